Context: an optimization exercise on an open-source flow, tuned for small area and a short achievable clock period. The choices shown serve that exercise and are no tape-out recipe.
RTL that was checked went through simulation tests only; none was proved equivalent to the original.
The runs stand in the order in which they began. Some may have run side by side, so a run need not build on the results above it, and the first need not be the original design.
The series may have gaps, and a smaller design here may also do less where the tests do not look.
For runs 4, 12, 13, 16, 17, 21 and 23, only the layout was checked, not whether the RTL still works.

**constraint.sdc**
```tcl
create_clock -name core_clock -period 7.0 [get_ports {alg_clk}]
set_input_delay 1.4000 -clock core_clock [delete_from_list [all_inputs] [get_ports {alg_clk}]]
set_output_delay 1.4000 -clock core_clock [all_outputs]
set_load 0.01 [all_outputs]
```
**config.mk**
```make
export PLATFORM = sky130hd
export DESIGN_NAME = lockin_top
export DESIGN_NICKNAME = lockin_top
export VERILOG_FILES = /design/flow/design.v
export SDC_FILE = /design/flow/constraint.sdc
export NUM_CORES = 4
export LEC_CHECK = 0
export CAP_MARGIN = 20
export CORE_MARGIN = 2
export CORE_UTILIZATION = 40
export SLEW_MARGIN = 20
```
**run.sh**
```bash
#!/bin/bash
# synth_recipe.tcl (not shown) runs the flow's synth.tcl, then flattens the netlist and writes it again
# the make line also repeats each setting of config.mk as NAME=value (left out here)
make -C /OpenROAD-flow-scripts/flow DESIGN_CONFIG=/design/flow/config.mk WORK_HOME=/design/flow/orfs CLKGATE_MAP_FILE= SYNTH_SCRIPT=/design/flow/synth_recipe.tcl finish
```
**design.v**
```verilog
`timescale 1ns/10ps
`default_nettype none
module pem_frame_seq (
  input  wire                          alg_clk,
  input  wire                          alg_rst_n,
  input  wire                          search_end,      
  input  wire                          pem_posedge,     
  input  wire [16-1:0]   ref_dat,
  input  wire                          ref_dat_valid,
  output logic                         wave_req,        
  output logic [9-1:0]    wave_addr,       
  output logic                         buf_refresh,     
  output logic                         frm_sample_stb,  
  output logic                         frm_frame_end,   
  output logic                         frm_bank,        
  output logic [16-1:0]  frm_ref_sample   
);
  localparam logic [1:0] SEQ_IDLE   = 2'd0;   
  localparam logic [1:0] SEQ_ARMED  = 2'd1;   
  localparam logic [1:0] SEQ_SYNCED = 2'd2;   
  logic [1:0]                state;
  logic [1:0]                state_nxt;
  logic [3-1:0]  period_cnt;   
  logic [9-1:0] addr_r;       
  logic                      bank_r;       
  logic                      synced;
  logic                      boundary;
  always_comb
  begin
    state_nxt = state;
    case (state)
      SEQ_IDLE:   if (search_end)  state_nxt = SEQ_ARMED;
      SEQ_ARMED:  if (pem_posedge) state_nxt = SEQ_SYNCED;   
      SEQ_SYNCED: state_nxt = SEQ_SYNCED;                    
      default:    state_nxt = SEQ_IDLE;
    endcase
  end
  always_ff @(posedge alg_clk or negedge alg_rst_n)
  begin
    if (!alg_rst_n)
      state <= SEQ_IDLE;
    else
      state <= state_nxt;
  end
  assign synced   = (state == SEQ_SYNCED);
  assign boundary = synced && pem_posedge &&
                    (period_cnt == 3'(5 - 1));
  always_ff @(posedge alg_clk or negedge alg_rst_n)
  begin
    if (!alg_rst_n)
    begin
      period_cnt <= '0;
      bank_r     <= 1'b0;
    end
    else
    begin
      if (state == SEQ_ARMED && pem_posedge)
        period_cnt <= '0;                           
      else if (boundary)
        period_cnt <= '0;
      else if (synced && pem_posedge)
        period_cnt <= period_cnt + 3'(1);
      if (boundary)
        bank_r <= ~bank_r;                          
    end
  end
  assign wave_req  = synced && ref_dat_valid;
  assign wave_addr = (wave_req && boundary) ? '0 : addr_r;   
  always_ff @(posedge alg_clk or negedge alg_rst_n)
  begin
    if (!alg_rst_n)
      addr_r <= '0;
    else if (boundary)
      addr_r <= wave_req ? 9'(1) : '0;    
    else if (wave_req)
      addr_r <= addr_r + 9'(1);           
  end
  assign buf_refresh = boundary;
  assign frm_sample_stb = wave_req;
  assign frm_frame_end  = boundary;
  assign frm_bank       = bank_r;    
  assign frm_ref_sample = ref_dat;
endmodule
`default_nettype wire
`timescale 1ns/10ps
`default_nettype none
module lockin_mixer (
  input  wire                           alg_clk,
  input  wire                           alg_rst_n,
  input  wire                           frm_sample_stb,
  input  wire                           frm_frame_end,
  input  wire                           frm_bank,
  input  wire signed [16-1:0] frm_ref_sample,
  input  wire signed [16-1:0]   wave_sine,    
  input  wire signed [16-1:0]   wave_cosine,
  output logic                          prod_valid,
  output logic signed [32-1:0]  prod_i,       
  output logic signed [32-1:0]  prod_q,       
  output logic                          prod_bank,        
  output logic                          prod_frame_end,   
  output logic                          prod_end_bank
);
  logic signed [16-1:0] s1_sample;    
  logic                               s1_valid;
  logic                               s1_bank;
  logic                               s1_end;
  logic                               s1_end_bank;
  always_ff @(posedge alg_clk or negedge alg_rst_n)
  begin
    if (!alg_rst_n)
    begin
      s1_valid <= 1'b0;
      s1_end   <= 1'b0;
    end
    else
    begin
      s1_valid <= frm_sample_stb;
      s1_end   <= frm_frame_end;
    end
  end
  always_ff @(posedge alg_clk)
  begin
    s1_sample   <= frm_ref_sample;
    s1_bank     <= frm_frame_end ? ~frm_bank : frm_bank;   
    s1_end_bank <= frm_bank;                               
  end
  always_ff @(posedge alg_clk or negedge alg_rst_n)
  begin
    if (!alg_rst_n)
    begin
      prod_valid     <= 1'b0;
      prod_frame_end <= 1'b0;
    end
    else
    begin
      prod_valid     <= s1_valid;
      prod_frame_end <= s1_end;    
    end
  end
  always_ff @(posedge alg_clk)
  begin
    prod_i        <= 32'(s1_sample) * 32'(wave_sine);
    prod_q        <= 32'(s1_sample) * 32'(wave_cosine);
    prod_bank     <= s1_bank;
    prod_end_bank <= s1_end_bank;
  end
endmodule
`default_nettype wire
`timescale 1ns/10ps
`default_nettype none
module frame_accum (
  input  wire                                alg_clk,
  input  wire                                alg_rst_n,
  input  wire                                prod_valid,
  input  wire signed [32-1:0]    prod_i,
  input  wire signed [32-1:0]    prod_q,
  input  wire                                prod_bank,        
  input  wire                                prod_frame_end,   
  input  wire                                prod_end_bank,    
  output logic signed [40-1:0]    i_sum,            
  output logic signed [40-1:0]    q_sum,            
  output logic                               sum_valid         
);
  logic signed [40-1:0] acc_i [2];    
  logic signed [40-1:0] acc_q [2];    
  logic signed [40-1:0] nxt_i [2];    
  logic signed [40-1:0] nxt_q [2];
  logic signed [40-1:0] add_i;
  logic signed [40-1:0] add_q;
  assign add_i = 40'(prod_i);    
  assign add_q = 40'(prod_q);
  always_comb
  begin
    for (int b = 0; b < 2; b++)
    begin
      nxt_i[b] = acc_i[b];
      nxt_q[b] = acc_q[b];
      if (prod_valid && (prod_bank == 1'(b)))
      begin
        nxt_i[b] = acc_i[b] + add_i;
        nxt_q[b] = acc_q[b] + add_q;
      end
    end
  end
  always_ff @(posedge alg_clk or negedge alg_rst_n)
  begin
    if (!alg_rst_n)
    begin
      for (int b = 0; b < 2; b++)
      begin
        acc_i[b] <= '0;
        acc_q[b] <= '0;
      end
    end
    else
    begin
      for (int b = 0; b < 2; b++)
      begin
        if (prod_frame_end && (prod_end_bank == 1'(b)))
        begin
          acc_i[b] <= '0;        
          acc_q[b] <= '0;
        end
        else
        begin
          acc_i[b] <= nxt_i[b];
          acc_q[b] <= nxt_q[b];
        end
      end
    end
  end
  always_ff @(posedge alg_clk)
  begin
    if (prod_frame_end)
    begin
      i_sum <= prod_end_bank ? nxt_i[1] : nxt_i[0];
      q_sum <= prod_end_bank ? nxt_q[1] : nxt_q[0];
    end
  end
  always_ff @(posedge alg_clk or negedge alg_rst_n)
  begin
    if (!alg_rst_n)
      sum_valid <= 1'b0;
    else
      sum_valid <= prod_frame_end;    
  end
endmodule
`default_nettype wire
`timescale 1ns/10ps
`default_nettype none
module lockin_top (
  input  wire                          alg_clk,
  input  wire                          alg_rst_n,
  input  wire                          search_end,
  input  wire                          pem_posedge,
  input  wire [16-1:0]   ref_dat,
  input  wire                          ref_dat_valid,
  input  wire [16-1:0]     wave_sine,
  input  wire [16-1:0]     wave_cosine,
  output wire                          wave_req,
  output wire [9-1:0]     wave_addr,
  output wire                          buf_refresh,
  output wire [40-1:0]      i_sum,
  output wire [40-1:0]      q_sum,
  output wire                          sum_valid
);
  logic                        prod_valid;
  logic [32-1:0]   prod_i;
  logic [32-1:0]   prod_q;
  logic                        prod_bank;
  logic                        prod_frame_end;
  logic                        prod_end_bank;
  logic                        frm_sample_stb;
  logic                        frm_frame_end;
  logic                        frm_bank;
  logic [16-1:0] frm_ref_sample;
  pem_frame_seq u_seq (
    .alg_clk        (alg_clk),
    .alg_rst_n      (alg_rst_n),
    .search_end     (search_end),
    .pem_posedge    (pem_posedge),
    .ref_dat        (ref_dat),
    .ref_dat_valid  (ref_dat_valid),
    .wave_req       (wave_req),
    .wave_addr      (wave_addr),
    .buf_refresh    (buf_refresh),
    .frm_sample_stb (frm_sample_stb),
    .frm_frame_end  (frm_frame_end),
    .frm_bank       (frm_bank),
    .frm_ref_sample (frm_ref_sample)
  );
  lockin_mixer u_mixer (
    .alg_clk        (alg_clk),
    .alg_rst_n      (alg_rst_n),
    .frm_sample_stb (frm_sample_stb),
    .frm_frame_end  (frm_frame_end),
    .frm_bank       (frm_bank),
    .frm_ref_sample (frm_ref_sample),
    .wave_sine      (wave_sine),       
    .wave_cosine    (wave_cosine),
    .prod_valid     (prod_valid),
    .prod_i         (prod_i),
    .prod_q         (prod_q),
    .prod_bank      (prod_bank),
    .prod_frame_end (prod_frame_end),
    .prod_end_bank  (prod_end_bank)
  );
  frame_accum u_accum (
    .alg_clk        (alg_clk),
    .alg_rst_n      (alg_rst_n),
    .prod_valid     (prod_valid),
    .prod_i         (prod_i),
    .prod_q         (prod_q),
    .prod_bank      (prod_bank),
    .prod_frame_end (prod_frame_end),
    .prod_end_bank  (prod_end_bank),
    .i_sum          (i_sum),
    .q_sum          (q_sum),
    .sum_valid      (sum_valid)
  );
endmodule
`default_nettype wire
```
==> impl_results.md, run 1 <==
- First-pass GRT wire length: 171000 µm
- Initial Util: 40.3%
- CP arrival: just over 7000 ps
- Count leader, synth: inv_1
- Layout cell share with drive strength beyond 1: around 8.7%
- Initial DRC Count: about 1900
- Post-synthesis cell type count: 85
- Actual slew at the worst max-slew pin: approximately 1000 ps
- Flops & latches, synth: 344
- Synth top area cells: fa_1 (26%), dfrtp_1 (11%), ha_1 (10%), inv_1 (6.1%), edfxtp_1 (6.0%)
- Port bufs: ~140
- Crit share post-route: between 90% and 100%
- Drt drc: 0
- Clk sinks: 344
- Number of synthesized flops with an enable pin: 80
- Asr flop ratio synth: a little over half
- Floorplan row count: around 120
- # fillers: around 9600
- Worst skew pair latency: a little under 600 ps
- Synth-to-Final Area Change: 15.6%
- Crit Path Max Fanout: 7
- Gr usage total: between 20% and 30%
- Layer with the highest usage: met2
- I/O pin cnt: roughly 150
- R2R Setup Slk: 440 ps
- Clock transition at path regs: around 60 ps
- Multi-input gate area: 28700 µm²
- Final Wtd Congestion: 0.904
- Rel. slew slack: 31.7%
- Final #Nets: between 5000 and 6000
- M2 GR Usage: between 30% and 40%
- Setup Skew: ~22 ps
- CTS tree: built
- Run status: complete, no violations
- Top cell types by occurrence after synthesis: inv_1 (651), fa_1 (528), nand2_1 (395)
- GR Util met1: 29.7%
- Sequential cell area: roughly 8600 µm²
- Die height: approximately 320 µm
- Syn Std Cell Area: approximately 40000 µm²
- Post-DR vias/cell: about 5
- Crit path launch type: primary input
- Syn Inst Count: ~4400
- HPWL Detailed: approximately 83000 µm
- Die area: a little over 100000 µm²
- TritonRoute pass-1 iters: 5
- Final ANT Viol Nets: 0
- CP Capture Type: flip-flop
- Crit Path Class: in -> reg
- Final Hold Viols: 0
- Drt wl/cell: about 17 µm
- Remaining global-route overflow: 0
- Vias: roughly 31000
- Maxcap violations: 0
- Met3 Use GR: 2.44%
- Vias in the first global route: approximately 32000
- Die width: between 300 and 400 µm
- Synth top area share: a little over a quarter
- Mean post-synth cell area: ~9.2 µm²
- H-Tree Depth: 2
- Clock root buffer: clkbuf_16
- Post-synthesis sequential area ratio: 21.4%
- Initial antenna violation count: 0
- Finished Layout Cells: approximately 6000
- Core area: roughly 100000 µm²
- WL final: ~100000 µm
- FMAX: 0.147 GHz
- Required time worst endpoint: about 7500 ps
- Post-placement cell count: just under 6000
- Area leader, netlist: fa_1
- Finish-stage setup viols: 0
- Antenna diode count: 0
- Largest net degree at the start of global routing: 76
- Ys Warns: 7
- Max Transition Viols Final: 0
- CTS Buf Count: between 40 and 50
- Clock period minus final worst setup slack: 6800 ps
- Top FF cell, synth: dfrtp_1
- HP Class: reg -> reg
- Maximum clock path buffer count: 3
-- cells in the final DEF, fill, tap and decap left out, types with 23 or more instances in the layout --
cell             synthesis  final
nor2_1                 342    340
dfxtp_1                 84     83
a31oi_1                 26     25
buf_4                    0    266
nand3_1                 54     54
nand2b_1                44     43
clkbuf_16                0     47
inv_1                  651    649
nand4_1                 25     25
a21o_1                  83     83
mux2i_1                 94     94
a21oi_1                301    297
dfrtp_1                180    179
nand2_1                395    392
xor2_1                  67     67
o21bai_1                27     27
nor3_1                  32     31
and3_1                  33     32
fa_1                   528    524
o211ai_1                32     32
edfxtp_1                80     80
clkdlybuf4s50_1          0    124
ha_1                   326    324
and2_1                 264    262
a211oi_1                24     23
o21ai_0                126    121
o21a_1                  49     49
xnor2_1                123    123
-- cell type report --
class	instances	area share, %
clock buffer	65	2.76
inverter	652	5.27
clock inverter	17	0.552
timing repair buffer	421	7.75
multi-input combinational	3217	61.7
sequential	344	18.5
tap	1298	3.49
-- worst max-delay path: stages --
cell and delay (ps):
clkdlybuf4s50_1 480, buf_6 140, buf_4 110, nand2_1 60, fa_1 520, fa_1 520
fa_1 510, inv_1 60, fa_1 490, fa_1 510, inv_1 60, fa_1 490
inv_1 50, ha_1 170, or4_1 510, nor2_1 130, a211oi_2 70, a211o_1 320
and3_1 190, a311o_1 320, xor2_1 150
-- through the flow --
stage | setup slack (ps) | util [%] | setup TNS, ps | area, µm² | hold WS [ps]
2_1_floorplan | 0.608 | - | 0 | 40200 | 310
3_3_place_gp | -782 | 44.8 | -11750 | 44700 | 311
3_5_place_dp | -751 | 44.8 | -12640 | 44700 | 319
4_1_cts | 3.96 | 46.3 | 0 | 46300 | 320
5_1_grt | -16.9 | 46.5 | -38.0 | 46500 | 321
6_report | 202 | 46.5 | 0 | 46500 | 320
-- layer usage --
metal | up-vias | part of all wire, %
met5 | - | 0
met4 | 0 | 1.9
met3 | 126 | 5.3
met2 | 697 | 45
met1 | 15200 | 48
li1 | 14900 | -
-- registers in the layout, summed over array words and instances (netlist names), 2 cells and up --
signal,cells
u_mixer.prod_q,32
u_seq.addr_r,9
u_seq.period_cnt,3
u_seq.state,2
u_accum.acc_i,80
u_accum.acc_q,80
u_mixer.prod_i,32
u_accum.i_sum,40
u_mixer.s1_sample,16
u_accum.q_sum,40
-- cells by family (layout without fill, tap and decap cells) --
kind of cell / after synthesis / count (layout) / share of synthesized area, %
simple gates: 1269 / 1269 / 15.1
fa+ha+maj: 854 / 854 / 36.4
flops: 344 / 344 / 21.4
mux: 95 / 95 / 2.37
buf+inv: 825 / 1155 / 7.71
xor+xnor: 190 / 190 / 4.14
compound gates: 809 / 809 / 12.9
-- final timing paths --
check,from,endpoint,cells past startpoint
hold / removal,u_mixer.s1_bank,u_mixer.prod_bank,0
setup reg to reg,u_mixer.s1_sample[7],u_mixer.prod_i[31],22
setup / recovery,wave_sine[1],u_mixer.prod_i[30],21
max in group asynchronous,alg_rst_n,u_mixer.prod_frame_end,2
min in group asynchronous,alg_rst_n,u_accum.acc_q[1][18],1
hold reg to reg,u_mixer.s1_bank,u_mixer.prod_bank,0
-- repair_timing --
item                                    4_1_cts  5_1_grt
hold endpoints to repair                      0        0
hold buffers                                  0        0
resized for setup                            13       51
endpoints found under the setup margin        4       18
pin swaps                                     0       19
setup buffers                                 0        9
Power of run 1 is not shown: default switching activity piles up to over one toggle a cycle in this logic, so the estimate is an artifact.
==> inputs of run 2 (changes only) <==
==> design.v (replaced) <==
`timescale 1ns/10ps
`default_nettype none
module pem_frame_seq (
  input  wire                          alg_clk,
  input  wire                          alg_rst_n,
  input  wire                          search_end,      
  input  wire                          pem_posedge,     
  input  wire                          ref_dat_valid,
  output logic                         wave_req,        
  output logic [9-1:0]    wave_addr,       
  output logic                         buf_refresh,     
  output logic                         synced           
);
  logic                      armed;
  logic [1:0]                period_cnt;   
  logic [9-1:0] addr_r;       
  logic                      boundary;
  logic                      last_period;  
  always_ff @(posedge alg_clk or negedge alg_rst_n)
  begin
    if (!alg_rst_n)
    begin
      armed  <= 1'b0;
      synced <= 1'b0;
    end
    else
    begin
      if (!synced && !armed && search_end)
        armed <= 1'b1;
      else if (armed && pem_posedge)
        armed <= 1'b0;
      if (armed && pem_posedge)
        synced <= 1'b1;                           
    end
  end
  assign boundary = last_period && pem_posedge;
  always_ff @(posedge alg_clk or negedge alg_rst_n)
  begin
    if (!alg_rst_n)
    begin
      period_cnt  <= '0;
      last_period <= 1'b0;
    end
    else if (!synced || boundary)
    begin
      period_cnt  <= '0;                            
      last_period <= 1'b0;
    end
    else if (pem_posedge)
    begin
      period_cnt  <= period_cnt + 2'd1;
      last_period <= (period_cnt == 2'(5 - 2));
    end
  end
  assign wave_req  = synced && ref_dat_valid;
  assign wave_addr = addr_r & ~{9{boundary}};
  always_ff @(posedge alg_clk or negedge alg_rst_n)
  begin
    if (!alg_rst_n)
      addr_r <= '0;
    else if (boundary)
      addr_r <= wave_req ? 9'(1) : '0;    
    else if (wave_req)
      addr_r <= addr_r + 9'(1);           
  end
  assign buf_refresh = boundary;
endmodule
`default_nettype wire
`timescale 1ns/10ps
`default_nettype none
module lockin_mixer (
  input  wire                               alg_clk,
  input  wire                               alg_rst_n,
  input  wire                               synced,
  input  wire                               wave_req,
  input  wire                               boundary,
  input  wire [16-1:0]        ref_dat,
  output logic [16-1:0]       mix_sample,   
  output logic                              mix_clear,    
  output logic                              mix_end       
);
  logic [16-1:0] s1_sample;    
  logic                        s1_valid;     
  always_ff @(posedge alg_clk or negedge alg_rst_n)
  begin
    if (!alg_rst_n)
      mix_end <= 1'b0;
    else
      mix_end <= boundary;
  end
  always_ff @(posedge alg_clk)
  begin
    s1_sample <= ref_dat;
    s1_valid  <= wave_req;
    mix_clear <= boundary || !synced;        
  end
  assign mix_sample = s1_sample & {16{s1_valid}};
endmodule
`default_nettype wire
module lockin_mac (
  input  wire [7:0]  one,
  input  wire [7:0]  two,
  input  wire [7:0]  neg,
  input  wire [15:0] s,
  input  wire [62:0] st_in,
  output wire [62:0] st_out
);
  wire pp0_0 = (one[0] & s[0]) ^ neg[0];
  wire pp0_1 = ((one[0] & s[1]) | (two[0] & s[0])) ^ neg[0];
  wire pp0_2 = ((one[0] & s[2]) | (two[0] & s[1])) ^ neg[0];
  wire pp0_3 = ((one[0] & s[3]) | (two[0] & s[2])) ^ neg[0];
  wire pp0_4 = ((one[0] & s[4]) | (two[0] & s[3])) ^ neg[0];
  wire pp0_5 = ((one[0] & s[5]) | (two[0] & s[4])) ^ neg[0];
  wire pp0_6 = ((one[0] & s[6]) | (two[0] & s[5])) ^ neg[0];
  wire pp0_7 = ((one[0] & s[7]) | (two[0] & s[6])) ^ neg[0];
  wire pp0_8 = ((one[0] & s[8]) | (two[0] & s[7])) ^ neg[0];
  wire pp0_9 = ((one[0] & s[9]) | (two[0] & s[8])) ^ neg[0];
  wire pp0_10 = ((one[0] & s[10]) | (two[0] & s[9])) ^ neg[0];
  wire pp0_11 = ((one[0] & s[11]) | (two[0] & s[10])) ^ neg[0];
  wire pp0_12 = ((one[0] & s[12]) | (two[0] & s[11])) ^ neg[0];
  wire pp0_13 = ((one[0] & s[13]) | (two[0] & s[12])) ^ neg[0];
  wire pp0_14 = ((one[0] & s[14]) | (two[0] & s[13])) ^ neg[0];
  wire pp0_15 = ((one[0] & s[15]) | (two[0] & s[14])) ^ neg[0];
  wire pp0_16 = ((one[0] & s[15]) | (two[0] & s[15])) ^ neg[0];
  wire pp1_0 = (one[1] & s[0]) ^ neg[1];
  wire pp1_1 = ((one[1] & s[1]) | (two[1] & s[0])) ^ neg[1];
  wire pp1_2 = ((one[1] & s[2]) | (two[1] & s[1])) ^ neg[1];
  wire pp1_3 = ((one[1] & s[3]) | (two[1] & s[2])) ^ neg[1];
  wire pp1_4 = ((one[1] & s[4]) | (two[1] & s[3])) ^ neg[1];
  wire pp1_5 = ((one[1] & s[5]) | (two[1] & s[4])) ^ neg[1];
  wire pp1_6 = ((one[1] & s[6]) | (two[1] & s[5])) ^ neg[1];
  wire pp1_7 = ((one[1] & s[7]) | (two[1] & s[6])) ^ neg[1];
  wire pp1_8 = ((one[1] & s[8]) | (two[1] & s[7])) ^ neg[1];
  wire pp1_9 = ((one[1] & s[9]) | (two[1] & s[8])) ^ neg[1];
  wire pp1_10 = ((one[1] & s[10]) | (two[1] & s[9])) ^ neg[1];
  wire pp1_11 = ((one[1] & s[11]) | (two[1] & s[10])) ^ neg[1];
  wire pp1_12 = ((one[1] & s[12]) | (two[1] & s[11])) ^ neg[1];
  wire pp1_13 = ((one[1] & s[13]) | (two[1] & s[12])) ^ neg[1];
  wire pp1_14 = ((one[1] & s[14]) | (two[1] & s[13])) ^ neg[1];
  wire pp1_15 = ((one[1] & s[15]) | (two[1] & s[14])) ^ neg[1];
  wire pp1_16 = ((one[1] & s[15]) | (two[1] & s[15])) ^ neg[1];
  wire pp2_0 = (one[2] & s[0]) ^ neg[2];
  wire pp2_1 = ((one[2] & s[1]) | (two[2] & s[0])) ^ neg[2];
  wire pp2_2 = ((one[2] & s[2]) | (two[2] & s[1])) ^ neg[2];
  wire pp2_3 = ((one[2] & s[3]) | (two[2] & s[2])) ^ neg[2];
  wire pp2_4 = ((one[2] & s[4]) | (two[2] & s[3])) ^ neg[2];
  wire pp2_5 = ((one[2] & s[5]) | (two[2] & s[4])) ^ neg[2];
  wire pp2_6 = ((one[2] & s[6]) | (two[2] & s[5])) ^ neg[2];
  wire pp2_7 = ((one[2] & s[7]) | (two[2] & s[6])) ^ neg[2];
  wire pp2_8 = ((one[2] & s[8]) | (two[2] & s[7])) ^ neg[2];
  wire pp2_9 = ((one[2] & s[9]) | (two[2] & s[8])) ^ neg[2];
  wire pp2_10 = ((one[2] & s[10]) | (two[2] & s[9])) ^ neg[2];
  wire pp2_11 = ((one[2] & s[11]) | (two[2] & s[10])) ^ neg[2];
  wire pp2_12 = ((one[2] & s[12]) | (two[2] & s[11])) ^ neg[2];
  wire pp2_13 = ((one[2] & s[13]) | (two[2] & s[12])) ^ neg[2];
  wire pp2_14 = ((one[2] & s[14]) | (two[2] & s[13])) ^ neg[2];
  wire pp2_15 = ((one[2] & s[15]) | (two[2] & s[14])) ^ neg[2];
  wire pp2_16 = ((one[2] & s[15]) | (two[2] & s[15])) ^ neg[2];
  wire pp3_0 = (one[3] & s[0]) ^ neg[3];
  wire pp3_1 = ((one[3] & s[1]) | (two[3] & s[0])) ^ neg[3];
  wire pp3_2 = ((one[3] & s[2]) | (two[3] & s[1])) ^ neg[3];
  wire pp3_3 = ((one[3] & s[3]) | (two[3] & s[2])) ^ neg[3];
  wire pp3_4 = ((one[3] & s[4]) | (two[3] & s[3])) ^ neg[3];
  wire pp3_5 = ((one[3] & s[5]) | (two[3] & s[4])) ^ neg[3];
  wire pp3_6 = ((one[3] & s[6]) | (two[3] & s[5])) ^ neg[3];
  wire pp3_7 = ((one[3] & s[7]) | (two[3] & s[6])) ^ neg[3];
  wire pp3_8 = ((one[3] & s[8]) | (two[3] & s[7])) ^ neg[3];
  wire pp3_9 = ((one[3] & s[9]) | (two[3] & s[8])) ^ neg[3];
  wire pp3_10 = ((one[3] & s[10]) | (two[3] & s[9])) ^ neg[3];
  wire pp3_11 = ((one[3] & s[11]) | (two[3] & s[10])) ^ neg[3];
  wire pp3_12 = ((one[3] & s[12]) | (two[3] & s[11])) ^ neg[3];
  wire pp3_13 = ((one[3] & s[13]) | (two[3] & s[12])) ^ neg[3];
  wire pp3_14 = ((one[3] & s[14]) | (two[3] & s[13])) ^ neg[3];
  wire pp3_15 = ((one[3] & s[15]) | (two[3] & s[14])) ^ neg[3];
  wire pp3_16 = ((one[3] & s[15]) | (two[3] & s[15])) ^ neg[3];
  wire pp4_0 = (one[4] & s[0]) ^ neg[4];
  wire pp4_1 = ((one[4] & s[1]) | (two[4] & s[0])) ^ neg[4];
  wire pp4_2 = ((one[4] & s[2]) | (two[4] & s[1])) ^ neg[4];
  wire pp4_3 = ((one[4] & s[3]) | (two[4] & s[2])) ^ neg[4];
  wire pp4_4 = ((one[4] & s[4]) | (two[4] & s[3])) ^ neg[4];
  wire pp4_5 = ((one[4] & s[5]) | (two[4] & s[4])) ^ neg[4];
  wire pp4_6 = ((one[4] & s[6]) | (two[4] & s[5])) ^ neg[4];
  wire pp4_7 = ((one[4] & s[7]) | (two[4] & s[6])) ^ neg[4];
  wire pp4_8 = ((one[4] & s[8]) | (two[4] & s[7])) ^ neg[4];
  wire pp4_9 = ((one[4] & s[9]) | (two[4] & s[8])) ^ neg[4];
  wire pp4_10 = ((one[4] & s[10]) | (two[4] & s[9])) ^ neg[4];
  wire pp4_11 = ((one[4] & s[11]) | (two[4] & s[10])) ^ neg[4];
  wire pp4_12 = ((one[4] & s[12]) | (two[4] & s[11])) ^ neg[4];
  wire pp4_13 = ((one[4] & s[13]) | (two[4] & s[12])) ^ neg[4];
  wire pp4_14 = ((one[4] & s[14]) | (two[4] & s[13])) ^ neg[4];
  wire pp4_15 = ((one[4] & s[15]) | (two[4] & s[14])) ^ neg[4];
  wire pp4_16 = ((one[4] & s[15]) | (two[4] & s[15])) ^ neg[4];
  wire pp5_0 = (one[5] & s[0]) ^ neg[5];
  wire pp5_1 = ((one[5] & s[1]) | (two[5] & s[0])) ^ neg[5];
  wire pp5_2 = ((one[5] & s[2]) | (two[5] & s[1])) ^ neg[5];
  wire pp5_3 = ((one[5] & s[3]) | (two[5] & s[2])) ^ neg[5];
  wire pp5_4 = ((one[5] & s[4]) | (two[5] & s[3])) ^ neg[5];
  wire pp5_5 = ((one[5] & s[5]) | (two[5] & s[4])) ^ neg[5];
  wire pp5_6 = ((one[5] & s[6]) | (two[5] & s[5])) ^ neg[5];
  wire pp5_7 = ((one[5] & s[7]) | (two[5] & s[6])) ^ neg[5];
  wire pp5_8 = ((one[5] & s[8]) | (two[5] & s[7])) ^ neg[5];
  wire pp5_9 = ((one[5] & s[9]) | (two[5] & s[8])) ^ neg[5];
  wire pp5_10 = ((one[5] & s[10]) | (two[5] & s[9])) ^ neg[5];
  wire pp5_11 = ((one[5] & s[11]) | (two[5] & s[10])) ^ neg[5];
  wire pp5_12 = ((one[5] & s[12]) | (two[5] & s[11])) ^ neg[5];
  wire pp5_13 = ((one[5] & s[13]) | (two[5] & s[12])) ^ neg[5];
  wire pp5_14 = ((one[5] & s[14]) | (two[5] & s[13])) ^ neg[5];
  wire pp5_15 = ((one[5] & s[15]) | (two[5] & s[14])) ^ neg[5];
  wire pp5_16 = ((one[5] & s[15]) | (two[5] & s[15])) ^ neg[5];
  wire pp6_0 = (one[6] & s[0]) ^ neg[6];
  wire pp6_1 = ((one[6] & s[1]) | (two[6] & s[0])) ^ neg[6];
  wire pp6_2 = ((one[6] & s[2]) | (two[6] & s[1])) ^ neg[6];
  wire pp6_3 = ((one[6] & s[3]) | (two[6] & s[2])) ^ neg[6];
  wire pp6_4 = ((one[6] & s[4]) | (two[6] & s[3])) ^ neg[6];
  wire pp6_5 = ((one[6] & s[5]) | (two[6] & s[4])) ^ neg[6];
  wire pp6_6 = ((one[6] & s[6]) | (two[6] & s[5])) ^ neg[6];
  wire pp6_7 = ((one[6] & s[7]) | (two[6] & s[6])) ^ neg[6];
  wire pp6_8 = ((one[6] & s[8]) | (two[6] & s[7])) ^ neg[6];
  wire pp6_9 = ((one[6] & s[9]) | (two[6] & s[8])) ^ neg[6];
  wire pp6_10 = ((one[6] & s[10]) | (two[6] & s[9])) ^ neg[6];
  wire pp6_11 = ((one[6] & s[11]) | (two[6] & s[10])) ^ neg[6];
  wire pp6_12 = ((one[6] & s[12]) | (two[6] & s[11])) ^ neg[6];
  wire pp6_13 = ((one[6] & s[13]) | (two[6] & s[12])) ^ neg[6];
  wire pp6_14 = ((one[6] & s[14]) | (two[6] & s[13])) ^ neg[6];
  wire pp6_15 = ((one[6] & s[15]) | (two[6] & s[14])) ^ neg[6];
  wire pp6_16 = ((one[6] & s[15]) | (two[6] & s[15])) ^ neg[6];
  wire pp7_0 = (one[7] & s[0]) ^ neg[7];
  wire pp7_1 = ((one[7] & s[1]) | (two[7] & s[0])) ^ neg[7];
  wire pp7_2 = ((one[7] & s[2]) | (two[7] & s[1])) ^ neg[7];
  wire pp7_3 = ((one[7] & s[3]) | (two[7] & s[2])) ^ neg[7];
  wire pp7_4 = ((one[7] & s[4]) | (two[7] & s[3])) ^ neg[7];
  wire pp7_5 = ((one[7] & s[5]) | (two[7] & s[4])) ^ neg[7];
  wire pp7_6 = ((one[7] & s[6]) | (two[7] & s[5])) ^ neg[7];
  wire pp7_7 = ((one[7] & s[7]) | (two[7] & s[6])) ^ neg[7];
  wire pp7_8 = ((one[7] & s[8]) | (two[7] & s[7])) ^ neg[7];
  wire pp7_9 = ((one[7] & s[9]) | (two[7] & s[8])) ^ neg[7];
  wire pp7_10 = ((one[7] & s[10]) | (two[7] & s[9])) ^ neg[7];
  wire pp7_11 = ((one[7] & s[11]) | (two[7] & s[10])) ^ neg[7];
  wire pp7_12 = ((one[7] & s[12]) | (two[7] & s[11])) ^ neg[7];
  wire pp7_13 = ((one[7] & s[13]) | (two[7] & s[12])) ^ neg[7];
  wire pp7_14 = ((one[7] & s[14]) | (two[7] & s[13])) ^ neg[7];
  wire pp7_15 = ((one[7] & s[15]) | (two[7] & s[14])) ^ neg[7];
  wire pp7_16 = ((one[7] & s[15]) | (two[7] & s[15])) ^ neg[7];
  wire hs0, hc0;
  lockin_ha u_hs0 (.a(neg[0]), .b(st_in[0]), .s(hs0), .co(hc0));
  wire hs1, hc1;
  lockin_ha u_hs1 (.a(st_in[1]), .b(hc0), .s(hs1), .co(hc1));
  wire fs0, fc0;
  lockin_fa u_fs0 (.a(neg[1]), .b(st_in[2]), .c(pp0_2), .s(fs0), .co(fc0));
  wire hs2, hc2;
  lockin_ha u_hs2 (.a(pp1_0), .b(hc1), .s(hs2), .co(hc2));
  wire fs1, fc1;
  lockin_fa u_fs1 (.a(st_in[3]), .b(pp0_3), .c(pp1_1), .s(fs1), .co(fc1));
  wire hs3, hc3;
  lockin_ha u_hs3 (.a(hc2), .b(fc0), .s(hs3), .co(hc3));
  wire fs2, fc2;
  lockin_fa u_fs2 (.a(neg[2]), .b(st_in[4]), .c(pp0_4), .s(fs2), .co(fc2));
  wire fs3, fc3;
  lockin_fa u_fs3 (.a(pp1_2), .b(pp2_0), .c(fc1), .s(fs3), .co(fc3));
  wire hs4, hc4;
  lockin_ha u_hs4 (.a(fs2), .b(hc3), .s(hs4), .co(hc4));
  wire fs4, fc4;
  lockin_fa u_fs4 (.a(st_in[5]), .b(pp0_5), .c(pp1_3), .s(fs4), .co(fc4));
  wire fs5, fc5;
  lockin_fa u_fs5 (.a(pp2_1), .b(fc2), .c(fs4), .s(fs5), .co(fc5));
  wire hs5, hc5;
  lockin_ha u_hs5 (.a(fc3), .b(hc4), .s(hs5), .co(hc5));
  wire fs6, fc6;
  lockin_fa u_fs6 (.a(neg[3]), .b(st_in[6]), .c(pp0_6), .s(fs6), .co(fc6));
  wire fs7, fc7;
  lockin_fa u_fs7 (.a(pp1_4), .b(pp2_2), .c(pp3_0), .s(fs7), .co(fc7));
  wire fs8, fc8;
  lockin_fa u_fs8 (.a(fc4), .b(fs6), .c(fs7), .s(fs8), .co(fc8));
  wire hs6, hc6;
  lockin_ha u_hs6 (.a(fc5), .b(fs8), .s(hs6), .co(hc6));
  wire fs9, fc9;
  lockin_fa u_fs9 (.a(st_in[7]), .b(pp0_7), .c(pp1_5), .s(fs9), .co(fc9));
  wire fs10, fc10;
  lockin_fa u_fs10 (.a(pp2_3), .b(pp3_1), .c(fc6), .s(fs10), .co(fc10));
  wire fs11, fc11;
  lockin_fa u_fs11 (.a(fc7), .b(fs9), .c(fc8), .s(fs11), .co(fc11));
  wire hs7, hc7;
  lockin_ha u_hs7 (.a(fs10), .b(hc6), .s(hs7), .co(hc7));
  wire fs12, fc12;
  lockin_fa u_fs12 (.a(neg[4]), .b(st_in[8]), .c(pp0_8), .s(fs12), .co(fc12));
  wire fs13, fc13;
  lockin_fa u_fs13 (.a(pp1_6), .b(pp2_4), .c(pp3_2), .s(fs13), .co(fc13));
  wire fs14, fc14;
  lockin_fa u_fs14 (.a(pp4_0), .b(fc9), .c(fs12), .s(fs14), .co(fc14));
  wire fs15, fc15;
  lockin_fa u_fs15 (.a(fs13), .b(fc10), .c(fs14), .s(fs15), .co(fc15));
  wire hs8, hc8;
  lockin_ha u_hs8 (.a(fc11), .b(hc7), .s(hs8), .co(hc8));
  wire fs16, fc16;
  lockin_fa u_fs16 (.a(st_in[9]), .b(st_in[10]), .c(st_in[11]), .s(fs16), .co(fc16));
  wire fs17, fc17;
  lockin_fa u_fs17 (.a(pp0_9), .b(pp1_7), .c(pp2_5), .s(fs17), .co(fc17));
  wire fs18, fc18;
  lockin_fa u_fs18 (.a(pp3_3), .b(pp4_1), .c(fs16), .s(fs18), .co(fc18));
  wire fs19, fc19;
  lockin_fa u_fs19 (.a(fc12), .b(fc13), .c(fs17), .s(fs19), .co(fc19));
  wire fs20, fc20;
  lockin_fa u_fs20 (.a(fs18), .b(fc14), .c(fs19), .s(fs20), .co(fc20));
  wire hs9, hc9;
  lockin_ha u_hs9 (.a(fc15), .b(fs20), .s(hs9), .co(hc9));
  wire fs21, fc21;
  lockin_fa u_fs21 (.a(neg[5]), .b(st_in[12]), .c(st_in[13]), .s(fs21), .co(fc21));
  wire fs22, fc22;
  lockin_fa u_fs22 (.a(pp0_10), .b(pp1_8), .c(pp2_6), .s(fs22), .co(fc22));
  wire fs23, fc23;
  lockin_fa u_fs23 (.a(pp3_4), .b(pp4_2), .c(pp5_0), .s(fs23), .co(fc23));
  wire fs24, fc24;
  lockin_fa u_fs24 (.a(fc16), .b(fs21), .c(fc17), .s(fs24), .co(fc24));
  wire fs25, fc25;
  lockin_fa u_fs25 (.a(fc18), .b(fs22), .c(fs23), .s(fs25), .co(fc25));
  wire fs26, fc26;
  lockin_fa u_fs26 (.a(fc19), .b(fs24), .c(fs25), .s(fs26), .co(fc26));
  wire hs10, hc10;
  lockin_ha u_hs10 (.a(fc20), .b(fs26), .s(hs10), .co(hc10));
  wire fs27, fc27;
  lockin_fa u_fs27 (.a(st_in[14]), .b(st_in[15]), .c(pp0_11), .s(fs27), .co(fc27));
  wire fs28, fc28;
  lockin_fa u_fs28 (.a(pp1_9), .b(pp2_7), .c(pp3_5), .s(fs28), .co(fc28));
  wire fs29, fc29;
  lockin_fa u_fs29 (.a(pp4_3), .b(pp5_1), .c(fc21), .s(fs29), .co(fc29));
  wire fs30, fc30;
  lockin_fa u_fs30 (.a(fc22), .b(fc23), .c(fs27), .s(fs30), .co(fc30));
  wire fs31, fc31;
  lockin_fa u_fs31 (.a(fs28), .b(fs29), .c(fc24), .s(fs31), .co(fc31));
  wire fs32, fc32;
  lockin_fa u_fs32 (.a(fc25), .b(fs30), .c(fs31), .s(fs32), .co(fc32));
  wire hs11, hc11;
  lockin_ha u_hs11 (.a(fc26), .b(hc10), .s(hs11), .co(hc11));
  wire fs33, fc33;
  lockin_fa u_fs33 (.a(neg[6]), .b(st_in[16]), .c(st_in[17]), .s(fs33), .co(fc33));
  wire fs34, fc34;
  lockin_fa u_fs34 (.a(pp0_12), .b(pp1_10), .c(pp2_8), .s(fs34), .co(fc34));
  wire fs35, fc35;
  lockin_fa u_fs35 (.a(pp3_6), .b(pp4_4), .c(pp5_2), .s(fs35), .co(fc35));
  wire fs36, fc36;
  lockin_fa u_fs36 (.a(pp6_0), .b(fs33), .c(fc27), .s(fs36), .co(fc36));
  wire fs37, fc37;
  lockin_fa u_fs37 (.a(fc28), .b(fc29), .c(fs34), .s(fs37), .co(fc37));
  wire fs38, fc38;
  lockin_fa u_fs38 (.a(fs35), .b(fc30), .c(fs36), .s(fs38), .co(fc38));
  wire fs39, fc39;
  lockin_fa u_fs39 (.a(fs37), .b(fc31), .c(fs38), .s(fs39), .co(fc39));
  wire hs12, hc12;
  lockin_ha u_hs12 (.a(fc32), .b(hc11), .s(hs12), .co(hc12));
  wire fs40, fc40;
  lockin_fa u_fs40 (.a(st_in[18]), .b(st_in[19]), .c(pp0_13), .s(fs40), .co(fc40));
  wire fs41, fc41;
  lockin_fa u_fs41 (.a(pp1_11), .b(pp2_9), .c(pp3_7), .s(fs41), .co(fc41));
  wire fs42, fc42;
  lockin_fa u_fs42 (.a(pp4_5), .b(pp5_3), .c(pp6_1), .s(fs42), .co(fc42));
  wire fs43, fc43;
  lockin_fa u_fs43 (.a(fc33), .b(fc34), .c(fc35), .s(fs43), .co(fc43));
  wire fs44, fc44;
  lockin_fa u_fs44 (.a(fs40), .b(fs41), .c(fs42), .s(fs44), .co(fc44));
  wire fs45, fc45;
  lockin_fa u_fs45 (.a(fc36), .b(fc37), .c(fs43), .s(fs45), .co(fc45));
  wire fs46, fc46;
  lockin_fa u_fs46 (.a(fs44), .b(fc38), .c(fs45), .s(fs46), .co(fc46));
  wire hs13, hc13;
  lockin_ha u_hs13 (.a(fc39), .b(fs46), .s(hs13), .co(hc13));
  wire fs47, fc47;
  lockin_fa u_fs47 (.a(neg[7]), .b(st_in[20]), .c(st_in[21]), .s(fs47), .co(fc47));
  wire fs48, fc48;
  lockin_fa u_fs48 (.a(pp0_14), .b(pp1_12), .c(pp2_10), .s(fs48), .co(fc48));
  wire fs49, fc49;
  lockin_fa u_fs49 (.a(pp3_8), .b(pp4_6), .c(pp5_4), .s(fs49), .co(fc49));
  wire fs50, fc50;
  lockin_fa u_fs50 (.a(pp6_2), .b(pp7_0), .c(fs47), .s(fs50), .co(fc50));
  wire fs51, fc51;
  lockin_fa u_fs51 (.a(fc40), .b(fc41), .c(fc42), .s(fs51), .co(fc51));
  wire fs52, fc52;
  lockin_fa u_fs52 (.a(fs48), .b(fs49), .c(fs50), .s(fs52), .co(fc52));
  wire fs53, fc53;
  lockin_fa u_fs53 (.a(fc43), .b(fc44), .c(fs51), .s(fs53), .co(fc53));
  wire fs54, fc54;
  lockin_fa u_fs54 (.a(fs52), .b(fc45), .c(fs53), .s(fs54), .co(fc54));
  wire hs14, hc14;
  lockin_ha u_hs14 (.a(fc46), .b(fs54), .s(hs14), .co(hc14));
  wire fs55, fc55;
  lockin_fa u_fs55 (.a(st_in[22]), .b(st_in[23]), .c(pp0_15), .s(fs55), .co(fc55));
  wire fs56, fc56;
  lockin_fa u_fs56 (.a(pp1_13), .b(pp2_11), .c(pp3_9), .s(fs56), .co(fc56));
  wire fs57, fc57;
  lockin_fa u_fs57 (.a(pp4_7), .b(pp5_5), .c(pp6_3), .s(fs57), .co(fc57));
  wire fs58, fc58;
  lockin_fa u_fs58 (.a(pp7_1), .b(fc47), .c(fc48), .s(fs58), .co(fc58));
  wire fs59, fc59;
  lockin_fa u_fs59 (.a(fc49), .b(fc50), .c(fs55), .s(fs59), .co(fc59));
  wire fs60, fc60;
  lockin_fa u_fs60 (.a(fs56), .b(fs57), .c(fc51), .s(fs60), .co(fc60));
  wire fs61, fc61;
  lockin_fa u_fs61 (.a(fs58), .b(fs59), .c(fc52), .s(fs61), .co(fc61));
  wire fs62, fc62;
  lockin_fa u_fs62 (.a(fs60), .b(fc53), .c(fs61), .s(fs62), .co(fc62));
  wire hs15, hc15;
  lockin_ha u_hs15 (.a(fc54), .b(fs62), .s(hs15), .co(hc15));
  wire fs63, fc63;
  lockin_fa u_fs63 (.a(1'b1), .b(st_in[24]), .c(st_in[25]), .s(fs63), .co(fc63));
  wire fs64, fc64;
  lockin_fa u_fs64 (.a(~pp0_16), .b(pp1_14), .c(pp2_12), .s(fs64), .co(fc64));
  wire fs65, fc65;
  lockin_fa u_fs65 (.a(pp3_10), .b(pp4_8), .c(pp5_6), .s(fs65), .co(fc65));
  wire fs66, fc66;
  lockin_fa u_fs66 (.a(pp6_4), .b(pp7_2), .c(fs63), .s(fs66), .co(fc66));
  wire fs67, fc67;
  lockin_fa u_fs67 (.a(fc55), .b(fc56), .c(fc57), .s(fs67), .co(fc67));
  wire fs68, fc68;
  lockin_fa u_fs68 (.a(fs64), .b(fs65), .c(fs66), .s(fs68), .co(fc68));
  wire fs69, fc69;
  lockin_fa u_fs69 (.a(fc58), .b(fc59), .c(fs67), .s(fs69), .co(fc69));
  wire fs70, fc70;
  lockin_fa u_fs70 (.a(fs68), .b(fc60), .c(fc61), .s(fs70), .co(fc70));
  wire fs71, fc71;
  lockin_fa u_fs71 (.a(fs69), .b(fc62), .c(fs70), .s(fs71), .co(fc71));
  wire fs72, fc72;
  lockin_fa u_fs72 (.a(1'b1), .b(st_in[26]), .c(st_in[27]), .s(fs72), .co(fc72));
  wire fs73, fc73;
  lockin_fa u_fs73 (.a(pp1_15), .b(pp2_13), .c(pp3_11), .s(fs73), .co(fc73));
  wire fs74, fc74;
  lockin_fa u_fs74 (.a(pp4_9), .b(pp5_7), .c(pp6_5), .s(fs74), .co(fc74));
  wire fs75, fc75;
  lockin_fa u_fs75 (.a(pp7_3), .b(fc63), .c(fs72), .s(fs75), .co(fc75));
  wire fs76, fc76;
  lockin_fa u_fs76 (.a(fc64), .b(fc65), .c(fc66), .s(fs76), .co(fc76));
  wire fs77, fc77;
  lockin_fa u_fs77 (.a(fs73), .b(fs74), .c(fs75), .s(fs77), .co(fc77));
  wire fs78, fc78;
  lockin_fa u_fs78 (.a(fc67), .b(fs76), .c(fc68), .s(fs78), .co(fc78));
  wire fs79, fc79;
  lockin_fa u_fs79 (.a(fs77), .b(fc69), .c(fs78), .s(fs79), .co(fc79));
  wire hs16, hc16;
  lockin_ha u_hs16 (.a(fc70), .b(fs79), .s(hs16), .co(hc16));
  wire fs80, fc80;
  lockin_fa u_fs80 (.a(st_in[28]), .b(st_in[29]), .c(~pp1_16), .s(fs80), .co(fc80));
  wire fs81, fc81;
  lockin_fa u_fs81 (.a(pp2_14), .b(pp3_12), .c(pp4_10), .s(fs81), .co(fc81));
  wire fs82, fc82;
  lockin_fa u_fs82 (.a(pp5_8), .b(pp6_6), .c(pp7_4), .s(fs82), .co(fc82));
  wire fs83, fc83;
  lockin_fa u_fs83 (.a(fc72), .b(fc73), .c(fc74), .s(fs83), .co(fc83));
  wire fs84, fc84;
  lockin_fa u_fs84 (.a(fc75), .b(fs80), .c(fs81), .s(fs84), .co(fc84));
  wire fs85, fc85;
  lockin_fa u_fs85 (.a(fs82), .b(fc76), .c(fs83), .s(fs85), .co(fc85));
  wire fs86, fc86;
  lockin_fa u_fs86 (.a(fs84), .b(fc77), .c(fc78), .s(fs86), .co(fc86));
  wire fs87, fc87;
  lockin_fa u_fs87 (.a(fs85), .b(fc79), .c(fs86), .s(fs87), .co(fc87));
  wire fs88, fc88;
  lockin_fa u_fs88 (.a(1'b1), .b(st_in[30]), .c(st_in[31]), .s(fs88), .co(fc88));
  wire fs89, fc89;
  lockin_fa u_fs89 (.a(pp2_15), .b(pp3_13), .c(pp4_11), .s(fs89), .co(fc89));
  wire fs90, fc90;
  lockin_fa u_fs90 (.a(pp5_9), .b(pp6_7), .c(pp7_5), .s(fs90), .co(fc90));
  wire fs91, fc91;
  lockin_fa u_fs91 (.a(fs88), .b(fc80), .c(fc81), .s(fs91), .co(fc91));
  wire fs92, fc92;
  lockin_fa u_fs92 (.a(fc82), .b(fs89), .c(fs90), .s(fs92), .co(fc92));
  wire fs93, fc93;
  lockin_fa u_fs93 (.a(fc83), .b(fc84), .c(fs91), .s(fs93), .co(fc93));
  wire fs94, fc94;
  lockin_fa u_fs94 (.a(fs92), .b(fc85), .c(fs93), .s(fs94), .co(fc94));
  wire hs17, hc17;
  lockin_ha u_hs17 (.a(fc86), .b(fs94), .s(hs17), .co(hc17));
  wire fs95, fc95;
  lockin_fa u_fs95 (.a(st_in[32]), .b(st_in[33]), .c(~pp2_16), .s(fs95), .co(fc95));
  wire fs96, fc96;
  lockin_fa u_fs96 (.a(pp3_14), .b(pp4_12), .c(pp5_10), .s(fs96), .co(fc96));
  wire fs97, fc97;
  lockin_fa u_fs97 (.a(pp6_8), .b(pp7_6), .c(fc88), .s(fs97), .co(fc97));
  wire fs98, fc98;
  lockin_fa u_fs98 (.a(fc89), .b(fc90), .c(fs95), .s(fs98), .co(fc98));
  wire fs99, fc99;
  lockin_fa u_fs99 (.a(fs96), .b(fs97), .c(fc91), .s(fs99), .co(fc99));
  wire fs100, fc100;
  lockin_fa u_fs100 (.a(fc92), .b(fs98), .c(fs99), .s(fs100), .co(fc100));
  wire fs101, fc101;
  lockin_fa u_fs101 (.a(fc93), .b(fc94), .c(fs100), .s(fs101), .co(fc101));
  wire fs102, fc102;
  lockin_fa u_fs102 (.a(1'b1), .b(st_in[34]), .c(st_in[35]), .s(fs102), .co(fc102));
  wire fs103, fc103;
  lockin_fa u_fs103 (.a(pp3_15), .b(pp4_13), .c(pp5_11), .s(fs103), .co(fc103));
  wire fs104, fc104;
  lockin_fa u_fs104 (.a(pp6_9), .b(pp7_7), .c(fs102), .s(fs104), .co(fc104));
  wire fs105, fc105;
  lockin_fa u_fs105 (.a(fc95), .b(fc96), .c(fc97), .s(fs105), .co(fc105));
  wire fs106, fc106;
  lockin_fa u_fs106 (.a(fs103), .b(fs104), .c(fc98), .s(fs106), .co(fc106));
  wire fs107, fc107;
  lockin_fa u_fs107 (.a(fs105), .b(fc99), .c(fs106), .s(fs107), .co(fc107));
  wire hs18, hc18;
  lockin_ha u_hs18 (.a(fc100), .b(fs107), .s(hs18), .co(hc18));
  wire fs108, fc108;
  lockin_fa u_fs108 (.a(st_in[36]), .b(st_in[37]), .c(~pp3_16), .s(fs108), .co(fc108));
  wire fs109, fc109;
  lockin_fa u_fs109 (.a(pp4_14), .b(pp5_12), .c(pp6_10), .s(fs109), .co(fc109));
  wire fs110, fc110;
  lockin_fa u_fs110 (.a(pp7_8), .b(fc102), .c(fc103), .s(fs110), .co(fc110));
  wire fs111, fc111;
  lockin_fa u_fs111 (.a(fc104), .b(fs108), .c(fs109), .s(fs111), .co(fc111));
  wire fs112, fc112;
  lockin_fa u_fs112 (.a(fc105), .b(fs110), .c(fs111), .s(fs112), .co(fc112));
  wire fs113, fc113;
  lockin_fa u_fs113 (.a(fc106), .b(fs112), .c(fc107), .s(fs113), .co(fc113));
  wire fs114, fc114;
  lockin_fa u_fs114 (.a(1'b1), .b(st_in[38]), .c(st_in[39]), .s(fs114), .co(fc114));
  wire fs115, fc115;
  lockin_fa u_fs115 (.a(pp4_15), .b(pp5_13), .c(pp6_11), .s(fs115), .co(fc115));
  wire fs116, fc116;
  lockin_fa u_fs116 (.a(pp7_9), .b(fs114), .c(fc108), .s(fs116), .co(fc116));
  wire fs117, fc117;
  lockin_fa u_fs117 (.a(fc109), .b(fs115), .c(fc110), .s(fs117), .co(fc117));
  wire fs118, fc118;
  lockin_fa u_fs118 (.a(fc111), .b(fs116), .c(fs117), .s(fs118), .co(fc118));
  wire hs19, hc19;
  lockin_ha u_hs19 (.a(fc112), .b(fs118), .s(hs19), .co(hc19));
  wire fs119, fc119;
  lockin_fa u_fs119 (.a(st_in[40]), .b(st_in[41]), .c(~pp4_16), .s(fs119), .co(fc119));
  wire fs120, fc120;
  lockin_fa u_fs120 (.a(pp5_14), .b(pp6_12), .c(pp7_10), .s(fs120), .co(fc120));
  wire fs121, fc121;
  lockin_fa u_fs121 (.a(fc114), .b(fc115), .c(fs119), .s(fs121), .co(fc121));
  wire fs122, fc122;
  lockin_fa u_fs122 (.a(fs120), .b(fc116), .c(fs121), .s(fs122), .co(fc122));
  wire fs123, fc123;
  lockin_fa u_fs123 (.a(fc117), .b(fs122), .c(fc118), .s(fs123), .co(fc123));
  wire fs124, fc124;
  lockin_fa u_fs124 (.a(1'b1), .b(st_in[42]), .c(st_in[43]), .s(fs124), .co(fc124));
  wire fs125, fc125;
  lockin_fa u_fs125 (.a(pp5_15), .b(pp6_13), .c(pp7_11), .s(fs125), .co(fc125));
  wire fs126, fc126;
  lockin_fa u_fs126 (.a(fs124), .b(fc119), .c(fc120), .s(fs126), .co(fc126));
  wire fs127, fc127;
  lockin_fa u_fs127 (.a(fs125), .b(fc121), .c(fs126), .s(fs127), .co(fc127));
  wire hs20, hc20;
  lockin_ha u_hs20 (.a(fc122), .b(fs127), .s(hs20), .co(hc20));
  wire fs128, fc128;
  lockin_fa u_fs128 (.a(st_in[44]), .b(st_in[45]), .c(~pp5_16), .s(fs128), .co(fc128));
  wire fs129, fc129;
  lockin_fa u_fs129 (.a(pp6_14), .b(pp7_12), .c(fc124), .s(fs129), .co(fc129));
  wire fs130, fc130;
  lockin_fa u_fs130 (.a(fc125), .b(fs128), .c(fs129), .s(fs130), .co(fc130));
  wire fs131, fc131;
  lockin_fa u_fs131 (.a(fc126), .b(fs130), .c(fc127), .s(fs131), .co(fc131));
  wire fs132, fc132;
  lockin_fa u_fs132 (.a(1'b1), .b(st_in[46]), .c(st_in[47]), .s(fs132), .co(fc132));
  wire fs133, fc133;
  lockin_fa u_fs133 (.a(pp6_15), .b(pp7_13), .c(fs132), .s(fs133), .co(fc133));
  wire fs134, fc134;
  lockin_fa u_fs134 (.a(fc128), .b(fc129), .c(fs133), .s(fs134), .co(fc134));
  wire hs21, hc21;
  lockin_ha u_hs21 (.a(fc130), .b(fs134), .s(hs21), .co(hc21));
  wire fs135, fc135;
  lockin_fa u_fs135 (.a(st_in[48]), .b(st_in[49]), .c(~pp6_16), .s(fs135), .co(fc135));
  wire fs136, fc136;
  lockin_fa u_fs136 (.a(pp7_14), .b(fc132), .c(fc133), .s(fs136), .co(fc136));
  wire fs137, fc137;
  lockin_fa u_fs137 (.a(fs135), .b(fs136), .c(fc134), .s(fs137), .co(fc137));
  wire fs138, fc138;
  lockin_fa u_fs138 (.a(1'b1), .b(st_in[50]), .c(st_in[51]), .s(fs138), .co(fc138));
  wire fs139, fc139;
  lockin_fa u_fs139 (.a(pp7_15), .b(fs138), .c(fc135), .s(fs139), .co(fc139));
  wire hs22, hc22;
  lockin_ha u_hs22 (.a(fc136), .b(fs139), .s(hs22), .co(hc22));
  wire fs140, fc140;
  lockin_fa u_fs140 (.a(st_in[52]), .b(st_in[53]), .c(~pp7_16), .s(fs140), .co(fc140));
  wire fs141, fc141;
  lockin_fa u_fs141 (.a(fc138), .b(fs140), .c(fc139), .s(fs141), .co(fc141));
  wire fs142, fc142;
  lockin_fa u_fs142 (.a(1'b1), .b(st_in[54]), .c(fc140), .s(fs142), .co(fc142));
  wire hs23, hc23;
  lockin_ha u_hs23 (.a(1'b1), .b(st_in[55]), .s(hs23), .co(hc23));
  wire hs24, hc24;
  lockin_ha u_hs24 (.a(1'b1), .b(st_in[56]), .s(hs24), .co(hc24));
  wire hs25, hc25;
  lockin_ha u_hs25 (.a(1'b1), .b(st_in[57]), .s(hs25), .co(hc25));
  wire hs26, hc26;
  lockin_ha u_hs26 (.a(1'b1), .b(st_in[58]), .s(hs26), .co(hc26));
  wire hs27, hc27;
  lockin_ha u_hs27 (.a(1'b1), .b(st_in[59]), .s(hs27), .co(hc27));
  wire hs28, hc28;
  lockin_ha u_hs28 (.a(1'b1), .b(st_in[60]), .s(hs28), .co(hc28));
  wire hs29, hc29;
  lockin_ha u_hs29 (.a(1'b1), .b(st_in[61]), .s(hs29), .co(hc29));
  wire hs30, hc30;
  lockin_ha u_hs30 (.a(1'b1), .b(st_in[62]), .s(hs30), .co(hc30));
  wire [39:0] ra = {hc29, hc28, hc27, hc26, hc25, hc24, hc23, fc142, fc141, hc22, fc137, hc21, fc131, hc20, fc123, hc19, fc113, hc18, fc101, hc17, fc87, hc16, fc71, hc15, hc14, hc13, hc12, fs39, fs32, hc9, hc8, fs15, fs11, hc5, fs5, fs3, fs1, fs0, pp0_1, pp0_0};
  wire [39:0] rb = {hs30, hs29, hs28, hs27, hs26, hs25, hs24, hs23, fs142, fs141, hs22, fs137, hs21, fs131, hs20, fs123, hs19, fs113, hs18, fs101, hs17, fs87, hs16, fs71, hs15, hs14, hs13, hs12, hs11, hs10, hs9, hs8, hs7, hs6, hs5, hs4, hs3, hs2, hs1, hs0};
  assign st_out[9:0] = {1'b0, ra[8:0]} + {1'b0, rb[8:0]};
  assign st_out[10] = ra[9];
  assign st_out[11] = rb[9];
  assign st_out[12] = ra[10];
  assign st_out[13] = rb[10];
  assign st_out[14] = ra[11];
  assign st_out[15] = rb[11];
  assign st_out[16] = ra[12];
  assign st_out[17] = rb[12];
  assign st_out[18] = ra[13];
  assign st_out[19] = rb[13];
  assign st_out[20] = ra[14];
  assign st_out[21] = rb[14];
  assign st_out[22] = ra[15];
  assign st_out[23] = rb[15];
  assign st_out[24] = ra[16];
  assign st_out[25] = rb[16];
  assign st_out[26] = ra[17];
  assign st_out[27] = rb[17];
  assign st_out[28] = ra[18];
  assign st_out[29] = rb[18];
  assign st_out[30] = ra[19];
  assign st_out[31] = rb[19];
  assign st_out[32] = ra[20];
  assign st_out[33] = rb[20];
  assign st_out[34] = ra[21];
  assign st_out[35] = rb[21];
  assign st_out[36] = ra[22];
  assign st_out[37] = rb[22];
  assign st_out[38] = ra[23];
  assign st_out[39] = rb[23];
  assign st_out[40] = ra[24];
  assign st_out[41] = rb[24];
  assign st_out[42] = ra[25];
  assign st_out[43] = rb[25];
  assign st_out[44] = ra[26];
  assign st_out[45] = rb[26];
  assign st_out[46] = ra[27];
  assign st_out[47] = rb[27];
  assign st_out[48] = ra[28];
  assign st_out[49] = rb[28];
  assign st_out[50] = ra[29];
  assign st_out[51] = rb[29];
  assign st_out[52] = ra[30];
  assign st_out[53] = rb[30];
  assign st_out[62:54] = ra[39:31] + rb[39:31];
endmodule
module lockin_resolve (
  input  wire [62:0] st,
  output wire [39:0] sum
);
  wire rp0 = st[10] ^ st[11];
  wire rg0 = st[10] & st[11];
  wire rp1 = st[12] ^ st[13];
  wire rg1 = st[12] & st[13];
  wire rp2 = st[14] ^ st[15];
  wire rg2 = st[14] & st[15];
  wire rp3 = st[16] ^ st[17];
  wire rg3 = st[16] & st[17];
  wire rp4 = st[18] ^ st[19];
  wire rg4 = st[18] & st[19];
  wire rp5 = st[20] ^ st[21];
  wire rg5 = st[20] & st[21];
  wire rp6 = st[22] ^ st[23];
  wire rg6 = st[22] & st[23];
  wire rp7 = st[24] ^ st[25];
  wire rg7 = st[24] & st[25];
  wire rp8 = st[26] ^ st[27];
  wire rg8 = st[26] & st[27];
  wire rp9 = st[28] ^ st[29];
  wire rg9 = st[28] & st[29];
  wire rp10 = st[30] ^ st[31];
  wire rg10 = st[30] & st[31];
  wire rp11 = st[32] ^ st[33];
  wire rg11 = st[32] & st[33];
  wire rp12 = st[34] ^ st[35];
  wire rg12 = st[34] & st[35];
  wire rp13 = st[36] ^ st[37];
  wire rg13 = st[36] & st[37];
  wire rp14 = st[38] ^ st[39];
  wire rg14 = st[38] & st[39];
  wire rp15 = st[40] ^ st[41];
  wire rg15 = st[40] & st[41];
  wire rp16 = st[42] ^ st[43];
  wire rg16 = st[42] & st[43];
  wire rp17 = st[44] ^ st[45];
  wire rg17 = st[44] & st[45];
  wire rp18 = st[46] ^ st[47];
  wire rg18 = st[46] & st[47];
  wire rp19 = st[48] ^ st[49];
  wire rg19 = st[48] & st[49];
  wire rp20 = st[50] ^ st[51];
  wire rg20 = st[50] & st[51];
  wire rp21 = st[52] ^ st[53];
  wire rg21 = st[52] & st[53];
  wire rp22 = st[54] ^ 1'b0;
  wire rg22 = st[54] & 1'b0;
  wire rp23 = st[55] ^ 1'b0;
  wire rg23 = st[55] & 1'b0;
  wire rp24 = st[56] ^ 1'b0;
  wire rg24 = st[56] & 1'b0;
  wire rp25 = st[57] ^ 1'b0;
  wire rg25 = st[57] & 1'b0;
  wire rp26 = st[58] ^ 1'b0;
  wire rg26 = st[58] & 1'b0;
  wire rp27 = st[59] ^ 1'b0;
  wire rg27 = st[59] & 1'b0;
  wire rp28 = st[60] ^ 1'b0;
  wire rg28 = st[60] & 1'b0;
  wire rp29 = st[61] ^ 1'b0;
  wire rg29 = st[61] & 1'b0;
  wire rp30 = st[62] ^ 1'b0;
  wire rg30 = st[62] & 1'b0;
  wire rc0 = rg0 | (rp0 & st[9]);
  wire rn1g = rg1 | (rp1 & rc0);
  wire rn2g = rg3 | (rp3 & rg2);
  wire rn2p = rp3 & rp2;
  wire rn3g = rg5 | (rp5 & rg4);
  wire rn3p = rp5 & rp4;
  wire rn4g = rg7 | (rp7 & rg6);
  wire rn4p = rp7 & rp6;
  wire rn5g = rg9 | (rp9 & rg8);
  wire rn5p = rp9 & rp8;
  wire rn6g = rg11 | (rp11 & rg10);
  wire rn6p = rp11 & rp10;
  wire rn7g = rg13 | (rp13 & rg12);
  wire rn7p = rp13 & rp12;
  wire rn8g = rg15 | (rp15 & rg14);
  wire rn8p = rp15 & rp14;
  wire rn9g = rg17 | (rp17 & rg16);
  wire rn9p = rp17 & rp16;
  wire rn10g = rg19 | (rp19 & rg18);
  wire rn10p = rp19 & rp18;
  wire rn11g = rg21 | (rp21 & rg20);
  wire rn11p = rp21 & rp20;
  wire rn12g = rg23 | (rp23 & rg22);
  wire rn12p = rp23 & rp22;
  wire rn13g = rg25 | (rp25 & rg24);
  wire rn13p = rp25 & rp24;
  wire rn14g = rg27 | (rp27 & rg26);
  wire rn14p = rp27 & rp26;
  wire rn15g = rg29 | (rp29 & rg28);
  wire rn15p = rp29 & rp28;
  wire rn16g = rn2g | (rn2p & rn1g);
  wire rn17g = rn4g | (rn4p & rn3g);
  wire rn17p = rn4p & rn3p;
  wire rn18g = rn6g | (rn6p & rn5g);
  wire rn18p = rn6p & rn5p;
  wire rn19g = rn8g | (rn8p & rn7g);
  wire rn19p = rn8p & rn7p;
  wire rn20g = rn10g | (rn10p & rn9g);
  wire rn20p = rn10p & rn9p;
  wire rn21g = rn12g | (rn12p & rn11g);
  wire rn21p = rn12p & rn11p;
  wire rn22g = rn14g | (rn14p & rn13g);
  wire rn22p = rn14p & rn13p;
  wire rn23g = rn17g | (rn17p & rn16g);
  wire rn24g = rn19g | (rn19p & rn18g);
  wire rn24p = rn19p & rn18p;
  wire rn25g = rn21g | (rn21p & rn20g);
  wire rn25p = rn21p & rn20p;
  wire rn26g = rn24g | (rn24p & rn23g);
  wire rn27g = rn25g | (rn25p & rn26g);
  wire rn28g = rn18g | (rn18p & rn23g);
  wire rn29g = rn20g | (rn20p & rn26g);
  wire rn30g = rn22g | (rn22p & rn27g);
  wire rn31g = rn3g | (rn3p & rn16g);
  wire rn32g = rn5g | (rn5p & rn23g);
  wire rn33g = rn7g | (rn7p & rn28g);
  wire rn34g = rn9g | (rn9p & rn26g);
  wire rn35g = rn11g | (rn11p & rn29g);
  wire rn36g = rn13g | (rn13p & rn27g);
  wire rn37g = rn15g | (rn15p & rn30g);
  wire rn38g = rg2 | (rp2 & rn1g);
  wire rn39g = rg4 | (rp4 & rn16g);
  wire rn40g = rg6 | (rp6 & rn31g);
  wire rn41g = rg8 | (rp8 & rn23g);
  wire rn42g = rg10 | (rp10 & rn32g);
  wire rn43g = rg12 | (rp12 & rn28g);
  wire rn44g = rg14 | (rp14 & rn33g);
  wire rn45g = rg16 | (rp16 & rn26g);
  wire rn46g = rg18 | (rp18 & rn34g);
  wire rn47g = rg20 | (rp20 & rn29g);
  wire rn48g = rg22 | (rp22 & rn35g);
  wire rn49g = rg24 | (rp24 & rn27g);
  wire rn50g = rg26 | (rp26 & rn36g);
  wire rn51g = rg28 | (rp28 & rn30g);
  wire rn52g = rg30 | (rp30 & rn37g);
  assign sum = {(rp30 ^ rn37g), (rp29 ^ rn51g), (rp28 ^ rn30g), (rp27 ^ rn50g), (rp26 ^ rn36g), (rp25 ^ rn49g), (rp24 ^ rn27g), (rp23 ^ rn48g), (rp22 ^ rn35g), (rp21 ^ rn47g), (rp20 ^ rn29g), (rp19 ^ rn46g), (rp18 ^ rn34g), (rp17 ^ rn45g), (rp16 ^ rn26g), (rp15 ^ rn44g), (rp14 ^ rn33g), (rp13 ^ rn43g), (rp12 ^ rn28g), (rp11 ^ rn42g), (rp10 ^ rn32g), (rp9 ^ rn41g), (rp8 ^ rn23g), (rp7 ^ rn40g), (rp6 ^ rn31g), (rp5 ^ rn39g), (rp4 ^ rn16g), (rp3 ^ rn38g), (rp2 ^ rn1g), (rp1 ^ rc0), (rp0 ^ st[9]), st[8], st[7], st[6], st[5], st[4], st[3], st[2], st[1], st[0]};
endmodule
module lockin_fa (input wire a, input wire b, input wire c, output wire s, output wire co);
  assign s  = a ^ b ^ c;
  assign co = (a & b) | (a & c) | (b & c);
endmodule
module lockin_ha (input wire a, input wire b, output wire s, output wire co);
  assign s  = a ^ b;
  assign co = a & b;
endmodule
`timescale 1ns/10ps
`default_nettype none
module lockin_chan (
  input  wire                               alg_clk,
  input  wire [16-1:0]        mix_sample,
  input  wire                               mix_clear,
  input  wire [16-1:0]          wave,         
  output logic [40-1:0]          sum           
);
  logic [8-1:0] enc_one;
  logic [8-1:0] enc_two;
  logic [8-1:0] enc_neg;
  logic [8-1:0] mul_one;      
  logic [8-1:0] mul_two;      
  logic [8-1:0] mul_neg;      
  logic [16-1:0] mul_wave;
  logic                      mul_clear;
  logic [63-1:0]   st;
  logic [63-1:0]   nxt;
  logic [40-1:0]  res;
  logic [16:0] ext;           
  assign ext = {mix_sample, 1'b0};
  always_comb
  begin
    for (int d = 0; d < 8; d++)
    begin
      enc_one[d] = ext[2*d+1] ^ ext[2*d];
      enc_two[d] = (ext[2*d+2] & ~ext[2*d+1] & ~ext[2*d]) |
                   (~ext[2*d+2] & ext[2*d+1] & ext[2*d]);
      enc_neg[d] = ext[2*d+2] & ~(ext[2*d+1] & ext[2*d]);
    end
  end
  always_ff @(posedge alg_clk)
  begin
    mul_one   <= enc_one;
    mul_two   <= enc_two;
    mul_neg   <= enc_neg;
    mul_wave  <= wave;
    mul_clear <= mix_clear;
  end
  lockin_mac u_mac (
    .one     (mul_one),
    .two     (mul_two),
    .neg     (mul_neg),
    .s       (mul_wave),
    .st_in   (mul_clear ? '0 : st),
    .st_out  (nxt)
  );
  lockin_resolve u_res (.st(st), .sum(res));
  always_ff @(posedge alg_clk)
  begin
    st  <= nxt;
    sum <= res;            
  end
endmodule
module frame_accum (
  input  wire                               alg_clk,
  input  wire                               alg_rst_n,
  input  wire [16-1:0]        mix_sample,
  input  wire                               mix_clear,
  input  wire                               mix_end,
  input  wire [16-1:0]          wave_sine,    
  input  wire [16-1:0]          wave_cosine,
  output logic [40-1:0]          i_sum,        
  output logic [40-1:0]          q_sum,        
  output logic                              sum_valid     
);
  logic mul_end;
  lockin_chan u_chan_i (
    .alg_clk    (alg_clk),
    .mix_sample (mix_sample),
    .mix_clear  (mix_clear),
    .wave       (wave_sine),
    .sum        (i_sum)
  );
  lockin_chan u_chan_q (
    .alg_clk    (alg_clk),
    .mix_sample (mix_sample),
    .mix_clear  (mix_clear),
    .wave       (wave_cosine),
    .sum        (q_sum)
  );
  always_ff @(posedge alg_clk or negedge alg_rst_n)
  begin
    if (!alg_rst_n)
    begin
      mul_end   <= 1'b0;
      sum_valid <= 1'b0;
    end
    else
    begin
      mul_end   <= mix_end;
      sum_valid <= mul_end;
    end
  end
endmodule
`default_nettype wire
`timescale 1ns/10ps
`default_nettype none
module lockin_top (
  input  wire                          alg_clk,
  input  wire                          alg_rst_n,
  input  wire                          search_end,
  input  wire                          pem_posedge,
  input  wire [16-1:0]   ref_dat,
  input  wire                          ref_dat_valid,
  input  wire [16-1:0]     wave_sine,
  input  wire [16-1:0]     wave_cosine,
  output wire                          wave_req,
  output wire [9-1:0]     wave_addr,
  output wire                          buf_refresh,
  output wire [40-1:0]      i_sum,
  output wire [40-1:0]      q_sum,
  output wire                          sum_valid
);
  logic                        synced;
  logic [16-1:0] mix_sample;
  logic                        mix_clear;
  logic                        mix_end;
  pem_frame_seq u_seq (
    .alg_clk        (alg_clk),
    .alg_rst_n      (alg_rst_n),
    .search_end     (search_end),
    .pem_posedge    (pem_posedge),
    .ref_dat_valid  (ref_dat_valid),
    .wave_req       (wave_req),
    .wave_addr      (wave_addr),
    .buf_refresh    (buf_refresh),
    .synced         (synced)
  );
  lockin_mixer u_mixer (
    .alg_clk        (alg_clk),
    .alg_rst_n      (alg_rst_n),
    .synced         (synced),
    .wave_req       (wave_req),
    .boundary       (buf_refresh),
    .ref_dat        (ref_dat),
    .mix_sample     (mix_sample),
    .mix_clear      (mix_clear),
    .mix_end        (mix_end)
  );
  frame_accum u_accum (
    .alg_clk        (alg_clk),
    .alg_rst_n      (alg_rst_n),
    .mix_sample     (mix_sample),
    .mix_clear      (mix_clear),
    .mix_end        (mix_end),
    .wave_sine      (wave_sine),       
    .wave_cosine    (wave_cosine),
    .i_sum          (i_sum),
    .q_sum          (q_sum),
    .sum_valid      (sum_valid)
  );
endmodule
`default_nettype wire
--- a/config.mk
+++ b/config.mk
@@ -5,7 +5,10 @@
 export SDC_FILE = /design/flow/constraint.sdc
 export NUM_CORES = 4
 export LEC_CHECK = 0
+export ABC_CLOCK_PERIOD_IN_PS = 3500
 export CAP_MARGIN = 20
 export CORE_MARGIN = 2
 export CORE_UTILIZATION = 40
+export SETUP_SLACK_MARGIN = 3.7
 export SLEW_MARGIN = 20
+export SYNTH_HIERARCHICAL = 1
==> run 2 against run 1 <==
Effect of this change:
- still clean on timing, DRC and antenna
- largest cell class unchanged
- synthesized cell count fell by 50%
- register-to-register slack improved by 3100 ps
- final cell count fell by 50%
- setup slack improved by 3300 ps
- global-route usage fell by 1.6 points
==> impl_results.md, run 2 <==
- Run status: complete, no violations (unchanged)
- I/O pin cnt: 145 (unchanged)
- Regs by FF count: u_accum.u_chan_i.st (63), u_accum.u_chan_q.st (63) (was u_accum.acc_i (80), u_accum.acc_q (80))
- Crit Path Class: reg -> reg (was in -> reg)
- Mean post-synth cell area: 11.1 µm² (was 9.17 µm²)
- Layout cell share with drive strength beyond 1: 19.8% (was 8.67%)
- Syn Inst Count: 2193 (was 4386)
- Clock root buffer: clkbuf_16 (unchanged)
- HP Class: reg -> reg (unchanged)
- Die area: 62900 µm² (was 103000 µm²)
- Post-synthesis cell type count: 57 (was 85)
- Area leader, netlist: fa_1 (unchanged)
- Hold_buf cts: 0 (unchanged)
- FMAX: 0.289 GHz (was 0.147 GHz)
- Initial DRC Count: 893 (was 1883)
- Asr flop ratio synth: 5.26% (was 52.3%)
- Clock period minus final worst setup slack: 3460 ps (was 6800 ps)
- Actual slew at the worst max-slew pin: 782 ps (was 1020 ps)
- Ys Warns: 10 (was 7)
- Gr usage total: 19.0% (was 20.6%)
- Top cell types by occurrence after synthesis: fa_1 (314), dfxtp_1 (306), xnor2_1 (284) (was inv_1 (651), fa_1 (528), nand2_1 (395))
- Hold Crit Start: u_mixer.mix_clear (was u_mixer.s1_bank)
- Final Wtd Congestion: 0.814 (was 0.904)
- Synth-to-Final Area Change: 18.3% (was 15.6%)
- CP Capture Type: flip-flop (unchanged)
- H-Tree Depth: 2 (unchanged)
- Setup TNS: 0 ps (unchanged)
- Most frequent cells in the layout: xnor2_1 (283), fa_1 (239), a22oi_1 (237) (was inv_1 (649), fa_1 (524), nand2_1 (392))
- Synth top area share: 25.8% (was 26.3%)
- Remaining global-route overflow: 0 (unchanged)
- Setup Skew: 29.0 ps (was 21.9 ps)
- CTS Buf Count: 40 (was 44)
- CP cell instances: buf_12 -> nor2b_4 -> fa_1 -> fa_2 -> fa_1 -> fa_2 -> fa_2 -> fa_2 (was clkdlybuf4s50_1 -> buf_6 -> buf_4 -> nand2_1 -> fa_1 -> fa_1 -> fa_1 -> inv_1 -> fa_1 -> fa_1 -> inv_1 -> fa_1 -> inv_1 -> ha_1 -> or4_1 -> nor2_1 -> a211oi_2 -> a211o_1 -> and3_1 -> a311o_1 -> xor2_1)
- R2R Setup Slk: 3540 ps (was 440 ps)
- RSZ-0062 raised after global routing: yes
- Top FF cell, synth: dfxtp_1 (was dfrtp_1)
- Post-DR vias/cell: 5.24 (was 5.14)
- Worst setup path startpoint: u_accum.u_chan_i.mul_clear (was wave_sine[1])
- Die width: 251 µm (was 321 µm)
- Worst skew pair latency: 590 ps (about the same)
- Drt drc: 0 (unchanged)
- Flops & latches, synth: 323 (was 344)
- Worst path most repeated cell: fa_2 (was fa_1)
- Floorplan row count: 90 (was 116)
- Die height: 251 µm (was 321 µm)
- Finished Layout Cells: 3035 (was 6014)
- Clk sinks: 323 (was 344)
- Crit path launch type: flip-flop (was primary input)
- Synth top area cells: fa_1 (26%), dfxtp_1 (25%), xnor2_1 (10%), ha_1 (8.2%), a22oi_1 (7.4%) (was fa_1 (26%), dfrtp_1 (11%), ha_1 (10%), inv_1 (6.1%), edfxtp_1 (6.0%))
- Finish-stage setup viols: 0 (unchanged)
- Number of synthesized flops with an enable pin: 0 (was 80)
- Required time worst endpoint: 7500 ps (was 7470 ps)
- Clock transition at path regs: 60 ps (about the same)
- Maximum clock path buffer count: 3 (unchanged)
- Final Hold Viols: 0 (unchanged)
- Rel. slew slack: 47.7% (was 31.7%)
- Vias in the first global route: 17000 (was 31900)
- WL final: 60100 µm (was 105000 µm)
- CTS tree: built (unchanged)
- Port bufs: 144 (unchanged)
- Drt wl/cell: 19.8 µm (was 17.4 µm)
- Initial antenna violation count: 2 (was 0)
- Buf+Inv Stages, Crit Path: 1 (was 6)
- Syn Std Cell Area: 24300 µm² (was 40200 µm²)
- Final #Nets: 2750 (was 5587)
- Initial Util: 40.4% (was 40.3%)
- Antenna diode count: 0 (unchanged)
- Most common cell after layout, fill and taps aside: xnor2_1 (was inv_1)
- Slowest-stage cell, CP: fa_1 (unchanged)
- Crit share post-route: 49.5% (was 97.1%)
- Maxcap violations: 0 (unchanged)
- Post-synthesis sequential area ratio: 26.9% (was 21.4%)
- Max Transition Viols Final: 0 (unchanged)
- CP peak stage delay: 550 ps (was 520 ps)
- First-pass GRT wire length: 94300 µm (was 171000 µm)
- Crit Path Max Fanout: 5 (was 7)
- HPWL Detailed: 40700 µm (was 82900 µm)
- Final ANT Viol Nets: 0 (unchanged)
- Vias: 15900 (was 30900)
- Core area: 60200 µm² (was 99900 µm²)
- Largest net degree at the start of global routing: 32 (was 76)
- Cell family with most CP delay: adder cells (unchanged)
- CP arrival: 3970 ps (was 7270 ps)
- Reg2reg start: u_accum.u_chan_i.mul_clear (was u_mixer.s1_sample[7])
- TritonRoute pass-1 iters: 5 (unchanged)
- Count leader, synth: fa_1 (was inv_1)
- Post-placement cell count: 2899 (was 5923)
- # fillers: 5347 (was 9590)
run 2: path summary, 6_finish.rpt:
path,depth (start not counted),to
setup / recovery,8,u_accum.u_chan_i.st[25]
hold / removal,0,u_accum.u_chan_i.mul_clear
setup reg to reg,8,u_accum.u_chan_i.st[25]
hold reg to reg,0,u_accum.u_chan_i.mul_clear
max in group asynchronous,1,u_seq.addr_r[5]
min in group asynchronous,1,u_seq.period_cnt[1]
run 2: cell type report:
| type | count | area [µm²] | area share (%) |
|---|---|---|---|
| Clock buffer | 56 | 1170 | 4.07 |
| Clock inverter | 16 | 226 | 0.786 |
| Inverter | 56 | 223 | 0.773 |
| Multi-Input combinational cell | 1582 | 17100 | 59.3 |
| Sequential cell | 323 | 6750 | 23.4 |
| Tap cell | 782 | 978 | 3.40 |
| Timing Repair Buffer | 220 | 2370 | 8.23 |
run 2: cells by family (layout without fill, tap and decap cells):
| family | count (synthesis) | after routing | share of synthesized area [%] |
|---|---|---|---|
| multiplexers | 7 | 7 | 0.308 |
| other | 2 | 34 | 0.0308 |
| adder cells (fa/ha/maj) | 474 | 474 | 34.0 |
| AO/OA/AOI/OAI | 397 | 397 | 11.5 |
| flip-flops | 323 | 323 | 26.9 |
| AND/OR/NAND/NOR | 340 | 340 | 8.30 |
| buffers and inverters | 320 | 348 | 7.08 |
| XOR/XNOR | 330 | 330 | 11.9 |
run 2: worst register-to-register path: cells and delay by family (launching register included):
family	cells	cell delay, ps
fa+ha+maj	6	2760
buf+inv	1	150
flops	1	440
simple gates	1	40
run 2: modules after synthesis (local to each module, per instance), a selection:
module	flops+latches	cell area [µm²]	cells	times used
lockin_mac	0	3520	480	2
lockin_resolve	0	1150	135	2
lockin_fa	0	20.0	1	286
lockin_mixer	19	518	37	1
pem_frame_seq	14	777	78	1
lockin_chan	144	3580	249	2
lockin_ha	0	12.5	1	62
run 2: per-stage QoR:
step           worst slack, ps  hold WS (ps)  utilization, %  instance area, µm²
2_1_floorplan             3610           323               -               24800
3_3_place_gp              2620           329            42.5               25600
3_5_place_dp              2580           329            42.5               25600
4_1_cts                   3540           340            46.6               28100
5_1_grt                   3450           349            47.8               28800
6_report                  3540           341            47.8               28800
run 2: repair_timing:
action,in CTS,in global routing
setup buffers,31,28
endpoints found under the hold margin,0,0
cloned,4,1
pin swaps,43,60
endpoints found under the setup margin,95,68
resized for setup,259,132
run 2: per-layer routing:
| metal | GRT usage (%) | routed length, µm | vias to the layer above |
|---|---|---|---|
| met5 | 0 | 27 | - |
| li1 | - | - | 7288 |
| met3 | 3.84 | 3570 | 89 |
| met4 | 5.65 | 1300 | 4 |
| met2 | 31.0 | 28900 | 469 |
| met1 | 25.4 | 26400 | 8042 |
Power of run 2 is not shown: the default activity estimate is doubtful for this run.
==> inputs of run 3 (changes only) <==
--- a/config.mk
+++ b/config.mk
@@ -9,6 +9,6 @@
 export CAP_MARGIN = 20
 export CORE_MARGIN = 2
 export CORE_UTILIZATION = 40
-export SETUP_SLACK_MARGIN = 3.7
+export SETUP_SLACK_MARGIN = 3.5
 export SLEW_MARGIN = 20
 export SYNTH_HIERARCHICAL = 1
==> run 3 against run 2 <==
Effect of this change:
- still clean
- final cell count down 1.0%
- register-to-register slack about the same
- critical path depth fell by 2
- synthesized cell count stayed put
- setup slack lost 12 ps
- clock-buffer cell count down 4
- utilization decreased by 2.1 points
- first-iteration DRC count increased by 7.6%
- flip-flop and latch count stayed put
- synthesized area stayed put
==> impl_results.md, run 3 <==
- Initial antenna violation count: 4 (was 2)
- Syn Inst Count: 2193 (unchanged)
- Crit path launch type: primary input (was flip-flop)
- CTS tree: built (unchanged)
- WL final: 56000 µm (was 60100 µm)
- Number of synthesized flops with an enable pin: 0 (unchanged)
- Area leader, netlist: fa_1 (unchanged)
- Maximum clock path buffer count: 3 (unchanged)
- Setup TNS: 0 ps (unchanged)
- Max Transition Viols Final: 0 (unchanged)
- Hold_buf cts: 0 (unchanged)
- CP Capture Type: output pin (was flip-flop)
- RSZ-0062 raised after global routing: yes (unchanged)
- Worst path most repeated cell: buf_6 (was fa_2)
- Final Hold Viols: 0 (unchanged)
- Post-synthesis sequential area ratio: 26.9% (unchanged)
- Required time worst endpoint: 5600 ps (was 7500 ps)
- Die width: 251 µm (unchanged)
- Top FF cell, synth: dfxtp_1 (unchanged)
- Post-route design area: 27600 µm² (was 28800 µm²)
- Run status: complete, no violations (unchanged)
- Largest net degree at the start of global routing: 35 (was 32)
- Crit Path Max Fanout: 9 (was 5)
- Hold path cells: 0 (unchanged)
- Drt wl/cell: 18.6 µm (was 19.8 µm)
- Mean post-synth cell area: 11.1 µm² (unchanged)
- Final #Nets: 2720 (was 2750)
- Actual slew at the worst max-slew pin: 744 ps (was 782 ps)
- Synth top area share: 25.8% (unchanged)
- Maxcap violations: 0 (unchanged)
- WHS: 342 ps (was 341 ps)
- Final ANT Viol Nets: 0 (unchanged)
- H-Tree Depth: 2 (unchanged)
- Clock transition at path regs: 50 ps (was 60 ps)
- Cell family with most CP delay: buffers and inverters (was adder cells)
- I/O pin cnt: 145 (unchanged)
- Die area: 62900 µm² (unchanged)
- Remaining global-route overflow: 0 (unchanged)
- CP cell instances: buf_6 -> nand2_8 -> clkinvlp_4 -> buf_4 -> nor2_4 -> buf_6 (was buf_12 -> nor2b_4 -> fa_1 -> fa_2 -> fa_1 -> fa_2 -> fa_2 -> fa_2)
- First-pass GRT wire length: 91500 µm (was 94300 µm)
- Flops & latches, synth: 323 (unchanged)
- Hold Crit Start: u_accum.u_chan_q.st[2] (was u_mixer.mix_clear)
- Antenna diode count: 0 (unchanged)
- Worst skew pair latency: 580 ps (was 590 ps)
- Count leader, synth: fa_1 (unchanged)
- Synth-to-Final Area Change: 13.3% (was 18.3%)
- HP Class: reg -> reg (unchanged)
- Most frequent cells in the layout: fa_1 (295), xnor2_1 (284), a22oi_1 (240) (was xnor2_1 (283), fa_1 (239), a22oi_1 (237))
- Register-to-Register Path Depth: 8 (unchanged)
- FMAX: 0.288 GHz (was 0.289 GHz)
- TritonRoute pass-1 iters: 5 (unchanged)
- Post-placement cell count: 2900 (was 2899)
- CTS Buf Count: 40 (unchanged)
- Crit share post-route: 49.6% (was 49.5%)
- Rel. slew slack: 50.3% (was 47.7%)
- Core area: 60200 µm² (unchanged)
- CP peak stage delay: 160 ps (was 550 ps)
- Clock period minus final worst setup slack: 3470 ps (was 3460 ps)
- Finish-stage setup viols: 0 (unchanged)
- Synth top area cells: fa_1 (26%), dfxtp_1 (25%), xnor2_1 (10%), ha_1 (8.2%), a22oi_1 (7.4%) (unchanged)
- FF-to-FF End: u_accum.u_chan_q.st[29] (was u_accum.u_chan_i.st[25])
- HPWL Detailed: 40600 µm (was 40700 µm)
- R2R Setup Slk: 3540 ps (about the same)
- Clk sinks: 323 (unchanged)
- Floorplan row count: 90 (unchanged)
- Buf+Inv Stages, Crit Path: 4 (was 1)
- Vias: 15600 (was 15900)
- Die height: 251 µm (unchanged)
- Slowest-stage cell, CP: buf_4 (was fa_1)
- Crit Path Class: in -> out (was reg -> reg)
- Gr usage total: 18.3% (was 19.0%)
- Drt drc: 0 (unchanged)
- Initial Util: 40.4% (unchanged)
- Regs by FF count: u_accum.u_chan_i.st (63), u_accum.u_chan_q.st (63) (unchanged)
- Clock root buffer: clkbuf_16 (unchanged)
- Syn Std Cell Area: 24300 µm² (unchanged)
- Final Wtd Congestion: 0.850 (was 0.814)
- Setup Skew: 26.7 ps (was 29.0 ps)
- Asr flop ratio synth: 5.26% (unchanged)
- Port bufs: 144 (unchanged)
- Reg2reg start: u_accum.u_chan_q.mul_clear (was u_accum.u_chan_i.mul_clear)
- Layout cell share with drive strength beyond 1: 12.2% (was 19.8%)
- Finished Layout Cells: 3004 (was 3035)
- Ys Warns: 10 (unchanged)
- Post-DP Area: 25500 µm² (was 25600 µm²)
- Post-DR vias/cell: 5.18 (was 5.24)
- Vias in the first global route: 16700 (was 17000)
- Post-synthesis cell type count: 57 (unchanged)
- Top cell types by occurrence after synthesis: fa_1 (314), dfxtp_1 (306), xnor2_1 (284) (unchanged)
- WHS Endpoint: u_accum.u_chan_q.sum[2] (was u_accum.u_chan_i.mul_clear)
- CP arrival: 2070 ps (was 3970 ps)
- Most common cell after layout, fill and taps aside: fa_1 (was xnor2_1)
- Initial DRC Count: 961 (was 893)
-- run 3: how the worst max path moves through the flow --
stage / startpoint / to / slack, ps / cells past startpoint
6_report: pem_posedge / wave_addr[7] / 3530 / 6
5_1_grt: u_accum.u_chan_i.mul_clear / u_accum.u_chan_i.st[62] / 3450 / 11
3_5_place_dp: pem_posedge / buf_refresh / 2480 / 4
3_3_place_gp: pem_posedge / buf_refresh / 2530 / 4
4_1_cts: u_accum.u_chan_i.mul_clear / u_accum.u_chan_i.st[62] / 3500 / 11
2_1_floorplan: u_accum.u_chan_i.mul_clear / u_accum.u_chan_i.st[25] / 3510 / 9
-- run 3: repair_timing --
item | 4_1_cts | 5_1_grt
pin swaps | 5 | 15
endpoints found under the setup margin | 85 | 34
setup buffers | 18 | 14
gates resized for setup | 148 | 79
gates cloned | 0 | 1
-- run 3: logic make-up after synthesis --
| group | Yosys count | share of synthesized area [%] |
|---|---|---|
| AOI/OAI and AO/OA | 397 | 11.5 |
| xor gates and xnor gates | 330 | 11.9 |
| adders and majority gates | 474 | 34.0 |
| buffers and inverters | 320 | 7.08 |
| DFF | 323 | 26.9 |
| muxes | 7 | 0.308 |
| other | 2 | 0.0308 |
| and+or+nand+nor | 340 | 8.30 |
-- run 3: metrics by stage --
stage / setup slack, ps / util [%]
3_3_place_gp: 2530 / 42.3
2_1_floorplan: 3510 / -
4_1_cts: 3500 / 45.2
6_report: 3530 / 45.8
5_1_grt: 3450 / 45.8
3_5_place_dp: 2480 / 42.3
-- run 3: Yosys stat by module (local to each module, per instance), excerpt --
| module | cells | copies in the design | flip-flops and latches | area, µm² |
|---|---|---|---|---|
| lockin_mixer | 37 | 1 | 19 | 518 |
| pem_frame_seq | 78 | 1 | 14 | 777 |
| lockin_mac | 480 | 2 | 0 | 3520 |
| lockin_resolve | 135 | 2 | 0 | 1150 |
| lockin_chan | 249 | 2 | 144 | 3580 |
| frame_accum | 2 | 1 | 2 | 50.0 |
| lockin_ha | 1 | 62 | 0 | 12.5 |
| lockin_fa | 1 | 286 | 0 | 20.0 |
-- run 3: area by class of cell --
class	count	area, µm²
clock buffer	52	1130
clock inverter	19	285
fill	5449	32700
inverter	56	214
multi-input combinational	1582	16300
sequential	323	6760
tap	782	978
timing repair buffer	190	1860
-- run 3: metal layers --
layer	track usage (%)	routed length [µm]	vias up
met3	3.93	3230	88
met4	5.54	1300	8
met1	25.0	25400	7832
met5	0	42	-
li1	-	-	7210
met2	28.9	26000	420
-- run 3: worst register-to-register path, cell delays in order (launching register included) --
cell,delay (ps)
dfxtp_4,410
buf_12,160
nor2b_2,70
fa_1,580
fa_2,450
fa_1,380
fa_1,380
fa_1,510
fa_1,410
Power of run 3 is not shown: the default activity estimate is doubtful for this run.
==> inputs of run 4 (changes only) <==
==> design.v (replaced) <==
`timescale 1ns/10ps
`default_nettype none
module pem_frame_seq (
  input  wire                          alg_clk,
  input  wire                          alg_rst_n,
  input  wire                          search_end,      
  input  wire                          pem_posedge,     
  input  wire                          ref_dat_valid,
  output logic                         wave_req,        
  output logic [9-1:0]    wave_addr,       
  output logic                         buf_refresh,     
  output logic                         synced           
);
  logic                      armed;
  logic [1:0]                period_cnt;   
  logic [9-1:0] addr_r;       
  logic                      boundary;
  logic                      last_period;  
  always_ff @(posedge alg_clk or negedge alg_rst_n)
  begin
    if (!alg_rst_n)
    begin
      armed  <= 1'b0;
      synced <= 1'b0;
    end
    else
    begin
      if (!synced && !armed && search_end)
        armed <= 1'b1;
      else if (armed && pem_posedge)
        armed <= 1'b0;
      if (armed && pem_posedge)
        synced <= 1'b1;                           
    end
  end
  assign boundary = last_period && pem_posedge;
  always_ff @(posedge alg_clk or negedge alg_rst_n)
  begin
    if (!alg_rst_n)
    begin
      period_cnt  <= '0;
      last_period <= 1'b0;
    end
    else if (!synced || boundary)
    begin
      period_cnt  <= '0;                            
      last_period <= 1'b0;
    end
    else if (pem_posedge)
    begin
      period_cnt  <= period_cnt + 2'd1;
      last_period <= (period_cnt == 2'(5 - 2));
    end
  end
  assign wave_req  = synced && ref_dat_valid;
  assign wave_addr = addr_r & ~{9{boundary}};
  always_ff @(posedge alg_clk or negedge alg_rst_n)
  begin
    if (!alg_rst_n)
      addr_r <= '0;
    else if (boundary)
      addr_r <= wave_req ? 9'(1) : '0;    
    else if (wave_req)
      addr_r <= addr_r + 9'(1);           
  end
  assign buf_refresh = boundary;
endmodule
`default_nettype wire
`timescale 1ns/10ps
`default_nettype none
module lockin_mixer (
  input  wire                               alg_clk,
  input  wire                               alg_rst_n,
  input  wire                               synced,
  input  wire                               wave_req,
  input  wire                               boundary,
  input  wire [16-1:0]        ref_dat,
  output logic [16-1:0]       mix_sample,   
  output logic                              mix_clear,    
  output logic                              mix_end       
);
  logic [16-1:0] s1_sample;    
  logic                        s1_valid;     
  always_ff @(posedge alg_clk or negedge alg_rst_n)
  begin
    if (!alg_rst_n)
      mix_end <= 1'b0;
    else
      mix_end <= boundary;
  end
  always_ff @(posedge alg_clk)
  begin
    s1_sample <= ref_dat;
    s1_valid  <= wave_req;
    mix_clear <= boundary || !synced;        
  end
  assign mix_sample = s1_sample & {16{s1_valid}};
endmodule
`default_nettype wire
module lockin_mac (
  input  wire [7:0]  one,
  input  wire [7:0]  two,
  input  wire [7:0]  neg,
  input  wire [15:0] s,
  input  wire [64:0] st_in,
  output wire [64:0] st_out
);
  wire pp0_0 = (one[0] & s[0]) ^ neg[0];
  wire pp0_1 = ((one[0] & s[1]) | (two[0] & s[0])) ^ neg[0];
  wire pp0_2 = ((one[0] & s[2]) | (two[0] & s[1])) ^ neg[0];
  wire pp0_3 = ((one[0] & s[3]) | (two[0] & s[2])) ^ neg[0];
  wire pp0_4 = ((one[0] & s[4]) | (two[0] & s[3])) ^ neg[0];
  wire pp0_5 = ((one[0] & s[5]) | (two[0] & s[4])) ^ neg[0];
  wire pp0_6 = ((one[0] & s[6]) | (two[0] & s[5])) ^ neg[0];
  wire pp0_7 = ((one[0] & s[7]) | (two[0] & s[6])) ^ neg[0];
  wire pp0_8 = ((one[0] & s[8]) | (two[0] & s[7])) ^ neg[0];
  wire pp0_9 = ((one[0] & s[9]) | (two[0] & s[8])) ^ neg[0];
  wire pp0_10 = ((one[0] & s[10]) | (two[0] & s[9])) ^ neg[0];
  wire pp0_11 = ((one[0] & s[11]) | (two[0] & s[10])) ^ neg[0];
  wire pp0_12 = ((one[0] & s[12]) | (two[0] & s[11])) ^ neg[0];
  wire pp0_13 = ((one[0] & s[13]) | (two[0] & s[12])) ^ neg[0];
  wire pp0_14 = ((one[0] & s[14]) | (two[0] & s[13])) ^ neg[0];
  wire pp0_15 = ((one[0] & s[15]) | (two[0] & s[14])) ^ neg[0];
  wire pp0_16 = ((one[0] & s[15]) | (two[0] & s[15])) ^ neg[0];
  wire pp1_0 = (one[1] & s[0]) ^ neg[1];
  wire pp1_1 = ((one[1] & s[1]) | (two[1] & s[0])) ^ neg[1];
  wire pp1_2 = ((one[1] & s[2]) | (two[1] & s[1])) ^ neg[1];
  wire pp1_3 = ((one[1] & s[3]) | (two[1] & s[2])) ^ neg[1];
  wire pp1_4 = ((one[1] & s[4]) | (two[1] & s[3])) ^ neg[1];
  wire pp1_5 = ((one[1] & s[5]) | (two[1] & s[4])) ^ neg[1];
  wire pp1_6 = ((one[1] & s[6]) | (two[1] & s[5])) ^ neg[1];
  wire pp1_7 = ((one[1] & s[7]) | (two[1] & s[6])) ^ neg[1];
  wire pp1_8 = ((one[1] & s[8]) | (two[1] & s[7])) ^ neg[1];
  wire pp1_9 = ((one[1] & s[9]) | (two[1] & s[8])) ^ neg[1];
  wire pp1_10 = ((one[1] & s[10]) | (two[1] & s[9])) ^ neg[1];
  wire pp1_11 = ((one[1] & s[11]) | (two[1] & s[10])) ^ neg[1];
  wire pp1_12 = ((one[1] & s[12]) | (two[1] & s[11])) ^ neg[1];
  wire pp1_13 = ((one[1] & s[13]) | (two[1] & s[12])) ^ neg[1];
  wire pp1_14 = ((one[1] & s[14]) | (two[1] & s[13])) ^ neg[1];
  wire pp1_15 = ((one[1] & s[15]) | (two[1] & s[14])) ^ neg[1];
  wire pp1_16 = ((one[1] & s[15]) | (two[1] & s[15])) ^ neg[1];
  wire pp2_0 = (one[2] & s[0]) ^ neg[2];
  wire pp2_1 = ((one[2] & s[1]) | (two[2] & s[0])) ^ neg[2];
  wire pp2_2 = ((one[2] & s[2]) | (two[2] & s[1])) ^ neg[2];
  wire pp2_3 = ((one[2] & s[3]) | (two[2] & s[2])) ^ neg[2];
  wire pp2_4 = ((one[2] & s[4]) | (two[2] & s[3])) ^ neg[2];
  wire pp2_5 = ((one[2] & s[5]) | (two[2] & s[4])) ^ neg[2];
  wire pp2_6 = ((one[2] & s[6]) | (two[2] & s[5])) ^ neg[2];
  wire pp2_7 = ((one[2] & s[7]) | (two[2] & s[6])) ^ neg[2];
  wire pp2_8 = ((one[2] & s[8]) | (two[2] & s[7])) ^ neg[2];
  wire pp2_9 = ((one[2] & s[9]) | (two[2] & s[8])) ^ neg[2];
  wire pp2_10 = ((one[2] & s[10]) | (two[2] & s[9])) ^ neg[2];
  wire pp2_11 = ((one[2] & s[11]) | (two[2] & s[10])) ^ neg[2];
  wire pp2_12 = ((one[2] & s[12]) | (two[2] & s[11])) ^ neg[2];
  wire pp2_13 = ((one[2] & s[13]) | (two[2] & s[12])) ^ neg[2];
  wire pp2_14 = ((one[2] & s[14]) | (two[2] & s[13])) ^ neg[2];
  wire pp2_15 = ((one[2] & s[15]) | (two[2] & s[14])) ^ neg[2];
  wire pp2_16 = ((one[2] & s[15]) | (two[2] & s[15])) ^ neg[2];
  wire pp3_0 = (one[3] & s[0]) ^ neg[3];
  wire pp3_1 = ((one[3] & s[1]) | (two[3] & s[0])) ^ neg[3];
  wire pp3_2 = ((one[3] & s[2]) | (two[3] & s[1])) ^ neg[3];
  wire pp3_3 = ((one[3] & s[3]) | (two[3] & s[2])) ^ neg[3];
  wire pp3_4 = ((one[3] & s[4]) | (two[3] & s[3])) ^ neg[3];
  wire pp3_5 = ((one[3] & s[5]) | (two[3] & s[4])) ^ neg[3];
  wire pp3_6 = ((one[3] & s[6]) | (two[3] & s[5])) ^ neg[3];
  wire pp3_7 = ((one[3] & s[7]) | (two[3] & s[6])) ^ neg[3];
  wire pp3_8 = ((one[3] & s[8]) | (two[3] & s[7])) ^ neg[3];
  wire pp3_9 = ((one[3] & s[9]) | (two[3] & s[8])) ^ neg[3];
  wire pp3_10 = ((one[3] & s[10]) | (two[3] & s[9])) ^ neg[3];
  wire pp3_11 = ((one[3] & s[11]) | (two[3] & s[10])) ^ neg[3];
  wire pp3_12 = ((one[3] & s[12]) | (two[3] & s[11])) ^ neg[3];
  wire pp3_13 = ((one[3] & s[13]) | (two[3] & s[12])) ^ neg[3];
  wire pp3_14 = ((one[3] & s[14]) | (two[3] & s[13])) ^ neg[3];
  wire pp3_15 = ((one[3] & s[15]) | (two[3] & s[14])) ^ neg[3];
  wire pp3_16 = ((one[3] & s[15]) | (two[3] & s[15])) ^ neg[3];
  wire pp4_0 = (one[4] & s[0]) ^ neg[4];
  wire pp4_1 = ((one[4] & s[1]) | (two[4] & s[0])) ^ neg[4];
  wire pp4_2 = ((one[4] & s[2]) | (two[4] & s[1])) ^ neg[4];
  wire pp4_3 = ((one[4] & s[3]) | (two[4] & s[2])) ^ neg[4];
  wire pp4_4 = ((one[4] & s[4]) | (two[4] & s[3])) ^ neg[4];
  wire pp4_5 = ((one[4] & s[5]) | (two[4] & s[4])) ^ neg[4];
  wire pp4_6 = ((one[4] & s[6]) | (two[4] & s[5])) ^ neg[4];
  wire pp4_7 = ((one[4] & s[7]) | (two[4] & s[6])) ^ neg[4];
  wire pp4_8 = ((one[4] & s[8]) | (two[4] & s[7])) ^ neg[4];
  wire pp4_9 = ((one[4] & s[9]) | (two[4] & s[8])) ^ neg[4];
  wire pp4_10 = ((one[4] & s[10]) | (two[4] & s[9])) ^ neg[4];
  wire pp4_11 = ((one[4] & s[11]) | (two[4] & s[10])) ^ neg[4];
  wire pp4_12 = ((one[4] & s[12]) | (two[4] & s[11])) ^ neg[4];
  wire pp4_13 = ((one[4] & s[13]) | (two[4] & s[12])) ^ neg[4];
  wire pp4_14 = ((one[4] & s[14]) | (two[4] & s[13])) ^ neg[4];
  wire pp4_15 = ((one[4] & s[15]) | (two[4] & s[14])) ^ neg[4];
  wire pp4_16 = ((one[4] & s[15]) | (two[4] & s[15])) ^ neg[4];
  wire pp5_0 = (one[5] & s[0]) ^ neg[5];
  wire pp5_1 = ((one[5] & s[1]) | (two[5] & s[0])) ^ neg[5];
  wire pp5_2 = ((one[5] & s[2]) | (two[5] & s[1])) ^ neg[5];
  wire pp5_3 = ((one[5] & s[3]) | (two[5] & s[2])) ^ neg[5];
  wire pp5_4 = ((one[5] & s[4]) | (two[5] & s[3])) ^ neg[5];
  wire pp5_5 = ((one[5] & s[5]) | (two[5] & s[4])) ^ neg[5];
  wire pp5_6 = ((one[5] & s[6]) | (two[5] & s[5])) ^ neg[5];
  wire pp5_7 = ((one[5] & s[7]) | (two[5] & s[6])) ^ neg[5];
  wire pp5_8 = ((one[5] & s[8]) | (two[5] & s[7])) ^ neg[5];
  wire pp5_9 = ((one[5] & s[9]) | (two[5] & s[8])) ^ neg[5];
  wire pp5_10 = ((one[5] & s[10]) | (two[5] & s[9])) ^ neg[5];
  wire pp5_11 = ((one[5] & s[11]) | (two[5] & s[10])) ^ neg[5];
  wire pp5_12 = ((one[5] & s[12]) | (two[5] & s[11])) ^ neg[5];
  wire pp5_13 = ((one[5] & s[13]) | (two[5] & s[12])) ^ neg[5];
  wire pp5_14 = ((one[5] & s[14]) | (two[5] & s[13])) ^ neg[5];
  wire pp5_15 = ((one[5] & s[15]) | (two[5] & s[14])) ^ neg[5];
  wire pp5_16 = ((one[5] & s[15]) | (two[5] & s[15])) ^ neg[5];
  wire pp6_0 = (one[6] & s[0]) ^ neg[6];
  wire pp6_1 = ((one[6] & s[1]) | (two[6] & s[0])) ^ neg[6];
  wire pp6_2 = ((one[6] & s[2]) | (two[6] & s[1])) ^ neg[6];
  wire pp6_3 = ((one[6] & s[3]) | (two[6] & s[2])) ^ neg[6];
  wire pp6_4 = ((one[6] & s[4]) | (two[6] & s[3])) ^ neg[6];
  wire pp6_5 = ((one[6] & s[5]) | (two[6] & s[4])) ^ neg[6];
  wire pp6_6 = ((one[6] & s[6]) | (two[6] & s[5])) ^ neg[6];
  wire pp6_7 = ((one[6] & s[7]) | (two[6] & s[6])) ^ neg[6];
  wire pp6_8 = ((one[6] & s[8]) | (two[6] & s[7])) ^ neg[6];
  wire pp6_9 = ((one[6] & s[9]) | (two[6] & s[8])) ^ neg[6];
  wire pp6_10 = ((one[6] & s[10]) | (two[6] & s[9])) ^ neg[6];
  wire pp6_11 = ((one[6] & s[11]) | (two[6] & s[10])) ^ neg[6];
  wire pp6_12 = ((one[6] & s[12]) | (two[6] & s[11])) ^ neg[6];
  wire pp6_13 = ((one[6] & s[13]) | (two[6] & s[12])) ^ neg[6];
  wire pp6_14 = ((one[6] & s[14]) | (two[6] & s[13])) ^ neg[6];
  wire pp6_15 = ((one[6] & s[15]) | (two[6] & s[14])) ^ neg[6];
  wire pp6_16 = ((one[6] & s[15]) | (two[6] & s[15])) ^ neg[6];
  wire pp7_0 = (one[7] & s[0]) ^ neg[7];
  wire pp7_1 = ((one[7] & s[1]) | (two[7] & s[0])) ^ neg[7];
  wire pp7_2 = ((one[7] & s[2]) | (two[7] & s[1])) ^ neg[7];
  wire pp7_3 = ((one[7] & s[3]) | (two[7] & s[2])) ^ neg[7];
  wire pp7_4 = ((one[7] & s[4]) | (two[7] & s[3])) ^ neg[7];
  wire pp7_5 = ((one[7] & s[5]) | (two[7] & s[4])) ^ neg[7];
  wire pp7_6 = ((one[7] & s[6]) | (two[7] & s[5])) ^ neg[7];
  wire pp7_7 = ((one[7] & s[7]) | (two[7] & s[6])) ^ neg[7];
  wire pp7_8 = ((one[7] & s[8]) | (two[7] & s[7])) ^ neg[7];
  wire pp7_9 = ((one[7] & s[9]) | (two[7] & s[8])) ^ neg[7];
  wire pp7_10 = ((one[7] & s[10]) | (two[7] & s[9])) ^ neg[7];
  wire pp7_11 = ((one[7] & s[11]) | (two[7] & s[10])) ^ neg[7];
  wire pp7_12 = ((one[7] & s[12]) | (two[7] & s[11])) ^ neg[7];
  wire pp7_13 = ((one[7] & s[13]) | (two[7] & s[12])) ^ neg[7];
  wire pp7_14 = ((one[7] & s[14]) | (two[7] & s[13])) ^ neg[7];
  wire pp7_15 = ((one[7] & s[15]) | (two[7] & s[14])) ^ neg[7];
  wire pp7_16 = ((one[7] & s[15]) | (two[7] & s[15])) ^ neg[7];
  wire hs0, hc0;
  lockin_ha u_hs0 (.a(neg[0]), .b(st_in[0]), .s(hs0), .co(hc0));
  wire hs1, hc1;
  lockin_ha u_hs1 (.a(st_in[1]), .b(hc0), .s(hs1), .co(hc1));
  wire fs0, fc0;
  lockin_fa u_fs0 (.a(neg[1]), .b(st_in[2]), .c(pp0_2), .s(fs0), .co(fc0));
  wire hs2, hc2;
  lockin_ha u_hs2 (.a(pp1_0), .b(hc1), .s(hs2), .co(hc2));
  wire fs1, fc1;
  lockin_fa u_fs1 (.a(st_in[3]), .b(pp0_3), .c(pp1_1), .s(fs1), .co(fc1));
  wire hs3, hc3;
  lockin_ha u_hs3 (.a(hc2), .b(fc0), .s(hs3), .co(hc3));
  wire fs2, fc2;
  lockin_fa u_fs2 (.a(neg[2]), .b(st_in[4]), .c(pp0_4), .s(fs2), .co(fc2));
  wire fs3, fc3;
  lockin_fa u_fs3 (.a(pp1_2), .b(pp2_0), .c(fc1), .s(fs3), .co(fc3));
  wire hs4, hc4;
  lockin_ha u_hs4 (.a(fs2), .b(hc3), .s(hs4), .co(hc4));
  wire fs4, fc4;
  lockin_fa u_fs4 (.a(st_in[5]), .b(pp0_5), .c(pp1_3), .s(fs4), .co(fc4));
  wire fs5, fc5;
  lockin_fa u_fs5 (.a(pp2_1), .b(fc2), .c(fs4), .s(fs5), .co(fc5));
  wire hs5, hc5;
  lockin_ha u_hs5 (.a(hc4), .b(fc3), .s(hs5), .co(hc5));
  wire fs6, fc6;
  lockin_fa u_fs6 (.a(neg[3]), .b(st_in[6]), .c(pp0_6), .s(fs6), .co(fc6));
  wire fs7, fc7;
  lockin_fa u_fs7 (.a(pp1_4), .b(pp2_2), .c(pp3_0), .s(fs7), .co(fc7));
  wire fs8, fc8;
  lockin_fa u_fs8 (.a(fc4), .b(fs6), .c(fs7), .s(fs8), .co(fc8));
  wire hs6, hc6;
  lockin_ha u_hs6 (.a(fc5), .b(hc5), .s(hs6), .co(hc6));
  wire fs9, fc9;
  lockin_fa u_fs9 (.a(st_in[7]), .b(pp0_7), .c(pp1_5), .s(fs9), .co(fc9));
  wire fs10, fc10;
  lockin_fa u_fs10 (.a(pp2_3), .b(pp3_1), .c(fc6), .s(fs10), .co(fc10));
  wire fs11, fc11;
  lockin_fa u_fs11 (.a(fc7), .b(fs9), .c(fs10), .s(fs11), .co(fc11));
  wire hs7, hc7;
  lockin_ha u_hs7 (.a(fc8), .b(hc6), .s(hs7), .co(hc7));
  wire fs12, fc12;
  lockin_fa u_fs12 (.a(neg[4]), .b(st_in[8]), .c(st_in[9]), .s(fs12), .co(fc12));
  wire fs13, fc13;
  lockin_fa u_fs13 (.a(st_in[10]), .b(pp0_8), .c(pp1_6), .s(fs13), .co(fc13));
  wire fs14, fc14;
  lockin_fa u_fs14 (.a(pp2_4), .b(pp3_2), .c(pp4_0), .s(fs14), .co(fc14));
  wire fs15, fc15;
  lockin_fa u_fs15 (.a(fs12), .b(fc9), .c(fs13), .s(fs15), .co(fc15));
  wire fs16, fc16;
  lockin_fa u_fs16 (.a(fs14), .b(fc10), .c(fs15), .s(fs16), .co(fc16));
  wire hs8, hc8;
  lockin_ha u_hs8 (.a(fc11), .b(hc7), .s(hs8), .co(hc8));
  wire fs17, fc17;
  lockin_fa u_fs17 (.a(st_in[11]), .b(st_in[12]), .c(pp0_9), .s(fs17), .co(fc17));
  wire fs18, fc18;
  lockin_fa u_fs18 (.a(pp1_7), .b(pp2_5), .c(pp3_3), .s(fs18), .co(fc18));
  wire fs19, fc19;
  lockin_fa u_fs19 (.a(pp4_1), .b(fc12), .c(fc13), .s(fs19), .co(fc19));
  wire fs20, fc20;
  lockin_fa u_fs20 (.a(fc14), .b(fs17), .c(fs18), .s(fs20), .co(fc20));
  wire fs21, fc21;
  lockin_fa u_fs21 (.a(fs19), .b(fc15), .c(fs20), .s(fs21), .co(fc21));
  wire hs9, hc9;
  lockin_ha u_hs9 (.a(fc16), .b(fs21), .s(hs9), .co(hc9));
  wire fs22, fc22;
  lockin_fa u_fs22 (.a(neg[5]), .b(st_in[13]), .c(st_in[14]), .s(fs22), .co(fc22));
  wire fs23, fc23;
  lockin_fa u_fs23 (.a(pp0_10), .b(pp1_8), .c(pp2_6), .s(fs23), .co(fc23));
  wire fs24, fc24;
  lockin_fa u_fs24 (.a(pp3_4), .b(pp4_2), .c(pp5_0), .s(fs24), .co(fc24));
  wire fs25, fc25;
  lockin_fa u_fs25 (.a(fs22), .b(fc17), .c(fc18), .s(fs25), .co(fc25));
  wire fs26, fc26;
  lockin_fa u_fs26 (.a(fs23), .b(fs24), .c(fc19), .s(fs26), .co(fc26));
  wire fs27, fc27;
  wire fp28;
  lockin_xor u_fp28 (.a(fs25), .b(fc20), .y(fp28));
  lockin_fa_fast u_fs27 (.p(fp28), .a(fs25), .c(fs26), .s(fs27), .co(fc27));
  wire hs10, hc10;
  lockin_ha u_hs10 (.a(fc21), .b(fs27), .s(hs10), .co(hc10));
  wire fs28, fc28;
  lockin_fa u_fs28 (.a(st_in[15]), .b(st_in[16]), .c(pp0_11), .s(fs28), .co(fc28));
  wire fs29, fc29;
  lockin_fa u_fs29 (.a(pp1_9), .b(pp2_7), .c(pp3_5), .s(fs29), .co(fc29));
  wire fs30, fc30;
  lockin_fa u_fs30 (.a(pp4_3), .b(pp5_1), .c(fc22), .s(fs30), .co(fc30));
  wire fs31, fc31;
  lockin_fa u_fs31 (.a(fc23), .b(fc24), .c(fs28), .s(fs31), .co(fc31));
  wire fs32, fc32;
  lockin_fa u_fs32 (.a(fs29), .b(fs30), .c(fc25), .s(fs32), .co(fc32));
  wire fs33, fc33;
  wire fp34;
  lockin_xor u_fp34 (.a(fs31), .b(fc26), .y(fp34));
  lockin_fa_fast u_fs33 (.p(fp34), .a(fs31), .c(fs32), .s(fs33), .co(fc33));
  wire hs11, hc11;
  lockin_ha u_hs11 (.a(fc27), .b(fs33), .s(hs11), .co(hc11));
  wire fs34, fc34;
  lockin_fa u_fs34 (.a(neg[6]), .b(st_in[17]), .c(st_in[18]), .s(fs34), .co(fc34));
  wire fs35, fc35;
  lockin_fa u_fs35 (.a(pp0_12), .b(pp1_10), .c(pp2_8), .s(fs35), .co(fc35));
  wire fs36, fc36;
  lockin_fa u_fs36 (.a(pp3_6), .b(pp4_4), .c(pp5_2), .s(fs36), .co(fc36));
  wire fs37, fc37;
  lockin_fa u_fs37 (.a(pp6_0), .b(fs34), .c(fc28), .s(fs37), .co(fc37));
  wire fs38, fc38;
  lockin_fa u_fs38 (.a(fc29), .b(fc30), .c(fs35), .s(fs38), .co(fc38));
  wire fs39, fc39;
  lockin_fa u_fs39 (.a(fs36), .b(fs37), .c(fc31), .s(fs39), .co(fc39));
  wire fs40, fc40;
  wire fp41;
  lockin_xor u_fp41 (.a(fs38), .b(fc32), .y(fp41));
  lockin_fa_fast u_fs40 (.p(fp41), .a(fs38), .c(fs39), .s(fs40), .co(fc40));
  wire hs12, hc12;
  lockin_ha u_hs12 (.a(fs40), .b(fc33), .s(hs12), .co(hc12));
  wire fs41, fc41;
  lockin_fa u_fs41 (.a(st_in[19]), .b(st_in[20]), .c(pp0_13), .s(fs41), .co(fc41));
  wire fs42, fc42;
  lockin_fa u_fs42 (.a(pp1_11), .b(pp2_9), .c(pp3_7), .s(fs42), .co(fc42));
  wire fs43, fc43;
  lockin_fa u_fs43 (.a(pp4_5), .b(pp5_3), .c(pp6_1), .s(fs43), .co(fc43));
  wire fs44, fc44;
  lockin_fa u_fs44 (.a(fc34), .b(fc35), .c(fc36), .s(fs44), .co(fc44));
  wire fs45, fc45;
  lockin_fa u_fs45 (.a(fs41), .b(fs42), .c(fs43), .s(fs45), .co(fc45));
  wire fs46, fc46;
  lockin_fa u_fs46 (.a(fc37), .b(fs44), .c(fc38), .s(fs46), .co(fc46));
  wire fs47, fc47;
  wire fp48;
  lockin_xor u_fp48 (.a(fs45), .b(fc39), .y(fp48));
  lockin_fa_fast u_fs47 (.p(fp48), .a(fs45), .c(fs46), .s(fs47), .co(fc47));
  wire hs13, hc13;
  lockin_ha u_hs13 (.a(fs47), .b(fc40), .s(hs13), .co(hc13));
  wire fs48, fc48;
  lockin_fa u_fs48 (.a(neg[7]), .b(st_in[21]), .c(st_in[22]), .s(fs48), .co(fc48));
  wire fs49, fc49;
  lockin_fa u_fs49 (.a(pp0_14), .b(pp1_12), .c(pp2_10), .s(fs49), .co(fc49));
  wire fs50, fc50;
  lockin_fa u_fs50 (.a(pp3_8), .b(pp4_6), .c(pp5_4), .s(fs50), .co(fc50));
  wire fs51, fc51;
  lockin_fa u_fs51 (.a(pp6_2), .b(pp7_0), .c(fs48), .s(fs51), .co(fc51));
  wire fs52, fc52;
  lockin_fa u_fs52 (.a(fc41), .b(fc42), .c(fc43), .s(fs52), .co(fc52));
  wire fs53, fc53;
  lockin_fa u_fs53 (.a(fs49), .b(fs50), .c(fs51), .s(fs53), .co(fc53));
  wire fs54, fc54;
  lockin_fa u_fs54 (.a(fc44), .b(fs52), .c(fc45), .s(fs54), .co(fc54));
  wire fs55, fc55;
  wire fp56;
  lockin_xor u_fp56 (.a(fs53), .b(fc46), .y(fp56));
  lockin_fa_fast u_fs55 (.p(fp56), .a(fs53), .c(fs54), .s(fs55), .co(fc55));
  wire hs14, hc14;
  lockin_ha u_hs14 (.a(fs55), .b(fc47), .s(hs14), .co(hc14));
  wire fs56, fc56;
  lockin_fa u_fs56 (.a(st_in[23]), .b(st_in[24]), .c(pp0_15), .s(fs56), .co(fc56));
  wire fs57, fc57;
  lockin_fa u_fs57 (.a(pp1_13), .b(pp2_11), .c(pp3_9), .s(fs57), .co(fc57));
  wire fs58, fc58;
  lockin_fa u_fs58 (.a(pp4_7), .b(pp5_5), .c(pp6_3), .s(fs58), .co(fc58));
  wire fs59, fc59;
  lockin_fa u_fs59 (.a(pp7_1), .b(fc48), .c(fc49), .s(fs59), .co(fc59));
  wire fs60, fc60;
  lockin_fa u_fs60 (.a(fc50), .b(fs56), .c(fs57), .s(fs60), .co(fc60));
  wire fs61, fc61;
  lockin_fa u_fs61 (.a(fs58), .b(fc51), .c(fc52), .s(fs61), .co(fc61));
  wire fs62, fc62;
  wire fp63;
  lockin_xor u_fp63 (.a(fs59), .b(fs60), .y(fp63));
  lockin_fa_fast u_fs62 (.p(fp63), .a(fs59), .c(fc53), .s(fs62), .co(fc62));
  wire fs63, fc63;
  wire fp64;
  lockin_xor u_fp64 (.a(fc54), .b(fs61), .y(fp64));
  lockin_fa_fast u_fs63 (.p(fp64), .a(fc54), .c(fs62), .s(fs63), .co(fc63));
  wire hs15, hc15;
  lockin_ha u_hs15 (.a(fs63), .b(fc55), .s(hs15), .co(hc15));
  wire fs64, fc64;
  lockin_fa u_fs64 (.a(1'b1), .b(st_in[25]), .c(st_in[26]), .s(fs64), .co(fc64));
  wire fs65, fc65;
  lockin_fa u_fs65 (.a(~pp0_16), .b(pp1_14), .c(pp2_12), .s(fs65), .co(fc65));
  wire fs66, fc66;
  lockin_fa u_fs66 (.a(pp3_10), .b(pp4_8), .c(pp5_6), .s(fs66), .co(fc66));
  wire fs67, fc67;
  lockin_fa u_fs67 (.a(pp6_4), .b(pp7_2), .c(fs64), .s(fs67), .co(fc67));
  wire fs68, fc68;
  lockin_fa u_fs68 (.a(fc56), .b(fc57), .c(fc58), .s(fs68), .co(fc68));
  wire fs69, fc69;
  lockin_fa u_fs69 (.a(fs65), .b(fs66), .c(fs67), .s(fs69), .co(fc69));
  wire fs70, fc70;
  lockin_fa u_fs70 (.a(fc59), .b(fs68), .c(fc60), .s(fs70), .co(fc70));
  wire fs71, fc71;
  wire fp72;
  lockin_xor u_fp72 (.a(fs69), .b(fc61), .y(fp72));
  lockin_fa_fast u_fs71 (.p(fp72), .a(fs69), .c(fs70), .s(fs71), .co(fc71));
  wire fs72, fc72;
  wire fp73;
  lockin_xor u_fp73 (.a(fc62), .b(fs71), .y(fp73));
  lockin_fa_fast u_fs72 (.p(fp73), .a(fc62), .c(fc63), .s(fs72), .co(fc72));
  wire fs73, fc73;
  lockin_fa u_fs73 (.a(1'b1), .b(st_in[27]), .c(st_in[28]), .s(fs73), .co(fc73));
  wire fs74, fc74;
  lockin_fa u_fs74 (.a(pp1_15), .b(pp2_13), .c(pp3_11), .s(fs74), .co(fc74));
  wire fs75, fc75;
  lockin_fa u_fs75 (.a(pp4_9), .b(pp5_7), .c(pp6_5), .s(fs75), .co(fc75));
  wire fs76, fc76;
  lockin_fa u_fs76 (.a(pp7_3), .b(fc64), .c(fs73), .s(fs76), .co(fc76));
  wire fs77, fc77;
  lockin_fa u_fs77 (.a(fc65), .b(fc66), .c(fs74), .s(fs77), .co(fc77));
  wire fs78, fc78;
  lockin_fa u_fs78 (.a(fs75), .b(fc67), .c(fs76), .s(fs78), .co(fc78));
  wire fs79, fc79;
  wire fp80;
  lockin_xor u_fp80 (.a(fc68), .b(fs77), .y(fp80));
  lockin_fa_fast u_fs79 (.p(fp80), .a(fc68), .c(fc69), .s(fs79), .co(fc79));
  wire fs80, fc80;
  wire fp81;
  lockin_xor u_fp81 (.a(fs78), .b(fc70), .y(fp81));
  lockin_fa_fast u_fs80 (.p(fp81), .a(fs78), .c(fs79), .s(fs80), .co(fc80));
  wire hs16, hc16;
  lockin_ha u_hs16 (.a(fs80), .b(fc71), .s(hs16), .co(hc16));
  wire fs81, fc81;
  lockin_fa u_fs81 (.a(st_in[29]), .b(st_in[30]), .c(~pp1_16), .s(fs81), .co(fc81));
  wire fs82, fc82;
  lockin_fa u_fs82 (.a(pp2_14), .b(pp3_12), .c(pp4_10), .s(fs82), .co(fc82));
  wire fs83, fc83;
  lockin_fa u_fs83 (.a(pp5_8), .b(pp6_6), .c(pp7_4), .s(fs83), .co(fc83));
  wire fs84, fc84;
  lockin_fa u_fs84 (.a(fc73), .b(fc74), .c(fc75), .s(fs84), .co(fc84));
  wire fs85, fc85;
  lockin_fa u_fs85 (.a(fs81), .b(fs82), .c(fs83), .s(fs85), .co(fc85));
  wire fs86, fc86;
  lockin_fa u_fs86 (.a(fc76), .b(fs84), .c(fc77), .s(fs86), .co(fc86));
  wire fs87, fc87;
  wire fp88;
  lockin_xor u_fp88 (.a(fs85), .b(fc78), .y(fp88));
  lockin_fa_fast u_fs87 (.p(fp88), .a(fs85), .c(fs86), .s(fs87), .co(fc87));
  wire fs88, fc88;
  wire fp89;
  lockin_xor u_fp89 (.a(fc79), .b(fs87), .y(fp89));
  lockin_fa_fast u_fs88 (.p(fp89), .a(fc79), .c(fc80), .s(fs88), .co(fc88));
  wire fs89, fc89;
  lockin_fa u_fs89 (.a(1'b1), .b(st_in[31]), .c(st_in[32]), .s(fs89), .co(fc89));
  wire fs90, fc90;
  lockin_fa u_fs90 (.a(pp2_15), .b(pp3_13), .c(pp4_11), .s(fs90), .co(fc90));
  wire fs91, fc91;
  lockin_fa u_fs91 (.a(pp5_9), .b(pp6_7), .c(pp7_5), .s(fs91), .co(fc91));
  wire fs92, fc92;
  lockin_fa u_fs92 (.a(fs89), .b(fc81), .c(fc82), .s(fs92), .co(fc92));
  wire fs93, fc93;
  lockin_fa u_fs93 (.a(fc83), .b(fs90), .c(fs91), .s(fs93), .co(fc93));
  wire fs94, fc94;
  lockin_fa u_fs94 (.a(fc84), .b(fs92), .c(fc85), .s(fs94), .co(fc94));
  wire fs95, fc95;
  wire fp96;
  lockin_xor u_fp96 (.a(fs93), .b(fc86), .y(fp96));
  lockin_fa_fast u_fs95 (.p(fp96), .a(fs93), .c(fs94), .s(fs95), .co(fc95));
  wire hs17, hc17;
  lockin_ha u_hs17 (.a(fc87), .b(fs95), .s(hs17), .co(hc17));
  wire fs96, fc96;
  lockin_fa u_fs96 (.a(st_in[33]), .b(st_in[34]), .c(~pp2_16), .s(fs96), .co(fc96));
  wire fs97, fc97;
  lockin_fa u_fs97 (.a(pp3_14), .b(pp4_12), .c(pp5_10), .s(fs97), .co(fc97));
  wire fs98, fc98;
  lockin_fa u_fs98 (.a(pp6_8), .b(pp7_6), .c(fc89), .s(fs98), .co(fc98));
  wire fs99, fc99;
  lockin_fa u_fs99 (.a(fc90), .b(fc91), .c(fs96), .s(fs99), .co(fc99));
  wire fs100, fc100;
  lockin_fa u_fs100 (.a(fs97), .b(fs98), .c(fc92), .s(fs100), .co(fc100));
  wire fs101, fc101;
  wire fp102;
  lockin_xor u_fp102 (.a(fc93), .b(fs99), .y(fp102));
  lockin_fa_fast u_fs101 (.p(fp102), .a(fc93), .c(fc94), .s(fs101), .co(fc101));
  wire fs102, fc102;
  wire fp103;
  lockin_xor u_fp103 (.a(fs100), .b(fs101), .y(fp103));
  lockin_fa_fast u_fs102 (.p(fp103), .a(fs100), .c(fc95), .s(fs102), .co(fc102));
  wire fs103, fc103;
  lockin_fa u_fs103 (.a(1'b1), .b(st_in[35]), .c(st_in[36]), .s(fs103), .co(fc103));
  wire fs104, fc104;
  lockin_fa u_fs104 (.a(pp3_15), .b(pp4_13), .c(pp5_11), .s(fs104), .co(fc104));
  wire fs105, fc105;
  lockin_fa u_fs105 (.a(pp6_9), .b(pp7_7), .c(fs103), .s(fs105), .co(fc105));
  wire fs106, fc106;
  lockin_fa u_fs106 (.a(fc96), .b(fc97), .c(fc98), .s(fs106), .co(fc106));
  wire fs107, fc107;
  lockin_fa u_fs107 (.a(fs104), .b(fs105), .c(fc99), .s(fs107), .co(fc107));
  wire fs108, fc108;
  wire fp109;
  lockin_xor u_fp109 (.a(fs106), .b(fc100), .y(fp109));
  lockin_fa_fast u_fs108 (.p(fp109), .a(fs106), .c(fs107), .s(fs108), .co(fc108));
  wire hs18, hc18;
  lockin_ha u_hs18 (.a(fc101), .b(fs108), .s(hs18), .co(hc18));
  wire fs109, fc109;
  lockin_fa u_fs109 (.a(st_in[37]), .b(st_in[38]), .c(~pp3_16), .s(fs109), .co(fc109));
  wire fs110, fc110;
  lockin_fa u_fs110 (.a(pp4_14), .b(pp5_12), .c(pp6_10), .s(fs110), .co(fc110));
  wire fs111, fc111;
  lockin_fa u_fs111 (.a(pp7_8), .b(fc103), .c(fc104), .s(fs111), .co(fc111));
  wire fs112, fc112;
  lockin_fa u_fs112 (.a(fs109), .b(fs110), .c(fc105), .s(fs112), .co(fc112));
  wire fs113, fc113;
  wire fp114;
  lockin_xor u_fp114 (.a(fc106), .b(fs111), .y(fp114));
  lockin_fa_fast u_fs113 (.p(fp114), .a(fc106), .c(fs112), .s(fs113), .co(fc113));
  wire fs114, fc114;
  wire fp115;
  lockin_xor u_fp115 (.a(fs113), .b(fc107), .y(fp115));
  lockin_fa_fast u_fs114 (.p(fp115), .a(fs113), .c(fc108), .s(fs114), .co(fc114));
  wire fs115, fc115;
  lockin_fa u_fs115 (.a(1'b1), .b(st_in[39]), .c(st_in[40]), .s(fs115), .co(fc115));
  wire fs116, fc116;
  lockin_fa u_fs116 (.a(pp4_15), .b(pp5_13), .c(pp6_11), .s(fs116), .co(fc116));
  wire fs117, fc117;
  lockin_fa u_fs117 (.a(pp7_9), .b(fs115), .c(fc109), .s(fs117), .co(fc117));
  wire fs118, fc118;
  lockin_fa u_fs118 (.a(fc110), .b(fs116), .c(fc111), .s(fs118), .co(fc118));
  wire fs119, fc119;
  wire fp120;
  lockin_xor u_fp120 (.a(fs117), .b(fc112), .y(fp120));
  lockin_fa_fast u_fs119 (.p(fp120), .a(fs117), .c(fs118), .s(fs119), .co(fc119));
  wire hs19, hc19;
  lockin_ha u_hs19 (.a(fc113), .b(fs119), .s(hs19), .co(hc19));
  wire fs120, fc120;
  lockin_fa u_fs120 (.a(st_in[41]), .b(st_in[42]), .c(~pp4_16), .s(fs120), .co(fc120));
  wire fs121, fc121;
  lockin_fa u_fs121 (.a(pp5_14), .b(pp6_12), .c(pp7_10), .s(fs121), .co(fc121));
  wire fs122, fc122;
  lockin_fa u_fs122 (.a(fc115), .b(fc116), .c(fs120), .s(fs122), .co(fc122));
  wire fs123, fc123;
  lockin_fa u_fs123 (.a(fs121), .b(fc117), .c(fs122), .s(fs123), .co(fc123));
  wire fs124, fc124;
  wire fp125;
  lockin_xor u_fp125 (.a(fc118), .b(fs123), .y(fp125));
  lockin_fa_fast u_fs124 (.p(fp125), .a(fc118), .c(fc119), .s(fs124), .co(fc124));
  wire fs125, fc125;
  lockin_fa u_fs125 (.a(1'b1), .b(st_in[43]), .c(st_in[44]), .s(fs125), .co(fc125));
  wire fs126, fc126;
  lockin_fa u_fs126 (.a(pp5_15), .b(pp6_13), .c(pp7_11), .s(fs126), .co(fc126));
  wire fs127, fc127;
  lockin_fa u_fs127 (.a(fs125), .b(fc120), .c(fc121), .s(fs127), .co(fc127));
  wire fs128, fc128;
  lockin_fa u_fs128 (.a(fs126), .b(fs127), .c(fc122), .s(fs128), .co(fc128));
  wire hs20, hc20;
  lockin_ha u_hs20 (.a(fc123), .b(fs128), .s(hs20), .co(hc20));
  wire fs129, fc129;
  lockin_fa u_fs129 (.a(st_in[45]), .b(st_in[46]), .c(~pp5_16), .s(fs129), .co(fc129));
  wire fs130, fc130;
  lockin_fa u_fs130 (.a(pp6_14), .b(pp7_12), .c(fc125), .s(fs130), .co(fc130));
  wire fs131, fc131;
  lockin_fa u_fs131 (.a(fc126), .b(fs129), .c(fs130), .s(fs131), .co(fc131));
  wire fs132, fc132;
  wire fp133;
  lockin_xor u_fp133 (.a(fc127), .b(fs131), .y(fp133));
  lockin_fa_fast u_fs132 (.p(fp133), .a(fc127), .c(fc128), .s(fs132), .co(fc132));
  wire fs133, fc133;
  lockin_fa u_fs133 (.a(1'b1), .b(st_in[47]), .c(st_in[48]), .s(fs133), .co(fc133));
  wire fs134, fc134;
  lockin_fa u_fs134 (.a(pp6_15), .b(pp7_13), .c(fs133), .s(fs134), .co(fc134));
  wire fs135, fc135;
  lockin_fa u_fs135 (.a(fc129), .b(fc130), .c(fs134), .s(fs135), .co(fc135));
  wire hs21, hc21;
  lockin_ha u_hs21 (.a(fc131), .b(fs135), .s(hs21), .co(hc21));
  wire fs136, fc136;
  lockin_fa u_fs136 (.a(st_in[49]), .b(st_in[50]), .c(~pp6_16), .s(fs136), .co(fc136));
  wire fs137, fc137;
  lockin_fa u_fs137 (.a(pp7_14), .b(fc133), .c(fs136), .s(fs137), .co(fc137));
  wire fs138, fc138;
  wire fp139;
  lockin_xor u_fp139 (.a(fc134), .b(fs137), .y(fp139));
  lockin_fa_fast u_fs138 (.p(fp139), .a(fc134), .c(fc135), .s(fs138), .co(fc138));
  wire fs139, fc139;
  lockin_fa u_fs139 (.a(1'b1), .b(st_in[51]), .c(st_in[52]), .s(fs139), .co(fc139));
  wire fs140, fc140;
  lockin_fa u_fs140 (.a(pp7_15), .b(fs139), .c(fc136), .s(fs140), .co(fc140));
  wire hs22, hc22;
  lockin_ha u_hs22 (.a(fs140), .b(fc137), .s(hs22), .co(hc22));
  wire fs141, fc141;
  lockin_fa u_fs141 (.a(st_in[53]), .b(st_in[54]), .c(~pp7_16), .s(fs141), .co(fc141));
  wire fs142, fc142;
  lockin_fa u_fs142 (.a(fc139), .b(fs141), .c(fc140), .s(fs142), .co(fc142));
  wire fs143, fc143;
  lockin_fa u_fs143 (.a(1'b1), .b(st_in[55]), .c(st_in[56]), .s(fs143), .co(fc143));
  wire hs23, hc23;
  lockin_ha u_hs23 (.a(fs143), .b(fc141), .s(hs23), .co(hc23));
  wire fs144, fc144;
  lockin_fa u_fs144 (.a(1'b1), .b(st_in[57]), .c(fc143), .s(fs144), .co(fc144));
  wire hs24, hc24;
  lockin_ha u_hs24 (.a(1'b1), .b(st_in[58]), .s(hs24), .co(hc24));
  wire hs25, hc25;
  lockin_ha u_hs25 (.a(1'b1), .b(st_in[59]), .s(hs25), .co(hc25));
  wire hs26, hc26;
  lockin_ha u_hs26 (.a(1'b1), .b(st_in[60]), .s(hs26), .co(hc26));
  wire hs27, hc27;
  lockin_ha u_hs27 (.a(1'b1), .b(st_in[61]), .s(hs27), .co(hc27));
  wire hs28, hc28;
  lockin_ha u_hs28 (.a(1'b1), .b(st_in[62]), .s(hs28), .co(hc28));
  wire hs29, hc29;
  lockin_ha u_hs29 (.a(1'b1), .b(st_in[63]), .s(hs29), .co(hc29));
  wire hs30, hc30;
  lockin_ha u_hs30 (.a(1'b1), .b(st_in[64]), .s(hs30), .co(hc30));
  wire [39:0] ra = {hc29, hc28, hc27, hc26, hc25, hc24, fc144, hc23, fc142, hc22, fc138, hc21, fc132, hc20, fc124, hc19, fc114, hc18, fc102, hc17, fc88, hc16, fc72, hc15, hc14, hc13, hc12, hc11, hc10, hc9, hc8, fs16, fs11, fs8, fs5, fs3, fs1, fs0, pp0_1, pp0_0};
  wire [39:0] rb = {hs30, hs29, hs28, hs27, hs26, hs25, hs24, fs144, hs23, fs142, hs22, fs138, hs21, fs132, hs20, fs124, hs19, fs114, hs18, fs102, hs17, fs88, hs16, fs72, hs15, hs14, hs13, hs12, hs11, hs10, hs9, hs8, hs7, hs6, hs5, hs4, hs3, hs2, hs1, hs0};
  assign st_out[8:0] = {1'b0, ra[7:0]} + {1'b0, rb[7:0]};
  assign st_out[9] = ra[8];
  assign st_out[10] = rb[8];
  assign st_out[11] = ra[9];
  assign st_out[12] = rb[9];
  assign st_out[13] = ra[10];
  assign st_out[14] = rb[10];
  assign st_out[15] = ra[11];
  assign st_out[16] = rb[11];
  assign st_out[17] = ra[12];
  assign st_out[18] = rb[12];
  assign st_out[19] = ra[13];
  assign st_out[20] = rb[13];
  assign st_out[21] = ra[14];
  assign st_out[22] = rb[14];
  assign st_out[23] = ra[15];
  assign st_out[24] = rb[15];
  assign st_out[25] = ra[16];
  assign st_out[26] = rb[16];
  assign st_out[27] = ra[17];
  assign st_out[28] = rb[17];
  assign st_out[29] = ra[18];
  assign st_out[30] = rb[18];
  assign st_out[31] = ra[19];
  assign st_out[32] = rb[19];
  assign st_out[33] = ra[20];
  assign st_out[34] = rb[20];
  assign st_out[35] = ra[21];
  assign st_out[36] = rb[21];
  assign st_out[37] = ra[22];
  assign st_out[38] = rb[22];
  assign st_out[39] = ra[23];
  assign st_out[40] = rb[23];
  assign st_out[41] = ra[24];
  assign st_out[42] = rb[24];
  assign st_out[43] = ra[25];
  assign st_out[44] = rb[25];
  assign st_out[45] = ra[26];
  assign st_out[46] = rb[26];
  assign st_out[47] = ra[27];
  assign st_out[48] = rb[27];
  assign st_out[49] = ra[28];
  assign st_out[50] = rb[28];
  assign st_out[51] = ra[29];
  assign st_out[52] = rb[29];
  assign st_out[53] = ra[30];
  assign st_out[54] = rb[30];
  assign st_out[55] = ra[31];
  assign st_out[56] = rb[31];
  assign st_out[64:57] = ra[39:32] + rb[39:32];
endmodule
module lockin_resolve (
  input  wire [64:0] st,
  output wire [39:0] sum
);
  wire rp0 = st[9] ^ st[10];
  wire rg0 = st[9] & st[10];
  wire rp1 = st[11] ^ st[12];
  wire rg1 = st[11] & st[12];
  wire rp2 = st[13] ^ st[14];
  wire rg2 = st[13] & st[14];
  wire rp3 = st[15] ^ st[16];
  wire rg3 = st[15] & st[16];
  wire rp4 = st[17] ^ st[18];
  wire rg4 = st[17] & st[18];
  wire rp5 = st[19] ^ st[20];
  wire rg5 = st[19] & st[20];
  wire rp6 = st[21] ^ st[22];
  wire rg6 = st[21] & st[22];
  wire rp7 = st[23] ^ st[24];
  wire rg7 = st[23] & st[24];
  wire rp8 = st[25] ^ st[26];
  wire rg8 = st[25] & st[26];
  wire rp9 = st[27] ^ st[28];
  wire rg9 = st[27] & st[28];
  wire rp10 = st[29] ^ st[30];
  wire rg10 = st[29] & st[30];
  wire rp11 = st[31] ^ st[32];
  wire rg11 = st[31] & st[32];
  wire rp12 = st[33] ^ st[34];
  wire rg12 = st[33] & st[34];
  wire rp13 = st[35] ^ st[36];
  wire rg13 = st[35] & st[36];
  wire rp14 = st[37] ^ st[38];
  wire rg14 = st[37] & st[38];
  wire rp15 = st[39] ^ st[40];
  wire rg15 = st[39] & st[40];
  wire rp16 = st[41] ^ st[42];
  wire rg16 = st[41] & st[42];
  wire rp17 = st[43] ^ st[44];
  wire rg17 = st[43] & st[44];
  wire rp18 = st[45] ^ st[46];
  wire rg18 = st[45] & st[46];
  wire rp19 = st[47] ^ st[48];
  wire rg19 = st[47] & st[48];
  wire rp20 = st[49] ^ st[50];
  wire rg20 = st[49] & st[50];
  wire rp21 = st[51] ^ st[52];
  wire rg21 = st[51] & st[52];
  wire rp22 = st[53] ^ st[54];
  wire rg22 = st[53] & st[54];
  wire rp23 = st[55] ^ st[56];
  wire rg23 = st[55] & st[56];
  wire rp24 = st[57] ^ 1'b0;
  wire rg24 = st[57] & 1'b0;
  wire rp25 = st[58] ^ 1'b0;
  wire rg25 = st[58] & 1'b0;
  wire rp26 = st[59] ^ 1'b0;
  wire rg26 = st[59] & 1'b0;
  wire rp27 = st[60] ^ 1'b0;
  wire rg27 = st[60] & 1'b0;
  wire rp28 = st[61] ^ 1'b0;
  wire rg28 = st[61] & 1'b0;
  wire rp29 = st[62] ^ 1'b0;
  wire rg29 = st[62] & 1'b0;
  wire rp30 = st[63] ^ 1'b0;
  wire rg30 = st[63] & 1'b0;
  wire rp31 = st[64] ^ 1'b0;
  wire rg31 = st[64] & 1'b0;
  wire rc0 = rg0 | (rp0 & st[8]);
  wire rn1g = rg1 | (rp1 & rc0);
  wire rn2g = rg3 | (rp3 & rg2);
  wire rn2p = rp3 & rp2;
  wire rn3g = rg5 | (rp5 & rg4);
  wire rn3p = rp5 & rp4;
  wire rn4g = rg7 | (rp7 & rg6);
  wire rn4p = rp7 & rp6;
  wire rn5g = rg9 | (rp9 & rg8);
  wire rn5p = rp9 & rp8;
  wire rn6g = rg11 | (rp11 & rg10);
  wire rn6p = rp11 & rp10;
  wire rn7g = rg13 | (rp13 & rg12);
  wire rn7p = rp13 & rp12;
  wire rn8g = rg15 | (rp15 & rg14);
  wire rn8p = rp15 & rp14;
  wire rn9g = rg17 | (rp17 & rg16);
  wire rn9p = rp17 & rp16;
  wire rn10g = rg19 | (rp19 & rg18);
  wire rn10p = rp19 & rp18;
  wire rn11g = rg21 | (rp21 & rg20);
  wire rn11p = rp21 & rp20;
  wire rn12g = rg23 | (rp23 & rg22);
  wire rn12p = rp23 & rp22;
  wire rn13g = rg25 | (rp25 & rg24);
  wire rn13p = rp25 & rp24;
  wire rn14g = rg27 | (rp27 & rg26);
  wire rn14p = rp27 & rp26;
  wire rn15g = rg29 | (rp29 & rg28);
  wire rn15p = rp29 & rp28;
  wire rn16g = rg31 | (rp31 & rg30);
  wire rn16p = rp31 & rp30;
  wire rn17g = rn2g | (rn2p & rn1g);
  wire rn18g = rn4g | (rn4p & rn3g);
  wire rn18p = rn4p & rn3p;
  wire rn19g = rn6g | (rn6p & rn5g);
  wire rn19p = rn6p & rn5p;
  wire rn20g = rn8g | (rn8p & rn7g);
  wire rn20p = rn8p & rn7p;
  wire rn21g = rn10g | (rn10p & rn9g);
  wire rn21p = rn10p & rn9p;
  wire rn22g = rn12g | (rn12p & rn11g);
  wire rn22p = rn12p & rn11p;
  wire rn23g = rn14g | (rn14p & rn13g);
  wire rn23p = rn14p & rn13p;
  wire rn24g = rn16g | (rn16p & rn15g);
  wire rn24p = rn16p & rn15p;
  wire rn25g = rn18g | (rn18p & rn17g);
  wire rn26g = rn20g | (rn20p & rn19g);
  wire rn26p = rn20p & rn19p;
  wire rn27g = rn22g | (rn22p & rn21g);
  wire rn27p = rn22p & rn21p;
  wire rn28g = rn24g | (rn24p & rn23g);
  wire rn28p = rn24p & rn23p;
  wire rn29g = rn26g | (rn26p & rn25g);
  wire rn30g = rn28g | (rn28p & rn27g);
  wire rn30p = rn28p & rn27p;
  wire rn31g = rn30g | (rn30p & rn29g);
  wire rn32g = rn27g | (rn27p & rn29g);
  wire rn33g = rn19g | (rn19p & rn25g);
  wire rn34g = rn21g | (rn21p & rn29g);
  wire rn35g = rn23g | (rn23p & rn32g);
  wire rn36g = rn3g | (rn3p & rn17g);
  wire rn37g = rn5g | (rn5p & rn25g);
  wire rn38g = rn7g | (rn7p & rn33g);
  wire rn39g = rn9g | (rn9p & rn29g);
  wire rn40g = rn11g | (rn11p & rn34g);
  wire rn41g = rn13g | (rn13p & rn32g);
  wire rn42g = rn15g | (rn15p & rn35g);
  wire rn43g = rg2 | (rp2 & rn1g);
  wire rn44g = rg4 | (rp4 & rn17g);
  wire rn45g = rg6 | (rp6 & rn36g);
  wire rn46g = rg8 | (rp8 & rn25g);
  wire rn47g = rg10 | (rp10 & rn37g);
  wire rn48g = rg12 | (rp12 & rn33g);
  wire rn49g = rg14 | (rp14 & rn38g);
  wire rn50g = rg16 | (rp16 & rn29g);
  wire rn51g = rg18 | (rp18 & rn39g);
  wire rn52g = rg20 | (rp20 & rn34g);
  wire rn53g = rg22 | (rp22 & rn40g);
  wire rn54g = rg24 | (rp24 & rn32g);
  wire rn55g = rg26 | (rp26 & rn41g);
  wire rn56g = rg28 | (rp28 & rn35g);
  wire rn57g = rg30 | (rp30 & rn42g);
  assign sum = {(rp31 ^ rn57g), (rp30 ^ rn42g), (rp29 ^ rn56g), (rp28 ^ rn35g), (rp27 ^ rn55g), (rp26 ^ rn41g), (rp25 ^ rn54g), (rp24 ^ rn32g), (rp23 ^ rn53g), (rp22 ^ rn40g), (rp21 ^ rn52g), (rp20 ^ rn34g), (rp19 ^ rn51g), (rp18 ^ rn39g), (rp17 ^ rn50g), (rp16 ^ rn29g), (rp15 ^ rn49g), (rp14 ^ rn38g), (rp13 ^ rn48g), (rp12 ^ rn33g), (rp11 ^ rn47g), (rp10 ^ rn37g), (rp9 ^ rn46g), (rp8 ^ rn25g), (rp7 ^ rn45g), (rp6 ^ rn36g), (rp5 ^ rn44g), (rp4 ^ rn17g), (rp3 ^ rn43g), (rp2 ^ rn1g), (rp1 ^ rc0), (rp0 ^ st[8]), st[7], st[6], st[5], st[4], st[3], st[2], st[1], st[0]};
endmodule
module lockin_fa (input wire a, input wire b, input wire c, output wire s, output wire co);
  assign s  = a ^ b ^ c;
  assign co = (a & b) | (a & c) | (b & c);
endmodule
module lockin_fa_fast (input wire p, input wire a, input wire c, output wire s, output wire co);
  assign s  = p ^ c;
  assign co = p ? c : a;
endmodule
module lockin_xor (input wire a, input wire b, output wire y);
  assign y = a ^ b;
endmodule
module lockin_ha (input wire a, input wire b, output wire s, output wire co);
  assign s  = a ^ b;
  assign co = a & b;
endmodule
`timescale 1ns/10ps
`default_nettype none
module lockin_chan (
  input  wire                               alg_clk,
  input  wire [16-1:0]        mix_sample,
  input  wire                               mix_clear,
  input  wire [16-1:0]          wave,         
  output logic [40-1:0]          sum           
);
  logic [8-1:0] enc_one;
  logic [8-1:0] enc_two;
  logic [8-1:0] enc_neg;
  logic [8-1:0] mul_one;      
  logic [8-1:0] mul_two;      
  logic [8-1:0] mul_neg;      
  logic [16-1:0] mul_wave;
  logic                      mul_clear;
  logic [65-1:0]   st;
  logic [65-1:0]   nxt;
  logic [40-1:0]  res;
  logic [16:0] ext;           
  assign ext = {mix_sample, 1'b0};
  always_comb
  begin
    for (int d = 0; d < 8; d++)
    begin
      enc_one[d] = ext[2*d+1] ^ ext[2*d];
      enc_two[d] = (ext[2*d+2] & ~ext[2*d+1] & ~ext[2*d]) |
                   (~ext[2*d+2] & ext[2*d+1] & ext[2*d]);
      enc_neg[d] = ext[2*d+2] & ~(ext[2*d+1] & ext[2*d]);
    end
  end
  always_ff @(posedge alg_clk)
  begin
    mul_one   <= enc_one;
    mul_two   <= enc_two;
    mul_neg   <= enc_neg;
    mul_wave  <= wave;
    mul_clear <= mix_clear;
  end
  lockin_mac u_mac (
    .one     (mul_one),
    .two     (mul_two),
    .neg     (mul_neg),
    .s       (mul_wave),
    .st_in   (mul_clear ? '0 : st),
    .st_out  (nxt)
  );
  lockin_resolve u_res (.st(st), .sum(res));
  always_ff @(posedge alg_clk)
  begin
    st  <= nxt;
    sum <= res;            
  end
endmodule
module frame_accum (
  input  wire                               alg_clk,
  input  wire                               alg_rst_n,
  input  wire [16-1:0]        mix_sample,
  input  wire                               mix_clear,
  input  wire                               mix_end,
  input  wire [16-1:0]          wave_sine,    
  input  wire [16-1:0]          wave_cosine,
  output logic [40-1:0]          i_sum,        
  output logic [40-1:0]          q_sum,        
  output logic                              sum_valid     
);
  logic mul_end;
  lockin_chan u_chan_i (
    .alg_clk    (alg_clk),
    .mix_sample (mix_sample),
    .mix_clear  (mix_clear),
    .wave       (wave_sine),
    .sum        (i_sum)
  );
  lockin_chan u_chan_q (
    .alg_clk    (alg_clk),
    .mix_sample (mix_sample),
    .mix_clear  (mix_clear),
    .wave       (wave_cosine),
    .sum        (q_sum)
  );
  always_ff @(posedge alg_clk or negedge alg_rst_n)
  begin
    if (!alg_rst_n)
    begin
      mul_end   <= 1'b0;
      sum_valid <= 1'b0;
    end
    else
    begin
      mul_end   <= mix_end;
      sum_valid <= mul_end;
    end
  end
endmodule
`default_nettype wire
`timescale 1ns/10ps
`default_nettype none
module lockin_top (
  input  wire                          alg_clk,
  input  wire                          alg_rst_n,
  input  wire                          search_end,
  input  wire                          pem_posedge,
  input  wire [16-1:0]   ref_dat,
  input  wire                          ref_dat_valid,
  input  wire [16-1:0]     wave_sine,
  input  wire [16-1:0]     wave_cosine,
  output wire                          wave_req,
  output wire [9-1:0]     wave_addr,
  output wire                          buf_refresh,
  output wire [40-1:0]      i_sum,
  output wire [40-1:0]      q_sum,
  output wire                          sum_valid
);
  logic                        synced;
  logic [16-1:0] mix_sample;
  logic                        mix_clear;
  logic                        mix_end;
  pem_frame_seq u_seq (
    .alg_clk        (alg_clk),
    .alg_rst_n      (alg_rst_n),
    .search_end     (search_end),
    .pem_posedge    (pem_posedge),
    .ref_dat_valid  (ref_dat_valid),
    .wave_req       (wave_req),
    .wave_addr      (wave_addr),
    .buf_refresh    (buf_refresh),
    .synced         (synced)
  );
  lockin_mixer u_mixer (
    .alg_clk        (alg_clk),
    .alg_rst_n      (alg_rst_n),
    .synced         (synced),
    .wave_req       (wave_req),
    .boundary       (buf_refresh),
    .ref_dat        (ref_dat),
    .mix_sample     (mix_sample),
    .mix_clear      (mix_clear),
    .mix_end        (mix_end)
  );
  frame_accum u_accum (
    .alg_clk        (alg_clk),
    .alg_rst_n      (alg_rst_n),
    .mix_sample     (mix_sample),
    .mix_clear      (mix_clear),
    .mix_end        (mix_end),
    .wave_sine      (wave_sine),       
    .wave_cosine    (wave_cosine),
    .i_sum          (i_sum),
    .q_sum          (q_sum),
    .sum_valid      (sum_valid)
  );
endmodule
`default_nettype wire
--- a/config.mk
+++ b/config.mk
@@ -9,6 +9,6 @@
 export CAP_MARGIN = 20
 export CORE_MARGIN = 2
 export CORE_UTILIZATION = 40
-export SETUP_SLACK_MARGIN = 3.5
+export SETUP_SLACK_MARGIN = 3.6
 export SLEW_MARGIN = 20
 export SYNTH_HIERARCHICAL = 1
==> run 4 against run 3 <==
Effect of this change:
- register-to-register slack gained 170 ps
- clock-buffer cell count grew 3
- synthesized area grew 3.5%
- utilization shrank 0.81 points
- non-clock buffer count shrank 14
- flip-flop and latch count grew 4
- global-route usage shrank 0.24 points
- critical path depth shrank 1
- first-iteration DRC count shrank 2.3%
- setup slack gained 95 ps
- worst hold slack lost 3.5 ps
- wire length grew 1.5%
==> impl_results.md, run 4 <==
- Layout cell share with drive strength beyond 1: 15.0% (was 12.2%)
- CP cell instances: buf_12 -> nand2_8 -> clkinvlp_4 -> buf_4 -> clkbuf_2 (was buf_6 -> nand2_8 -> clkinvlp_4 -> buf_4 -> nor2_4 -> buf_6)
- Setup Skew: 34.6 ps (was 26.7 ps)
- Die area: 65000 µm² (was 62900 µm²)
- HPWL Detailed: 41700 µm (was 40600 µm)
- Final Hold Viols: 0 (unchanged)
- Register-to-Register Path Depth: 8 (unchanged)
- Required time worst endpoint: 5600 ps (about the same)
- Crit share post-route: 48.3% (was 49.6%)
- Detail Route met2 WL: 26700 µm (was 26000 µm)
- Post-synthesis sequential area ratio: 26.3% (was 26.9%)
- Initial antenna violation count: 4 (unchanged)
- Clock root buffer: clkbuf_16 (unchanged)
- Maxcap violations: 0 (unchanged)
- Final #Nets: 2739 (was 2720)
- Largest net degree at the start of global routing: 35 (unchanged)
- Reg2reg start: u_accum.u_chan_i.mul_one[1] (was u_accum.u_chan_q.mul_clear)
- Ys Warns: 10 (unchanged)
- # fillers: 5849 (was 5449)
- Gr usage total: 18.0% (was 18.3%)
- FMAX: 0.296 GHz (was 0.288 GHz)
- H-Tree Depth: 2 (unchanged)
- Count leader, synth: dfxtp_1 (was fa_1)
- Placement Setup Slack: 2510 ps (was 2480 ps)
- Top cell types by occurrence after synthesis: dfxtp_1 (310), xnor2_1 (284), fa_1 (274) (was fa_1 (314), dfxtp_1 (306), xnor2_1 (284))
- Asr flop ratio synth: 5.20% (was 5.26%)
- Run status: complete, no violations (unchanged)
- Vias in the first global route: 17000 (was 16700)
- Number of synthesized flops with an enable pin: 0 (unchanged)
- FF-to-FF End: u_accum.u_chan_i.st[31] (was u_accum.u_chan_q.st[29])
- Finished Layout Cells: 3128 (was 3004)
- Actual slew at the worst max-slew pin: 774 ps (was 744 ps)
- First-pass GRT wire length: 92600 µm (was 91500 µm)
- Antenna diode count: 0 (unchanged)
- R2R Setup Slk: 3710 ps (was 3540 ps)
- RSZ-0062 raised after global routing: yes (unchanged)
- Crit Path Max Fanout: 7 (was 9)
- Mean post-synth cell area: 11.1 µm² (about the same)
- Clock transition at path regs: 60 ps (was 50 ps)
- Final ANT Viol Nets: 0 (unchanged)
- Synth top area share: 24.6% (was 25.8%)
- Synth top area cells: dfxtp_1 (25%), fa_1 (22%), xnor2_1 (9.9%), ha_1 (7.9%), a22oi_1 (7.2%) (was fa_1 (26%), dfxtp_1 (25%), xnor2_1 (10%), ha_1 (8.2%), a22oi_1 (7.4%))
- Maximum clock path buffer count: 3 (unchanged)
- Worst skew pair latency: 600 ps (was 580 ps)
- Rel. slew slack: 48.2% (was 50.3%)
- Post-placement cell count: 3040 (was 2900)
- Clock period minus final worst setup slack: 3380 ps (was 3470 ps)
- Finish-stage setup viols: 0 (unchanged)
- Syn Inst Count: 2273 (was 2193)
- Setup TNS: 0 ps (unchanged)
- Initial Util: 40.2% (was 40.4%)
- CP Capture Type: output pin (unchanged)
- Core area: 62600 µm² (was 60200 µm²)
- Setup crit end: buf_refresh (was wave_addr[7])
- Max Used Layer: met5 (unchanged)
- Crit path launch type: primary input (unchanged)
- Syn Std Cell Area: 25200 µm² (was 24300 µm²)
- Crit Path Class: in -> out (unchanged)
- Final worst slack: 3620 ps (was 3530 ps)
- Synth-to-Final Area Change: 11.7% (was 13.3%)
- Slowest-stage cell, CP: buf_4 (unchanged)
- Area leader, netlist: dfxtp_1 (was fa_1)
- CTS tree: built (unchanged)
- I/O pin cnt: 145 (unchanged)
- Met3 Wirelength: 3680 µm (was 3230 µm)
- Port bufs: 144 (unchanged)
- Die height: 255 µm (was 251 µm)
- TritonRoute pass-1 iters: 8 (was 5)
- Flops & latches, synth: 327 (was 323)
- Most common cell after layout, fill and taps aside: xnor2_1 (was fa_1)
- WL final: 56900 µm (was 56000 µm)
- Top FF cell, synth: dfxtp_1 (unchanged)
- Post-DR vias/cell: 5.11 (was 5.18)
- Max Transition Viols Final: 0 (unchanged)
- HP Class: reg -> reg (unchanged)
- Floorplan row count: 92 (was 90)
- Drt drc: 0 (unchanged)
- Clk sinks: 327 (was 323)
- Drt wl/cell: 18.2 µm (was 18.6 µm)
- CTS Buf Count: 41 (was 40)
- Remaining global-route overflow: 0 (unchanged)
- Initial DRC Count: 939 (was 961)
- Regs by FF count: u_accum.u_chan_i.st (65), u_accum.u_chan_q.st (65) (was u_accum.u_chan_i.st (63), u_accum.u_chan_q.st (63))
- CP arrival: 1980 ps (was 2070 ps)
- Most frequent cells in the layout: xnor2_1 (284), fa_1 (272), dfxtp_1 (242) (was fa_1 (295), xnor2_1 (284), a22oi_1 (240))
- Worst setup path startpoint: pem_posedge (unchanged)
- Post-synthesis cell type count: 53 (was 57)
- M1 WL: 25300 µm (was 25400 µm)
- Vias: 16000 (was 15600)
- Final Wtd Congestion: 0.808 (was 0.850)
- CP peak stage delay: 160 ps (about the same)
- Die width: 255 µm (was 251 µm)
==> run 4: cell types whose count changed after synthesis, moves of 12 or more <==
cell	before	now
nor2b_2	0	62
nor2b_1	147	93
clkbuf_1	66	52
buf_6	2	14
fa_1	314	274
xor2_1	46	134
mux2_4	0	46
==> run 4: what timing repair did <==
item                                    in CTS  in global routing
hold endpoints to repair                     0                  0
setup buffers                                7                  8
endpoints found under the setup margin      75                 32
gates resized for setup                    132                 70
hold buffers                                 0                  0
pin swaps                                    2                  8
==> run 4: stage by stage <==
stage               area [µm²]  util, %  hold WS, ps
detailed placement       26300     42.0          337
floorplan                25300        -          325
finish                   28200     45.0          338
global route             28200     45.0          349
CTS                      27900     44.6          334
global placement         26300     42.0          340
==> run 4: worst min path at each step <==
stage | depth (start not counted) | slack (ps) | endpoint | start
floorplan | 0 | 320 | u_accum.u_chan_i.mul_clear | u_mixer.mix_clear
global placement | 0 | 340 | u_accum.u_chan_q.sum[5] | u_accum.u_chan_q.st[5]
CTS | 0 | 330 | u_accum.u_chan_q.sum[6] | u_accum.u_chan_q.st[6]
finish | 0 | 340 | u_accum.u_chan_q.sum[6] | u_accum.u_chan_q.st[6]
global route | 0 | 350 | u_accum.u_chan_q.sum[6] | u_accum.u_chan_q.st[6]
detailed placement | 0 | 340 | u_accum.u_chan_q.sum[1] | u_accum.u_chan_q.st[1]
==> run 4: layout make-up <==
class | instances | area, µm² | share of cell area, %
Inverter | 66 | 251 | 0.893
Sequential cell | 327 | 6870 | 24.4
Clock inverter | 18 | 235 | 0.835
Tap cell | 846 | 1060 | 3.76
Clock buffer | 55 | 1160 | 4.12
Multi-Input combinational cell | 1640 | 16900 | 59.9
Timing Repair Buffer | 176 | 1720 | 6.10
==> run 4: routing by layer <==
metal / GRT usage (%) / vias up
li1: - / 7383
met1: 24.4 / 8077
met2: 29.0 / 452
met3: 3.81 / 81
met4: 5.38 / 6
met5: 0 / -
==> run 4: logic make-up after synthesis <==
logic type / synth area share (%)
fa+ha+maj: 29.7
other cells: 0.0298
xor+xnor: 14.5
flops: 26.3
simple gates: 8.20
buf+inv: 7.60
mux: 2.96
compound gates: 10.6
==> run 4: modules after synthesis, one instance, submodules excluded, excerpt <==
module / area, µm² / copies in the design / cells inside / flip-flops and latches
lockin_chan: 3750 / 2 / 254 / 146
lockin_mac: 3420 / 2 / 464 / 0
lockin_resolve: 1180 / 2 / 138 / 0
pem_frame_seq: 777 / 1 / 78 / 14
lockin_mixer: 518 / 1 / 37 / 19
frame_accum: 50.0 / 1 / 2 / 2
lockin_fa_fast: 23.8 / 46 / 2 / 0
lockin_fa: 20.0 / 244 / 1 / 0
lockin_ha: 12.5 / 62 / 1 / 0
lockin_xor: 8.76 / 46 / 1 / 0
==> run 4: worst max-delay path, delay by kind of cell <==
family,cells,cell delay [ps]
buf+inv,4,520
simple gates,1,60
Power of run 4 is not shown: the default activity estimate is doubtful for this run.
==> inputs of run 5 (changes only) <==
==> design.v: back to that of run 2 <==
--- a/config.mk
+++ b/config.mk
@@ -8,7 +8,7 @@
 export ABC_CLOCK_PERIOD_IN_PS = 3500
 export CAP_MARGIN = 20
 export CORE_MARGIN = 2
-export CORE_UTILIZATION = 40
-export SETUP_SLACK_MARGIN = 3.6
+export CORE_UTILIZATION = 65
+export SETUP_SLACK_MARGIN = 3.5
 export SLEW_MARGIN = 20
 export SYNTH_HIERARCHICAL = 1
==> run 5 against run 4 <==
Effect of this change:
- setup slack got worse by 88 ps
- worst hold slack improved by 0.71 ps
- critical path type unchanged
- non-clock buffer count grew 9
- register-to-register slack got worse by 160 ps
- via count down 1.6%
- highest routed layer unchanged
- clock skew fell by 14 ps
- largest cell class unchanged
==> impl_results.md, run 5 <==
- Run status: complete, no violations (unchanged)
- Crit share post-route: 49.6% (was 48.3%)
- Post-synthesis sequential area ratio: 26.9% (was 26.3%)
- Floorplan row count: 70 (was 92)
- HP Class: reg -> reg (unchanged)
- Number of synthesized flops with an enable pin: 0 (unchanged)
- WHS: 339 ps (was 338 ps)
- CP arrival: 2070 ps (was 1980 ps)
- Post-synthesis cell type count: 57 (was 53)
- Count leader, synth: fa_1 (was dfxtp_1)
- FF-to-FF End: u_accum.u_chan_i.st[25] (was u_accum.u_chan_i.st[31])
- Gr usage total: 29.1% (was 18.0%)
- Initial DRC Count: 1230 (was 939)
- Crit Path Max Fanout: 9 (was 7)
- CP Capture Type: output pin (unchanged)
- Post-DR vias/cell: 5.88 (was 5.11)
- CTS Buf Count: 35 (was 41)
- Die width: 198 µm (was 255 µm)
- Drt wl/cell: 20.3 µm (was 18.2 µm)
- Layout cell share with drive strength beyond 1: 11.3% (was 15.0%)
- Synth-to-Final Area Change: 10.5% (was 11.7%)
- Required time worst endpoint: 5600 ps (about the same)
- Clock transition at path regs: 60 ps (about the same)
- Top FF cell, synth: dfxtp_1 (unchanged)
- Clock period minus final worst setup slack: 3470 ps (was 3380 ps)
- Synth top area share: 25.8% (was 24.6%)
- Flops & latches, synth: 323 (was 327)
- Worst setup path startpoint: pem_posedge (unchanged)
- Setup crit end: wave_addr[0] (was buf_refresh)
- Drt drc: 0 (unchanged)
- Fin util: 73.2% (was 45.0%)
- Finish-stage setup viols: 0 (unchanged)
- Register-to-Register Path Depth: 8 (unchanged)
- Asr flop ratio synth: 5.26% (was 5.20%)
- Vias in the first global route: 16400 (was 17000)
- R2R Setup Slk: 3550 ps (was 3710 ps)
- Max Used Layer: met5 (unchanged)
- Detail Route met2 WL: 24500 µm (was 26700 µm)
- Remaining global-route overflow: 0 (unchanged)
- Rel. slew slack: 24.0% (was 48.2%)
- RSZ-0062 raised after global routing: yes (unchanged)
- Maxcap violations: 0 (unchanged)
- First-pass GRT wire length: 88900 µm (was 92600 µm)
- Core area: 36800 µm² (was 62600 µm²)
- TritonRoute pass-1 iters: 5 (was 8)
- M1 WL: 24200 µm (was 25300 µm)
- Die area: 39000 µm² (was 65000 µm²)
- Max Transition Viols Final: 0 (unchanged)
- Final ANT Viol Nets: 0 (unchanged)
- Top cell types by occurrence after synthesis: fa_1 (314), dfxtp_1 (306), xnor2_1 (284) (was dfxtp_1 (310), xnor2_1 (284), fa_1 (274))
- Largest net degree at the start of global routing: 24 (was 35)
- Reg2reg start: u_accum.u_chan_i.mul_clear (was u_accum.u_chan_i.mul_one[1])
- Post-DP Area: 25100 µm² (was 26300 µm²)
- HPWL Detailed: 38500 µm (was 41700 µm)
- Most common cell after layout, fill and taps aside: fa_1 (was xnor2_1)
- Synth top area cells: fa_1 (26%), dfxtp_1 (25%), xnor2_1 (10%), ha_1 (8.2%), a22oi_1 (7.4%) (was dfxtp_1 (25%), fa_1 (22%), xnor2_1 (9.9%), ha_1 (7.9%), a22oi_1 (7.2%))
- Port bufs: 144 (unchanged)
- Vias: 15700 (was 16000)
- Final #Nets: 2710 (was 2739)
- Setup Skew: 20.6 ps (was 34.6 ps)
- Mean post-synth cell area: 11.1 µm² (about the same)
- Met3 Wirelength: 4410 µm (was 3680 µm)
- Initial Util: 66.2% (was 40.2%)
- Maximum clock path buffer count: 3 (unchanged)
- Area leader, netlist: fa_1 (was dfxtp_1)
- Clk sinks: 323 (was 327)
- Clock root buffer: clkbuf_16 (unchanged)
- FMAX: 0.288 GHz (was 0.296 GHz)
- Post-route design area: 26900 µm² (was 28200 µm²)
- Crit path launch type: primary input (unchanged)
- Regs by FF count: u_accum.u_chan_i.st (63), u_accum.u_chan_q.st (63) (was u_accum.u_chan_i.st (65), u_accum.u_chan_q.st (65))
- Setup TNS: 0 ps (unchanged)
- Die height: 198 µm (was 255 µm)
- Actual slew at the worst max-slew pin: 1140 ps (was 774 ps)
- Final Wtd Congestion: 0.826 (was 0.808)
- Crit Path Class: in -> out (unchanged)
- Syn Std Cell Area: 24300 µm² (was 25200 µm²)
- CTS tree: built (unchanged)
- Syn Inst Count: 2193 (was 2273)
- H-Tree Depth: 2 (unchanged)
- Worst skew pair latency: 560 ps (was 600 ps)
- Ys Warns: 10 (unchanged)
- Initial antenna violation count: 4 (unchanged)
- WL final: 54400 µm (was 56900 µm)
- Final Hold Viols: 0 (unchanged)
- I/O pin cnt: 145 (unchanged)
- Most frequent cells in the layout: fa_1 (291), xnor2_1 (284), a22oi_1 (240) (was xnor2_1 (284), fa_1 (272), dfxtp_1 (242))
run 5: changes by cell type after synthesis, sizes merged, moves of 10 or more:
cell    before  now
buf        214  194
fa         274  314
xor2       134   46
inv         66   56
clkbuf      58   70
a21o         7   17
mux2        50    4
run 5: cells by family (layout without fill, tap and decap cells):
group,Yosys count,count (layout),synth area share [%]
compound gates,397,397,11.5
xor+xnor,330,330,11.9
fa+ha+maj,474,474,34.0
buf+inv,320,303,7.08
flops,323,323,26.9
mux,7,7,0.308
other cells,2,36,0.0308
simple gates,340,340,8.30
run 5: metrics by stage:
| step | cells | setup WS (ps) |
|---|---|---|
| 2_1_floorplan | 2225 | 3510 |
| 3_3_place_gp | 2585 | 2520 |
| 3_5_place_dp | 2585 | 2470 |
| 4_1_cts | 2665 | 3480 |
| 5_1_grt | 2676 | 3460 |
| 6_report | 2678 | 3530 |
run 5: worst min path at each step:
stage,cells after the start,startpoint,slack [ps],to
global route,0,u_mixer.mix_clear,340,u_accum.u_chan_q.mul_clear
finish,0,u_mixer.mix_clear,340,u_accum.u_chan_q.mul_clear
global placement,0,u_accum.u_chan_q.st[5],330,u_accum.u_chan_q.sum[5]
floorplan,0,u_mixer.mix_clear,320,u_accum.u_chan_i.mul_clear
CTS,0,u_accum.u_chan_q.st[5],340,u_accum.u_chan_q.sum[5]
detailed placement,0,u_accum.u_chan_q.st[5],330,u_accum.u_chan_q.sum[5]
run 5: area by class of cell:
cell class / count / area [µm²]
Multi-Input combinational cell: 1582 / 16300
Fill cell: 2668 / 9870
Sequential cell: 323 / 6760
Timing Repair Buffer: 185 / 1880
Clock buffer: 55 / 1040
Tap cell: 468 / 586
Inverter: 56 / 214
Clock inverter: 7 / 86.3
Antenna cell: 2 / 5.00
run 5: per-module statistics from Yosys, one instance, submodules excluded, excerpt:
module | flops+latches | cells inside
lockin_chan | 144 | 249
lockin_ha | 0 | 1
pem_frame_seq | 14 | 78
frame_accum | 2 | 2
lockin_fa | 0 | 1
lockin_resolve | 0 | 135
lockin_mixer | 19 | 37
lockin_mac | 0 | 480
run 5: critical path: stages:
cell and delay, ps:
buf_6 120, nand2_8 70, and2_1 190, dlygate4sd2_1 290
run 5: repair_timing:
item,4_1_cts,5_1_grt
hold buffers,0,0
gates resized for setup,137,85
setup buffers,18,11
hold endpoints to repair,0,0
setup endpoints to repair,86,30
pin swaps,8,16
run 5: layer usage:
| layer | up-vias | GRT usage (%) |
|---|---|---|
| met1 | 7863 | 41.7 |
| met2 | 582 | 44.1 |
| li1 | 7198 | - |
| met3 | 93 | 6.69 |
| met5 | - | 0 |
| met4 | 4 | 9.08 |
Power of run 5 is not shown: the default activity estimate is doubtful for this run.
==> inputs of run 6 (changes only) <==
==> design.v (replaced) <==
`timescale 1ns/10ps
`default_nettype none
module pem_frame_seq (
  input  wire                          alg_clk,
  input  wire                          alg_rst_n,
  input  wire                          search_end,      
  input  wire                          pem_posedge,     
  input  wire                          ref_dat_valid,
  output logic                         wave_req,        
  output logic [9-1:0]    wave_addr,       
  output logic                         buf_refresh,     
  output logic                         synced,          
  output logic                         boundary         
);
  logic                      armed;
  logic [1:0]                period_cnt;   
  logic [9-1:0] addr_r;       
  logic                      last_period;  
  always_ff @(posedge alg_clk or negedge alg_rst_n)
  begin
    if (!alg_rst_n)
    begin
      armed  <= 1'b0;
      synced <= 1'b0;
    end
    else
    begin
      if (!synced && !armed && search_end)
        armed <= 1'b1;
      else if (armed && pem_posedge)
        armed <= 1'b0;
      if (armed && pem_posedge)
        synced <= 1'b1;                           
    end
  end
  assign boundary = last_period && pem_posedge;
  always_ff @(posedge alg_clk or negedge alg_rst_n)
  begin
    if (!alg_rst_n)
    begin
      period_cnt  <= '0;
      last_period <= 1'b0;
    end
    else if (!synced || boundary)
    begin
      period_cnt  <= '0;                            
      last_period <= 1'b0;
    end
    else if (pem_posedge)
    begin
      period_cnt  <= period_cnt + 2'd1;
      last_period <= (period_cnt == 2'(5 - 2));
    end
  end
  lockin_and2 u_wave_req (.a(synced), .b(ref_dat_valid), .y(wave_req));
  lockin_and2 u_refresh (.a(last_period), .b(pem_posedge), .y(buf_refresh));
  for (genvar k = 0; k < 9; k++)
  begin : g_addr
    lockin_addr_gate u_gate (
      .addr (addr_r[k]),
      .last (last_period),
      .pem  (pem_posedge),
      .y    (wave_addr[k])
    );
  end
  always_ff @(posedge alg_clk or negedge alg_rst_n)
  begin
    if (!alg_rst_n)
      addr_r <= '0;
    else if (boundary)
      addr_r <= wave_req ? 9'(1) : '0;    
    else if (wave_req)
      addr_r <= addr_r + 9'(1);           
  end
endmodule
module lockin_and2 (input wire a, input wire b, output wire y);
  assign y = a & b;
endmodule
module lockin_addr_gate (input wire addr, input wire last, input wire pem, output wire y);
  assign y = addr & ~(last & pem);
endmodule
`default_nettype wire
`timescale 1ns/10ps
`default_nettype none
module lockin_mixer (
  input  wire                               alg_clk,
  input  wire                               alg_rst_n,
  input  wire                               synced,
  input  wire                               wave_req,
  input  wire                               boundary,
  input  wire [16-1:0]        ref_dat,
  output logic [16-1:0]       mix_sample,   
  output logic                              mix_clear,    
  output logic                              mix_end       
);
  logic [16-1:0] s1_sample;    
  logic                        s1_valid;     
  always_ff @(posedge alg_clk or negedge alg_rst_n)
  begin
    if (!alg_rst_n)
      mix_end <= 1'b0;
    else
      mix_end <= boundary;
  end
  always_ff @(posedge alg_clk)
  begin
    s1_sample <= ref_dat;
    s1_valid  <= wave_req;
    mix_clear <= boundary || !synced;        
  end
  assign mix_sample = s1_sample & {16{s1_valid}};
endmodule
`default_nettype wire
module lockin_mac (
  input  wire [7:0]  one,
  input  wire [7:0]  two,
  input  wire [7:0]  neg,
  input  wire [15:0] s,
  input  wire [64:0] st_in,
  output wire [64:0] st_out
);
  wire pp0_0 = (one[0] & s[0]) ^ neg[0];
  wire pp0_1 = ((one[0] & s[1]) | (two[0] & s[0])) ^ neg[0];
  wire pp0_2 = ((one[0] & s[2]) | (two[0] & s[1])) ^ neg[0];
  wire pp0_3 = ((one[0] & s[3]) | (two[0] & s[2])) ^ neg[0];
  wire pp0_4 = ((one[0] & s[4]) | (two[0] & s[3])) ^ neg[0];
  wire pp0_5 = ((one[0] & s[5]) | (two[0] & s[4])) ^ neg[0];
  wire pp0_6 = ((one[0] & s[6]) | (two[0] & s[5])) ^ neg[0];
  wire pp0_7 = ((one[0] & s[7]) | (two[0] & s[6])) ^ neg[0];
  wire pp0_8 = ((one[0] & s[8]) | (two[0] & s[7])) ^ neg[0];
  wire pp0_9 = ((one[0] & s[9]) | (two[0] & s[8])) ^ neg[0];
  wire pp0_10 = ((one[0] & s[10]) | (two[0] & s[9])) ^ neg[0];
  wire pp0_11 = ((one[0] & s[11]) | (two[0] & s[10])) ^ neg[0];
  wire pp0_12 = ((one[0] & s[12]) | (two[0] & s[11])) ^ neg[0];
  wire pp0_13 = ((one[0] & s[13]) | (two[0] & s[12])) ^ neg[0];
  wire pp0_14 = ((one[0] & s[14]) | (two[0] & s[13])) ^ neg[0];
  wire pp0_15 = ((one[0] & s[15]) | (two[0] & s[14])) ^ neg[0];
  wire pp0_16 = ((one[0] & s[15]) | (two[0] & s[15])) ^ neg[0];
  wire pp1_0 = (one[1] & s[0]) ^ neg[1];
  wire pp1_1 = ((one[1] & s[1]) | (two[1] & s[0])) ^ neg[1];
  wire pp1_2 = ((one[1] & s[2]) | (two[1] & s[1])) ^ neg[1];
  wire pp1_3 = ((one[1] & s[3]) | (two[1] & s[2])) ^ neg[1];
  wire pp1_4 = ((one[1] & s[4]) | (two[1] & s[3])) ^ neg[1];
  wire pp1_5 = ((one[1] & s[5]) | (two[1] & s[4])) ^ neg[1];
  wire pp1_6 = ((one[1] & s[6]) | (two[1] & s[5])) ^ neg[1];
  wire pp1_7 = ((one[1] & s[7]) | (two[1] & s[6])) ^ neg[1];
  wire pp1_8 = ((one[1] & s[8]) | (two[1] & s[7])) ^ neg[1];
  wire pp1_9 = ((one[1] & s[9]) | (two[1] & s[8])) ^ neg[1];
  wire pp1_10 = ((one[1] & s[10]) | (two[1] & s[9])) ^ neg[1];
  wire pp1_11 = ((one[1] & s[11]) | (two[1] & s[10])) ^ neg[1];
  wire pp1_12 = ((one[1] & s[12]) | (two[1] & s[11])) ^ neg[1];
  wire pp1_13 = ((one[1] & s[13]) | (two[1] & s[12])) ^ neg[1];
  wire pp1_14 = ((one[1] & s[14]) | (two[1] & s[13])) ^ neg[1];
  wire pp1_15 = ((one[1] & s[15]) | (two[1] & s[14])) ^ neg[1];
  wire pp1_16 = ((one[1] & s[15]) | (two[1] & s[15])) ^ neg[1];
  wire pp2_0 = (one[2] & s[0]) ^ neg[2];
  wire pp2_1 = ((one[2] & s[1]) | (two[2] & s[0])) ^ neg[2];
  wire pp2_2 = ((one[2] & s[2]) | (two[2] & s[1])) ^ neg[2];
  wire pp2_3 = ((one[2] & s[3]) | (two[2] & s[2])) ^ neg[2];
  wire pp2_4 = ((one[2] & s[4]) | (two[2] & s[3])) ^ neg[2];
  wire pp2_5 = ((one[2] & s[5]) | (two[2] & s[4])) ^ neg[2];
  wire pp2_6 = ((one[2] & s[6]) | (two[2] & s[5])) ^ neg[2];
  wire pp2_7 = ((one[2] & s[7]) | (two[2] & s[6])) ^ neg[2];
  wire pp2_8 = ((one[2] & s[8]) | (two[2] & s[7])) ^ neg[2];
  wire pp2_9 = ((one[2] & s[9]) | (two[2] & s[8])) ^ neg[2];
  wire pp2_10 = ((one[2] & s[10]) | (two[2] & s[9])) ^ neg[2];
  wire pp2_11 = ((one[2] & s[11]) | (two[2] & s[10])) ^ neg[2];
  wire pp2_12 = ((one[2] & s[12]) | (two[2] & s[11])) ^ neg[2];
  wire pp2_13 = ((one[2] & s[13]) | (two[2] & s[12])) ^ neg[2];
  wire pp2_14 = ((one[2] & s[14]) | (two[2] & s[13])) ^ neg[2];
  wire pp2_15 = ((one[2] & s[15]) | (two[2] & s[14])) ^ neg[2];
  wire pp2_16 = ((one[2] & s[15]) | (two[2] & s[15])) ^ neg[2];
  wire pp3_0 = (one[3] & s[0]) ^ neg[3];
  wire pp3_1 = ((one[3] & s[1]) | (two[3] & s[0])) ^ neg[3];
  wire pp3_2 = ((one[3] & s[2]) | (two[3] & s[1])) ^ neg[3];
  wire pp3_3 = ((one[3] & s[3]) | (two[3] & s[2])) ^ neg[3];
  wire pp3_4 = ((one[3] & s[4]) | (two[3] & s[3])) ^ neg[3];
  wire pp3_5 = ((one[3] & s[5]) | (two[3] & s[4])) ^ neg[3];
  wire pp3_6 = ((one[3] & s[6]) | (two[3] & s[5])) ^ neg[3];
  wire pp3_7 = ((one[3] & s[7]) | (two[3] & s[6])) ^ neg[3];
  wire pp3_8 = ((one[3] & s[8]) | (two[3] & s[7])) ^ neg[3];
  wire pp3_9 = ((one[3] & s[9]) | (two[3] & s[8])) ^ neg[3];
  wire pp3_10 = ((one[3] & s[10]) | (two[3] & s[9])) ^ neg[3];
  wire pp3_11 = ((one[3] & s[11]) | (two[3] & s[10])) ^ neg[3];
  wire pp3_12 = ((one[3] & s[12]) | (two[3] & s[11])) ^ neg[3];
  wire pp3_13 = ((one[3] & s[13]) | (two[3] & s[12])) ^ neg[3];
  wire pp3_14 = ((one[3] & s[14]) | (two[3] & s[13])) ^ neg[3];
  wire pp3_15 = ((one[3] & s[15]) | (two[3] & s[14])) ^ neg[3];
  wire pp3_16 = ((one[3] & s[15]) | (two[3] & s[15])) ^ neg[3];
  wire pp4_0 = (one[4] & s[0]) ^ neg[4];
  wire pp4_1 = ((one[4] & s[1]) | (two[4] & s[0])) ^ neg[4];
  wire pp4_2 = ((one[4] & s[2]) | (two[4] & s[1])) ^ neg[4];
  wire pp4_3 = ((one[4] & s[3]) | (two[4] & s[2])) ^ neg[4];
  wire pp4_4 = ((one[4] & s[4]) | (two[4] & s[3])) ^ neg[4];
  wire pp4_5 = ((one[4] & s[5]) | (two[4] & s[4])) ^ neg[4];
  wire pp4_6 = ((one[4] & s[6]) | (two[4] & s[5])) ^ neg[4];
  wire pp4_7 = ((one[4] & s[7]) | (two[4] & s[6])) ^ neg[4];
  wire pp4_8 = ((one[4] & s[8]) | (two[4] & s[7])) ^ neg[4];
  wire pp4_9 = ((one[4] & s[9]) | (two[4] & s[8])) ^ neg[4];
  wire pp4_10 = ((one[4] & s[10]) | (two[4] & s[9])) ^ neg[4];
  wire pp4_11 = ((one[4] & s[11]) | (two[4] & s[10])) ^ neg[4];
  wire pp4_12 = ((one[4] & s[12]) | (two[4] & s[11])) ^ neg[4];
  wire pp4_13 = ((one[4] & s[13]) | (two[4] & s[12])) ^ neg[4];
  wire pp4_14 = ((one[4] & s[14]) | (two[4] & s[13])) ^ neg[4];
  wire pp4_15 = ((one[4] & s[15]) | (two[4] & s[14])) ^ neg[4];
  wire pp4_16 = ((one[4] & s[15]) | (two[4] & s[15])) ^ neg[4];
  wire pp5_0 = (one[5] & s[0]) ^ neg[5];
  wire pp5_1 = ((one[5] & s[1]) | (two[5] & s[0])) ^ neg[5];
  wire pp5_2 = ((one[5] & s[2]) | (two[5] & s[1])) ^ neg[5];
  wire pp5_3 = ((one[5] & s[3]) | (two[5] & s[2])) ^ neg[5];
  wire pp5_4 = ((one[5] & s[4]) | (two[5] & s[3])) ^ neg[5];
  wire pp5_5 = ((one[5] & s[5]) | (two[5] & s[4])) ^ neg[5];
  wire pp5_6 = ((one[5] & s[6]) | (two[5] & s[5])) ^ neg[5];
  wire pp5_7 = ((one[5] & s[7]) | (two[5] & s[6])) ^ neg[5];
  wire pp5_8 = ((one[5] & s[8]) | (two[5] & s[7])) ^ neg[5];
  wire pp5_9 = ((one[5] & s[9]) | (two[5] & s[8])) ^ neg[5];
  wire pp5_10 = ((one[5] & s[10]) | (two[5] & s[9])) ^ neg[5];
  wire pp5_11 = ((one[5] & s[11]) | (two[5] & s[10])) ^ neg[5];
  wire pp5_12 = ((one[5] & s[12]) | (two[5] & s[11])) ^ neg[5];
  wire pp5_13 = ((one[5] & s[13]) | (two[5] & s[12])) ^ neg[5];
  wire pp5_14 = ((one[5] & s[14]) | (two[5] & s[13])) ^ neg[5];
  wire pp5_15 = ((one[5] & s[15]) | (two[5] & s[14])) ^ neg[5];
  wire pp5_16 = ((one[5] & s[15]) | (two[5] & s[15])) ^ neg[5];
  wire pp6_0 = (one[6] & s[0]) ^ neg[6];
  wire pp6_1 = ((one[6] & s[1]) | (two[6] & s[0])) ^ neg[6];
  wire pp6_2 = ((one[6] & s[2]) | (two[6] & s[1])) ^ neg[6];
  wire pp6_3 = ((one[6] & s[3]) | (two[6] & s[2])) ^ neg[6];
  wire pp6_4 = ((one[6] & s[4]) | (two[6] & s[3])) ^ neg[6];
  wire pp6_5 = ((one[6] & s[5]) | (two[6] & s[4])) ^ neg[6];
  wire pp6_6 = ((one[6] & s[6]) | (two[6] & s[5])) ^ neg[6];
  wire pp6_7 = ((one[6] & s[7]) | (two[6] & s[6])) ^ neg[6];
  wire pp6_8 = ((one[6] & s[8]) | (two[6] & s[7])) ^ neg[6];
  wire pp6_9 = ((one[6] & s[9]) | (two[6] & s[8])) ^ neg[6];
  wire pp6_10 = ((one[6] & s[10]) | (two[6] & s[9])) ^ neg[6];
  wire pp6_11 = ((one[6] & s[11]) | (two[6] & s[10])) ^ neg[6];
  wire pp6_12 = ((one[6] & s[12]) | (two[6] & s[11])) ^ neg[6];
  wire pp6_13 = ((one[6] & s[13]) | (two[6] & s[12])) ^ neg[6];
  wire pp6_14 = ((one[6] & s[14]) | (two[6] & s[13])) ^ neg[6];
  wire pp6_15 = ((one[6] & s[15]) | (two[6] & s[14])) ^ neg[6];
  wire pp6_16 = ((one[6] & s[15]) | (two[6] & s[15])) ^ neg[6];
  wire pp7_0 = (one[7] & s[0]) ^ neg[7];
  wire pp7_1 = ((one[7] & s[1]) | (two[7] & s[0])) ^ neg[7];
  wire pp7_2 = ((one[7] & s[2]) | (two[7] & s[1])) ^ neg[7];
  wire pp7_3 = ((one[7] & s[3]) | (two[7] & s[2])) ^ neg[7];
  wire pp7_4 = ((one[7] & s[4]) | (two[7] & s[3])) ^ neg[7];
  wire pp7_5 = ((one[7] & s[5]) | (two[7] & s[4])) ^ neg[7];
  wire pp7_6 = ((one[7] & s[6]) | (two[7] & s[5])) ^ neg[7];
  wire pp7_7 = ((one[7] & s[7]) | (two[7] & s[6])) ^ neg[7];
  wire pp7_8 = ((one[7] & s[8]) | (two[7] & s[7])) ^ neg[7];
  wire pp7_9 = ((one[7] & s[9]) | (two[7] & s[8])) ^ neg[7];
  wire pp7_10 = ((one[7] & s[10]) | (two[7] & s[9])) ^ neg[7];
  wire pp7_11 = ((one[7] & s[11]) | (two[7] & s[10])) ^ neg[7];
  wire pp7_12 = ((one[7] & s[12]) | (two[7] & s[11])) ^ neg[7];
  wire pp7_13 = ((one[7] & s[13]) | (two[7] & s[12])) ^ neg[7];
  wire pp7_14 = ((one[7] & s[14]) | (two[7] & s[13])) ^ neg[7];
  wire pp7_15 = ((one[7] & s[15]) | (two[7] & s[14])) ^ neg[7];
  wire pp7_16 = ((one[7] & s[15]) | (two[7] & s[15])) ^ neg[7];
  wire hs0, hc0;
  lockin_ha u_hs0 (.a(neg[0]), .b(st_in[0]), .s(hs0), .co(hc0));
  wire hs1, hc1;
  lockin_ha u_hs1 (.a(st_in[1]), .b(hc0), .s(hs1), .co(hc1));
  wire fs0, fc0;
  lockin_fa u_fs0 (.a(neg[1]), .b(st_in[2]), .c(pp0_2), .s(fs0), .co(fc0));
  wire hs2, hc2;
  lockin_ha u_hs2 (.a(pp1_0), .b(hc1), .s(hs2), .co(hc2));
  wire fs1, fc1;
  lockin_fa u_fs1 (.a(st_in[3]), .b(pp0_3), .c(pp1_1), .s(fs1), .co(fc1));
  wire hs3, hc3;
  lockin_ha u_hs3 (.a(hc2), .b(fc0), .s(hs3), .co(hc3));
  wire fs2, fc2;
  lockin_fa u_fs2 (.a(neg[2]), .b(st_in[4]), .c(pp0_4), .s(fs2), .co(fc2));
  wire fs3, fc3;
  lockin_fa u_fs3 (.a(pp1_2), .b(pp2_0), .c(fc1), .s(fs3), .co(fc3));
  wire hs4, hc4;
  lockin_ha u_hs4 (.a(fs2), .b(hc3), .s(hs4), .co(hc4));
  wire fs4, fc4;
  lockin_fa u_fs4 (.a(st_in[5]), .b(pp0_5), .c(pp1_3), .s(fs4), .co(fc4));
  wire fs5, fc5;
  lockin_fa u_fs5 (.a(pp2_1), .b(fc2), .c(fs4), .s(fs5), .co(fc5));
  wire hs5, hc5;
  lockin_ha u_hs5 (.a(hc4), .b(fc3), .s(hs5), .co(hc5));
  wire fs6, fc6;
  lockin_fa u_fs6 (.a(neg[3]), .b(st_in[6]), .c(pp0_6), .s(fs6), .co(fc6));
  wire fs7, fc7;
  lockin_fa u_fs7 (.a(pp1_4), .b(pp2_2), .c(pp3_0), .s(fs7), .co(fc7));
  wire fs8, fc8;
  lockin_fa u_fs8 (.a(fc4), .b(fs6), .c(fs7), .s(fs8), .co(fc8));
  wire hs6, hc6;
  lockin_ha u_hs6 (.a(fc5), .b(hc5), .s(hs6), .co(hc6));
  wire fs9, fc9;
  lockin_fa u_fs9 (.a(st_in[7]), .b(pp0_7), .c(pp1_5), .s(fs9), .co(fc9));
  wire fs10, fc10;
  lockin_fa u_fs10 (.a(pp2_3), .b(pp3_1), .c(fc6), .s(fs10), .co(fc10));
  wire fs11, fc11;
  lockin_fa u_fs11 (.a(fc7), .b(fs9), .c(fs10), .s(fs11), .co(fc11));
  wire hs7, hc7;
  lockin_ha u_hs7 (.a(fc8), .b(hc6), .s(hs7), .co(hc7));
  wire fs12, fc12;
  lockin_fa u_fs12 (.a(neg[4]), .b(st_in[8]), .c(st_in[9]), .s(fs12), .co(fc12));
  wire fs13, fc13;
  lockin_fa u_fs13 (.a(st_in[10]), .b(pp0_8), .c(pp1_6), .s(fs13), .co(fc13));
  wire fs14, fc14;
  lockin_fa u_fs14 (.a(pp2_4), .b(pp3_2), .c(pp4_0), .s(fs14), .co(fc14));
  wire fs15, fc15;
  lockin_fa u_fs15 (.a(fs12), .b(fc9), .c(fs13), .s(fs15), .co(fc15));
  wire fs16, fc16;
  lockin_fa u_fs16 (.a(fs14), .b(fc10), .c(fs15), .s(fs16), .co(fc16));
  wire hs8, hc8;
  lockin_ha u_hs8 (.a(fc11), .b(hc7), .s(hs8), .co(hc8));
  wire fs17, fc17;
  lockin_fa u_fs17 (.a(st_in[11]), .b(st_in[12]), .c(pp0_9), .s(fs17), .co(fc17));
  wire fs18, fc18;
  lockin_fa u_fs18 (.a(pp1_7), .b(pp2_5), .c(pp3_3), .s(fs18), .co(fc18));
  wire fs19, fc19;
  lockin_fa u_fs19 (.a(pp4_1), .b(fc12), .c(fc13), .s(fs19), .co(fc19));
  wire fs20, fc20;
  lockin_fa u_fs20 (.a(fc14), .b(fs17), .c(fs18), .s(fs20), .co(fc20));
  wire fs21, fc21;
  lockin_fa u_fs21 (.a(fs19), .b(fc15), .c(fs20), .s(fs21), .co(fc21));
  wire hs9, hc9;
  lockin_ha u_hs9 (.a(fc16), .b(fs21), .s(hs9), .co(hc9));
  wire fs22, fc22;
  lockin_fa u_fs22 (.a(neg[5]), .b(st_in[13]), .c(st_in[14]), .s(fs22), .co(fc22));
  wire fs23, fc23;
  lockin_fa u_fs23 (.a(pp0_10), .b(pp1_8), .c(pp2_6), .s(fs23), .co(fc23));
  wire fs24, fc24;
  lockin_fa u_fs24 (.a(pp3_4), .b(pp4_2), .c(pp5_0), .s(fs24), .co(fc24));
  wire fs25, fc25;
  lockin_fa u_fs25 (.a(fs22), .b(fc17), .c(fc18), .s(fs25), .co(fc25));
  wire fs26, fc26;
  lockin_fa u_fs26 (.a(fs23), .b(fs24), .c(fc19), .s(fs26), .co(fc26));
  wire fs27, fc27;
  wire fp28;
  lockin_xor u_fp28 (.a(fs25), .b(fc20), .y(fp28));
  lockin_fa_fast u_fs27 (.p(fp28), .a(fs25), .c(fs26), .s(fs27), .co(fc27));
  wire hs10, hc10;
  lockin_ha u_hs10 (.a(fc21), .b(fs27), .s(hs10), .co(hc10));
  wire fs28, fc28;
  lockin_fa u_fs28 (.a(st_in[15]), .b(st_in[16]), .c(pp0_11), .s(fs28), .co(fc28));
  wire fs29, fc29;
  lockin_fa u_fs29 (.a(pp1_9), .b(pp2_7), .c(pp3_5), .s(fs29), .co(fc29));
  wire fs30, fc30;
  lockin_fa u_fs30 (.a(pp4_3), .b(pp5_1), .c(fc22), .s(fs30), .co(fc30));
  wire fs31, fc31;
  lockin_fa u_fs31 (.a(fc23), .b(fc24), .c(fs28), .s(fs31), .co(fc31));
  wire fs32, fc32;
  lockin_fa u_fs32 (.a(fs29), .b(fs30), .c(fc25), .s(fs32), .co(fc32));
  wire fs33, fc33;
  wire fp34;
  lockin_xor u_fp34 (.a(fs31), .b(fc26), .y(fp34));
  lockin_fa_fast u_fs33 (.p(fp34), .a(fs31), .c(fs32), .s(fs33), .co(fc33));
  wire hs11, hc11;
  lockin_ha u_hs11 (.a(fc27), .b(fs33), .s(hs11), .co(hc11));
  wire fs34, fc34;
  lockin_fa u_fs34 (.a(neg[6]), .b(st_in[17]), .c(st_in[18]), .s(fs34), .co(fc34));
  wire fs35, fc35;
  lockin_fa u_fs35 (.a(pp0_12), .b(pp1_10), .c(pp2_8), .s(fs35), .co(fc35));
  wire fs36, fc36;
  lockin_fa u_fs36 (.a(pp3_6), .b(pp4_4), .c(pp5_2), .s(fs36), .co(fc36));
  wire fs37, fc37;
  lockin_fa u_fs37 (.a(pp6_0), .b(fs34), .c(fc28), .s(fs37), .co(fc37));
  wire fs38, fc38;
  lockin_fa u_fs38 (.a(fc29), .b(fc30), .c(fs35), .s(fs38), .co(fc38));
  wire fs39, fc39;
  lockin_fa u_fs39 (.a(fs36), .b(fs37), .c(fc31), .s(fs39), .co(fc39));
  wire fs40, fc40;
  wire fp41;
  lockin_xor u_fp41 (.a(fs38), .b(fc32), .y(fp41));
  lockin_fa_fast u_fs40 (.p(fp41), .a(fs38), .c(fs39), .s(fs40), .co(fc40));
  wire hs12, hc12;
  lockin_ha u_hs12 (.a(fs40), .b(fc33), .s(hs12), .co(hc12));
  wire fs41, fc41;
  lockin_fa u_fs41 (.a(st_in[19]), .b(st_in[20]), .c(pp0_13), .s(fs41), .co(fc41));
  wire fs42, fc42;
  lockin_fa u_fs42 (.a(pp1_11), .b(pp2_9), .c(pp3_7), .s(fs42), .co(fc42));
  wire fs43, fc43;
  lockin_fa u_fs43 (.a(pp4_5), .b(pp5_3), .c(pp6_1), .s(fs43), .co(fc43));
  wire fs44, fc44;
  lockin_fa u_fs44 (.a(fc34), .b(fc35), .c(fc36), .s(fs44), .co(fc44));
  wire fs45, fc45;
  lockin_fa u_fs45 (.a(fs41), .b(fs42), .c(fs43), .s(fs45), .co(fc45));
  wire fs46, fc46;
  lockin_fa u_fs46 (.a(fc37), .b(fs44), .c(fc38), .s(fs46), .co(fc46));
  wire fs47, fc47;
  wire fp48;
  lockin_xor u_fp48 (.a(fs45), .b(fc39), .y(fp48));
  lockin_fa_fast u_fs47 (.p(fp48), .a(fs45), .c(fs46), .s(fs47), .co(fc47));
  wire hs13, hc13;
  lockin_ha u_hs13 (.a(fs47), .b(fc40), .s(hs13), .co(hc13));
  wire fs48, fc48;
  lockin_fa u_fs48 (.a(neg[7]), .b(st_in[21]), .c(st_in[22]), .s(fs48), .co(fc48));
  wire fs49, fc49;
  lockin_fa u_fs49 (.a(pp0_14), .b(pp1_12), .c(pp2_10), .s(fs49), .co(fc49));
  wire fs50, fc50;
  lockin_fa u_fs50 (.a(pp3_8), .b(pp4_6), .c(pp5_4), .s(fs50), .co(fc50));
  wire fs51, fc51;
  lockin_fa u_fs51 (.a(pp6_2), .b(pp7_0), .c(fs48), .s(fs51), .co(fc51));
  wire fs52, fc52;
  lockin_fa u_fs52 (.a(fc41), .b(fc42), .c(fc43), .s(fs52), .co(fc52));
  wire fs53, fc53;
  lockin_fa u_fs53 (.a(fs49), .b(fs50), .c(fs51), .s(fs53), .co(fc53));
  wire fs54, fc54;
  lockin_fa u_fs54 (.a(fc44), .b(fs52), .c(fc45), .s(fs54), .co(fc54));
  wire fs55, fc55;
  wire fp56;
  lockin_xor u_fp56 (.a(fs53), .b(fc46), .y(fp56));
  lockin_fa_fast u_fs55 (.p(fp56), .a(fs53), .c(fs54), .s(fs55), .co(fc55));
  wire hs14, hc14;
  lockin_ha u_hs14 (.a(fs55), .b(fc47), .s(hs14), .co(hc14));
  wire fs56, fc56;
  lockin_fa u_fs56 (.a(st_in[23]), .b(st_in[24]), .c(pp0_15), .s(fs56), .co(fc56));
  wire fs57, fc57;
  lockin_fa u_fs57 (.a(pp1_13), .b(pp2_11), .c(pp3_9), .s(fs57), .co(fc57));
  wire fs58, fc58;
  lockin_fa u_fs58 (.a(pp4_7), .b(pp5_5), .c(pp6_3), .s(fs58), .co(fc58));
  wire fs59, fc59;
  lockin_fa u_fs59 (.a(pp7_1), .b(fc48), .c(fc49), .s(fs59), .co(fc59));
  wire fs60, fc60;
  lockin_fa u_fs60 (.a(fc50), .b(fs56), .c(fs57), .s(fs60), .co(fc60));
  wire fs61, fc61;
  lockin_fa u_fs61 (.a(fs58), .b(fc51), .c(fc52), .s(fs61), .co(fc61));
  wire fs62, fc62;
  wire fp63;
  lockin_xor u_fp63 (.a(fs59), .b(fs60), .y(fp63));
  lockin_fa_fast u_fs62 (.p(fp63), .a(fs59), .c(fc53), .s(fs62), .co(fc62));
  wire fs63, fc63;
  wire fp64;
  lockin_xor u_fp64 (.a(fc54), .b(fs61), .y(fp64));
  lockin_fa_fast u_fs63 (.p(fp64), .a(fc54), .c(fs62), .s(fs63), .co(fc63));
  wire hs15, hc15;
  lockin_ha u_hs15 (.a(fs63), .b(fc55), .s(hs15), .co(hc15));
  wire fs64, fc64;
  lockin_fa u_fs64 (.a(1'b1), .b(st_in[25]), .c(st_in[26]), .s(fs64), .co(fc64));
  wire fs65, fc65;
  lockin_fa u_fs65 (.a(~pp0_16), .b(pp1_14), .c(pp2_12), .s(fs65), .co(fc65));
  wire fs66, fc66;
  lockin_fa u_fs66 (.a(pp3_10), .b(pp4_8), .c(pp5_6), .s(fs66), .co(fc66));
  wire fs67, fc67;
  lockin_fa u_fs67 (.a(pp6_4), .b(pp7_2), .c(fs64), .s(fs67), .co(fc67));
  wire fs68, fc68;
  lockin_fa u_fs68 (.a(fc56), .b(fc57), .c(fc58), .s(fs68), .co(fc68));
  wire fs69, fc69;
  lockin_fa u_fs69 (.a(fs65), .b(fs66), .c(fs67), .s(fs69), .co(fc69));
  wire fs70, fc70;
  lockin_fa u_fs70 (.a(fc59), .b(fs68), .c(fc60), .s(fs70), .co(fc70));
  wire fs71, fc71;
  wire fp72;
  lockin_xor u_fp72 (.a(fs69), .b(fc61), .y(fp72));
  lockin_fa_fast u_fs71 (.p(fp72), .a(fs69), .c(fs70), .s(fs71), .co(fc71));
  wire fs72, fc72;
  wire fp73;
  lockin_xor u_fp73 (.a(fc62), .b(fs71), .y(fp73));
  lockin_fa_fast u_fs72 (.p(fp73), .a(fc62), .c(fc63), .s(fs72), .co(fc72));
  wire fs73, fc73;
  lockin_fa u_fs73 (.a(1'b1), .b(st_in[27]), .c(st_in[28]), .s(fs73), .co(fc73));
  wire fs74, fc74;
  lockin_fa u_fs74 (.a(pp1_15), .b(pp2_13), .c(pp3_11), .s(fs74), .co(fc74));
  wire fs75, fc75;
  lockin_fa u_fs75 (.a(pp4_9), .b(pp5_7), .c(pp6_5), .s(fs75), .co(fc75));
  wire fs76, fc76;
  lockin_fa u_fs76 (.a(pp7_3), .b(fc64), .c(fs73), .s(fs76), .co(fc76));
  wire fs77, fc77;
  lockin_fa u_fs77 (.a(fc65), .b(fc66), .c(fs74), .s(fs77), .co(fc77));
  wire fs78, fc78;
  lockin_fa u_fs78 (.a(fs75), .b(fc67), .c(fs76), .s(fs78), .co(fc78));
  wire fs79, fc79;
  wire fp80;
  lockin_xor u_fp80 (.a(fc68), .b(fs77), .y(fp80));
  lockin_fa_fast u_fs79 (.p(fp80), .a(fc68), .c(fc69), .s(fs79), .co(fc79));
  wire fs80, fc80;
  wire fp81;
  lockin_xor u_fp81 (.a(fs78), .b(fc70), .y(fp81));
  lockin_fa_fast u_fs80 (.p(fp81), .a(fs78), .c(fs79), .s(fs80), .co(fc80));
  wire hs16, hc16;
  lockin_ha u_hs16 (.a(fs80), .b(fc71), .s(hs16), .co(hc16));
  wire fs81, fc81;
  lockin_fa u_fs81 (.a(st_in[29]), .b(st_in[30]), .c(~pp1_16), .s(fs81), .co(fc81));
  wire fs82, fc82;
  lockin_fa u_fs82 (.a(pp2_14), .b(pp3_12), .c(pp4_10), .s(fs82), .co(fc82));
  wire fs83, fc83;
  lockin_fa u_fs83 (.a(pp5_8), .b(pp6_6), .c(pp7_4), .s(fs83), .co(fc83));
  wire fs84, fc84;
  lockin_fa u_fs84 (.a(fc73), .b(fc74), .c(fc75), .s(fs84), .co(fc84));
  wire fs85, fc85;
  lockin_fa u_fs85 (.a(fs81), .b(fs82), .c(fs83), .s(fs85), .co(fc85));
  wire fs86, fc86;
  lockin_fa u_fs86 (.a(fc76), .b(fs84), .c(fc77), .s(fs86), .co(fc86));
  wire fs87, fc87;
  wire fp88;
  lockin_xor u_fp88 (.a(fs85), .b(fc78), .y(fp88));
  lockin_fa_fast u_fs87 (.p(fp88), .a(fs85), .c(fs86), .s(fs87), .co(fc87));
  wire fs88, fc88;
  wire fp89;
  lockin_xor u_fp89 (.a(fc79), .b(fs87), .y(fp89));
  lockin_fa_fast u_fs88 (.p(fp89), .a(fc79), .c(fc80), .s(fs88), .co(fc88));
  wire fs89, fc89;
  lockin_fa u_fs89 (.a(1'b1), .b(st_in[31]), .c(st_in[32]), .s(fs89), .co(fc89));
  wire fs90, fc90;
  lockin_fa u_fs90 (.a(pp2_15), .b(pp3_13), .c(pp4_11), .s(fs90), .co(fc90));
  wire fs91, fc91;
  lockin_fa u_fs91 (.a(pp5_9), .b(pp6_7), .c(pp7_5), .s(fs91), .co(fc91));
  wire fs92, fc92;
  lockin_fa u_fs92 (.a(fs89), .b(fc81), .c(fc82), .s(fs92), .co(fc92));
  wire fs93, fc93;
  lockin_fa u_fs93 (.a(fc83), .b(fs90), .c(fs91), .s(fs93), .co(fc93));
  wire fs94, fc94;
  lockin_fa u_fs94 (.a(fc84), .b(fs92), .c(fc85), .s(fs94), .co(fc94));
  wire fs95, fc95;
  wire fp96;
  lockin_xor u_fp96 (.a(fs93), .b(fc86), .y(fp96));
  lockin_fa_fast u_fs95 (.p(fp96), .a(fs93), .c(fs94), .s(fs95), .co(fc95));
  wire hs17, hc17;
  lockin_ha u_hs17 (.a(fc87), .b(fs95), .s(hs17), .co(hc17));
  wire fs96, fc96;
  lockin_fa u_fs96 (.a(st_in[33]), .b(st_in[34]), .c(~pp2_16), .s(fs96), .co(fc96));
  wire fs97, fc97;
  lockin_fa u_fs97 (.a(pp3_14), .b(pp4_12), .c(pp5_10), .s(fs97), .co(fc97));
  wire fs98, fc98;
  lockin_fa u_fs98 (.a(pp6_8), .b(pp7_6), .c(fc89), .s(fs98), .co(fc98));
  wire fs99, fc99;
  lockin_fa u_fs99 (.a(fc90), .b(fc91), .c(fs96), .s(fs99), .co(fc99));
  wire fs100, fc100;
  lockin_fa u_fs100 (.a(fs97), .b(fs98), .c(fc92), .s(fs100), .co(fc100));
  wire fs101, fc101;
  wire fp102;
  lockin_xor u_fp102 (.a(fc93), .b(fs99), .y(fp102));
  lockin_fa_fast u_fs101 (.p(fp102), .a(fc93), .c(fc94), .s(fs101), .co(fc101));
  wire fs102, fc102;
  wire fp103;
  lockin_xor u_fp103 (.a(fs100), .b(fs101), .y(fp103));
  lockin_fa_fast u_fs102 (.p(fp103), .a(fs100), .c(fc95), .s(fs102), .co(fc102));
  wire fs103, fc103;
  lockin_fa u_fs103 (.a(1'b1), .b(st_in[35]), .c(st_in[36]), .s(fs103), .co(fc103));
  wire fs104, fc104;
  lockin_fa u_fs104 (.a(pp3_15), .b(pp4_13), .c(pp5_11), .s(fs104), .co(fc104));
  wire fs105, fc105;
  lockin_fa u_fs105 (.a(pp6_9), .b(pp7_7), .c(fs103), .s(fs105), .co(fc105));
  wire fs106, fc106;
  lockin_fa u_fs106 (.a(fc96), .b(fc97), .c(fc98), .s(fs106), .co(fc106));
  wire fs107, fc107;
  lockin_fa u_fs107 (.a(fs104), .b(fs105), .c(fc99), .s(fs107), .co(fc107));
  wire fs108, fc108;
  wire fp109;
  lockin_xor u_fp109 (.a(fs106), .b(fc100), .y(fp109));
  lockin_fa_fast u_fs108 (.p(fp109), .a(fs106), .c(fs107), .s(fs108), .co(fc108));
  wire hs18, hc18;
  lockin_ha u_hs18 (.a(fc101), .b(fs108), .s(hs18), .co(hc18));
  wire fs109, fc109;
  lockin_fa u_fs109 (.a(st_in[37]), .b(st_in[38]), .c(~pp3_16), .s(fs109), .co(fc109));
  wire fs110, fc110;
  lockin_fa u_fs110 (.a(pp4_14), .b(pp5_12), .c(pp6_10), .s(fs110), .co(fc110));
  wire fs111, fc111;
  lockin_fa u_fs111 (.a(pp7_8), .b(fc103), .c(fc104), .s(fs111), .co(fc111));
  wire fs112, fc112;
  lockin_fa u_fs112 (.a(fs109), .b(fs110), .c(fc105), .s(fs112), .co(fc112));
  wire fs113, fc113;
  wire fp114;
  lockin_xor u_fp114 (.a(fc106), .b(fs111), .y(fp114));
  lockin_fa_fast u_fs113 (.p(fp114), .a(fc106), .c(fs112), .s(fs113), .co(fc113));
  wire fs114, fc114;
  wire fp115;
  lockin_xor u_fp115 (.a(fs113), .b(fc107), .y(fp115));
  lockin_fa_fast u_fs114 (.p(fp115), .a(fs113), .c(fc108), .s(fs114), .co(fc114));
  wire fs115, fc115;
  lockin_fa u_fs115 (.a(1'b1), .b(st_in[39]), .c(st_in[40]), .s(fs115), .co(fc115));
  wire fs116, fc116;
  lockin_fa u_fs116 (.a(pp4_15), .b(pp5_13), .c(pp6_11), .s(fs116), .co(fc116));
  wire fs117, fc117;
  lockin_fa u_fs117 (.a(pp7_9), .b(fs115), .c(fc109), .s(fs117), .co(fc117));
  wire fs118, fc118;
  lockin_fa u_fs118 (.a(fc110), .b(fs116), .c(fc111), .s(fs118), .co(fc118));
  wire fs119, fc119;
  wire fp120;
  lockin_xor u_fp120 (.a(fs117), .b(fc112), .y(fp120));
  lockin_fa_fast u_fs119 (.p(fp120), .a(fs117), .c(fs118), .s(fs119), .co(fc119));
  wire hs19, hc19;
  lockin_ha u_hs19 (.a(fc113), .b(fs119), .s(hs19), .co(hc19));
  wire fs120, fc120;
  lockin_fa u_fs120 (.a(st_in[41]), .b(st_in[42]), .c(~pp4_16), .s(fs120), .co(fc120));
  wire fs121, fc121;
  lockin_fa u_fs121 (.a(pp5_14), .b(pp6_12), .c(pp7_10), .s(fs121), .co(fc121));
  wire fs122, fc122;
  lockin_fa u_fs122 (.a(fc115), .b(fc116), .c(fs120), .s(fs122), .co(fc122));
  wire fs123, fc123;
  lockin_fa u_fs123 (.a(fs121), .b(fc117), .c(fs122), .s(fs123), .co(fc123));
  wire fs124, fc124;
  wire fp125;
  lockin_xor u_fp125 (.a(fc118), .b(fs123), .y(fp125));
  lockin_fa_fast u_fs124 (.p(fp125), .a(fc118), .c(fc119), .s(fs124), .co(fc124));
  wire fs125, fc125;
  lockin_fa u_fs125 (.a(1'b1), .b(st_in[43]), .c(st_in[44]), .s(fs125), .co(fc125));
  wire fs126, fc126;
  lockin_fa u_fs126 (.a(pp5_15), .b(pp6_13), .c(pp7_11), .s(fs126), .co(fc126));
  wire fs127, fc127;
  lockin_fa u_fs127 (.a(fs125), .b(fc120), .c(fc121), .s(fs127), .co(fc127));
  wire fs128, fc128;
  lockin_fa u_fs128 (.a(fs126), .b(fs127), .c(fc122), .s(fs128), .co(fc128));
  wire hs20, hc20;
  lockin_ha u_hs20 (.a(fc123), .b(fs128), .s(hs20), .co(hc20));
  wire fs129, fc129;
  lockin_fa u_fs129 (.a(st_in[45]), .b(st_in[46]), .c(~pp5_16), .s(fs129), .co(fc129));
  wire fs130, fc130;
  lockin_fa u_fs130 (.a(pp6_14), .b(pp7_12), .c(fc125), .s(fs130), .co(fc130));
  wire fs131, fc131;
  lockin_fa u_fs131 (.a(fc126), .b(fs129), .c(fs130), .s(fs131), .co(fc131));
  wire fs132, fc132;
  wire fp133;
  lockin_xor u_fp133 (.a(fc127), .b(fs131), .y(fp133));
  lockin_fa_fast u_fs132 (.p(fp133), .a(fc127), .c(fc128), .s(fs132), .co(fc132));
  wire fs133, fc133;
  lockin_fa u_fs133 (.a(1'b1), .b(st_in[47]), .c(st_in[48]), .s(fs133), .co(fc133));
  wire fs134, fc134;
  lockin_fa u_fs134 (.a(pp6_15), .b(pp7_13), .c(fs133), .s(fs134), .co(fc134));
  wire fs135, fc135;
  lockin_fa u_fs135 (.a(fc129), .b(fc130), .c(fs134), .s(fs135), .co(fc135));
  wire hs21, hc21;
  lockin_ha u_hs21 (.a(fc131), .b(fs135), .s(hs21), .co(hc21));
  wire fs136, fc136;
  lockin_fa u_fs136 (.a(st_in[49]), .b(st_in[50]), .c(~pp6_16), .s(fs136), .co(fc136));
  wire fs137, fc137;
  lockin_fa u_fs137 (.a(pp7_14), .b(fc133), .c(fs136), .s(fs137), .co(fc137));
  wire fs138, fc138;
  wire fp139;
  lockin_xor u_fp139 (.a(fc134), .b(fs137), .y(fp139));
  lockin_fa_fast u_fs138 (.p(fp139), .a(fc134), .c(fc135), .s(fs138), .co(fc138));
  wire fs139, fc139;
  lockin_fa u_fs139 (.a(1'b1), .b(st_in[51]), .c(st_in[52]), .s(fs139), .co(fc139));
  wire fs140, fc140;
  lockin_fa u_fs140 (.a(pp7_15), .b(fs139), .c(fc136), .s(fs140), .co(fc140));
  wire hs22, hc22;
  lockin_ha u_hs22 (.a(fs140), .b(fc137), .s(hs22), .co(hc22));
  wire fs141, fc141;
  lockin_fa u_fs141 (.a(st_in[53]), .b(st_in[54]), .c(~pp7_16), .s(fs141), .co(fc141));
  wire fs142, fc142;
  lockin_fa u_fs142 (.a(fc139), .b(fs141), .c(fc140), .s(fs142), .co(fc142));
  wire fs143, fc143;
  lockin_fa u_fs143 (.a(1'b1), .b(st_in[55]), .c(st_in[56]), .s(fs143), .co(fc143));
  wire hs23, hc23;
  lockin_ha u_hs23 (.a(fs143), .b(fc141), .s(hs23), .co(hc23));
  wire fs144, fc144;
  lockin_fa u_fs144 (.a(1'b1), .b(st_in[57]), .c(fc143), .s(fs144), .co(fc144));
  wire hs24, hc24;
  lockin_ha u_hs24 (.a(1'b1), .b(st_in[58]), .s(hs24), .co(hc24));
  wire hs25, hc25;
  lockin_ha u_hs25 (.a(1'b1), .b(st_in[59]), .s(hs25), .co(hc25));
  wire hs26, hc26;
  lockin_ha u_hs26 (.a(1'b1), .b(st_in[60]), .s(hs26), .co(hc26));
  wire hs27, hc27;
  lockin_ha u_hs27 (.a(1'b1), .b(st_in[61]), .s(hs27), .co(hc27));
  wire hs28, hc28;
  lockin_ha u_hs28 (.a(1'b1), .b(st_in[62]), .s(hs28), .co(hc28));
  wire hs29, hc29;
  lockin_ha u_hs29 (.a(1'b1), .b(st_in[63]), .s(hs29), .co(hc29));
  wire hs30, hc30;
  lockin_ha u_hs30 (.a(1'b1), .b(st_in[64]), .s(hs30), .co(hc30));
  wire [39:0] ra = {hc29, hc28, hc27, hc26, hc25, hc24, fc144, hc23, fc142, hc22, fc138, hc21, fc132, hc20, fc124, hc19, fc114, hc18, fc102, hc17, fc88, hc16, fc72, hc15, hc14, hc13, hc12, hc11, hc10, hc9, hc8, fs16, fs11, fs8, fs5, fs3, fs1, fs0, pp0_1, pp0_0};
  wire [39:0] rb = {hs30, hs29, hs28, hs27, hs26, hs25, hs24, fs144, hs23, fs142, hs22, fs138, hs21, fs132, hs20, fs124, hs19, fs114, hs18, fs102, hs17, fs88, hs16, fs72, hs15, hs14, hs13, hs12, hs11, hs10, hs9, hs8, hs7, hs6, hs5, hs4, hs3, hs2, hs1, hs0};
  assign st_out[8:0] = {1'b0, ra[7:0]} + {1'b0, rb[7:0]};
  assign st_out[9] = ra[8];
  assign st_out[10] = rb[8];
  assign st_out[11] = ra[9];
  assign st_out[12] = rb[9];
  assign st_out[13] = ra[10];
  assign st_out[14] = rb[10];
  assign st_out[15] = ra[11];
  assign st_out[16] = rb[11];
  assign st_out[17] = ra[12];
  assign st_out[18] = rb[12];
  assign st_out[19] = ra[13];
  assign st_out[20] = rb[13];
  assign st_out[21] = ra[14];
  assign st_out[22] = rb[14];
  assign st_out[23] = ra[15];
  assign st_out[24] = rb[15];
  assign st_out[25] = ra[16];
  assign st_out[26] = rb[16];
  assign st_out[27] = ra[17];
  assign st_out[28] = rb[17];
  assign st_out[29] = ra[18];
  assign st_out[30] = rb[18];
  assign st_out[31] = ra[19];
  assign st_out[32] = rb[19];
  assign st_out[33] = ra[20];
  assign st_out[34] = rb[20];
  assign st_out[35] = ra[21];
  assign st_out[36] = rb[21];
  assign st_out[37] = ra[22];
  assign st_out[38] = rb[22];
  assign st_out[39] = ra[23];
  assign st_out[40] = rb[23];
  assign st_out[41] = ra[24];
  assign st_out[42] = rb[24];
  assign st_out[43] = ra[25];
  assign st_out[44] = rb[25];
  assign st_out[45] = ra[26];
  assign st_out[46] = rb[26];
  assign st_out[47] = ra[27];
  assign st_out[48] = rb[27];
  assign st_out[49] = ra[28];
  assign st_out[50] = rb[28];
  assign st_out[51] = ra[29];
  assign st_out[52] = rb[29];
  assign st_out[53] = ra[30];
  assign st_out[54] = rb[30];
  assign st_out[55] = ra[31];
  assign st_out[56] = rb[31];
  assign st_out[64:57] = ra[39:32] + rb[39:32];
endmodule
module lockin_resolve (
  input  wire [64:0] st,
  output wire [39:0] sum
);
  wire rp0 = st[9] ^ st[10];
  wire rg0 = st[9] & st[10];
  wire rp1 = st[11] ^ st[12];
  wire rg1 = st[11] & st[12];
  wire rp2 = st[13] ^ st[14];
  wire rg2 = st[13] & st[14];
  wire rp3 = st[15] ^ st[16];
  wire rg3 = st[15] & st[16];
  wire rp4 = st[17] ^ st[18];
  wire rg4 = st[17] & st[18];
  wire rp5 = st[19] ^ st[20];
  wire rg5 = st[19] & st[20];
  wire rp6 = st[21] ^ st[22];
  wire rg6 = st[21] & st[22];
  wire rp7 = st[23] ^ st[24];
  wire rg7 = st[23] & st[24];
  wire rp8 = st[25] ^ st[26];
  wire rg8 = st[25] & st[26];
  wire rp9 = st[27] ^ st[28];
  wire rg9 = st[27] & st[28];
  wire rp10 = st[29] ^ st[30];
  wire rg10 = st[29] & st[30];
  wire rp11 = st[31] ^ st[32];
  wire rg11 = st[31] & st[32];
  wire rp12 = st[33] ^ st[34];
  wire rg12 = st[33] & st[34];
  wire rp13 = st[35] ^ st[36];
  wire rg13 = st[35] & st[36];
  wire rp14 = st[37] ^ st[38];
  wire rg14 = st[37] & st[38];
  wire rp15 = st[39] ^ st[40];
  wire rg15 = st[39] & st[40];
  wire rp16 = st[41] ^ st[42];
  wire rg16 = st[41] & st[42];
  wire rp17 = st[43] ^ st[44];
  wire rg17 = st[43] & st[44];
  wire rp18 = st[45] ^ st[46];
  wire rg18 = st[45] & st[46];
  wire rp19 = st[47] ^ st[48];
  wire rg19 = st[47] & st[48];
  wire rp20 = st[49] ^ st[50];
  wire rg20 = st[49] & st[50];
  wire rp21 = st[51] ^ st[52];
  wire rg21 = st[51] & st[52];
  wire rp22 = st[53] ^ st[54];
  wire rg22 = st[53] & st[54];
  wire rp23 = st[55] ^ st[56];
  wire rg23 = st[55] & st[56];
  wire rp24 = st[57] ^ 1'b0;
  wire rg24 = st[57] & 1'b0;
  wire rp25 = st[58] ^ 1'b0;
  wire rg25 = st[58] & 1'b0;
  wire rp26 = st[59] ^ 1'b0;
  wire rg26 = st[59] & 1'b0;
  wire rp27 = st[60] ^ 1'b0;
  wire rg27 = st[60] & 1'b0;
  wire rp28 = st[61] ^ 1'b0;
  wire rg28 = st[61] & 1'b0;
  wire rp29 = st[62] ^ 1'b0;
  wire rg29 = st[62] & 1'b0;
  wire rp30 = st[63] ^ 1'b0;
  wire rg30 = st[63] & 1'b0;
  wire rp31 = st[64] ^ 1'b0;
  wire rg31 = st[64] & 1'b0;
  wire rc0 = rg0 | (rp0 & st[8]);
  wire rn1g = rg1 | (rp1 & rc0);
  wire rn2g = rg3 | (rp3 & rg2);
  wire rn2p = rp3 & rp2;
  wire rn3g = rg5 | (rp5 & rg4);
  wire rn3p = rp5 & rp4;
  wire rn4g = rg7 | (rp7 & rg6);
  wire rn4p = rp7 & rp6;
  wire rn5g = rg9 | (rp9 & rg8);
  wire rn5p = rp9 & rp8;
  wire rn6g = rg11 | (rp11 & rg10);
  wire rn6p = rp11 & rp10;
  wire rn7g = rg13 | (rp13 & rg12);
  wire rn7p = rp13 & rp12;
  wire rn8g = rg15 | (rp15 & rg14);
  wire rn8p = rp15 & rp14;
  wire rn9g = rg17 | (rp17 & rg16);
  wire rn9p = rp17 & rp16;
  wire rn10g = rg19 | (rp19 & rg18);
  wire rn10p = rp19 & rp18;
  wire rn11g = rg21 | (rp21 & rg20);
  wire rn11p = rp21 & rp20;
  wire rn12g = rg23 | (rp23 & rg22);
  wire rn12p = rp23 & rp22;
  wire rn13g = rg25 | (rp25 & rg24);
  wire rn13p = rp25 & rp24;
  wire rn14g = rg27 | (rp27 & rg26);
  wire rn14p = rp27 & rp26;
  wire rn15g = rg29 | (rp29 & rg28);
  wire rn15p = rp29 & rp28;
  wire rn16g = rg31 | (rp31 & rg30);
  wire rn16p = rp31 & rp30;
  wire rn17g = rn2g | (rn2p & rn1g);
  wire rn18g = rn4g | (rn4p & rn3g);
  wire rn18p = rn4p & rn3p;
  wire rn19g = rn6g | (rn6p & rn5g);
  wire rn19p = rn6p & rn5p;
  wire rn20g = rn8g | (rn8p & rn7g);
  wire rn20p = rn8p & rn7p;
  wire rn21g = rn10g | (rn10p & rn9g);
  wire rn21p = rn10p & rn9p;
  wire rn22g = rn12g | (rn12p & rn11g);
  wire rn22p = rn12p & rn11p;
  wire rn23g = rn14g | (rn14p & rn13g);
  wire rn23p = rn14p & rn13p;
  wire rn24g = rn16g | (rn16p & rn15g);
  wire rn24p = rn16p & rn15p;
  wire rn25g = rn18g | (rn18p & rn17g);
  wire rn26g = rn20g | (rn20p & rn19g);
  wire rn26p = rn20p & rn19p;
  wire rn27g = rn22g | (rn22p & rn21g);
  wire rn27p = rn22p & rn21p;
  wire rn28g = rn24g | (rn24p & rn23g);
  wire rn28p = rn24p & rn23p;
  wire rn29g = rn26g | (rn26p & rn25g);
  wire rn30g = rn28g | (rn28p & rn27g);
  wire rn30p = rn28p & rn27p;
  wire rn31g = rn30g | (rn30p & rn29g);
  wire rn32g = rn27g | (rn27p & rn29g);
  wire rn33g = rn19g | (rn19p & rn25g);
  wire rn34g = rn21g | (rn21p & rn29g);
  wire rn35g = rn23g | (rn23p & rn32g);
  wire rn36g = rn3g | (rn3p & rn17g);
  wire rn37g = rn5g | (rn5p & rn25g);
  wire rn38g = rn7g | (rn7p & rn33g);
  wire rn39g = rn9g | (rn9p & rn29g);
  wire rn40g = rn11g | (rn11p & rn34g);
  wire rn41g = rn13g | (rn13p & rn32g);
  wire rn42g = rn15g | (rn15p & rn35g);
  wire rn43g = rg2 | (rp2 & rn1g);
  wire rn44g = rg4 | (rp4 & rn17g);
  wire rn45g = rg6 | (rp6 & rn36g);
  wire rn46g = rg8 | (rp8 & rn25g);
  wire rn47g = rg10 | (rp10 & rn37g);
  wire rn48g = rg12 | (rp12 & rn33g);
  wire rn49g = rg14 | (rp14 & rn38g);
  wire rn50g = rg16 | (rp16 & rn29g);
  wire rn51g = rg18 | (rp18 & rn39g);
  wire rn52g = rg20 | (rp20 & rn34g);
  wire rn53g = rg22 | (rp22 & rn40g);
  wire rn54g = rg24 | (rp24 & rn32g);
  wire rn55g = rg26 | (rp26 & rn41g);
  wire rn56g = rg28 | (rp28 & rn35g);
  wire rn57g = rg30 | (rp30 & rn42g);
  assign sum = {(rp31 ^ rn57g), (rp30 ^ rn42g), (rp29 ^ rn56g), (rp28 ^ rn35g), (rp27 ^ rn55g), (rp26 ^ rn41g), (rp25 ^ rn54g), (rp24 ^ rn32g), (rp23 ^ rn53g), (rp22 ^ rn40g), (rp21 ^ rn52g), (rp20 ^ rn34g), (rp19 ^ rn51g), (rp18 ^ rn39g), (rp17 ^ rn50g), (rp16 ^ rn29g), (rp15 ^ rn49g), (rp14 ^ rn38g), (rp13 ^ rn48g), (rp12 ^ rn33g), (rp11 ^ rn47g), (rp10 ^ rn37g), (rp9 ^ rn46g), (rp8 ^ rn25g), (rp7 ^ rn45g), (rp6 ^ rn36g), (rp5 ^ rn44g), (rp4 ^ rn17g), (rp3 ^ rn43g), (rp2 ^ rn1g), (rp1 ^ rc0), (rp0 ^ st[8]), st[7], st[6], st[5], st[4], st[3], st[2], st[1], st[0]};
endmodule
module lockin_fa (input wire a, input wire b, input wire c, output wire s, output wire co);
  assign s  = a ^ b ^ c;
  assign co = (a & b) | (a & c) | (b & c);
endmodule
module lockin_fa_fast (input wire p, input wire a, input wire c, output wire s, output wire co);
  assign s  = p ^ c;
  assign co = p ? c : a;
endmodule
module lockin_xor (input wire a, input wire b, output wire y);
  assign y = a ^ b;
endmodule
module lockin_ha (input wire a, input wire b, output wire s, output wire co);
  assign s  = a ^ b;
  assign co = a & b;
endmodule
`timescale 1ns/10ps
`default_nettype none
module lockin_chan (
  input  wire                               alg_clk,
  input  wire [16-1:0]        mix_sample,
  input  wire                               mix_clear,
  input  wire [16-1:0]          wave,         
  output logic [40-1:0]          sum           
);
  logic [8-1:0] enc_one;
  logic [8-1:0] enc_two;
  logic [8-1:0] enc_neg;
  logic [8-1:0] mul_one;      
  logic [8-1:0] mul_two;      
  logic [8-1:0] mul_neg;      
  logic [16-1:0] mul_wave;
  logic                      mul_clear;
  logic [65-1:0]   st;
  logic [65-1:0]   nxt;
  logic [40-1:0]  res;
  logic [16:0] ext;           
  assign ext = {mix_sample, 1'b0};
  always_comb
  begin
    for (int d = 0; d < 8; d++)
    begin
      enc_one[d] = ext[2*d+1] ^ ext[2*d];
      enc_two[d] = (ext[2*d+2] & ~ext[2*d+1] & ~ext[2*d]) |
                   (~ext[2*d+2] & ext[2*d+1] & ext[2*d]);
      enc_neg[d] = ext[2*d+2] & ~(ext[2*d+1] & ext[2*d]);
    end
  end
  always_ff @(posedge alg_clk)
  begin
    mul_one   <= enc_one;
    mul_two   <= enc_two;
    mul_neg   <= enc_neg;
    mul_wave  <= wave;
    mul_clear <= mix_clear;
  end
  lockin_mac u_mac (
    .one     (mul_one),
    .two     (mul_two),
    .neg     (mul_neg),
    .s       (mul_wave),
    .st_in   (mul_clear ? '0 : st),
    .st_out  (nxt)
  );
  lockin_resolve u_res (.st(st), .sum(res));
  always_ff @(posedge alg_clk)
  begin
    st  <= nxt;
    sum <= res;            
  end
endmodule
module frame_accum (
  input  wire                               alg_clk,
  input  wire                               alg_rst_n,
  input  wire [16-1:0]        mix_sample,
  input  wire                               mix_clear,
  input  wire                               mix_end,
  input  wire [16-1:0]          wave_sine,    
  input  wire [16-1:0]          wave_cosine,
  output logic [40-1:0]          i_sum,        
  output logic [40-1:0]          q_sum,        
  output logic                              sum_valid     
);
  logic mul_end;
  lockin_chan u_chan_i (
    .alg_clk    (alg_clk),
    .mix_sample (mix_sample),
    .mix_clear  (mix_clear),
    .wave       (wave_sine),
    .sum        (i_sum)
  );
  lockin_chan u_chan_q (
    .alg_clk    (alg_clk),
    .mix_sample (mix_sample),
    .mix_clear  (mix_clear),
    .wave       (wave_cosine),
    .sum        (q_sum)
  );
  always_ff @(posedge alg_clk or negedge alg_rst_n)
  begin
    if (!alg_rst_n)
    begin
      mul_end   <= 1'b0;
      sum_valid <= 1'b0;
    end
    else
    begin
      mul_end   <= mix_end;
      sum_valid <= mul_end;
    end
  end
endmodule
`default_nettype wire
`timescale 1ns/10ps
`default_nettype none
module lockin_top (
  input  wire                          alg_clk,
  input  wire                          alg_rst_n,
  input  wire                          search_end,
  input  wire                          pem_posedge,
  input  wire [16-1:0]   ref_dat,
  input  wire                          ref_dat_valid,
  input  wire [16-1:0]     wave_sine,
  input  wire [16-1:0]     wave_cosine,
  output wire                          wave_req,
  output wire [9-1:0]     wave_addr,
  output wire                          buf_refresh,
  output wire [40-1:0]      i_sum,
  output wire [40-1:0]      q_sum,
  output wire                          sum_valid
);
  logic                        synced;
  logic                        boundary;
  logic [16-1:0] mix_sample;
  logic                        mix_clear;
  logic                        mix_end;
  pem_frame_seq u_seq (
    .alg_clk        (alg_clk),
    .alg_rst_n      (alg_rst_n),
    .search_end     (search_end),
    .pem_posedge    (pem_posedge),
    .ref_dat_valid  (ref_dat_valid),
    .wave_req       (wave_req),
    .wave_addr      (wave_addr),
    .buf_refresh    (buf_refresh),
    .synced         (synced),
    .boundary       (boundary)
  );
  lockin_mixer u_mixer (
    .alg_clk        (alg_clk),
    .alg_rst_n      (alg_rst_n),
    .synced         (synced),
    .wave_req       (wave_req),
    .boundary       (boundary),
    .ref_dat        (ref_dat),
    .mix_sample     (mix_sample),
    .mix_clear      (mix_clear),
    .mix_end        (mix_end)
  );
  frame_accum u_accum (
    .alg_clk        (alg_clk),
    .alg_rst_n      (alg_rst_n),
    .mix_sample     (mix_sample),
    .mix_clear      (mix_clear),
    .mix_end        (mix_end),
    .wave_sine      (wave_sine),       
    .wave_cosine    (wave_cosine),
    .i_sum          (i_sum),
    .q_sum          (q_sum),
    .sum_valid      (sum_valid)
  );
endmodule
`default_nettype wire
--- a/config.mk
+++ b/config.mk
@@ -9,6 +9,6 @@
 export CAP_MARGIN = 20
 export CORE_MARGIN = 2
 export CORE_UTILIZATION = 65
-export SETUP_SLACK_MARGIN = 3.5
+export SETUP_SLACK_MARGIN = 3.7
 export SLEW_MARGIN = 20
 export SYNTH_HIERARCHICAL = 1
==> run 6 against run 5 <==
Effect of this change:
- still clean
- wire length up 0.74%
- flip-flop and latch count increased by 4
- synthesized cell count grew 3.9%
- clock-buffer cell count is 5 lower
- die area up 3.5%
- global-route usage down 1.5 points
- critical path type is now reg -> reg
- critical endpoint is now u_accum.u_chan_i.st[27]
==> impl_results.md, run 6 <==
- Fin util: 73.0% (was 73.2%)
- Hold Crit Start: u_accum.u_chan_q.st[6] (was u_mixer.mix_clear)
- Gr usage total: 27.6% (was 29.1%)
- I/O pin cnt: 145 (unchanged)
- GR Util met1: 38.0% (was 41.7%)
- Regs by FF count: u_accum.u_chan_i.st (65), u_accum.u_chan_q.st (65) (was u_accum.u_chan_i.st (63), u_accum.u_chan_q.st (63))
- Setup TNS: 0 ps (unchanged)
- Clock transition at path regs: 60 ps (about the same)
- Layout cell share with drive strength beyond 1: 16.6% (was 11.3%)
- Ys Warns: 10 (unchanged)
- Worst path most repeated cell: fa_1
- Final #Nets: 2775 (was 2710)
- Top cell types by occurrence after synthesis: dfxtp_1 (310), xnor2_1 (283), fa_1 (274) (was fa_1 (314), dfxtp_1 (306), xnor2_1 (284))
- Vias in the first global route: 17100 (was 16400)
- Crit Path Max Fanout: 15 (was 9)
- WHS: 344 ps (was 339 ps)
- M2 GR Usage: 43.3% (was 44.1%)
- Final Wtd Congestion: 0.842 (was 0.826)
- Multi-input gate area: 17000 µm² (was 16300 µm²)
- Antenna diode count: 0 (was 2)
- Die height: 201 µm (was 198 µm)
- Crit Path Class: reg -> reg (was in -> out)
- Met3 Use GR: 6.09% (was 6.69%)
- Synth top area share: 24.6% (was 25.8%)
- Crit share post-route: 46.9% (was 49.6%)
- CP cell instances: a22oi_1 -> xnor2_1 -> fa_1 -> fa_1 -> fa_1 -> xor2_1 -> mux2_4 -> mux2_4 (was buf_6 -> nand2_8 -> and2_1 -> dlygate4sd2_1)
- Initial DRC Count: 1037 (was 1230)
- Core area: 38500 µm² (was 36800 µm²)
- Synth top area cells: dfxtp_1 (25%), fa_1 (22%), xnor2_1 (9.8%), ha_1 (7.9%), a22oi_1 (7.1%) (was fa_1 (26%), dfxtp_1 (25%), xnor2_1 (10%), ha_1 (8.2%), a22oi_1 (7.4%))
- Largest net degree at the start of global routing: 35 (was 24)
- Syn Inst Count: 2278 (was 2193)
- Vias: 16100 (was 15700)
- Remaining global-route overflow: 0 (unchanged)
- Most frequent cells in the layout: xnor2_1 (282), fa_1 (270), dfxtp_1 (239) (was fa_1 (291), xnor2_1 (284), a22oi_1 (240))
- RSZ-0062 raised after global routing: yes (unchanged)
- Cell family with most CP delay: adder cells (was buffers and inverters)
- CP arrival: 3730 ps (was 2070 ps)
- Post-DP Area: 25900 µm² (was 25100 µm²)
- Required time worst endpoint: 7440 ps (was 5600 ps)
- Mean post-synth cell area: 11.1 µm² (about the same)
- Die width: 201 µm (was 198 µm)
- Run status: complete, no violations (unchanged)
- CP Capture Type: flip-flop (was output pin)
- Clk sinks: 327 (was 323)
- WHS Endpoint: u_accum.u_chan_q.sum[6] (was u_accum.u_chan_q.mul_clear)
- Final ANT Viol Nets: 0 (unchanged)
- Top FF cell, synth: dfxtp_1 (unchanged)
- Floorplan row count: 72 (was 70)
- Die area: 40400 µm² (was 39000 µm²)
- Maximum clock path buffer count: 3 (unchanged)
- Initial Util: 65.5% (was 66.2%)
- Post-DR vias/cell: 5.70 (was 5.88)
- Buf+Inv Stages, Crit Path: 0 (was 2)
- Asr flop ratio synth: 5.20% (was 5.26%)
- Drt drc: 0 (unchanged)
- Maxcap violations: 0 (unchanged)
- Max Transition Viols Final: 0 (unchanged)
- Register-to-Register Path Depth: 8 (unchanged)
- Clock root buffer: clkbuf_16 (unchanged)
- Actual slew at the worst max-slew pin: 750 ps (was 1140 ps)
- Hold_buf cts: 0 (unchanged)
- Setup Skew: 14.9 ps (was 20.6 ps)
- Hold path cells: 0 (unchanged)
- CTS tree: built (unchanged)
- HP Class: reg -> reg (unchanged)
- Port bufs: 144 (unchanged)
- Synth-to-Final Area Change: 11.4% (was 10.5%)
- Post-synthesis sequential area ratio: 26.3% (was 26.9%)
- CTS Buf Count: 37 (was 35)
- Finish-stage setup viols: 0 (unchanged)
- Sequential cell area: 6880 µm² (was 6760 µm²)
- # fillers: 2836 (was 2668)
- WL final: 54800 µm (was 54400 µm)
- Clock period minus final worst setup slack: 3280 ps (was 3470 ps)
- Rel. slew slack: 49.9% (was 24.0%)
- Initial antenna violation count: 2 (was 4)
- TritonRoute pass-1 iters: 5 (unchanged)
- FF-to-FF End: u_accum.u_chan_i.st[27] (was u_accum.u_chan_i.st[25])
- CP peak stage delay: 510 ps (was 290 ps)
- Flops & latches, synth: 327 (was 323)
- Crit path launch type: flip-flop (was primary input)
- R2R Setup Slk: 3720 ps (was 3550 ps)
- Layer with the highest usage: met2 (unchanged)
- Drt wl/cell: 19.4 µm (was 20.3 µm)
- Syn Std Cell Area: 25200 µm² (was 24300 µm²)
- Number of synthesized flops with an enable pin: 0 (unchanged)
- H-Tree Depth: 2 (unchanged)
- Most common cell after layout, fill and taps aside: xnor2_1 (was fa_1)
- First-pass GRT wire length: 89400 µm (was 88900 µm)
- Worst skew pair latency: 560 ps (about the same)
- FMAX: 0.304 GHz (was 0.288 GHz)
- Area leader, netlist: dfxtp_1 (was fa_1)
- HPWL Detailed: 38800 µm (was 38500 µm)
- Final Hold Viols: 0 (unchanged)
- Count leader, synth: dfxtp_1 (was fa_1)
- Slowest-stage cell, CP: fa_1 (was dlygate4sd2_1)
- Reg2reg start: u_accum.u_chan_i.mul_wave[12] (was u_accum.u_chan_i.mul_clear)
- Post-synthesis cell type count: 52 (was 57)
- Post-route design area: 28100 µm² (was 26900 µm²)
- Worst setup path startpoint: u_accum.u_chan_i.mul_wave[12] (was pem_posedge)
## run 6: changes by cell type in the layout (fill, tap and decap cells not counted), sizes merged, moves of 8 or more
cell    previous run  this run
mux2               4        46
inv               55        66
buf               45        75
fa               314       274
a21o              17         7
nand3             11         2
a21boi             1        12
a211oi             8         0
nor3              13         4
a21oi             45        54
xor2              46       137
## run 6: metal layers
layer,up-vias,share of wire [%]
li1,7441,-
met1,8005,45
met2,589,45
met3,110,7.6
met4,4,2.6
met5,-,0.049
## run 6: cells by family (layout without fill, tap and decap cells)
kind of cell / count (synthesis) / count (layout) / share of synthesized area, %
DFF: 327 / 327 / 26.3
muxes: 48 / 48 / 2.82
xor gates and xnor gates: 420 / 420 / 14.6
other: 2 / 34 / 0.0298
adders and majority gates: 434 / 434 / 29.7
and+or+nand+nor: 321 / 321 / 8.02
AOI/OAI and AO/OA: 391 / 391 / 11.0
buffers and inverters: 335 / 338 / 7.50
## run 6: area by class of cell
class                      instances  area share [%]
multi-input combinational       1648            60.5
sequential                       327            24.5
timing repair buffer             210            7.20
clock buffer                      50            3.76
tap                              518            2.31
inverter                          64           0.855
clock inverter                    14           0.842
## run 6: per-module statistics from Yosys (local to each module, per instance), excerpt
module / flip-flops and latches / cells inside
lockin_ha: 0 / 1
frame_accum: 2 / 2
lockin_chan: 146 / 254
lockin_fa_fast: 0 / 2
lockin_mac: 0 / 464
lockin_fa: 0 / 1
lockin_resolve: 0 / 142
pem_frame_seq: 14 / 64
lockin_addr_gate: 0 / 1
lockin_mixer: 19 / 37
lockin_xor: 0 / 1
lockin_and2: 0 / 1
## run 6: through the flow
step                worst slack, ps  instances
floorplan                      3680       2310
global placement               2510       2715
detailed placement             2490       2715
CTS                            3610       2790
global route                   3610       2831
finish                         3720       2831
## run 6: how the worst max path moves through the flow
stage          cells past startpoint  slack (ps)                       to
3_3_place_gp                       3        2510              buf_refresh
3_5_place_dp                       3        2490              buf_refresh
2_1_floorplan                     11        3680  u_accum.u_chan_i.st[27]
5_1_grt                            9        3610  u_accum.u_chan_i.st[27]
6_report                           8        3720  u_accum.u_chan_i.st[27]
4_1_cts                            3        3610              buf_refresh
## run 6: timing repair
item | CTS | global route
gates resized for setup | 158 | 76
pin swaps | 1 | 20
gates cloned | 0 | 2
setup buffers | 11 | 39
setup endpoints to repair | 105 | 33
Power of run 6 is not shown: the default activity estimate is doubtful for this run.
==> inputs of run 7 (changes only) <==
--- a/config.mk
+++ b/config.mk
@@ -9,6 +9,7 @@
 export CAP_MARGIN = 20
 export CORE_MARGIN = 2
 export CORE_UTILIZATION = 65
-export SETUP_SLACK_MARGIN = 3.7
+export CTS_BUF_LIST = sky130_fd_sc_hd__clkbuf_4 sky130_fd_sc_hd__clkbuf_8
+export SETUP_SLACK_MARGIN = 3.6
 export SLEW_MARGIN = 20
 export SYNTH_HIERARCHICAL = 1
==> run 7 against run 6 <==
Effect of this change:
- setup slack lost 69 ps
- highest routed layer is now met4
- critical path type is now in -> out
- largest cell class unchanged
- synthesized cell count is the same
- synthesized area is the same
==> impl_results.md, run 7 <==
- TritonRoute pass-1 iters: 5 (unchanged)
- Post-DR vias/cell: 5.70 (about the same)
- Clock transition at path regs: 70 ps (was 60 ps)
- FMAX: 0.298 GHz (was 0.304 GHz)
- Die width: 201 µm (unchanged)
- Actual slew at the worst max-slew pin: 756 ps (was 750 ps)
- Finish-stage setup viols: 0 (unchanged)
- Vias in the first global route: 17500 (was 17100)
- HP Class: reg -> reg (unchanged)
- Synth top area cells: dfxtp_1 (25%), fa_1 (22%), xnor2_1 (9.8%), ha_1 (7.9%), a22oi_1 (7.1%) (unchanged)
- Maxcap violations: 0 (unchanged)
- Asr flop ratio synth: 5.20% (unchanged)
- Main combinational cell family by area after synthesis: adder cells (unchanged)
- Max Transition Viols Final: 0 (unchanged)
- Die area: 40400 µm² (unchanged)
- Remaining global-route overflow: 0 (unchanged)
- Setup Skew: 23.1 ps (was 14.9 ps)
- Most common cell after layout, fill and taps aside: xnor2_1 (unchanged)
- Core area: 38500 µm² (unchanged)
- Final #Nets: 2759 (was 2775)
- CP arrival: 1950 ps (was 3730 ps)
- Flops & latches, synth: 327 (unchanged)
- Final ANT Viol Nets: 0 (unchanged)
- HPWL Detailed: 39800 µm (was 38800 µm)
- Clk sinks: 327 (unchanged)
- Number of synthesized flops with an enable pin: 0 (unchanged)
- Drt wl/cell: 19.6 µm (was 19.4 µm)
- Syn Std Cell Area: 25200 µm² (unchanged)
- Post-synthesis cell type count: 52 (unchanged)
- Most frequent cells in the layout: xnor2_1 (281), fa_1 (273), dfxtp_1 (240) (was xnor2_1 (282), fa_1 (270), dfxtp_1 (239))
- Port bufs: 144 (unchanged)
- Synth top area share: 24.6% (unchanged)
- H-Tree Depth: 2 (unchanged)
- Initial Util: 65.5% (unchanged)
- Regs by FF count: u_accum.u_chan_i.st (65), u_accum.u_chan_q.st (65) (unchanged)
- Maximum clock path buffer count: 3 (unchanged)
- Clock root buffer: clkbuf_8 (was clkbuf_16)
- Top cell types by occurrence after synthesis: dfxtp_1 (310), xnor2_1 (283), fa_1 (274) (unchanged)
- Area leader, netlist: dfxtp_1 (unchanged)
- Gr usage total: 28.2% (was 27.6%)
- WL final: 55500 µm (was 54800 µm)
- CP Capture Type: output pin (was flip-flop)
- Syn Inst Count: 2278 (unchanged)
- Setup TNS: 0 ps (unchanged)
- Largest net degree at the start of global routing: 46 (was 35)
- Floorplan row count: 72 (unchanged)
- Required time worst endpoint: 5600 ps (was 7440 ps)
- Initial antenna violation count: 0 (was 2)
- Vias: 16100 (unchanged)
- Crit path launch type: primary input (was flip-flop)
- CTS tree: built (unchanged)
- First-pass GRT wire length: 91500 µm (was 89400 µm)
- Clock period minus final worst setup slack: 3350 ps (was 3280 ps)
- Initial DRC Count: 1092 (was 1037)
- Hold_buf cts: 0 (unchanged)
- I/O pin cnt: 145 (unchanged)
- CTS Buf Count: 55 (was 37)
- Final Wtd Congestion: 0.820 (was 0.842)
- Rel. slew slack: 49.4% (was 49.9%)
- Adder-cell share of the synthesized area: 29.7% (unchanged)
- Synth-to-Final Area Change: 10.0% (was 11.4%)
- RSZ-0062 raised after global routing: yes (unchanged)
- Count leader, synth: dfxtp_1 (unchanged)
- Antenna diode count: 0 (unchanged)
- Simple-Gate Fraction of Synth Area: 8.02% (unchanged)
- Mean post-synth cell area: 11.1 µm² (unchanged)
- Final Hold Viols: 0 (unchanged)
- Ys Warns: 10 (unchanged)
- Crit Path Class: in -> out (was reg -> reg)
- Worst skew pair latency: 660 ps (was 560 ps)
- Complex-gate fraction of the synthesized area: 11.0% (unchanged)
- Post-synthesis sequential area ratio: 26.3% (unchanged)
- XOR/XNOR Fraction of Synth Area: 14.6% (unchanged)
- Crit share post-route: 47.9% (was 46.9%)
- Top FF cell, synth: dfxtp_1 (unchanged)
- Layout cell share with drive strength beyond 1: 15.9% (was 16.6%)
- Run status: complete, no violations (unchanged)
- Drt drc: 0 (unchanged)
- Crit Path Max Fanout: 19 (was 15)
- # fillers: 2820 (was 2836)
- Die height: 201 µm (unchanged)
- Post-synthesis mux area share: 2.82% (unchanged)
==> run 7: cell count changes in the layout (fill, tap and decap cells not counted), sizes merged, moves of 2 or more <==
| cell | before | now |
|---|---|---|
| buf | 75 | 32 |
| clkbuf | 53 | 90 |
| clkinv | 4 | 7 |
| clkinvlp | 3 | 1 |
| dlygate4sd2 | 1 | 9 |
| inv | 66 | 64 |
==> run 7: metal layers <==
metal,vias up,share of wire [%],track usage (%)
li1,7431,-,-
met1,8050,45,39.5
met2,544,45,44.0
met3,124,7.2,5.80
met4,0,2.8,9.26
met5,-,0,0
==> run 7: Yosys stat by module, one instance, submodules excluded, excerpt <==
| module | cell area, µm² | flops+latches |
|---|---|---|
| lockin_addr_gate | 11.3 | 0 |
| lockin_fa | 20.0 | 0 |
| lockin_mixer | 518 | 19 |
| lockin_chan | 3750 | 146 |
| lockin_ha | 12.5 | 0 |
| lockin_mac | 3420 | 0 |
| frame_accum | 50.0 | 2 |
| lockin_and2 | 6.26 | 0 |
| lockin_fa_fast | 23.8 | 0 |
| lockin_xor | 8.76 | 0 |
| pem_frame_seq | 672 | 14 |
==> run 7: repair_timing <==
item                                    CTS  global route
endpoints found under the setup margin   84            26
gates cloned                              0             2
gates resized for setup                 102            67
setup buffers                             7             9
pin swaps                                 1             7
==> run 7: per-stage QoR <==
step / area [µm²] / hold WS, ps / utilization [%] / std cells / worst slack, ps
floorplan: 25400 / 325 / - / 2310 / 3610
global placement: 25900 / 334 / 67.3 / 2715 / 2510
detailed placement: 25900 / 332 / 67.3 / 2715 / 2490
CTS: 27400 / 355 / 71.2 / 2822 / 3350
global route: 27700 / 364 / 72.1 / 2833 / 3510
finish: 27700 / 357 / 72.1 / 2833 / 3650
==> run 7: logic make-up after synthesis <==
kind of cell | after synthesis
and+or+nand+nor | 321
other | 2
buffers and inverters | 335
DFF | 327
xor gates and xnor gates | 420
adders and majority gates | 434
muxes | 48
AOI/OAI and AO/OA | 391
==> run 7: layout make-up <==
cell class | count | area, µm² | share of cell area (%)
Multi-Input combinational cell | 1648 | 16900 | 61.0
Inverter | 64 | 240 | 0.866
Tap cell | 518 | 648 | 2.34
Clock buffer | 88 | 1140 | 4.10
Clock inverter | 12 | 180 | 0.650
Sequential cell | 327 | 6850 | 24.7
Timing Repair Buffer | 176 | 1750 | 6.33
==> run 7: path summary, 6_finish.rpt <==
path                       depth (start not counted)                       to  slack (ps)                        from
hold / removal                                     0        u_accum.sum_valid         360             u_accum.mul_end
setup / recovery                                   3             wave_addr[2]        3650                 pem_posedge
min in group asynchronous                          1          u_seq.addr_r[1]        1190                   alg_rst_n
hold reg to reg                                    0        u_accum.sum_valid         360             u_accum.mul_end
max in group asynchronous                          1          u_seq.addr_r[6]        5330                   alg_rst_n
setup reg to reg                                  10  u_accum.u_chan_q.st[31]        3650  u_accum.u_chan_q.mul_clear
==> run 7: worst max-delay path, cell delays in order <==
cell and delay, ps:
buf_6 140, a21boi_2 120, dlygate4sd2_1 290
Power of run 7 is not shown: the default activity estimate is doubtful for this run.
==> inputs of run 8 (changes only) <==
--- a/config.mk
+++ b/config.mk
@@ -9,7 +9,6 @@
 export CAP_MARGIN = 20
 export CORE_MARGIN = 2
 export CORE_UTILIZATION = 65
-export CTS_BUF_LIST = sky130_fd_sc_hd__clkbuf_4 sky130_fd_sc_hd__clkbuf_8
 export SETUP_SLACK_MARGIN = 3.6
 export SLEW_MARGIN = 20
 export SYNTH_HIERARCHICAL = 1
==> run 8 against run 7 <==
Effect of this change:
- first-iteration DRC count grew 1.7%
- clock-buffer cell count is 37 lower
- critical path type unchanged
- global-route usage fell by 0.076 points
- highest routed layer unchanged
- still clean
- final area decreased by 0.52%
- setup slack better by 1.8 ps
- flip-flop and latch count stayed put
- maximum frequency about the same
==> impl_results.md, run 8 <==
- Run status: complete, no violations (unchanged)
- Count leader, synth: dfxtp_1 (unchanged)
- Final worst slack: 3650 ps (about the same)
- Clk sinks: 327 (unchanged)
- Rel. slew slack: 48.8% (was 49.4%)
- Clock root buffer: clkbuf_16 (was clkbuf_8)
- Final ANT Viol Nets: 0 (unchanged)
- Top cell types by occurrence after synthesis: dfxtp_1 (310), xnor2_1 (283), fa_1 (274) (unchanged)
- Die area: 40400 µm² (unchanged)
- Synth top area share: 24.6% (unchanged)
- FMAX: 0.298 GHz (about the same)
- Required time worst endpoint: 5600 ps (about the same)
- Maximum clock path buffer count: 3 (unchanged)
- Final Wtd Congestion: 0.820 (unchanged)
- Drt wl/cell: 19.5 µm (was 19.6 µm)
- Crit Path Class: in -> out (unchanged)
- Flops & latches, synth: 327 (unchanged)
- Mean post-synth cell area: 11.1 µm² (unchanged)
- First-pass GRT wire length: 91100 µm (was 91500 µm)
- Post-synthesis sequential area ratio: 26.3% (unchanged)
- Final #Nets: 2738 (was 2759)
- Clock transition at path regs: 50 ps (was 70 ps)
- Syn Inst Count: 2278 (unchanged)
- Actual slew at the worst max-slew pin: 766 ps (was 756 ps)
- Asr flop ratio synth: 5.20% (unchanged)
- TritonRoute pass-1 iters: 6 (was 5)
- Post-DR vias/cell: 5.72 (was 5.70)
- WL final: 54600 µm (was 55500 µm)
- Layout cell share with drive strength beyond 1: 13.9% (was 15.9%)
- HP Class: reg -> reg (unchanged)
- Post-synthesis cell type count: 52 (unchanged)
- Hold Crit Start: u_accum.u_chan_i.st[1] (was u_accum.mul_end)
- Worst skew pair latency: 560 ps (was 660 ps)
- Most frequent cells in the layout: xnor2_1 (281), fa_1 (274), dfxtp_1 (240) (was xnor2_1 (281), fa_1 (273), dfxtp_1 (240))
- CTS Buf Count: 37 (was 55)
- Regs by FF count: u_accum.u_chan_i.st (65), u_accum.u_chan_q.st (65) (unchanged)
- Synth top area cells: dfxtp_1 (25%), fa_1 (22%), xnor2_1 (9.8%), ha_1 (7.9%), a22oi_1 (7.1%) (unchanged)
- H-Tree Depth: 2 (unchanged)
- Finish-stage setup viols: 0 (unchanged)
- Vias in the first global route: 17300 (was 17500)
- Core area: 38500 µm² (unchanged)
- Initial DRC Count: 1111 (was 1092)
- WHS Endpoint: u_accum.u_chan_i.sum[1] (was u_accum.sum_valid)
- Reg2reg start: u_accum.u_chan_q.mul_wave[5] (was u_accum.u_chan_q.mul_clear)
- Port bufs: 144 (unchanged)
- Crit Path Max Fanout: 19 (unchanged)
- Clock period minus final worst setup slack: 3350 ps (about the same)
- R2R Setup Slk: 3690 ps (was 3650 ps)
- CP arrival: 1950 ps (about the same)
- Ys Warns: 10 (unchanged)
- Initial antenna violation count: 0 (unchanged)
- RSZ-0062 raised after global routing: no (was yes)
- Remaining global-route overflow: 0 (unchanged)
- Drt drc: 0 (unchanged)
- Initial Util: 65.5% (unchanged)
- Final Hold Viols: 0 (unchanged)
- FF-to-FF End: u_accum.u_chan_q.st[27] (was u_accum.u_chan_q.st[31])
- Vias: 16000 (was 16100)
- HPWL Detailed: 39800 µm (unchanged)
- Largest net degree at the start of global routing: 46 (unchanged)
- Top FF cell, synth: dfxtp_1 (unchanged)
- Synth-to-Final Area Change: 9.43% (was 10.0%)
- I/O pin cnt: 145 (unchanged)
- Syn Std Cell Area: 25200 µm² (unchanged)
- Register-to-Register Path Depth: 9 (was 10)
- Setup TNS: 0 ps (unchanged)
- Placement Setup Slack: 2490 ps (unchanged)
- Crit path launch type: primary input (unchanged)
- Most common cell after layout, fill and taps aside: xnor2_1 (unchanged)
- Max Transition Viols Final: 0 (unchanged)
- Gr usage total: 28.1% (was 28.2%)
- Antenna diode count: 0 (unchanged)
- Die height: 201 µm (unchanged)
- Number of synthesized flops with an enable pin: 0 (unchanged)
- Maxcap violations: 0 (unchanged)
- CP Capture Type: output pin (unchanged)
- Die width: 201 µm (unchanged)
- Setup Skew: 17.2 ps (was 23.1 ps)
- Hold path cells: 0 (unchanged)
- Area leader, netlist: dfxtp_1 (unchanged)
- Floorplan row count: 72 (unchanged)
- CTS tree: built (unchanged)
- Crit share post-route: 47.9% (about the same)
run 8: changes by cell type in the layout (fill, tap and decap cells not counted), moves of 3 or more:
cell / delta
clkbuf_4: -12
xor2_1: +3
clkbuf_16: +37
clkbuf_1: +9
clkbuf_8: -73
xor2_2: -3
run 8: how the worst max path moves through the flow:
stage / startpoint / endpoint / slack [ps] / cells after the start
after detailed placement: pem_posedge / buf_refresh / 2490 / 3
after CTS: pem_posedge / buf_refresh / 3350 / 3
after global placement: pem_posedge / buf_refresh / 2510 / 3
after floorplan: u_accum.u_chan_i.mul_wave[11] / u_accum.u_chan_i.st[27] / 3610 / 12
after global routing: u_accum.u_chan_q.st[25] / u_accum.u_chan_q.st[27] / 3590 / 8
final: pem_posedge / wave_addr[6] / 3650 / 3
run 8: kinds of logic (layout without fill, tap and decap cells):
| logic type | Yosys count | after routing | share of synthesized area, % |
|---|---|---|---|
| AO/OA/AOI/OAI | 391 | 391 | 11.0 |
| XOR/XNOR | 420 | 420 | 14.6 |
| adder cells (fa/ha/maj) | 434 | 434 | 29.7 |
| buffers and inverters | 335 | 302 | 7.50 |
| flip-flops | 327 | 327 | 26.3 |
| multiplexers | 48 | 48 | 2.82 |
| other | 2 | 34 | 0.0298 |
| AND/OR/NAND/NOR | 321 | 321 | 8.02 |
run 8: worst max-delay path: stages:
cell and delay [ps]:
buf_6 140, a21boi_2 120, dlygate4sd2_1 280
run 8: what timing repair did:
item	in CTS	in global routing
pin swaps	1	6
setup buffers	3	12
gates resized for setup	101	61
hold buffers	0	0
endpoints found under the setup margin	82	26
run 8: per-module statistics from Yosys (local to each module, per instance), excerpt:
module | copies in the design | flops+latches | area [µm²] | cells
frame_accum | 1 | 2 | 50.0 | 2
lockin_chan | 2 | 146 | 3750 | 254
lockin_fa | 244 | 0 | 20.0 | 1
lockin_xor | 46 | 0 | 8.76 | 1
lockin_addr_gate | 9 | 0 | 11.3 | 1
pem_frame_seq | 1 | 14 | 672 | 64
lockin_and2 | 2 | 0 | 6.26 | 1
lockin_ha | 62 | 0 | 12.5 | 1
lockin_mac | 2 | 0 | 3420 | 464
run 8: area by class of cell:
class / instances / area (µm²)
repair buffers: 173 / 1700
flip-flops and latches: 327 / 6850
multi-input cells: 1648 / 16900
well taps: 518 / 648
inverters: 64 / 240
clock inverters: 14 / 205
fillers: 2843 / 10900
clock buffers: 51 / 1050
run 8: routing by layer:
layer	part of all wire, %	routed length, µm	GRT usage, %	vias up
met3	7.1	3850	5.52	92
met2	46	25100	43.9	537
met5	0	0	0	-
met4	2.5	1350	8.89	0
li1	-	-	-	7380
met1	44	24300	39.7	7990
run 8: per-stage QoR:
stage	area (µm²)	instances	hold WS [ps]	utilization, %
2_1_floorplan	25400	2310	325	-
3_3_place_gp	25900	2715	334	67.3
3_5_place_dp	25900	2715	332	67.3
4_1_cts	27300	2783	345	71.0
5_1_grt	27600	2795	354	71.7
6_report	27600	2795	343	71.7
Power of run 8 is not shown: the default activity estimate is doubtful for this run.
==> inputs of run 9 (changes only) <==
--- a/config.mk
+++ b/config.mk
@@ -9,6 +9,8 @@
 export CAP_MARGIN = 20
 export CORE_MARGIN = 2
 export CORE_UTILIZATION = 65
+export CTS_CLUSTER_DIAMETER = 150
+export CTS_CLUSTER_SIZE = 30
 export SETUP_SLACK_MARGIN = 3.6
 export SLEW_MARGIN = 20
 export SYNTH_HIERARCHICAL = 1
==> run 9 against run 8 <==
Effect of this change:
- sequential share of layout area up 0.75 points
- final cell count down 1.5%
- clock-buffer cell count down 33
- global-route usage down 0.70 points
- first-iteration DRC count down 11%
- clock skew up 7.6 ps
- die area unchanged
- via count down 1.6%
- maximum frequency down 1.0%
==> impl_results.md, run 9 <==
- CP Capture Type: flip-flop (was output pin)
- Post-synthesis cell type count: 52 (unchanged)
- Core area: 38500 µm² (unchanged)
- Final worst slack: 3610 ps (was 3650 ps)
- Synth top area cells: dfxtp_1 (25%), fa_1 (22%), xnor2_1 (9.8%), ha_1 (7.9%), a22oi_1 (7.1%) (unchanged)
- Hold path cells: 0 (unchanged)
- Syn Inst Count: 2278 (unchanged)
- Actual slew at the worst max-slew pin: 753 ps (was 766 ps)
- Top cell types by occurrence after synthesis: dfxtp_1 (310), xnor2_1 (283), fa_1 (274) (unchanged)
- Initial antenna violation count: 0 (unchanged)
- Maxcap violations: 0 (unchanged)
- Ys Warns: 10 (unchanged)
- Rel. slew slack: 49.6% (was 48.8%)
- Initial DRC Count: 987 (was 1111)
- Multi-input gate area: 16900 µm² (about the same)
- Area leader, netlist: dfxtp_1 (unchanged)
- Fin util: 69.7% (was 71.7%)
- WL final: 53700 µm (was 54600 µm)
- FMAX: 0.295 GHz (was 0.298 GHz)
- Syn Std Cell Area: 25200 µm² (unchanged)
- Register-to-Register Path Depth: 10 (was 9)
- TritonRoute pass-1 iters: 5 (was 6)
- Number of synthesized flops with an enable pin: 0 (unchanged)
- Flops & latches, synth: 327 (unchanged)
- Worst skew pair latency: 550 ps (was 560 ps)
- Synth-to-Final Area Change: 6.33% (was 9.43%)
- Drt wl/cell: 19.5 µm (about the same)
- Antenna diode count: 0 (unchanged)
- Crit Path Max Fanout: 6 (was 19)
- Asr flop ratio synth: 5.20% (unchanged)
- Final Hold Viols: 0 (unchanged)
- # fillers: 2946 (was 2843)
- Setup Skew: 24.8 ps (was 17.2 ps)
- Clock root buffer: clkbuf_16 (unchanged)
- Most common cell after layout, fill and taps aside: xnor2_1 (unchanged)
- Most frequent cells in the layout: xnor2_1 (281), fa_1 (272), dfxtp_1 (240) (was xnor2_1 (281), fa_1 (274), dfxtp_1 (240))
- CTS tree: built (unchanged)
- Synth top area share: 24.6% (unchanged)
- Clock period minus final worst setup slack: 3390 ps (was 3350 ps)
- Setup TNS: 0 ps (unchanged)
- Gr usage total: 27.4% (was 28.1%)
- Layout cell share with drive strength beyond 1: 12.9% (was 13.9%)
- Clock transition at path regs: 120 ps (was 50 ps)
- HPWL Detailed: 39800 µm (unchanged)
- FF-to-FF End: u_accum.u_chan_q.st[31] (was u_accum.u_chan_q.st[27])
- Regs by FF count: u_accum.u_chan_i.st (65), u_accum.u_chan_q.st (65) (unchanged)
- Hold_buf cts: 0 (unchanged)
- Clk sinks: 327 (unchanged)
- WHS Endpoint: u_accum.u_chan_i.sum[1] (unchanged)
- Reg2reg start: u_accum.u_chan_q.mul_clear (was u_accum.u_chan_q.mul_wave[5])
- Die width: 201 µm (unchanged)
- CP arrival: 3820 ps (was 1950 ps)
- Crit Path Class: reg -> reg (was in -> out)
- Final #Nets: 2719 (was 2738)
- Maximum clock path buffer count: 3 (unchanged)
- Final Wtd Congestion: 0.820 (unchanged)
- Worst setup path startpoint: u_accum.u_chan_q.mul_clear (was pem_posedge)
- Vias in the first global route: 17000 (was 17300)
- First-pass GRT wire length: 89700 µm (was 91100 µm)
- Floorplan row count: 72 (unchanged)
- Run status: complete, no violations (unchanged)
- R2R Setup Slk: 3610 ps (was 3690 ps)
- Initial Util: 65.5% (unchanged)
- Required time worst endpoint: 7430 ps (was 5600 ps)
- Finished Layout Cells: 2753 (was 2795)
- Die height: 201 µm (unchanged)
- Crit share post-route: 48.4% (was 47.9%)
- Post-DR vias/cell: 5.72 (about the same)
- Top FF cell, synth: dfxtp_1 (unchanged)
- Max Transition Viols Final: 0 (unchanged)
- Post-placement cell count: 2715 (unchanged)
- Remaining global-route overflow: 0 (unchanged)
- Mean post-synth cell area: 11.1 µm² (unchanged)
- H-Tree Depth: 1 (was 2)
- CTS Buf Count: 14 (was 37)
- Hold Crit Start: u_accum.u_chan_i.st[1] (unchanged)
- Die area: 40400 µm² (unchanged)
- Post-synthesis sequential area ratio: 26.3% (unchanged)
- Drt drc: 0 (unchanged)
- Placement Setup Slack: 2490 ps (unchanged)
- RSZ-0062 raised after global routing: yes (was no)
- HP Class: reg -> reg (unchanged)
- Largest net degree at the start of global routing: 46 (unchanged)
- Final ANT Viol Nets: 0 (unchanged)
- I/O pin cnt: 145 (unchanged)
- Sequential cell area: 6850 µm² (about the same)
- Crit path launch type: flip-flop (was primary input)
- Vias: 15700 (was 16000)
- Count leader, synth: dfxtp_1 (unchanged)
- Port bufs: 144 (unchanged)
- Finish-stage setup viols: 0 (unchanged)
[run 9: per-layer routing]
layer / GRT usage (%) / share of wire, % / wire length, µm
met1: 39.6 / 46 / 24600
met2: 43.7 / 46 / 24700
met3: 4.66 / 6.4 / 3420
met4: 5.82 / 2.0 / 1060
met5: 0 / 0 / 0
[run 9: kinds of logic after synthesis]
logic type | share of synthesized area (%)
muxes | 2.82
and+or+nand+nor | 8.02
adders and majority gates | 29.7
DFF | 26.3
other | 0.0298
xor gates and xnor gates | 14.6
AOI/OAI and AO/OA | 11.0
buffers and inverters | 7.50
[run 9: worst max-delay path by stage]
stage,to,slack (ps),cells past startpoint
after floorplan,u_accum.u_chan_i.st[27],3610,12
after global placement,buf_refresh,2510,3
after detailed placement,buf_refresh,2490,3
after CTS,buf_refresh,3350,3
after global routing,u_accum.u_chan_q.st[31],3480,10
final,u_accum.u_chan_q.st[31],3610,10
[run 9: area by class of cell]
class                      instances  share of cell area (%)
inverter                          64                   0.896
multi-input combinational       1648                    63.1
clock inverter                     1                  0.0187
tap                              518                    2.42
timing repair buffer             177                    6.51
clock buffer                      18                    1.44
sequential                       327                    25.6
[run 9: critical path: stages (launching register included)]
cell and delay [ps]:
dfxtp_4 380, buf_4 190, buf_4 150, nor2b_2 120, fa_1 440, fa_1 480, fa_1 410, xor2_1 310
xor2_1 270, xor2_2 230, mux2_4 320
[run 9: timing repair]
item                       in CTS  in global routing
pin swaps                       1                  9
setup endpoints to repair      85                 25
setup buffers                   8                 11
gates resized for setup       103                 70
[run 9: per-module statistics from Yosys, one instance, submodules excluded, a selection]
module | cell area (µm²) | cells inside | times used
lockin_xor | 8.76 | 1 | 46
frame_accum | 50.0 | 2 | 1
lockin_fa | 20.0 | 1 | 244
lockin_chan | 3750 | 254 | 2
lockin_ha | 12.5 | 1 | 62
lockin_mixer | 518 | 37 | 1
lockin_addr_gate | 11.3 | 1 | 9
lockin_resolve | 1180 | 142 | 2
lockin_and2 | 6.26 | 1 | 2
pem_frame_seq | 672 | 64 | 1
lockin_fa_fast | 23.8 | 2 | 46
lockin_mac | 3420 | 464 | 2
[run 9: metrics by stage]
step | hold WS [ps] | area [µm²]
5_1_grt | 368 | 26800
3_3_place_gp | 334 | 25900
3_5_place_dp | 332 | 25900
6_report | 357 | 26800
2_1_floorplan | 325 | 25400
4_1_cts | 349 | 26500
Power of run 9 is not shown: the default activity estimate is doubtful for this run.
==> inputs of run 10 (changes only) <==
==> flow/run.sh (new file) <==
#!/bin/bash
# The standard layout, with the port buffers made from the smallest buffer
# cell instead of the default choice.  Everything else is the standard flow's own flow.
set -e
cp standard.sh standard_copy.log
export BUFFER_PORTS_ARGS="-buffer_cell sky130_fd_sc_hd__buf_1"
bash standard.sh > standard.log 2>&1
==> standard.sh (new file) <==
#!/bin/bash
# synth_recipe.tcl (not shown) runs the flow's synth.tcl, then flattens the netlist and writes it again
# the make line also repeats each setting of config.mk as NAME=value (left out here)
make -C /OpenROAD-flow-scripts/flow DESIGN_CONFIG=/design/flow/config.mk WORK_HOME=/design/flow/orfs CLKGATE_MAP_FILE= SYNTH_SCRIPT=/design/flow/synth_recipe.tcl "${@:-finish}"
--- a/config.mk
+++ b/config.mk
@@ -9,8 +9,7 @@
 export CAP_MARGIN = 20
 export CORE_MARGIN = 2
 export CORE_UTILIZATION = 65
-export CTS_CLUSTER_DIAMETER = 150
-export CTS_CLUSTER_SIZE = 30
+export CTS_CLUSTER_SIZE = 20
 export SETUP_SLACK_MARGIN = 3.6
 export SLEW_MARGIN = 20
 export SYNTH_HIERARCHICAL = 1
removed: run.sh
==> run 10 against run 9 <==
Effect of this change:
- via count grew 0.92%
- synthesized cell count is the same
- setup slack improved by 64 ps
- worst hold slack got worse by 13 ps
- still clean
- flip-flop and latch count stayed put
- non-clock buffer count fell by 5
- utilization shrank 0.43 points
- highest routed layer is now met5
- first-iteration DRC count grew 12%
- critical path depth fell by 7
==> impl_results.md, run 10 <==
- Run status: complete, no violations (unchanged)
- Layout cell share with drive strength beyond 1: 13.8% (was 12.9%)
- CP arrival: 1920 ps (was 3820 ps)
- Crit Path Max Fanout: 19 (was 6)
- Ys Warns: 10 (unchanged)
- Synth top area share: 24.6% (unchanged)
- Required time worst endpoint: 5600 ps (was 7430 ps)
- Final ANT Viol Nets: 0 (unchanged)
- Maxcap violations: 0 (unchanged)
- Most frequent cells in the layout: xnor2_1 (281), fa_1 (273), a22oi_1 (240), dfxtp_1 (240), ha_1 (160) (was xnor2_1 (281), fa_1 (272), dfxtp_1 (240))
- Initial antenna violation count: 1 (was 0)
- Remaining global-route overflow: 0 (unchanged)
- CP peak stage delay: 210 ps (was 480 ps)
- Final #Nets: 2737 (was 2719)
- Vias: 15900 (was 15700)
- I/O pin cnt: 145 (unchanged)
- CP Capture Type: output pin (was flip-flop)
- First-pass GRT wire length: 90400 µm (was 89700 µm)
- Detail Route met2 WL: 24500 µm (was 24700 µm)
- M1 WL: 24800 µm (was 24600 µm)
- Mean post-synth cell area: 11.1 µm² (unchanged)
- Flops & latches, synth: 327 (unchanged)
- Crit path launch type: primary input (was flip-flop)
- Top FF cell, synth: dfxtp_1 (unchanged)
- Initial Util: 65.5% (unchanged)
- Synth-to-Final Area Change: 5.67% (was 6.33%)
- Syn Std Cell Area: 25200 µm² (unchanged)
- Die width: 201 µm (unchanged)
- Post-synthesis cell type count: 52 (unchanged)
- Most common cell after layout, fill and taps aside: xnor2_1 (unchanged)
- Count leader, synth: dfxtp_1 (unchanged)
- Gr usage total: 28.0% (was 27.4%)
- Die area: 40400 µm² (unchanged)
- Final Hold Viols: 0 (unchanged)
- Finish-stage setup viols: 0 (unchanged)
- Clk sinks: 327 (unchanged)
- Maximum clock path buffer count: 3 (unchanged)
- Syn Inst Count: 2278 (unchanged)
- Worst skew pair latency: 560 ps (was 550 ps)
- Synth top area cells: dfxtp_1 (25%), fa_1 (22%), xnor2_1 (9.8%), ha_1 (7.9%), a22oi_1 (7.1%) (unchanged)
- Clock root buffer: clkbuf_16 (unchanged)
- Cell family with most CP delay: buffers and inverters (was adder cells)
- Post-DR vias/cell: 5.68 (was 5.72)
- CTS tree: built (unchanged)
- Final Wtd Congestion: 0.816 (was 0.820)
- FMAX: 0.301 GHz (was 0.295 GHz)
- Area leader, netlist: dfxtp_1 (unchanged)
- Setup TNS: 0 ps (unchanged)
- CTS Buf Count: 37 (was 14)
- # fillers: 3014 (was 2946)
- Asr flop ratio synth: 5.20% (unchanged)
- Drt wl/cell: 19.4 µm (was 19.5 µm)
- Top cell types by occurrence after synthesis: dfxtp_1 (310), xnor2_1 (283), fa_1 (274) (unchanged)
- Setup Skew: 24.3 ps (was 24.8 ps)
- Floorplan row count: 72 (unchanged)
- Clock transition at path regs: 60 ps (was 120 ps)
- RSZ-0062 raised after global routing: yes (unchanged)
- Slowest-stage cell, CP: buf_4 (was fa_1)
- Core area: 38500 µm² (unchanged)
- Buf+Inv Stages, Crit Path: 2 (unchanged)
- Vias in the first global route: 16800 (was 17000)
- Die height: 201 µm (unchanged)
- Antenna diode count: 0 (unchanged)
- Crit share post-route: 47.5% (was 48.4%)
- Largest net degree at the start of global routing: 33 (was 46)
- Hold_buf cts: 0 (unchanged)
- Number of synthesized flops with an enable pin: 0 (unchanged)
- Max Transition Viols Final: 0 (unchanged)
- Drt drc: 0 (unchanged)
- Max Used Layer: met5 (was met4)
- HP Class: reg -> reg (unchanged)
- Post-synthesis sequential area ratio: 26.3% (unchanged)
- Rel. slew slack: 38.2% (was 49.6%)
- H-Tree Depth: 2 (was 1)
- CP cell instances: buf_4 -> and2_1 -> buf_1 (was buf_4 -> buf_4 -> nor2b_2 -> fa_1 -> fa_1 -> fa_1 -> xor2_1 -> xor2_1 -> xor2_2 -> mux2_4)
- Initial DRC Count: 1103 (was 987)
- Clock period minus final worst setup slack: 3320 ps (was 3390 ps)
- Port bufs: 144 (unchanged)
- HPWL Detailed: 39800 µm (about the same)
- Actual slew at the worst max-slew pin: 928 ps (was 753 ps)
- Met3 Wirelength: 3720 µm (was 3420 µm)
- Regs by FF count: u_accum.u_chan_i.st (65), u_accum.u_chan_q.st (65) (unchanged)
- WL final: 54200 µm (was 53700 µm)
- TritonRoute pass-1 iters: 7 (was 5)
- Crit Path Class: in -> out (was reg -> reg)
-- run 10: Yosys stat by module, one instance, submodules excluded, a selection --
module | cells inside | flops+latches | area (µm²) | times used
lockin_ha | 1 | 0 | 12.5 | 62
lockin_xor | 1 | 0 | 8.76 | 46
pem_frame_seq | 64 | 14 | 672 | 1
frame_accum | 2 | 2 | 50.0 | 1
lockin_and2 | 1 | 0 | 6.26 | 2
lockin_mac | 464 | 0 | 3420 | 2
lockin_resolve | 142 | 0 | 1180 | 2
lockin_fa_fast | 2 | 0 | 23.8 | 46
lockin_addr_gate | 1 | 0 | 11.3 | 9
lockin_fa | 1 | 0 | 20.0 | 244
lockin_mixer | 37 | 19 | 518 | 1
lockin_chan | 254 | 146 | 3750 | 2
-- run 10: per-stage QoR --
stage	utilization (%)	area, µm²	setup WS [ps]	hold slack [ps]	cells
after CTS	68.5	26400	3590	345	2786
final	69.3	26600	3680	344	2796
after detailed placement	65.0	25000	3080	329	2716
after floorplan	-	25400	3610	325	2310
after global placement	65.0	25000	3160	335	2716
after global routing	69.3	26600	3560	354	2796
-- run 10: per-layer routing --
| layer | vias to the layer above | global-route usage, % |
|---|---|---|
| li1 | 7381 | - |
| met1 | 7914 | 40.4 |
| met2 | 497 | 43.2 |
| met3 | 86 | 5.28 |
| met4 | 2 | 7.99 |
| met5 | - | 0 |
-- run 10: path summary, 6_finish.rpt --
path | start | to | slack (ps) | cells after the start
max reg2reg | u_accum.u_chan_q.mul_wave[4] | u_accum.u_chan_q.st[27] | 3680 | 9
min reg2reg | u_accum.u_chan_i.st[0] | u_accum.u_chan_i.sum[0] | 340 | 0
max in group asynchronous | alg_rst_n | u_seq.addr_r[4] | 5470 | 1
min | u_accum.u_chan_i.st[0] | u_accum.u_chan_i.sum[0] | 340 | 0
max | pem_posedge | buf_refresh | 3680 | 3
min in group asynchronous | alg_rst_n | u_seq.last_period | 970 | 1
-- run 10: final cells by class --
type | instances | area, µm² | share of cell area, %
Clock buffer | 55 | 1080 | 4.07
Clock inverter | 12 | 130 | 0.488
Inverter | 64 | 240 | 0.902
Multi-Input combinational cell | 1648 | 16900 | 63.4
Sequential cell | 327 | 6850 | 25.7
Tap cell | 518 | 648 | 2.43
Timing Repair Buffer | 172 | 797 | 2.99
-- run 10: logic make-up after synthesis --
group / Yosys count / synth area share, %
AO/OA/AOI/OAI: 391 / 11.0
XOR/XNOR: 420 / 14.6
adder cells (fa/ha/maj): 434 / 29.7
buffers and inverters: 335 / 7.50
flip-flops: 327 / 26.3
multiplexers: 48 / 2.82
other: 2 / 0.0298
AND/OR/NAND/NOR: 321 / 8.02
-- run 10: what timing repair did --
action | 4_1_cts | 5_1_grt
setup buffers | 3 | 10
hold endpoints to repair | 0 | 0
pin swaps | 1 | 2
gates resized for setup | 78 | 63
setup endpoints to repair | 75 | 30
-- run 10: worst reg2reg max path, cell delays in order, from the launching register on --
cell and delay, ps:
dfxtp_2 580, a22oi_1 180, xnor2_1 180, fa_1 450, fa_1 390, fa_1 420
xor2_2 230, xor2_1 190, xor2_1 280, mux2_4 330
Power of run 10 is not shown: the default activity estimate is doubtful for this run.
==> inputs of run 11 (changes only) <==
--- a/config.mk
+++ b/config.mk
@@ -9,7 +9,6 @@
 export CAP_MARGIN = 20
 export CORE_MARGIN = 2
 export CORE_UTILIZATION = 65
-export CTS_CLUSTER_SIZE = 20
-export SETUP_SLACK_MARGIN = 3.6
+export SETUP_SLACK_MARGIN = 3.7
 export SLEW_MARGIN = 20
 export SYNTH_HIERARCHICAL = 1
==> run 11 against run 10 <==
Effect of this change:
- via count grew 1.9%
- still clean
- critical path depth is 7 higher
- flip-flop and latch count is the same
- critical endpoint is now u_accum.u_chan_q.st[43]
- synthesized area unchanged
- non-clock buffer count increased by 57
==> impl_results.md, run 11 <==
- Crit share post-route: 47.3% (was 47.5%)
- Top FF cell, synth: dfxtp_1 (unchanged)
- Syn Std Cell Area: 25200 µm² (unchanged)
- Setup TNS: 0 ps (unchanged)
- Drt wl/cell: 19.3 µm (was 19.4 µm)
- Drt drc: 0 (unchanged)
- Clock root buffer: clkbuf_16 (unchanged)
- Die area: 40400 µm² (unchanged)
- Final ANT Viol Nets: 0 (unchanged)
- Clk sinks: 327 (unchanged)
- Regs by FF count: u_accum.u_chan_i.st (65), u_accum.u_chan_q.st (65) (unchanged)
- Slowest-stage cell, CP: fa_1 (was buf_4)
- Max Transition Viols Final: 0 (unchanged)
- Crit Path Max Fanout: 8 (was 19)
- TritonRoute pass-1 iters: 8 (was 7)
- Final #Nets: 2794 (was 2737)
- Clock period minus final worst setup slack: 3310 ps (was 3320 ps)
- CTS Buf Count: 37 (unchanged)
- RSZ-0062 raised after global routing: yes (unchanged)
- Vias in the first global route: 16900 (was 16800)
- Final Hold Viols: 0 (unchanged)
- CP arrival: 3750 ps (was 1920 ps)
- CP cell instances: clkbuf_4 -> buf_4 -> buf_4 -> a22oi_1 -> xnor2_1 -> fa_1 -> fa_1 -> fa_1 -> xor2_1 -> mux2_4 (was buf_4 -> and2_1 -> buf_1)
- Floorplan row count: 72 (unchanged)
- Count leader, synth: dfxtp_1 (unchanged)
- Synth top area share: 24.6% (unchanged)
- Rel. slew slack: 39.2% (was 38.2%)
- Asr flop ratio synth: 5.20% (unchanged)
- Die width: 201 µm (unchanged)
- H-Tree Depth: 2 (unchanged)
- Crit Path Class: reg -> reg (was in -> out)
- Worst path most repeated cell: fa_1
- Flops & latches, synth: 327 (unchanged)
- WL final: 55200 µm (was 54200 µm)
- Maximum clock path buffer count: 3 (unchanged)
- Largest net degree at the start of global routing: 36 (was 33)
- Most frequent cells in the layout: xnor2_1 (281), fa_1 (263), dfxtp_1 (238) (was xnor2_1 (281), fa_1 (273), a22oi_1 (240), dfxtp_1 (240), ha_1 (160))
- Post-DR vias/cell: 5.67 (was 5.68)
- Syn Inst Count: 2278 (unchanged)
- Post-synthesis sequential area ratio: 26.3% (unchanged)
- Finish-stage setup viols: 0 (unchanged)
- Die height: 201 µm (unchanged)
- CP Capture Type: flip-flop (was output pin)
- I/O pin cnt: 145 (unchanged)
- Vias: 16200 (was 15900)
- Crit path launch type: flip-flop (was primary input)
- CTS tree: built (unchanged)
- Clock transition at path regs: 60 ps (about the same)
- Post-synthesis cell type count: 52 (unchanged)
- HP Class: reg -> reg (unchanged)
- Synth top area cells: dfxtp_1 (25%), fa_1 (22%), xnor2_1 (9.8%), ha_1 (7.9%), a22oi_1 (7.1%) (unchanged)
- Initial antenna violation count: 1 (unchanged)
- Mean post-synth cell area: 11.1 µm² (unchanged)
- Most common cell after layout, fill and taps aside: xnor2_1 (unchanged)
- HPWL Detailed: 39100 µm (was 39800 µm)
- Area leader, netlist: dfxtp_1 (unchanged)
- Synth-to-Final Area Change: 8.82% (was 5.67%)
- Core area: 38500 µm² (unchanged)
- First-pass GRT wire length: 89400 µm (was 90400 µm)
- Maxcap violations: 0 (unchanged)
- Initial DRC Count: 1185 (was 1103)
- Post-route design area: 27400 µm² (was 26600 µm²)
- Antenna diode count: 0 (unchanged)
- Actual slew at the worst max-slew pin: 913 ps (was 928 ps)
- CP peak stage delay: 510 ps (was 210 ps)
- Number of synthesized flops with an enable pin: 0 (unchanged)
- Port bufs: 144 (unchanged)
- Top cell types by occurrence after synthesis: dfxtp_1 (310), xnor2_1 (283), fa_1 (274) (unchanged)
- Initial Util: 65.5% (unchanged)
- Hold_buf cts: 0 (unchanged)
- Gr usage total: 27.7% (was 28.0%)
- Post-DP Area: 25000 µm² (unchanged)
- Layout cell share with drive strength beyond 1: 17.6% (was 13.8%)
- Final Wtd Congestion: 0.835 (was 0.816)
- Required time worst endpoint: 7440 ps (was 5600 ps)
- Ys Warns: 10 (unchanged)
- Remaining global-route overflow: 0 (unchanged)
- Setup Skew: 26.0 ps (was 24.3 ps)
- Run status: complete, no violations (unchanged)
- Worst skew pair latency: 570 ps (was 560 ps)
- FMAX: 0.302 GHz (was 0.301 GHz)
## run 11: cell counts after synthesis
Identical to the previous run, type by type.
## run 11: layout make-up
class                           instances  area (µm²)
Clock buffer                           55        1140
Clock inverter                         13         148
Fill cell                            2878       11000
Inverter                               64         240
Multi-Input combinational cell       1648       17000
Sequential cell                       327        6890
Tap cell                              518         648
Timing Repair Buffer                  229        1320
## run 11: worst paths after layout
kind                                                    start                      end  slack (ps)  depth (start not counted)
worst max-delay path            u_accum.u_chan_q.mul_wave[10]  u_accum.u_chan_q.st[43]        3690                         10
worst min-delay path                   u_accum.u_chan_i.st[7]  u_accum.u_chan_i.sum[7]         340                          0
worst max register to register  u_accum.u_chan_q.mul_wave[10]  u_accum.u_chan_q.st[43]        3690                         10
worst min register to register         u_accum.u_chan_i.st[7]  u_accum.u_chan_i.sum[7]         340                          0
max in group asynchronous                           alg_rst_n          u_seq.addr_r[5]        5490                          1
min in group asynchronous                           alg_rst_n          u_accum.mul_end         940                          1
## run 11: per-module statistics from Yosys (local to each module, per instance), excerpt
module / copies in the design / cell area, µm²
frame_accum: 1 / 50.0
lockin_addr_gate: 9 / 11.3
lockin_and2: 2 / 6.26
lockin_chan: 2 / 3750
lockin_fa: 244 / 20.0
lockin_fa_fast: 46 / 23.8
lockin_ha: 62 / 12.5
lockin_mac: 2 / 3420
lockin_mixer: 1 / 518
lockin_resolve: 2 / 1180
lockin_xor: 46 / 8.76
pem_frame_seq: 1 / 672
## run 11: timing repair
| action | 4_1_cts | 5_1_grt |
|---|---|---|
| setup buffers | 11 | 58 |
| endpoints found under the setup margin | 87 | 29 |
| gates cloned | 1 | 0 |
| resized for setup | 114 | 96 |
| pin swaps | 4 | 20 |
## run 11: logic make-up after synthesis
| logic type | share of synthesized area [%] |
|---|---|
| other cells | 0.0298 |
| compound gates | 11.0 |
| flops | 26.3 |
| xor+xnor | 14.6 |
| simple gates | 8.02 |
| buf+inv | 7.50 |
| fa+ha+maj | 29.7 |
| mux | 2.82 |
## run 11: metrics by stage
stage,hold slack (ps),std cells,utilization (%),setup slack (ps)
6_report,344,2854,71.3,3690
5_1_grt,356,2854,71.3,3610
4_1_cts,346,2796,69.2,3690
3_5_place_dp,333,2716,65.0,3050
3_3_place_gp,333,2716,65.0,3140
2_1_floorplan,325,2310,-,3680
## run 11: worst max-delay path, delay by kind of cell, from the launching register on
| kind | cells | cell delay [ps] |
|---|---|---|
| fa+ha+maj | 3 | 1410 |
| buf+inv | 3 | 490 |
| flops | 1 | 390 |
| xor+xnor | 2 | 370 |
| mux | 1 | 330 |
| compound gates | 1 | 210 |
## run 11: metal layers
layer  routed length, µm  global-route usage, %  part of all wire, %  vias up
met1               24500                   39.2                   44     8054
met5                  13                      0                0.024        -
met4                1350                   8.68                  2.4        2
li1                    -                      -                    -     7495
met2               25200                   43.4                   46      529
met3                4050                   5.29                  7.3      106
Power of run 11 is not shown: the default activity estimate is doubtful for this run.
==> inputs of run 12 (changes only) <==
--- a/design.v
+++ b/design.v
@@ -879,39 +879,20 @@
 `default_nettype none
 module lockin_chan (
   input  wire                               alg_clk,
-  input  wire [16-1:0]        mix_sample,
+  input  wire [8-1:0]          mul_one,      
+  input  wire [8-1:0]          mul_two,      
+  input  wire [8-1:0]          mul_neg,      
   input  wire                               mix_clear,
   input  wire [16-1:0]          wave,         
   output logic [40-1:0]          sum           
 );
-  logic [8-1:0] enc_one;
-  logic [8-1:0] enc_two;
-  logic [8-1:0] enc_neg;
-  logic [8-1:0] mul_one;      
-  logic [8-1:0] mul_two;      
-  logic [8-1:0] mul_neg;      
   logic [16-1:0] mul_wave;
   logic                      mul_clear;
   logic [65-1:0]   st;
   logic [65-1:0]   nxt;
   logic [40-1:0]  res;
-  logic [16:0] ext;           
-  assign ext = {mix_sample, 1'b0};
-  always_comb
-  begin
-    for (int d = 0; d < 8; d++)
-    begin
-      enc_one[d] = ext[2*d+1] ^ ext[2*d];
-      enc_two[d] = (ext[2*d+2] & ~ext[2*d+1] & ~ext[2*d]) |
-                   (~ext[2*d+2] & ext[2*d+1] & ext[2*d]);
-      enc_neg[d] = ext[2*d+2] & ~(ext[2*d+1] & ext[2*d]);
-    end
-  end
   always_ff @(posedge alg_clk)
   begin
-    mul_one   <= enc_one;
-    mul_two   <= enc_two;
-    mul_neg   <= enc_neg;
     mul_wave  <= wave;
     mul_clear <= mix_clear;
   end
@@ -942,17 +923,45 @@
   output logic [40-1:0]          q_sum,        
   output logic                              sum_valid     
 );
-  logic mul_end;
+  logic                      mul_end;
+  logic [8-1:0] enc_one;
+  logic [8-1:0] enc_two;
+  logic [8-1:0] enc_neg;
+  logic [8-1:0] mul_one;      
+  logic [8-1:0] mul_two;      
+  logic [8-1:0] mul_neg;      
+  logic [16:0] ext;           
+  assign ext = {mix_sample, 1'b0};
+  always_comb
+  begin
+    for (int d = 0; d < 8; d++)
+    begin
+      enc_one[d] = ext[2*d+1] ^ ext[2*d];
+      enc_two[d] = (ext[2*d+2] & ~ext[2*d+1] & ~ext[2*d]) |
+                   (~ext[2*d+2] & ext[2*d+1] & ext[2*d]);
+      enc_neg[d] = ext[2*d+2] & ~(ext[2*d+1] & ext[2*d]);
+    end
+  end
+  always_ff @(posedge alg_clk)
+  begin
+    mul_one <= enc_one;
+    mul_two <= enc_two;
+    mul_neg <= enc_neg;
+  end
   lockin_chan u_chan_i (
     .alg_clk    (alg_clk),
-    .mix_sample (mix_sample),
+    .mul_one    (mul_one),
+    .mul_two    (mul_two),
+    .mul_neg    (mul_neg),
     .mix_clear  (mix_clear),
     .wave       (wave_sine),
     .sum        (i_sum)
   );
   lockin_chan u_chan_q (
     .alg_clk    (alg_clk),
-    .mix_sample (mix_sample),
+    .mul_one    (mul_one),
+    .mul_two    (mul_two),
+    .mul_neg    (mul_neg),
     .mix_clear  (mix_clear),
     .wave       (wave_cosine),
     .sum        (q_sum)
--- a/config.mk
+++ b/config.mk
@@ -9,6 +9,6 @@
 export CAP_MARGIN = 20
 export CORE_MARGIN = 2
 export CORE_UTILIZATION = 65
-export SETUP_SLACK_MARGIN = 3.7
+export SETUP_SLACK_MARGIN = 3.6
 export SLEW_MARGIN = 20
 export SYNTH_HIERARCHICAL = 1
==> run 12 against run 11 <==
Effect of this change:
- wire length rose by 5.9%
- final area is 3.4% lower
- die area down 2.9%
- final cell count fell by 3.3%
- register-to-register slack got worse by 40 ps
- via count down 1.0%
- synthesized cell count fell by 2.6%
==> impl_results.md, run 12 <==
- Number of synthesized flops with an enable pin: 0 (unchanged)
- CP arrival: 3800 ps (was 3750 ps)
- CP peak stage delay: 510 ps (about the same)
- Post-synthesis mux area share: 2.91% (was 2.82%)
- Drt drc: 0 (unchanged)
- Clock root buffer: clkbuf_16 (unchanged)
- Syn Std Cell Area: 24500 µm² (was 25200 µm²)
- Most frequent cells in the layout: xnor2_1 (281), fa_1 (274), a22oi_1 (235) (was xnor2_1 (281), fa_1 (263), dfxtp_1 (238))
- Remaining global-route overflow: 0 (unchanged)
- Run status: complete, no violations (unchanged)
- Slowest-stage cell, CP: fa_1 (unchanged)
- WL final: 58400 µm (was 55200 µm)
- Crit share post-route: 47.9% (was 47.3%)
- FMAX: 0.298 GHz (was 0.302 GHz)
- Area leader, netlist: dfxtp_1 (unchanged)
- Floorplan row count: 71 (was 72)
- Die height: 198 µm (was 201 µm)
- Vias: 16000 (was 16200)
- Layout cell share with drive strength beyond 1: 15.2% (was 17.6%)
- Hold_buf cts: 0 (unchanged)
- Maximum clock path buffer count: 3 (unchanged)
- Max Transition Viols Final: 0 (unchanged)
- Cell family with most CP delay: adder cells (unchanged)
- Mean post-synth cell area: 11.0 µm² (was 11.1 µm²)
- XOR/XNOR Fraction of Synth Area: 15.0% (was 14.6%)
- Setup TNS: 0 ps (unchanged)
- HPWL Detailed: 37500 µm (was 39100 µm)
- WHS: 336 ps (was 344 ps)
- Largest net degree at the start of global routing: 37 (was 36)
- Post-route design area: 26500 µm² (was 27400 µm²)
- R2R Setup Slk: 3650 ps (was 3690 ps)
- CP cell instances: buf_12 -> a22oi_1 -> xnor2_1 -> fa_1 -> fa_1 -> fa_1 -> xor2_1 -> mux2_4 -> mux2_4 (was clkbuf_4 -> buf_4 -> buf_4 -> a22oi_1 -> xnor2_1 -> fa_1 -> fa_1 -> fa_1 -> xor2_1 -> mux2_4)
- CP Capture Type: flip-flop (unchanged)
- Worst skew pair latency: 560 ps (was 570 ps)
- Drt wl/cell: 21.2 µm (was 19.3 µm)
- Main combinational cell family by area after synthesis: adder cells (unchanged)
- # fillers: 2819 (was 2878)
- Asr flop ratio synth: 5.61% (was 5.20%)
- Vias in the first global route: 16700 (was 16900)
- Die width: 198 µm (was 201 µm)
- WHS Endpoint: u_accum.u_chan_i.sum[3] (was u_accum.u_chan_i.sum[7])
- Clock transition at path regs: 60 ps (about the same)
- Rel. slew slack: 38.6% (was 39.2%)
- Top FF cell, synth: dfxtp_1 (unchanged)
- Top cell types by occurrence after synthesis: dfxtp_1 (286), xnor2_1 (283), fa_1 (274) (was dfxtp_1 (310), xnor2_1 (283), fa_1 (274))
- Clk sinks: 303 (was 327)
- Final Wtd Congestion: 0.838 (was 0.835)
- Final Hold Viols: 0 (unchanged)
- Most common cell after layout, fill and taps aside: xnor2_1 (unchanged)
- Final #Nets: 2704 (was 2794)
- TritonRoute pass-1 iters: 6 (was 8)
- Complex-gate fraction of the synthesized area: 11.3% (was 11.0%)
- Synth top area share: 23.4% (was 24.6%)
- Post-placement cell count: 2654 (was 2716)
- Syn Inst Count: 2218 (was 2278)
- RSZ-0062 raised after global routing: yes (unchanged)
- Die area: 39200 µm² (was 40400 µm²)
- Reg2reg start: u_accum.mul_two[3] (was u_accum.u_chan_q.mul_wave[10])
- Synth top area cells: dfxtp_1 (23%), fa_1 (22%), xnor2_1 (10%), ha_1 (7.8%), a22oi_1 (7.4%) (was dfxtp_1 (25%), fa_1 (22%), xnor2_1 (9.8%), ha_1 (7.9%), a22oi_1 (7.1%))
- Worst path most repeated cell: fa_1 (unchanged)
- CTS tree: built (unchanged)
- Hold path cells: 0 (unchanged)
- Antenna diode count: 0 (unchanged)
- Flops & latches, synth: 303 (was 327)
- Port bufs: 144 (unchanged)
- Required time worst endpoint: 7450 ps (was 7440 ps)
- Initial DRC Count: 1395 (was 1185)
- Core area: 37400 µm² (was 38500 µm²)
- Final ANT Viol Nets: 0 (unchanged)
- First-pass GRT wire length: 90200 µm (was 89400 µm)
- Initial Util: 65.4% (was 65.5%)
- CTS Buf Count: 35 (was 37)
- Post-synthesis cell type count: 54 (was 52)
- Maxcap violations: 0 (unchanged)
- I/O pin cnt: 145 (unchanged)
- Count leader, synth: dfxtp_1 (unchanged)
- Crit path launch type: flip-flop (unchanged)
- FF-to-FF End: u_accum.u_chan_i.st[27] (was u_accum.u_chan_q.st[43])
- Clock period minus final worst setup slack: 3350 ps (was 3310 ps)
- H-Tree Depth: 2 (unchanged)
- Finished Layout Cells: 2761 (was 2854)
- Gr usage total: 29.7% (was 27.7%)
- Crit Path Max Fanout: 32 (was 8)
- Buf+Inv Stages, Crit Path: 1 (was 3)
- Initial antenna violation count: 1 (unchanged)
- Setup Skew: 26.8 ps (was 26.0 ps)
- Finish-stage setup viols: 0 (unchanged)
- Post-DP Area: 24300 µm² (was 25000 µm²)
- Actual slew at the worst max-slew pin: 921 ps (was 913 ps)
- Register-to-Register Path Depth: 9 (was 10)
- HP Class: reg -> reg (unchanged)
- Ys Warns: 10 (unchanged)
- Regs by FF count: u_accum.u_chan_i.st (65), u_accum.u_chan_q.st (65) (unchanged)
- Simple-Gate Fraction of Synth Area: 7.63% (was 8.02%)
- Post-synthesis sequential area ratio: 25.1% (was 26.3%)
- Hold Crit Start: u_accum.u_chan_i.st[3] (was u_accum.u_chan_i.st[7])
- Synth-to-Final Area Change: 8.37% (was 8.82%)
- Adder-cell share of the synthesized area: 30.3% (was 29.7%)
- Post-DR vias/cell: 5.80 (was 5.67)
- Crit Path Class: reg -> reg (unchanged)
## run 12: worst max path at each step
stage,endpoint,slack [ps],start,cells after the start
3_3_place_gp,u_accum.u_chan_q.st[27],2990,u_accum.u_chan_q.mul_clear,9
3_5_place_dp,u_accum.u_chan_q.st[27],2900,u_accum.u_chan_q.mul_clear,9
2_1_floorplan,u_accum.u_chan_i.st[27],3600,u_accum.mul_two[4],11
5_1_grt,u_accum.u_chan_q.st[27],3550,u_accum.mul_two[4],10
4_1_cts,u_accum.u_chan_q.st[27],3510,u_accum.u_chan_q.mul_wave[0],9
6_report,u_accum.u_chan_i.st[27],3650,u_accum.mul_two[3],9
## run 12: cell type report
cell class              count  area [µm²]  share of cell area (%)
well taps                 511         639                    2.41
clock inverters             7        78.8                   0.297
flip-flops and latches    303        6310                    23.8
repair buffers            208        1530                    5.77
multi-input cells        1612       16700                    62.9
inverters                  64         240                   0.906
clock buffers              56        1050                    3.95
## run 12: cells by family (layout without fill, tap and decap cells)
family	count (synthesis)	in the layout
other	2	34
AOI/OAI and AO/OA	384	384
and+or+nand+nor	299	299
xor gates and xnor gates	420	420
adders and majority gates	427	427
DFF	303	303
buffers and inverters	335	335
muxes	48	48
## run 12: Yosys stat by module, one instance, submodules excluded, a selection
module | cells | flip-flops and latches
lockin_resolve | 142 | 0
frame_accum | 62 | 26
lockin_mixer | 37 | 19
lockin_fa_fast | 2 | 0
lockin_fa | 1 | 0
lockin_addr_gate | 1 | 0
lockin_xor | 1 | 0
lockin_and2 | 1 | 0
## run 12: what timing repair did
| item | CTS | global route |
|---|---|---|
| gates cloned | 1 | 6 |
| setup endpoints to repair | 84 | 26 |
| gates resized for setup | 78 | 79 |
| hold endpoints to repair | 0 | 0 |
| pin swaps | 1 | 11 |
| setup buffers | 5 | 32 |
## run 12: per-stage QoR
stage	setup slack [ps]	utilization, %
after global placement	2990	65.0
after CTS	3510	68.8
after detailed placement	2900	65.0
after floorplan	3600	-
final	3650	70.9
after global routing	3550	70.9
## run 12: routing by layer
metal	global-route usage, %	vias to the layer above	share of wire (%)
li1	-	7248	-
met2	47.2	655	46
met5	0	-	0.015
met3	6.05	135	8.0
met4	8.66	2	2.7
met1	41.4	7977	43
Power of run 12 is not shown: the default activity estimate is doubtful for this run.
==> inputs of run 13 (changes only) <==
--- a/design.v
+++ b/design.v
@@ -292,9 +292,11 @@
   wire fs10, fc10;
   lockin_fa u_fs10 (.a(pp2_3), .b(pp3_1), .c(fc6), .s(fs10), .co(fc10));
   wire fs11, fc11;
-  lockin_fa u_fs11 (.a(fc7), .b(fs9), .c(fs10), .s(fs11), .co(fc11));
+  wire fp12;
+  lockin_xor u_fp12 (.a(fc7), .b(fs9), .y(fp12));
+  lockin_fa_fast u_fs11 (.p(fp12), .a(fc7), .c(fs10), .s(fs11), .co(fc11));
   wire hs7, hc7;
-  lockin_ha u_hs7 (.a(fc8), .b(hc6), .s(hs7), .co(hc7));
+  lockin_ha u_hs7 (.a(fc8), .b(fs11), .s(hs7), .co(hc7));
   wire fs12, fc12;
   lockin_fa u_fs12 (.a(neg[4]), .b(st_in[8]), .c(st_in[9]), .s(fs12), .co(fc12));
   wire fs13, fc13;
@@ -304,9 +306,11 @@
   wire fs15, fc15;
   lockin_fa u_fs15 (.a(fs12), .b(fc9), .c(fs13), .s(fs15), .co(fc15));
   wire fs16, fc16;
-  lockin_fa u_fs16 (.a(fs14), .b(fc10), .c(fs15), .s(fs16), .co(fc16));
+  wire fp17;
+  lockin_xor u_fp17 (.a(fs14), .b(fc10), .y(fp17));
+  lockin_fa_fast u_fs16 (.p(fp17), .a(fs14), .c(fs15), .s(fs16), .co(fc16));
   wire hs8, hc8;
-  lockin_ha u_hs8 (.a(fc11), .b(hc7), .s(hs8), .co(hc8));
+  lockin_ha u_hs8 (.a(fc11), .b(fs16), .s(hs8), .co(hc8));
   wire fs17, fc17;
   lockin_fa u_fs17 (.a(st_in[11]), .b(st_in[12]), .c(pp0_9), .s(fs17), .co(fc17));
   wire fs18, fc18;
@@ -316,9 +320,11 @@
   wire fs20, fc20;
   lockin_fa u_fs20 (.a(fc14), .b(fs17), .c(fs18), .s(fs20), .co(fc20));
   wire fs21, fc21;
-  lockin_fa u_fs21 (.a(fs19), .b(fc15), .c(fs20), .s(fs21), .co(fc21));
+  wire fp22;
+  lockin_xor u_fp22 (.a(fs19), .b(fc15), .y(fp22));
+  lockin_fa_fast u_fs21 (.p(fp22), .a(fs19), .c(fs20), .s(fs21), .co(fc21));
   wire hs9, hc9;
-  lockin_ha u_hs9 (.a(fc16), .b(fs21), .s(hs9), .co(hc9));
+  lockin_ha u_hs9 (.a(fs21), .b(fc16), .s(hs9), .co(hc9));
   wire fs22, fc22;
   lockin_fa u_fs22 (.a(neg[5]), .b(st_in[13]), .c(st_in[14]), .s(fs22), .co(fc22));
   wire fs23, fc23;
@@ -328,13 +334,15 @@
   wire fs25, fc25;
   lockin_fa u_fs25 (.a(fs22), .b(fc17), .c(fc18), .s(fs25), .co(fc25));
   wire fs26, fc26;
-  lockin_fa u_fs26 (.a(fs23), .b(fs24), .c(fc19), .s(fs26), .co(fc26));
+  wire fp27;
+  lockin_xor u_fp27 (.a(fs23), .b(fs24), .y(fp27));
+  lockin_fa_fast u_fs26 (.p(fp27), .a(fs23), .c(fc19), .s(fs26), .co(fc26));
   wire fs27, fc27;
   wire fp28;
   lockin_xor u_fp28 (.a(fs25), .b(fc20), .y(fp28));
   lockin_fa_fast u_fs27 (.p(fp28), .a(fs25), .c(fs26), .s(fs27), .co(fc27));
   wire hs10, hc10;
-  lockin_ha u_hs10 (.a(fc21), .b(fs27), .s(hs10), .co(hc10));
+  lockin_ha u_hs10 (.a(fs27), .b(fc21), .s(hs10), .co(hc10));
   wire fs28, fc28;
   lockin_fa u_fs28 (.a(st_in[15]), .b(st_in[16]), .c(pp0_11), .s(fs28), .co(fc28));
   wire fs29, fc29;
@@ -344,13 +352,15 @@
   wire fs31, fc31;
   lockin_fa u_fs31 (.a(fc23), .b(fc24), .c(fs28), .s(fs31), .co(fc31));
   wire fs32, fc32;
-  lockin_fa u_fs32 (.a(fs29), .b(fs30), .c(fc25), .s(fs32), .co(fc32));
+  wire fp33;
+  lockin_xor u_fp33 (.a(fs29), .b(fs30), .y(fp33));
+  lockin_fa_fast u_fs32 (.p(fp33), .a(fs29), .c(fc25), .s(fs32), .co(fc32));
   wire fs33, fc33;
   wire fp34;
-  lockin_xor u_fp34 (.a(fs31), .b(fc26), .y(fp34));
-  lockin_fa_fast u_fs33 (.p(fp34), .a(fs31), .c(fs32), .s(fs33), .co(fc33));
+  lockin_xor u_fp34 (.a(fs32), .b(fs31), .y(fp34));
+  lockin_fa_fast u_fs33 (.p(fp34), .a(fs32), .c(fc26), .s(fs33), .co(fc33));
   wire hs11, hc11;
-  lockin_ha u_hs11 (.a(fc27), .b(fs33), .s(hs11), .co(hc11));
+  lockin_ha u_hs11 (.a(fs33), .b(fc27), .s(hs11), .co(hc11));
   wire fs34, fc34;
   lockin_fa u_fs34 (.a(neg[6]), .b(st_in[17]), .c(st_in[18]), .s(fs34), .co(fc34));
   wire fs35, fc35;
@@ -362,7 +372,9 @@
   wire fs38, fc38;
   lockin_fa u_fs38 (.a(fc29), .b(fc30), .c(fs35), .s(fs38), .co(fc38));
   wire fs39, fc39;
-  lockin_fa u_fs39 (.a(fs36), .b(fs37), .c(fc31), .s(fs39), .co(fc39));
+  wire fp40;
+  lockin_xor u_fp40 (.a(fs36), .b(fs37), .y(fp40));
+  lockin_fa_fast u_fs39 (.p(fp40), .a(fs36), .c(fc31), .s(fs39), .co(fc39));
   wire fs40, fc40;
   wire fp41;
   lockin_xor u_fp41 (.a(fs38), .b(fc32), .y(fp41));
@@ -380,13 +392,15 @@
   wire fs45, fc45;
   lockin_fa u_fs45 (.a(fs41), .b(fs42), .c(fs43), .s(fs45), .co(fc45));
   wire fs46, fc46;
-  lockin_fa u_fs46 (.a(fc37), .b(fs44), .c(fc38), .s(fs46), .co(fc46));
+  wire fp47;
+  lockin_xor u_fp47 (.a(fc37), .b(fs44), .y(fp47));
+  lockin_fa_fast u_fs46 (.p(fp47), .a(fc37), .c(fc38), .s(fs46), .co(fc46));
   wire fs47, fc47;
   wire fp48;
-  lockin_xor u_fp48 (.a(fs45), .b(fc39), .y(fp48));
-  lockin_fa_fast u_fs47 (.p(fp48), .a(fs45), .c(fs46), .s(fs47), .co(fc47));
+  lockin_xor u_fp48 (.a(fs45), .b(fs46), .y(fp48));
+  lockin_fa_fast u_fs47 (.p(fp48), .a(fs45), .c(fc39), .s(fs47), .co(fc47));
   wire hs13, hc13;
-  lockin_ha u_hs13 (.a(fs47), .b(fc40), .s(hs13), .co(hc13));
+  lockin_ha u_hs13 (.a(fc40), .b(fs47), .s(hs13), .co(hc13));
   wire fs48, fc48;
   lockin_fa u_fs48 (.a(neg[7]), .b(st_in[21]), .c(st_in[22]), .s(fs48), .co(fc48));
   wire fs49, fc49;
@@ -398,13 +412,17 @@
   wire fs52, fc52;
   lockin_fa u_fs52 (.a(fc41), .b(fc42), .c(fc43), .s(fs52), .co(fc52));
   wire fs53, fc53;
-  lockin_fa u_fs53 (.a(fs49), .b(fs50), .c(fs51), .s(fs53), .co(fc53));
+  wire fp54;
+  lockin_xor u_fp54 (.a(fs49), .b(fs50), .y(fp54));
+  lockin_fa_fast u_fs53 (.p(fp54), .a(fs49), .c(fs51), .s(fs53), .co(fc53));
   wire fs54, fc54;
-  lockin_fa u_fs54 (.a(fc44), .b(fs52), .c(fc45), .s(fs54), .co(fc54));
+  wire fp55;
+  lockin_xor u_fp55 (.a(fc44), .b(fs53), .y(fp55));
+  lockin_fa_fast u_fs54 (.p(fp55), .a(fc44), .c(fs52), .s(fs54), .co(fc54));
   wire fs55, fc55;
   wire fp56;
-  lockin_xor u_fp56 (.a(fs53), .b(fc46), .y(fp56));
-  lockin_fa_fast u_fs55 (.p(fp56), .a(fs53), .c(fs54), .s(fs55), .co(fc55));
+  lockin_xor u_fp56 (.a(fc45), .b(fs54), .y(fp56));
+  lockin_fa_fast u_fs55 (.p(fp56), .a(fc45), .c(fc46), .s(fs55), .co(fc55));
   wire hs14, hc14;
   lockin_ha u_hs14 (.a(fs55), .b(fc47), .s(hs14), .co(hc14));
   wire fs56, fc56;
@@ -418,17 +436,19 @@
   wire fs60, fc60;
   lockin_fa u_fs60 (.a(fc50), .b(fs56), .c(fs57), .s(fs60), .co(fc60));
   wire fs61, fc61;
-  lockin_fa u_fs61 (.a(fs58), .b(fc51), .c(fc52), .s(fs61), .co(fc61));
+  wire fp62;
+  lockin_xor u_fp62 (.a(fs58), .b(fc51), .y(fp62));
+  lockin_fa_fast u_fs61 (.p(fp62), .a(fs58), .c(fc52), .s(fs61), .co(fc61));
   wire fs62, fc62;
   wire fp63;
-  lockin_xor u_fp63 (.a(fs59), .b(fs60), .y(fp63));
-  lockin_fa_fast u_fs62 (.p(fp63), .a(fs59), .c(fc53), .s(fs62), .co(fc62));
+  lockin_xor u_fp63 (.a(fs59), .b(fc53), .y(fp63));
+  lockin_fa_fast u_fs62 (.p(fp63), .a(fs59), .c(fs61), .s(fs62), .co(fc62));
   wire fs63, fc63;
   wire fp64;
-  lockin_xor u_fp64 (.a(fc54), .b(fs61), .y(fp64));
-  lockin_fa_fast u_fs63 (.p(fp64), .a(fc54), .c(fs62), .s(fs63), .co(fc63));
+  lockin_xor u_fp64 (.a(fs60), .b(fc54), .y(fp64));
+  lockin_fa_fast u_fs63 (.p(fp64), .a(fs60), .c(fs62), .s(fs63), .co(fc63));
   wire hs15, hc15;
-  lockin_ha u_hs15 (.a(fs63), .b(fc55), .s(hs15), .co(hc15));
+  lockin_ha u_hs15 (.a(fc55), .b(fs63), .s(hs15), .co(hc15));
   wire fs64, fc64;
   lockin_fa u_fs64 (.a(1'b1), .b(st_in[25]), .c(st_in[26]), .s(fs64), .co(fc64));
   wire fs65, fc65;
@@ -440,17 +460,21 @@
   wire fs68, fc68;
   lockin_fa u_fs68 (.a(fc56), .b(fc57), .c(fc58), .s(fs68), .co(fc68));
   wire fs69, fc69;
-  lockin_fa u_fs69 (.a(fs65), .b(fs66), .c(fs67), .s(fs69), .co(fc69));
+  wire fp70;
+  lockin_xor u_fp70 (.a(fs65), .b(fs66), .y(fp70));
+  lockin_fa_fast u_fs69 (.p(fp70), .a(fs65), .c(fs67), .s(fs69), .co(fc69));
   wire fs70, fc70;
-  lockin_fa u_fs70 (.a(fc59), .b(fs68), .c(fc60), .s(fs70), .co(fc70));
+  wire fp71;
+  lockin_xor u_fp71 (.a(fc59), .b(fs69), .y(fp71));
+  lockin_fa_fast u_fs70 (.p(fp71), .a(fc59), .c(fs68), .s(fs70), .co(fc70));
   wire fs71, fc71;
   wire fp72;
-  lockin_xor u_fp72 (.a(fs69), .b(fc61), .y(fp72));
-  lockin_fa_fast u_fs71 (.p(fp72), .a(fs69), .c(fs70), .s(fs71), .co(fc71));
+  lockin_xor u_fp72 (.a(fc60), .b(fc61), .y(fp72));
+  lockin_fa_fast u_fs71 (.p(fp72), .a(fc60), .c(fs70), .s(fs71), .co(fc71));
   wire fs72, fc72;
   wire fp73;
-  lockin_xor u_fp73 (.a(fc62), .b(fs71), .y(fp73));
-  lockin_fa_fast u_fs72 (.p(fp73), .a(fc62), .c(fc63), .s(fs72), .co(fc72));
+  lockin_xor u_fp73 (.a(fs71), .b(fc62), .y(fp73));
+  lockin_fa_fast u_fs72 (.p(fp73), .a(fs71), .c(fc63), .s(fs72), .co(fc72));
   wire fs73, fc73;
   lockin_fa u_fs73 (.a(1'b1), .b(st_in[27]), .c(st_in[28]), .s(fs73), .co(fc73));
   wire fs74, fc74;
@@ -462,17 +486,19 @@
   wire fs77, fc77;
   lockin_fa u_fs77 (.a(fc65), .b(fc66), .c(fs74), .s(fs77), .co(fc77));
   wire fs78, fc78;
-  lockin_fa u_fs78 (.a(fs75), .b(fc67), .c(fs76), .s(fs78), .co(fc78));
+  wire fp79;
+  lockin_xor u_fp79 (.a(fs75), .b(fc67), .y(fp79));
+  lockin_fa_fast u_fs78 (.p(fp79), .a(fs75), .c(fs76), .s(fs78), .co(fc78));
   wire fs79, fc79;
   wire fp80;
-  lockin_xor u_fp80 (.a(fc68), .b(fs77), .y(fp80));
+  lockin_xor u_fp80 (.a(fc68), .b(fs78), .y(fp80));
   lockin_fa_fast u_fs79 (.p(fp80), .a(fc68), .c(fc69), .s(fs79), .co(fc79));
   wire fs80, fc80;
   wire fp81;
-  lockin_xor u_fp81 (.a(fs78), .b(fc70), .y(fp81));
-  lockin_fa_fast u_fs80 (.p(fp81), .a(fs78), .c(fs79), .s(fs80), .co(fc80));
+  lockin_xor u_fp81 (.a(fs77), .b(fs79), .y(fp81));
+  lockin_fa_fast u_fs80 (.p(fp81), .a(fs77), .c(fc70), .s(fs80), .co(fc80));
   wire hs16, hc16;
-  lockin_ha u_hs16 (.a(fs80), .b(fc71), .s(hs16), .co(hc16));
+  lockin_ha u_hs16 (.a(fc71), .b(fs80), .s(hs16), .co(hc16));
   wire fs81, fc81;
   lockin_fa u_fs81 (.a(st_in[29]), .b(st_in[30]), .c(~pp1_16), .s(fs81), .co(fc81));
   wire fs82, fc82;
@@ -484,7 +510,9 @@
   wire fs85, fc85;
   lockin_fa u_fs85 (.a(fs81), .b(fs82), .c(fs83), .s(fs85), .co(fc85));
   wire fs86, fc86;
-  lockin_fa u_fs86 (.a(fc76), .b(fs84), .c(fc77), .s(fs86), .co(fc86));
+  wire fp87;
+  lockin_xor u_fp87 (.a(fc76), .b(fs84), .y(fp87));
+  lockin_fa_fast u_fs86 (.p(fp87), .a(fc76), .c(fc77), .s(fs86), .co(fc86));
   wire fs87, fc87;
   wire fp88;
   lockin_xor u_fp88 (.a(fs85), .b(fc78), .y(fp88));
@@ -504,11 +532,13 @@
   wire fs93, fc93;
   lockin_fa u_fs93 (.a(fc83), .b(fs90), .c(fs91), .s(fs93), .co(fc93));
   wire fs94, fc94;
-  lockin_fa u_fs94 (.a(fc84), .b(fs92), .c(fc85), .s(fs94), .co(fc94));
+  wire fp95;
+  lockin_xor u_fp95 (.a(fc84), .b(fs92), .y(fp95));
+  lockin_fa_fast u_fs94 (.p(fp95), .a(fc84), .c(fc85), .s(fs94), .co(fc94));
   wire fs95, fc95;
   wire fp96;
-  lockin_xor u_fp96 (.a(fs93), .b(fc86), .y(fp96));
-  lockin_fa_fast u_fs95 (.p(fp96), .a(fs93), .c(fs94), .s(fs95), .co(fc95));
+  lockin_xor u_fp96 (.a(fs93), .b(fs94), .y(fp96));
+  lockin_fa_fast u_fs95 (.p(fp96), .a(fs93), .c(fc86), .s(fs95), .co(fc95));
   wire hs17, hc17;
   lockin_ha u_hs17 (.a(fc87), .b(fs95), .s(hs17), .co(hc17));
   wire fs96, fc96;
@@ -520,15 +550,17 @@
   wire fs99, fc99;
   lockin_fa u_fs99 (.a(fc90), .b(fc91), .c(fs96), .s(fs99), .co(fc99));
   wire fs100, fc100;
-  lockin_fa u_fs100 (.a(fs97), .b(fs98), .c(fc92), .s(fs100), .co(fc100));
+  wire fp101;
+  lockin_xor u_fp101 (.a(fs97), .b(fs98), .y(fp101));
+  lockin_fa_fast u_fs100 (.p(fp101), .a(fs97), .c(fc92), .s(fs100), .co(fc100));
   wire fs101, fc101;
   wire fp102;
-  lockin_xor u_fp102 (.a(fc93), .b(fs99), .y(fp102));
-  lockin_fa_fast u_fs101 (.p(fp102), .a(fc93), .c(fc94), .s(fs101), .co(fc101));
+  lockin_xor u_fp102 (.a(fc93), .b(fs100), .y(fp102));
+  lockin_fa_fast u_fs101 (.p(fp102), .a(fc93), .c(fs99), .s(fs101), .co(fc101));
   wire fs102, fc102;
   wire fp103;
-  lockin_xor u_fp103 (.a(fs100), .b(fs101), .y(fp103));
-  lockin_fa_fast u_fs102 (.p(fp103), .a(fs100), .c(fc95), .s(fs102), .co(fc102));
+  lockin_xor u_fp103 (.a(fs101), .b(fc94), .y(fp103));
+  lockin_fa_fast u_fs102 (.p(fp103), .a(fs101), .c(fc95), .s(fs102), .co(fc102));
   wire fs103, fc103;
   lockin_fa u_fs103 (.a(1'b1), .b(st_in[35]), .c(st_in[36]), .s(fs103), .co(fc103));
   wire fs104, fc104;
@@ -538,13 +570,15 @@
   wire fs106, fc106;
   lockin_fa u_fs106 (.a(fc96), .b(fc97), .c(fc98), .s(fs106), .co(fc106));
   wire fs107, fc107;
-  lockin_fa u_fs107 (.a(fs104), .b(fs105), .c(fc99), .s(fs107), .co(fc107));
+  wire fp108;
+  lockin_xor u_fp108 (.a(fs104), .b(fs105), .y(fp108));
+  lockin_fa_fast u_fs107 (.p(fp108), .a(fs104), .c(fc99), .s(fs107), .co(fc107));
   wire fs108, fc108;
   wire fp109;
   lockin_xor u_fp109 (.a(fs106), .b(fc100), .y(fp109));
   lockin_fa_fast u_fs108 (.p(fp109), .a(fs106), .c(fs107), .s(fs108), .co(fc108));
   wire hs18, hc18;
-  lockin_ha u_hs18 (.a(fc101), .b(fs108), .s(hs18), .co(hc18));
+  lockin_ha u_hs18 (.a(fs108), .b(fc101), .s(hs18), .co(hc18));
   wire fs109, fc109;
   lockin_fa u_fs109 (.a(st_in[37]), .b(st_in[38]), .c(~pp3_16), .s(fs109), .co(fc109));
   wire fs110, fc110;
@@ -559,8 +593,8 @@
   lockin_fa_fast u_fs113 (.p(fp114), .a(fc106), .c(fs112), .s(fs113), .co(fc113));
   wire fs114, fc114;
   wire fp115;
-  lockin_xor u_fp115 (.a(fs113), .b(fc107), .y(fp115));
-  lockin_fa_fast u_fs114 (.p(fp115), .a(fs113), .c(fc108), .s(fs114), .co(fc114));
+  lockin_xor u_fp115 (.a(fc107), .b(fs113), .y(fp115));
+  lockin_fa_fast u_fs114 (.p(fp115), .a(fc107), .c(fc108), .s(fs114), .co(fc114));
   wire fs115, fc115;
   lockin_fa u_fs115 (.a(1'b1), .b(st_in[39]), .c(st_in[40]), .s(fs115), .co(fc115));
   wire fs116, fc116;
@@ -568,13 +602,15 @@
   wire fs117, fc117;
   lockin_fa u_fs117 (.a(pp7_9), .b(fs115), .c(fc109), .s(fs117), .co(fc117));
   wire fs118, fc118;
-  lockin_fa u_fs118 (.a(fc110), .b(fs116), .c(fc111), .s(fs118), .co(fc118));
+  wire fp119;
+  lockin_xor u_fp119 (.a(fc110), .b(fs116), .y(fp119));
+  lockin_fa_fast u_fs118 (.p(fp119), .a(fc110), .c(fc111), .s(fs118), .co(fc118));
   wire fs119, fc119;
   wire fp120;
   lockin_xor u_fp120 (.a(fs117), .b(fc112), .y(fp120));
   lockin_fa_fast u_fs119 (.p(fp120), .a(fs117), .c(fs118), .s(fs119), .co(fc119));
   wire hs19, hc19;
-  lockin_ha u_hs19 (.a(fc113), .b(fs119), .s(hs19), .co(hc19));
+  lockin_ha u_hs19 (.a(fs119), .b(fc113), .s(hs19), .co(hc19));
   wire fs120, fc120;
   lockin_fa u_fs120 (.a(st_in[41]), .b(st_in[42]), .c(~pp4_16), .s(fs120), .co(fc120));
   wire fs121, fc121;
@@ -582,7 +618,9 @@
   wire fs122, fc122;
   lockin_fa u_fs122 (.a(fc115), .b(fc116), .c(fs120), .s(fs122), .co(fc122));
   wire fs123, fc123;
-  lockin_fa u_fs123 (.a(fs121), .b(fc117), .c(fs122), .s(fs123), .co(fc123));
+  wire fp124;
+  lockin_xor u_fp124 (.a(fs121), .b(fc117), .y(fp124));
+  lockin_fa_fast u_fs123 (.p(fp124), .a(fs121), .c(fs122), .s(fs123), .co(fc123));
   wire fs124, fc124;
   wire fp125;
   lockin_xor u_fp125 (.a(fc118), .b(fs123), .y(fp125));
@@ -594,9 +632,11 @@
   wire fs127, fc127;
   lockin_fa u_fs127 (.a(fs125), .b(fc120), .c(fc121), .s(fs127), .co(fc127));
   wire fs128, fc128;
-  lockin_fa u_fs128 (.a(fs126), .b(fs127), .c(fc122), .s(fs128), .co(fc128));
+  wire fp129;
+  lockin_xor u_fp129 (.a(fs126), .b(fs127), .y(fp129));
+  lockin_fa_fast u_fs128 (.p(fp129), .a(fs126), .c(fc122), .s(fs128), .co(fc128));
   wire hs20, hc20;
-  lockin_ha u_hs20 (.a(fc123), .b(fs128), .s(hs20), .co(hc20));
+  lockin_ha u_hs20 (.a(fs128), .b(fc123), .s(hs20), .co(hc20));
   wire fs129, fc129;
   lockin_fa u_fs129 (.a(st_in[45]), .b(st_in[46]), .c(~pp5_16), .s(fs129), .co(fc129));
   wire fs130, fc130;
@@ -612,17 +652,19 @@
   wire fs134, fc134;
   lockin_fa u_fs134 (.a(pp6_15), .b(pp7_13), .c(fs133), .s(fs134), .co(fc134));
   wire fs135, fc135;
-  lockin_fa u_fs135 (.a(fc129), .b(fc130), .c(fs134), .s(fs135), .co(fc135));
+  wire fp136;
+  lockin_xor u_fp136 (.a(fc129), .b(fc130), .y(fp136));
+  lockin_fa_fast u_fs135 (.p(fp136), .a(fc129), .c(fs134), .s(fs135), .co(fc135));
   wire hs21, hc21;
-  lockin_ha u_hs21 (.a(fc131), .b(fs135), .s(hs21), .co(hc21));
+  lockin_ha u_hs21 (.a(fs135), .b(fc131), .s(hs21), .co(hc21));
   wire fs136, fc136;
   lockin_fa u_fs136 (.a(st_in[49]), .b(st_in[50]), .c(~pp6_16), .s(fs136), .co(fc136));
   wire fs137, fc137;
   lockin_fa u_fs137 (.a(pp7_14), .b(fc133), .c(fs136), .s(fs137), .co(fc137));
   wire fs138, fc138;
   wire fp139;
-  lockin_xor u_fp139 (.a(fc134), .b(fs137), .y(fp139));
-  lockin_fa_fast u_fs138 (.p(fp139), .a(fc134), .c(fc135), .s(fs138), .co(fc138));
+  lockin_xor u_fp139 (.a(fc134), .b(fc135), .y(fp139));
+  lockin_fa_fast u_fs138 (.p(fp139), .a(fc134), .c(fs137), .s(fs138), .co(fc138));
   wire fs139, fc139;
   lockin_fa u_fs139 (.a(1'b1), .b(st_in[51]), .c(st_in[52]), .s(fs139), .co(fc139));
   wire fs140, fc140;
@@ -632,7 +674,9 @@
   wire fs141, fc141;
   lockin_fa u_fs141 (.a(st_in[53]), .b(st_in[54]), .c(~pp7_16), .s(fs141), .co(fc141));
   wire fs142, fc142;
-  lockin_fa u_fs142 (.a(fc139), .b(fs141), .c(fc140), .s(fs142), .co(fc142));
+  wire fp143;
+  lockin_xor u_fp143 (.a(fc139), .b(fs141), .y(fp143));
+  lockin_fa_fast u_fs142 (.p(fp143), .a(fc139), .c(fc140), .s(fs142), .co(fc142));
   wire fs143, fc143;
   lockin_fa u_fs143 (.a(1'b1), .b(st_in[55]), .c(st_in[56]), .s(fs143), .co(fc143));
   wire hs23, hc23;
@@ -653,7 +697,7 @@
   lockin_ha u_hs29 (.a(1'b1), .b(st_in[63]), .s(hs29), .co(hc29));
   wire hs30, hc30;
   lockin_ha u_hs30 (.a(1'b1), .b(st_in[64]), .s(hs30), .co(hc30));
-  wire [39:0] ra = {hc29, hc28, hc27, hc26, hc25, hc24, fc144, hc23, fc142, hc22, fc138, hc21, fc132, hc20, fc124, hc19, fc114, hc18, fc102, hc17, fc88, hc16, fc72, hc15, hc14, hc13, hc12, hc11, hc10, hc9, hc8, fs16, fs11, fs8, fs5, fs3, fs1, fs0, pp0_1, pp0_0};
+  wire [39:0] ra = {hc29, hc28, hc27, hc26, hc25, hc24, fc144, hc23, fc142, hc22, fc138, hc21, fc132, hc20, fc124, hc19, fc114, hc18, fc102, hc17, fc88, hc16, fc72, hc15, hc14, hc13, hc12, hc11, hc10, hc9, hc8, hc7, hc6, fs8, fs5, fs3, fs1, fs0, pp0_1, pp0_0};
   wire [39:0] rb = {hs30, hs29, hs28, hs27, hs26, hs25, hs24, fs144, hs23, fs142, hs22, fs138, hs21, fs132, hs20, fs124, hs19, fs114, hs18, fs102, hs17, fs88, hs16, fs72, hs15, hs14, hs13, hs12, hs11, hs10, hs9, hs8, hs7, hs6, hs5, hs4, hs3, hs2, hs1, hs0};
   assign st_out[8:0] = {1'b0, ra[7:0]} + {1'b0, rb[7:0]};
   assign st_out[9] = ra[8];
@@ -879,20 +923,39 @@
 `default_nettype none
 module lockin_chan (
   input  wire                               alg_clk,
-  input  wire [8-1:0]          mul_one,      
-  input  wire [8-1:0]          mul_two,      
-  input  wire [8-1:0]          mul_neg,      
+  input  wire [16-1:0]        mix_sample,
   input  wire                               mix_clear,
   input  wire [16-1:0]          wave,         
   output logic [40-1:0]          sum           
 );
+  logic [8-1:0] enc_one;
+  logic [8-1:0] enc_two;
+  logic [8-1:0] enc_neg;
+  logic [8-1:0] mul_one;      
+  logic [8-1:0] mul_two;      
+  logic [8-1:0] mul_neg;      
   logic [16-1:0] mul_wave;
   logic                      mul_clear;
   logic [65-1:0]   st;
   logic [65-1:0]   nxt;
   logic [40-1:0]  res;
+  logic [16:0] ext;           
+  assign ext = {mix_sample, 1'b0};
+  always_comb
+  begin
+    for (int d = 0; d < 8; d++)
+    begin
+      enc_one[d] = ext[2*d+1] ^ ext[2*d];
+      enc_two[d] = (ext[2*d+2] & ~ext[2*d+1] & ~ext[2*d]) |
+                   (~ext[2*d+2] & ext[2*d+1] & ext[2*d]);
+      enc_neg[d] = ext[2*d+2] & ~(ext[2*d+1] & ext[2*d]);
+    end
+  end
   always_ff @(posedge alg_clk)
   begin
+    mul_one   <= enc_one;
+    mul_two   <= enc_two;
+    mul_neg   <= enc_neg;
     mul_wave  <= wave;
     mul_clear <= mix_clear;
   end
@@ -923,45 +986,17 @@
   output logic [40-1:0]          q_sum,        
   output logic                              sum_valid     
 );
-  logic                      mul_end;
-  logic [8-1:0] enc_one;
-  logic [8-1:0] enc_two;
-  logic [8-1:0] enc_neg;
-  logic [8-1:0] mul_one;      
-  logic [8-1:0] mul_two;      
-  logic [8-1:0] mul_neg;      
-  logic [16:0] ext;           
-  assign ext = {mix_sample, 1'b0};
-  always_comb
-  begin
-    for (int d = 0; d < 8; d++)
-    begin
-      enc_one[d] = ext[2*d+1] ^ ext[2*d];
-      enc_two[d] = (ext[2*d+2] & ~ext[2*d+1] & ~ext[2*d]) |
-                   (~ext[2*d+2] & ext[2*d+1] & ext[2*d]);
-      enc_neg[d] = ext[2*d+2] & ~(ext[2*d+1] & ext[2*d]);
-    end
-  end
-  always_ff @(posedge alg_clk)
-  begin
-    mul_one <= enc_one;
-    mul_two <= enc_two;
-    mul_neg <= enc_neg;
-  end
+  logic mul_end;
   lockin_chan u_chan_i (
     .alg_clk    (alg_clk),
-    .mul_one    (mul_one),
-    .mul_two    (mul_two),
-    .mul_neg    (mul_neg),
+    .mix_sample (mix_sample),
     .mix_clear  (mix_clear),
     .wave       (wave_sine),
     .sum        (i_sum)
   );
   lockin_chan u_chan_q (
     .alg_clk    (alg_clk),
-    .mul_one    (mul_one),
-    .mul_two    (mul_two),
-    .mul_neg    (mul_neg),
+    .mix_sample (mix_sample),
     .mix_clear  (mix_clear),
     .wave       (wave_cosine),
     .sum        (q_sum)
==> run 13 against run 12 <==
Effect of this change:
- critical path depth rose by 2
- register-to-register slack worse by 170 ps
- first-iteration DRC count down 17%
- wire length fell by 3.5%
- flip-flop and latch count up 24
- via count grew 4.3%
- utilization increased by 0.055 points
- sequential share of layout area rose by 1.1 points
- highest routed layer is now met4
- synthesized area grew 5.3%
==> impl_results.md, run 13 <==
- Hold_buf cts: 0 (unchanged)
- Required time worst endpoint: 7440 ps (was 7450 ps)
- Number of synthesized flops with an enable pin: 0 (unchanged)
- Most common cell after layout, fill and taps aside: xnor2_1 (unchanged)
- Largest net degree at the start of global routing: 36 (was 37)
- CP cell instances: buf_12 -> buf_4 -> nor2b_4 -> fa_1 -> fa_1 -> xor2_1 -> xor2_1 -> mux2_4 -> xor2_4 -> mux2_4 -> mux2_4 (was buf_12 -> a22oi_1 -> xnor2_1 -> fa_1 -> fa_1 -> fa_1 -> xor2_1 -> mux2_4 -> mux2_4)
- Most frequent cells in the layout: xnor2_1 (283), dfxtp_1 (241), a22oi_1 (240) (was xnor2_1 (281), fa_1 (274), a22oi_1 (235))
- TritonRoute pass-1 iters: 6 (unchanged)
- Die height: 203 µm (was 198 µm)
- Die area: 41200 µm² (was 39200 µm²)
- Worst skew pair latency: 560 ps (about the same)
- CP arrival: 3960 ps (was 3800 ps)
- Slowest-stage cell, CP: fa_1 (unchanged)
- Post-synthesis sequential area ratio: 25.7% (was 25.1%)
- WL final: 56300 µm (was 58400 µm)
- H-Tree Depth: 2 (unchanged)
- Vias: 16700 (was 16000)
- Die width: 203 µm (was 198 µm)
- CTS tree: built (unchanged)
- Core area: 38900 µm² (was 37400 µm²)
- Count leader, synth: dfxtp_1 (unchanged)
- HPWL Detailed: 40500 µm (was 37500 µm)
- Initial antenna violation count: 0 (was 1)
- Finish-stage setup viols: 0 (unchanged)
- Clock root buffer: clkbuf_16 (unchanged)
- Synth top area share: 24.1% (was 23.4%)
- Crit Path Max Fanout: 11 (was 32)
- Remaining global-route overflow: 0 (unchanged)
- Syn Std Cell Area: 25800 µm² (was 24500 µm²)
- Top cell types by occurrence after synthesis: dfxtp_1 (310), xnor2_1 (283), a22oi_1 (240) (was dfxtp_1 (286), xnor2_1 (283), fa_1 (274))
- CTS Buf Count: 37 (was 35)
- I/O pin cnt: 145 (unchanged)
- Syn Inst Count: 2366 (was 2218)
- Crit share post-route: 50.3% (was 47.9%)
- Initial DRC Count: 1151 (was 1395)
- Floorplan row count: 72 (was 71)
- Crit path launch type: flip-flop (unchanged)
- Clk sinks: 327 (was 303)
- Flops & latches, synth: 327 (was 303)
- FMAX: 0.284 GHz (was 0.298 GHz)
- Vias in the first global route: 17300 (was 16700)
- Drt drc: 0 (unchanged)
- Worst path most repeated cell: mux2_4 (was fa_1)
- Setup TNS: 0 ps (unchanged)
- Mean post-synth cell area: 10.9 µm² (was 11.0 µm²)
- Ys Warns: 10 (unchanged)
- Clock transition at path regs: 60 ps (about the same)
- Crit Path Class: reg -> reg (unchanged)
- Final ANT Viol Nets: 0 (unchanged)
- Asr flop ratio synth: 5.20% (was 5.61%)
- Drt wl/cell: 19.3 µm (was 21.2 µm)
- Rel. slew slack: 37.3% (was 38.6%)
- Area leader, netlist: dfxtp_1 (unchanged)
- Actual slew at the worst max-slew pin: 940 ps (was 921 ps)
- HP Class: reg -> reg (unchanged)
- Final #Nets: 2813 (was 2704)
- Run status: complete, no violations (unchanged)
- Synth-to-Final Area Change: 7.16% (was 8.37%)
- Port bufs: 144 (unchanged)
- Regs by FF count: u_accum.u_chan_i.st (65), u_accum.u_chan_q.st (65) (unchanged)
- First-pass GRT wire length: 91000 µm (was 90200 µm)
- Setup Skew: 20.9 ps (was 26.8 ps)
- Post-DR vias/cell: 5.73 (was 5.80)
- Top FF cell, synth: dfxtp_1 (unchanged)
- Clock period minus final worst setup slack: 3520 ps (was 3350 ps)
- Final Hold Viols: 0 (unchanged)
- Maxcap violations: 0 (unchanged)
- Post-synthesis cell type count: 52 (was 54)
- Maximum clock path buffer count: 3 (unchanged)
- Initial Util: 66.2% (was 65.4%)
- Final Wtd Congestion: 0.854 (was 0.838)
- CP peak stage delay: 550 ps (was 510 ps)
- CP Capture Type: flip-flop (unchanged)
- Max Transition Viols Final: 0 (unchanged)
- RSZ-0062 raised after global routing: yes (unchanged)
- Gr usage total: 27.7% (was 29.7%)
- Synth top area cells: dfxtp_1 (24%), fa_1 (18%), xnor2_1 (9.6%), ha_1 (7.8%), xor2_1 (7.7%) (was dfxtp_1 (23%), fa_1 (22%), xnor2_1 (10%), ha_1 (7.8%), a22oi_1 (7.4%))
- Layout cell share with drive strength beyond 1: 17.1% (was 15.2%)
==> run 13: changes by cell type in the layout (fill, tap and decap cells not counted), sizes merged, moves of 9 or more <==
| cell | delta |
|---|---|
| clkbuf | -10 |
| dfxtp | +24 |
| fa | -44 |
| mux2 | +44 |
| nand3b | +9 |
| o21ai | +9 |
| xor2 | +88 |
==> run 13: final timing paths <==
| kind | cells after the start | end | slack [ps] | start |
|---|---|---|---|---|
| max reg2reg | 11 | u_accum.u_chan_i.st[27] | 3480 | u_accum.u_chan_i.mul_clear |
| min reg2reg | 0 | u_accum.mul_end | 360 | u_mixer.mix_end |
| max | 11 | u_accum.u_chan_i.st[27] | 3480 | u_accum.u_chan_i.mul_clear |
| min in group asynchronous | 1 | u_accum.mul_end | 960 | alg_rst_n |
| max in group asynchronous | 1 | u_seq.addr_r[2] | 5460 | alg_rst_n |
| min | 0 | u_accum.mul_end | 360 | u_mixer.mix_end |
==> run 13: area by class of cell <==
cell class | instances | area, µm²
antenna | 1 | 2.50
clock buffer | 50 | 1030
clock inverter | 18 | 206
fill | 2913 | 11300
inverter | 64 | 240
multi-input combinational | 1736 | 17500
sequential | 327 | 6870
tap | 518 | 648
timing repair buffer | 204 | 1070
==> run 13: logic make-up (layout without fill, tap and decap cells) <==
logic type               Yosys count  count (layout)  share of synthesized area [%]
AO/OA/AOI/OAI                    391             391                           10.8
flip-flops                       327             327                           25.7
buffers and inverters            335             336                           7.34
other                              2              35                         0.0292
AND/OR/NAND/NOR                  321             321                           7.84
XOR/XNOR                         508             508                           17.3
adder cells (fa/ha/maj)          390             390                           25.6
multiplexers                      92              92                           5.32
==> run 13: routing by layer <==
layer	wire, µm	GRT usage, %	vias to the layer above
met4	1590	8.92	0
li1	-	-	7733
met3	3280	4.53	127
met1	25100	37.8	8277
met5	0	0	-
met2	26300	45.2	570
==> run 13: through the flow <==
step           instances  utilization, %  cell area, µm²  hold WS [ps]  worst slack (ps)
6_report            2918            70.9           27600           357              3480
5_1_grt             2917            70.9           27600           367              3450
4_1_cts             2882            69.6           27100           357              3560
2_1_floorplan       2398               -           26000           325              3590
3_3_place_gp        2804            65.7           25600           341              2780
3_5_place_dp        2804            65.7           25600           342              2660
==> run 13: worst max-delay path, delay by kind of cell, from the launching register on <==
kind,cells,cell delay (ps)
xor+xnor,3,700
buf+inv,2,290
mux,3,940
fa+ha+maj,2,990
simple gates,1,110
flops,1,370
==> run 13: per-module statistics from Yosys (local to each module, per instance), excerpt <==
module | cells inside | flops+latches | copies in the design | cell area (µm²)
pem_frame_seq | 64 | 14 | 1 | 672
lockin_ha | 1 | 0 | 62 | 12.5
lockin_addr_gate | 1 | 0 | 9 | 11.3
lockin_xor | 1 | 0 | 90 | 8.76
frame_accum | 2 | 2 | 1 | 50.0
lockin_chan | 254 | 146 | 2 | 3750
lockin_mixer | 37 | 19 | 1 | 518
lockin_fa_fast | 2 | 0 | 90 | 23.8
lockin_resolve | 142 | 0 | 2 | 1180
lockin_mac | 464 | 0 | 2 | 3420
lockin_fa | 1 | 0 | 200 | 20.0
==> run 13: timing repair <==
item / in CTS / in global routing
gates cloned: 0 / 1
setup endpoints to repair: 88 / 32
pin swaps: 6 / 35
setup buffers: 10 / 34
resized for setup: 107 / 57
Power of run 13 is left out: the tool's default activity adds up to more than one toggle a clock period on the data nets, which glitch-free logic cannot reach.
==> inputs of run 14 (changes only) <==
==> design.v: back to that of run 6 <==
--- a/flow/run.sh
+++ b/flow/run.sh
@@ -4,4 +4,5 @@
 set -e
 cp standard.sh standard_copy.log
 export BUFFER_PORTS_ARGS="-buffer_cell sky130_fd_sc_hd__buf_1"
+export RECOVER_POWER=100
 bash standard.sh > standard.log 2>&1
==> run 14 against run 13 <==
Effect of this change:
- utilization shrank 2.6 points
- critical path depth shrank 2
- register-to-register slack got worse by 930 ps
- first-iteration DRC count fell by 5.1%
- flip-flop and latch count is the same
- non-clock buffer count decreased by 32
- final area decreased by 4.8%
- critical path type unchanged
- critical endpoint is now u_accum.u_chan_i.st[22]
- highest routed layer is now met5
==> impl_results.md, run 14 <==
- Asr flop ratio synth: 5.20% (unchanged)
- Syn Std Cell Area: 25200 µm² (was 25800 µm²)
- Setup TNS: 0 ps (unchanged)
- Crit Path Class: reg -> reg (unchanged)
- First-pass GRT wire length: 90400 µm (was 91000 µm)
- CTS tree: built (unchanged)
- FF-to-FF End: u_accum.u_chan_i.st[22] (was u_accum.u_chan_i.st[27])
- Number of synthesized flops with an enable pin: 0 (unchanged)
- Hold path cells: 0 (unchanged)
- Ys Warns: 10 (unchanged)
- CP arrival: 4880 ps (was 3960 ps)
- Drt wl/cell: 19.4 µm (was 19.3 µm)
- Antenna diode count: 0 (was 1)
- Final worst slack: 2540 ps (was 3480 ps)
- Actual slew at the worst max-slew pin: 1420 ps (was 940 ps)
- Final #Nets: 2737 (was 2813)
- Mean post-synth cell area: 11.1 µm² (was 10.9 µm²)
- Core area: 38500 µm² (was 38900 µm²)
- Initial DRC Count: 1092 (was 1151)
- Max Transition Viols Final: 0 (unchanged)
- TritonRoute pass-1 iters: 5 (was 6)
- HPWL Detailed: 39800 µm (was 40500 µm)
- Drt drc: 0 (unchanged)
- Crit Path Max Fanout: 17 (was 11)
- Top FF cell, synth: dfxtp_1 (unchanged)
- Port bufs: 144 (unchanged)
- Die area: 40400 µm² (was 41200 µm²)
- Layout cell share with drive strength beyond 1: 10.8% (was 17.1%)
- WHS: 344 ps (was 357 ps)
- Synth top area cells: dfxtp_1 (25%), fa_1 (22%), xnor2_1 (9.8%), ha_1 (7.9%), a22oi_1 (7.1%) (was dfxtp_1 (24%), fa_1 (18%), xnor2_1 (9.6%), ha_1 (7.8%), xor2_1 (7.7%))
- Gr usage total: 28.0% (was 27.7%)
- Clk sinks: 327 (unchanged)
- Final Hold Viols: 0 (unchanged)
- Maximum clock path buffer count: 3 (unchanged)
- Vias: 16000 (was 16700)
- Top cell types by occurrence after synthesis: dfxtp_1 (310), xnor2_1 (283), fa_1 (274) (was dfxtp_1 (310), xnor2_1 (283), a22oi_1 (240))
- WHS Endpoint: u_accum.u_chan_i.sum[0] (was u_accum.mul_end)
- Synth top area share: 24.6% (was 24.1%)
- Clock root buffer: clkbuf_16 (unchanged)
- Post-DR vias/cell: 5.72 (was 5.73)
- Initial Util: 65.5% (was 66.2%)
- Post-DP Area: 25000 µm² (was 25600 µm²)
- Final ANT Viol Nets: 0 (unchanged)
- HP Class: reg -> reg (unchanged)
- Setup Skew: 24.8 ps (was 20.9 ps)
- Initial antenna violation count: 1 (was 0)
- Reg2reg start: u_accum.u_chan_i.mul_clear (unchanged)
- Synth-to-Final Area Change: 4.26% (was 7.16%)
- Hold_buf cts: 0 (unchanged)
- Clock period minus final worst setup slack: 4460 ps (was 3520 ps)
- Post-synthesis sequential area ratio: 26.3% (was 25.7%)
- Floorplan row count: 72 (unchanged)
- Worst skew pair latency: 560 ps (about the same)
- Hold Crit Start: u_accum.u_chan_i.st[0] (was u_mixer.mix_end)
- Syn Inst Count: 2278 (was 2366)
- Final Wtd Congestion: 0.816 (was 0.854)
- Regs by FF count: u_accum.u_chan_i.st (65), u_accum.u_chan_q.st (65) (unchanged)
- WL final: 54300 µm (was 56300 µm)
- Rel. slew slack: 5.11% (was 37.3%)
- Largest net degree at the start of global routing: 33 (was 36)
- CP cell instances: clkbuf_1 -> clkbuf_1 -> nor2b_1 -> fa_1 -> fa_1 -> fa_1 -> xor2_1 -> mux2_2 -> ha_1 (was buf_12 -> buf_4 -> nor2b_4 -> fa_1 -> fa_1 -> xor2_1 -> xor2_1 -> mux2_4 -> xor2_4 -> mux2_4 -> mux2_4)
- Placement Setup Slack: 3080 ps (was 2660 ps)
- Most frequent cells in the layout: xnor2_1 (281), fa_1 (274), dfxtp_1 (243) (was xnor2_1 (283), dfxtp_1 (241), a22oi_1 (240))
- FMAX: 0.224 GHz (was 0.284 GHz)
- CTS Buf Count: 37 (unchanged)
- CP Capture Type: flip-flop (unchanged)
- Register-to-Register Path Depth: 9 (was 11)
- Die height: 201 µm (was 203 µm)
- Flops & latches, synth: 327 (unchanged)
- Vias in the first global route: 16800 (was 17300)
- CP peak stage delay: 810 ps (was 550 ps)
- Count leader, synth: dfxtp_1 (unchanged)
- R2R Setup Slk: 2540 ps (was 3480 ps)
- Required time worst endpoint: 7420 ps (was 7440 ps)
- RSZ-0062 raised after global routing: yes (unchanged)
- Post-route design area: 26300 µm² (was 27600 µm²)
- Most common cell after layout, fill and taps aside: xnor2_1 (unchanged)
- Area leader, netlist: dfxtp_1 (unchanged)
- Run status: complete, no violations (unchanged)
- H-Tree Depth: 2 (unchanged)
- Finish-stage setup viols: 0 (unchanged)
- Die width: 201 µm (was 203 µm)
- Clock transition at path regs: 60 ps (about the same)
- Worst path most repeated cell: fa_1 (was mux2_4)
- Crit share post-route: 63.7% (was 50.3%)
- Remaining global-route overflow: 0 (unchanged)
- Post-synthesis cell type count: 52 (unchanged)
- Slowest-stage cell, CP: clkbuf_1 (was fa_1)
- Crit path launch type: flip-flop (unchanged)
- I/O pin cnt: 145 (unchanged)
- Maxcap violations: 0 (unchanged)
-- run 14: worst max-delay path by stage --
stage | from | end | slack [ps] | cells after the start
floorplan | u_accum.u_chan_i.mul_wave[11] | u_accum.u_chan_i.st[27] | 3610 | 12
global placement | u_accum.u_chan_i.mul_clear | u_accum.u_chan_i.st[39] | 3160 | 9
detailed placement | u_accum.u_chan_i.mul_clear | u_accum.u_chan_i.st[39] | 3080 | 9
CTS | u_accum.u_chan_i.mul_clear | u_accum.u_chan_i.st[39] | 3590 | 9
global route | u_accum.u_chan_i.mul_clear | u_accum.u_chan_i.st[7] | 2220 | 15
finish | u_accum.u_chan_i.mul_clear | u_accum.u_chan_i.st[22] | 2540 | 9
-- run 14: timing repair --
item / in CTS / in global routing
endpoints found under the setup margin: 75 / 30
resized for setup: 78 / 63
gates cloned: 0 / 0
setup buffers: 3 / 10
pin swaps: 1 / 2
-- run 14: layer usage --
| metal | wire, µm | share of wire (%) | track usage (%) | vias up |
|---|---|---|---|---|
| met5 | 9 | 0.017 | 0 | - |
| met2 | 24700 | 45 | 43.2 | 527 |
| met1 | 24700 | 45 | 40.4 | 7987 |
| met3 | 3770 | 6.9 | 5.28 | 89 |
| li1 | - | - | - | 7385 |
| met4 | 1150 | 2.1 | 7.99 | 2 |
-- run 14: logic make-up (layout without fill, tap and decap cells) --
| family | count (synthesis) | in the layout | synth area share (%) |
|---|---|---|---|
| adders and majority gates | 434 | 434 | 29.7 |
| xor gates and xnor gates | 420 | 420 | 14.6 |
| AOI/OAI and AO/OA | 391 | 391 | 11.0 |
| buffers and inverters | 335 | 303 | 7.50 |
| DFF | 327 | 327 | 26.3 |
| and+or+nand+nor | 321 | 321 | 8.02 |
| muxes | 48 | 48 | 2.82 |
| other | 2 | 34 | 0.0298 |
-- run 14: layout make-up --
| cell class | count | area [µm²] |
|---|---|---|
| Clock buffer | 55 | 1080 |
| Sequential cell | 327 | 6840 |
| Timing Repair Buffer | 172 | 736 |
| Multi-Input combinational cell | 1648 | 16600 |
| Inverter | 64 | 240 |
| Fill cell | 3109 | 12200 |
| Tap cell | 518 | 648 |
| Clock inverter | 12 | 130 |
-- run 14: critical path, delay by kind of cell, from the launching register on --
family / cells / cell delay, ps
buffers and inverters: 2 / 1520
muxes: 1 / 370
and+or+nand+nor: 1 / 160
xor gates and xnor gates: 1 / 260
adders and majority gates: 4 / 1630
DFF: 1 / 390
-- run 14: modules after synthesis (local to each module, per instance), excerpt --
module | flip-flops and latches | copies in the design | area [µm²]
lockin_resolve | 0 | 2 | 1180
pem_frame_seq | 14 | 1 | 672
lockin_mac | 0 | 2 | 3420
lockin_ha | 0 | 62 | 12.5
lockin_mixer | 19 | 1 | 518
lockin_addr_gate | 0 | 9 | 11.3
lockin_xor | 0 | 46 | 8.76
lockin_fa | 0 | 244 | 20.0
-- run 14: metrics by stage --
stage / util (%) / std cells
finish: 68.3 / 2796
CTS: 68.5 / 2786
floorplan: - / 2310
global route: 68.3 / 2796
global placement: 65.0 / 2716
detailed placement: 65.0 / 2716
Power of run 14 is not shown: the default activity estimate is doubtful for this run.
==> inputs of run 15 (changes only) <==
--- a/flow/run.sh
+++ b/flow/run.sh
@@ -4,5 +4,4 @@
 set -e
 cp standard.sh standard_copy.log
 export BUFFER_PORTS_ARGS="-buffer_cell sky130_fd_sc_hd__buf_1"
-export RECOVER_POWER=100
 bash standard.sh > standard.log 2>&1
==> run 15 against run 14 <==
Effect of this change:
- still clean on timing, DRC and antenna
- first-iteration DRC count is 1.0% higher
- maximum frequency is 34% higher
- worst hold slack hardly changed
- final cell count stayed put
- register-to-register slack better by 1100 ps
- largest cell class unchanged
- highest routed layer unchanged
==> impl_results.md, run 15 <==
- Floorplan row count: 72 (unchanged)
- H-Tree Depth: 2 (unchanged)
- Antenna diode count: 0 (unchanged)
- Clk sinks: 327 (unchanged)
- Max Transition Viols Final: 0 (unchanged)
- Synth-to-Final Area Change: 5.67% (was 4.26%)
- Post-DR vias/cell: 5.68 (was 5.72)
- Initial DRC Count: 1103 (was 1092)
- Most common cell after layout, fill and taps aside: xnor2_1 (unchanged)
- Crit Path Class: in -> out (was reg -> reg)
- HPWL Detailed: 39800 µm (unchanged)
- Hold_buf cts: 0 (unchanged)
- Syn Std Cell Area: 25200 µm² (unchanged)
- Synth top area share: 24.6% (unchanged)
- I/O pin cnt: 145 (unchanged)
- CTS tree: built (unchanged)
- Drt drc: 0 (unchanged)
- CP Capture Type: output pin (was flip-flop)
- HP Class: reg -> reg (unchanged)
- Ys Warns: 10 (unchanged)
- Final ANT Viol Nets: 0 (unchanged)
- Clock transition at path regs: 60 ps (about the same)
- First-pass GRT wire length: 90400 µm (unchanged)
- Area leader, netlist: dfxtp_1 (unchanged)
- Actual slew at the worst max-slew pin: 928 ps (was 1420 ps)
- Gr usage total: 28.0% (unchanged)
- Die width: 201 µm (unchanged)
- # fillers: 3014 (was 3109)
- Multi-input gate area: 16900 µm² (was 16600 µm²)
- Crit share post-route: 47.5% (was 63.7%)
- Vias: 15900 (was 16000)
- Die height: 201 µm (unchanged)
- Clock root buffer: clkbuf_16 (unchanged)
- RSZ-0062 raised after global routing: yes (unchanged)
- Sequential cell area: 6850 µm² (was 6840 µm²)
- Crit Path Max Fanout: 19 (was 17)
- Crit path launch type: primary input (was flip-flop)
- Top cell types by occurrence after synthesis: dfxtp_1 (310), xnor2_1 (283), fa_1 (274) (unchanged)
- Run status: complete, no violations (unchanged)
- Final Wtd Congestion: 0.816 (unchanged)
- FMAX: 0.301 GHz (was 0.224 GHz)
- Final #Nets: 2737 (unchanged)
- CP arrival: 1920 ps (was 4880 ps)
- Drt wl/cell: 19.4 µm (about the same)
- Synth top area cells: dfxtp_1 (25%), fa_1 (22%), xnor2_1 (9.8%), ha_1 (7.9%), a22oi_1 (7.1%) (unchanged)
- Flops & latches, synth: 327 (unchanged)
- Number of synthesized flops with an enable pin: 0 (unchanged)
- Vias in the first global route: 16800 (unchanged)
- Finish-stage setup viols: 0 (unchanged)
- Setup Skew: 24.3 ps (was 24.8 ps)
- Required time worst endpoint: 5600 ps (was 7420 ps)
- Core area: 38500 µm² (unchanged)
- Regs by FF count: u_accum.u_chan_i.st (65), u_accum.u_chan_q.st (65) (unchanged)
- Largest net degree at the start of global routing: 33 (unchanged)
- Top FF cell, synth: dfxtp_1 (unchanged)
- Maxcap violations: 0 (unchanged)
- Worst skew pair latency: 560 ps (about the same)
- Mean post-synth cell area: 11.1 µm² (unchanged)
- Syn Inst Count: 2278 (unchanged)
- Die area: 40400 µm² (unchanged)
- Final Hold Viols: 0 (unchanged)
- Post-synthesis cell type count: 52 (unchanged)
- Count leader, synth: dfxtp_1 (unchanged)
- TritonRoute pass-1 iters: 7 (was 5)
- Layout cell share with drive strength beyond 1: 13.8% (was 10.8%)
- Port bufs: 144 (unchanged)
- Asr flop ratio synth: 5.20% (unchanged)
- Maximum clock path buffer count: 3 (unchanged)
- Initial Util: 65.5% (unchanged)
- Post-synthesis sequential area ratio: 26.3% (unchanged)
- Rel. slew slack: 38.2% (was 5.11%)
- CTS Buf Count: 37 (unchanged)
- Most frequent cells in the layout: xnor2_1 (281), fa_1 (273), a22oi_1 (240), dfxtp_1 (240), ha_1 (160) (was xnor2_1 (281), fa_1 (274), dfxtp_1 (243))
- WL final: 54200 µm (was 54300 µm)
- Setup TNS: 0 ps (unchanged)
- Clock period minus final worst setup slack: 3320 ps (was 4460 ps)
- Remaining global-route overflow: 0 (unchanged)
- Initial antenna violation count: 1 (unchanged)
run 15: metal layers:
layer,vias up,global-route usage [%],share of wire (%)
li1,7381,-,-
met3,86,5.28,6.9
met2,497,43.2,45
met4,2,7.99,2.2
met5,-,0,0.017
met1,7914,40.4,46
run 15: worst max-delay path: stages:
cell,delay [ps]
buf_4,210
and2_1,160
buf_1,150
run 15: final cells by class:
cell class	instances	share of cell area [%]
clock buffer	55	4.07
timing repair buffer	172	2.99
multi-input combinational	1648	63.4
clock inverter	12	0.488
inverter	64	0.902
tap	518	2.43
sequential	327	25.7
run 15: cell families (layout without fill, tap and decap cells):
kind of cell	count (synthesis)	count (layout)	share of synthesized area, %
AOI/OAI and AO/OA	391	391	11.0
adders and majority gates	434	434	29.7
muxes	48	48	2.82
xor gates and xnor gates	420	420	14.6
other	2	34	0.0298
and+or+nand+nor	321	321	8.02
DFF	327	327	26.3
buffers and inverters	335	303	7.50
run 15: per-module statistics from Yosys (local to each module, per instance), excerpt:
module	area, µm²	copies in the design	flops+latches
lockin_resolve	1180	2	0
lockin_fa_fast	23.8	46	0
lockin_xor	8.76	46	0
lockin_mixer	518	1	19
lockin_ha	12.5	62	0
lockin_chan	3750	2	146
lockin_fa	20.0	244	0
pem_frame_seq	672	1	14
lockin_and2	6.26	2	0
lockin_mac	3420	2	0
lockin_addr_gate	11.3	9	0
run 15: repair_timing:
item                                    in CTS  in global routing
pin swaps                                    1                  2
setup buffers                                3                 10
resized for setup                           78                 63
endpoints found under the setup margin      75                 30
run 15: final timing paths:
check,endpoint,depth (start not counted),slack [ps],from
worst max-delay path,buf_refresh,3,3680,pem_posedge
min in group asynchronous,u_seq.last_period,1,970,alg_rst_n
worst min register to register,u_accum.u_chan_i.sum[0],0,340,u_accum.u_chan_i.st[0]
worst max register to register,u_accum.u_chan_q.st[27],9,3680,u_accum.u_chan_q.mul_wave[4]
max in group asynchronous,u_seq.addr_r[4],1,5470,alg_rst_n
worst min-delay path,u_accum.u_chan_i.sum[0],0,340,u_accum.u_chan_i.st[0]
run 15: stage by stage:
| step | setup WS, ps | util (%) | hold slack [ps] | cells | cell area (µm²) |
|---|---|---|---|---|---|
| finish | 3680 | 69.3 | 344 | 2796 | 26600 |
| global route | 3560 | 69.3 | 354 | 2796 | 26600 |
| global placement | 3160 | 65.0 | 335 | 2716 | 25000 |
| detailed placement | 3080 | 65.0 | 329 | 2716 | 25000 |
| floorplan | 3610 | - | 325 | 2310 | 25400 |
| CTS | 3590 | 68.5 | 345 | 2786 | 26400 |
Power of run 15 is not shown: the default activity estimate is doubtful for this run.
==> inputs of run 16 (changes only) <==
--- a/design.v
+++ b/design.v
@@ -429,8 +429,8 @@
   lockin_fa_fast u_fs63 (.p(fp64), .a(fc54), .c(fs62), .s(fs63), .co(fc63));
   wire hs15, hc15;
   lockin_ha u_hs15 (.a(fs63), .b(fc55), .s(hs15), .co(hc15));
-  wire fs64, fc64;
-  lockin_fa u_fs64 (.a(1'b1), .b(st_in[25]), .c(st_in[26]), .s(fs64), .co(fc64));
+  wire fs64 = ~(st_in[25] ^ st_in[26]);
+  wire fc64 = st_in[25] | st_in[26];
   wire fs65, fc65;
   lockin_fa u_fs65 (.a(~pp0_16), .b(pp1_14), .c(pp2_12), .s(fs65), .co(fc65));
   wire fs66, fc66;
@@ -451,8 +451,8 @@
   wire fp73;
   lockin_xor u_fp73 (.a(fc62), .b(fs71), .y(fp73));
   lockin_fa_fast u_fs72 (.p(fp73), .a(fc62), .c(fc63), .s(fs72), .co(fc72));
-  wire fs73, fc73;
-  lockin_fa u_fs73 (.a(1'b1), .b(st_in[27]), .c(st_in[28]), .s(fs73), .co(fc73));
+  wire fs73 = ~(st_in[27] ^ st_in[28]);
+  wire fc73 = st_in[27] | st_in[28];
   wire fs74, fc74;
   lockin_fa u_fs74 (.a(pp1_15), .b(pp2_13), .c(pp3_11), .s(fs74), .co(fc74));
   wire fs75, fc75;
@@ -493,8 +493,8 @@
   wire fp89;
   lockin_xor u_fp89 (.a(fc79), .b(fs87), .y(fp89));
   lockin_fa_fast u_fs88 (.p(fp89), .a(fc79), .c(fc80), .s(fs88), .co(fc88));
-  wire fs89, fc89;
-  lockin_fa u_fs89 (.a(1'b1), .b(st_in[31]), .c(st_in[32]), .s(fs89), .co(fc89));
+  wire fs89 = ~(st_in[31] ^ st_in[32]);
+  wire fc89 = st_in[31] | st_in[32];
   wire fs90, fc90;
   lockin_fa u_fs90 (.a(pp2_15), .b(pp3_13), .c(pp4_11), .s(fs90), .co(fc90));
   wire fs91, fc91;
@@ -529,8 +529,8 @@
   wire fp103;
   lockin_xor u_fp103 (.a(fs100), .b(fs101), .y(fp103));
   lockin_fa_fast u_fs102 (.p(fp103), .a(fs100), .c(fc95), .s(fs102), .co(fc102));
-  wire fs103, fc103;
-  lockin_fa u_fs103 (.a(1'b1), .b(st_in[35]), .c(st_in[36]), .s(fs103), .co(fc103));
+  wire fs103 = ~(st_in[35] ^ st_in[36]);
+  wire fc103 = st_in[35] | st_in[36];
   wire fs104, fc104;
   lockin_fa u_fs104 (.a(pp3_15), .b(pp4_13), .c(pp5_11), .s(fs104), .co(fc104));
   wire fs105, fc105;
@@ -561,8 +561,8 @@
   wire fp115;
   lockin_xor u_fp115 (.a(fs113), .b(fc107), .y(fp115));
   lockin_fa_fast u_fs114 (.p(fp115), .a(fs113), .c(fc108), .s(fs114), .co(fc114));
-  wire fs115, fc115;
-  lockin_fa u_fs115 (.a(1'b1), .b(st_in[39]), .c(st_in[40]), .s(fs115), .co(fc115));
+  wire fs115 = ~(st_in[39] ^ st_in[40]);
+  wire fc115 = st_in[39] | st_in[40];
   wire fs116, fc116;
   lockin_fa u_fs116 (.a(pp4_15), .b(pp5_13), .c(pp6_11), .s(fs116), .co(fc116));
   wire fs117, fc117;
@@ -587,8 +587,8 @@
   wire fp125;
   lockin_xor u_fp125 (.a(fc118), .b(fs123), .y(fp125));
   lockin_fa_fast u_fs124 (.p(fp125), .a(fc118), .c(fc119), .s(fs124), .co(fc124));
-  wire fs125, fc125;
-  lockin_fa u_fs125 (.a(1'b1), .b(st_in[43]), .c(st_in[44]), .s(fs125), .co(fc125));
+  wire fs125 = ~(st_in[43] ^ st_in[44]);
+  wire fc125 = st_in[43] | st_in[44];
   wire fs126, fc126;
   lockin_fa u_fs126 (.a(pp5_15), .b(pp6_13), .c(pp7_11), .s(fs126), .co(fc126));
   wire fs127, fc127;
@@ -607,8 +607,8 @@
   wire fp133;
   lockin_xor u_fp133 (.a(fc127), .b(fs131), .y(fp133));
   lockin_fa_fast u_fs132 (.p(fp133), .a(fc127), .c(fc128), .s(fs132), .co(fc132));
-  wire fs133, fc133;
-  lockin_fa u_fs133 (.a(1'b1), .b(st_in[47]), .c(st_in[48]), .s(fs133), .co(fc133));
+  wire fs133 = ~(st_in[47] ^ st_in[48]);
+  wire fc133 = st_in[47] | st_in[48];
   wire fs134, fc134;
   lockin_fa u_fs134 (.a(pp6_15), .b(pp7_13), .c(fs133), .s(fs134), .co(fc134));
   wire fs135, fc135;
@@ -623,8 +623,8 @@
   wire fp139;
   lockin_xor u_fp139 (.a(fc134), .b(fs137), .y(fp139));
   lockin_fa_fast u_fs138 (.p(fp139), .a(fc134), .c(fc135), .s(fs138), .co(fc138));
-  wire fs139, fc139;
-  lockin_fa u_fs139 (.a(1'b1), .b(st_in[51]), .c(st_in[52]), .s(fs139), .co(fc139));
+  wire fs139 = ~(st_in[51] ^ st_in[52]);
+  wire fc139 = st_in[51] | st_in[52];
   wire fs140, fc140;
   lockin_fa u_fs140 (.a(pp7_15), .b(fs139), .c(fc136), .s(fs140), .co(fc140));
   wire hs22, hc22;
@@ -633,26 +633,26 @@
   lockin_fa u_fs141 (.a(st_in[53]), .b(st_in[54]), .c(~pp7_16), .s(fs141), .co(fc141));
   wire fs142, fc142;
   lockin_fa u_fs142 (.a(fc139), .b(fs141), .c(fc140), .s(fs142), .co(fc142));
-  wire fs143, fc143;
-  lockin_fa u_fs143 (.a(1'b1), .b(st_in[55]), .c(st_in[56]), .s(fs143), .co(fc143));
+  wire fs143 = ~(st_in[55] ^ st_in[56]);
+  wire fc143 = st_in[55] | st_in[56];
   wire hs23, hc23;
   lockin_ha u_hs23 (.a(fs143), .b(fc141), .s(hs23), .co(hc23));
-  wire fs144, fc144;
-  lockin_fa u_fs144 (.a(1'b1), .b(st_in[57]), .c(fc143), .s(fs144), .co(fc144));
-  wire hs24, hc24;
-  lockin_ha u_hs24 (.a(1'b1), .b(st_in[58]), .s(hs24), .co(hc24));
-  wire hs25, hc25;
-  lockin_ha u_hs25 (.a(1'b1), .b(st_in[59]), .s(hs25), .co(hc25));
-  wire hs26, hc26;
-  lockin_ha u_hs26 (.a(1'b1), .b(st_in[60]), .s(hs26), .co(hc26));
-  wire hs27, hc27;
-  lockin_ha u_hs27 (.a(1'b1), .b(st_in[61]), .s(hs27), .co(hc27));
-  wire hs28, hc28;
-  lockin_ha u_hs28 (.a(1'b1), .b(st_in[62]), .s(hs28), .co(hc28));
-  wire hs29, hc29;
-  lockin_ha u_hs29 (.a(1'b1), .b(st_in[63]), .s(hs29), .co(hc29));
-  wire hs30, hc30;
-  lockin_ha u_hs30 (.a(1'b1), .b(st_in[64]), .s(hs30), .co(hc30));
+  wire fs144 = ~(st_in[57] ^ fc143);
+  wire fc144 = st_in[57] | fc143;
+  wire hs24 = ~st_in[58];
+  wire hc24 = st_in[58];
+  wire hs25 = ~st_in[59];
+  wire hc25 = st_in[59];
+  wire hs26 = ~st_in[60];
+  wire hc26 = st_in[60];
+  wire hs27 = ~st_in[61];
+  wire hc27 = st_in[61];
+  wire hs28 = ~st_in[62];
+  wire hc28 = st_in[62];
+  wire hs29 = ~st_in[63];
+  wire hc29 = st_in[63];
+  wire hs30 = ~st_in[64];
+  wire hc30 = st_in[64];
   wire [39:0] ra = {hc29, hc28, hc27, hc26, hc25, hc24, fc144, hc23, fc142, hc22, fc138, hc21, fc132, hc20, fc124, hc19, fc114, hc18, fc102, hc17, fc88, hc16, fc72, hc15, hc14, hc13, hc12, hc11, hc10, hc9, hc8, fs16, fs11, fs8, fs5, fs3, fs1, fs0, pp0_1, pp0_0};
   wire [39:0] rb = {hs30, hs29, hs28, hs27, hs26, hs25, hs24, fs144, hs23, fs142, hs22, fs138, hs21, fs132, hs20, fs124, hs19, fs114, hs18, fs102, hs17, fs88, hs16, fs72, hs15, hs14, hs13, hs12, hs11, hs10, hs9, hs8, hs7, hs6, hs5, hs4, hs3, hs2, hs1, hs0};
   assign st_out[8:0] = {1'b0, ra[7:0]} + {1'b0, rb[7:0]};
==> run 16 against run 15 <==
Effect of this change:
- wire length is 1.1% higher
- global-route usage is 0.23 points lower
- critical path depth stayed put
- first-iteration DRC count is 1.7% higher
- synthesized area is 0.17% higher
- die area is 0.16% higher
- utilization is 0.14 points higher
- flip-flop and latch count stayed put
- non-clock buffer count is 5 lower
- clock skew is 1.3 ps higher
- largest cell class unchanged
==> impl_results.md, run 16 <==
- Finished Layout Cells: 2840 (was 2796)
- Drt drc: 0 (unchanged)
- Most frequent cells in the layout: xnor2_1 (279), fa_1 (253), a22oi_1 (239), dfxtp_1 (239), ha_1 (166) (was xnor2_1 (281), fa_1 (273), a22oi_1 (240), dfxtp_1 (240), ha_1 (160))
- XOR/XNOR Fraction of Synth Area: 14.4% (was 14.6%)
- HP Class: reg -> reg (unchanged)
- Post-DR vias/cell: 5.72 (was 5.68)
- Hold_buf cts: 0 (unchanged)
- Clock period minus final worst setup slack: 3340 ps (was 3320 ps)
- Final #Nets: 2767 (was 2737)
- Syn Std Cell Area: 25300 µm² (was 25200 µm²)
- CTS tree: built (unchanged)
- Area leader, netlist: dfxtp_1 (unchanged)
- Most common cell after layout, fill and taps aside: xnor2_1 (unchanged)
- Clock transition at path regs: 60 ps (about the same)
- Fin util: 69.4% (was 69.3%)
- Adder-cell share of the synthesized area: 28.4% (was 29.7%)
- Asr flop ratio synth: 5.20% (unchanged)
- Mean post-synth cell area: 10.7 µm² (was 11.1 µm²)
- Initial Util: 65.6% (was 65.5%)
- Final Hold Viols: 0 (unchanged)
- Actual slew at the worst max-slew pin: 897 ps (was 928 ps)
- Final ANT Viol Nets: 0 (unchanged)
- Layout cell share with drive strength beyond 1: 13.9% (was 13.8%)
- Final Wtd Congestion: 0.855 (was 0.816)
- HPWL Detailed: 38600 µm (was 39800 µm)
- Post-placement cell count: 2762 (was 2716)
- Flops & latches, synth: 327 (unchanged)
- Count leader, synth: dfxtp_1 (unchanged)
- Number of synthesized flops with an enable pin: 0 (unchanged)
- Max Transition Viols Final: 0 (unchanged)
- Initial DRC Count: 1122 (was 1103)
- WL final: 54800 µm (was 54200 µm)
- Setup Skew: 25.5 ps (was 24.3 ps)
- Gr usage total: 27.8% (was 28.0%)
- Maxcap violations: 0 (unchanged)
- Crit Path Class: in -> out (unchanged)
- Antenna diode count: 0 (unchanged)
- Rel. slew slack: 40.2% (was 38.2%)
- Drt wl/cell: 19.3 µm (was 19.4 µm)
- Setup TNS: 0 ps (unchanged)
- Synth-to-Final Area Change: 5.71% (was 5.67%)
- CTS Buf Count: 38 (was 37)
- Core area: 38500 µm² (unchanged)
- RSZ-0062 raised after global routing: yes (unchanged)
- Floorplan row count: 72 (unchanged)
- Post-synthesis mux area share: 2.81% (was 2.82%)
- Syn Inst Count: 2358 (was 2278)
- Vias in the first global route: 17200 (was 16800)
- Main combinational cell family by area after synthesis: adder cells (unchanged)
- Crit share post-route: 47.8% (was 47.5%)
- Post-synthesis cell type count: 54 (was 52)
- Port bufs: 144 (unchanged)
- Remaining global-route overflow: 0 (unchanged)
- CP arrival: 1940 ps (was 1920 ps)
- Largest net degree at the start of global routing: 34 (was 33)
- Die area: 40400 µm² (about the same)
- Top cell types by occurrence after synthesis: dfxtp_1 (310), xnor2_1 (279), fa_1 (254) (was dfxtp_1 (310), xnor2_1 (283), fa_1 (274))
- Maximum clock path buffer count: 3 (unchanged)
- Post-synthesis sequential area ratio: 26.3% (about the same)
- Complex-gate fraction of the synthesized area: 11.1% (was 11.0%)
- Run status: complete, no violations (unchanged)
- Ys Warns: 10 (unchanged)
- I/O pin cnt: 145 (unchanged)
- First-pass GRT wire length: 89900 µm (was 90400 µm)
- Synth top area cells: dfxtp_1 (25%), fa_1 (20%), xnor2_1 (9.7%), ha_1 (8.2%), a22oi_1 (7.1%) (was dfxtp_1 (25%), fa_1 (22%), xnor2_1 (9.8%), ha_1 (7.9%), a22oi_1 (7.1%))
- H-Tree Depth: 2 (unchanged)
- Required time worst endpoint: 5600 ps (about the same)
- Clk sinks: 327 (unchanged)
- Synth top area share: 24.6% (about the same)
- Worst skew pair latency: 570 ps (was 560 ps)
- Die height: 201 µm (about the same)
- Die width: 201 µm (about the same)
- FMAX: 0.299 GHz (was 0.301 GHz)
- Crit Path Max Fanout: 19 (unchanged)
- TritonRoute pass-1 iters: 6 (was 7)
- Simple-Gate Fraction of Synth Area: 8.17% (was 8.02%)
- Vias: 16300 (was 15900)
- Top FF cell, synth: dfxtp_1 (unchanged)
- Clock root buffer: clkbuf_16 (unchanged)
- Initial antenna violation count: 0 (was 1)
- Regs by FF count: u_accum.u_chan_i.st (65), u_accum.u_chan_q.st (65) (unchanged)
- CP Capture Type: output pin (unchanged)
- Finish-stage setup viols: 0 (unchanged)
- Crit path launch type: primary input (unchanged)
## run 16: final cells by class
class | count | area (µm²)
Inverter | 158 | 593
Tap cell | 518 | 648
Clock buffer | 49 | 1060
Multi-Input combinational cell | 1602 | 16500
Sequential cell | 327 | 6890
Fill cell | 2988 | 11800
Clock inverter | 19 | 174
Timing Repair Buffer | 167 | 851
## run 16: repair_timing
item,CTS,global route
gates resized for setup,114,49
setup endpoints to repair,61,21
setup buffers,2,4
gates cloned,2,2
pin swaps,0,11
## run 16: logic make-up (layout without fill, tap and decap cells)
group,after synthesis,count (layout)
buffers and inverters,429,393
adders and majority gates,420,420
xor gates and xnor gates,416,416
AOI/OAI and AO/OA,389,389
and+or+nand+nor,329,329
DFF,327,327
muxes,48,48
## run 16: modules after synthesis, one instance, submodules excluded, a selection
module | flops+latches | times used | area [µm²]
lockin_fa_fast | 0 | 46 | 23.8
frame_accum | 2 | 1 | 50.0
lockin_mixer | 19 | 1 | 518
lockin_resolve | 0 | 2 | 1180
lockin_ha | 0 | 48 | 12.5
lockin_chan | 146 | 2 | 3750
lockin_and2 | 0 | 2 | 6.26
lockin_addr_gate | 0 | 9 | 11.3
lockin_mac | 0 | 2 | 3740
pem_frame_seq | 14 | 1 | 672
lockin_xor | 0 | 46 | 8.76
lockin_fa | 0 | 224 | 20.0
## run 16: worst max-delay path, cell delays in order
cell	delay, ps
buf_4	220
and2_1	160
buf_1	160
## run 16: final timing paths
check                                            from                 endpoint  slack (ps)  cells past startpoint
setup reg to reg           u_accum.u_chan_q.mul_clear  u_accum.u_chan_q.st[27]        3670                     11
hold / removal                 u_accum.u_chan_i.st[0]  u_accum.u_chan_i.sum[0]         340                      0
hold reg to reg                u_accum.u_chan_i.st[0]  u_accum.u_chan_i.sum[0]         340                      0
min in group asynchronous                   alg_rst_n          u_seq.addr_r[3]         930                      1
setup / recovery                          pem_posedge              buf_refresh        3660                      3
max in group asynchronous                   alg_rst_n          u_seq.addr_r[7]        5520                      1
## run 16: routing by layer
layer / track usage, % / part of all wire (%) / up-vias
met1: 37.2 / 43 / 8051
met2: 45.9 / 48 / 573
met4: 10.3 / 3.1 / 0
li1: - / - / 7528
met5: 0 / 0 / -
met3: 4.15 / 6.2 / 106
## run 16: metrics by stage
stage	hold slack (ps)	setup slack, ps	instance area (µm²)
2_1_floorplan	325	3600	25300
3_3_place_gp	336	3190	24900
3_5_place_dp	333	3100	24900
4_1_cts	349	3600	26400
5_1_grt	348	3570	26700
6_report	345	3660	26700
Power of run 16 is not shown: default switching activity piles up to over one toggle a cycle in this logic, so the estimate is an artifact.
==> inputs of run 17 (changes only) <==
--- a/config.mk
+++ b/config.mk
@@ -9,6 +9,8 @@
 export CAP_MARGIN = 20
 export CORE_MARGIN = 2
 export CORE_UTILIZATION = 65
+export CTS_CLUSTER_DIAMETER = 150
+export CTS_CLUSTER_SIZE = 20
 export SETUP_SLACK_MARGIN = 3.6
 export SLEW_MARGIN = 20
 export SYNTH_HIERARCHICAL = 1
==> run 17 against run 16 <==
Effect of this change:
- flip-flop and latch count stayed put
- via count is 1.6% lower
- final area is 2.8% lower
- die area stayed put
- maximum frequency hardly changed
- non-clock buffer count is 1 lower
- critical endpoint unchanged
==> impl_results.md, run 17 <==
- Most frequent cells in the layout: xnor2_1 (279), fa_1 (253), a22oi_1 (240) (was xnor2_1 (279), fa_1 (253), a22oi_1 (239), dfxtp_1 (239), ha_1 (166))
- H-Tree Depth: 1 (was 2)
- Synth-to-Final Area Change: 2.74% (was 5.71%)
- Setup TNS: 0 ps (unchanged)
- Setup Skew: 12.8 ps (was 25.5 ps)
- Top FF cell, synth: dfxtp_1 (unchanged)
- Layout cell share with drive strength beyond 1: 12.3% (was 13.9%)
- I/O pin cnt: 145 (unchanged)
- Vias in the first global route: 16900 (was 17200)
- Die height: 201 µm (unchanged)
- Rel. slew slack: 40.5% (was 40.2%)
- TritonRoute pass-1 iters: 6 (unchanged)
- Final ANT Viol Nets: 0 (unchanged)
- Final worst slack: 3650 ps (was 3660 ps)
- Asr flop ratio synth: 5.20% (unchanged)
- Antenna diode count: 0 (unchanged)
- Clock root buffer: clkbuf_16 (unchanged)
- Synth top area cells: dfxtp_1 (25%), fa_1 (20%), xnor2_1 (9.7%), ha_1 (8.2%), a22oi_1 (7.1%) (unchanged)
- Regs by FF count: u_accum.u_chan_i.st (65), u_accum.u_chan_q.st (65) (unchanged)
- WL final: 53700 µm (was 54800 µm)
- Ys Warns: 10 (unchanged)
- Crit Path Class: in -> out (unchanged)
- Die area: 40400 µm² (unchanged)
- Initial antenna violation count: 0 (unchanged)
- CP arrival: 1950 ps (was 1940 ps)
- Drt drc: 0 (unchanged)
- Post-synthesis sequential area ratio: 26.3% (unchanged)
- Port bufs: 144 (unchanged)
- Drt wl/cell: 19.2 µm (was 19.3 µm)
- Count leader, synth: dfxtp_1 (unchanged)
- Final #Nets: 2748 (was 2767)
- Maximum clock path buffer count: 3 (unchanged)
- Worst skew pair latency: 540 ps (was 570 ps)
- Post-DR vias/cell: 5.72 (about the same)
- Final Hold Viols: 0 (unchanged)
- Largest net degree at the start of global routing: 34 (unchanged)
- Run status: complete, no violations (unchanged)
- Top cell types by occurrence after synthesis: dfxtp_1 (310), xnor2_1 (279), fa_1 (254) (unchanged)
- Final Wtd Congestion: 0.855 (unchanged)
- Finish-stage setup viols: 0 (unchanged)
- Die width: 201 µm (unchanged)
- HP Class: reg -> reg (unchanged)
- HPWL Detailed: 38600 µm (unchanged)
- Actual slew at the worst max-slew pin: 893 ps (was 897 ps)
- Max Transition Viols Final: 0 (unchanged)
- Floorplan row count: 72 (unchanged)
- Required time worst endpoint: 5600 ps (about the same)
- Placement Setup Slack: 3100 ps (unchanged)
- Remaining global-route overflow: 0 (unchanged)
- Most common cell after layout, fill and taps aside: xnor2_1 (unchanged)
- FMAX: 0.299 GHz (about the same)
- Initial Util: 65.6% (unchanged)
- Clk sinks: 327 (unchanged)
- Mean post-synth cell area: 10.7 µm² (unchanged)
- Vias: 16000 (was 16300)
- Synth top area share: 24.6% (unchanged)
- CTS tree: built (unchanged)
- Maxcap violations: 0 (unchanged)
- Syn Std Cell Area: 25300 µm² (unchanged)
- CP Capture Type: output pin (unchanged)
- Area leader, netlist: dfxtp_1 (unchanged)
- Crit path launch type: primary input (unchanged)
- Flops & latches, synth: 327 (unchanged)
- Post-synthesis cell type count: 54 (unchanged)
- Clock transition at path regs: 80 ps (was 60 ps)
- Gr usage total: 27.2% (was 27.8%)
- Clock period minus final worst setup slack: 3350 ps (was 3340 ps)
- Initial DRC Count: 1126 (was 1122)
- First-pass GRT wire length: 88500 µm (was 89900 µm)
- Syn Inst Count: 2358 (unchanged)
- Core area: 38500 µm² (unchanged)
- RSZ-0062 raised after global routing: yes (unchanged)
- Crit share post-route: 47.8% (about the same)
- Number of synthesized flops with an enable pin: 0 (unchanged)
- Crit Path Max Fanout: 19 (unchanged)
- CTS Buf Count: 20 (was 38)
-- run 17: cell types whose count changed in the layout (fill, tap and decap cells not counted), sizes merged --
cell,change
clkinv,-8
clkinvlp,-5
inv,-5
clkbuf,-27
-- run 17: timing repair --
action,CTS,global route
endpoints found under the setup margin,59,25
gates cloned,2,1
pin swaps,1,11
gates resized for setup,84,73
hold buffers,0,0
setup buffers,2,4
-- run 17: kinds of logic after synthesis --
family | synth area share [%]
compound gates | 11.1
xor+xnor | 14.4
fa+ha+maj | 28.4
buf+inv | 8.89
flops | 26.3
mux | 2.81
simple gates | 8.17
-- run 17: per-module statistics from Yosys, one instance, submodules excluded, a selection --
module | flip-flops and latches | times used | cell area (µm²) | cells
lockin_mixer | 19 | 1 | 518 | 37
lockin_xor | 0 | 46 | 8.76 | 1
lockin_fa_fast | 0 | 46 | 23.8 | 2
lockin_ha | 0 | 48 | 12.5 | 1
lockin_addr_gate | 0 | 9 | 11.3 | 1
pem_frame_seq | 14 | 1 | 672 | 64
lockin_and2 | 0 | 2 | 6.26 | 1
lockin_fa | 0 | 224 | 20.0 | 1
lockin_resolve | 0 | 2 | 1180 | 138
frame_accum | 2 | 1 | 50.0 | 2
lockin_chan | 146 | 2 | 3750 | 254
lockin_mac | 0 | 2 | 3740 | 525
-- run 17: routing by layer --
metal  GRT usage (%)  part of all wire, %  vias up
met3            2.75                  5.0       94
met2            45.7                   48      505
li1                -                    -     7462
met4            8.78                  3.3        0
met1            37.0                   43     7937
met5               0                    0        -
-- run 17: cell type report --
class / count / area (µm²)
Sequential cell: 327 / 6880
Timing Repair Buffer: 166 / 826
Tap cell: 518 / 648
Clock buffer: 23 / 533
Multi-Input combinational cell: 1602 / 16400
Clock inverter: 1 / 16.3
Inverter: 158 / 593
Fill cell: 3101 / 12500
-- run 17: final timing paths --
check | start | depth (start not counted) | to | slack (ps)
worst max-delay path | pem_posedge | 3 | buf_refresh | 3650
worst min-delay path | u_accum.u_chan_i.st[0] | 0 | u_accum.u_chan_i.sum[0] | 350
worst max register to register | u_accum.u_chan_q.mul_wave[14] | 8 | u_accum.u_chan_q.st[27] | 3660
worst min register to register | u_accum.u_chan_i.st[0] | 0 | u_accum.u_chan_i.sum[0] | 350
max in group asynchronous | alg_rst_n | 1 | u_seq.period_cnt[1] | 5490
min in group asynchronous | alg_rst_n | 1 | u_seq.addr_r[2] | 950
-- run 17: per-stage QoR --
stage                     util (%)  cells  hold slack (ps)  instance area [µm²]
after floorplan                  -   2358              325                25300
after global placement        64.7   2762              336                24900
after detailed placement      64.7   2762              333                24900
after CTS                     66.8   2790              354                25700
after global routing          67.4   2795              355                25900
final                         67.4   2795              351                25900
-- run 17: worst max-delay path: stages --
cell and delay (ps):
buf_4 220, and2_1 160, buf_1 160
Power of run 17 is left out for the same reason.
==> inputs of run 18 (changes only) <==
==> design.v: back to that of run 6 <==
--- a/config.mk
+++ b/config.mk
@@ -5,7 +5,7 @@
 export SDC_FILE = /design/flow/constraint.sdc
 export NUM_CORES = 4
 export LEC_CHECK = 0
-export ABC_CLOCK_PERIOD_IN_PS = 3500
+export ABC_CLOCK_PERIOD_IN_PS = 4200
 export CAP_MARGIN = 20
 export CORE_MARGIN = 2
 export CORE_UTILIZATION = 65
==> run 18 against run 17 <==
Effect of this change:
- via count is 1.4% lower
- maximum frequency is 0.67% higher
- clock-buffer cell count is 2 higher
- critical endpoint unchanged
- highest routed layer is now met5
==> impl_results.md, run 18 <==
- CP Capture Type: output pin (unchanged)
- Post-synthesis sequential area ratio: 26.3% (about the same)
- Hold Crit Start: u_accum.u_chan_i.st[1] (was u_accum.u_chan_i.st[0])
- Die width: 201 µm (about the same)
- Most common cell after layout, fill and taps aside: xnor2_1 (unchanged)
- Complex-gate fraction of the synthesized area: 11.0% (was 11.1%)
- Setup Skew: 24.0 ps (was 12.8 ps)
- Worst skew pair latency: 560 ps (was 540 ps)
- CP arrival: 1920 ps (was 1950 ps)
- I/O pin cnt: 145 (unchanged)
- Die height: 201 µm (about the same)
- Multi-input gate area: 16900 µm² (was 16400 µm²)
- Placement Setup Slack: 3080 ps (was 3100 ps)
- Floorplan row count: 72 (unchanged)
- Required time worst endpoint: 5600 ps (about the same)
- Asr flop ratio synth: 5.20% (unchanged)
- Initial DRC Count: 1098 (was 1126)
- WL final: 53900 µm (was 53700 µm)
- Die area: 40400 µm² (about the same)
- Most frequent cells in the layout: xnor2_1 (280), fa_1 (273), a22oi_1 (240), dfxtp_1 (240), ha_1 (160) (was xnor2_1 (279), fa_1 (253), a22oi_1 (240))
- Slowest-stage cell, CP: buf_4 (unchanged)
- Ys Warns: 10 (unchanged)
- Core area: 38500 µm² (unchanged)
- Final ANT Viol Nets: 0 (unchanged)
- FMAX: 0.301 GHz (was 0.299 GHz)
- Post-DR vias/cell: 5.72 (about the same)
- TritonRoute pass-1 iters: 5 (was 6)
- CP cell instances: buf_4 -> and2_1 -> buf_1 (unchanged)
- Worst setup path startpoint: pem_posedge (unchanged)
- Post-route design area: 26000 µm² (was 25900 µm²)
- Largest net degree at the start of global routing: 33 (was 34)
- CP peak stage delay: 210 ps (was 220 ps)
- Post-DP Area: 25000 µm² (was 24900 µm²)
- Synth top area cells: dfxtp_1 (25%), fa_1 (22%), xnor2_1 (9.8%), ha_1 (7.9%), a22oi_1 (7.1%) (was dfxtp_1 (25%), fa_1 (20%), xnor2_1 (9.7%), ha_1 (8.2%), a22oi_1 (7.1%))
- Top FF cell, synth: dfxtp_1 (unchanged)
- CTS tree: built (unchanged)
- Actual slew at the worst max-slew pin: 929 ps (was 893 ps)
- Layout cell share with drive strength beyond 1: 12.8% (was 12.3%)
- Run status: complete, no violations (unchanged)
- H-Tree Depth: 1 (unchanged)
- Maximum clock path buffer count: 3 (unchanged)
- Remaining global-route overflow: 0 (unchanged)
- Top cell types by occurrence after synthesis: dfxtp_1 (310), xnor2_1 (283), fa_1 (274) (was dfxtp_1 (310), xnor2_1 (279), fa_1 (254))
- Regs by FF count: u_accum.u_chan_i.st (65), u_accum.u_chan_q.st (65) (unchanged)
- Post-synthesis mux area share: 2.82% (was 2.81%)
- Vias in the first global route: 16600 (was 16900)
- Antenna diode count: 0 (unchanged)
- Syn Std Cell Area: 25200 µm² (was 25300 µm²)
- Maxcap violations: 0 (unchanged)
- Clock transition at path regs: 80 ps (about the same)
- Rel. slew slack: 38.1% (was 40.5%)
- Setup TNS: 0 ps (unchanged)
- RSZ-0062 raised after global routing: yes (unchanged)
- XOR/XNOR Fraction of Synth Area: 14.6% (was 14.4%)
- Crit Path Class: in -> out (unchanged)
- Port bufs: 144 (unchanged)
- HP Class: reg -> reg (unchanged)
- # fillers: 3077 (was 3101)
- Initial Util: 65.5% (was 65.6%)
- Area leader, netlist: dfxtp_1 (unchanged)
- Final worst slack: 3680 ps (was 3650 ps)
- Main combinational cell family by area after synthesis: adder cells (unchanged)
- HPWL Detailed: 39800 µm (was 38600 µm)
- First-pass GRT wire length: 89300 µm (was 88500 µm)
- CTS Buf Count: 20 (unchanged)
- Synth-to-Final Area Change: 3.32% (was 2.74%)
- Adder-cell share of the synthesized area: 29.7% (was 28.4%)
- Post-synthesis cell type count: 52 (was 54)
- Gr usage total: 27.5% (was 27.2%)
- Final Hold Viols: 0 (unchanged)
- Initial antenna violation count: 1 (was 0)
- Drt wl/cell: 19.5 µm (was 19.2 µm)
- Finish-stage setup viols: 0 (unchanged)
- Reg2reg start: u_accum.u_chan_q.mul_clear (was u_accum.u_chan_q.mul_wave[14])
- Clock root buffer: clkbuf_16 (unchanged)
- Crit path launch type: primary input (unchanged)
- Flops & latches, synth: 327 (unchanged)
- Fin util: 67.7% (was 67.4%)
- Max Transition Viols Final: 0 (unchanged)
- Count leader, synth: dfxtp_1 (unchanged)
- Synth top area share: 24.6% (about the same)
- Mean post-synth cell area: 11.1 µm² (was 10.7 µm²)
- Final #Nets: 2724 (was 2748)
- Sequential cell area: 6860 µm² (was 6880 µm²)
- Syn Inst Count: 2278 (was 2358)
- Drt drc: 0 (unchanged)
- Final Wtd Congestion: 0.816 (was 0.855)
- Vias: 15800 (was 16000)
- Clock period minus final worst setup slack: 3320 ps (was 3350 ps)
- Hold_buf cts: 0 (unchanged)
- Crit share post-route: 47.5% (was 47.8%)
- Simple-Gate Fraction of Synth Area: 8.02% (was 8.17%)
- Crit Path Max Fanout: 19 (unchanged)
- Clk sinks: 327 (unchanged)
- Number of synthesized flops with an enable pin: 0 (unchanged)
==> run 18: per-stage QoR <==
stage	std cells	hold slack (ps)
3_5_place_dp	2716	329
3_3_place_gp	2716	335
5_1_grt	2759	361
2_1_floorplan	2310	325
4_1_cts	2745	353
6_report	2759	350
==> run 18: final timing paths <==
kind / end / slack [ps] / depth (start not counted)
max in group asynchronous: u_seq.addr_r[7] / 5470 / 1
max reg2reg: u_accum.u_chan_q.st[27] / 3700 / 9
min: u_accum.u_chan_i.sum[1] / 350 / 0
max: buf_refresh / 3680 / 3
min reg2reg: u_accum.u_chan_i.sum[1] / 350 / 0
min in group asynchronous: u_seq.armed / 960 / 1
==> run 18: layer usage <==
layer | wire (µm) | track usage, % | vias up | part of all wire, %
met5 | 13 | 0 | - | 0.024
met4 | 1110 | 6.61 | 2 | 2.1
met3 | 3630 | 4.30 | 79 | 6.7
met2 | 24600 | 42.9 | 498 | 46
met1 | 24600 | 40.3 | 7872 | 46
li1 | - | - | 7323 | -
==> run 18: what timing repair did <==
| item | 4_1_cts | 5_1_grt |
|---|---|---|
| endpoints found under the setup margin | 75 | 33 |
| pin swaps | 1 | 3 |
| gates resized for setup | 78 | 70 |
| setup buffers | 3 | 14 |
==> run 18: final cells by class <==
cell class                      instances  share of cell area [%]
Inverter                               64                   0.922
Timing Repair Buffer                  176                    3.23
Clock buffer                           25                    2.08
Tap cell                              518                    2.49
Clock inverter                          1                  0.0625
Sequential cell                       327                    26.3
Multi-Input combinational cell       1648                    64.9
==> run 18: cell families (layout without fill, tap and decap cells) <==
group | Yosys count | count (layout)
AND/OR/NAND/NOR | 321 | 321
flip-flops | 327 | 327
buffers and inverters | 335 | 266
other | 2 | 34
multiplexers | 48 | 48
XOR/XNOR | 420 | 420
adder cells (fa/ha/maj) | 434 | 434
AO/OA/AOI/OAI | 391 | 391
==> run 18: critical path, delay by kind of cell <==
kind / cells / cell delay (ps)
and+or+nand+nor: 1 / 160
buffers and inverters: 2 / 360
==> run 18: per-module statistics from Yosys (local to each module, per instance), excerpt <==
module | cells inside | cell area (µm²) | flip-flops and latches
lockin_and2 | 1 | 6.26 | 0
lockin_fa_fast | 2 | 23.8 | 0
frame_accum | 2 | 50.0 | 2
lockin_resolve | 142 | 1180 | 0
lockin_xor | 1 | 8.76 | 0
pem_frame_seq | 64 | 672 | 14
lockin_ha | 1 | 12.5 | 0
lockin_chan | 254 | 3750 | 146
lockin_mixer | 37 | 518 | 19
lockin_fa | 1 | 20.0 | 0
lockin_addr_gate | 1 | 11.3 | 0
lockin_mac | 464 | 3420 | 0
Power of run 18 is not shown: the default activity estimate is doubtful for this run.
==> inputs of run 19 (changes only) <==
--- a/config.mk
+++ b/config.mk
@@ -5,7 +5,7 @@
 export SDC_FILE = /design/flow/constraint.sdc
 export NUM_CORES = 4
 export LEC_CHECK = 0
-export ABC_CLOCK_PERIOD_IN_PS = 4200
+export ABC_CLOCK_PERIOD_IN_PS = 3500
 export CAP_MARGIN = 20
 export CORE_MARGIN = 2
 export CORE_UTILIZATION = 65
==> run 19 against run 18 <==
Effect of this change:
- still clean
- sequential share of layout area unchanged
- flip-flop and latch count unchanged
- first-iteration DRC count unchanged
- critical path depth unchanged
- synthesized area unchanged
- final cell count unchanged
- utilization unchanged
- worst hold slack unchanged
- synthesized cell count unchanged
- non-clock buffer count unchanged
- largest cell class unchanged
==> impl_results.md, run 19 <==
- Ys Warns: 10 (unchanged)
- Area leader, netlist: dfxtp_1 (unchanged)
- Complex-gate fraction of the synthesized area: 11.0% (unchanged)
- CTS tree: built (unchanged)
- Setup TNS: 0 ps (unchanged)
- Layout cell share with drive strength beyond 1: 12.8% (unchanged)
- Final worst slack: 3680 ps (unchanged)
- CP arrival: 1920 ps (about the same)
- Core area: 38500 µm² (unchanged)
- Most frequent cells in the layout: xnor2_1 (280), fa_1 (273), a22oi_1 (240), dfxtp_1 (240), ha_1 (160) (unchanged)
- Rel. slew slack: 38.1% (unchanged)
- Gr usage total: 27.5% (unchanged)
- Final Hold Viols: 0 (unchanged)
- Initial antenna violation count: 1 (unchanged)
- Clock root buffer: clkbuf_16 (unchanged)
- Crit share post-route: 47.5% (unchanged)
- Vias: 15800 (unchanged)
- Floorplan row count: 72 (unchanged)
- Initial Util: 65.5% (unchanged)
- Initial DRC Count: 1098 (unchanged)
- Die height: 201 µm (unchanged)
- HP Class: reg -> reg (unchanged)
- Required time worst endpoint: 5600 ps (about the same)
- Post-synthesis sequential area ratio: 26.3% (unchanged)
- XOR/XNOR Fraction of Synth Area: 14.6% (unchanged)
- Most common cell after layout, fill and taps aside: xnor2_1 (unchanged)
- Top cell types by occurrence after synthesis: dfxtp_1 (310), xnor2_1 (283), fa_1 (274) (unchanged)
- Drt drc: 0 (unchanged)
- Antenna diode count: 0 (unchanged)
- Maximum clock path buffer count: 3 (unchanged)
- Post-synthesis mux area share: 2.82% (unchanged)
- Die area: 40400 µm² (unchanged)
- Finish-stage setup viols: 0 (unchanged)
- TritonRoute pass-1 iters: 5 (unchanged)
- Synth top area cells: dfxtp_1 (25%), fa_1 (22%), xnor2_1 (9.8%), ha_1 (7.9%), a22oi_1 (7.1%) (unchanged)
- Placement Setup Slack: 3080 ps (unchanged)
- FMAX: 0.301 GHz (unchanged)
- Maxcap violations: 0 (unchanged)
- Clock period minus final worst setup slack: 3320 ps (unchanged)
- Syn Inst Count: 2278 (unchanged)
- # fillers: 3077 (unchanged)
- Final ANT Viol Nets: 0 (unchanged)
- Setup Skew: 24.0 ps (unchanged)
- WL final: 53900 µm (unchanged)
- Mean post-synth cell area: 11.1 µm² (unchanged)
- Crit path launch type: primary input (unchanged)
- HPWL Detailed: 39800 µm (unchanged)
- Syn Std Cell Area: 25200 µm² (unchanged)
- Largest net degree at the start of global routing: 33 (unchanged)
- Clk sinks: 327 (unchanged)
- Main combinational cell family by area after synthesis: adder cells (unchanged)
- Flops & latches, synth: 327 (unchanged)
- Port bufs: 144 (unchanged)
- Count leader, synth: dfxtp_1 (unchanged)
- Crit Path Max Fanout: 19 (unchanged)
- RSZ-0062 raised after global routing: yes (unchanged)
- Max Transition Viols Final: 0 (unchanged)
- First-pass GRT wire length: 89300 µm (unchanged)
- Post-synthesis cell type count: 52 (unchanged)
- Number of synthesized flops with an enable pin: 0 (unchanged)
- CP Capture Type: output pin (unchanged)
- Adder-cell share of the synthesized area: 29.7% (unchanged)
- Synth top area share: 24.6% (unchanged)
- Final #Nets: 2724 (unchanged)
- H-Tree Depth: 1 (unchanged)
- Vias in the first global route: 16600 (unchanged)
- I/O pin cnt: 145 (unchanged)
- Remaining global-route overflow: 0 (unchanged)
- Simple-Gate Fraction of Synth Area: 8.02% (unchanged)
- Crit Path Class: in -> out (unchanged)
- Asr flop ratio synth: 5.20% (unchanged)
- Actual slew at the worst max-slew pin: 929 ps (unchanged)
- Clock transition at path regs: 80 ps (about the same)
- CTS Buf Count: 20 (unchanged)
- Run status: complete, no violations (unchanged)
- Worst skew pair latency: 560 ps (about the same)
- Die width: 201 µm (unchanged)
- Regs by FF count: u_accum.u_chan_i.st (65), u_accum.u_chan_q.st (65) (unchanged)
- Final Wtd Congestion: 0.816 (unchanged)
- Top FF cell, synth: dfxtp_1 (unchanged)
- WHS: 350 ps (unchanged)
- Post-DR vias/cell: 5.72 (unchanged)
- Drt wl/cell: 19.5 µm (unchanged)
- Synth-to-Final Area Change: 3.32% (unchanged)
-- run 19: cell counts in the layout (fill, tap and decap cells not counted) --
No cell type changed its count.
-- run 19: worst paths after layout --
path	start	endpoint	slack [ps]	depth (start not counted)
worst max register to register	u_accum.u_chan_q.mul_clear	u_accum.u_chan_q.st[27]	3700	9
worst max-delay path	pem_posedge	buf_refresh	3680	3
worst min register to register	u_accum.u_chan_i.st[1]	u_accum.u_chan_i.sum[1]	350	0
max in group asynchronous	alg_rst_n	u_seq.addr_r[7]	5470	1
min in group asynchronous	alg_rst_n	u_seq.armed	960	1
worst min-delay path	u_accum.u_chan_i.st[1]	u_accum.u_chan_i.sum[1]	350	0
-- run 19: final cells by class --
type | instances | area [µm²] | area share (%)
multi-input cells | 1648 | 16900 | 64.9
well taps | 518 | 648 | 2.49
clock inverters | 1 | 16.3 | 0.0625
clock buffers | 25 | 541 | 2.08
flip-flops and latches | 327 | 6860 | 26.3
inverters | 64 | 240 | 0.922
repair buffers | 176 | 841 | 3.23
-- run 19: kinds of logic (layout without fill, tap and decap cells) --
kind of cell	Yosys count	in the layout
AOI/OAI and AO/OA	391	391
and+or+nand+nor	321	321
xor gates and xnor gates	420	420
buffers and inverters	335	266
muxes	48	48
DFF	327	327
other	2	34
adders and majority gates	434	434
-- run 19: through the flow --
stage / cell area [µm²] / util [%] / std cells
4_1_cts: 25700 / 66.8 / 2745
2_1_floorplan: 25400 / - / 2310
5_1_grt: 26000 / 67.7 / 2759
3_3_place_gp: 25000 / 65.0 / 2716
3_5_place_dp: 25000 / 65.0 / 2716
6_report: 26000 / 67.7 / 2759
-- run 19: Yosys stat by module (local to each module, per instance), a selection --
module | flip-flops and latches | times used | cells inside
lockin_mac | 0 | 2 | 464
lockin_ha | 0 | 62 | 1
lockin_fa | 0 | 244 | 1
pem_frame_seq | 14 | 1 | 64
lockin_mixer | 19 | 1 | 37
lockin_addr_gate | 0 | 9 | 1
-- run 19: metal layers --
metal	GRT usage, %	part of all wire [%]
met2	42.9	46
met3	4.30	6.7
met1	40.3	46
met5	0	0.024
met4	6.61	2.1
-- run 19: timing repair --
item | 4_1_cts | 5_1_grt
setup buffers | 3 | 14
endpoints found under the setup margin | 75 | 33
gates resized for setup | 78 | 70
hold buffers | 0 | 0
pin swaps | 1 | 3
-- run 19: worst max-delay path, cell delays in order --
cell and delay (ps):
buf_4 210, and2_1 160, buf_1 150
Power of run 19 is not shown: the default activity estimate is doubtful for this run.
==> inputs of run 20 (changes only) <==
--- a/config.mk
+++ b/config.mk
@@ -9,8 +9,8 @@
 export CAP_MARGIN = 20
 export CORE_MARGIN = 2
 export CORE_UTILIZATION = 65
-export CTS_CLUSTER_DIAMETER = 150
-export CTS_CLUSTER_SIZE = 20
+export CTS_CLUSTER_DIAMETER = 160
+export CTS_CLUSTER_SIZE = 26
 export SETUP_SLACK_MARGIN = 3.6
 export SLEW_MARGIN = 20
 export SYNTH_HIERARCHICAL = 1
==> run 20 against run 19 <==
Effect of this change:
- non-clock buffer count down 2
- synthesized area unchanged
- die area unchanged
- synthesized cell count unchanged
- still clean on timing, DRC and antenna
- clock skew up 11 ps
- first-iteration DRC count up 13%
- wire length down 0.85%
- global-route usage about the same
==> impl_results.md, run 20 <==
- Buf+Inv Stages, Crit Path: 0 (was 2)
- RSZ-0062 raised after global routing: yes (unchanged)
- Initial Util: 65.5% (unchanged)
- Final worst slack: 3650 ps (was 3680 ps)
- I/O pin cnt: 145 (unchanged)
- Max Transition Viols Final: 0 (unchanged)
- Post-DR vias/cell: 5.71 (was 5.72)
- Most common cell after layout, fill and taps aside: xnor2_1 (unchanged)
- Final Wtd Congestion: 0.816 (unchanged)
- Remaining global-route overflow: 0 (unchanged)
- CP Capture Type: flip-flop (was output pin)
- Placement Setup Slack: 3080 ps (unchanged)
- Post-synthesis cell type count: 52 (unchanged)
- Layout cell share with drive strength beyond 1: 12.4% (was 12.8%)
- Maximum clock path buffer count: 3 (unchanged)
- Flops & latches, synth: 327 (unchanged)
- Finish-stage setup viols: 0 (unchanged)
- Setup Skew: 35.2 ps (was 24.0 ps)
- Worst path most repeated cell: fa_1
- CP arrival: 3780 ps (was 1920 ps)
- Post-route design area: 25900 µm² (was 26000 µm²)
- Maxcap violations: 0 (unchanged)
- Crit path launch type: flip-flop (was primary input)
- Area leader, netlist: dfxtp_1 (unchanged)
- Actual slew at the worst max-slew pin: 909 ps (was 929 ps)
- Ys Warns: 10 (unchanged)
- Synth top area cells: dfxtp_1 (25%), fa_1 (22%), xnor2_1 (9.8%), ha_1 (7.9%), a22oi_1 (7.1%) (unchanged)
- Drt drc: 0 (unchanged)
- Top cell types by occurrence after synthesis: dfxtp_1 (310), xnor2_1 (283), fa_1 (274) (unchanged)
- FMAX: 0.299 GHz (was 0.301 GHz)
- Floorplan row count: 72 (unchanged)
- Final ANT Viol Nets: 0 (unchanged)
- Initial DRC Count: 1238 (was 1098)
- Vias: 15700 (was 15800)
- Regs by FF count: u_accum.u_chan_i.st (65), u_accum.u_chan_q.st (65) (unchanged)
- HP Class: reg -> reg (unchanged)
- Synth top area share: 24.6% (unchanged)
- CTS Buf Count: 16 (was 20)
- Setup TNS: 0 ps (unchanged)
- Final Hold Viols: 0 (unchanged)
- Cell family with most CP delay: adder cells (was buffers and inverters)
- Clock period minus final worst setup slack: 3350 ps (was 3320 ps)
- Initial antenna violation count: 1 (unchanged)
- Count leader, synth: dfxtp_1 (unchanged)
- Crit Path Class: reg -> reg (was in -> out)
- Final #Nets: 2718 (was 2724)
- Synth-to-Final Area Change: 2.70% (was 3.32%)
- WL final: 53400 µm (was 53900 µm)
- First-pass GRT wire length: 89200 µm (was 89300 µm)
- Required time worst endpoint: 7430 ps (was 5600 ps)
- Mean post-synth cell area: 11.1 µm² (unchanged)
- Rel. slew slack: 39.4% (was 38.1%)
- Post-DP Area: 25000 µm² (unchanged)
- Crit Path Max Fanout: 16 (was 19)
- Syn Inst Count: 2278 (unchanged)
- Worst skew pair latency: 550 ps (was 560 ps)
- Number of synthesized flops with an enable pin: 0 (unchanged)
- CTS tree: built (unchanged)
- Die area: 40400 µm² (unchanged)
- Slowest-stage cell, CP: dfxtp_2 (was buf_4)
- Most frequent cells in the layout: xnor2_1 (282), fa_1 (273), a22oi_1 (240), dfxtp_1 (240), ha_1 (160) (was xnor2_1 (280), fa_1 (273), a22oi_1 (240), dfxtp_1 (240), ha_1 (160))
- Clock root buffer: clkbuf_16 (unchanged)
- Run status: complete, no violations (unchanged)
- Core area: 38500 µm² (unchanged)
- Syn Std Cell Area: 25200 µm² (unchanged)
- HPWL Detailed: 39800 µm (unchanged)
- CP cell instances: a22oi_1 -> xnor2_1 -> fa_1 -> fa_1 -> fa_1 -> xor2_2 -> xor2_1 -> xor2_1 -> mux2_4 (was buf_4 -> and2_1 -> buf_1)
- Drt wl/cell: 19.4 µm (was 19.5 µm)
- Clock transition at path regs: 100 ps (was 80 ps)
- Port bufs: 144 (unchanged)
- Top FF cell, synth: dfxtp_1 (unchanged)
- H-Tree Depth: 1 (unchanged)
- Gr usage total: 27.4% (was 27.5%)
- CP peak stage delay: 610 ps (was 210 ps)
- Largest net degree at the start of global routing: 33 (unchanged)
- TritonRoute pass-1 iters: 6 (was 5)
- Post-synthesis sequential area ratio: 26.3% (unchanged)
- Die width: 201 µm (unchanged)
- Vias in the first global route: 16600 (about the same)
- Clk sinks: 327 (unchanged)
- Die height: 201 µm (unchanged)
- Asr flop ratio synth: 5.20% (unchanged)
- Crit share post-route: 47.8% (was 47.5%)
-- run 20: cell counts after synthesis --
No cell type changed its count.
-- run 20: logic make-up (layout without fill, tap and decap cells) --
group | after synthesis | after routing | synth area share (%)
muxes | 48 | 48 | 2.82
buffers and inverters | 335 | 260 | 7.50
DFF | 327 | 327 | 26.3
AOI/OAI and AO/OA | 391 | 391 | 11.0
other | 2 | 35 | 0.0298
and+or+nand+nor | 321 | 321 | 8.02
adders and majority gates | 434 | 434 | 29.7
xor gates and xnor gates | 420 | 420 | 14.6
-- run 20: layer usage --
metal,share of wire (%),routed length (µm),GRT usage [%],vias to the layer above
met5,0.024,13,0,-
met4,1.9,1020,6.22,2
met3,7.0,3730,4.64,64
met2,45,24100,42.8,511
met1,46,24600,40.2,7833
li1,-,-,-,7317
-- run 20: cell type report --
cell class / instances / area [µm²]
Tap cell: 518 / 648
Clock buffer: 21 / 450
Clock inverter: 1 / 11.3
Sequential cell: 327 / 6850
Inverter: 64 / 240
Antenna cell: 1 / 2.50
Multi-Input combinational cell: 1648 / 16900
Timing Repair Buffer: 174 / 808
Fill cell: 3118 / 12600
-- run 20: Yosys stat by module (local to each module, per instance), excerpt --
module            times used  area, µm²  cells
frame_accum                1       50.0      2
lockin_addr_gate           9       11.3      1
lockin_and2                2       6.26      1
lockin_chan                2       3750    254
lockin_fa_fast            46       23.8      2
lockin_ha                 62       12.5      1
lockin_mac                 2       3420    464
lockin_mixer               1        518     37
lockin_resolve             2       1180    142
lockin_xor                46       8.76      1
pem_frame_seq              1        672     64
-- run 20: final timing paths --
kind | slack, ps | cells past startpoint | to | start
max | 3650 | 9 | u_accum.u_chan_q.st[27] | u_accum.u_chan_q.mul_wave[4]
min | 340 | 0 | u_accum.u_chan_i.sum[6] | u_accum.u_chan_i.st[6]
max reg2reg | 3650 | 9 | u_accum.u_chan_q.st[27] | u_accum.u_chan_q.mul_wave[4]
min reg2reg | 340 | 0 | u_accum.u_chan_i.sum[6] | u_accum.u_chan_i.st[6]
max in group asynchronous | 5480 | 1 | u_seq.addr_r[1] | alg_rst_n
min in group asynchronous | 960 | 1 | u_seq.period_cnt[1] | alg_rst_n
-- run 20: stage by stage --
| stage | hold WS (ps) | utilization [%] | cells |
|---|---|---|---|
| after floorplan | 325 | - | 2310 |
| after global placement | 335 | 65.0 | 2716 |
| after global routing | 353 | 67.3 | 2753 |
| after detailed placement | 329 | 65.0 | 2716 |
| after CTS | 350 | 66.6 | 2741 |
| final | 340 | 67.3 | 2754 |
-- run 20: repair_timing --
action | in CTS | in global routing
resized for setup | 79 | 59
setup buffers | 3 | 12
setup endpoints to repair | 75 | 32
hold buffers | 0 | 0
pin swaps | 1 | 2
Power of run 20 is not shown: the default activity estimate is doubtful for this run.
==> inputs of run 21 (changes only) <==
--- a/design.v
+++ b/design.v
@@ -116,8 +116,8 @@
   input  wire [7:0]  two,
   input  wire [7:0]  neg,
   input  wire [15:0] s,
-  input  wire [64:0] st_in,
-  output wire [64:0] st_out
+  input  wire [62:0] st_in,
+  output wire [62:0] st_out
 );
   wire pp0_0 = (one[0] & s[0]) ^ neg[0];
   wire pp0_1 = ((one[0] & s[1]) | (two[0] & s[0])) ^ neg[0];
@@ -630,31 +630,29 @@
   wire hs22, hc22;
   lockin_ha u_hs22 (.a(fs140), .b(fc137), .s(hs22), .co(hc22));
   wire fs141, fc141;
-  lockin_fa u_fs141 (.a(st_in[53]), .b(st_in[54]), .c(~pp7_16), .s(fs141), .co(fc141));
-  wire fs142, fc142;
-  lockin_fa u_fs142 (.a(fc139), .b(fs141), .c(fc140), .s(fs142), .co(fc142));
-  wire fs143, fc143;
-  lockin_fa u_fs143 (.a(1'b1), .b(st_in[55]), .c(st_in[56]), .s(fs143), .co(fc143));
+  lockin_fa u_fs141 (.a(st_in[53]), .b(~pp7_16), .c(fc139), .s(fs141), .co(fc141));
   wire hs23, hc23;
-  lockin_ha u_hs23 (.a(fs143), .b(fc141), .s(hs23), .co(hc23));
-  wire fs144, fc144;
-  lockin_fa u_fs144 (.a(1'b1), .b(st_in[57]), .c(fc143), .s(fs144), .co(fc144));
+  lockin_ha u_hs23 (.a(fs141), .b(fc140), .s(hs23), .co(hc23));
+  wire fs142, fc142;
+  lockin_fa u_fs142 (.a(1'b1), .b(st_in[54]), .c(fc141), .s(fs142), .co(fc142));
   wire hs24, hc24;
-  lockin_ha u_hs24 (.a(1'b1), .b(st_in[58]), .s(hs24), .co(hc24));
+  lockin_ha u_hs24 (.a(1'b1), .b(st_in[55]), .s(hs24), .co(hc24));
   wire hs25, hc25;
-  lockin_ha u_hs25 (.a(1'b1), .b(st_in[59]), .s(hs25), .co(hc25));
+  lockin_ha u_hs25 (.a(1'b1), .b(st_in[56]), .s(hs25), .co(hc25));
   wire hs26, hc26;
-  lockin_ha u_hs26 (.a(1'b1), .b(st_in[60]), .s(hs26), .co(hc26));
+  lockin_ha u_hs26 (.a(1'b1), .b(st_in[57]), .s(hs26), .co(hc26));
   wire hs27, hc27;
-  lockin_ha u_hs27 (.a(1'b1), .b(st_in[61]), .s(hs27), .co(hc27));
+  lockin_ha u_hs27 (.a(1'b1), .b(st_in[58]), .s(hs27), .co(hc27));
   wire hs28, hc28;
-  lockin_ha u_hs28 (.a(1'b1), .b(st_in[62]), .s(hs28), .co(hc28));
+  lockin_ha u_hs28 (.a(1'b1), .b(st_in[59]), .s(hs28), .co(hc28));
   wire hs29, hc29;
-  lockin_ha u_hs29 (.a(1'b1), .b(st_in[63]), .s(hs29), .co(hc29));
+  lockin_ha u_hs29 (.a(1'b1), .b(st_in[60]), .s(hs29), .co(hc29));
   wire hs30, hc30;
-  lockin_ha u_hs30 (.a(1'b1), .b(st_in[64]), .s(hs30), .co(hc30));
-  wire [39:0] ra = {hc29, hc28, hc27, hc26, hc25, hc24, fc144, hc23, fc142, hc22, fc138, hc21, fc132, hc20, fc124, hc19, fc114, hc18, fc102, hc17, fc88, hc16, fc72, hc15, hc14, hc13, hc12, hc11, hc10, hc9, hc8, fs16, fs11, fs8, fs5, fs3, fs1, fs0, pp0_1, pp0_0};
-  wire [39:0] rb = {hs30, hs29, hs28, hs27, hs26, hs25, hs24, fs144, hs23, fs142, hs22, fs138, hs21, fs132, hs20, fs124, hs19, fs114, hs18, fs102, hs17, fs88, hs16, fs72, hs15, hs14, hs13, hs12, hs11, hs10, hs9, hs8, hs7, hs6, hs5, hs4, hs3, hs2, hs1, hs0};
+  lockin_ha u_hs30 (.a(1'b1), .b(st_in[61]), .s(hs30), .co(hc30));
+  wire hs31, hc31;
+  lockin_ha u_hs31 (.a(1'b1), .b(st_in[62]), .s(hs31), .co(hc31));
+  wire [39:0] ra = {hc30, hc29, hc28, hc27, hc26, hc25, hc24, fc142, hc23, hc22, fc138, hc21, fc132, hc20, fc124, hc19, fc114, hc18, fc102, hc17, fc88, hc16, fc72, hc15, hc14, hc13, hc12, hc11, hc10, hc9, hc8, fs16, fs11, fs8, fs5, fs3, fs1, fs0, pp0_1, pp0_0};
+  wire [39:0] rb = {hs31, hs30, hs29, hs28, hs27, hs26, hs25, hs24, fs142, hs23, hs22, fs138, hs21, fs132, hs20, fs124, hs19, fs114, hs18, fs102, hs17, fs88, hs16, fs72, hs15, hs14, hs13, hs12, hs11, hs10, hs9, hs8, hs7, hs6, hs5, hs4, hs3, hs2, hs1, hs0};
   assign st_out[8:0] = {1'b0, ra[7:0]} + {1'b0, rb[7:0]};
   assign st_out[9] = ra[8];
   assign st_out[10] = rb[8];
@@ -700,14 +698,10 @@
   assign st_out[50] = rb[28];
   assign st_out[51] = ra[29];
   assign st_out[52] = rb[29];
-  assign st_out[53] = ra[30];
-  assign st_out[54] = rb[30];
-  assign st_out[55] = ra[31];
-  assign st_out[56] = rb[31];
-  assign st_out[64:57] = ra[39:32] + rb[39:32];
+  assign st_out[62:53] = ra[39:30] + rb[39:30];
 endmodule
 module lockin_resolve (
-  input  wire [64:0] st,
+  input  wire [62:0] st,
   output wire [39:0] sum
 );
   wire rp0 = st[9] ^ st[10];
@@ -754,26 +748,26 @@
   wire rg20 = st[49] & st[50];
   wire rp21 = st[51] ^ st[52];
   wire rg21 = st[51] & st[52];
-  wire rp22 = st[53] ^ st[54];
-  wire rg22 = st[53] & st[54];
-  wire rp23 = st[55] ^ st[56];
-  wire rg23 = st[55] & st[56];
-  wire rp24 = st[57] ^ 1'b0;
-  wire rg24 = st[57] & 1'b0;
-  wire rp25 = st[58] ^ 1'b0;
-  wire rg25 = st[58] & 1'b0;
-  wire rp26 = st[59] ^ 1'b0;
-  wire rg26 = st[59] & 1'b0;
-  wire rp27 = st[60] ^ 1'b0;
-  wire rg27 = st[60] & 1'b0;
-  wire rp28 = st[61] ^ 1'b0;
-  wire rg28 = st[61] & 1'b0;
-  wire rp29 = st[62] ^ 1'b0;
-  wire rg29 = st[62] & 1'b0;
-  wire rp30 = st[63] ^ 1'b0;
-  wire rg30 = st[63] & 1'b0;
-  wire rp31 = st[64] ^ 1'b0;
-  wire rg31 = st[64] & 1'b0;
+  wire rp22 = st[53] ^ 1'b0;
+  wire rg22 = st[53] & 1'b0;
+  wire rp23 = st[54] ^ 1'b0;
+  wire rg23 = st[54] & 1'b0;
+  wire rp24 = st[55] ^ 1'b0;
+  wire rg24 = st[55] & 1'b0;
+  wire rp25 = st[56] ^ 1'b0;
+  wire rg25 = st[56] & 1'b0;
+  wire rp26 = st[57] ^ 1'b0;
+  wire rg26 = st[57] & 1'b0;
+  wire rp27 = st[58] ^ 1'b0;
+  wire rg27 = st[58] & 1'b0;
+  wire rp28 = st[59] ^ 1'b0;
+  wire rg28 = st[59] & 1'b0;
+  wire rp29 = st[60] ^ 1'b0;
+  wire rg29 = st[60] & 1'b0;
+  wire rp30 = st[61] ^ 1'b0;
+  wire rg30 = st[61] & 1'b0;
+  wire rp31 = st[62] ^ 1'b0;
+  wire rg31 = st[62] & 1'b0;
   wire rc0 = rg0 | (rp0 & st[8]);
   wire rn1g = rg1 | (rp1 & rc0);
   wire rn2g = rg3 | (rp3 & rg2);
@@ -892,8 +886,8 @@
   logic [8-1:0] mul_neg;      
   logic [16-1:0] mul_wave;
   logic                      mul_clear;
-  logic [65-1:0]   st;
-  logic [65-1:0]   nxt;
+  logic [63-1:0]   st;
+  logic [63-1:0]   nxt;
   logic [40-1:0]  res;
   logic [16:0] ext;           
   assign ext = {mix_sample, 1'b0};
--- a/config.mk
+++ b/config.mk
@@ -9,8 +9,8 @@
 export CAP_MARGIN = 20
 export CORE_MARGIN = 2
 export CORE_UTILIZATION = 65
-export CTS_CLUSTER_DIAMETER = 160
-export CTS_CLUSTER_SIZE = 26
+export CTS_CLUSTER_DIAMETER = 150
+export CTS_CLUSTER_SIZE = 20
 export SETUP_SLACK_MARGIN = 3.6
 export SLEW_MARGIN = 20
 export SYNTH_HIERARCHICAL = 1
==> run 21 against run 20 <==
Effect of this change:
- wire length is 3.2% higher
- register-to-register slack hardly changed
- worst hold slack better by 9.7 ps
==> impl_results.md, run 21 <==
- Most common cell after layout, fill and taps aside: xnor2_1 (unchanged)
- HP Class: reg -> reg (unchanged)
- Final #Nets: 2756 (was 2718)
- Final ANT Viol Nets: 0 (unchanged)
- CP peak stage delay: 540 ps (was 610 ps)
- Crit Path Class: reg -> reg (unchanged)
- Placement Setup Slack: 3020 ps (was 3080 ps)
- Cell family with most CP delay: adder cells (unchanged)
- Rel. slew slack: 38.1% (was 39.4%)
- Crit Path Max Fanout: 26 (was 16)
- Slowest-stage cell, CP: fa_1 (was dfxtp_2)
- Clock root buffer: clkbuf_16 (unchanged)
- Worst skew pair latency: 580 ps (was 550 ps)
- Maximum clock path buffer count: 3 (unchanged)
- Top FF cell, synth: dfxtp_1 (unchanged)
- Synth top area cells: dfxtp_1 (25%), fa_1 (21%), xnor2_1 (10%), ha_1 (8.2%), a22oi_1 (7.2%) (was dfxtp_1 (25%), fa_1 (22%), xnor2_1 (9.8%), ha_1 (7.9%), a22oi_1 (7.1%))
- Crit path launch type: flip-flop (unchanged)
- Most frequent cells in the layout: xnor2_1 (285), fa_1 (265), a22oi_1 (237) (was xnor2_1 (282), fa_1 (273), a22oi_1 (240), dfxtp_1 (240), ha_1 (160))
- CP cell instances: buf_4 -> bufbuf_16 -> nor2b_1 -> fa_1 -> fa_1 -> xor2_1 -> xor2_1 -> xor2_1 -> mux2_4 (was a22oi_1 -> xnor2_1 -> fa_1 -> fa_1 -> fa_1 -> xor2_2 -> xor2_1 -> xor2_1 -> mux2_4)
- R2R Setup Slk: 3640 ps (was 3650 ps)
- Die width: 200 µm (was 201 µm)
- Setup TNS: 0 ps (unchanged)
- First-pass GRT wire length: 88700 µm (was 89200 µm)
- Vias in the first global route: 16600 (about the same)
- Maxcap violations: 0 (unchanged)
- Port bufs: 144 (unchanged)
- I/O pin cnt: 145 (unchanged)
- Number of synthesized flops with an enable pin: 0 (unchanged)
- Max Transition Viols Final: 0 (unchanged)
- Die height: 200 µm (was 201 µm)
- CTS Buf Count: 20 (was 16)
- Syn Std Cell Area: 25000 µm² (was 25200 µm²)
- Crit. path cell count: 9 (unchanged)
- Synth top area share: 24.5% (was 24.6%)
- Remaining global-route overflow: 0 (unchanged)
- Crit share post-route: 48.0% (was 47.8%)
- Clock period minus final worst setup slack: 3360 ps (was 3350 ps)
- Floorplan row count: 71 (was 72)
- Vias: 16200 (was 15700)
- Layout cell share with drive strength beyond 1: 12.1% (was 12.4%)
- Setup crit end: u_accum.u_chan_q.st[35] (was u_accum.u_chan_q.st[27])
- Initial DRC Count: 1168 (was 1238)
- Post-DR vias/cell: 5.82 (was 5.71)
- Post-synthesis sequential area ratio: 26.2% (was 26.3%)
- Register-to-Register Path Depth: 9 (unchanged)
- Mean post-synth cell area: 10.9 µm² (was 11.1 µm²)
- Actual slew at the worst max-slew pin: 929 ps (was 909 ps)
- WL final: 55200 µm (was 53400 µm)
- Count leader, synth: dfxtp_1 (unchanged)
- Die area: 40000 µm² (was 40400 µm²)
- CP arrival: 3830 ps (was 3780 ps)
- Synth-to-Final Area Change: 5.28% (was 2.70%)
- Final Wtd Congestion: 0.842 (was 0.816)
- Core area: 37800 µm² (was 38500 µm²)
- Worst path most repeated cell: xor2_1 (was fa_1)
- Drt wl/cell: 19.8 µm (was 19.4 µm)
- Fin util: 69.6% (was 67.3%)
- Reg2reg start: u_accum.u_chan_q.mul_clear (was u_accum.u_chan_q.mul_wave[4])
- Flops & latches, synth: 323 (was 327)
- Finish-stage setup viols: 0 (unchanged)
- Area leader, netlist: dfxtp_1 (unchanged)
- Largest net degree at the start of global routing: 29 (was 33)
- Initial Util: 66.1% (was 65.5%)
- Syn Inst Count: 2292 (was 2278)
- FMAX: 0.298 GHz (was 0.299 GHz)
- Gr usage total: 28.3% (was 27.4%)
- Setup Skew: 47.8 ps (was 35.2 ps)
- Initial antenna violation count: 4 (was 1)
- Buf+Inv Stages, Crit Path: 2 (was 0)
- Post-synthesis cell type count: 59 (was 52)
- CTS tree: built (unchanged)
- HPWL Detailed: 40100 µm (was 39800 µm)
- TritonRoute pass-1 iters: 6 (unchanged)
- Clock transition at path regs: 90 ps (was 100 ps)
- Regs by FF count: u_accum.u_chan_i.st (63), u_accum.u_chan_q.st (63) (was u_accum.u_chan_i.st (65), u_accum.u_chan_q.st (65))
- Hold_buf cts: 0 (unchanged)
- Asr flop ratio synth: 5.26% (was 5.20%)
- CP Capture Type: flip-flop (unchanged)
- Required time worst endpoint: 7470 ps (was 7430 ps)
- Final Hold Viols: 0 (unchanged)
- RSZ-0062 raised after global routing: yes (unchanged)
- Run status: complete, no violations (unchanged)
- Clk sinks: 323 (was 327)
- H-Tree Depth: 1 (unchanged)
- Drt drc: 0 (unchanged)
- # fillers: 2939 (was 3118)
- Ys Warns: 10 (unchanged)
- Final worst slack: 3640 ps (was 3650 ps)
- FF-to-FF End: u_accum.u_chan_q.st[35] (was u_accum.u_chan_q.st[27])
- Top cell types by occurrence after synthesis: dfxtp_1 (306), xnor2_1 (287), fa_1 (268) (was dfxtp_1 (310), xnor2_1 (283), fa_1 (274))
- Worst setup path startpoint: u_accum.u_chan_q.mul_clear (was u_accum.u_chan_q.mul_wave[4])
[run 21: changes by cell type after synthesis, moves of 8 or more]
cell	delta
nor2b_2	-62
buf_4	-8
buf_2	-40
nor3_1	+8
clkbuf_1	+54
nor2b_1	+54
buf_6	-12
nand3_1	+8
a21oi_2	-8
o21ai_0	-8
[run 21: cells by family after synthesis]
family / synth area share [%]
fa+ha+maj: 29.7
xor+xnor: 15.0
compound gates: 11.6
simple gates: 7.86
buf+inv: 6.74
flops: 26.2
mux: 2.85
other cells: 0.0301
[run 21: how the worst min path moves through the flow]
| stage | from | end | slack [ps] | cells after the start |
|---|---|---|---|---|
| 2_1_floorplan | u_mixer.mix_clear | u_accum.u_chan_i.mul_clear | 320 | 0 |
| 3_3_place_gp | u_accum.u_chan_q.st[6] | u_accum.u_chan_q.sum[6] | 330 | 0 |
| 3_5_place_dp | u_accum.u_chan_q.st[6] | u_accum.u_chan_q.sum[6] | 330 | 0 |
| 4_1_cts | u_accum.u_chan_q.st[6] | u_accum.u_chan_q.sum[6] | 350 | 0 |
| 5_1_grt | u_accum.u_chan_q.st[6] | u_accum.u_chan_q.sum[6] | 360 | 0 |
| 6_report | u_accum.u_chan_q.st[6] | u_accum.u_chan_q.sum[6] | 350 | 0 |
[run 21: area by class of cell]
type                            instances  area [µm²]  area share (%)
Inverter                               66         248           0.942
Sequential cell                       323        6820            25.9
Tap cell                              511         639            2.43
Clock buffer                           23         512            1.95
Clock inverter                          2        50.0           0.190
Antenna cell                            1        2.50         0.00952
Multi-Input combinational cell       1674       17000            64.8
Timing Repair Buffer                  186         972            3.70
[run 21: per-stage QoR]
| stage | cells | cell area [µm²] | hold slack [ps] |
|---|---|---|---|
| floorplan | 2324 | 25200 | 325 |
| global placement | 2729 | 24900 | 333 |
| detailed placement | 2729 | 24900 | 329 |
| CTS | 2761 | 25800 | 349 |
| global route | 2785 | 26300 | 361 |
| finish | 2786 | 26300 | 349 |
[run 21: Yosys stat by module, one instance, submodules excluded, a selection]
module | flip-flops and latches | cells inside | times used | cell area, µm²
lockin_xor | 0 | 1 | 46 | 8.76
lockin_ha | 0 | 1 | 64 | 12.5
frame_accum | 2 | 2 | 1 | 50.0
lockin_fa | 0 | 1 | 240 | 20.0
lockin_mixer | 19 | 37 | 1 | 518
lockin_fa_fast | 0 | 2 | 46 | 23.8
lockin_addr_gate | 0 | 1 | 9 | 11.3
lockin_mac | 0 | 478 | 2 | 3500
lockin_and2 | 0 | 1 | 2 | 6.26
pem_frame_seq | 14 | 64 | 1 | 672
lockin_resolve | 0 | 141 | 2 | 1180
lockin_chan | 144 | 249 | 2 | 3580
[run 21: metal layers]
layer,GRT usage (%),vias to the layer above,part of all wire [%]
met5,0,-,0.080
met4,7.74,6,2.5
met3,4.77,93,6.3
met2,44.5,537,46
met1,40.7,8074,45
li1,-,7493,-
[run 21: worst register-to-register path, cell delays in order, from the launching register on]
cell,delay (ps)
dfxtp_4,370
buf_4,160
bufbuf_16,310
nor2b_1,280
fa_1,460
fa_1,540
xor2_1,280
xor2_1,220
xor2_1,310
mux2_4,340
[run 21: what timing repair did]
action | 4_1_cts | 5_1_grt
pin swaps | 0 | 15
hold endpoints to repair | 0 | 0
gates resized for setup | 103 | 94
gates cloned | 1 | 1
setup buffers | 6 | 23
setup endpoints to repair | 79 | 27
Power of run 21 is left out: the tool's default activity adds up to more than one toggle a clock period on the data nets, which glitch-free logic cannot reach.
==> inputs of run 22 (changes only) <==
==> design.v: back to that of run 6 <==
--- a/config.mk
+++ b/config.mk
@@ -8,9 +8,9 @@
 export ABC_CLOCK_PERIOD_IN_PS = 3500
 export CAP_MARGIN = 20
 export CORE_MARGIN = 2
-export CORE_UTILIZATION = 65
+export CORE_UTILIZATION = 75
 export CTS_CLUSTER_DIAMETER = 150
 export CTS_CLUSTER_SIZE = 20
-export SETUP_SLACK_MARGIN = 3.6
+export SETUP_SLACK_MARGIN = 3.63
 export SLEW_MARGIN = 20
 export SYNTH_HIERARCHICAL = 1
==> run 22 against run 21 <==
Effect of this change:
- setup slack improved by 27 ps
- wire length decreased by 4.5%
- still clean on timing, DRC and antenna
- via count decreased by 0.83%
- maximum frequency increased by 0.80%
- highest routed layer unchanged
- first-iteration DRC count increased by 12%
- final cell count decreased by 3.8%
- register-to-register slack improved by 50 ps
- non-clock buffer count decreased by 18
- worst hold slack improved by 5.3 ps
- global-route usage increased by 2.5 points
- clock-buffer cell count decreased by 1
==> impl_results.md, run 22 <==
- Run status: complete, no violations (unchanged)
- HPWL Detailed: 38500 µm (was 40100 µm)
- Final #Nets: 2716 (was 2756)
- Crit share post-route: 47.6% (was 48.0%)
- Clock root buffer: clkbuf_16 (unchanged)
- Synth top area cells: dfxtp_1 (25%), fa_1 (22%), xnor2_1 (9.8%), ha_1 (7.9%), a22oi_1 (7.1%) (was dfxtp_1 (25%), fa_1 (21%), xnor2_1 (10%), ha_1 (8.2%), a22oi_1 (7.2%))
- I/O pin cnt: 145 (unchanged)
- TritonRoute pass-1 iters: 7 (was 6)
- Flops & latches, synth: 327 (was 323)
- Mean post-synth cell area: 11.1 µm² (was 10.9 µm²)
- Most common cell after layout, fill and taps aside: xnor2_1 (unchanged)
- Count leader, synth: dfxtp_1 (unchanged)
- Finished Layout Cells: 2679 (was 2786)
- Core area: 33300 µm² (was 37800 µm²)
- Gr usage total: 30.8% (was 28.3%)
- Post-synthesis cell type count: 52 (was 59)
- Post-DR vias/cell: 6.00 (was 5.82)
- FMAX: 0.300 GHz (was 0.298 GHz)
- Largest net degree at the start of global routing: 37 (was 29)
- Vias in the first global route: 16800 (was 16600)
- Worst skew pair latency: 570 ps (was 580 ps)
- Die width: 187 µm (was 200 µm)
- Floorplan row count: 67 (was 71)
- H-Tree Depth: 1 (unchanged)
- Top cell types by occurrence after synthesis: dfxtp_1 (310), xnor2_1 (283), fa_1 (274) (was dfxtp_1 (306), xnor2_1 (287), fa_1 (268))
- Port bufs: 144 (unchanged)
- Post-synthesis sequential area ratio: 26.3% (was 26.2%)
- Finish-stage setup viols: 0 (unchanged)
- Final Hold Viols: 0 (unchanged)
- Layout cell share with drive strength beyond 1: 13.0% (was 12.1%)
- Remaining global-route overflow: 0 (unchanged)
- Clock transition at path regs: 80 ps (was 90 ps)
- Crit Path Class: in -> out (was reg -> reg)
- CP arrival: 1930 ps (was 3830 ps)
- Rel. slew slack: 40.3% (was 38.1%)
- Drt drc: 0 (unchanged)
- CP Capture Type: output pin (was flip-flop)
- Top FF cell, synth: dfxtp_1 (unchanged)
- Ys Warns: 10 (unchanged)
- Initial DRC Count: 1313 (was 1168)
- Antenna diode count: 0 (was 1)
- HP Class: reg -> reg (unchanged)
- Drt wl/cell: 19.7 µm (was 19.8 µm)
- Final Wtd Congestion: 0.871 (was 0.842)
- Required time worst endpoint: 5600 ps (was 7470 ps)
- CTS tree: built (unchanged)
- Post-placement cell count: 2645 (was 2729)
- Asr flop ratio synth: 5.20% (was 5.26%)
- Initial antenna violation count: 1 (was 4)
- Syn Inst Count: 2278 (was 2292)
- Die area: 35100 µm² (was 40000 µm²)
- WL final: 52700 µm (was 55200 µm)
- Actual slew at the worst max-slew pin: 896 ps (was 929 ps)
- Maximum clock path buffer count: 3 (unchanged)
- Setup TNS: 0 ps (unchanged)
- Maxcap violations: 0 (unchanged)
- Clock period minus final worst setup slack: 3330 ps (was 3360 ps)
- Clk sinks: 327 (was 323)
- Synth-to-Final Area Change: 2.95% (was 5.28%)
- Crit path launch type: primary input (was flip-flop)
- Final ANT Viol Nets: 0 (unchanged)
- Setup Skew: 29.1 ps (was 47.8 ps)
- Number of synthesized flops with an enable pin: 0 (unchanged)
- Crit Path Max Fanout: 19 (was 26)
- Most frequent cells in the layout: xnor2_1 (281), fa_1 (271), dfxtp_1 (237) (was xnor2_1 (285), fa_1 (265), a22oi_1 (237))
- CTS Buf Count: 20 (unchanged)
- Area leader, netlist: dfxtp_1 (unchanged)
- Synth top area share: 24.6% (was 24.5%)
- Initial Util: 75.7% (was 66.1%)
- Syn Std Cell Area: 25200 µm² (was 25000 µm²)
- Regs by FF count: u_accum.u_chan_i.st (65), u_accum.u_chan_q.st (65) (was u_accum.u_chan_i.st (63), u_accum.u_chan_q.st (63))
- Vias: 16100 (was 16200)
- RSZ-0062 raised after global routing: yes (unchanged)
- Die height: 187 µm (was 200 µm)
- Max Transition Viols Final: 0 (unchanged)
- First-pass GRT wire length: 87300 µm (was 88700 µm)
## run 22: stage by stage
stage / utilization (%) / instance area, µm² / worst slack (ps) / hold slack (ps)
after floorplan: - / 25400 / 3620 / 325
after detailed placement: 74.8 / 24900 / 3100 / 330
final: 78.0 / 26000 / 3670 / 355
after CTS: 77.2 / 25700 / 3620 / 357
after global routing: 78.0 / 26000 / 3600 / 366
after global placement: 74.8 / 24900 / 3190 / 336
## run 22: area by class of cell
class                   instances  area, µm²
multi-input cells            1648      16900
fillers                      2226       7330
flip-flops and latches        327       6880
repair buffers                168        773
well taps                     448        561
clock buffers                  22        508
inverters                      64        240
clock inverters                 2       46.3
## run 22: kinds of logic after synthesis
group                    share of synthesized area [%]
XOR/XNOR                                          14.6
other                                           0.0298
adder cells (fa/ha/maj)                           29.7
AND/OR/NAND/NOR                                   8.02
AO/OA/AOI/OAI                                     11.0
flip-flops                                        26.3
multiplexers                                      2.82
buffers and inverters                             7.50
## run 22: path summary, 6_finish.rpt
kind                                               start                       to  slack [ps]  cells past startpoint
max reg2reg                u_accum.u_chan_q.mul_wave[13]  u_accum.u_chan_q.st[27]        3690                      8
min in group asynchronous                      alg_rst_n          u_seq.addr_r[5]         940                      1
min                               u_accum.u_chan_q.st[7]  u_accum.u_chan_q.sum[7]         350                      0
max                                          pem_posedge              buf_refresh        3670                      3
min reg2reg                       u_accum.u_chan_q.st[7]  u_accum.u_chan_q.sum[7]         350                      0
max in group asynchronous                      alg_rst_n          u_accum.mul_end        5510                      1
## run 22: critical path, cell delays in order
cell and delay [ps]:
buf_4 220, and2_1 160, buf_1 150
## run 22: modules after synthesis (local to each module, per instance), excerpt
module	cell area, µm²	cells	times used	flip-flops and latches
lockin_and2	6.26	1	2	0
lockin_xor	8.76	1	46	0
lockin_ha	12.5	1	62	0
lockin_fa_fast	23.8	2	46	0
lockin_mac	3420	464	2	0
lockin_addr_gate	11.3	1	9	0
lockin_resolve	1180	142	2	0
pem_frame_seq	672	64	1	14
lockin_chan	3750	254	2	146
lockin_fa	20.0	1	244	0
lockin_mixer	518	37	1	19
frame_accum	50.0	2	1	2
## run 22: per-layer routing
layer  up-vias  GRT usage, %  part of all wire (%)
met2       664          48.8                    46
met3       113          5.93                   7.9
met1      7988          43.8                    43
met5         -             0                 0.025
met4         2          8.33                   2.6
li1       7302             -                     -
## run 22: what timing repair did
item / 4_1_cts / 5_1_grt
gates cloned: 0 / 0
hold buffers: 0 / 0
resized for setup: 97 / 73
setup endpoints to repair: 77 / 26
setup buffers: 7 / 3
pin swaps: 1 / 7
Power of run 22 is left out for the same reason.
==> inputs of run 23 (changes only) <==
--- a/design.v
+++ b/design.v
@@ -330,11 +330,9 @@
   wire fs26, fc26;
   lockin_fa u_fs26 (.a(fs23), .b(fs24), .c(fc19), .s(fs26), .co(fc26));
   wire fs27, fc27;
-  wire fp28;
-  lockin_xor u_fp28 (.a(fs25), .b(fc20), .y(fp28));
-  lockin_fa_fast u_fs27 (.p(fp28), .a(fs25), .c(fs26), .s(fs27), .co(fc27));
+  lockin_fa u_fs27 (.a(fs25), .b(fc20), .c(fs26), .s(fs27), .co(fc27));
   wire hs10, hc10;
-  lockin_ha u_hs10 (.a(fc21), .b(fs27), .s(hs10), .co(hc10));
+  lockin_ha u_hs10 (.a(fc21), .b(hc9), .s(hs10), .co(hc10));
   wire fs28, fc28;
   lockin_fa u_fs28 (.a(st_in[15]), .b(st_in[16]), .c(pp0_11), .s(fs28), .co(fc28));
   wire fs29, fc29;
@@ -346,9 +344,7 @@
   wire fs32, fc32;
   lockin_fa u_fs32 (.a(fs29), .b(fs30), .c(fc25), .s(fs32), .co(fc32));
   wire fs33, fc33;
-  wire fp34;
-  lockin_xor u_fp34 (.a(fs31), .b(fc26), .y(fp34));
-  lockin_fa_fast u_fs33 (.p(fp34), .a(fs31), .c(fs32), .s(fs33), .co(fc33));
+  lockin_fa u_fs33 (.a(fs31), .b(fc26), .c(fs32), .s(fs33), .co(fc33));
   wire hs11, hc11;
   lockin_ha u_hs11 (.a(fc27), .b(fs33), .s(hs11), .co(hc11));
   wire fs34, fc34;
@@ -364,11 +360,9 @@
   wire fs39, fc39;
   lockin_fa u_fs39 (.a(fs36), .b(fs37), .c(fc31), .s(fs39), .co(fc39));
   wire fs40, fc40;
-  wire fp41;
-  lockin_xor u_fp41 (.a(fs38), .b(fc32), .y(fp41));
-  lockin_fa_fast u_fs40 (.p(fp41), .a(fs38), .c(fs39), .s(fs40), .co(fc40));
+  lockin_fa u_fs40 (.a(fs38), .b(fc32), .c(fs39), .s(fs40), .co(fc40));
   wire hs12, hc12;
-  lockin_ha u_hs12 (.a(fs40), .b(fc33), .s(hs12), .co(hc12));
+  lockin_ha u_hs12 (.a(fc33), .b(fs40), .s(hs12), .co(hc12));
   wire fs41, fc41;
   lockin_fa u_fs41 (.a(st_in[19]), .b(st_in[20]), .c(pp0_13), .s(fs41), .co(fc41));
   wire fs42, fc42;
@@ -382,11 +376,9 @@
   wire fs46, fc46;
   lockin_fa u_fs46 (.a(fc37), .b(fs44), .c(fc38), .s(fs46), .co(fc46));
   wire fs47, fc47;
-  wire fp48;
-  lockin_xor u_fp48 (.a(fs45), .b(fc39), .y(fp48));
-  lockin_fa_fast u_fs47 (.p(fp48), .a(fs45), .c(fs46), .s(fs47), .co(fc47));
+  lockin_fa u_fs47 (.a(fs45), .b(fc39), .c(fs46), .s(fs47), .co(fc47));
   wire hs13, hc13;
-  lockin_ha u_hs13 (.a(fs47), .b(fc40), .s(hs13), .co(hc13));
+  lockin_ha u_hs13 (.a(fc40), .b(fs47), .s(hs13), .co(hc13));
   wire fs48, fc48;
   lockin_fa u_fs48 (.a(neg[7]), .b(st_in[21]), .c(st_in[22]), .s(fs48), .co(fc48));
   wire fs49, fc49;
@@ -402,11 +394,9 @@
   wire fs54, fc54;
   lockin_fa u_fs54 (.a(fc44), .b(fs52), .c(fc45), .s(fs54), .co(fc54));
   wire fs55, fc55;
-  wire fp56;
-  lockin_xor u_fp56 (.a(fs53), .b(fc46), .y(fp56));
-  lockin_fa_fast u_fs55 (.p(fp56), .a(fs53), .c(fs54), .s(fs55), .co(fc55));
+  lockin_fa u_fs55 (.a(fs53), .b(fc46), .c(fs54), .s(fs55), .co(fc55));
   wire hs14, hc14;
-  lockin_ha u_hs14 (.a(fs55), .b(fc47), .s(hs14), .co(hc14));
+  lockin_ha u_hs14 (.a(fc47), .b(fs55), .s(hs14), .co(hc14));
   wire fs56, fc56;
   lockin_fa u_fs56 (.a(st_in[23]), .b(st_in[24]), .c(pp0_15), .s(fs56), .co(fc56));
   wire fs57, fc57;
@@ -420,15 +410,11 @@
   wire fs61, fc61;
   lockin_fa u_fs61 (.a(fs58), .b(fc51), .c(fc52), .s(fs61), .co(fc61));
   wire fs62, fc62;
-  wire fp63;
-  lockin_xor u_fp63 (.a(fs59), .b(fs60), .y(fp63));
-  lockin_fa_fast u_fs62 (.p(fp63), .a(fs59), .c(fc53), .s(fs62), .co(fc62));
+  lockin_fa u_fs62 (.a(fs59), .b(fs60), .c(fc53), .s(fs62), .co(fc62));
   wire fs63, fc63;
-  wire fp64;
-  lockin_xor u_fp64 (.a(fc54), .b(fs61), .y(fp64));
-  lockin_fa_fast u_fs63 (.p(fp64), .a(fc54), .c(fs62), .s(fs63), .co(fc63));
+  lockin_fa u_fs63 (.a(fc54), .b(fs61), .c(fs62), .s(fs63), .co(fc63));
   wire hs15, hc15;
-  lockin_ha u_hs15 (.a(fs63), .b(fc55), .s(hs15), .co(hc15));
+  lockin_ha u_hs15 (.a(fc55), .b(fs63), .s(hs15), .co(hc15));
   wire fs64, fc64;
   lockin_fa u_fs64 (.a(1'b1), .b(st_in[25]), .c(st_in[26]), .s(fs64), .co(fc64));
   wire fs65, fc65;
@@ -444,13 +430,9 @@
   wire fs70, fc70;
   lockin_fa u_fs70 (.a(fc59), .b(fs68), .c(fc60), .s(fs70), .co(fc70));
   wire fs71, fc71;
-  wire fp72;
-  lockin_xor u_fp72 (.a(fs69), .b(fc61), .y(fp72));
-  lockin_fa_fast u_fs71 (.p(fp72), .a(fs69), .c(fs70), .s(fs71), .co(fc71));
+  lockin_fa u_fs71 (.a(fs69), .b(fc61), .c(fs70), .s(fs71), .co(fc71));
   wire fs72, fc72;
-  wire fp73;
-  lockin_xor u_fp73 (.a(fc62), .b(fs71), .y(fp73));
-  lockin_fa_fast u_fs72 (.p(fp73), .a(fc62), .c(fc63), .s(fs72), .co(fc72));
+  lockin_fa u_fs72 (.a(fc62), .b(fs71), .c(fc63), .s(fs72), .co(fc72));
   wire fs73, fc73;
   lockin_fa u_fs73 (.a(1'b1), .b(st_in[27]), .c(st_in[28]), .s(fs73), .co(fc73));
   wire fs74, fc74;
@@ -464,15 +446,11 @@
   wire fs78, fc78;
   lockin_fa u_fs78 (.a(fs75), .b(fc67), .c(fs76), .s(fs78), .co(fc78));
   wire fs79, fc79;
-  wire fp80;
-  lockin_xor u_fp80 (.a(fc68), .b(fs77), .y(fp80));
-  lockin_fa_fast u_fs79 (.p(fp80), .a(fc68), .c(fc69), .s(fs79), .co(fc79));
+  lockin_fa u_fs79 (.a(fc68), .b(fs77), .c(fc69), .s(fs79), .co(fc79));
   wire fs80, fc80;
-  wire fp81;
-  lockin_xor u_fp81 (.a(fs78), .b(fc70), .y(fp81));
-  lockin_fa_fast u_fs80 (.p(fp81), .a(fs78), .c(fs79), .s(fs80), .co(fc80));
+  lockin_fa u_fs80 (.a(fs78), .b(fc70), .c(fs79), .s(fs80), .co(fc80));
   wire hs16, hc16;
-  lockin_ha u_hs16 (.a(fs80), .b(fc71), .s(hs16), .co(hc16));
+  lockin_ha u_hs16 (.a(fc71), .b(fs80), .s(hs16), .co(hc16));
   wire fs81, fc81;
   lockin_fa u_fs81 (.a(st_in[29]), .b(st_in[30]), .c(~pp1_16), .s(fs81), .co(fc81));
   wire fs82, fc82;
@@ -486,13 +464,9 @@
   wire fs86, fc86;
   lockin_fa u_fs86 (.a(fc76), .b(fs84), .c(fc77), .s(fs86), .co(fc86));
   wire fs87, fc87;
-  wire fp88;
-  lockin_xor u_fp88 (.a(fs85), .b(fc78), .y(fp88));
-  lockin_fa_fast u_fs87 (.p(fp88), .a(fs85), .c(fs86), .s(fs87), .co(fc87));
+  lockin_fa u_fs87 (.a(fs85), .b(fc78), .c(fs86), .s(fs87), .co(fc87));
   wire fs88, fc88;
-  wire fp89;
-  lockin_xor u_fp89 (.a(fc79), .b(fs87), .y(fp89));
-  lockin_fa_fast u_fs88 (.p(fp89), .a(fc79), .c(fc80), .s(fs88), .co(fc88));
+  lockin_fa u_fs88 (.a(fc79), .b(fs87), .c(fc80), .s(fs88), .co(fc88));
   wire fs89, fc89;
   lockin_fa u_fs89 (.a(1'b1), .b(st_in[31]), .c(st_in[32]), .s(fs89), .co(fc89));
   wire fs90, fc90;
@@ -506,9 +480,7 @@
   wire fs94, fc94;
   lockin_fa u_fs94 (.a(fc84), .b(fs92), .c(fc85), .s(fs94), .co(fc94));
   wire fs95, fc95;
-  wire fp96;
-  lockin_xor u_fp96 (.a(fs93), .b(fc86), .y(fp96));
-  lockin_fa_fast u_fs95 (.p(fp96), .a(fs93), .c(fs94), .s(fs95), .co(fc95));
+  lockin_fa u_fs95 (.a(fs93), .b(fc86), .c(fs94), .s(fs95), .co(fc95));
   wire hs17, hc17;
   lockin_ha u_hs17 (.a(fc87), .b(fs95), .s(hs17), .co(hc17));
   wire fs96, fc96;
@@ -522,13 +494,9 @@
   wire fs100, fc100;
   lockin_fa u_fs100 (.a(fs97), .b(fs98), .c(fc92), .s(fs100), .co(fc100));
   wire fs101, fc101;
-  wire fp102;
-  lockin_xor u_fp102 (.a(fc93), .b(fs99), .y(fp102));
-  lockin_fa_fast u_fs101 (.p(fp102), .a(fc93), .c(fc94), .s(fs101), .co(fc101));
+  lockin_fa u_fs101 (.a(fc93), .b(fs99), .c(fc94), .s(fs101), .co(fc101));
   wire fs102, fc102;
-  wire fp103;
-  lockin_xor u_fp103 (.a(fs100), .b(fs101), .y(fp103));
-  lockin_fa_fast u_fs102 (.p(fp103), .a(fs100), .c(fc95), .s(fs102), .co(fc102));
+  lockin_fa u_fs102 (.a(fs100), .b(fc95), .c(fs101), .s(fs102), .co(fc102));
   wire fs103, fc103;
   lockin_fa u_fs103 (.a(1'b1), .b(st_in[35]), .c(st_in[36]), .s(fs103), .co(fc103));
   wire fs104, fc104;
@@ -540,9 +508,7 @@
   wire fs107, fc107;
   lockin_fa u_fs107 (.a(fs104), .b(fs105), .c(fc99), .s(fs107), .co(fc107));
   wire fs108, fc108;
-  wire fp109;
-  lockin_xor u_fp109 (.a(fs106), .b(fc100), .y(fp109));
-  lockin_fa_fast u_fs108 (.p(fp109), .a(fs106), .c(fs107), .s(fs108), .co(fc108));
+  lockin_fa u_fs108 (.a(fs106), .b(fc100), .c(fs107), .s(fs108), .co(fc108));
   wire hs18, hc18;
   lockin_ha u_hs18 (.a(fc101), .b(fs108), .s(hs18), .co(hc18));
   wire fs109, fc109;
@@ -554,13 +520,9 @@
   wire fs112, fc112;
   lockin_fa u_fs112 (.a(fs109), .b(fs110), .c(fc105), .s(fs112), .co(fc112));
   wire fs113, fc113;
-  wire fp114;
-  lockin_xor u_fp114 (.a(fc106), .b(fs111), .y(fp114));
-  lockin_fa_fast u_fs113 (.p(fp114), .a(fc106), .c(fs112), .s(fs113), .co(fc113));
+  lockin_fa u_fs113 (.a(fc106), .b(fs111), .c(fs112), .s(fs113), .co(fc113));
   wire fs114, fc114;
-  wire fp115;
-  lockin_xor u_fp115 (.a(fs113), .b(fc107), .y(fp115));
-  lockin_fa_fast u_fs114 (.p(fp115), .a(fs113), .c(fc108), .s(fs114), .co(fc114));
+  lockin_fa u_fs114 (.a(fc107), .b(fs113), .c(fc108), .s(fs114), .co(fc114));
   wire fs115, fc115;
   lockin_fa u_fs115 (.a(1'b1), .b(st_in[39]), .c(st_in[40]), .s(fs115), .co(fc115));
   wire fs116, fc116;
@@ -570,9 +532,7 @@
   wire fs118, fc118;
   lockin_fa u_fs118 (.a(fc110), .b(fs116), .c(fc111), .s(fs118), .co(fc118));
   wire fs119, fc119;
-  wire fp120;
-  lockin_xor u_fp120 (.a(fs117), .b(fc112), .y(fp120));
-  lockin_fa_fast u_fs119 (.p(fp120), .a(fs117), .c(fs118), .s(fs119), .co(fc119));
+  lockin_fa u_fs119 (.a(fs117), .b(fc112), .c(fs118), .s(fs119), .co(fc119));
   wire hs19, hc19;
   lockin_ha u_hs19 (.a(fc113), .b(fs119), .s(hs19), .co(hc19));
   wire fs120, fc120;
@@ -584,9 +544,7 @@
   wire fs123, fc123;
   lockin_fa u_fs123 (.a(fs121), .b(fc117), .c(fs122), .s(fs123), .co(fc123));
   wire fs124, fc124;
-  wire fp125;
-  lockin_xor u_fp125 (.a(fc118), .b(fs123), .y(fp125));
-  lockin_fa_fast u_fs124 (.p(fp125), .a(fc118), .c(fc119), .s(fs124), .co(fc124));
+  lockin_fa u_fs124 (.a(fc118), .b(fs123), .c(fc119), .s(fs124), .co(fc124));
   wire fs125, fc125;
   lockin_fa u_fs125 (.a(1'b1), .b(st_in[43]), .c(st_in[44]), .s(fs125), .co(fc125));
   wire fs126, fc126;
@@ -604,9 +562,7 @@
   wire fs131, fc131;
   lockin_fa u_fs131 (.a(fc126), .b(fs129), .c(fs130), .s(fs131), .co(fc131));
   wire fs132, fc132;
-  wire fp133;
-  lockin_xor u_fp133 (.a(fc127), .b(fs131), .y(fp133));
-  lockin_fa_fast u_fs132 (.p(fp133), .a(fc127), .c(fc128), .s(fs132), .co(fc132));
+  lockin_fa u_fs132 (.a(fc127), .b(fs131), .c(fc128), .s(fs132), .co(fc132));
   wire fs133, fc133;
   lockin_fa u_fs133 (.a(1'b1), .b(st_in[47]), .c(st_in[48]), .s(fs133), .co(fc133));
   wire fs134, fc134;
@@ -620,9 +576,7 @@
   wire fs137, fc137;
   lockin_fa u_fs137 (.a(pp7_14), .b(fc133), .c(fs136), .s(fs137), .co(fc137));
   wire fs138, fc138;
-  wire fp139;
-  lockin_xor u_fp139 (.a(fc134), .b(fs137), .y(fp139));
-  lockin_fa_fast u_fs138 (.p(fp139), .a(fc134), .c(fc135), .s(fs138), .co(fc138));
+  lockin_fa u_fs138 (.a(fc134), .b(fs137), .c(fc135), .s(fs138), .co(fc138));
   wire fs139, fc139;
   lockin_fa u_fs139 (.a(1'b1), .b(st_in[51]), .c(st_in[52]), .s(fs139), .co(fc139));
   wire fs140, fc140;
@@ -653,7 +607,7 @@
   lockin_ha u_hs29 (.a(1'b1), .b(st_in[63]), .s(hs29), .co(hc29));
   wire hs30, hc30;
   lockin_ha u_hs30 (.a(1'b1), .b(st_in[64]), .s(hs30), .co(hc30));
-  wire [39:0] ra = {hc29, hc28, hc27, hc26, hc25, hc24, fc144, hc23, fc142, hc22, fc138, hc21, fc132, hc20, fc124, hc19, fc114, hc18, fc102, hc17, fc88, hc16, fc72, hc15, hc14, hc13, hc12, hc11, hc10, hc9, hc8, fs16, fs11, fs8, fs5, fs3, fs1, fs0, pp0_1, pp0_0};
+  wire [39:0] ra = {hc29, hc28, hc27, hc26, hc25, hc24, fc144, hc23, fc142, hc22, fc138, hc21, fc132, hc20, fc124, hc19, fc114, hc18, fc102, hc17, fc88, hc16, fc72, hc15, hc14, hc13, hc12, hc11, hc10, fs27, hc8, fs16, fs11, fs8, fs5, fs3, fs1, fs0, pp0_1, pp0_0};
   wire [39:0] rb = {hs30, hs29, hs28, hs27, hs26, hs25, hs24, fs144, hs23, fs142, hs22, fs138, hs21, fs132, hs20, fs124, hs19, fs114, hs18, fs102, hs17, fs88, hs16, fs72, hs15, hs14, hs13, hs12, hs11, hs10, hs9, hs8, hs7, hs6, hs5, hs4, hs3, hs2, hs1, hs0};
   assign st_out[8:0] = {1'b0, ra[7:0]} + {1'b0, rb[7:0]};
   assign st_out[9] = ra[8];
--- a/config.mk
+++ b/config.mk
@@ -8,9 +8,9 @@
 export ABC_CLOCK_PERIOD_IN_PS = 3500
 export CAP_MARGIN = 20
 export CORE_MARGIN = 2
-export CORE_UTILIZATION = 75
+export CORE_UTILIZATION = 65
 export CTS_CLUSTER_DIAMETER = 150
 export CTS_CLUSTER_SIZE = 20
-export SETUP_SLACK_MARGIN = 3.63
+export SETUP_SLACK_MARGIN = 3.66
 export SLEW_MARGIN = 20
 export SYNTH_HIERARCHICAL = 1
==> run 23 against run 22 <==
Effect of this change:
- still clean on timing, DRC and antenna
- clock skew is 3.1 ps lower
- setup slack improved by 18 ps
- wire length increased by 0.18%
- global-route usage is 3.4 points lower
- critical path depth is 4 higher
- non-clock buffer count increased by 67
- clock-buffer cell count unchanged
- synthesized area fell by 2.3%
- worst hold slack worse by 5.9 ps
- flip-flop and latch count unchanged
- maximum frequency grew 0.54%
- critical endpoint is now u_accum.u_chan_i.st[26]
- highest routed layer unchanged
==> impl_results.md, run 23 <==
- Register-to-Register Path Depth: 7 (was 8)
- I/O pin cnt: 145 (unchanged)
- H-Tree Depth: 1 (unchanged)
- Finish-stage setup viols: 0 (unchanged)
- Setup Skew: 25.9 ps (was 29.1 ps)
- Max Transition Viols Final: 0 (unchanged)
- CP arrival: 3740 ps (was 1930 ps)
- M1 WL: 23700 µm (was 22900 µm)
- R2R Setup Slk: 3690 ps (about the same)
- Worst skew pair latency: 560 ps (was 570 ps)
- TritonRoute pass-1 iters: 5 (was 7)
- Synth top area cells: fa_1 (26%), dfxtp_1 (25%), xnor2_1 (10%), ha_1 (8.1%), a22oi_1 (7.3%) (was dfxtp_1 (25%), fa_1 (22%), xnor2_1 (9.8%), ha_1 (7.9%), a22oi_1 (7.1%))
- Final Hold Viols: 0 (unchanged)
- RSZ-0062 raised after global routing: yes (unchanged)
- Max Used Layer: met5 (unchanged)
- Port bufs: 144 (unchanged)
- Gr usage total: 27.4% (was 30.8%)
- CTS Buf Count: 20 (unchanged)
- Remaining global-route overflow: 0 (unchanged)
- Syn Inst Count: 2186 (was 2278)
- Hold Crit Start: u_accum.u_chan_i.st[0] (was u_accum.u_chan_q.st[7])
- Core area: 37500 µm² (was 33300 µm²)
- Most common cell after layout, fill and taps aside: fa_1 (was xnor2_1)
- Synth top area share: 26.0% (was 24.6%)
- Largest net degree at the start of global routing: 33 (was 37)
- CP Capture Type: flip-flop (was output pin)
- HPWL Detailed: 38500 µm (about the same)
- Die height: 199 µm (was 187 µm)
- Crit path launch type: flip-flop (was primary input)
- Final #Nets: 2737 (was 2716)
- Met3 Wirelength: 3700 µm (was 4180 µm)
- Final ANT Viol Nets: 0 (unchanged)
- Top FF cell, synth: dfxtp_1 (unchanged)
- Syn Std Cell Area: 24600 µm² (was 25200 µm²)
- Reg2reg start: u_accum.u_chan_i.mul_wave[4] (was u_accum.u_chan_q.mul_wave[13])
- Maximum clock path buffer count: 3 (unchanged)
- Maxcap violations: 0 (unchanged)
- Hold_buf cts: 0 (unchanged)
- Clock period minus final worst setup slack: 3310 ps (was 3330 ps)
- Drt drc: 0 (unchanged)
- Initial DRC Count: 1079 (was 1313)
- Hold path cells: 0 (unchanged)
- Floorplan row count: 71 (was 67)
- Ys Warns: 10 (unchanged)
- Area leader, netlist: fa_1 (was dfxtp_1)
- Crit Path Max Fanout: 16 (was 19)
- Flops & latches, synth: 327 (unchanged)
- Post-synthesis sequential area ratio: 26.9% (was 26.3%)
- Die width: 199 µm (was 187 µm)
- Die area: 39500 µm² (was 35100 µm²)
- Rel. slew slack: 38.2% (was 40.3%)
- Post-synthesis cell type count: 51 (was 52)
- CTS tree: built (unchanged)
- FMAX: 0.302 GHz (was 0.300 GHz)
- Crit share post-route: 47.3% (was 47.6%)
- Detail Route met2 WL: 24200 µm (unchanged)
- Crit Path Class: reg -> reg (was in -> out)
- Initial antenna violation count: 4 (was 1)
- Required time worst endpoint: 7420 ps (was 5600 ps)
- Most frequent cells in the layout: fa_1 (294), xnor2_1 (278), dfxtp_1 (239) (was xnor2_1 (281), fa_1 (271), dfxtp_1 (237))
- Count leader, synth: fa_1 (was dfxtp_1)
- HP Class: reg -> reg (unchanged)
- FF-to-FF End: u_accum.u_chan_i.st[26] (was u_accum.u_chan_q.st[27])
- Final Wtd Congestion: 0.830 (was 0.871)
- Post-DR vias/cell: 5.69 (was 6.00)
- Mean post-synth cell area: 11.3 µm² (was 11.1 µm²)
- Clock root buffer: clkbuf_16 (unchanged)
- Regs by FF count: u_accum.u_chan_i.st (65), u_accum.u_chan_q.st (65) (unchanged)
- Drt wl/cell: 19.4 µm (was 19.7 µm)
- Layout cell share with drive strength beyond 1: 15.7% (was 13.0%)
- Setup TNS: 0 ps (unchanged)
- Number of synthesized flops with an enable pin: 0 (unchanged)
- Clock transition at path regs: 80 ps (about the same)
- WL final: 52800 µm (was 52700 µm)
- Top cell types by occurrence after synthesis: fa_1 (320), dfxtp_1 (310), xnor2_1 (283) (was dfxtp_1 (310), xnor2_1 (283), fa_1 (274))
- WHS Endpoint: u_accum.u_chan_i.sum[0] (was u_accum.u_chan_q.sum[7])
- Vias: 15500 (was 16100)
- First-pass GRT wire length: 85200 µm (was 87300 µm)
- Clk sinks: 327 (unchanged)
- # fillers: 2892 (was 2226)
- Synth-to-Final Area Change: 6.23% (was 2.95%)
- Run status: complete, no violations (unchanged)
- Asr flop ratio synth: 5.20% (unchanged)
- Actual slew at the worst max-slew pin: 928 ps (was 896 ps)
- Initial Util: 65.7% (was 75.7%)
- Vias in the first global route: 16000 (was 16800)
==> run 23: cell count changes in the layout (fill, tap and decap cells not counted), moves of 6 or more <==
cell and delta:
xor2_1 -86, buf_4 +52, mux2_4 -46, fa_1 +23, fa_2 +23, a22oi_1 -11
a22oi_2 +11, buf_6 +9, nor2b_4 +6, xor2_2 -6
==> run 23: cells by family (layout without fill, tap and decap cells) <==
family / after synthesis / after routing / share of synthesized area (%)
mux: 2 / 2 / 0.0813
buf+inv: 335 / 323 / 7.68
other cells: 2 / 35 / 0.0305
flops: 327 / 327 / 26.9
xor+xnor: 328 / 328 / 11.7
compound gates: 391 / 391 / 11.3
simple gates: 321 / 321 / 8.20
fa+ha+maj: 480 / 480 / 34.1
==> run 23: metrics by stage <==
stage | instances | hold slack, ps | setup slack, ps | utilization, % | area [µm²]
2_1_floorplan | 2218 | 325 | 3620 | - | 25200
3_3_place_gp | 2616 | 332 | 3030 | 65.6 | 24600
3_5_place_dp | 2616 | 330 | 2950 | 65.6 | 24600
4_1_cts | 2652 | 351 | 3600 | 68.1 | 25500
5_1_grt | 2718 | 365 | 3610 | 69.8 | 26200
6_report | 2718 | 349 | 3690 | 69.8 | 26200
==> run 23: worst max path at each step <==
stage	from	to	slack, ps	depth (start not counted)
2_1_floorplan	u_accum.u_chan_i.mul_wave[12]	u_accum.u_chan_i.st[26]	3620	10
3_3_place_gp	u_accum.u_chan_q.mul_clear	u_accum.u_chan_q.st[38]	3030	7
3_5_place_dp	u_accum.u_chan_q.mul_clear	u_accum.u_chan_q.st[38]	2950	7
4_1_cts	u_accum.u_chan_i.mul_one[2]	u_accum.u_chan_i.st[26]	3600	7
5_1_grt	u_accum.u_chan_i.st[8]	u_accum.u_chan_i.sum[39]	3610	12
6_report	u_accum.u_chan_i.mul_wave[4]	u_accum.u_chan_i.st[26]	3690	7
==> run 23: cell type report <==
cell class | instances | area (µm²) | area share (%)
inverter | 64 | 240 | 0.918
tap | 511 | 639 | 2.44
antenna | 1 | 2.50 | 0.00956
clock inverter | 2 | 46.3 | 0.177
clock buffer | 22 | 508 | 1.94
multi-input combinational | 1556 | 16500 | 63.1
timing repair buffer | 235 | 1320 | 5.05
sequential | 327 | 6890 | 26.3
==> run 23: what timing repair did <==
| action | CTS | global route |
|---|---|---|
| setup buffers | 12 | 65 |
| endpoints found under the hold margin | 0 | 0 |
| endpoints found under the setup margin | 104 | 32 |
| pin swaps | 1 | 6 |
| resized for setup | 137 | 36 |
==> run 23: per-layer routing <==
layer  up-vias  global-route usage [%]
met5         -                       0
met4         6                    6.52
met3        82                    5.00
met2       541                    42.9
met1      7713                    39.9
li1       7120                       -
==> run 23: modules after synthesis, one instance, submodules excluded, a selection <==
module            flops+latches  area (µm²)
lockin_ha                     0        12.5
lockin_mac                    0        3420
lockin_resolve                0        1180
pem_frame_seq                14         672
lockin_fa                     0        20.0
lockin_addr_gate              0        11.3
lockin_mixer                 19         518
lockin_chan                 146        3750
frame_accum                   2        50.0
lockin_and2                   0        6.26
==> run 23: worst max-delay path, stage by stage, from the launching register on <==
cell and delay, ps:
dfxtp_4 500, a22oi_1 160, xnor2_1 170, fa_2 410, fa_1 530, fa_1 460, fa_1 560, fa_1 410
Power of run 23 is not shown: the default activity estimate is doubtful for this run.
==> inputs of run 24 (changes only) <==
==> design.v: back to that of run 6 <==
==> run 24 against run 23 <==
Effect of this change:
- sequential share of layout area hardly changed
- clock-buffer cell count rose by 2
- critical path depth grew 3
- final area is 0.20% lower
- via count grew 1.6%
- synthesized area is 2.3% higher
- wire length rose by 0.43%
==> impl_results.md, run 24 <==
- Run status: complete, no violations (unchanged)
- Post-synthesis sequential area ratio: 26.3% (was 26.9%)
- Drt wl/cell: 19.2 µm (was 19.4 µm)
- Reg2reg start: u_accum.u_chan_i.mul_clear (was u_accum.u_chan_i.mul_wave[4])
- Drt drc: 0 (unchanged)
- Maxcap violations: 0 (unchanged)
- Number of synthesized flops with an enable pin: 0 (unchanged)
- Complex-gate fraction of the synthesized area: 11.0% (was 11.3%)
- Layout cell share with drive strength beyond 1: 13.4% (was 15.7%)
- Die width: 201 µm (was 199 µm)
- Buf+Inv Stages, Crit Path: 2 (was 0)
- I/O pin cnt: 145 (unchanged)
- Syn Std Cell Area: 25200 µm² (was 24600 µm²)
- XOR/XNOR Fraction of Synth Area: 14.6% (was 11.7%)
- RSZ-0062 raised after global routing: yes (unchanged)
- Floorplan row count: 72 (was 71)
- FMAX: 0.306 GHz (was 0.302 GHz)
- Count leader, synth: dfxtp_1 (was fa_1)
- Post-DR vias/cell: 5.69 (about the same)
- Mean post-synth cell area: 11.1 µm² (was 11.3 µm²)
- HP Class: reg -> reg (unchanged)
- # fillers: 3021 (was 2892)
- Cell family with most CP delay: adder cells (unchanged)
- Rel. slew slack: 39.2% (was 38.2%)
- CP arrival: 3700 ps (was 3740 ps)
- Flops & latches, synth: 327 (unchanged)
- Asr flop ratio synth: 5.20% (unchanged)
- Final #Nets: 2726 (was 2737)
- Worst path most repeated cell: fa_1 (unchanged)
- Most common cell after layout, fill and taps aside: xnor2_1 (was fa_1)
- Vias: 15700 (was 15500)
- Clk sinks: 327 (unchanged)
- Fin util: 67.9% (was 69.8%)
- Worst setup path startpoint: u_accum.u_chan_i.mul_clear (was u_accum.u_chan_i.mul_wave[4])
- Simple-Gate Fraction of Synth Area: 8.02% (was 8.20%)
- Final Wtd Congestion: 0.811 (was 0.830)
- Initial antenna violation count: 5 (was 4)
- CTS Buf Count: 20 (unchanged)
- Initial DRC Count: 1127 (was 1079)
- Final Hold Viols: 0 (unchanged)
- Ys Warns: 10 (unchanged)
- Worst skew pair latency: 560 ps (about the same)
- Post-synthesis cell type count: 52 (was 51)
- Synth-to-Final Area Change: 3.60% (was 6.23%)
- First-pass GRT wire length: 88000 µm (was 85200 µm)
- Regs by FF count: u_accum.u_chan_i.st (65), u_accum.u_chan_q.st (65) (unchanged)
- TritonRoute pass-1 iters: 7 (was 5)
- Max Transition Viols Final: 0 (unchanged)
- Gr usage total: 27.1% (was 27.4%)
- Clock root buffer: clkbuf_16 (unchanged)
- Clock transition at path regs: 80 ps (about the same)
- Synth top area cells: dfxtp_1 (25%), fa_1 (22%), xnor2_1 (9.8%), ha_1 (7.9%), a22oi_1 (7.1%) (was fa_1 (26%), dfxtp_1 (25%), xnor2_1 (10%), ha_1 (8.1%), a22oi_1 (7.3%))
- Crit Path Max Fanout: 7 (was 16)
- Crit path launch type: flip-flop (unchanged)
- Initial Util: 65.5% (was 65.7%)
- Setup Skew: 26.2 ps (was 25.9 ps)
- Die area: 40400 µm² (was 39500 µm²)
- Clock period minus final worst setup slack: 3270 ps (was 3310 ps)
- CP peak stage delay: 450 ps (was 560 ps)
- Largest net degree at the start of global routing: 38 (was 33)
- Top FF cell, synth: dfxtp_1 (unchanged)
- Required time worst endpoint: 7430 ps (was 7420 ps)
- Vias in the first global route: 16400 (was 16000)
- R2R Setup Slk: 3730 ps (was 3690 ps)
- Actual slew at the worst max-slew pin: 912 ps (was 928 ps)
- Setup TNS: 0 ps (unchanged)
- Crit share post-route: 46.7% (was 47.3%)
- Hold Crit Start: u_accum.u_chan_i.st[2] (was u_accum.u_chan_i.st[0])
- Main combinational cell family by area after synthesis: adder cells (unchanged)
- CTS tree: built (unchanged)
- Remaining global-route overflow: 0 (unchanged)
- Syn Inst Count: 2278 (was 2186)
- Post-synthesis mux area share: 2.82% (was 0.0813%)
- Most frequent cells in the layout: xnor2_1 (282), fa_1 (273), dfxtp_1 (236) (was fa_1 (294), xnor2_1 (278), dfxtp_1 (239))
- WL final: 53000 µm (was 52800 µm)
- Slowest-stage cell, CP: fa_1 (unchanged)
- Maximum clock path buffer count: 3 (unchanged)
- CP cell instances: buf_4 -> buf_4 -> nor2b_2 -> fa_1 -> fa_1 -> fa_1 -> xor2_2 -> xor2_1 -> xor2_1 -> mux2_4 (was a22oi_1 -> xnor2_1 -> fa_2 -> fa_1 -> fa_1 -> fa_1 -> fa_1)
- Die height: 201 µm (was 199 µm)
- Antenna diode count: 0 (was 1)
- Adder-cell share of the synthesized area: 29.7% (was 34.1%)
- Top cell types by occurrence after synthesis: dfxtp_1 (310), xnor2_1 (283), fa_1 (274) (was fa_1 (320), dfxtp_1 (310), xnor2_1 (283))
- HPWL Detailed: 39000 µm (was 38500 µm)
- Area leader, netlist: dfxtp_1 (was fa_1)
- Finish-stage setup viols: 0 (unchanged)
- Final ANT Viol Nets: 0 (unchanged)
- CP Capture Type: flip-flop (unchanged)
- Core area: 38500 µm² (was 37500 µm²)
- Crit Path Class: reg -> reg (unchanged)
- Port bufs: 144 (unchanged)
- Synth top area share: 24.6% (was 26.0%)
- H-Tree Depth: 1 (unchanged)
run 24: cell count changes in the layout (fill, tap and decap cells not counted), sizes merged, moves of 2 or more:
cell	change
fa	-46
xor2	+92
mux2	+46
clkinv	-2
buf	-54
run 24: worst reg2reg max path, delay by kind of cell (launching register included):
kind / cells / cell delay, ps
simple gates: 1 / 130
xor+xnor: 3 / 670
flops: 1 / 400
buf+inv: 2 / 340
fa+ha+maj: 3 / 1300
mux: 1 / 320
run 24: through the flow:
stage / instances / hold WS (ps) / setup slack [ps] / cell area [µm²]
2_1_floorplan: 2310 / 325 / 3650 / 25400
3_3_place_gp: 2714 / 337 / 3210 / 25000
3_5_place_dp: 2714 / 332 / 3140 / 25000
4_1_cts: 2745 / 354 / 3660 / 25800
5_1_grt: 2760 / 361 / 3580 / 26100
6_report: 2760 / 351 / 3730 / 26100
run 24: routing by layer:
metal	share of wire, %	vias up	global-route usage (%)
met3	7.6	96	4.64
met5	0.083	-	0
met1	46	7732	40.2
li1	-	7325	-
met4	2.2	8	6.19
met2	45	545	41.6
run 24: kinds of logic after synthesis:
family / after synthesis
adders and majority gates: 434
xor gates and xnor gates: 420
AOI/OAI and AO/OA: 391
buffers and inverters: 335
DFF: 327
and+or+nand+nor: 321
muxes: 48
other: 2
run 24: path summary, 6_finish.rpt:
kind,endpoint,cells after the start
max,u_accum.u_chan_i.st[27],10
min,u_accum.u_chan_i.sum[2],0
max reg2reg,u_accum.u_chan_i.st[27],10
min reg2reg,u_accum.u_chan_i.sum[2],0
max in group asynchronous,u_accum.sum_valid,1
min in group asynchronous,u_seq.period_cnt[0],1
run 24: cell type report:
class                   instances  area (µm²)  share of cell area, %
repair buffers                178         851                   3.26
clock inverters                 1        16.3                 0.0623
multi-input cells            1648       16900                   64.9
inverters                      64         240                  0.920
well taps                     518         648                   2.48
clock buffers                  24         537                   2.06
flip-flops and latches        327        6880                   26.4
run 24: what timing repair did:
| action | CTS | global route |
|---|---|---|
| hold buffers | 0 | 0 |
| setup endpoints to repair | 94 | 36 |
| pin swaps | 0 | 8 |
| resized for setup | 95 | 73 |
| setup buffers | 6 | 15 |
run 24: modules after synthesis, one instance, submodules excluded, excerpt:
| module | cells inside | copies in the design | cell area (µm²) |
|---|---|---|---|
| lockin_fa | 1 | 244 | 20.0 |
| lockin_mac | 464 | 2 | 3420 |
| lockin_ha | 1 | 62 | 12.5 |
| frame_accum | 2 | 1 | 50.0 |
| lockin_addr_gate | 1 | 9 | 11.3 |
| lockin_and2 | 1 | 2 | 6.26 |
| pem_frame_seq | 64 | 1 | 672 |
Power of run 24 is left out: the tool's default activity adds up to more than one toggle a clock period on the data nets, which glitch-free logic cannot reach.

-- what the ideal ports hide --
Ports are ideal in the flow. The routed layouts listed here were re-timed in OpenROAD. Step 1, drivers: a clkbuf_16 drives alg_clk and a buf_2 each remaining input, both assumed. Step 2 adds t to the input delays and takes it off the output delays; t is the mean of the earliest and latest rising clock arrival at the registers after step 1. Input paths then give back, and output paths get back, about the clock's delay inside the block. Three values: ideal ports, drivers, drivers and shift; two values: the first two.
| run | shift t [ns] | slack for setup (ns) | clock arrival spread, ns | worst slew at a driven data input, ns |
|---|---|---|---|---|
| run 1 | 0.641 | 0.202 / 0.236 / -0.405 | 0.022 / 0.022 | 0.05 |
| run 2 | 0.630 | 3.537 / 3.537 / 3.537 | 0.032 / 0.032 | 0.09 |
| run 3 | 0.629 | 3.525 / 3.492 / 3.492 | 0.027 / 0.027 | 0.10 |
| run 4 | 0.639 | 3.620 / 3.575 / 3.575 | 0.041 / 0.040 | 0.10 |
| run 5 | 0.596 | 3.531 / 3.494 / 3.494 | 0.024 / 0.024 | 0.09 |
| run 6 | 0.613 | 3.715 / 3.711 / 3.711 | 0.016 / 0.015 | 0.07 |
| run 7 | 0.702 | 3.646 / 3.614 / 3.614 | 0.024 / 0.024 | 0.06 |
| run 8 | 0.609 | 3.648 / 3.616 / 3.616 | 0.019 / 0.019 | 0.06 |
| run 9 | 0.591 | 3.612 / 3.612 / 3.612 | 0.028 / 0.027 | 0.06 |
| run 10 | 0.601 | 3.676 / 3.653 / 3.653 | 0.026 / 0.027 | 0.06 |
| run 11 | 0.616 | 3.690 / 3.690 / 3.690 | 0.026 / 0.026 | 0.06 |
| run 12 | 0.601 | 3.646 / 3.635 / 3.635 | 0.026 / 0.027 | 0.05 |
| run 13 | 0.611 | 3.477 / 3.477 / 3.477 | 0.024 / 0.023 | 0.05 |
| run 14 | 0.602 | 2.543 / 2.543 / 2.543 | 0.026 / 0.026 | 0.06 |
| run 15 | 0.601 | 3.676 / 3.653 / 3.653 | 0.026 / 0.027 | 0.06 |
| run 16 | 0.619 | 3.657 / 3.634 / 3.634 | 0.027 / 0.027 | 0.03 |
| run 17 | 0.599 | 3.655 / 3.631 / 3.631 | 0.017 / 0.017 | 0.03 |
| run 18 | 0.603 | 3.677 / 3.653 / 3.653 | 0.028 / 0.028 | 0.06 |
| run 19 | 0.603 | 3.677 / 3.653 / 3.653 | 0.028 / 0.028 | 0.06 |
| run 20 | 0.585 | 3.653 / 3.653 / 3.653 | 0.036 / 0.035 | 0.06 |
| run 21 | 0.609 | 3.642 / 3.642 / 3.642 | 0.048 / 0.048 | 0.09 |
| run 22 | 0.605 | 3.669 / 3.637 / 3.637 | 0.031 / 0.031 | 0.06 |
| run 23 | 0.601 | 3.686 / 3.685 / 3.685 | 0.027 / 0.027 | 0.10 |
| run 24 | 0.601 | 3.729 / 3.693 / 3.693 | 0.030 / 0.029 | 0.08 |
With both steps, setup timing fails in run 1, where it was met with ideal ports. The setup slack of run 1, which loses most, moves by +0.034 ns with the drivers and by -0.607 ns with both steps.
